This is an optimization exercise on Yosys and OpenROAD, whose aim is small area, a short achievable clock period and few clock cycles per item, not a production implementation.
Where RTL was checked, it was by simulation tests only, not by an equivalence proof against the original.
The runs stand in the order in which they began. Some may have run side by side, so a run need not build on the results above it, and the first need not be the original design.
Not every run is shown, and edits may drop behaviour that the tests do not exercise.
Only the layout flow was run in runs 2, 4, 6 to 10, 14, 15, 20, 21 and 26; the RTL was not checked for function there.
Power figures rest on the tool's default switching activity, not on a simulated workload.

==> flow/design.v <==
`timescale 1ns / 1ps
package mtsed_pkg;
    localparam int MAX_POINTS = 2;
    localparam int SLOT_W     = 1;
    localparam int RAW_SHIFT  = 12;               
    localparam int PROD_W     = 44;
    localparam int MS_W       = 42;
    localparam int FRAC_W     = 11;
    localparam int RECIP_W    = 21;
    localparam int RECIP_SH   = 30;
    localparam int CFG_IDX_W  = 4;
    localparam int CFG_DATA_W = 12;
    localparam logic signed [31:0] MAX_POINTS_VAL = 32'(MAX_POINTS);
    localparam logic signed [31:0] TRACK_RELEASE  = -32'sd1;
    localparam logic signed [31:0] PRESSURE_MAX   = 32'sd255;
    localparam logic [9:0]         MS_PER_S       = 10'd1000;
    localparam logic [RECIP_W-1:0] US_RECIP       = 21'd1073742;
    localparam logic [PROD_W-1:0]  ROUND_BIAS     = PROD_W'((1 << RAW_SHIFT) - 1);
    localparam logic [4:0] TYPE_SYN = 5'd0;
    localparam logic [4:0] TYPE_ABS = 5'd3;
    localparam logic [9:0] CODE_SYN_REPORT  = 10'd0;
    localparam logic [9:0] CODE_X           = 10'd0;
    localparam logic [9:0] CODE_Y           = 10'd1;
    localparam logic [9:0] CODE_PRESSURE    = 10'd24;
    localparam logic [9:0] CODE_SLOT        = 10'd47;
    localparam logic [9:0] CODE_MT_X        = 10'd53;
    localparam logic [9:0] CODE_MT_Y        = 10'd54;
    localparam logic [9:0] CODE_TRACK       = 10'd57;
    localparam logic [9:0] CODE_MT_PRESSURE = 10'd58;
    localparam logic [1:0] KIND_NONE    = 2'd0;
    localparam logic [1:0] KIND_PRESS   = 2'd1;
    localparam logic [1:0] KIND_MOVE    = 2'd2;
    localparam logic [1:0] KIND_RELEASE = 2'd3;
    localparam logic [CFG_IDX_W-1:0] CFG_PANEL_WIDTH  = 4'd0;
    localparam logic [CFG_IDX_W-1:0] CFG_PANEL_HEIGHT = 4'd1;
    localparam logic [CFG_DATA_W-1:0] PANEL_WIDTH_RST  = 12'd480;
    localparam logic [CFG_DATA_W-1:0] PANEL_HEIGHT_RST = 12'd800;
    typedef enum logic [2:0] {
        OP_NONE,
        OP_SLOT,
        OP_TRACK,
        OP_X,
        OP_Y,
        OP_PRESSURE,
        OP_SYNC
    } t_op;
    typedef struct packed {
        logic [4:0]         event_type;
        logic [9:0]         event_code;
        logic signed [31:0] event_value;
        logic [31:0]        time_seconds;
        logic [19:0]        time_microseconds;
    } t_event;
    typedef struct packed {
        t_op                      op;
        logic signed [31:0]       value;
        logic signed [PROD_W-1:0] prod;
        logic [MS_W-1:0]          ms_base;
        logic [FRAC_W-1:0]        ms_frac;
    } t_prod;
    typedef struct packed {
        logic              processed;
        logic [SLOT_W-1:0] slot_index;
        logic              slot_valid;
        logic [15:0]       slot_x;
        logic [15:0]       slot_y;
        logic [7:0]        slot_pressure;
        logic [1:0]        slot_kind;
        logic [1:0]        touch_count;
        logic [MS_W-1:0]   report_time_ms;
    } t_result;
endpackage
`timescale 1ns / 1ps
module mtsed_prod (
    input  logic                     i_clk,
    input  logic                     i_rst_n,
    input  logic                     i_valid,
    input  mtsed_pkg::t_event        i_event,
    input  logic [mtsed_pkg::CFG_DATA_W-1:0] i_width,
    input  logic [mtsed_pkg::CFG_DATA_W-1:0] i_height,
    input  logic                     i_down_en,
    output logic                     o_en,
    output logic                     o_valid,
    output mtsed_pkg::t_prod         o_prod
);
    logic                                    r_valid;
    mtsed_pkg::t_prod                        r_prod;
    mtsed_pkg::t_prod                        n_prod;
    logic [mtsed_pkg::CFG_DATA_W-1:0]        numer;
    logic signed [mtsed_pkg::PROD_W-1:0]     value_ext;
    logic signed [mtsed_pkg::PROD_W-1:0]     numer_ext;
    logic [mtsed_pkg::FRAC_W+mtsed_pkg::RECIP_SH-1:0] frac_prod;
    assign o_en = !r_valid || i_down_en;
    always_comb begin
        n_prod.op = mtsed_pkg::OP_NONE;
        if (i_event.event_type == mtsed_pkg::TYPE_ABS) begin
            unique case (i_event.event_code)
                mtsed_pkg::CODE_SLOT:  n_prod.op = mtsed_pkg::OP_SLOT;
                mtsed_pkg::CODE_TRACK: n_prod.op = mtsed_pkg::OP_TRACK;
                mtsed_pkg::CODE_X, mtsed_pkg::CODE_MT_X: n_prod.op = mtsed_pkg::OP_X;
                mtsed_pkg::CODE_Y, mtsed_pkg::CODE_MT_Y: n_prod.op = mtsed_pkg::OP_Y;
                mtsed_pkg::CODE_PRESSURE, mtsed_pkg::CODE_MT_PRESSURE: begin
                    n_prod.op = mtsed_pkg::OP_PRESSURE;
                end
                default: n_prod.op = mtsed_pkg::OP_NONE;
            endcase
        end else if (i_event.event_type == mtsed_pkg::TYPE_SYN &&
                     i_event.event_code == mtsed_pkg::CODE_SYN_REPORT) begin
            n_prod.op = mtsed_pkg::OP_SYNC;
        end
        numer     = (n_prod.op == mtsed_pkg::OP_Y) ? i_height : i_width;
        value_ext = mtsed_pkg::PROD_W'(i_event.event_value);
        numer_ext = $signed(mtsed_pkg::PROD_W'(numer));
        n_prod.value   = i_event.event_value;
        n_prod.prod    = value_ext * numer_ext;
        n_prod.ms_base = mtsed_pkg::MS_W'(i_event.time_seconds) *
                         mtsed_pkg::MS_W'(mtsed_pkg::MS_PER_S);
        frac_prod      = (mtsed_pkg::FRAC_W + mtsed_pkg::RECIP_SH)'(i_event.time_microseconds) *
                         (mtsed_pkg::FRAC_W + mtsed_pkg::RECIP_SH)'(mtsed_pkg::US_RECIP);
        n_prod.ms_frac = frac_prod[mtsed_pkg::FRAC_W+mtsed_pkg::RECIP_SH-1:mtsed_pkg::RECIP_SH];
    end
    always_ff @(posedge i_clk) begin
        if (!i_rst_n) begin
            r_valid <= 1'b0;
        end else if (o_en) begin
            r_valid <= i_valid;
        end
        if (o_en && i_valid) begin
            r_prod <= n_prod;
        end
    end
    assign o_valid = r_valid;
    assign o_prod  = r_prod;
endmodule
`timescale 1ns / 1ps
module mtsed_track (
    input  logic               i_clk,
    input  logic               i_rst_n,
    input  logic               i_valid,
    input  mtsed_pkg::t_prod   i_prod,
    input  logic               i_ready,
    output logic               o_en,
    output logic               o_valid,
    output mtsed_pkg::t_result o_result
);
    logic [mtsed_pkg::SLOT_W-1:0] r_cur;
    logic [mtsed_pkg::MAX_POINTS-1:0] r_pvalid;
    logic [mtsed_pkg::MAX_POINTS-1:0][15:0] r_px;
    logic [mtsed_pkg::MAX_POINTS-1:0][15:0] r_py;
    logic [mtsed_pkg::MAX_POINTS-1:0][7:0] r_ppress;
    logic [mtsed_pkg::MAX_POINTS-1:0][1:0] r_pkind;
    logic [1:0]                   r_count;
    logic [mtsed_pkg::MS_W-1:0]   r_report_ms;
    logic                         r_valid;
    mtsed_pkg::t_result           r_result;
    logic [mtsed_pkg::SLOT_W-1:0] n_cur;
    logic [mtsed_pkg::MAX_POINTS-1:0] n_pvalid;
    logic [mtsed_pkg::MAX_POINTS-1:0][15:0] n_px;
    logic [mtsed_pkg::MAX_POINTS-1:0][15:0] n_py;
    logic [mtsed_pkg::MAX_POINTS-1:0][7:0] n_ppress;
    logic [mtsed_pkg::MAX_POINTS-1:0][1:0] n_pkind;
    logic [1:0]                   n_count;
    logic [mtsed_pkg::MS_W-1:0]   n_report_ms;
    mtsed_pkg::t_result           n_result;
    logic [mtsed_pkg::PROD_W-1:0] rounded;
    logic [15:0]                  pos;
    logic [1:0]                   count;
    logic [mtsed_pkg::SLOT_W-1:0] s;
    logic                         update;
    assign o_en   = !r_valid || i_ready;
    assign update = o_en && i_valid;
    always_comb begin
        rounded = i_prod.prod + (i_prod.prod[mtsed_pkg::PROD_W-1] ? mtsed_pkg::ROUND_BIAS
                                                                   : '0);
        pos     = rounded[mtsed_pkg::RAW_SHIFT+15:mtsed_pkg::RAW_SHIFT];
        count   = '0;
        for (int i = 0; i < mtsed_pkg::MAX_POINTS; i++) begin
            count = count + 2'(r_pvalid[i]);
        end
        s           = r_cur;
        n_cur       = r_cur;
        n_pvalid    = r_pvalid;
        n_px        = r_px;
        n_py        = r_py;
        n_ppress    = r_ppress;
        n_pkind     = r_pkind;
        n_count     = r_count;
        n_report_ms = r_report_ms;
        n_result.processed = 1'b0;
        unique case (i_prod.op)
            mtsed_pkg::OP_SLOT: begin
                if (i_prod.value >= 0 && i_prod.value < mtsed_pkg::MAX_POINTS_VAL) begin
                    n_cur = i_prod.value[mtsed_pkg::SLOT_W-1:0];
                end else begin
                    n_cur = '0;
                end
            end
            mtsed_pkg::OP_TRACK: begin
                if (i_prod.value == mtsed_pkg::TRACK_RELEASE) begin
                    n_pvalid[s] = 1'b0;
                    n_pkind[s]  = mtsed_pkg::KIND_RELEASE;
                end else begin
                    n_pvalid[s] = 1'b1;
                    n_pkind[s]  = mtsed_pkg::KIND_PRESS;
                end
                n_result.processed = 1'b1;
            end
            mtsed_pkg::OP_X: begin
                n_px[s] = pos;
                if (r_pvalid[s]) begin
                    n_pkind[s]         = mtsed_pkg::KIND_MOVE;
                    n_result.processed = 1'b1;
                end
            end
            mtsed_pkg::OP_Y: begin
                n_py[s] = pos;
                if (r_pvalid[s]) begin
                    n_pkind[s]         = mtsed_pkg::KIND_MOVE;
                    n_result.processed = 1'b1;
                end
            end
            mtsed_pkg::OP_PRESSURE: begin
                if (i_prod.value > mtsed_pkg::PRESSURE_MAX) begin
                    n_ppress[s] = 8'hFF;
                end else begin
                    n_ppress[s] = i_prod.value[7:0];
                end
            end
            mtsed_pkg::OP_SYNC: begin
                n_count            = count;
                n_report_ms        = i_prod.ms_base + mtsed_pkg::MS_W'(i_prod.ms_frac);
                n_result.processed = 1'b1;
            end
            default: begin
            end
        endcase
        n_result.slot_index     = n_cur;
        n_result.slot_valid     = n_pvalid[n_cur];
        n_result.slot_x         = n_px[n_cur];
        n_result.slot_y         = n_py[n_cur];
        n_result.slot_pressure  = n_ppress[n_cur];
        n_result.slot_kind      = n_pkind[n_cur];
        n_result.touch_count    = n_count;
        n_result.report_time_ms = n_report_ms;
    end
    always_ff @(posedge i_clk) begin
        if (!i_rst_n) begin
            r_valid     <= 1'b0;
            r_cur       <= '0;
            r_count     <= '0;
            r_report_ms <= '0;
            for (int i = 0; i < mtsed_pkg::MAX_POINTS; i++) begin
                r_pvalid[i] <= 1'b0;
                r_px[i]     <= '0;
                r_py[i]     <= '0;
                r_ppress[i] <= '0;
                r_pkind[i]  <= mtsed_pkg::KIND_NONE;
            end
        end else begin
            if (o_en) begin
                r_valid <= i_valid;
            end
            if (update) begin
                r_cur       <= n_cur;
                r_pvalid    <= n_pvalid;
                r_px        <= n_px;
                r_py        <= n_py;
                r_ppress    <= n_ppress;
                r_pkind     <= n_pkind;
                r_count     <= n_count;
                r_report_ms <= n_report_ms;
            end
        end
        if (update) begin
            r_result <= n_result;
        end
    end
    assign o_valid  = r_valid;
    assign o_result = r_result;
endmodule
`timescale 1ns / 1ps
module multitouch_slot_event_decoder_unit (
    input  logic               i_clk,
    input  logic               i_rst_n,
    input  logic               i_event_valid,
    output logic               o_event_ready,
    input  logic [4:0]         i_event_type,
    input  logic [9:0]         i_event_code,
    input  logic signed [31:0] i_event_value,
    input  logic [31:0]        i_time_seconds,
    input  logic [19:0]        i_time_microseconds,
    output logic               o_result_valid,
    input  logic               i_result_ready,
    output logic               o_result_processed,
    output logic               o_result_slot_index,
    output logic               o_result_slot_valid,
    output logic [15:0]        o_result_slot_x,
    output logic [15:0]        o_result_slot_y,
    output logic [7:0]         o_result_slot_pressure,
    output logic [1:0]         o_result_slot_kind,
    output logic [1:0]         o_result_touch_count,
    output logic [41:0]        o_result_report_time_ms,
    input  logic               i_cfg_valid,
    output logic               o_cfg_ready,
    input  logic [3:0]         i_cfg_index,
    input  logic [11:0]        i_cfg_data
);
    logic [mtsed_pkg::CFG_DATA_W-1:0] r_width;
    logic [mtsed_pkg::CFG_DATA_W-1:0] r_height;
    logic                             r_in_valid;
    mtsed_pkg::t_event                r_in;
    mtsed_pkg::t_event                n_in;
    logic               in_en;
    logic               prod_en;
    logic               prod_valid;
    mtsed_pkg::t_prod   prod;
    logic               track_en;
    logic               res_valid;
    mtsed_pkg::t_result res;
    assign o_cfg_ready = 1'b1;
    always_ff @(posedge i_clk) begin
        if (!i_rst_n) begin
            r_width  <= mtsed_pkg::PANEL_WIDTH_RST;
            r_height <= mtsed_pkg::PANEL_HEIGHT_RST;
        end else if (i_cfg_valid) begin
            if (i_cfg_index == mtsed_pkg::CFG_PANEL_WIDTH) begin
                r_width <= i_cfg_data;
            end else if (i_cfg_index == mtsed_pkg::CFG_PANEL_HEIGHT) begin
                r_height <= i_cfg_data;
            end
        end
    end
    assign in_en         = !r_in_valid || prod_en;
    assign o_event_ready = in_en;
    always_comb begin
        n_in.event_type        = i_event_type;
        n_in.event_code        = i_event_code;
        n_in.event_value       = i_event_value;
        n_in.time_seconds      = i_time_seconds;
        n_in.time_microseconds = i_time_microseconds;
    end
    always_ff @(posedge i_clk) begin
        if (!i_rst_n) begin
            r_in_valid <= 1'b0;
        end else if (in_en) begin
            r_in_valid <= i_event_valid;
        end
        if (in_en && i_event_valid) begin
            r_in <= n_in;
        end
    end
    mtsed_prod u_prod (
        .i_clk     (i_clk),
        .i_rst_n   (i_rst_n),
        .i_valid   (r_in_valid),
        .i_event   (r_in),
        .i_width   (r_width),
        .i_height  (r_height),
        .i_down_en (track_en),
        .o_en      (prod_en),
        .o_valid   (prod_valid),
        .o_prod    (prod)
    );
    mtsed_track u_track (
        .i_clk    (i_clk),
        .i_rst_n  (i_rst_n),
        .i_valid  (prod_valid),
        .i_prod   (prod),
        .i_ready  (i_result_ready),
        .o_en     (track_en),
        .o_valid  (res_valid),
        .o_result (res)
    );
    assign o_result_valid          = res_valid;
    assign o_result_processed      = res.processed;
    assign o_result_slot_index     = res.slot_index;
    assign o_result_slot_valid     = res.slot_valid;
    assign o_result_slot_x         = res.slot_x;
    assign o_result_slot_y         = res.slot_y;
    assign o_result_slot_pressure  = res.slot_pressure;
    assign o_result_slot_kind      = res.slot_kind;
    assign o_result_touch_count    = res.touch_count;
    assign o_result_report_time_ms = res.report_time_ms;
endmodule
==> flow/run.sh <==
#!/bin/bash
# synth_recipe.tcl (not shown) runs the flow's synth.tcl, then flattens the netlist and writes it again
# the make line also repeats each setting of config.mk as NAME=value (left out here)
make -C /OpenROAD-flow-scripts/flow DESIGN_CONFIG=/design/flow/config.mk WORK_HOME=/design/flow/orfs CLKGATE_MAP_FILE= SYNTH_SCRIPT=/design/flow/synth_recipe.tcl finish
==> flow/config.mk <==
export PLATFORM = sky130hd
export DESIGN_NAME = multitouch_slot_event_decoder_unit
export DESIGN_NICKNAME = multitouch_slot_event_decoder_unit
export VERILOG_FILES = /design/flow/design.v
export SDC_FILE = /design/flow/constraint.sdc
export NUM_CORES = 4
export LEC_CHECK = 0
export CAP_MARGIN = 20
export CORE_MARGIN = 2
export CORE_UTILIZATION = 40
export SLEW_MARGIN = 20
==> flow/constraint.sdc <==
create_clock -name core_clock -period 9.0 [get_ports {i_clk}]
set_input_delay 1.8000 -clock core_clock [delete_from_list [all_inputs] [get_ports {i_clk}]]
set_output_delay 1.8000 -clock core_clock [all_outputs]
set_load 0.01 [all_outputs]
==> results of run 1 <==
-- power by group through the flow --
| stage | registers, mW | logic [mW] | clock network, mW |
|---|---|---|---|
| after floorplan | 2.99 | 6.34 | 0 |
| after global placement | 3.14 | 8.11 | 0 |
| after detailed placement | 3.15 | 8.22 | 0 |
| after CTS | 3.10 | 8.28 | 2.31 |
| after global routing | 3.14 | 9.46 | 2.38 |
| final | 3.10 | 8.23 | 2.24 |
-- per-stage QoR --
step | utilization, % | power (mW) | cell area [um^2] | worst slack (ps)
after global placement | 43.7 | 11.2 | 44500 | 837
after global routing | 45.5 | 15.0 | 46300 | 300
after floorplan | - | 9.32 | 41000 | 1120
after CTS | 45.5 | 13.7 | 46300 | 716
after detailed placement | 43.7 | 11.4 | 44500 | 691
final | 45.5 | 13.6 | 46300 | 759
-- routing by layer --
| layer | part of all wire, % | vias to the layer above |
|---|---|---|
| li1 | - | 13291 |
| met1 | 45 | 13821 |
| met2 | 48 | 569 |
| met3 | 3.7 | 143 |
| met4 | 2.9 | 0 |
| met5 | 0 | - |
-- sequential cells by signal, summed over array words and instances (netlist names) --
name and count:
u_track.r_report_ms 42, u_track.r_px 32, r_height 12, r_width 12, u_track.r_valid 1, u_track.r_count 2, u_track.r_cur 1, u_track.r_result 89
u_track.r_ppress 16, u_track.r_pvalid 2, u_prod.r_prod 114, r_in_valid 1, u_track.r_py 32, r_in 99, u_track.r_pkind 4, u_prod.r_valid 1
-- worst max-delay path by stage --
stage                             end  cells after the start
floorplan            u_prod.r_prod[0]                      2
global placement    u_prod.r_prod[96]                     26
detailed placement  u_prod.r_prod[96]                     26
CTS                 u_prod.r_prod[96]                     26
global route        u_prod.r_prod[96]                     27
finish              u_prod.r_prod[96]                     26
-- cell families after synthesis --
family                   count (synthesis)  synth area share (%)
AND/OR/NAND/NOR                       1001                  11.8
adder cells (fa/ha/maj)                909                  37.6
buffers and inverters                  798                  7.44
AO/OA/AOI/OAI                          636                  9.90
flip-flops                             460                  29.9
XOR/XNOR                               117                  2.54
multiplexers                            32                 0.822
other                                    1               0.00915
-- layout make-up --
| class | instances | area, um^2 |
|---|---|---|
| fill | 9466 | 55400 |
| clock inverter | 23 | 300 |
| multi-input combinational | 2696 | 25800 |
| inverter | 631 | 2370 |
| clock buffer | 71 | 1520 |
| timing repair buffer | 249 | 2390 |
| antenna | 1 | 2.50 |
| tap | 1368 | 1710 |
| sequential | 460 | 12200 |
-- critical path, stage by stage (launching register included) --
cell	delay (ps)
edfxtp_1	350
nor4_1	580
and4b_1	350
a31o_2	130
a21oi_2	40
nand3_1	490
buf_4	250
mux2_2	550
nand2_1	140
fa_1	500
inv_1	50
fa_1	500
inv_1	50
fa_1	470
inv_1	60
fa_1	530
inv_1	50
fa_1	530
inv_1	40
ha_1	380
and4_1	240
a31oi_1	260
o221ai_1	290
a2111oi_2	630
nor3_1	210
a31oi_1	230
xnor2_1	80
-- synth_stat cells (all sizes together) (7+ instances only) --
library cell,count
a2111oi,11
a211o,8
a211oi,62
a21boi,7
a21o,55
a21oi,161
a31oi,18
a32oi,8
and2,40
and3,24
buf,45
clkbuf,122
dfxtp,158
edfxtp,302
fa,539
ha,370
inv,630
mux2,13
mux2i,19
nand2,363
nand2b,29
nand3,36
nand4,35
nor2,205
nor2b,161
nor3,53
nor4,17
o211ai,16
o21a,17
o21ai,200
o21bai,11
o31ai,8
o32ai,12
or2,8
or3,8
xnor2,93
xor2,24
==> impl_metrics.ini, run 1 <==
[status]
status = finished clean

[setup_path]
rr_endpoint = u_prod.r_prod[96]
r2r_cells = 26
cp-startpoint = r_in[91]
critPathMaxFanout = 22
worstSetupEndpointType = flop
critical_path_required_ps = 9370
startpoint_type = flop
reg2reg_slack_ps = 760
arrival_ps = 8610
path_class = reg2reg
r2r-start = r_in[91]

[global_route]
antenna_found_initial = 2
grt_pass1_wl_um = 161000
grt_use_met1_pct = 26.8
grt_util_met2_pct = 33.2
use_met3_pct = 1.85
grt_max_degree = 80
overflow = 0
grt_pass1_vias = 29015
grt_use_total_pct = 19.7
busiest_layer = met2

[route]
first_pass_iters = 6
drt-total-wl_um = 99700
vias = 27824
drc = 0
drtIter0Drc = 1725
wl_per_cell_um = 18.1
ant_nets = 0
via_per_inst = 5.06

[timing]
hold_ws_ps = 452
setup_violations = 0
finalHoldViolCount = 0
worst_pin_slew_ps = 1100
fmax_mhz = 121
tns_ps = 0
maxSlewHeadroom_pct = 25.9
drv_slew = 0
finalCritPeriodShare_pct = 91.6
rsz0062_at_grt = no
fin_skew_ps = 29.0
min_period_ps = 8240

[cts]
cts_resized = 0
clockRootBuffer = clkbuf_16
tritoncts = built
cts.sinks = 460
postCtsSetupBuffers = 0
clkTransAtPathRegs_ps = 70
clock_latency_ps = 610
h-tree-depth = 2
cts_buffers = 50
holdBufCountCts = 0
clockBufferDepth = 3

[logic_synthesis]
synth_edf_count = 302
syn-num-nets = 4983
ys_ff_latch = 460
yosysTopAreaCell = fa_1
synth_top_area_share_pct = 26.3
ys_seq_area_share_pct = 29.9
ys_types = 90
syn_area_per_cell_um2 = 10.4
ys.flop_type = edfxtp_1
ys_top_cells_by_area = fa_1 26%, edfxtp_1 22%, ha_1 11%
ys_warn_count = 3
syn_inst = 3954
async_reset_ff_share_pct = 0
synthesis.area_mm2 = 0.0410

[pwr]
peakVddDrop_mv = 0.191
switchingPower_mw = 5.89
clkPwrFrac_pct = 16.5
pwr_density_cell_mw_per_mm2 = 293
leakage_nw = 20.1
switching_share_pct = 43.4
seqPwrFrac_pct = 22.9
intPower_mw = 7.69
p_comb_share_pct = 60.6

[place]
dp_cells = 5404
dpl.hpwl_um = 78200
port_buffers = 210
place.gp.congestion = 0.849

[hold_path]
min_to = u_track.r_report_ms[4]
hold_class = reg2reg
min_from = u_track.r_report_ms[4]
whs_path_depth = 2

[job]
cap_violations = 0

[layout]
layout.cells.most_common = inv_1
final_cell_mix = 629 x inv_1, 539 x fa_1, 370 x ha_1, 363 x nand2_1, 302 x edfxtp_1
drive_above_1_share_pct = 4.55
finalNetCount = 5117
areaGrowthSynthToFinish_pct = 13.1
fin_cells = 5499

[floorplanning]
row_count = 117
die_h_um = 324
start_util_pct = 40.3
core-area_mm2 = 0.102
die_w_um = 324
dieArea_mm2 = 0.105
ioPinCount = 212
Testbench counts, summed over its fixed seeds: cycles 12,044, items 12,012.
==> run 2: changes to the inputs <==
==> flow/design.v (replaced) <==
`timescale 1ns / 1ps
package mtsed_pkg;
    localparam logic [4:0] TYPE_SYN = 5'd0;
    localparam logic [4:0] TYPE_ABS = 5'd3;
    localparam logic [9:0] CODE_SYN_REPORT  = 10'd0;
    localparam logic [9:0] CODE_X           = 10'd0;
    localparam logic [9:0] CODE_Y           = 10'd1;
    localparam logic [9:0] CODE_PRESSURE    = 10'd24;
    localparam logic [9:0] CODE_SLOT        = 10'd47;
    localparam logic [9:0] CODE_MT_X        = 10'd53;
    localparam logic [9:0] CODE_MT_Y        = 10'd54;
    localparam logic [9:0] CODE_TRACK       = 10'd57;
    localparam logic [9:0] CODE_MT_PRESSURE = 10'd58;
    localparam logic [1:0] KIND_NONE    = 2'd0;
    localparam logic [1:0] KIND_PRESS   = 2'd1;
    localparam logic [1:0] KIND_MOVE    = 2'd2;
    localparam logic [1:0] KIND_RELEASE = 2'd3;
    localparam logic [11:0] PANEL_WIDTH_RST  = 12'd480;
    localparam logic [11:0] PANEL_HEIGHT_RST = 12'd800;
endpackage
`timescale 1ns / 1ps
module mtsed_scale (
    input  logic [27:0] i_v,
    input  logic        i_neg,
    input  logic [6:0]  i_one,
    input  logic [6:0]  i_two,
    input  logic [6:0]  i_ng,
    output logic [15:0] o_pos
);
    logic sc_1;
    logic sc_2;
    assign sc_1 = (((i_one[0] & i_v[8]) | (i_two[0] & i_v[7])) ^ i_ng[0]) ^ (((i_one[1] & i_v[6]) | (i_two[1] & i_v[5])) ^ i_ng[1]);
    assign sc_2 = (((i_one[0] & i_v[8]) | (i_two[0] & i_v[7])) ^ i_ng[0]) & (((i_one[1] & i_v[6]) | (i_two[1] & i_v[5])) ^ i_ng[1]);
    logic sc_3;
    logic sc_4;
    assign sc_3 = (((i_one[0] & i_v[9]) | (i_two[0] & i_v[8])) ^ i_ng[0]) ^ (((i_one[1] & i_v[7]) | (i_two[1] & i_v[6])) ^ i_ng[1]);
    assign sc_4 = (((i_one[0] & i_v[9]) | (i_two[0] & i_v[8])) ^ i_ng[0]) & (((i_one[1] & i_v[7]) | (i_two[1] & i_v[6])) ^ i_ng[1]);
    logic sc_5;
    logic sc_6;
    assign sc_5 = (((i_one[0] & i_v[10]) | (i_two[0] & i_v[9])) ^ i_ng[0]) ^ (((i_one[1] & i_v[8]) | (i_two[1] & i_v[7])) ^ i_ng[1]) ^ (((i_one[2] & i_v[6]) | (i_two[2] & i_v[5])) ^ i_ng[2]);
    assign sc_6 = ((((i_one[0] & i_v[10]) | (i_two[0] & i_v[9])) ^ i_ng[0]) & (((i_one[1] & i_v[8]) | (i_two[1] & i_v[7])) ^ i_ng[1])) | ((((i_one[0] & i_v[10]) | (i_two[0] & i_v[9])) ^ i_ng[0]) & (((i_one[2] & i_v[6]) | (i_two[2] & i_v[5])) ^ i_ng[2])) | ((((i_one[1] & i_v[8]) | (i_two[1] & i_v[7])) ^ i_ng[1]) & (((i_one[2] & i_v[6]) | (i_two[2] & i_v[5])) ^ i_ng[2]));
    logic sc_7;
    logic sc_8;
    assign sc_7 = (((i_one[3] & i_v[4]) | (i_two[3] & i_v[3])) ^ i_ng[3]) ^ (((i_one[4] & i_v[2]) | (i_two[4] & i_v[1])) ^ i_ng[4]);
    assign sc_8 = (((i_one[3] & i_v[4]) | (i_two[3] & i_v[3])) ^ i_ng[3]) & (((i_one[4] & i_v[2]) | (i_two[4] & i_v[1])) ^ i_ng[4]);
    logic sc_9;
    logic sc_10;
    assign sc_9 = (((i_one[0] & i_v[11]) | (i_two[0] & i_v[10])) ^ i_ng[0]) ^ (((i_one[1] & i_v[9]) | (i_two[1] & i_v[8])) ^ i_ng[1]) ^ (((i_one[2] & i_v[7]) | (i_two[2] & i_v[6])) ^ i_ng[2]);
    assign sc_10 = ((((i_one[0] & i_v[11]) | (i_two[0] & i_v[10])) ^ i_ng[0]) & (((i_one[1] & i_v[9]) | (i_two[1] & i_v[8])) ^ i_ng[1])) | ((((i_one[0] & i_v[11]) | (i_two[0] & i_v[10])) ^ i_ng[0]) & (((i_one[2] & i_v[7]) | (i_two[2] & i_v[6])) ^ i_ng[2])) | ((((i_one[1] & i_v[9]) | (i_two[1] & i_v[8])) ^ i_ng[1]) & (((i_one[2] & i_v[7]) | (i_two[2] & i_v[6])) ^ i_ng[2]));
    logic sc_11;
    logic sc_12;
    assign sc_11 = (((i_one[3] & i_v[5]) | (i_two[3] & i_v[4])) ^ i_ng[3]) ^ (((i_one[4] & i_v[3]) | (i_two[4] & i_v[2])) ^ i_ng[4]);
    assign sc_12 = (((i_one[3] & i_v[5]) | (i_two[3] & i_v[4])) ^ i_ng[3]) & (((i_one[4] & i_v[3]) | (i_two[4] & i_v[2])) ^ i_ng[4]);
    logic sc_13;
    logic sc_14;
    assign sc_13 = (((i_one[0] & i_v[12]) | (i_two[0] & i_v[11])) ^ i_ng[0]) ^ (((i_one[1] & i_v[10]) | (i_two[1] & i_v[9])) ^ i_ng[1]) ^ (((i_one[2] & i_v[8]) | (i_two[2] & i_v[7])) ^ i_ng[2]);
    assign sc_14 = ((((i_one[0] & i_v[12]) | (i_two[0] & i_v[11])) ^ i_ng[0]) & (((i_one[1] & i_v[10]) | (i_two[1] & i_v[9])) ^ i_ng[1])) | ((((i_one[0] & i_v[12]) | (i_two[0] & i_v[11])) ^ i_ng[0]) & (((i_one[2] & i_v[8]) | (i_two[2] & i_v[7])) ^ i_ng[2])) | ((((i_one[1] & i_v[10]) | (i_two[1] & i_v[9])) ^ i_ng[1]) & (((i_one[2] & i_v[8]) | (i_two[2] & i_v[7])) ^ i_ng[2]));
    logic sc_15;
    logic sc_16;
    assign sc_15 = (((i_one[3] & i_v[6]) | (i_two[3] & i_v[5])) ^ i_ng[3]) ^ (((i_one[4] & i_v[4]) | (i_two[4] & i_v[3])) ^ i_ng[4]) ^ (((i_one[5] & i_v[2]) | (i_two[5] & i_v[1])) ^ i_ng[5]);
    assign sc_16 = ((((i_one[3] & i_v[6]) | (i_two[3] & i_v[5])) ^ i_ng[3]) & (((i_one[4] & i_v[4]) | (i_two[4] & i_v[3])) ^ i_ng[4])) | ((((i_one[3] & i_v[6]) | (i_two[3] & i_v[5])) ^ i_ng[3]) & (((i_one[5] & i_v[2]) | (i_two[5] & i_v[1])) ^ i_ng[5])) | ((((i_one[4] & i_v[4]) | (i_two[4] & i_v[3])) ^ i_ng[4]) & (((i_one[5] & i_v[2]) | (i_two[5] & i_v[1])) ^ i_ng[5]));
    logic sc_17;
    logic sc_18;
    assign sc_17 = (((i_one[0] & i_v[13]) | (i_two[0] & i_v[12])) ^ i_ng[0]) ^ (((i_one[1] & i_v[11]) | (i_two[1] & i_v[10])) ^ i_ng[1]) ^ (((i_one[2] & i_v[9]) | (i_two[2] & i_v[8])) ^ i_ng[2]);
    assign sc_18 = ((((i_one[0] & i_v[13]) | (i_two[0] & i_v[12])) ^ i_ng[0]) & (((i_one[1] & i_v[11]) | (i_two[1] & i_v[10])) ^ i_ng[1])) | ((((i_one[0] & i_v[13]) | (i_two[0] & i_v[12])) ^ i_ng[0]) & (((i_one[2] & i_v[9]) | (i_two[2] & i_v[8])) ^ i_ng[2])) | ((((i_one[1] & i_v[11]) | (i_two[1] & i_v[10])) ^ i_ng[1]) & (((i_one[2] & i_v[9]) | (i_two[2] & i_v[8])) ^ i_ng[2]));
    logic sc_19;
    logic sc_20;
    assign sc_19 = (((i_one[3] & i_v[7]) | (i_two[3] & i_v[6])) ^ i_ng[3]) ^ (((i_one[4] & i_v[5]) | (i_two[4] & i_v[4])) ^ i_ng[4]);
    assign sc_20 = (((i_one[3] & i_v[7]) | (i_two[3] & i_v[6])) ^ i_ng[3]) & (((i_one[4] & i_v[5]) | (i_two[4] & i_v[4])) ^ i_ng[4]);
    logic sc_21;
    logic sc_22;
    assign sc_21 = (((i_one[0] & i_v[14]) | (i_two[0] & i_v[13])) ^ i_ng[0]) ^ (((i_one[1] & i_v[12]) | (i_two[1] & i_v[11])) ^ i_ng[1]) ^ (((i_one[2] & i_v[10]) | (i_two[2] & i_v[9])) ^ i_ng[2]);
    assign sc_22 = ((((i_one[0] & i_v[14]) | (i_two[0] & i_v[13])) ^ i_ng[0]) & (((i_one[1] & i_v[12]) | (i_two[1] & i_v[11])) ^ i_ng[1])) | ((((i_one[0] & i_v[14]) | (i_two[0] & i_v[13])) ^ i_ng[0]) & (((i_one[2] & i_v[10]) | (i_two[2] & i_v[9])) ^ i_ng[2])) | ((((i_one[1] & i_v[12]) | (i_two[1] & i_v[11])) ^ i_ng[1]) & (((i_one[2] & i_v[10]) | (i_two[2] & i_v[9])) ^ i_ng[2]));
    logic sc_23;
    logic sc_24;
    assign sc_23 = (((i_one[3] & i_v[8]) | (i_two[3] & i_v[7])) ^ i_ng[3]) ^ (((i_one[4] & i_v[6]) | (i_two[4] & i_v[5])) ^ i_ng[4]);
    assign sc_24 = (((i_one[3] & i_v[8]) | (i_two[3] & i_v[7])) ^ i_ng[3]) & (((i_one[4] & i_v[6]) | (i_two[4] & i_v[5])) ^ i_ng[4]);
    logic sc_25;
    logic sc_26;
    assign sc_25 = (((i_one[0] & i_v[15]) | (i_two[0] & i_v[14])) ^ i_ng[0]) ^ (((i_one[1] & i_v[13]) | (i_two[1] & i_v[12])) ^ i_ng[1]) ^ (((i_one[2] & i_v[11]) | (i_two[2] & i_v[10])) ^ i_ng[2]);
    assign sc_26 = ((((i_one[0] & i_v[15]) | (i_two[0] & i_v[14])) ^ i_ng[0]) & (((i_one[1] & i_v[13]) | (i_two[1] & i_v[12])) ^ i_ng[1])) | ((((i_one[0] & i_v[15]) | (i_two[0] & i_v[14])) ^ i_ng[0]) & (((i_one[2] & i_v[11]) | (i_two[2] & i_v[10])) ^ i_ng[2])) | ((((i_one[1] & i_v[13]) | (i_two[1] & i_v[12])) ^ i_ng[1]) & (((i_one[2] & i_v[11]) | (i_two[2] & i_v[10])) ^ i_ng[2]));
    logic sc_27;
    logic sc_28;
    assign sc_27 = (((i_one[3] & i_v[9]) | (i_two[3] & i_v[8])) ^ i_ng[3]) ^ (((i_one[4] & i_v[7]) | (i_two[4] & i_v[6])) ^ i_ng[4]);
    assign sc_28 = (((i_one[3] & i_v[9]) | (i_two[3] & i_v[8])) ^ i_ng[3]) & (((i_one[4] & i_v[7]) | (i_two[4] & i_v[6])) ^ i_ng[4]);
    logic sc_29;
    logic sc_30;
    assign sc_29 = (((i_one[0] & i_v[16]) | (i_two[0] & i_v[15])) ^ i_ng[0]) ^ (((i_one[1] & i_v[14]) | (i_two[1] & i_v[13])) ^ i_ng[1]) ^ (((i_one[2] & i_v[12]) | (i_two[2] & i_v[11])) ^ i_ng[2]);
    assign sc_30 = ((((i_one[0] & i_v[16]) | (i_two[0] & i_v[15])) ^ i_ng[0]) & (((i_one[1] & i_v[14]) | (i_two[1] & i_v[13])) ^ i_ng[1])) | ((((i_one[0] & i_v[16]) | (i_two[0] & i_v[15])) ^ i_ng[0]) & (((i_one[2] & i_v[12]) | (i_two[2] & i_v[11])) ^ i_ng[2])) | ((((i_one[1] & i_v[14]) | (i_two[1] & i_v[13])) ^ i_ng[1]) & (((i_one[2] & i_v[12]) | (i_two[2] & i_v[11])) ^ i_ng[2]));
    logic sc_31;
    logic sc_32;
    assign sc_31 = (((i_one[3] & i_v[10]) | (i_two[3] & i_v[9])) ^ i_ng[3]) ^ (((i_one[4] & i_v[8]) | (i_two[4] & i_v[7])) ^ i_ng[4]);
    assign sc_32 = (((i_one[3] & i_v[10]) | (i_two[3] & i_v[9])) ^ i_ng[3]) & (((i_one[4] & i_v[8]) | (i_two[4] & i_v[7])) ^ i_ng[4]);
    logic sc_33;
    logic sc_34;
    assign sc_33 = (((i_one[0] & i_v[17]) | (i_two[0] & i_v[16])) ^ i_ng[0]) ^ (((i_one[1] & i_v[15]) | (i_two[1] & i_v[14])) ^ i_ng[1]) ^ (((i_one[2] & i_v[13]) | (i_two[2] & i_v[12])) ^ i_ng[2]);
    assign sc_34 = ((((i_one[0] & i_v[17]) | (i_two[0] & i_v[16])) ^ i_ng[0]) & (((i_one[1] & i_v[15]) | (i_two[1] & i_v[14])) ^ i_ng[1])) | ((((i_one[0] & i_v[17]) | (i_two[0] & i_v[16])) ^ i_ng[0]) & (((i_one[2] & i_v[13]) | (i_two[2] & i_v[12])) ^ i_ng[2])) | ((((i_one[1] & i_v[15]) | (i_two[1] & i_v[14])) ^ i_ng[1]) & (((i_one[2] & i_v[13]) | (i_two[2] & i_v[12])) ^ i_ng[2]));
    logic sc_35;
    logic sc_36;
    assign sc_35 = (((i_one[3] & i_v[11]) | (i_two[3] & i_v[10])) ^ i_ng[3]) ^ (((i_one[4] & i_v[9]) | (i_two[4] & i_v[8])) ^ i_ng[4]);
    assign sc_36 = (((i_one[3] & i_v[11]) | (i_two[3] & i_v[10])) ^ i_ng[3]) & (((i_one[4] & i_v[9]) | (i_two[4] & i_v[8])) ^ i_ng[4]);
    logic sc_37;
    logic sc_38;
    assign sc_37 = (((i_one[0] & i_v[18]) | (i_two[0] & i_v[17])) ^ i_ng[0]) ^ (((i_one[1] & i_v[16]) | (i_two[1] & i_v[15])) ^ i_ng[1]) ^ (((i_one[2] & i_v[14]) | (i_two[2] & i_v[13])) ^ i_ng[2]);
    assign sc_38 = ((((i_one[0] & i_v[18]) | (i_two[0] & i_v[17])) ^ i_ng[0]) & (((i_one[1] & i_v[16]) | (i_two[1] & i_v[15])) ^ i_ng[1])) | ((((i_one[0] & i_v[18]) | (i_two[0] & i_v[17])) ^ i_ng[0]) & (((i_one[2] & i_v[14]) | (i_two[2] & i_v[13])) ^ i_ng[2])) | ((((i_one[1] & i_v[16]) | (i_two[1] & i_v[15])) ^ i_ng[1]) & (((i_one[2] & i_v[14]) | (i_two[2] & i_v[13])) ^ i_ng[2]));
    logic sc_39;
    logic sc_40;
    assign sc_39 = (((i_one[3] & i_v[12]) | (i_two[3] & i_v[11])) ^ i_ng[3]) ^ (((i_one[4] & i_v[10]) | (i_two[4] & i_v[9])) ^ i_ng[4]);
    assign sc_40 = (((i_one[3] & i_v[12]) | (i_two[3] & i_v[11])) ^ i_ng[3]) & (((i_one[4] & i_v[10]) | (i_two[4] & i_v[9])) ^ i_ng[4]);
    logic sc_41;
    logic sc_42;
    assign sc_41 = (((i_one[0] & i_v[19]) | (i_two[0] & i_v[18])) ^ i_ng[0]) ^ (((i_one[1] & i_v[17]) | (i_two[1] & i_v[16])) ^ i_ng[1]) ^ (((i_one[2] & i_v[15]) | (i_two[2] & i_v[14])) ^ i_ng[2]);
    assign sc_42 = ((((i_one[0] & i_v[19]) | (i_two[0] & i_v[18])) ^ i_ng[0]) & (((i_one[1] & i_v[17]) | (i_two[1] & i_v[16])) ^ i_ng[1])) | ((((i_one[0] & i_v[19]) | (i_two[0] & i_v[18])) ^ i_ng[0]) & (((i_one[2] & i_v[15]) | (i_two[2] & i_v[14])) ^ i_ng[2])) | ((((i_one[1] & i_v[17]) | (i_two[1] & i_v[16])) ^ i_ng[1]) & (((i_one[2] & i_v[15]) | (i_two[2] & i_v[14])) ^ i_ng[2]));
    logic sc_43;
    logic sc_44;
    assign sc_43 = (((i_one[3] & i_v[13]) | (i_two[3] & i_v[12])) ^ i_ng[3]) ^ (((i_one[4] & i_v[11]) | (i_two[4] & i_v[10])) ^ i_ng[4]);
    assign sc_44 = (((i_one[3] & i_v[13]) | (i_two[3] & i_v[12])) ^ i_ng[3]) & (((i_one[4] & i_v[11]) | (i_two[4] & i_v[10])) ^ i_ng[4]);
    logic sc_45;
    logic sc_46;
    assign sc_45 = (((i_one[0] & i_v[20]) | (i_two[0] & i_v[19])) ^ i_ng[0]) ^ (((i_one[1] & i_v[18]) | (i_two[1] & i_v[17])) ^ i_ng[1]) ^ (((i_one[2] & i_v[16]) | (i_two[2] & i_v[15])) ^ i_ng[2]);
    assign sc_46 = ((((i_one[0] & i_v[20]) | (i_two[0] & i_v[19])) ^ i_ng[0]) & (((i_one[1] & i_v[18]) | (i_two[1] & i_v[17])) ^ i_ng[1])) | ((((i_one[0] & i_v[20]) | (i_two[0] & i_v[19])) ^ i_ng[0]) & (((i_one[2] & i_v[16]) | (i_two[2] & i_v[15])) ^ i_ng[2])) | ((((i_one[1] & i_v[18]) | (i_two[1] & i_v[17])) ^ i_ng[1]) & (((i_one[2] & i_v[16]) | (i_two[2] & i_v[15])) ^ i_ng[2]));
    logic sc_47;
    logic sc_48;
    assign sc_47 = (((i_one[3] & i_v[14]) | (i_two[3] & i_v[13])) ^ i_ng[3]) ^ (((i_one[4] & i_v[12]) | (i_two[4] & i_v[11])) ^ i_ng[4]);
    assign sc_48 = (((i_one[3] & i_v[14]) | (i_two[3] & i_v[13])) ^ i_ng[3]) & (((i_one[4] & i_v[12]) | (i_two[4] & i_v[11])) ^ i_ng[4]);
    logic sc_49;
    logic sc_50;
    assign sc_49 = (((i_one[0] & i_v[21]) | (i_two[0] & i_v[20])) ^ i_ng[0]) ^ (((i_one[1] & i_v[19]) | (i_two[1] & i_v[18])) ^ i_ng[1]) ^ (((i_one[2] & i_v[17]) | (i_two[2] & i_v[16])) ^ i_ng[2]);
    assign sc_50 = ((((i_one[0] & i_v[21]) | (i_two[0] & i_v[20])) ^ i_ng[0]) & (((i_one[1] & i_v[19]) | (i_two[1] & i_v[18])) ^ i_ng[1])) | ((((i_one[0] & i_v[21]) | (i_two[0] & i_v[20])) ^ i_ng[0]) & (((i_one[2] & i_v[17]) | (i_two[2] & i_v[16])) ^ i_ng[2])) | ((((i_one[1] & i_v[19]) | (i_two[1] & i_v[18])) ^ i_ng[1]) & (((i_one[2] & i_v[17]) | (i_two[2] & i_v[16])) ^ i_ng[2]));
    logic sc_51;
    logic sc_52;
    assign sc_51 = (((i_one[3] & i_v[15]) | (i_two[3] & i_v[14])) ^ i_ng[3]) ^ (((i_one[4] & i_v[13]) | (i_two[4] & i_v[12])) ^ i_ng[4]);
    assign sc_52 = (((i_one[3] & i_v[15]) | (i_two[3] & i_v[14])) ^ i_ng[3]) & (((i_one[4] & i_v[13]) | (i_two[4] & i_v[12])) ^ i_ng[4]);
    logic sc_53;
    logic sc_54;
    assign sc_53 = (((i_one[0] & i_v[22]) | (i_two[0] & i_v[21])) ^ i_ng[0]) ^ (((i_one[1] & i_v[20]) | (i_two[1] & i_v[19])) ^ i_ng[1]) ^ (((i_one[2] & i_v[18]) | (i_two[2] & i_v[17])) ^ i_ng[2]);
    assign sc_54 = ((((i_one[0] & i_v[22]) | (i_two[0] & i_v[21])) ^ i_ng[0]) & (((i_one[1] & i_v[20]) | (i_two[1] & i_v[19])) ^ i_ng[1])) | ((((i_one[0] & i_v[22]) | (i_two[0] & i_v[21])) ^ i_ng[0]) & (((i_one[2] & i_v[18]) | (i_two[2] & i_v[17])) ^ i_ng[2])) | ((((i_one[1] & i_v[20]) | (i_two[1] & i_v[19])) ^ i_ng[1]) & (((i_one[2] & i_v[18]) | (i_two[2] & i_v[17])) ^ i_ng[2]));
    logic sc_55;
    logic sc_56;
    assign sc_55 = (((i_one[3] & i_v[16]) | (i_two[3] & i_v[15])) ^ i_ng[3]) ^ (((i_one[4] & i_v[14]) | (i_two[4] & i_v[13])) ^ i_ng[4]);
    assign sc_56 = (((i_one[3] & i_v[16]) | (i_two[3] & i_v[15])) ^ i_ng[3]) & (((i_one[4] & i_v[14]) | (i_two[4] & i_v[13])) ^ i_ng[4]);
    logic sc_57;
    logic sc_58;
    assign sc_57 = (((i_one[0] & i_v[23]) | (i_two[0] & i_v[22])) ^ i_ng[0]) ^ (((i_one[1] & i_v[21]) | (i_two[1] & i_v[20])) ^ i_ng[1]) ^ (((i_one[2] & i_v[19]) | (i_two[2] & i_v[18])) ^ i_ng[2]);
    assign sc_58 = ((((i_one[0] & i_v[23]) | (i_two[0] & i_v[22])) ^ i_ng[0]) & (((i_one[1] & i_v[21]) | (i_two[1] & i_v[20])) ^ i_ng[1])) | ((((i_one[0] & i_v[23]) | (i_two[0] & i_v[22])) ^ i_ng[0]) & (((i_one[2] & i_v[19]) | (i_two[2] & i_v[18])) ^ i_ng[2])) | ((((i_one[1] & i_v[21]) | (i_two[1] & i_v[20])) ^ i_ng[1]) & (((i_one[2] & i_v[19]) | (i_two[2] & i_v[18])) ^ i_ng[2]));
    logic sc_59;
    logic sc_60;
    assign sc_59 = (((i_one[3] & i_v[17]) | (i_two[3] & i_v[16])) ^ i_ng[3]) ^ (((i_one[4] & i_v[15]) | (i_two[4] & i_v[14])) ^ i_ng[4]);
    assign sc_60 = (((i_one[3] & i_v[17]) | (i_two[3] & i_v[16])) ^ i_ng[3]) & (((i_one[4] & i_v[15]) | (i_two[4] & i_v[14])) ^ i_ng[4]);
    logic sc_61;
    logic sc_62;
    assign sc_61 = (((i_one[0] & i_v[24]) | (i_two[0] & i_v[23])) ^ i_ng[0]) ^ (((i_one[1] & i_v[22]) | (i_two[1] & i_v[21])) ^ i_ng[1]) ^ (((i_one[2] & i_v[20]) | (i_two[2] & i_v[19])) ^ i_ng[2]);
    assign sc_62 = ((((i_one[0] & i_v[24]) | (i_two[0] & i_v[23])) ^ i_ng[0]) & (((i_one[1] & i_v[22]) | (i_two[1] & i_v[21])) ^ i_ng[1])) | ((((i_one[0] & i_v[24]) | (i_two[0] & i_v[23])) ^ i_ng[0]) & (((i_one[2] & i_v[20]) | (i_two[2] & i_v[19])) ^ i_ng[2])) | ((((i_one[1] & i_v[22]) | (i_two[1] & i_v[21])) ^ i_ng[1]) & (((i_one[2] & i_v[20]) | (i_two[2] & i_v[19])) ^ i_ng[2]));
    logic sc_63;
    logic sc_64;
    assign sc_63 = (((i_one[3] & i_v[18]) | (i_two[3] & i_v[17])) ^ i_ng[3]) ^ (((i_one[4] & i_v[16]) | (i_two[4] & i_v[15])) ^ i_ng[4]);
    assign sc_64 = (((i_one[3] & i_v[18]) | (i_two[3] & i_v[17])) ^ i_ng[3]) & (((i_one[4] & i_v[16]) | (i_two[4] & i_v[15])) ^ i_ng[4]);
    logic sc_65;
    logic sc_66;
    assign sc_65 = (((i_one[0] & i_v[25]) | (i_two[0] & i_v[24])) ^ i_ng[0]) ^ (((i_one[1] & i_v[23]) | (i_two[1] & i_v[22])) ^ i_ng[1]) ^ (((i_one[2] & i_v[21]) | (i_two[2] & i_v[20])) ^ i_ng[2]);
    assign sc_66 = ((((i_one[0] & i_v[25]) | (i_two[0] & i_v[24])) ^ i_ng[0]) & (((i_one[1] & i_v[23]) | (i_two[1] & i_v[22])) ^ i_ng[1])) | ((((i_one[0] & i_v[25]) | (i_two[0] & i_v[24])) ^ i_ng[0]) & (((i_one[2] & i_v[21]) | (i_two[2] & i_v[20])) ^ i_ng[2])) | ((((i_one[1] & i_v[23]) | (i_two[1] & i_v[22])) ^ i_ng[1]) & (((i_one[2] & i_v[21]) | (i_two[2] & i_v[20])) ^ i_ng[2]));
    logic sc_67;
    logic sc_68;
    assign sc_67 = (((i_one[3] & i_v[19]) | (i_two[3] & i_v[18])) ^ i_ng[3]) ^ (((i_one[4] & i_v[17]) | (i_two[4] & i_v[16])) ^ i_ng[4]);
    assign sc_68 = (((i_one[3] & i_v[19]) | (i_two[3] & i_v[18])) ^ i_ng[3]) & (((i_one[4] & i_v[17]) | (i_two[4] & i_v[16])) ^ i_ng[4]);
    logic sc_69;
    logic sc_70;
    assign sc_69 = (((i_one[0] & i_v[26]) | (i_two[0] & i_v[25])) ^ i_ng[0]) ^ (((i_one[1] & i_v[24]) | (i_two[1] & i_v[23])) ^ i_ng[1]) ^ (((i_one[2] & i_v[22]) | (i_two[2] & i_v[21])) ^ i_ng[2]);
    assign sc_70 = ((((i_one[0] & i_v[26]) | (i_two[0] & i_v[25])) ^ i_ng[0]) & (((i_one[1] & i_v[24]) | (i_two[1] & i_v[23])) ^ i_ng[1])) | ((((i_one[0] & i_v[26]) | (i_two[0] & i_v[25])) ^ i_ng[0]) & (((i_one[2] & i_v[22]) | (i_two[2] & i_v[21])) ^ i_ng[2])) | ((((i_one[1] & i_v[24]) | (i_two[1] & i_v[23])) ^ i_ng[1]) & (((i_one[2] & i_v[22]) | (i_two[2] & i_v[21])) ^ i_ng[2]));
    logic sc_71;
    logic sc_72;
    assign sc_71 = (((i_one[3] & i_v[20]) | (i_two[3] & i_v[19])) ^ i_ng[3]) ^ (((i_one[4] & i_v[18]) | (i_two[4] & i_v[17])) ^ i_ng[4]);
    assign sc_72 = (((i_one[3] & i_v[20]) | (i_two[3] & i_v[19])) ^ i_ng[3]) & (((i_one[4] & i_v[18]) | (i_two[4] & i_v[17])) ^ i_ng[4]);
    logic sc_73;
    logic sc_74;
    assign sc_73 = (((i_one[0] & i_v[27]) | (i_two[0] & i_v[26])) ^ i_ng[0]) ^ (((i_one[1] & i_v[25]) | (i_two[1] & i_v[24])) ^ i_ng[1]) ^ (((i_one[2] & i_v[23]) | (i_two[2] & i_v[22])) ^ i_ng[2]);
    assign sc_74 = ((((i_one[0] & i_v[27]) | (i_two[0] & i_v[26])) ^ i_ng[0]) & (((i_one[1] & i_v[25]) | (i_two[1] & i_v[24])) ^ i_ng[1])) | ((((i_one[0] & i_v[27]) | (i_two[0] & i_v[26])) ^ i_ng[0]) & (((i_one[2] & i_v[23]) | (i_two[2] & i_v[22])) ^ i_ng[2])) | ((((i_one[1] & i_v[25]) | (i_two[1] & i_v[24])) ^ i_ng[1]) & (((i_one[2] & i_v[23]) | (i_two[2] & i_v[22])) ^ i_ng[2]));
    logic sc_75;
    logic sc_76;
    assign sc_75 = (((i_one[3] & i_v[21]) | (i_two[3] & i_v[20])) ^ i_ng[3]) ^ (((i_one[4] & i_v[19]) | (i_two[4] & i_v[18])) ^ i_ng[4]);
    assign sc_76 = (((i_one[3] & i_v[21]) | (i_two[3] & i_v[20])) ^ i_ng[3]) & (((i_one[4] & i_v[19]) | (i_two[4] & i_v[18])) ^ i_ng[4]);
    logic sc_77;
    logic sc_78;
    assign sc_77 = (((i_one[0] & i_v[4]) | (i_two[0] & i_v[3])) ^ i_ng[0]) ^ (((i_one[1] & i_v[2]) | (i_two[1] & i_v[1])) ^ i_ng[1]);
    assign sc_78 = (((i_one[0] & i_v[4]) | (i_two[0] & i_v[3])) ^ i_ng[0]) & (((i_one[1] & i_v[2]) | (i_two[1] & i_v[1])) ^ i_ng[1]);
    logic sc_79;
    logic sc_80;
    assign sc_79 = (((i_one[0] & i_v[5]) | (i_two[0] & i_v[4])) ^ i_ng[0]) ^ (((i_one[1] & i_v[3]) | (i_two[1] & i_v[2])) ^ i_ng[1]);
    assign sc_80 = (((i_one[0] & i_v[5]) | (i_two[0] & i_v[4])) ^ i_ng[0]) & (((i_one[1] & i_v[3]) | (i_two[1] & i_v[2])) ^ i_ng[1]);
    logic sc_81;
    logic sc_82;
    assign sc_81 = (((i_one[0] & i_v[6]) | (i_two[0] & i_v[5])) ^ i_ng[0]) ^ (((i_one[1] & i_v[4]) | (i_two[1] & i_v[3])) ^ i_ng[1]) ^ (((i_one[2] & i_v[2]) | (i_two[2] & i_v[1])) ^ i_ng[2]);
    assign sc_82 = ((((i_one[0] & i_v[6]) | (i_two[0] & i_v[5])) ^ i_ng[0]) & (((i_one[1] & i_v[4]) | (i_two[1] & i_v[3])) ^ i_ng[1])) | ((((i_one[0] & i_v[6]) | (i_two[0] & i_v[5])) ^ i_ng[0]) & (((i_one[2] & i_v[2]) | (i_two[2] & i_v[1])) ^ i_ng[2])) | ((((i_one[1] & i_v[4]) | (i_two[1] & i_v[3])) ^ i_ng[1]) & (((i_one[2] & i_v[2]) | (i_two[2] & i_v[1])) ^ i_ng[2]));
    logic sc_83;
    logic sc_84;
    assign sc_83 = (((i_one[3] & i_v[0]) | (i_two[3] & 1'b0)) ^ i_ng[3]) ^ i_ng[3];
    assign sc_84 = (((i_one[3] & i_v[0]) | (i_two[3] & 1'b0)) ^ i_ng[3]) & i_ng[3];
    logic sc_85;
    logic sc_86;
    assign sc_85 = (((i_one[0] & i_v[7]) | (i_two[0] & i_v[6])) ^ i_ng[0]) ^ (((i_one[1] & i_v[5]) | (i_two[1] & i_v[4])) ^ i_ng[1]) ^ (((i_one[2] & i_v[3]) | (i_two[2] & i_v[2])) ^ i_ng[2]);
    assign sc_86 = ((((i_one[0] & i_v[7]) | (i_two[0] & i_v[6])) ^ i_ng[0]) & (((i_one[1] & i_v[5]) | (i_two[1] & i_v[4])) ^ i_ng[1])) | ((((i_one[0] & i_v[7]) | (i_two[0] & i_v[6])) ^ i_ng[0]) & (((i_one[2] & i_v[3]) | (i_two[2] & i_v[2])) ^ i_ng[2])) | ((((i_one[1] & i_v[5]) | (i_two[1] & i_v[4])) ^ i_ng[1]) & (((i_one[2] & i_v[3]) | (i_two[2] & i_v[2])) ^ i_ng[2]));
    logic sc_87;
    logic sc_88;
    assign sc_87 = (((i_one[3] & i_v[1]) | (i_two[3] & i_v[0])) ^ i_ng[3]) ^ i_neg;
    assign sc_88 = (((i_one[3] & i_v[1]) | (i_two[3] & i_v[0])) ^ i_ng[3]) & i_neg;
    logic sc_89;
    logic sc_90;
    assign sc_89 = sc_1 ^ (((i_one[2] & i_v[4]) | (i_two[2] & i_v[3])) ^ i_ng[2]) ^ (((i_one[3] & i_v[2]) | (i_two[3] & i_v[1])) ^ i_ng[3]);
    assign sc_90 = (sc_1 & (((i_one[2] & i_v[4]) | (i_two[2] & i_v[3])) ^ i_ng[2])) | (sc_1 & (((i_one[3] & i_v[2]) | (i_two[3] & i_v[1])) ^ i_ng[3])) | ((((i_one[2] & i_v[4]) | (i_two[2] & i_v[3])) ^ i_ng[2]) & (((i_one[3] & i_v[2]) | (i_two[3] & i_v[1])) ^ i_ng[3]));
    logic sc_91;
    logic sc_92;
    assign sc_91 = (((i_one[4] & i_v[0]) | (i_two[4] & 1'b0)) ^ i_ng[4]) ^ i_ng[4] ^ i_neg;
    assign sc_92 = ((((i_one[4] & i_v[0]) | (i_two[4] & 1'b0)) ^ i_ng[4]) & i_ng[4]) | ((((i_one[4] & i_v[0]) | (i_two[4] & 1'b0)) ^ i_ng[4]) & i_neg) | (i_ng[4] & i_neg);
    logic sc_93;
    logic sc_94;
    assign sc_93 = sc_3 ^ (((i_one[2] & i_v[5]) | (i_two[2] & i_v[4])) ^ i_ng[2]) ^ (((i_one[3] & i_v[3]) | (i_two[3] & i_v[2])) ^ i_ng[3]);
    assign sc_94 = (sc_3 & (((i_one[2] & i_v[5]) | (i_two[2] & i_v[4])) ^ i_ng[2])) | (sc_3 & (((i_one[3] & i_v[3]) | (i_two[3] & i_v[2])) ^ i_ng[3])) | ((((i_one[2] & i_v[5]) | (i_two[2] & i_v[4])) ^ i_ng[2]) & (((i_one[3] & i_v[3]) | (i_two[3] & i_v[2])) ^ i_ng[3]));
    logic sc_95;
    logic sc_96;
    assign sc_95 = (((i_one[4] & i_v[1]) | (i_two[4] & i_v[0])) ^ i_ng[4]) ^ i_neg ^ sc_2;
    assign sc_96 = ((((i_one[4] & i_v[1]) | (i_two[4] & i_v[0])) ^ i_ng[4]) & i_neg) | ((((i_one[4] & i_v[1]) | (i_two[4] & i_v[0])) ^ i_ng[4]) & sc_2) | (i_neg & sc_2);
    logic sc_97;
    logic sc_98;
    assign sc_97 = sc_5 ^ sc_7 ^ (((i_one[5] & i_v[0]) | (i_two[5] & 1'b0)) ^ i_ng[5]);
    assign sc_98 = (sc_5 & sc_7) | (sc_5 & (((i_one[5] & i_v[0]) | (i_two[5] & 1'b0)) ^ i_ng[5])) | (sc_7 & (((i_one[5] & i_v[0]) | (i_two[5] & 1'b0)) ^ i_ng[5]));
    logic sc_99;
    logic sc_100;
    assign sc_99 = i_ng[5] ^ i_neg ^ sc_4;
    assign sc_100 = (i_ng[5] & i_neg) | (i_ng[5] & sc_4) | (i_neg & sc_4);
    logic sc_101;
    logic sc_102;
    assign sc_101 = sc_9 ^ sc_11 ^ (((i_one[5] & i_v[1]) | (i_two[5] & i_v[0])) ^ i_ng[5]);
    assign sc_102 = (sc_9 & sc_11) | (sc_9 & (((i_one[5] & i_v[1]) | (i_two[5] & i_v[0])) ^ i_ng[5])) | (sc_11 & (((i_one[5] & i_v[1]) | (i_two[5] & i_v[0])) ^ i_ng[5]));
    logic sc_103;
    logic sc_104;
    assign sc_103 = i_neg ^ sc_6 ^ sc_8;
    assign sc_104 = (i_neg & sc_6) | (i_neg & sc_8) | (sc_6 & sc_8);
    logic sc_105;
    logic sc_106;
    assign sc_105 = sc_13 ^ sc_15 ^ (((i_one[6] & i_v[0]) | (i_two[6] & 1'b0)) ^ i_ng[6]);
    assign sc_106 = (sc_13 & sc_15) | (sc_13 & (((i_one[6] & i_v[0]) | (i_two[6] & 1'b0)) ^ i_ng[6])) | (sc_15 & (((i_one[6] & i_v[0]) | (i_two[6] & 1'b0)) ^ i_ng[6]));
    logic sc_107;
    logic sc_108;
    assign sc_107 = i_ng[6] ^ sc_10 ^ sc_12;
    assign sc_108 = (i_ng[6] & sc_10) | (i_ng[6] & sc_12) | (sc_10 & sc_12);
    logic sc_109;
    logic sc_110;
    assign sc_109 = sc_17 ^ sc_19 ^ (((i_one[5] & i_v[3]) | (i_two[5] & i_v[2])) ^ i_ng[5]);
    assign sc_110 = (sc_17 & sc_19) | (sc_17 & (((i_one[5] & i_v[3]) | (i_two[5] & i_v[2])) ^ i_ng[5])) | (sc_19 & (((i_one[5] & i_v[3]) | (i_two[5] & i_v[2])) ^ i_ng[5]));
    logic sc_111;
    logic sc_112;
    assign sc_111 = (((i_one[6] & i_v[1]) | (i_two[6] & i_v[0])) ^ i_ng[6]) ^ sc_14 ^ sc_16;
    assign sc_112 = ((((i_one[6] & i_v[1]) | (i_two[6] & i_v[0])) ^ i_ng[6]) & sc_14) | ((((i_one[6] & i_v[1]) | (i_two[6] & i_v[0])) ^ i_ng[6]) & sc_16) | (sc_14 & sc_16);
    logic sc_113;
    logic sc_114;
    assign sc_113 = sc_21 ^ sc_23 ^ (((i_one[5] & i_v[4]) | (i_two[5] & i_v[3])) ^ i_ng[5]);
    assign sc_114 = (sc_21 & sc_23) | (sc_21 & (((i_one[5] & i_v[4]) | (i_two[5] & i_v[3])) ^ i_ng[5])) | (sc_23 & (((i_one[5] & i_v[4]) | (i_two[5] & i_v[3])) ^ i_ng[5]));
    logic sc_115;
    logic sc_116;
    assign sc_115 = (((i_one[6] & i_v[2]) | (i_two[6] & i_v[1])) ^ i_ng[6]) ^ sc_18 ^ sc_20;
    assign sc_116 = ((((i_one[6] & i_v[2]) | (i_two[6] & i_v[1])) ^ i_ng[6]) & sc_18) | ((((i_one[6] & i_v[2]) | (i_two[6] & i_v[1])) ^ i_ng[6]) & sc_20) | (sc_18 & sc_20);
    logic sc_117;
    logic sc_118;
    assign sc_117 = sc_25 ^ sc_27 ^ (((i_one[5] & i_v[5]) | (i_two[5] & i_v[4])) ^ i_ng[5]);
    assign sc_118 = (sc_25 & sc_27) | (sc_25 & (((i_one[5] & i_v[5]) | (i_two[5] & i_v[4])) ^ i_ng[5])) | (sc_27 & (((i_one[5] & i_v[5]) | (i_two[5] & i_v[4])) ^ i_ng[5]));
    logic sc_119;
    logic sc_120;
    assign sc_119 = (((i_one[6] & i_v[3]) | (i_two[6] & i_v[2])) ^ i_ng[6]) ^ sc_22 ^ sc_24;
    assign sc_120 = ((((i_one[6] & i_v[3]) | (i_two[6] & i_v[2])) ^ i_ng[6]) & sc_22) | ((((i_one[6] & i_v[3]) | (i_two[6] & i_v[2])) ^ i_ng[6]) & sc_24) | (sc_22 & sc_24);
    logic sc_121;
    logic sc_122;
    assign sc_121 = sc_29 ^ sc_31 ^ (((i_one[5] & i_v[6]) | (i_two[5] & i_v[5])) ^ i_ng[5]);
    assign sc_122 = (sc_29 & sc_31) | (sc_29 & (((i_one[5] & i_v[6]) | (i_two[5] & i_v[5])) ^ i_ng[5])) | (sc_31 & (((i_one[5] & i_v[6]) | (i_two[5] & i_v[5])) ^ i_ng[5]));
    logic sc_123;
    logic sc_124;
    assign sc_123 = (((i_one[6] & i_v[4]) | (i_two[6] & i_v[3])) ^ i_ng[6]) ^ sc_26 ^ sc_28;
    assign sc_124 = ((((i_one[6] & i_v[4]) | (i_two[6] & i_v[3])) ^ i_ng[6]) & sc_26) | ((((i_one[6] & i_v[4]) | (i_two[6] & i_v[3])) ^ i_ng[6]) & sc_28) | (sc_26 & sc_28);
    logic sc_125;
    logic sc_126;
    assign sc_125 = sc_33 ^ sc_35 ^ (((i_one[5] & i_v[7]) | (i_two[5] & i_v[6])) ^ i_ng[5]);
    assign sc_126 = (sc_33 & sc_35) | (sc_33 & (((i_one[5] & i_v[7]) | (i_two[5] & i_v[6])) ^ i_ng[5])) | (sc_35 & (((i_one[5] & i_v[7]) | (i_two[5] & i_v[6])) ^ i_ng[5]));
    logic sc_127;
    logic sc_128;
    assign sc_127 = (((i_one[6] & i_v[5]) | (i_two[6] & i_v[4])) ^ i_ng[6]) ^ sc_30 ^ sc_32;
    assign sc_128 = ((((i_one[6] & i_v[5]) | (i_two[6] & i_v[4])) ^ i_ng[6]) & sc_30) | ((((i_one[6] & i_v[5]) | (i_two[6] & i_v[4])) ^ i_ng[6]) & sc_32) | (sc_30 & sc_32);
    logic sc_129;
    logic sc_130;
    assign sc_129 = sc_37 ^ sc_39 ^ (((i_one[5] & i_v[8]) | (i_two[5] & i_v[7])) ^ i_ng[5]);
    assign sc_130 = (sc_37 & sc_39) | (sc_37 & (((i_one[5] & i_v[8]) | (i_two[5] & i_v[7])) ^ i_ng[5])) | (sc_39 & (((i_one[5] & i_v[8]) | (i_two[5] & i_v[7])) ^ i_ng[5]));
    logic sc_131;
    logic sc_132;
    assign sc_131 = (((i_one[6] & i_v[6]) | (i_two[6] & i_v[5])) ^ i_ng[6]) ^ sc_34 ^ sc_36;
    assign sc_132 = ((((i_one[6] & i_v[6]) | (i_two[6] & i_v[5])) ^ i_ng[6]) & sc_34) | ((((i_one[6] & i_v[6]) | (i_two[6] & i_v[5])) ^ i_ng[6]) & sc_36) | (sc_34 & sc_36);
    logic sc_133;
    logic sc_134;
    assign sc_133 = sc_41 ^ sc_43 ^ (((i_one[5] & i_v[9]) | (i_two[5] & i_v[8])) ^ i_ng[5]);
    assign sc_134 = (sc_41 & sc_43) | (sc_41 & (((i_one[5] & i_v[9]) | (i_two[5] & i_v[8])) ^ i_ng[5])) | (sc_43 & (((i_one[5] & i_v[9]) | (i_two[5] & i_v[8])) ^ i_ng[5]));
    logic sc_135;
    logic sc_136;
    assign sc_135 = (((i_one[6] & i_v[7]) | (i_two[6] & i_v[6])) ^ i_ng[6]) ^ sc_38 ^ sc_40;
    assign sc_136 = ((((i_one[6] & i_v[7]) | (i_two[6] & i_v[6])) ^ i_ng[6]) & sc_38) | ((((i_one[6] & i_v[7]) | (i_two[6] & i_v[6])) ^ i_ng[6]) & sc_40) | (sc_38 & sc_40);
    logic sc_137;
    logic sc_138;
    assign sc_137 = sc_45 ^ sc_47 ^ (((i_one[5] & i_v[10]) | (i_two[5] & i_v[9])) ^ i_ng[5]);
    assign sc_138 = (sc_45 & sc_47) | (sc_45 & (((i_one[5] & i_v[10]) | (i_two[5] & i_v[9])) ^ i_ng[5])) | (sc_47 & (((i_one[5] & i_v[10]) | (i_two[5] & i_v[9])) ^ i_ng[5]));
    logic sc_139;
    logic sc_140;
    assign sc_139 = (((i_one[6] & i_v[8]) | (i_two[6] & i_v[7])) ^ i_ng[6]) ^ sc_42 ^ sc_44;
    assign sc_140 = ((((i_one[6] & i_v[8]) | (i_two[6] & i_v[7])) ^ i_ng[6]) & sc_42) | ((((i_one[6] & i_v[8]) | (i_two[6] & i_v[7])) ^ i_ng[6]) & sc_44) | (sc_42 & sc_44);
    logic sc_141;
    logic sc_142;
    assign sc_141 = sc_49 ^ sc_51 ^ (((i_one[5] & i_v[11]) | (i_two[5] & i_v[10])) ^ i_ng[5]);
    assign sc_142 = (sc_49 & sc_51) | (sc_49 & (((i_one[5] & i_v[11]) | (i_two[5] & i_v[10])) ^ i_ng[5])) | (sc_51 & (((i_one[5] & i_v[11]) | (i_two[5] & i_v[10])) ^ i_ng[5]));
    logic sc_143;
    logic sc_144;
    assign sc_143 = (((i_one[6] & i_v[9]) | (i_two[6] & i_v[8])) ^ i_ng[6]) ^ sc_46 ^ sc_48;
    assign sc_144 = ((((i_one[6] & i_v[9]) | (i_two[6] & i_v[8])) ^ i_ng[6]) & sc_46) | ((((i_one[6] & i_v[9]) | (i_two[6] & i_v[8])) ^ i_ng[6]) & sc_48) | (sc_46 & sc_48);
    logic sc_145;
    logic sc_146;
    assign sc_145 = sc_53 ^ sc_55 ^ (((i_one[5] & i_v[12]) | (i_two[5] & i_v[11])) ^ i_ng[5]);
    assign sc_146 = (sc_53 & sc_55) | (sc_53 & (((i_one[5] & i_v[12]) | (i_two[5] & i_v[11])) ^ i_ng[5])) | (sc_55 & (((i_one[5] & i_v[12]) | (i_two[5] & i_v[11])) ^ i_ng[5]));
    logic sc_147;
    logic sc_148;
    assign sc_147 = (((i_one[6] & i_v[10]) | (i_two[6] & i_v[9])) ^ i_ng[6]) ^ sc_50 ^ sc_52;
    assign sc_148 = ((((i_one[6] & i_v[10]) | (i_two[6] & i_v[9])) ^ i_ng[6]) & sc_50) | ((((i_one[6] & i_v[10]) | (i_two[6] & i_v[9])) ^ i_ng[6]) & sc_52) | (sc_50 & sc_52);
    logic sc_149;
    logic sc_150;
    assign sc_149 = sc_57 ^ sc_59 ^ (((i_one[5] & i_v[13]) | (i_two[5] & i_v[12])) ^ i_ng[5]);
    assign sc_150 = (sc_57 & sc_59) | (sc_57 & (((i_one[5] & i_v[13]) | (i_two[5] & i_v[12])) ^ i_ng[5])) | (sc_59 & (((i_one[5] & i_v[13]) | (i_two[5] & i_v[12])) ^ i_ng[5]));
    logic sc_151;
    logic sc_152;
    assign sc_151 = (((i_one[6] & i_v[11]) | (i_two[6] & i_v[10])) ^ i_ng[6]) ^ sc_54 ^ sc_56;
    assign sc_152 = ((((i_one[6] & i_v[11]) | (i_two[6] & i_v[10])) ^ i_ng[6]) & sc_54) | ((((i_one[6] & i_v[11]) | (i_two[6] & i_v[10])) ^ i_ng[6]) & sc_56) | (sc_54 & sc_56);
    logic sc_153;
    logic sc_154;
    assign sc_153 = sc_61 ^ sc_63 ^ (((i_one[5] & i_v[14]) | (i_two[5] & i_v[13])) ^ i_ng[5]);
    assign sc_154 = (sc_61 & sc_63) | (sc_61 & (((i_one[5] & i_v[14]) | (i_two[5] & i_v[13])) ^ i_ng[5])) | (sc_63 & (((i_one[5] & i_v[14]) | (i_two[5] & i_v[13])) ^ i_ng[5]));
    logic sc_155;
    logic sc_156;
    assign sc_155 = (((i_one[6] & i_v[12]) | (i_two[6] & i_v[11])) ^ i_ng[6]) ^ sc_58 ^ sc_60;
    assign sc_156 = ((((i_one[6] & i_v[12]) | (i_two[6] & i_v[11])) ^ i_ng[6]) & sc_58) | ((((i_one[6] & i_v[12]) | (i_two[6] & i_v[11])) ^ i_ng[6]) & sc_60) | (sc_58 & sc_60);
    logic sc_157;
    logic sc_158;
    assign sc_157 = sc_65 ^ sc_67 ^ (((i_one[5] & i_v[15]) | (i_two[5] & i_v[14])) ^ i_ng[5]);
    assign sc_158 = (sc_65 & sc_67) | (sc_65 & (((i_one[5] & i_v[15]) | (i_two[5] & i_v[14])) ^ i_ng[5])) | (sc_67 & (((i_one[5] & i_v[15]) | (i_two[5] & i_v[14])) ^ i_ng[5]));
    logic sc_159;
    logic sc_160;
    assign sc_159 = (((i_one[6] & i_v[13]) | (i_two[6] & i_v[12])) ^ i_ng[6]) ^ sc_62 ^ sc_64;
    assign sc_160 = ((((i_one[6] & i_v[13]) | (i_two[6] & i_v[12])) ^ i_ng[6]) & sc_62) | ((((i_one[6] & i_v[13]) | (i_two[6] & i_v[12])) ^ i_ng[6]) & sc_64) | (sc_62 & sc_64);
    logic sc_161;
    logic sc_162;
    assign sc_161 = sc_69 ^ sc_71 ^ (((i_one[5] & i_v[16]) | (i_two[5] & i_v[15])) ^ i_ng[5]);
    assign sc_162 = (sc_69 & sc_71) | (sc_69 & (((i_one[5] & i_v[16]) | (i_two[5] & i_v[15])) ^ i_ng[5])) | (sc_71 & (((i_one[5] & i_v[16]) | (i_two[5] & i_v[15])) ^ i_ng[5]));
    logic sc_163;
    logic sc_164;
    assign sc_163 = (((i_one[6] & i_v[14]) | (i_two[6] & i_v[13])) ^ i_ng[6]) ^ sc_66 ^ sc_68;
    assign sc_164 = ((((i_one[6] & i_v[14]) | (i_two[6] & i_v[13])) ^ i_ng[6]) & sc_66) | ((((i_one[6] & i_v[14]) | (i_two[6] & i_v[13])) ^ i_ng[6]) & sc_68) | (sc_66 & sc_68);
    logic sc_165;
    logic sc_166;
    assign sc_165 = sc_73 ^ sc_75 ^ (((i_one[5] & i_v[17]) | (i_two[5] & i_v[16])) ^ i_ng[5]);
    assign sc_166 = (sc_73 & sc_75) | (sc_73 & (((i_one[5] & i_v[17]) | (i_two[5] & i_v[16])) ^ i_ng[5])) | (sc_75 & (((i_one[5] & i_v[17]) | (i_two[5] & i_v[16])) ^ i_ng[5]));
    logic sc_167;
    logic sc_168;
    assign sc_167 = (((i_one[6] & i_v[15]) | (i_two[6] & i_v[14])) ^ i_ng[6]) ^ sc_70 ^ sc_72;
    assign sc_168 = ((((i_one[6] & i_v[15]) | (i_two[6] & i_v[14])) ^ i_ng[6]) & sc_70) | ((((i_one[6] & i_v[15]) | (i_two[6] & i_v[14])) ^ i_ng[6]) & sc_72) | (sc_70 & sc_72);
    logic sc_169;
    logic sc_170;
    assign sc_169 = (((i_one[0] & i_v[2]) | (i_two[0] & i_v[1])) ^ i_ng[0]) ^ (((i_one[1] & i_v[0]) | (i_two[1] & 1'b0)) ^ i_ng[1]);
    assign sc_170 = (((i_one[0] & i_v[2]) | (i_two[0] & i_v[1])) ^ i_ng[0]) & (((i_one[1] & i_v[0]) | (i_two[1] & 1'b0)) ^ i_ng[1]);
    logic sc_171;
    logic sc_172;
    assign sc_171 = (((i_one[0] & i_v[3]) | (i_two[0] & i_v[2])) ^ i_ng[0]) ^ (((i_one[1] & i_v[1]) | (i_two[1] & i_v[0])) ^ i_ng[1]);
    assign sc_172 = (((i_one[0] & i_v[3]) | (i_two[0] & i_v[2])) ^ i_ng[0]) & (((i_one[1] & i_v[1]) | (i_two[1] & i_v[0])) ^ i_ng[1]);
    logic sc_173;
    logic sc_174;
    assign sc_173 = sc_77 ^ (((i_one[2] & i_v[0]) | (i_two[2] & 1'b0)) ^ i_ng[2]) ^ i_ng[2];
    assign sc_174 = (sc_77 & (((i_one[2] & i_v[0]) | (i_two[2] & 1'b0)) ^ i_ng[2])) | (sc_77 & i_ng[2]) | ((((i_one[2] & i_v[0]) | (i_two[2] & 1'b0)) ^ i_ng[2]) & i_ng[2]);
    logic sc_175;
    logic sc_176;
    assign sc_175 = sc_79 ^ (((i_one[2] & i_v[1]) | (i_two[2] & i_v[0])) ^ i_ng[2]) ^ i_neg;
    assign sc_176 = (sc_79 & (((i_one[2] & i_v[1]) | (i_two[2] & i_v[0])) ^ i_ng[2])) | (sc_79 & i_neg) | ((((i_one[2] & i_v[1]) | (i_two[2] & i_v[0])) ^ i_ng[2]) & i_neg);
    logic sc_177;
    logic sc_178;
    assign sc_177 = sc_81 ^ sc_83 ^ i_neg;
    assign sc_178 = (sc_81 & sc_83) | (sc_81 & i_neg) | (sc_83 & i_neg);
    logic sc_179;
    logic sc_180;
    assign sc_179 = sc_85 ^ sc_87 ^ sc_82;
    assign sc_180 = (sc_85 & sc_87) | (sc_85 & sc_82) | (sc_87 & sc_82);
    logic sc_181;
    logic sc_182;
    assign sc_181 = sc_89 ^ sc_91 ^ sc_86;
    assign sc_182 = (sc_89 & sc_91) | (sc_89 & sc_86) | (sc_91 & sc_86);
    logic sc_183;
    logic sc_184;
    assign sc_183 = sc_93 ^ sc_95 ^ sc_90;
    assign sc_184 = (sc_93 & sc_95) | (sc_93 & sc_90) | (sc_95 & sc_90);
    logic sc_185;
    logic sc_186;
    assign sc_185 = sc_97 ^ sc_99 ^ sc_94;
    assign sc_186 = (sc_97 & sc_99) | (sc_97 & sc_94) | (sc_99 & sc_94);
    logic sc_187;
    logic sc_188;
    assign sc_187 = sc_101 ^ sc_103 ^ sc_98;
    assign sc_188 = (sc_101 & sc_103) | (sc_101 & sc_98) | (sc_103 & sc_98);
    logic sc_189;
    logic sc_190;
    assign sc_189 = sc_105 ^ sc_107 ^ sc_102;
    assign sc_190 = (sc_105 & sc_107) | (sc_105 & sc_102) | (sc_107 & sc_102);
    logic sc_191;
    logic sc_192;
    assign sc_191 = sc_109 ^ sc_111 ^ sc_106;
    assign sc_192 = (sc_109 & sc_111) | (sc_109 & sc_106) | (sc_111 & sc_106);
    logic sc_193;
    logic sc_194;
    assign sc_193 = sc_113 ^ sc_115 ^ sc_110;
    assign sc_194 = (sc_113 & sc_115) | (sc_113 & sc_110) | (sc_115 & sc_110);
    logic sc_195;
    logic sc_196;
    assign sc_195 = sc_117 ^ sc_119 ^ sc_114;
    assign sc_196 = (sc_117 & sc_119) | (sc_117 & sc_114) | (sc_119 & sc_114);
    logic sc_197;
    logic sc_198;
    assign sc_197 = sc_121 ^ sc_123 ^ sc_118;
    assign sc_198 = (sc_121 & sc_123) | (sc_121 & sc_118) | (sc_123 & sc_118);
    logic sc_199;
    logic sc_200;
    assign sc_199 = sc_125 ^ sc_127 ^ sc_122;
    assign sc_200 = (sc_125 & sc_127) | (sc_125 & sc_122) | (sc_127 & sc_122);
    logic sc_201;
    logic sc_202;
    assign sc_201 = sc_129 ^ sc_131 ^ sc_126;
    assign sc_202 = (sc_129 & sc_131) | (sc_129 & sc_126) | (sc_131 & sc_126);
    logic sc_203;
    logic sc_204;
    assign sc_203 = sc_133 ^ sc_135 ^ sc_130;
    assign sc_204 = (sc_133 & sc_135) | (sc_133 & sc_130) | (sc_135 & sc_130);
    logic sc_205;
    logic sc_206;
    assign sc_205 = sc_137 ^ sc_139 ^ sc_134;
    assign sc_206 = (sc_137 & sc_139) | (sc_137 & sc_134) | (sc_139 & sc_134);
    logic sc_207;
    logic sc_208;
    assign sc_207 = sc_141 ^ sc_143 ^ sc_138;
    assign sc_208 = (sc_141 & sc_143) | (sc_141 & sc_138) | (sc_143 & sc_138);
    logic sc_209;
    logic sc_210;
    assign sc_209 = sc_145 ^ sc_147 ^ sc_142;
    assign sc_210 = (sc_145 & sc_147) | (sc_145 & sc_142) | (sc_147 & sc_142);
    logic sc_211;
    logic sc_212;
    assign sc_211 = sc_149 ^ sc_151 ^ sc_146;
    assign sc_212 = (sc_149 & sc_151) | (sc_149 & sc_146) | (sc_151 & sc_146);
    logic sc_213;
    logic sc_214;
    assign sc_213 = sc_153 ^ sc_155 ^ sc_150;
    assign sc_214 = (sc_153 & sc_155) | (sc_153 & sc_150) | (sc_155 & sc_150);
    logic sc_215;
    logic sc_216;
    assign sc_215 = sc_157 ^ sc_159 ^ sc_154;
    assign sc_216 = (sc_157 & sc_159) | (sc_157 & sc_154) | (sc_159 & sc_154);
    logic sc_217;
    logic sc_218;
    assign sc_217 = sc_161 ^ sc_163 ^ sc_158;
    assign sc_218 = (sc_161 & sc_163) | (sc_161 & sc_158) | (sc_163 & sc_158);
    logic sc_219;
    logic sc_220;
    assign sc_219 = sc_165 ^ sc_167 ^ sc_162;
    assign sc_220 = (sc_165 & sc_167) | (sc_165 & sc_162) | (sc_167 & sc_162);
    logic sc_221;
    logic sc_222;
    assign sc_221 = (((i_one[0] & i_v[0]) | (i_two[0] & 1'b0)) ^ i_ng[0]) ^ i_ng[0];
    assign sc_222 = (((i_one[0] & i_v[0]) | (i_two[0] & 1'b0)) ^ i_ng[0]) & i_ng[0];
    logic sc_223;
    logic sc_224;
    assign sc_223 = (((i_one[0] & i_v[1]) | (i_two[0] & i_v[0])) ^ i_ng[0]) ^ i_neg;
    assign sc_224 = (((i_one[0] & i_v[1]) | (i_two[0] & i_v[0])) ^ i_ng[0]) & i_neg;
    logic sc_225;
    logic sc_226;
    assign sc_225 = sc_169 ^ i_ng[1] ^ i_neg;
    assign sc_226 = (sc_169 & i_ng[1]) | (sc_169 & i_neg) | (i_ng[1] & i_neg);
    logic sc_227;
    logic sc_228;
    assign sc_227 = sc_171 ^ i_neg ^ sc_170;
    assign sc_228 = (sc_171 & i_neg) | (sc_171 & sc_170) | (i_neg & sc_170);
    logic sc_229;
    logic sc_230;
    assign sc_229 = sc_173 ^ i_neg ^ sc_172;
    assign sc_230 = (sc_173 & i_neg) | (sc_173 & sc_172) | (i_neg & sc_172);
    logic sc_231;
    logic sc_232;
    assign sc_231 = sc_175 ^ sc_78 ^ sc_174;
    assign sc_232 = (sc_175 & sc_78) | (sc_175 & sc_174) | (sc_78 & sc_174);
    logic sc_233;
    logic sc_234;
    assign sc_233 = sc_177 ^ sc_80 ^ sc_176;
    assign sc_234 = (sc_177 & sc_80) | (sc_177 & sc_176) | (sc_80 & sc_176);
    logic sc_235;
    logic sc_236;
    assign sc_235 = sc_179 ^ sc_84 ^ sc_178;
    assign sc_236 = (sc_179 & sc_84) | (sc_179 & sc_178) | (sc_84 & sc_178);
    logic sc_237;
    logic sc_238;
    assign sc_237 = sc_181 ^ sc_88 ^ sc_180;
    assign sc_238 = (sc_181 & sc_88) | (sc_181 & sc_180) | (sc_88 & sc_180);
    logic sc_239;
    logic sc_240;
    assign sc_239 = sc_183 ^ sc_92 ^ sc_182;
    assign sc_240 = (sc_183 & sc_92) | (sc_183 & sc_182) | (sc_92 & sc_182);
    logic sc_241;
    logic sc_242;
    assign sc_241 = sc_185 ^ sc_96 ^ sc_184;
    assign sc_242 = (sc_185 & sc_96) | (sc_185 & sc_184) | (sc_96 & sc_184);
    logic sc_243;
    logic sc_244;
    assign sc_243 = sc_187 ^ sc_100 ^ sc_186;
    assign sc_244 = (sc_187 & sc_100) | (sc_187 & sc_186) | (sc_100 & sc_186);
    logic sc_245;
    logic sc_246;
    assign sc_245 = sc_189 ^ sc_104 ^ sc_188;
    assign sc_246 = (sc_189 & sc_104) | (sc_189 & sc_188) | (sc_104 & sc_188);
    logic sc_247;
    logic sc_248;
    assign sc_247 = sc_191 ^ sc_108 ^ sc_190;
    assign sc_248 = (sc_191 & sc_108) | (sc_191 & sc_190) | (sc_108 & sc_190);
    logic sc_249;
    logic sc_250;
    assign sc_249 = sc_193 ^ sc_112 ^ sc_192;
    assign sc_250 = (sc_193 & sc_112) | (sc_193 & sc_192) | (sc_112 & sc_192);
    logic sc_251;
    logic sc_252;
    assign sc_251 = sc_195 ^ sc_116 ^ sc_194;
    assign sc_252 = (sc_195 & sc_116) | (sc_195 & sc_194) | (sc_116 & sc_194);
    logic sc_253;
    logic sc_254;
    assign sc_253 = sc_197 ^ sc_120 ^ sc_196;
    assign sc_254 = (sc_197 & sc_120) | (sc_197 & sc_196) | (sc_120 & sc_196);
    logic sc_255;
    logic sc_256;
    assign sc_255 = sc_199 ^ sc_124 ^ sc_198;
    assign sc_256 = (sc_199 & sc_124) | (sc_199 & sc_198) | (sc_124 & sc_198);
    logic sc_257;
    logic sc_258;
    assign sc_257 = sc_201 ^ sc_128 ^ sc_200;
    assign sc_258 = (sc_201 & sc_128) | (sc_201 & sc_200) | (sc_128 & sc_200);
    logic sc_259;
    logic sc_260;
    assign sc_259 = sc_203 ^ sc_132 ^ sc_202;
    assign sc_260 = (sc_203 & sc_132) | (sc_203 & sc_202) | (sc_132 & sc_202);
    logic sc_261;
    logic sc_262;
    assign sc_261 = sc_205 ^ sc_136 ^ sc_204;
    assign sc_262 = (sc_205 & sc_136) | (sc_205 & sc_204) | (sc_136 & sc_204);
    logic sc_263;
    logic sc_264;
    assign sc_263 = sc_207 ^ sc_140 ^ sc_206;
    assign sc_264 = (sc_207 & sc_140) | (sc_207 & sc_206) | (sc_140 & sc_206);
    logic sc_265;
    logic sc_266;
    assign sc_265 = sc_209 ^ sc_144 ^ sc_208;
    assign sc_266 = (sc_209 & sc_144) | (sc_209 & sc_208) | (sc_144 & sc_208);
    logic sc_267;
    logic sc_268;
    assign sc_267 = sc_211 ^ sc_148 ^ sc_210;
    assign sc_268 = (sc_211 & sc_148) | (sc_211 & sc_210) | (sc_148 & sc_210);
    logic sc_269;
    logic sc_270;
    assign sc_269 = sc_213 ^ sc_152 ^ sc_212;
    assign sc_270 = (sc_213 & sc_152) | (sc_213 & sc_212) | (sc_152 & sc_212);
    logic sc_271;
    logic sc_272;
    assign sc_271 = sc_215 ^ sc_156 ^ sc_214;
    assign sc_272 = (sc_215 & sc_156) | (sc_215 & sc_214) | (sc_156 & sc_214);
    logic sc_273;
    logic sc_274;
    assign sc_273 = sc_217 ^ sc_160 ^ sc_216;
    assign sc_274 = (sc_217 & sc_160) | (sc_217 & sc_216) | (sc_160 & sc_216);
    logic sc_275;
    logic sc_276;
    assign sc_275 = sc_219 ^ sc_164 ^ sc_218;
    assign sc_276 = (sc_219 & sc_164) | (sc_219 & sc_218) | (sc_164 & sc_218);
    logic [27:0] sc_a;
    logic [27:0] sc_b;
    logic [27:0] sc_s;
    assign sc_a = {sc_275, sc_273, sc_271, sc_269, sc_267, sc_265, sc_263, sc_261, sc_259, sc_257, sc_255, sc_253, sc_251, sc_249, sc_247, sc_245, sc_243, sc_241, sc_239, sc_237, sc_235, sc_233, sc_231, sc_229, sc_227, sc_225, sc_223, sc_221};
    assign sc_b = {sc_274, sc_272, sc_270, sc_268, sc_266, sc_264, sc_262, sc_260, sc_258, sc_256, sc_254, sc_252, sc_250, sc_248, sc_246, sc_244, sc_242, sc_240, sc_238, sc_236, sc_234, sc_232, sc_230, sc_228, sc_226, sc_224, sc_222, i_neg};
    assign sc_s = sc_a + sc_b;
    assign o_pos = sc_s[27:12];
endmodule
module mtsed_ms (
    input  logic [31:0] i_secs,
    input  logic [16:0] i_us8,
    output logic [41:0] o_ms
);
    logic ms_1;
    logic ms_2;
    assign ms_1 = i_us8[3] ^ i_us8[4];
    assign ms_2 = i_us8[3] & i_us8[4];
    logic ms_3;
    logic ms_4;
    assign ms_3 = i_us8[4] ^ i_us8[5] ^ i_us8[9];
    assign ms_4 = (i_us8[4] & i_us8[5]) | (i_us8[4] & i_us8[9]) | (i_us8[5] & i_us8[9]);
    logic ms_5;
    logic ms_6;
    assign ms_5 = i_us8[5] ^ i_us8[6] ^ i_us8[10];
    assign ms_6 = (i_us8[5] & i_us8[6]) | (i_us8[5] & i_us8[10]) | (i_us8[6] & i_us8[10]);
    logic ms_7;
    logic ms_8;
    assign ms_7 = i_us8[13] ^ i_us8[15];
    assign ms_8 = i_us8[13] & i_us8[15];
    logic ms_9;
    logic ms_10;
    assign ms_9 = i_us8[0] ^ i_us8[6] ^ i_us8[7];
    assign ms_10 = (i_us8[0] & i_us8[6]) | (i_us8[0] & i_us8[7]) | (i_us8[6] & i_us8[7]);
    logic ms_11;
    logic ms_12;
    assign ms_11 = i_us8[11] ^ i_us8[14] ^ i_us8[16];
    assign ms_12 = (i_us8[11] & i_us8[14]) | (i_us8[11] & i_us8[16]) | (i_us8[14] & i_us8[16]);
    logic ms_13;
    logic ms_14;
    assign ms_13 = i_us8[1] ^ i_us8[7] ^ i_us8[8];
    assign ms_14 = (i_us8[1] & i_us8[7]) | (i_us8[1] & i_us8[8]) | (i_us8[7] & i_us8[8]);
    logic ms_15;
    logic ms_16;
    assign ms_15 = i_us8[12] ^ i_us8[15];
    assign ms_16 = i_us8[12] & i_us8[15];
    logic ms_17;
    logic ms_18;
    assign ms_17 = i_us8[2] ^ i_us8[8] ^ i_us8[9];
    assign ms_18 = (i_us8[2] & i_us8[8]) | (i_us8[2] & i_us8[9]) | (i_us8[8] & i_us8[9]);
    logic ms_19;
    logic ms_20;
    assign ms_19 = i_us8[13] ^ i_us8[16];
    assign ms_20 = i_us8[13] & i_us8[16];
    logic ms_21;
    logic ms_22;
    assign ms_21 = i_us8[3] ^ i_us8[9] ^ i_us8[10];
    assign ms_22 = (i_us8[3] & i_us8[9]) | (i_us8[3] & i_us8[10]) | (i_us8[9] & i_us8[10]);
    logic ms_23;
    logic ms_24;
    assign ms_23 = i_us8[4] ^ i_us8[10];
    assign ms_24 = i_us8[4] & i_us8[10];
    logic ms_25;
    logic ms_26;
    assign ms_25 = i_us8[5] ^ i_us8[11];
    assign ms_26 = i_us8[5] & i_us8[11];
    logic ms_27;
    logic ms_28;
    assign ms_27 = ms_1 ^ i_us8[8];
    assign ms_28 = ms_1 & i_us8[8];
    logic ms_29;
    logic ms_30;
    assign ms_29 = ms_3 ^ i_us8[12] ^ i_us8[14];
    assign ms_30 = (ms_3 & i_us8[12]) | (ms_3 & i_us8[14]) | (i_us8[12] & i_us8[14]);
    logic ms_31;
    logic ms_32;
    assign ms_31 = ms_5 ^ ms_7 ^ 1'b1;
    assign ms_32 = (ms_5 & ms_7) | (ms_5 & 1'b1) | (ms_7 & 1'b1);
    logic ms_33;
    logic ms_34;
    assign ms_33 = ms_9 ^ ms_11 ^ ms_6;
    assign ms_34 = (ms_9 & ms_11) | (ms_9 & ms_6) | (ms_11 & ms_6);
    logic ms_35;
    logic ms_36;
    assign ms_35 = ms_13 ^ ms_15 ^ ms_10;
    assign ms_36 = (ms_13 & ms_15) | (ms_13 & ms_10) | (ms_15 & ms_10);
    logic ms_37;
    logic ms_38;
    assign ms_37 = ms_17 ^ ms_19 ^ ms_14;
    assign ms_38 = (ms_17 & ms_19) | (ms_17 & ms_14) | (ms_19 & ms_14);
    logic ms_39;
    logic ms_40;
    assign ms_39 = ms_21 ^ i_us8[14] ^ ms_18;
    assign ms_40 = (ms_21 & i_us8[14]) | (ms_21 & ms_18) | (i_us8[14] & ms_18);
    logic ms_41;
    logic ms_42;
    assign ms_41 = ms_23 ^ i_us8[11] ^ i_us8[15];
    assign ms_42 = (ms_23 & i_us8[11]) | (ms_23 & i_us8[15]) | (i_us8[11] & i_us8[15]);
    logic ms_43;
    logic ms_44;
    assign ms_43 = ms_25 ^ i_us8[12] ^ i_us8[16];
    assign ms_44 = (ms_25 & i_us8[12]) | (ms_25 & i_us8[16]) | (i_us8[12] & i_us8[16]);
    logic ms_45;
    logic ms_46;
    assign ms_45 = i_us8[6] ^ i_us8[12] ^ i_us8[13];
    assign ms_46 = (i_us8[6] & i_us8[12]) | (i_us8[6] & i_us8[13]) | (i_us8[12] & i_us8[13]);
    logic ms_47;
    logic ms_48;
    assign ms_47 = i_us8[7] ^ i_us8[13];
    assign ms_48 = i_us8[7] & i_us8[13];
    logic ms_49;
    logic ms_50;
    assign ms_49 = i_us8[8] ^ i_us8[14];
    assign ms_50 = i_us8[8] & i_us8[14];
    logic ms_51;
    logic ms_52;
    assign ms_51 = i_us8[9] ^ i_us8[15];
    assign ms_52 = i_us8[9] & i_us8[15];
    logic ms_53;
    logic ms_54;
    assign ms_53 = i_secs[0] ^ i_us8[10];
    assign ms_54 = i_secs[0] & i_us8[10];
    logic ms_55;
    logic ms_56;
    assign ms_55 = i_secs[2] ^ (~i_secs[0]);
    assign ms_56 = i_secs[2] & (~i_secs[0]);
    logic ms_57;
    logic ms_58;
    assign ms_57 = i_secs[3] ^ (~i_secs[1]);
    assign ms_58 = i_secs[3] & (~i_secs[1]);
    logic ms_59;
    logic ms_60;
    assign ms_59 = i_secs[4] ^ (~i_secs[2]);
    assign ms_60 = i_secs[4] & (~i_secs[2]);
    logic ms_61;
    logic ms_62;
    assign ms_61 = i_secs[5] ^ (~i_secs[3]);
    assign ms_62 = i_secs[5] & (~i_secs[3]);
    logic ms_63;
    logic ms_64;
    assign ms_63 = i_secs[6] ^ (~i_secs[4]);
    assign ms_64 = i_secs[6] & (~i_secs[4]);
    logic ms_65;
    logic ms_66;
    assign ms_65 = i_secs[0] ^ i_secs[7];
    assign ms_66 = i_secs[0] & i_secs[7];
    logic ms_67;
    logic ms_68;
    assign ms_67 = i_secs[1] ^ i_secs[8];
    assign ms_68 = i_secs[1] & i_secs[8];
    logic ms_69;
    logic ms_70;
    assign ms_69 = i_secs[2] ^ i_secs[9];
    assign ms_70 = i_secs[2] & i_secs[9];
    logic ms_71;
    logic ms_72;
    assign ms_71 = i_secs[3] ^ i_secs[10];
    assign ms_72 = i_secs[3] & i_secs[10];
    logic ms_73;
    logic ms_74;
    assign ms_73 = i_secs[4] ^ i_secs[11];
    assign ms_74 = i_secs[4] & i_secs[11];
    logic ms_75;
    logic ms_76;
    assign ms_75 = i_secs[5] ^ i_secs[12];
    assign ms_76 = i_secs[5] & i_secs[12];
    logic ms_77;
    logic ms_78;
    assign ms_77 = i_secs[6] ^ i_secs[13];
    assign ms_78 = i_secs[6] & i_secs[13];
    logic ms_79;
    logic ms_80;
    assign ms_79 = i_secs[7] ^ i_secs[14];
    assign ms_80 = i_secs[7] & i_secs[14];
    logic ms_81;
    logic ms_82;
    assign ms_81 = i_secs[8] ^ i_secs[15];
    assign ms_82 = i_secs[8] & i_secs[15];
    logic ms_83;
    logic ms_84;
    assign ms_83 = i_secs[9] ^ i_secs[16];
    assign ms_84 = i_secs[9] & i_secs[16];
    logic ms_85;
    logic ms_86;
    assign ms_85 = i_secs[10] ^ i_secs[17];
    assign ms_86 = i_secs[10] & i_secs[17];
    logic ms_87;
    logic ms_88;
    assign ms_87 = i_secs[11] ^ i_secs[18];
    assign ms_88 = i_secs[11] & i_secs[18];
    logic ms_89;
    logic ms_90;
    assign ms_89 = i_secs[12] ^ i_secs[19];
    assign ms_90 = i_secs[12] & i_secs[19];
    logic ms_91;
    logic ms_92;
    assign ms_91 = i_secs[13] ^ i_secs[20];
    assign ms_92 = i_secs[13] & i_secs[20];
    logic ms_93;
    logic ms_94;
    assign ms_93 = i_secs[14] ^ i_secs[21];
    assign ms_94 = i_secs[14] & i_secs[21];
    logic ms_95;
    logic ms_96;
    assign ms_95 = i_secs[15] ^ i_secs[22];
    assign ms_96 = i_secs[15] & i_secs[22];
    logic ms_97;
    logic ms_98;
    assign ms_97 = i_secs[16] ^ i_secs[23];
    assign ms_98 = i_secs[16] & i_secs[23];
    logic ms_99;
    logic ms_100;
    assign ms_99 = i_secs[17] ^ i_secs[24];
    assign ms_100 = i_secs[17] & i_secs[24];
    logic ms_101;
    logic ms_102;
    assign ms_101 = i_secs[18] ^ i_secs[25];
    assign ms_102 = i_secs[18] & i_secs[25];
    logic ms_103;
    logic ms_104;
    assign ms_103 = i_secs[19] ^ i_secs[26];
    assign ms_104 = i_secs[19] & i_secs[26];
    logic ms_105;
    logic ms_106;
    assign ms_105 = i_secs[20] ^ i_secs[27];
    assign ms_106 = i_secs[20] & i_secs[27];
    logic ms_107;
    logic ms_108;
    assign ms_107 = i_secs[21] ^ i_secs[28];
    assign ms_108 = i_secs[21] & i_secs[28];
    logic ms_109;
    logic ms_110;
    assign ms_109 = i_secs[22] ^ i_secs[29];
    assign ms_110 = i_secs[22] & i_secs[29];
    logic ms_111;
    logic ms_112;
    assign ms_111 = i_secs[23] ^ i_secs[30];
    assign ms_112 = i_secs[23] & i_secs[30];
    logic ms_113;
    logic ms_114;
    assign ms_113 = i_secs[24] ^ i_secs[31];
    assign ms_114 = i_secs[24] & i_secs[31];
    logic ms_115;
    logic ms_116;
    assign ms_115 = ms_27 ^ i_us8[11];
    assign ms_116 = ms_27 & i_us8[11];
    logic ms_117;
    logic ms_118;
    assign ms_117 = ms_29 ^ ms_2 ^ ms_28;
    assign ms_118 = (ms_29 & ms_2) | (ms_29 & ms_28) | (ms_2 & ms_28);
    logic ms_119;
    logic ms_120;
    assign ms_119 = ms_31 ^ ms_4 ^ ms_30;
    assign ms_120 = (ms_31 & ms_4) | (ms_31 & ms_30) | (ms_4 & ms_30);
    logic ms_121;
    logic ms_122;
    assign ms_121 = ms_33 ^ ms_8 ^ ms_32;
    assign ms_122 = (ms_33 & ms_8) | (ms_33 & ms_32) | (ms_8 & ms_32);
    logic ms_123;
    logic ms_124;
    assign ms_123 = ms_35 ^ ms_12 ^ ms_34;
    assign ms_124 = (ms_35 & ms_12) | (ms_35 & ms_34) | (ms_12 & ms_34);
    logic ms_125;
    logic ms_126;
    assign ms_125 = ms_37 ^ ms_16 ^ ms_36;
    assign ms_126 = (ms_37 & ms_16) | (ms_37 & ms_36) | (ms_16 & ms_36);
    logic ms_127;
    logic ms_128;
    assign ms_127 = ms_39 ^ ms_20 ^ ms_38;
    assign ms_128 = (ms_39 & ms_20) | (ms_39 & ms_38) | (ms_20 & ms_38);
    logic ms_129;
    logic ms_130;
    assign ms_129 = ms_41 ^ ms_22 ^ ms_40;
    assign ms_130 = (ms_41 & ms_22) | (ms_41 & ms_40) | (ms_22 & ms_40);
    logic ms_131;
    logic ms_132;
    assign ms_131 = ms_43 ^ ms_24 ^ ms_42;
    assign ms_132 = (ms_43 & ms_24) | (ms_43 & ms_42) | (ms_24 & ms_42);
    logic ms_133;
    logic ms_134;
    assign ms_133 = ms_45 ^ ms_26 ^ ms_44;
    assign ms_134 = (ms_45 & ms_26) | (ms_45 & ms_44) | (ms_26 & ms_44);
    logic ms_135;
    logic ms_136;
    assign ms_135 = ms_47 ^ i_us8[14] ^ ms_46;
    assign ms_136 = (ms_47 & i_us8[14]) | (ms_47 & ms_46) | (i_us8[14] & ms_46);
    logic ms_137;
    logic ms_138;
    assign ms_137 = ms_49 ^ i_us8[15] ^ ms_48;
    assign ms_138 = (ms_49 & i_us8[15]) | (ms_49 & ms_48) | (i_us8[15] & ms_48);
    logic ms_139;
    logic ms_140;
    assign ms_139 = ms_51 ^ i_us8[16] ^ ms_50;
    assign ms_140 = (ms_51 & i_us8[16]) | (ms_51 & ms_50) | (i_us8[16] & ms_50);
    logic ms_141;
    logic ms_142;
    assign ms_141 = ms_53 ^ i_us8[16] ^ ms_52;
    assign ms_142 = (ms_53 & i_us8[16]) | (ms_53 & ms_52) | (i_us8[16] & ms_52);
    logic ms_143;
    logic ms_144;
    assign ms_143 = i_secs[1] ^ i_us8[11] ^ ms_54;
    assign ms_144 = (i_secs[1] & i_us8[11]) | (i_secs[1] & ms_54) | (i_us8[11] & ms_54);
    logic ms_145;
    logic ms_146;
    assign ms_145 = ms_55 ^ i_us8[12] ^ 1'b1;
    assign ms_146 = (ms_55 & i_us8[12]) | (ms_55 & 1'b1) | (i_us8[12] & 1'b1);
    logic ms_147;
    logic ms_148;
    assign ms_147 = ms_57 ^ i_us8[13] ^ ms_56;
    assign ms_148 = (ms_57 & i_us8[13]) | (ms_57 & ms_56) | (i_us8[13] & ms_56);
    logic ms_149;
    logic ms_150;
    assign ms_149 = ms_59 ^ i_us8[14] ^ ms_58;
    assign ms_150 = (ms_59 & i_us8[14]) | (ms_59 & ms_58) | (i_us8[14] & ms_58);
    logic ms_151;
    logic ms_152;
    assign ms_151 = ms_61 ^ i_us8[15] ^ ms_60;
    assign ms_152 = (ms_61 & i_us8[15]) | (ms_61 & ms_60) | (i_us8[15] & ms_60);
    logic ms_153;
    logic ms_154;
    assign ms_153 = ms_63 ^ i_us8[16] ^ ms_62;
    assign ms_154 = (ms_63 & i_us8[16]) | (ms_63 & ms_62) | (i_us8[16] & ms_62);
    logic ms_155;
    logic ms_156;
    assign ms_155 = ms_65 ^ (~i_secs[5]) ^ ms_64;
    assign ms_156 = (ms_65 & (~i_secs[5])) | (ms_65 & ms_64) | ((~i_secs[5]) & ms_64);
    logic ms_157;
    logic ms_158;
    assign ms_157 = ms_67 ^ (~i_secs[6]) ^ ms_66;
    assign ms_158 = (ms_67 & (~i_secs[6])) | (ms_67 & ms_66) | ((~i_secs[6]) & ms_66);
    logic ms_159;
    logic ms_160;
    assign ms_159 = ms_69 ^ (~i_secs[7]) ^ ms_68;
    assign ms_160 = (ms_69 & (~i_secs[7])) | (ms_69 & ms_68) | ((~i_secs[7]) & ms_68);
    logic ms_161;
    logic ms_162;
    assign ms_161 = ms_71 ^ (~i_secs[8]) ^ ms_70;
    assign ms_162 = (ms_71 & (~i_secs[8])) | (ms_71 & ms_70) | ((~i_secs[8]) & ms_70);
    logic ms_163;
    logic ms_164;
    assign ms_163 = ms_73 ^ (~i_secs[9]) ^ ms_72;
    assign ms_164 = (ms_73 & (~i_secs[9])) | (ms_73 & ms_72) | ((~i_secs[9]) & ms_72);
    logic ms_165;
    logic ms_166;
    assign ms_165 = ms_75 ^ (~i_secs[10]) ^ ms_74;
    assign ms_166 = (ms_75 & (~i_secs[10])) | (ms_75 & ms_74) | ((~i_secs[10]) & ms_74);
    logic ms_167;
    logic ms_168;
    assign ms_167 = ms_77 ^ (~i_secs[11]) ^ ms_76;
    assign ms_168 = (ms_77 & (~i_secs[11])) | (ms_77 & ms_76) | ((~i_secs[11]) & ms_76);
    logic ms_169;
    logic ms_170;
    assign ms_169 = ms_79 ^ (~i_secs[12]) ^ ms_78;
    assign ms_170 = (ms_79 & (~i_secs[12])) | (ms_79 & ms_78) | ((~i_secs[12]) & ms_78);
    logic ms_171;
    logic ms_172;
    assign ms_171 = ms_81 ^ (~i_secs[13]) ^ ms_80;
    assign ms_172 = (ms_81 & (~i_secs[13])) | (ms_81 & ms_80) | ((~i_secs[13]) & ms_80);
    logic ms_173;
    logic ms_174;
    assign ms_173 = ms_83 ^ (~i_secs[14]) ^ ms_82;
    assign ms_174 = (ms_83 & (~i_secs[14])) | (ms_83 & ms_82) | ((~i_secs[14]) & ms_82);
    logic ms_175;
    logic ms_176;
    assign ms_175 = ms_85 ^ (~i_secs[15]) ^ ms_84;
    assign ms_176 = (ms_85 & (~i_secs[15])) | (ms_85 & ms_84) | ((~i_secs[15]) & ms_84);
    logic ms_177;
    logic ms_178;
    assign ms_177 = ms_87 ^ (~i_secs[16]) ^ ms_86;
    assign ms_178 = (ms_87 & (~i_secs[16])) | (ms_87 & ms_86) | ((~i_secs[16]) & ms_86);
    logic ms_179;
    logic ms_180;
    assign ms_179 = ms_89 ^ (~i_secs[17]) ^ ms_88;
    assign ms_180 = (ms_89 & (~i_secs[17])) | (ms_89 & ms_88) | ((~i_secs[17]) & ms_88);
    logic ms_181;
    logic ms_182;
    assign ms_181 = ms_91 ^ (~i_secs[18]) ^ ms_90;
    assign ms_182 = (ms_91 & (~i_secs[18])) | (ms_91 & ms_90) | ((~i_secs[18]) & ms_90);
    logic ms_183;
    logic ms_184;
    assign ms_183 = ms_93 ^ (~i_secs[19]) ^ ms_92;
    assign ms_184 = (ms_93 & (~i_secs[19])) | (ms_93 & ms_92) | ((~i_secs[19]) & ms_92);
    logic ms_185;
    logic ms_186;
    assign ms_185 = ms_95 ^ (~i_secs[20]) ^ ms_94;
    assign ms_186 = (ms_95 & (~i_secs[20])) | (ms_95 & ms_94) | ((~i_secs[20]) & ms_94);
    logic ms_187;
    logic ms_188;
    assign ms_187 = ms_97 ^ (~i_secs[21]) ^ ms_96;
    assign ms_188 = (ms_97 & (~i_secs[21])) | (ms_97 & ms_96) | ((~i_secs[21]) & ms_96);
    logic ms_189;
    logic ms_190;
    assign ms_189 = ms_99 ^ (~i_secs[22]) ^ ms_98;
    assign ms_190 = (ms_99 & (~i_secs[22])) | (ms_99 & ms_98) | ((~i_secs[22]) & ms_98);
    logic ms_191;
    logic ms_192;
    assign ms_191 = ms_101 ^ (~i_secs[23]) ^ ms_100;
    assign ms_192 = (ms_101 & (~i_secs[23])) | (ms_101 & ms_100) | ((~i_secs[23]) & ms_100);
    logic ms_193;
    logic ms_194;
    assign ms_193 = ms_103 ^ (~i_secs[24]) ^ ms_102;
    assign ms_194 = (ms_103 & (~i_secs[24])) | (ms_103 & ms_102) | ((~i_secs[24]) & ms_102);
    logic ms_195;
    logic ms_196;
    assign ms_195 = ms_105 ^ (~i_secs[25]) ^ ms_104;
    assign ms_196 = (ms_105 & (~i_secs[25])) | (ms_105 & ms_104) | ((~i_secs[25]) & ms_104);
    logic ms_197;
    logic ms_198;
    assign ms_197 = ms_107 ^ (~i_secs[26]) ^ ms_106;
    assign ms_198 = (ms_107 & (~i_secs[26])) | (ms_107 & ms_106) | ((~i_secs[26]) & ms_106);
    logic ms_199;
    logic ms_200;
    assign ms_199 = ms_109 ^ (~i_secs[27]) ^ ms_108;
    assign ms_200 = (ms_109 & (~i_secs[27])) | (ms_109 & ms_108) | ((~i_secs[27]) & ms_108);
    logic ms_201;
    logic ms_202;
    assign ms_201 = ms_111 ^ (~i_secs[28]) ^ ms_110;
    assign ms_202 = (ms_111 & (~i_secs[28])) | (ms_111 & ms_110) | ((~i_secs[28]) & ms_110);
    logic ms_203;
    logic ms_204;
    assign ms_203 = ms_113 ^ (~i_secs[29]) ^ ms_112;
    assign ms_204 = (ms_113 & (~i_secs[29])) | (ms_113 & ms_112) | ((~i_secs[29]) & ms_112);
    logic ms_205;
    logic ms_206;
    assign ms_205 = i_secs[25] ^ (~i_secs[30]) ^ ms_114;
    assign ms_206 = (i_secs[25] & (~i_secs[30])) | (i_secs[25] & ms_114) | ((~i_secs[30]) & ms_114);
    logic ms_207;
    logic ms_208;
    assign ms_207 = i_secs[26] ^ (~i_secs[31]);
    assign ms_208 = i_secs[26] & (~i_secs[31]);
    logic ms_209;
    logic ms_210;
    assign ms_209 = i_secs[27] ^ 1'b1;
    assign ms_210 = i_secs[27] & 1'b1;
    logic ms_211;
    logic ms_212;
    assign ms_211 = i_secs[28] ^ 1'b1;
    assign ms_212 = i_secs[28] & 1'b1;
    logic ms_213;
    logic ms_214;
    assign ms_213 = i_secs[29] ^ 1'b1;
    assign ms_214 = i_secs[29] & 1'b1;
    logic ms_215;
    logic ms_216;
    assign ms_215 = i_secs[30] ^ 1'b1;
    assign ms_216 = i_secs[30] & 1'b1;
    logic ms_217;
    logic ms_218;
    assign ms_217 = i_secs[31] ^ 1'b1;
    assign ms_218 = i_secs[31] & 1'b1;
    logic [51:0] ms_a;
    logic [51:0] ms_b;
    logic [51:0] ms_s;
    assign ms_a = {ms_217, ms_215, ms_213, ms_211, ms_209, ms_207, ms_205, ms_203, ms_201, ms_199, ms_197, ms_195, ms_193, ms_191, ms_189, ms_187, ms_185, ms_183, ms_181, ms_179, ms_177, ms_175, ms_173, ms_171, ms_169, ms_167, ms_165, ms_163, ms_161, ms_159, ms_157, ms_155, ms_153, ms_151, ms_149, ms_147, ms_145, ms_143, ms_141, ms_139, ms_137, ms_135, ms_133, ms_131, ms_129, ms_127, ms_125, ms_123, ms_121, ms_119, ms_117, ms_115};
    assign ms_b = {ms_216, ms_214, ms_212, ms_210, ms_208, ms_206, ms_204, ms_202, ms_200, ms_198, ms_196, ms_194, ms_192, ms_190, ms_188, ms_186, ms_184, ms_182, ms_180, ms_178, ms_176, ms_174, ms_172, ms_170, ms_168, ms_166, ms_164, ms_162, ms_160, ms_158, ms_156, ms_154, ms_152, ms_150, ms_148, ms_146, ms_144, ms_142, ms_140, ms_138, ms_136, ms_134, ms_132, ms_130, ms_128, ms_126, ms_124, ms_122, ms_120, ms_118, ms_116, i_us8[13]};
    assign ms_s = ms_a + ms_b;
    assign o_ms = ms_s[51:10];
endmodule
`timescale 1ns / 1ps
`timescale 1ns / 1ps
module multitouch_slot_event_decoder_unit (
    input  logic               i_clk,
    input  logic               i_rst_n,
    input  logic               i_event_valid,
    output logic               o_event_ready,
    input  logic [4:0]         i_event_type,
    input  logic [9:0]         i_event_code,
    input  logic signed [31:0] i_event_value,
    input  logic [31:0]        i_time_seconds,
    input  logic [19:0]        i_time_microseconds,
    output logic               o_result_valid,
    input  logic               i_result_ready,
    output logic               o_result_processed,
    output logic               o_result_slot_index,
    output logic               o_result_slot_valid,
    output logic [15:0]        o_result_slot_x,
    output logic [15:0]        o_result_slot_y,
    output logic [7:0]         o_result_slot_pressure,
    output logic [1:0]         o_result_slot_kind,
    output logic [1:0]         o_result_touch_count,
    output logic [41:0]        o_result_report_time_ms,
    input  logic               i_cfg_valid,
    output logic               o_cfg_ready,
    input  logic [3:0]         i_cfg_index,
    input  logic [11:0]        i_cfg_data
);
    logic [11:0] r_w;
    logic [11:0] r_h;
    assign o_cfg_ready = 1'b1;
    always_ff @(posedge i_clk) begin
        if (!i_rst_n) begin
            r_w <= mtsed_pkg::PANEL_WIDTH_RST;
            r_h <= mtsed_pkg::PANEL_HEIGHT_RST;
        end else if (i_cfg_valid) begin
            if (i_cfg_index == 4'd0) r_w <= i_cfg_data;
            if (i_cfg_index == 4'd1) r_h <= i_cfg_data;
        end
    end
    logic        is_abs;
    logic        d_slot, d_trk, d_x, d_y, d_prs, d_syn;
    assign is_abs = (i_event_type == mtsed_pkg::TYPE_ABS);
    assign d_slot = is_abs && (i_event_code == mtsed_pkg::CODE_SLOT);
    assign d_trk  = is_abs && (i_event_code == mtsed_pkg::CODE_TRACK);
    assign d_x    = is_abs && (i_event_code == mtsed_pkg::CODE_X ||
                               i_event_code == mtsed_pkg::CODE_MT_X);
    assign d_y    = is_abs && (i_event_code == mtsed_pkg::CODE_Y ||
                               i_event_code == mtsed_pkg::CODE_MT_Y);
    assign d_prs  = is_abs && (i_event_code == mtsed_pkg::CODE_PRESSURE ||
                               i_event_code == mtsed_pkg::CODE_MT_PRESSURE);
    assign d_syn  = (i_event_type == mtsed_pkg::TYPE_SYN) &&
                    (i_event_code == mtsed_pkg::CODE_SYN_REPORT);
    logic [11:0] n_sel;
    logic [13:0] n_ext;
    logic [6:0]  n_one, n_two, n_ng;
    assign n_sel = d_y ? r_h : r_w;
    assign n_ext = {2'b00, n_sel};
    always_comb begin
        for (int j = 0; j < 7; j++) begin
            logic b2, b1, b0;
            b2 = n_ext[2*j+1];
            b1 = n_ext[2*j];
            b0 = (j > 0) ? n_ext[2*j-1] : 1'b0;
            n_one[j] = b1 ^ b0;
            n_two[j] = (b2 & ~b1 & ~b0) | (~b2 & b1 & b0);
            n_ng[j]  = b2 & ~(b1 & b0);
        end
    end
    logic [49:0] pl;
    assign pl = d_syn ? {1'b0, i_time_microseconds[19:3], i_time_seconds}
                      : {n_ng, n_two, n_one, i_event_value[31], i_event_value[27:0]};
    logic        a_valid;
    logic        a_slot, a_trk, a_x, a_y, a_prs, a_syn;
    logic        a_newcur;      
    logic        a_rel;         
    logic        a_clamp;       
    logic [49:0] a_pl;
    logic        res_valid;
    logic        s_free;        
    logic        a_en;
    logic        adv;
    assign s_free        = !res_valid || i_result_ready;
    assign a_en          = !a_valid || s_free;
    assign adv           = a_valid && s_free;
    assign o_event_ready = a_en;
    always_ff @(posedge i_clk) begin
        if (!i_rst_n) begin
            a_valid <= 1'b0;
        end else if (a_en) begin
            a_valid <= i_event_valid;
        end
        if (a_en) begin
            a_slot   <= d_slot;
            a_trk    <= d_trk;
            a_x      <= d_x;
            a_y      <= d_y;
            a_prs    <= d_prs;
            a_syn    <= d_syn;
            a_newcur <= i_event_value[0] && (i_event_value[31:1] == 31'd0);
            a_rel    <= &i_event_value;
            a_clamp  <= !i_event_value[31] && (|i_event_value[30:8]);
            a_pl     <= pl;
        end
    end
    logic [15:0] pos;
    logic [41:0] ms;
    mtsed_scale u_scale (
        .i_v   (a_pl[27:0]),
        .i_neg (a_pl[28]),
        .i_one (a_pl[35:29]),
        .i_two (a_pl[42:36]),
        .i_ng  (a_pl[49:43]),
        .o_pos (pos)
    );
    mtsed_ms u_ms (
        .i_secs (a_pl[31:0]),
        .i_us8  (a_pl[48:32]),
        .o_ms   (ms)
    );
    logic        r_cur;
    logic [1:0]  r_pv;
    logic [15:0] r_x [2];
    logic [15:0] r_y [2];
    logic [7:0]  r_p [2];
    logic [1:0]  r_kind [2];
    logic [1:0]  r_count;
    logic [41:0] r_ms;
    logic        r_proc;
    logic        cur_valid;
    logic        move;
    assign cur_valid = r_pv[r_cur];
    assign move      = (a_x || a_y) && cur_valid;
    always_ff @(posedge i_clk) begin
        if (!i_rst_n) begin
            res_valid <= 1'b0;
            r_cur     <= 1'b0;
            r_pv      <= 2'b00;
            r_count   <= '0;
            r_ms      <= '0;
            for (int i = 0; i < 2; i++) begin
                r_x[i]    <= '0;
                r_y[i]    <= '0;
                r_p[i]    <= '0;
                r_kind[i] <= mtsed_pkg::KIND_NONE;
            end
        end else begin
            if (s_free) begin
                res_valid <= a_valid;
            end
            if (adv) begin
                if (a_slot) begin
                    r_cur <= a_newcur;
                end
                if (a_trk) begin
                    r_pv[r_cur]   <= !a_rel;
                    r_kind[r_cur] <= a_rel ? mtsed_pkg::KIND_RELEASE : mtsed_pkg::KIND_PRESS;
                end
                if (a_x) begin
                    r_x[r_cur] <= pos;
                end
                if (a_y) begin
                    r_y[r_cur] <= pos;
                end
                if (move) begin
                    r_kind[r_cur] <= mtsed_pkg::KIND_MOVE;
                end
                if (a_prs) begin
                    r_p[r_cur] <= a_clamp ? 8'hFF : a_pl[7:0];
                end
                if (a_syn) begin
                    r_count <= 2'(r_pv[0]) + 2'(r_pv[1]);
                    r_ms    <= ms;
                end
            end
        end
        if (adv) begin
            r_proc <= a_trk || move || a_syn;
        end
    end
    assign o_result_valid          = res_valid;
    assign o_result_processed      = r_proc;
    assign o_result_slot_index     = r_cur;
    assign o_result_slot_valid     = cur_valid;
    assign o_result_slot_x         = r_x[r_cur];
    assign o_result_slot_y         = r_y[r_cur];
    assign o_result_slot_pressure  = r_p[r_cur];
    assign o_result_slot_kind      = r_kind[r_cur];
    assign o_result_touch_count    = r_count;
    assign o_result_report_time_ms = r_ms;
endmodule
--- a/flow/config.mk
+++ b/flow/config.mk
@@ -9,3 +9,4 @@
 export CORE_MARGIN = 2
 export CORE_UTILIZATION = 40
+export SETUP_SLACK_MARGIN = 4
 export SLEW_MARGIN = 20
==> run 2 against run 1 <==
Compared with the run above: still clean; synthesized area fell by 51%; maximum frequency rose by 59%; global-route usage rose by 3.1 points; combinational power fell by 66%; sequential cell count fell by 243; clock-buffer cell count fell by 40; register-to-register slack improved by 3100 ps; clock power fell by 56%; critical endpoint is now r_y[0][13]; largest cell class unchanged; highest routed layer unchanged.
==> impl_metrics.ini, run 2 <==
[timing]
finalHoldViolCount = 0
fmax_mhz = 193
tns_ps = 0
min_period_ps = 5170
hold_ws_ps = 453
worst_pin_slew_ps = 870
setup_violations = 0
rsz0062_at_grt = yes
finalCritPeriodShare_pct = 57.5
fin_skew_ps = 19.3
maxSlewHeadroom_pct = 42.0
drv_slew = 0

[route]
drt-total-wl_um = 61700
drtIter0Drc = 1380
wl_per_cell_um = 20.5
via_per_inst = 5.58
ant_nets = 0
drc = 0
vias = 16772
first_pass_iters = 5

[global_route]
antenna_found_initial = 0
grt_pass1_vias = 17144
busiest_layer = met2
grt_util_met2_pct = 38.3
grt_use_met1_pct = 29.2
grt_use_total_pct = 22.8
use_met3_pct = 4.05
grt_pass1_wl_um = 94300
overflow = 0
grt_max_degree = 62

[layout]
diodes = 0
areaGrowthSynthToFinish_pct = 26.9
largest_reg_flops = 49
drive_above_1_share_pct = 16.6
final_cell_mix = 229 x inv_1, 205 x clkdlybuf4s50_1, 158 x fa_1, 151 x xnor2_1, 149 x nand2_1
layout.cells.most_common = inv_1
top_register = a_pl
reg.largest.list = a_pl: 49 flops, r_ms: 42 flops
finalNetCount = 2751

[floorplanning]
ioPinCount = 212
core-area_mm2 = 0.0499
die_h_um = 228
row_count = 82
dieArea_mm2 = 0.0520
die_w_um = 228
start_util_pct = 40.3

[setup_path]
crit_slowest_cell = fa_1
crit_chain = buf_6, buf_12, a22oi_1, xnor2_1, fa_1, fa_1, fa_1, fa_1, ha_4, nand2_2, nor2_4, o31a_1, o2111ai_4, a31oi_4, a21o_1, xnor2_2, nor2_1
worst-path-buf-inv = 2
worstSetupEndpointType = flop
arrival_ps = 5460
crit_path_max_incr_delay_ps = 580
startpoint_type = flop
path_class = reg2reg
critPathMaxFanout = 8
crit_family = adder cells
critical_path_required_ps = 9290
cpMostUsedCell = fa_1

[logic_synthesis]
synth.most_common_cell = inv_1
synth_top_area_share_pct = 21.4
syn-num-nets = 2497
yosysTopAreaCell = edfxtp_1
ys_ff_latch = 217
syn_area_per_cell_um2 = 9.74
ys_types = 76
ys_warn_count = 1
ys_seq_area_share_pct = 28.8
synth_edf_count = 143
ys.flop_type = edfxtp_1
synth_commonest_cells = 240 x inv_1, 162 x fa_1, 160 x xnor2_1
ys_top_cells_by_area = edfxtp_1 21%, fa_1 16%, ha_1 9.5%
synthesis.area_mm2 = 0.0201
async_reset_ff_share_pct = 0
syn_inst = 2062

[cts]
clockBufferDepth = 3
clockRootBuffer = clkbuf_16
clkTransAtPathRegs_ps = 60
h-tree-depth = 1
cts.sinks = 217
tritoncts = built
holdBufCountCts = 0
clock_latency_ps = 570
cts_buffers = 26

[pwr]
finalPower_mw = 4.94
leakage_nw = 10.5
pwr_density_cell_mw_per_mm2 = 194
peakVddDrop_mv = 0.139

[place]
dpl.hpwl_um = 41500
port_buffers = 207
place.gp.congestion = 0.851

[status]
status = finished clean

[hold_path]
hold_class = reg2reg

[job]
cap_violations = 0
## run 2: cell types whose count changed after synthesis, sizes merged, moves of 150 or more
cell / previous run / this run
ha: 370 / 153
nor2b: 161 / 7
o21ai: 200 / 50
inv: 630 / 240
edfxtp: 302 / 143
nand2: 363 / 156
fa: 539 / 162
## run 2: path summary, 6_finish.rpt
path	start	end	slack [ps]	depth (start not counted)
hold reg to reg	r_ms[36]	r_ms[36]	450	2
hold / removal	r_ms[36]	r_ms[36]	450	2
setup reg to reg	a_pl[29]	r_y[0][13]	3830	17
setup / recovery	a_pl[29]	r_y[0][13]	3830	17
## run 2: metrics by stage
| stage | cell area (um^2) | util [%] | instances | setup WS, ps |
|---|---|---|---|---|
| final | 25500 | 51.1 | 3007 | 3830 |
| after detailed placement | 22800 | 45.7 | 2845 | 3100 |
| after CTS | 24800 | 49.8 | 2980 | 3900 |
| after global routing | 25500 | 51.1 | 3007 | 3630 |
| after global placement | 22800 | 45.7 | 2845 | 3270 |
| after floorplan | 20200 | - | 2062 | 4000 |
## run 2: area by class of cell
type,instances,area (um^2)
multi-input cells,1477,13600
well taps,672,841
repair buffers,353,3540
clock buffers,31,669
fillers,4597,24400
clock inverters,16,123
inverters,241,925
flip-flops and latches,217,5780
## run 2: routing by layer
metal  part of all wire (%)  vias to the layer above  wire length [um]
li1                       -                     7653                 -
met1                     41                     8262             25300
met2                     47                      699             29300
met3                    7.6                      158              4670
met4                    4.0                        0              2450
met5                      0                        -                 0
## run 2: cell families (layout without fill, tap and decap cells)
| logic type | count (synthesis) | after routing | share of synthesized area (%) |
|---|---|---|---|
| xor+xnor | 181 | 181 | 7.89 |
| buf+inv | 368 | 641 | 6.95 |
| fa+ha+maj | 315 | 315 | 25.7 |
| flops | 217 | 217 | 28.8 |
| simple gates | 460 | 460 | 10.7 |
| mux | 112 | 112 | 6.12 |
| other cells | 1 | 1 | 0.0187 |
| compound gates | 408 | 408 | 13.8 |
## run 2: repair_timing
item	CTS	global route
pin swaps	36	60
resized for setup	81	86
setup buffers	83	23
setup endpoints to repair	97	105
gates cloned	5	3
## run 2: report_power, final
group | internal, mW | switching (mW) | total [mW] | leakage (nW)
clock network | 0.560 | 0.434 | 0.995 | 0.378
logic | 1.23 | 1.60 | 2.83 | 8.02
registers | 1.09 | 0.0228 | 1.11 | 2.12
## run 2: tightest hold or removal path: cells and delay by family, from the launching register on
family	cells	cell delay, ps
flops	1	310
simple gates	1	50
compound gates	1	50
==> run 3: changes to the inputs <==
--- a/flow/design.v
+++ b/flow/design.v
@@ -26,5 +26,6 @@
     input  logic [6:0]  i_two,
     input  logic [6:0]  i_ng,
-    output logic [15:0] o_pos
+    output logic [27:0] o_a,
+    output logic [27:0] o_b
 );
     logic sc_1;
@@ -580,460 +581,453 @@
     assign sc_275 = sc_219 ^ sc_164 ^ sc_218;
     assign sc_276 = (sc_219 & sc_164) | (sc_219 & sc_218) | (sc_164 & sc_218);
-    logic [27:0] sc_a;
-    logic [27:0] sc_b;
-    logic [27:0] sc_s;
-    assign sc_a = {sc_275, sc_273, sc_271, sc_269, sc_267, sc_265, sc_263, sc_261, sc_259, sc_257, sc_255, sc_253, sc_251, sc_249, sc_247, sc_245, sc_243, sc_241, sc_239, sc_237, sc_235, sc_233, sc_231, sc_229, sc_227, sc_225, sc_223, sc_221};
-    assign sc_b = {sc_274, sc_272, sc_270, sc_268, sc_266, sc_264, sc_262, sc_260, sc_258, sc_256, sc_254, sc_252, sc_250, sc_248, sc_246, sc_244, sc_242, sc_240, sc_238, sc_236, sc_234, sc_232, sc_230, sc_228, sc_226, sc_224, sc_222, i_neg};
-    assign sc_s = sc_a + sc_b;
-    assign o_pos = sc_s[27:12];
+    assign o_a = {sc_275, sc_273, sc_271, sc_269, sc_267, sc_265, sc_263, sc_261, sc_259, sc_257, sc_255, sc_253, sc_251, sc_249, sc_247, sc_245, sc_243, sc_241, sc_239, sc_237, sc_235, sc_233, sc_231, sc_229, sc_227, sc_225, sc_223, sc_221};
+    assign o_b = {sc_274, sc_272, sc_270, sc_268, sc_266, sc_264, sc_262, sc_260, sc_258, sc_256, sc_254, sc_252, sc_250, sc_248, sc_246, sc_244, sc_242, sc_240, sc_238, sc_236, sc_234, sc_232, sc_230, sc_228, sc_226, sc_224, sc_222, i_neg};
+endmodule
+module mtsed_quot (
+    input  logic [16:0] i_us8,
+    output logic [10:0] o_q
+);
+    logic qt_1;
+    logic qt_2;
+    assign qt_1 = i_us8[3] ^ i_us8[4];
+    assign qt_2 = i_us8[3] & i_us8[4];
+    logic qt_3;
+    logic qt_4;
+    assign qt_3 = i_us8[4] ^ i_us8[5] ^ i_us8[9];
+    assign qt_4 = (i_us8[4] & i_us8[5]) | (i_us8[4] & i_us8[9]) | (i_us8[5] & i_us8[9]);
+    logic qt_5;
+    logic qt_6;
+    assign qt_5 = i_us8[5] ^ i_us8[6] ^ i_us8[10];
+    assign qt_6 = (i_us8[5] & i_us8[6]) | (i_us8[5] & i_us8[10]) | (i_us8[6] & i_us8[10]);
+    logic qt_7;
+    logic qt_8;
+    assign qt_7 = i_us8[13] ^ i_us8[15];
+    assign qt_8 = i_us8[13] & i_us8[15];
+    logic qt_9;
+    logic qt_10;
+    assign qt_9 = i_us8[0] ^ i_us8[6] ^ i_us8[7];
+    assign qt_10 = (i_us8[0] & i_us8[6]) | (i_us8[0] & i_us8[7]) | (i_us8[6] & i_us8[7]);
+    logic qt_11;
+    logic qt_12;
+    assign qt_11 = i_us8[11] ^ i_us8[14] ^ i_us8[16];
+    assign qt_12 = (i_us8[11] & i_us8[14]) | (i_us8[11] & i_us8[16]) | (i_us8[14] & i_us8[16]);
+    logic qt_13;
+    logic qt_14;
+    assign qt_13 = i_us8[1] ^ i_us8[7] ^ i_us8[8];
+    assign qt_14 = (i_us8[1] & i_us8[7]) | (i_us8[1] & i_us8[8]) | (i_us8[7] & i_us8[8]);
+    logic qt_15;
+    logic qt_16;
+    assign qt_15 = i_us8[12] ^ i_us8[15];
+    assign qt_16 = i_us8[12] & i_us8[15];
+    logic qt_17;
+    logic qt_18;
+    assign qt_17 = i_us8[2] ^ i_us8[8] ^ i_us8[9];
+    assign qt_18 = (i_us8[2] & i_us8[8]) | (i_us8[2] & i_us8[9]) | (i_us8[8] & i_us8[9]);
+    logic qt_19;
+    logic qt_20;
+    assign qt_19 = i_us8[13] ^ i_us8[16];
+    assign qt_20 = i_us8[13] & i_us8[16];
+    logic qt_21;
+    logic qt_22;
+    assign qt_21 = i_us8[3] ^ i_us8[9] ^ i_us8[10];
+    assign qt_22 = (i_us8[3] & i_us8[9]) | (i_us8[3] & i_us8[10]) | (i_us8[9] & i_us8[10]);
+    logic qt_23;
+    logic qt_24;
+    assign qt_23 = i_us8[4] ^ i_us8[10];
+    assign qt_24 = i_us8[4] & i_us8[10];
+    logic qt_25;
+    logic qt_26;
+    assign qt_25 = i_us8[5] ^ i_us8[11];
+    assign qt_26 = i_us8[5] & i_us8[11];
+    logic qt_27;
+    logic qt_28;
+    assign qt_27 = qt_1 ^ i_us8[8];
+    assign qt_28 = qt_1 & i_us8[8];
+    logic qt_29;
+    logic qt_30;
+    assign qt_29 = qt_3 ^ i_us8[12] ^ i_us8[14];
+    assign qt_30 = (qt_3 & i_us8[12]) | (qt_3 & i_us8[14]) | (i_us8[12] & i_us8[14]);
+    logic qt_31;
+    logic qt_32;
+    assign qt_31 = qt_5 ^ qt_7 ^ 1'b1;
+    assign qt_32 = (qt_5 & qt_7) | (qt_5 & 1'b1) | (qt_7 & 1'b1);
+    logic qt_33;
+    logic qt_34;
+    assign qt_33 = qt_9 ^ qt_11 ^ qt_6;
+    assign qt_34 = (qt_9 & qt_11) | (qt_9 & qt_6) | (qt_11 & qt_6);
+    logic qt_35;
+    logic qt_36;
+    assign qt_35 = qt_13 ^ qt_15 ^ qt_10;
+    assign qt_36 = (qt_13 & qt_15) | (qt_13 & qt_10) | (qt_15 & qt_10);
+    logic qt_37;
+    logic qt_38;
+    assign qt_37 = qt_17 ^ qt_19 ^ qt_14;
+    assign qt_38 = (qt_17 & qt_19) | (qt_17 & qt_14) | (qt_19 & qt_14);
+    logic qt_39;
+    logic qt_40;
+    assign qt_39 = qt_21 ^ i_us8[14] ^ qt_18;
+    assign qt_40 = (qt_21 & i_us8[14]) | (qt_21 & qt_18) | (i_us8[14] & qt_18);
+    logic qt_41;
+    logic qt_42;
+    assign qt_41 = qt_23 ^ i_us8[11] ^ i_us8[15];
+    assign qt_42 = (qt_23 & i_us8[11]) | (qt_23 & i_us8[15]) | (i_us8[11] & i_us8[15]);
+    logic qt_43;
+    logic qt_44;
+    assign qt_43 = qt_25 ^ i_us8[12] ^ i_us8[16];
+    assign qt_44 = (qt_25 & i_us8[12]) | (qt_25 & i_us8[16]) | (i_us8[12] & i_us8[16]);
+    logic qt_45;
+    logic qt_46;
+    assign qt_45 = i_us8[6] ^ i_us8[12] ^ i_us8[13];
+    assign qt_46 = (i_us8[6] & i_us8[12]) | (i_us8[6] & i_us8[13]) | (i_us8[12] & i_us8[13]);
+    logic qt_47;
+    logic qt_48;
+    assign qt_47 = i_us8[7] ^ i_us8[13];
+    assign qt_48 = i_us8[7] & i_us8[13];
+    logic qt_49;
+    logic qt_50;
+    assign qt_49 = i_us8[8] ^ i_us8[14];
+    assign qt_50 = i_us8[8] & i_us8[14];
+    logic qt_51;
+    logic qt_52;
+    assign qt_51 = i_us8[9] ^ i_us8[15];
+    assign qt_52 = i_us8[9] & i_us8[15];
+    logic qt_53;
+    logic qt_54;
+    assign qt_53 = qt_27 ^ i_us8[11];
+    assign qt_54 = qt_27 & i_us8[11];
+    logic qt_55;
+    logic qt_56;
+    assign qt_55 = qt_29 ^ qt_2 ^ qt_28;
+    assign qt_56 = (qt_29 & qt_2) | (qt_29 & qt_28) | (qt_2 & qt_28);
+    logic qt_57;
+    logic qt_58;
+    assign qt_57 = qt_31 ^ qt_4 ^ qt_30;
+    assign qt_58 = (qt_31 & qt_4) | (qt_31 & qt_30) | (qt_4 & qt_30);
+    logic qt_59;
+    logic qt_60;
+    assign qt_59 = qt_33 ^ qt_8 ^ qt_32;
+    assign qt_60 = (qt_33 & qt_8) | (qt_33 & qt_32) | (qt_8 & qt_32);
+    logic qt_61;
+    logic qt_62;
+    assign qt_61 = qt_35 ^ qt_12 ^ qt_34;
+    assign qt_62 = (qt_35 & qt_12) | (qt_35 & qt_34) | (qt_12 & qt_34);
+    logic qt_63;
+    logic qt_64;
+    assign qt_63 = qt_37 ^ qt_16 ^ qt_36;
+    assign qt_64 = (qt_37 & qt_16) | (qt_37 & qt_36) | (qt_16 & qt_36);
+    logic qt_65;
+    logic qt_66;
+    assign qt_65 = qt_39 ^ qt_20 ^ qt_38;
+    assign qt_66 = (qt_39 & qt_20) | (qt_39 & qt_38) | (qt_20 & qt_38);
+    logic qt_67;
+    logic qt_68;
+    assign qt_67 = qt_41 ^ qt_22 ^ qt_40;
+    assign qt_68 = (qt_41 & qt_22) | (qt_41 & qt_40) | (qt_22 & qt_40);
+    logic qt_69;
+    logic qt_70;
+    assign qt_69 = qt_43 ^ qt_24 ^ qt_42;
+    assign qt_70 = (qt_43 & qt_24) | (qt_43 & qt_42) | (qt_24 & qt_42);
+    logic qt_71;
+    logic qt_72;
+    assign qt_71 = qt_45 ^ qt_26 ^ qt_44;
+    assign qt_72 = (qt_45 & qt_26) | (qt_45 & qt_44) | (qt_26 & qt_44);
+    logic qt_73;
+    logic qt_74;
+    assign qt_73 = qt_47 ^ i_us8[14] ^ qt_46;
+    assign qt_74 = (qt_47 & i_us8[14]) | (qt_47 & qt_46) | (i_us8[14] & qt_46);
+    logic qt_75;
+    logic qt_76;
+    assign qt_75 = qt_49 ^ i_us8[15] ^ qt_48;
+    assign qt_76 = (qt_49 & i_us8[15]) | (qt_49 & qt_48) | (i_us8[15] & qt_48);
+    logic qt_77;
+    logic qt_78;
+    assign qt_77 = qt_51 ^ i_us8[16] ^ qt_50;
+    assign qt_78 = (qt_51 & i_us8[16]) | (qt_51 & qt_50) | (i_us8[16] & qt_50);
+    logic qt_79;
+    logic qt_80;
+    assign qt_79 = i_us8[10] ^ i_us8[16] ^ qt_52;
+    assign qt_80 = (i_us8[10] & i_us8[16]) | (i_us8[10] & qt_52) | (i_us8[16] & qt_52);
+    logic [20:0] qt_a;
+    logic [20:0] qt_b;
+    logic [20:0] qt_s;
+    assign qt_a = {1'b0, i_us8[16], i_us8[15], i_us8[14], i_us8[13], i_us8[12], i_us8[11], qt_79, qt_77, qt_75, qt_73, qt_71, qt_69, qt_67, qt_65, qt_63, qt_61, qt_59, qt_57, qt_55, qt_53};
+    assign qt_b = {1'b0, 1'b0, 1'b0, 1'b0, 1'b0, 1'b0, qt_80, qt_78, qt_76, qt_74, qt_72, qt_70, qt_68, qt_66, qt_64, qt_62, qt_60, qt_58, qt_56, qt_54, i_us8[13]};
+    assign qt_s = qt_a + qt_b;
+    assign o_q = qt_s[20:10];
 endmodule
 module mtsed_ms (
     input  logic [31:0] i_secs,
-    input  logic [16:0] i_us8,
+    input  logic [10:0] i_q,
     output logic [41:0] o_ms
 );
     logic ms_1;
     logic ms_2;
-    assign ms_1 = i_us8[3] ^ i_us8[4];
-    assign ms_2 = i_us8[3] & i_us8[4];
+    assign ms_1 = i_secs[2] ^ (~i_secs[0]);
+    assign ms_2 = i_secs[2] & (~i_secs[0]);
     logic ms_3;
     logic ms_4;
-    assign ms_3 = i_us8[4] ^ i_us8[5] ^ i_us8[9];
-    assign ms_4 = (i_us8[4] & i_us8[5]) | (i_us8[4] & i_us8[9]) | (i_us8[5] & i_us8[9]);
+    assign ms_3 = i_secs[3] ^ (~i_secs[1]);
+    assign ms_4 = i_secs[3] & (~i_secs[1]);
     logic ms_5;
     logic ms_6;
-    assign ms_5 = i_us8[5] ^ i_us8[6] ^ i_us8[10];
-    assign ms_6 = (i_us8[5] & i_us8[6]) | (i_us8[5] & i_us8[10]) | (i_us8[6] & i_us8[10]);
+    assign ms_5 = i_secs[4] ^ (~i_secs[2]);
+    assign ms_6 = i_secs[4] & (~i_secs[2]);
     logic ms_7;
     logic ms_8;
-    assign ms_7 = i_us8[13] ^ i_us8[15];
-    assign ms_8 = i_us8[13] & i_us8[15];
+    assign ms_7 = i_secs[5] ^ (~i_secs[3]);
+    assign ms_8 = i_secs[5] & (~i_secs[3]);
     logic ms_9;
     logic ms_10;
-    assign ms_9 = i_us8[0] ^ i_us8[6] ^ i_us8[7];
-    assign ms_10 = (i_us8[0] & i_us8[6]) | (i_us8[0] & i_us8[7]) | (i_us8[6] & i_us8[7]);
+    assign ms_9 = i_secs[6] ^ (~i_secs[4]);
+    assign ms_10 = i_secs[6] & (~i_secs[4]);
     logic ms_11;
     logic ms_12;
-    assign ms_11 = i_us8[11] ^ i_us8[14] ^ i_us8[16];
-    assign ms_12 = (i_us8[11] & i_us8[14]) | (i_us8[11] & i_us8[16]) | (i_us8[14] & i_us8[16]);
+    assign ms_11 = i_secs[0] ^ i_secs[7] ^ (~i_secs[5]);
+    assign ms_12 = (i_secs[0] & i_secs[7]) | (i_secs[0] & (~i_secs[5])) | (i_secs[7] & (~i_secs[5]));
     logic ms_13;
     logic ms_14;
-    assign ms_13 = i_us8[1] ^ i_us8[7] ^ i_us8[8];
-    assign ms_14 = (i_us8[1] & i_us8[7]) | (i_us8[1] & i_us8[8]) | (i_us8[7] & i_us8[8]);
+    assign ms_13 = i_secs[1] ^ i_secs[8];
+    assign ms_14 = i_secs[1] & i_secs[8];
     logic ms_15;
     logic ms_16;
-    assign ms_15 = i_us8[12] ^ i_us8[15];
-    assign ms_16 = i_us8[12] & i_us8[15];
+    assign ms_15 = i_secs[2] ^ i_secs[9];
+    assign ms_16 = i_secs[2] & i_secs[9];
     logic ms_17;
     logic ms_18;
-    assign ms_17 = i_us8[2] ^ i_us8[8] ^ i_us8[9];
-    assign ms_18 = (i_us8[2] & i_us8[8]) | (i_us8[2] & i_us8[9]) | (i_us8[8] & i_us8[9]);
+    assign ms_17 = i_secs[3] ^ i_secs[10];
+    assign ms_18 = i_secs[3] & i_secs[10];
     logic ms_19;
     logic ms_20;
-    assign ms_19 = i_us8[13] ^ i_us8[16];
-    assign ms_20 = i_us8[13] & i_us8[16];
+    assign ms_19 = i_secs[4] ^ i_secs[11];
+    assign ms_20 = i_secs[4] & i_secs[11];
     logic ms_21;
     logic ms_22;
-    assign ms_21 = i_us8[3] ^ i_us8[9] ^ i_us8[10];
-    assign ms_22 = (i_us8[3] & i_us8[9]) | (i_us8[3] & i_us8[10]) | (i_us8[9] & i_us8[10]);
+    assign ms_21 = i_secs[5] ^ i_secs[12];
+    assign ms_22 = i_secs[5] & i_secs[12];
     logic ms_23;
     logic ms_24;
-    assign ms_23 = i_us8[4] ^ i_us8[10];
-    assign ms_24 = i_us8[4] & i_us8[10];
+    assign ms_23 = i_secs[6] ^ i_secs[13];
+    assign ms_24 = i_secs[6] & i_secs[13];
     logic ms_25;
     logic ms_26;
-    assign ms_25 = i_us8[5] ^ i_us8[11];
-    assign ms_26 = i_us8[5] & i_us8[11];
+    assign ms_25 = i_secs[7] ^ i_secs[14];
+    assign ms_26 = i_secs[7] & i_secs[14];
     logic ms_27;
     logic ms_28;
-    assign ms_27 = ms_1 ^ i_us8[8];
-    assign ms_28 = ms_1 & i_us8[8];
+    assign ms_27 = i_secs[8] ^ i_secs[15];
+    assign ms_28 = i_secs[8] & i_secs[15];
     logic ms_29;
     logic ms_30;
-    assign ms_29 = ms_3 ^ i_us8[12] ^ i_us8[14];
-    assign ms_30 = (ms_3 & i_us8[12]) | (ms_3 & i_us8[14]) | (i_us8[12] & i_us8[14]);
+    assign ms_29 = i_secs[9] ^ i_secs[16];
+    assign ms_30 = i_secs[9] & i_secs[16];
     logic ms_31;
     logic ms_32;
-    assign ms_31 = ms_5 ^ ms_7 ^ 1'b1;
-    assign ms_32 = (ms_5 & ms_7) | (ms_5 & 1'b1) | (ms_7 & 1'b1);
+    assign ms_31 = i_secs[10] ^ i_secs[17];
+    assign ms_32 = i_secs[10] & i_secs[17];
     logic ms_33;
     logic ms_34;
-    assign ms_33 = ms_9 ^ ms_11 ^ ms_6;
-    assign ms_34 = (ms_9 & ms_11) | (ms_9 & ms_6) | (ms_11 & ms_6);
+    assign ms_33 = i_secs[11] ^ i_secs[18];
+    assign ms_34 = i_secs[11] & i_secs[18];
     logic ms_35;
     logic ms_36;
-    assign ms_35 = ms_13 ^ ms_15 ^ ms_10;
-    assign ms_36 = (ms_13 & ms_15) | (ms_13 & ms_10) | (ms_15 & ms_10);
+    assign ms_35 = i_secs[12] ^ i_secs[19];
+    assign ms_36 = i_secs[12] & i_secs[19];
     logic ms_37;
     logic ms_38;
-    assign ms_37 = ms_17 ^ ms_19 ^ ms_14;
-    assign ms_38 = (ms_17 & ms_19) | (ms_17 & ms_14) | (ms_19 & ms_14);
+    assign ms_37 = i_secs[13] ^ i_secs[20];
+    assign ms_38 = i_secs[13] & i_secs[20];
     logic ms_39;
     logic ms_40;
-    assign ms_39 = ms_21 ^ i_us8[14] ^ ms_18;
-    assign ms_40 = (ms_21 & i_us8[14]) | (ms_21 & ms_18) | (i_us8[14] & ms_18);
+    assign ms_39 = i_secs[14] ^ i_secs[21];
+    assign ms_40 = i_secs[14] & i_secs[21];
     logic ms_41;
     logic ms_42;
-    assign ms_41 = ms_23 ^ i_us8[11] ^ i_us8[15];
-    assign ms_42 = (ms_23 & i_us8[11]) | (ms_23 & i_us8[15]) | (i_us8[11] & i_us8[15]);
+    assign ms_41 = i_secs[15] ^ i_secs[22];
+    assign ms_42 = i_secs[15] & i_secs[22];
     logic ms_43;
     logic ms_44;
-    assign ms_43 = ms_25 ^ i_us8[12] ^ i_us8[16];
-    assign ms_44 = (ms_25 & i_us8[12]) | (ms_25 & i_us8[16]) | (i_us8[12] & i_us8[16]);
+    assign ms_43 = i_secs[16] ^ i_secs[23];
+    assign ms_44 = i_secs[16] & i_secs[23];
     logic ms_45;
     logic ms_46;
-    assign ms_45 = i_us8[6] ^ i_us8[12] ^ i_us8[13];
-    assign ms_46 = (i_us8[6] & i_us8[12]) | (i_us8[6] & i_us8[13]) | (i_us8[12] & i_us8[13]);
+    assign ms_45 = i_secs[17] ^ i_secs[24];
+    assign ms_46 = i_secs[17] & i_secs[24];
     logic ms_47;
     logic ms_48;
-    assign ms_47 = i_us8[7] ^ i_us8[13];
-    assign ms_48 = i_us8[7] & i_us8[13];
+    assign ms_47 = i_secs[18] ^ i_secs[25];
+    assign ms_48 = i_secs[18] & i_secs[25];
     logic ms_49;
     logic ms_50;
-    assign ms_49 = i_us8[8] ^ i_us8[14];
-    assign ms_50 = i_us8[8] & i_us8[14];
+    assign ms_49 = i_secs[19] ^ i_secs[26];
+    assign ms_50 = i_secs[19] & i_secs[26];
     logic ms_51;
     logic ms_52;
-    assign ms_51 = i_us8[9] ^ i_us8[15];
-    assign ms_52 = i_us8[9] & i_us8[15];
+    assign ms_51 = i_secs[20] ^ i_secs[27];
+    assign ms_52 = i_secs[20] & i_secs[27];
     logic ms_53;
     logic ms_54;
-    assign ms_53 = i_secs[0] ^ i_us8[10];
-    assign ms_54 = i_secs[0] & i_us8[10];
+    assign ms_53 = i_secs[21] ^ i_secs[28];
+    assign ms_54 = i_secs[21] & i_secs[28];
     logic ms_55;
     logic ms_56;
-    assign ms_55 = i_secs[2] ^ (~i_secs[0]);
-    assign ms_56 = i_secs[2] & (~i_secs[0]);
+    assign ms_55 = i_secs[22] ^ i_secs[29];
+    assign ms_56 = i_secs[22] & i_secs[29];
     logic ms_57;
     logic ms_58;
-    assign ms_57 = i_secs[3] ^ (~i_secs[1]);
-    assign ms_58 = i_secs[3] & (~i_secs[1]);
+    assign ms_57 = i_secs[23] ^ i_secs[30];
+    assign ms_58 = i_secs[23] & i_secs[30];
     logic ms_59;
     logic ms_60;
-    assign ms_59 = i_secs[4] ^ (~i_secs[2]);
-    assign ms_60 = i_secs[4] & (~i_secs[2]);
+    assign ms_59 = i_secs[24] ^ i_secs[31];
+    assign ms_60 = i_secs[24] & i_secs[31];
     logic ms_61;
     logic ms_62;
-    assign ms_61 = i_secs[5] ^ (~i_secs[3]);
-    assign ms_62 = i_secs[5] & (~i_secs[3]);
+    assign ms_61 = ms_1 ^ i_q[5];
+    assign ms_62 = ms_1 & i_q[5];
     logic ms_63;
     logic ms_64;
-    assign ms_63 = i_secs[6] ^ (~i_secs[4]);
-    assign ms_64 = i_secs[6] & (~i_secs[4]);
+    assign ms_63 = ms_3 ^ i_q[6] ^ ms_2;
+    assign ms_64 = (ms_3 & i_q[6]) | (ms_3 & ms_2) | (i_q[6] & ms_2);
     logic ms_65;
     logic ms_66;
-    assign ms_65 = i_secs[0] ^ i_secs[7];
-    assign ms_66 = i_secs[0] & i_secs[7];
+    assign ms_65 = ms_5 ^ i_q[7] ^ ms_4;
+    assign ms_66 = (ms_5 & i_q[7]) | (ms_5 & ms_4) | (i_q[7] & ms_4);
     logic ms_67;
     logic ms_68;
-    assign ms_67 = i_secs[1] ^ i_secs[8];
-    assign ms_68 = i_secs[1] & i_secs[8];
+    assign ms_67 = ms_7 ^ i_q[8] ^ ms_6;
+    assign ms_68 = (ms_7 & i_q[8]) | (ms_7 & ms_6) | (i_q[8] & ms_6);
     logic ms_69;
     logic ms_70;
-    assign ms_69 = i_secs[2] ^ i_secs[9];
-    assign ms_70 = i_secs[2] & i_secs[9];
+    assign ms_69 = ms_9 ^ i_q[9] ^ ms_8;
+    assign ms_70 = (ms_9 & i_q[9]) | (ms_9 & ms_8) | (i_q[9] & ms_8);
     logic ms_71;
     logic ms_72;
-    assign ms_71 = i_secs[3] ^ i_secs[10];
-    assign ms_72 = i_secs[3] & i_secs[10];
+    assign ms_71 = ms_11 ^ i_q[10] ^ ms_10;
+    assign ms_72 = (ms_11 & i_q[10]) | (ms_11 & ms_10) | (i_q[10] & ms_10);
     logic ms_73;
     logic ms_74;
-    assign ms_73 = i_secs[4] ^ i_secs[11];
-    assign ms_74 = i_secs[4] & i_secs[11];
+    assign ms_73 = ms_13 ^ (~i_secs[6]) ^ ms_12;
+    assign ms_74 = (ms_13 & (~i_secs[6])) | (ms_13 & ms_12) | ((~i_secs[6]) & ms_12);
     logic ms_75;
     logic ms_76;
-    assign ms_75 = i_secs[5] ^ i_secs[12];
-    assign ms_76 = i_secs[5] & i_secs[12];
+    assign ms_75 = ms_15 ^ (~i_secs[7]) ^ ms_14;
+    assign ms_76 = (ms_15 & (~i_secs[7])) | (ms_15 & ms_14) | ((~i_secs[7]) & ms_14);
     logic ms_77;
     logic ms_78;
-    assign ms_77 = i_secs[6] ^ i_secs[13];
-    assign ms_78 = i_secs[6] & i_secs[13];
+    assign ms_77 = ms_17 ^ (~i_secs[8]) ^ ms_16;
+    assign ms_78 = (ms_17 & (~i_secs[8])) | (ms_17 & ms_16) | ((~i_secs[8]) & ms_16);
     logic ms_79;
     logic ms_80;
-    assign ms_79 = i_secs[7] ^ i_secs[14];
-    assign ms_80 = i_secs[7] & i_secs[14];
+    assign ms_79 = ms_19 ^ (~i_secs[9]) ^ ms_18;
+    assign ms_80 = (ms_19 & (~i_secs[9])) | (ms_19 & ms_18) | ((~i_secs[9]) & ms_18);
     logic ms_81;
     logic ms_82;
-    assign ms_81 = i_secs[8] ^ i_secs[15];
-    assign ms_82 = i_secs[8] & i_secs[15];
+    assign ms_81 = ms_21 ^ (~i_secs[10]) ^ ms_20;
+    assign ms_82 = (ms_21 & (~i_secs[10])) | (ms_21 & ms_20) | ((~i_secs[10]) & ms_20);
     logic ms_83;
     logic ms_84;
-    assign ms_83 = i_secs[9] ^ i_secs[16];
-    assign ms_84 = i_secs[9] & i_secs[16];
+    assign ms_83 = ms_23 ^ (~i_secs[11]) ^ ms_22;
+    assign ms_84 = (ms_23 & (~i_secs[11])) | (ms_23 & ms_22) | ((~i_secs[11]) & ms_22);
     logic ms_85;
     logic ms_86;
-    assign ms_85 = i_secs[10] ^ i_secs[17];
-    assign ms_86 = i_secs[10] & i_secs[17];
+    assign ms_85 = ms_25 ^ (~i_secs[12]) ^ ms_24;
+    assign ms_86 = (ms_25 & (~i_secs[12])) | (ms_25 & ms_24) | ((~i_secs[12]) & ms_24);
     logic ms_87;
     logic ms_88;
-    assign ms_87 = i_secs[11] ^ i_secs[18];
-    assign ms_88 = i_secs[11] & i_secs[18];
+    assign ms_87 = ms_27 ^ (~i_secs[13]) ^ ms_26;
+    assign ms_88 = (ms_27 & (~i_secs[13])) | (ms_27 & ms_26) | ((~i_secs[13]) & ms_26);
     logic ms_89;
     logic ms_90;
-    assign ms_89 = i_secs[12] ^ i_secs[19];
-    assign ms_90 = i_secs[12] & i_secs[19];
+    assign ms_89 = ms_29 ^ (~i_secs[14]) ^ ms_28;
+    assign ms_90 = (ms_29 & (~i_secs[14])) | (ms_29 & ms_28) | ((~i_secs[14]) & ms_28);
     logic ms_91;
     logic ms_92;
-    assign ms_91 = i_secs[13] ^ i_secs[20];
-    assign ms_92 = i_secs[13] & i_secs[20];
+    assign ms_91 = ms_31 ^ (~i_secs[15]) ^ ms_30;
+    assign ms_92 = (ms_31 & (~i_secs[15])) | (ms_31 & ms_30) | ((~i_secs[15]) & ms_30);
     logic ms_93;
     logic ms_94;
-    assign ms_93 = i_secs[14] ^ i_secs[21];
-    assign ms_94 = i_secs[14] & i_secs[21];
+    assign ms_93 = ms_33 ^ (~i_secs[16]) ^ ms_32;
+    assign ms_94 = (ms_33 & (~i_secs[16])) | (ms_33 & ms_32) | ((~i_secs[16]) & ms_32);
     logic ms_95;
     logic ms_96;
-    assign ms_95 = i_secs[15] ^ i_secs[22];
-    assign ms_96 = i_secs[15] & i_secs[22];
+    assign ms_95 = ms_35 ^ (~i_secs[17]) ^ ms_34;
+    assign ms_96 = (ms_35 & (~i_secs[17])) | (ms_35 & ms_34) | ((~i_secs[17]) & ms_34);
     logic ms_97;
     logic ms_98;
-    assign ms_97 = i_secs[16] ^ i_secs[23];
-    assign ms_98 = i_secs[16] & i_secs[23];
+    assign ms_97 = ms_37 ^ (~i_secs[18]) ^ ms_36;
+    assign ms_98 = (ms_37 & (~i_secs[18])) | (ms_37 & ms_36) | ((~i_secs[18]) & ms_36);
     logic ms_99;
     logic ms_100;
-    assign ms_99 = i_secs[17] ^ i_secs[24];
-    assign ms_100 = i_secs[17] & i_secs[24];
+    assign ms_99 = ms_39 ^ (~i_secs[19]) ^ ms_38;
+    assign ms_100 = (ms_39 & (~i_secs[19])) | (ms_39 & ms_38) | ((~i_secs[19]) & ms_38);
     logic ms_101;
     logic ms_102;
-    assign ms_101 = i_secs[18] ^ i_secs[25];
-    assign ms_102 = i_secs[18] & i_secs[25];
+    assign ms_101 = ms_41 ^ (~i_secs[20]) ^ ms_40;
+    assign ms_102 = (ms_41 & (~i_secs[20])) | (ms_41 & ms_40) | ((~i_secs[20]) & ms_40);
     logic ms_103;
     logic ms_104;
-    assign ms_103 = i_secs[19] ^ i_secs[26];
-    assign ms_104 = i_secs[19] & i_secs[26];
+    assign ms_103 = ms_43 ^ (~i_secs[21]) ^ ms_42;
+    assign ms_104 = (ms_43 & (~i_secs[21])) | (ms_43 & ms_42) | ((~i_secs[21]) & ms_42);
     logic ms_105;
     logic ms_106;
-    assign ms_105 = i_secs[20] ^ i_secs[27];
-    assign ms_106 = i_secs[20] & i_secs[27];
+    assign ms_105 = ms_45 ^ (~i_secs[22]) ^ ms_44;
+    assign ms_106 = (ms_45 & (~i_secs[22])) | (ms_45 & ms_44) | ((~i_secs[22]) & ms_44);
     logic ms_107;
     logic ms_108;
-    assign ms_107 = i_secs[21] ^ i_secs[28];
-    assign ms_108 = i_secs[21] & i_secs[28];
+    assign ms_107 = ms_47 ^ (~i_secs[23]) ^ ms_46;
+    assign ms_108 = (ms_47 & (~i_secs[23])) | (ms_47 & ms_46) | ((~i_secs[23]) & ms_46);
     logic ms_109;
     logic ms_110;
-    assign ms_109 = i_secs[22] ^ i_secs[29];
-    assign ms_110 = i_secs[22] & i_secs[29];
+    assign ms_109 = ms_49 ^ (~i_secs[24]) ^ ms_48;
+    assign ms_110 = (ms_49 & (~i_secs[24])) | (ms_49 & ms_48) | ((~i_secs[24]) & ms_48);
     logic ms_111;
     logic ms_112;
-    assign ms_111 = i_secs[23] ^ i_secs[30];
-    assign ms_112 = i_secs[23] & i_secs[30];
+    assign ms_111 = ms_51 ^ (~i_secs[25]) ^ ms_50;
+    assign ms_112 = (ms_51 & (~i_secs[25])) | (ms_51 & ms_50) | ((~i_secs[25]) & ms_50);
     logic ms_113;
     logic ms_114;
-    assign ms_113 = i_secs[24] ^ i_secs[31];
-    assign ms_114 = i_secs[24] & i_secs[31];
+    assign ms_113 = ms_53 ^ (~i_secs[26]) ^ ms_52;
+    assign ms_114 = (ms_53 & (~i_secs[26])) | (ms_53 & ms_52) | ((~i_secs[26]) & ms_52);
     logic ms_115;
     logic ms_116;
-    assign ms_115 = ms_27 ^ i_us8[11];
-    assign ms_116 = ms_27 & i_us8[11];
+    assign ms_115 = ms_55 ^ (~i_secs[27]) ^ ms_54;
+    assign ms_116 = (ms_55 & (~i_secs[27])) | (ms_55 & ms_54) | ((~i_secs[27]) & ms_54);
     logic ms_117;
     logic ms_118;
-    assign ms_117 = ms_29 ^ ms_2 ^ ms_28;
-    assign ms_118 = (ms_29 & ms_2) | (ms_29 & ms_28) | (ms_2 & ms_28);
+    assign ms_117 = ms_57 ^ (~i_secs[28]) ^ ms_56;
+    assign ms_118 = (ms_57 & (~i_secs[28])) | (ms_57 & ms_56) | ((~i_secs[28]) & ms_56);
     logic ms_119;
     logic ms_120;
-    assign ms_119 = ms_31 ^ ms_4 ^ ms_30;
-    assign ms_120 = (ms_31 & ms_4) | (ms_31 & ms_30) | (ms_4 & ms_30);
+    assign ms_119 = ms_59 ^ (~i_secs[29]) ^ ms_58;
+    assign ms_120 = (ms_59 & (~i_secs[29])) | (ms_59 & ms_58) | ((~i_secs[29]) & ms_58);
     logic ms_121;
     logic ms_122;
-    assign ms_121 = ms_33 ^ ms_8 ^ ms_32;
-    assign ms_122 = (ms_33 & ms_8) | (ms_33 & ms_32) | (ms_8 & ms_32);
+    assign ms_121 = i_secs[25] ^ (~i_secs[30]) ^ ms_60;
+    assign ms_122 = (i_secs[25] & (~i_secs[30])) | (i_secs[25] & ms_60) | ((~i_secs[30]) & ms_60);
     logic ms_123;
     logic ms_124;
-    assign ms_123 = ms_35 ^ ms_12 ^ ms_34;
-    assign ms_124 = (ms_35 & ms_12) | (ms_35 & ms_34) | (ms_12 & ms_34);
+    assign ms_123 = i_secs[26] ^ (~i_secs[31]);
+    assign ms_124 = i_secs[26] & (~i_secs[31]);
     logic ms_125;
     logic ms_126;
-    assign ms_125 = ms_37 ^ ms_16 ^ ms_36;
-    assign ms_126 = (ms_37 & ms_16) | (ms_37 & ms_36) | (ms_16 & ms_36);
+    assign ms_125 = i_secs[27] ^ 1'b1;
+    assign ms_126 = i_secs[27] & 1'b1;
     logic ms_127;
     logic ms_128;
-    assign ms_127 = ms_39 ^ ms_20 ^ ms_38;
-    assign ms_128 = (ms_39 & ms_20) | (ms_39 & ms_38) | (ms_20 & ms_38);
+    assign ms_127 = i_secs[28] ^ 1'b1;
+    assign ms_128 = i_secs[28] & 1'b1;
     logic ms_129;
     logic ms_130;
-    assign ms_129 = ms_41 ^ ms_22 ^ ms_40;
-    assign ms_130 = (ms_41 & ms_22) | (ms_41 & ms_40) | (ms_22 & ms_40);
+    assign ms_129 = i_secs[29] ^ 1'b1;
+    assign ms_130 = i_secs[29] & 1'b1;
     logic ms_131;
     logic ms_132;
-    assign ms_131 = ms_43 ^ ms_24 ^ ms_42;
-    assign ms_132 = (ms_43 & ms_24) | (ms_43 & ms_42) | (ms_24 & ms_42);
+    assign ms_131 = i_secs[30] ^ 1'b1;
+    assign ms_132 = i_secs[30] & 1'b1;
     logic ms_133;
     logic ms_134;
-    assign ms_133 = ms_45 ^ ms_26 ^ ms_44;
-    assign ms_134 = (ms_45 & ms_26) | (ms_45 & ms_44) | (ms_26 & ms_44);
-    logic ms_135;
-    logic ms_136;
-    assign ms_135 = ms_47 ^ i_us8[14] ^ ms_46;
-    assign ms_136 = (ms_47 & i_us8[14]) | (ms_47 & ms_46) | (i_us8[14] & ms_46);
-    logic ms_137;
-    logic ms_138;
-    assign ms_137 = ms_49 ^ i_us8[15] ^ ms_48;
-    assign ms_138 = (ms_49 & i_us8[15]) | (ms_49 & ms_48) | (i_us8[15] & ms_48);
-    logic ms_139;
-    logic ms_140;
-    assign ms_139 = ms_51 ^ i_us8[16] ^ ms_50;
-    assign ms_140 = (ms_51 & i_us8[16]) | (ms_51 & ms_50) | (i_us8[16] & ms_50);
-    logic ms_141;
-    logic ms_142;
-    assign ms_141 = ms_53 ^ i_us8[16] ^ ms_52;
-    assign ms_142 = (ms_53 & i_us8[16]) | (ms_53 & ms_52) | (i_us8[16] & ms_52);
-    logic ms_143;
-    logic ms_144;
-    assign ms_143 = i_secs[1] ^ i_us8[11] ^ ms_54;
-    assign ms_144 = (i_secs[1] & i_us8[11]) | (i_secs[1] & ms_54) | (i_us8[11] & ms_54);
-    logic ms_145;
-    logic ms_146;
-    assign ms_145 = ms_55 ^ i_us8[12] ^ 1'b1;
-    assign ms_146 = (ms_55 & i_us8[12]) | (ms_55 & 1'b1) | (i_us8[12] & 1'b1);
-    logic ms_147;
-    logic ms_148;
-    assign ms_147 = ms_57 ^ i_us8[13] ^ ms_56;
-    assign ms_148 = (ms_57 & i_us8[13]) | (ms_57 & ms_56) | (i_us8[13] & ms_56);
-    logic ms_149;
-    logic ms_150;
-    assign ms_149 = ms_59 ^ i_us8[14] ^ ms_58;
-    assign ms_150 = (ms_59 & i_us8[14]) | (ms_59 & ms_58) | (i_us8[14] & ms_58);
-    logic ms_151;
-    logic ms_152;
-    assign ms_151 = ms_61 ^ i_us8[15] ^ ms_60;
-    assign ms_152 = (ms_61 & i_us8[15]) | (ms_61 & ms_60) | (i_us8[15] & ms_60);
-    logic ms_153;
-    logic ms_154;
-    assign ms_153 = ms_63 ^ i_us8[16] ^ ms_62;
-    assign ms_154 = (ms_63 & i_us8[16]) | (ms_63 & ms_62) | (i_us8[16] & ms_62);
-    logic ms_155;
-    logic ms_156;
-    assign ms_155 = ms_65 ^ (~i_secs[5]) ^ ms_64;
-    assign ms_156 = (ms_65 & (~i_secs[5])) | (ms_65 & ms_64) | ((~i_secs[5]) & ms_64);
-    logic ms_157;
-    logic ms_158;
-    assign ms_157 = ms_67 ^ (~i_secs[6]) ^ ms_66;
-    assign ms_158 = (ms_67 & (~i_secs[6])) | (ms_67 & ms_66) | ((~i_secs[6]) & ms_66);
-    logic ms_159;
-    logic ms_160;
-    assign ms_159 = ms_69 ^ (~i_secs[7]) ^ ms_68;
-    assign ms_160 = (ms_69 & (~i_secs[7])) | (ms_69 & ms_68) | ((~i_secs[7]) & ms_68);
-    logic ms_161;
-    logic ms_162;
-    assign ms_161 = ms_71 ^ (~i_secs[8]) ^ ms_70;
-    assign ms_162 = (ms_71 & (~i_secs[8])) | (ms_71 & ms_70) | ((~i_secs[8]) & ms_70);
-    logic ms_163;
-    logic ms_164;
-    assign ms_163 = ms_73 ^ (~i_secs[9]) ^ ms_72;
-    assign ms_164 = (ms_73 & (~i_secs[9])) | (ms_73 & ms_72) | ((~i_secs[9]) & ms_72);
-    logic ms_165;
-    logic ms_166;
-    assign ms_165 = ms_75 ^ (~i_secs[10]) ^ ms_74;
-    assign ms_166 = (ms_75 & (~i_secs[10])) | (ms_75 & ms_74) | ((~i_secs[10]) & ms_74);
-    logic ms_167;
-    logic ms_168;
-    assign ms_167 = ms_77 ^ (~i_secs[11]) ^ ms_76;
-    assign ms_168 = (ms_77 & (~i_secs[11])) | (ms_77 & ms_76) | ((~i_secs[11]) & ms_76);
-    logic ms_169;
-    logic ms_170;
-    assign ms_169 = ms_79 ^ (~i_secs[12]) ^ ms_78;
-    assign ms_170 = (ms_79 & (~i_secs[12])) | (ms_79 & ms_78) | ((~i_secs[12]) & ms_78);
-    logic ms_171;
-    logic ms_172;
-    assign ms_171 = ms_81 ^ (~i_secs[13]) ^ ms_80;
-    assign ms_172 = (ms_81 & (~i_secs[13])) | (ms_81 & ms_80) | ((~i_secs[13]) & ms_80);
-    logic ms_173;
-    logic ms_174;
-    assign ms_173 = ms_83 ^ (~i_secs[14]) ^ ms_82;
-    assign ms_174 = (ms_83 & (~i_secs[14])) | (ms_83 & ms_82) | ((~i_secs[14]) & ms_82);
-    logic ms_175;
-    logic ms_176;
-    assign ms_175 = ms_85 ^ (~i_secs[15]) ^ ms_84;
-    assign ms_176 = (ms_85 & (~i_secs[15])) | (ms_85 & ms_84) | ((~i_secs[15]) & ms_84);
-    logic ms_177;
-    logic ms_178;
-    assign ms_177 = ms_87 ^ (~i_secs[16]) ^ ms_86;
-    assign ms_178 = (ms_87 & (~i_secs[16])) | (ms_87 & ms_86) | ((~i_secs[16]) & ms_86);
-    logic ms_179;
-    logic ms_180;
-    assign ms_179 = ms_89 ^ (~i_secs[17]) ^ ms_88;
-    assign ms_180 = (ms_89 & (~i_secs[17])) | (ms_89 & ms_88) | ((~i_secs[17]) & ms_88);
-    logic ms_181;
-    logic ms_182;
-    assign ms_181 = ms_91 ^ (~i_secs[18]) ^ ms_90;
-    assign ms_182 = (ms_91 & (~i_secs[18])) | (ms_91 & ms_90) | ((~i_secs[18]) & ms_90);
-    logic ms_183;
-    logic ms_184;
-    assign ms_183 = ms_93 ^ (~i_secs[19]) ^ ms_92;
-    assign ms_184 = (ms_93 & (~i_secs[19])) | (ms_93 & ms_92) | ((~i_secs[19]) & ms_92);
-    logic ms_185;
-    logic ms_186;
-    assign ms_185 = ms_95 ^ (~i_secs[20]) ^ ms_94;
-    assign ms_186 = (ms_95 & (~i_secs[20])) | (ms_95 & ms_94) | ((~i_secs[20]) & ms_94);
-    logic ms_187;
-    logic ms_188;
-    assign ms_187 = ms_97 ^ (~i_secs[21]) ^ ms_96;
-    assign ms_188 = (ms_97 & (~i_secs[21])) | (ms_97 & ms_96) | ((~i_secs[21]) & ms_96);
-    logic ms_189;
-    logic ms_190;
-    assign ms_189 = ms_99 ^ (~i_secs[22]) ^ ms_98;
-    assign ms_190 = (ms_99 & (~i_secs[22])) | (ms_99 & ms_98) | ((~i_secs[22]) & ms_98);
-    logic ms_191;
-    logic ms_192;
-    assign ms_191 = ms_101 ^ (~i_secs[23]) ^ ms_100;
-    assign ms_192 = (ms_101 & (~i_secs[23])) | (ms_101 & ms_100) | ((~i_secs[23]) & ms_100);
-    logic ms_193;
-    logic ms_194;
-    assign ms_193 = ms_103 ^ (~i_secs[24]) ^ ms_102;
-    assign ms_194 = (ms_103 & (~i_secs[24])) | (ms_103 & ms_102) | ((~i_secs[24]) & ms_102);
-    logic ms_195;
-    logic ms_196;
-    assign ms_195 = ms_105 ^ (~i_secs[25]) ^ ms_104;
-    assign ms_196 = (ms_105 & (~i_secs[25])) | (ms_105 & ms_104) | ((~i_secs[25]) & ms_104);
-    logic ms_197;
-    logic ms_198;
-    assign ms_197 = ms_107 ^ (~i_secs[26]) ^ ms_106;
-    assign ms_198 = (ms_107 & (~i_secs[26])) | (ms_107 & ms_106) | ((~i_secs[26]) & ms_106);
-    logic ms_199;
-    logic ms_200;
-    assign ms_199 = ms_109 ^ (~i_secs[27]) ^ ms_108;
-    assign ms_200 = (ms_109 & (~i_secs[27])) | (ms_109 & ms_108) | ((~i_secs[27]) & ms_108);
-    logic ms_201;
-    logic ms_202;
-    assign ms_201 = ms_111 ^ (~i_secs[28]) ^ ms_110;
-    assign ms_202 = (ms_111 & (~i_secs[28])) | (ms_111 & ms_110) | ((~i_secs[28]) & ms_110);
-    logic ms_203;
-    logic ms_204;
-    assign ms_203 = ms_113 ^ (~i_secs[29]) ^ ms_112;
-    assign ms_204 = (ms_113 & (~i_secs[29])) | (ms_113 & ms_112) | ((~i_secs[29]) & ms_112);
-    logic ms_205;
-    logic ms_206;
-    assign ms_205 = i_secs[25] ^ (~i_secs[30]) ^ ms_114;
-    assign ms_206 = (i_secs[25] & (~i_secs[30])) | (i_secs[25] & ms_114) | ((~i_secs[30]) & ms_114);
-    logic ms_207;
-    logic ms_208;
-    assign ms_207 = i_secs[26] ^ (~i_secs[31]);
-    assign ms_208 = i_secs[26] & (~i_secs[31]);
-    logic ms_209;
-    logic ms_210;
-    assign ms_209 = i_secs[27] ^ 1'b1;
-    assign ms_210 = i_secs[27] & 1'b1;
-    logic ms_211;
-    logic ms_212;
-    assign ms_211 = i_secs[28] ^ 1'b1;
-    assign ms_212 = i_secs[28] & 1'b1;
-    logic ms_213;
-    logic ms_214;
-    assign ms_213 = i_secs[29] ^ 1'b1;
-    assign ms_214 = i_secs[29] & 1'b1;
-    logic ms_215;
-    logic ms_216;
-    assign ms_215 = i_secs[30] ^ 1'b1;
-    assign ms_216 = i_secs[30] & 1'b1;
-    logic ms_217;
-    logic ms_218;
-    assign ms_217 = i_secs[31] ^ 1'b1;
-    assign ms_218 = i_secs[31] & 1'b1;
-    logic [51:0] ms_a;
-    logic [51:0] ms_b;
-    logic [51:0] ms_s;
-    assign ms_a = {ms_217, ms_215, ms_213, ms_211, ms_209, ms_207, ms_205, ms_203, ms_201, ms_199, ms_197, ms_195, ms_193, ms_191, ms_189, ms_187, ms_185, ms_183, ms_181, ms_179, ms_177, ms_175, ms_173, ms_171, ms_169, ms_167, ms_165, ms_163, ms_161, ms_159, ms_157, ms_155, ms_153, ms_151, ms_149, ms_147, ms_145, ms_143, ms_141, ms_139, ms_137, ms_135, ms_133, ms_131, ms_129, ms_127, ms_125, ms_123, ms_121, ms_119, ms_117, ms_115};
-    assign ms_b = {ms_216, ms_214, ms_212, ms_210, ms_208, ms_206, ms_204, ms_202, ms_200, ms_198, ms_196, ms_194, ms_192, ms_190, ms_188, ms_186, ms_184, ms_182, ms_180, ms_178, ms_176, ms_174, ms_172, ms_170, ms_168, ms_166, ms_164, ms_162, ms_160, ms_158, ms_156, ms_154, ms_152, ms_150, ms_148, ms_146, ms_144, ms_142, ms_140, ms_138, ms_136, ms_134, ms_132, ms_130, ms_128, ms_126, ms_124, ms_122, ms_120, ms_118, ms_116, i_us8[13]};
-    assign ms_s = ms_a + ms_b;
-    assign o_ms = ms_s[51:10];
+    assign ms_133 = i_secs[31] ^ 1'b1;
+    assign ms_134 = i_secs[31] & 1'b1;
+    assign o_ms = {ms_133, ms_131, ms_129, ms_127, ms_125, ms_123, ms_121, ms_119, ms_117, ms_115, ms_113, ms_111, ms_109, ms_107, ms_105, ms_103, ms_101, ms_99, ms_97, ms_95, ms_93, ms_91, ms_89, ms_87, ms_85, ms_83, ms_81, ms_79, ms_77, ms_75, ms_73, ms_71, ms_69, ms_67, ms_65, ms_63, ms_61, i_secs[1], i_secs[0], i_q[2], i_q[1], i_q[0]} + {ms_132, ms_130, ms_128, ms_126, ms_124, ms_122, ms_120, ms_118, ms_116, ms_114, ms_112, ms_110, ms_108, ms_106, ms_104, ms_102, ms_100, ms_98, ms_96, ms_94, ms_92, ms_90, ms_88, ms_86, ms_84, ms_82, ms_80, ms_78, ms_76, ms_74, ms_72, ms_70, ms_68, ms_66, ms_64, ms_62, 1'b1, i_q[4], i_q[3], 1'b0, 1'b0, 1'b0};
 endmodule
 `timescale 1ns / 1ps
@@ -1116,10 +1110,13 @@
     logic [49:0] a_pl;
     logic        res_valid;
+    logic        m_valid;
     logic        s_free;        
-    logic        a_en;
-    logic        adv;
+    logic        m_en;          
+    logic        a_en;          
+    logic        adv;           
     assign s_free        = !res_valid || i_result_ready;
-    assign a_en          = !a_valid || s_free;
-    assign adv           = a_valid && s_free;
+    assign m_en          = !m_valid || s_free;
+    assign a_en          = !a_valid || m_en;
+    assign adv           = m_valid && s_free;
     assign o_event_ready = a_en;
     always_ff @(posedge i_clk) begin
@@ -1142,6 +1139,8 @@
         end
     end
-    logic [15:0] pos;
-    logic [41:0] ms;
+    logic [27:0] sc_a;
+    logic [27:0] sc_b;
+    logic [10:0] quot;
+    logic [55:0] m_in;
     mtsed_scale u_scale (
         .i_v   (a_pl[27:0]),
@@ -1150,9 +1149,44 @@
         .i_two (a_pl[42:36]),
         .i_ng  (a_pl[49:43]),
-        .o_pos (pos)
+        .o_a   (sc_a),
+        .o_b   (sc_b)
+    );
+    mtsed_quot u_quot (
+        .i_us8 (a_pl[48:32]),
+        .o_q   (quot)
     );
+    assign m_in = (a_x || a_y) ? {sc_b, sc_a} : {13'd0, quot, a_pl[31:0]};
+    logic        m_slot, m_trk, m_x, m_y, m_prs, m_syn;
+    logic        m_newcur;
+    logic        m_rel;
+    logic        m_clamp;
+    logic [55:0] m_pl;
+    always_ff @(posedge i_clk) begin
+        if (!i_rst_n) begin
+            m_valid <= 1'b0;
+        end else if (m_en) begin
+            m_valid <= a_valid;
+        end
+        if (m_en) begin
+            m_slot   <= a_slot;
+            m_trk    <= a_trk;
+            m_x      <= a_x;
+            m_y      <= a_y;
+            m_prs    <= a_prs;
+            m_syn    <= a_syn;
+            m_newcur <= a_newcur;
+            m_rel    <= a_rel;
+            m_clamp  <= a_clamp;
+            m_pl     <= m_in;
+        end
+    end
+    logic [27:0] prod;
+    logic [15:0] pos;
+    logic [41:0] ms;
+    assign prod = m_pl[27:0] + m_pl[55:28];
+    assign pos  = prod[27:12];
     mtsed_ms u_ms (
-        .i_secs (a_pl[31:0]),
-        .i_us8  (a_pl[48:32]),
+        .i_secs (m_pl[31:0]),
+        .i_q    (m_pl[42:32]),
         .o_ms   (ms)
     );
@@ -1169,5 +1203,5 @@
     logic        move;
     assign cur_valid = r_pv[r_cur];
-    assign move      = (a_x || a_y) && cur_valid;
+    assign move      = (m_x || m_y) && cur_valid;
     always_ff @(posedge i_clk) begin
         if (!i_rst_n) begin
@@ -1185,18 +1219,18 @@
         end else begin
             if (s_free) begin
-                res_valid <= a_valid;
+                res_valid <= m_valid;
             end
             if (adv) begin
-                if (a_slot) begin
-                    r_cur <= a_newcur;
+                if (m_slot) begin
+                    r_cur <= m_newcur;
                 end
-                if (a_trk) begin
-                    r_pv[r_cur]   <= !a_rel;
-                    r_kind[r_cur] <= a_rel ? mtsed_pkg::KIND_RELEASE : mtsed_pkg::KIND_PRESS;
+                if (m_trk) begin
+                    r_pv[r_cur]   <= !m_rel;
+                    r_kind[r_cur] <= m_rel ? mtsed_pkg::KIND_RELEASE : mtsed_pkg::KIND_PRESS;
                 end
-                if (a_x) begin
+                if (m_x) begin
                     r_x[r_cur] <= pos;
                 end
-                if (a_y) begin
+                if (m_y) begin
                     r_y[r_cur] <= pos;
                 end
@@ -1204,8 +1238,8 @@
                     r_kind[r_cur] <= mtsed_pkg::KIND_MOVE;
                 end
-                if (a_prs) begin
-                    r_p[r_cur] <= a_clamp ? 8'hFF : a_pl[7:0];
+                if (m_prs) begin
+                    r_p[r_cur] <= m_clamp ? 8'hFF : m_pl[7:0];
                 end
-                if (a_syn) begin
+                if (m_syn) begin
                     r_count <= 2'(r_pv[0]) + 2'(r_pv[1]);
                     r_ms    <= ms;
@@ -1214,5 +1248,5 @@
         end
         if (adv) begin
-            r_proc <= a_trk || move || a_syn;
+            r_proc <= m_trk || move || m_syn;
         end
     end
==> run 3 against run 2 <==
Compared with the run above: largest power group is now sequential cells; total power shrank 19%; combinational power shrank 62%; via count grew 1.7%; worst hold slack lost 38 ps; synthesized cell count grew 7.4%; register-to-register slack gained 330 ps; critical path type unchanged; non-clock buffer count shrank 114; synthesized area grew 12%; largest cell class unchanged.
==> impl_metrics.ini, run 3 <==
[status]
status = finished clean

[floorplanning]
die_w_um = 241
die_h_um = 241
start_util_pct = 40.6
row_count = 86
core-area_mm2 = 0.0553
dieArea_mm2 = 0.0580
ioPinCount = 212

[setup_path]
worst-path-buf-inv = 2
path_class = reg2reg
crit_family = adder cells
critical_path_required_ps = 9260
crit_path_max_incr_delay_ps = 780
worstSetupEndpointType = flop
startpoint_type = flop
crit_slowest_cell = edfxtp_1
critPathMaxFanout = 11
arrival_ps = 5100
crit_chain = inv_1, fa_1, fa_1, fa_1, inv_1, ha_1, a31o_2, a21oi_1, o21ai_0, and3_1, o21a_1, a31o_2, nand4_1, xnor2_1, o21ai_0
cpMostUsedCell = fa_1

[cts]
cts_buffers = 35
clock_latency_ps = 560
clockBufferDepth = 3
tritoncts = built
clockRootBuffer = clkbuf_16
cts.sinks = 283
h-tree-depth = 2
clkTransAtPathRegs_ps = 50
holdBufCountCts = 0

[timing]
fin_ws_ps = 4160
maxSlewHeadroom_pct = 30.3
finalHoldViolCount = 0
drv_slew = 0
fmax_mhz = 206
rsz0062_at_grt = yes
min_period_ps = 4840
hold_ws_ps = 415
finalCritPeriodShare_pct = 53.8
tns_ps = 0
fin_skew_ps = 21.4
setup_violations = 0
worst_pin_slew_ps = 1040

[logic_synthesis]
ys_seq_area_share_pct = 34.5
yosysTopAreaCell = edfxtp_1
synthesis.area_mm2 = 0.0224
synth_commonest_cells = 247 x nand2_1, 208 x edfxtp_1, 208 x inv_1
ys_top_cells_by_area = edfxtp_1 28%, fa_1 15%, ha_1 8.5%
synth_edf_count = 208
ys.flop_type = edfxtp_1
async_reset_ff_share_pct = 0
synth_top_area_share_pct = 27.8
synth.most_common_cell = nand2_1
syn-num-nets = 2650
syn_area_per_cell_um2 = 10.1
syn_inst = 2214
ys_types = 73
ys_warn_count = 1
ys_ff_latch = 283

[pwr]
pwr_density_cell_mw_per_mm2 = 151
leakage_nw = 11.0
peakVddDrop_mv = 0.121

[layout]
final_cell_mix = 245 x nand2_1, 208 x inv_1, 208 x edfxtp_1, 206 x clkdlybuf4s50_1, 163 x fa_1
reg.largest.list = m_pl: 56 flops, a_pl: 49 flops, r_ms: 42 flops
drive_above_1_share_pct = 8.13
top_register = m_pl
areaGrowthSynthToFinish_pct = 17.6
largest_reg_flops = 56
diodes = 0
layout.cells.most_common = nand2_1
finalNetCount = 2798

[global_route]
grt_use_total_pct = 21.9
grt_max_degree = 70
overflow = 0
antenna_found_initial = 0
grt_pass1_vias = 17572
grt_pass1_wl_um = 97900

[route]
wl_per_cell_um = 20.1
vias = 17056
drc = 0
via_per_inst = 5.44
drtIter0Drc = 1184
ant_nets = 0
first_pass_iters = 5
drt-total-wl_um = 63000

[place]
dpl.hpwl_um = 44400
place.gp.congestion = 0.895
post-place-ws_ps = 3610
port_buffers = 207

[job]
cap_violations = 0

[hold_path]
hold_class = reg2reg
run 3: cell types whose count changed after synthesis, moves of 17 or more:
| cell | before | now |
|---|---|---|
| edfxtp_1 | 143 | 208 |
| inv_1 | 240 | 208 |
| nand2_1 | 156 | 247 |
| nor2_1 | 126 | 143 |
| xnor2_1 | 160 | 140 |
| xor2_1 | 21 | 65 |
run 3: area by class of cell:
type                            instances  area (um^2)
Sequential cell                       283         7750
Fill cell                            5267        28900
Inverter                              210          788
Timing Repair Buffer                  239         2330
Multi-Input combinational cell       1593        13400
Tap cell                              748          936
Clock inverter                         22          251
Clock buffer                           40          895
run 3: final timing paths:
| path | start | end | slack, ps | depth (start not counted) |
|---|---|---|---|---|
| max reg2reg | a_pl[41] | m_pl[41] | 4160 | 15 |
| max | a_pl[41] | m_pl[41] | 4160 | 15 |
| min | a_syn | m_syn | 420 | 0 |
| min reg2reg | a_syn | m_syn | 420 | 0 |
run 3: logic make-up (layout without fill, tap and decap cells):
family | Yosys count | after routing | synth area share (%)
flops | 283 | 283 | 34.5
compound gates | 403 | 403 | 12.0
xor+xnor | 205 | 205 | 8.00
simple gates | 560 | 560 | 11.3
fa+ha+maj | 316 | 316 | 23.1
buf+inv | 338 | 511 | 5.76
other cells | 1 | 1 | 0.0167
mux | 108 | 108 | 5.29
run 3: per-stage QoR:
stage / instances / util (%) / area [um^2] / total power, mW
2_1_floorplan: 2214 / - / 22400 / 2.26
3_3_place_gp: 3066 / 45.5 / 25100 / 2.57
3_5_place_dp: 3066 / 45.5 / 25200 / 2.59
4_1_cts: 3130 / 47.6 / 26300 / 4.02
5_1_grt: 3135 / 47.7 / 26400 / 4.20
6_report: 3135 / 47.7 / 26400 / 3.98
run 3: what timing repair did:
item,4_1_cts,5_1_grt
setup buffers,2,5
setup endpoints to repair,3,26
resized for setup,5,1
run 3: where the power goes:
part	switching, mW	leakage (nW)	total (mW)	internal (mW)
logic	0.590	7.53	1.07	0.477
clock network	0.571	0.556	1.41	0.837
registers	0.0705	2.87	1.50	1.43
run 3: per-layer routing:
| layer | GRT usage [%] | part of all wire [%] |
|---|---|---|
| met2 | 35.6 | 47 |
| met3 | 3.88 | 7.3 |
| met4 | 10.1 | 4.4 |
| met5 | 0 | 0 |
| met1 | 28.4 | 42 |
Testbench counts for the RTL of run 3, summed over its fixed seeds: cycles 12,044, items 12,012.
==> run 4: changes to the inputs <==
--- a/flow/design.v
+++ b/flow/design.v
@@ -756,278 +756,157 @@
     assign o_q = qt_s[20:10];
 endmodule
-module mtsed_ms (
+module mtsed_sec125 (
     input  logic [31:0] i_secs,
-    input  logic [10:0] i_q,
-    output logic [41:0] o_ms
+    output logic [38:0] o_y
 );
-    logic ms_1;
-    logic ms_2;
-    assign ms_1 = i_secs[2] ^ (~i_secs[0]);
-    assign ms_2 = i_secs[2] & (~i_secs[0]);
-    logic ms_3;
-    logic ms_4;
-    assign ms_3 = i_secs[3] ^ (~i_secs[1]);
-    assign ms_4 = i_secs[3] & (~i_secs[1]);
-    logic ms_5;
-    logic ms_6;
-    assign ms_5 = i_secs[4] ^ (~i_secs[2]);
-    assign ms_6 = i_secs[4] & (~i_secs[2]);
-    logic ms_7;
-    logic ms_8;
-    assign ms_7 = i_secs[5] ^ (~i_secs[3]);
-    assign ms_8 = i_secs[5] & (~i_secs[3]);
-    logic ms_9;
-    logic ms_10;
-    assign ms_9 = i_secs[6] ^ (~i_secs[4]);
-    assign ms_10 = i_secs[6] & (~i_secs[4]);
-    logic ms_11;
-    logic ms_12;
-    assign ms_11 = i_secs[0] ^ i_secs[7] ^ (~i_secs[5]);
-    assign ms_12 = (i_secs[0] & i_secs[7]) | (i_secs[0] & (~i_secs[5])) | (i_secs[7] & (~i_secs[5]));
-    logic ms_13;
-    logic ms_14;
-    assign ms_13 = i_secs[1] ^ i_secs[8];
-    assign ms_14 = i_secs[1] & i_secs[8];
-    logic ms_15;
-    logic ms_16;
-    assign ms_15 = i_secs[2] ^ i_secs[9];
-    assign ms_16 = i_secs[2] & i_secs[9];
-    logic ms_17;
-    logic ms_18;
-    assign ms_17 = i_secs[3] ^ i_secs[10];
-    assign ms_18 = i_secs[3] & i_secs[10];
-    logic ms_19;
-    logic ms_20;
-    assign ms_19 = i_secs[4] ^ i_secs[11];
-    assign ms_20 = i_secs[4] & i_secs[11];
-    logic ms_21;
-    logic ms_22;
-    assign ms_21 = i_secs[5] ^ i_secs[12];
-    assign ms_22 = i_secs[5] & i_secs[12];
-    logic ms_23;
-    logic ms_24;
-    assign ms_23 = i_secs[6] ^ i_secs[13];
-    assign ms_24 = i_secs[6] & i_secs[13];
-    logic ms_25;
-    logic ms_26;
-    assign ms_25 = i_secs[7] ^ i_secs[14];
-    assign ms_26 = i_secs[7] & i_secs[14];
-    logic ms_27;
-    logic ms_28;
-    assign ms_27 = i_secs[8] ^ i_secs[15];
-    assign ms_28 = i_secs[8] & i_secs[15];
-    logic ms_29;
-    logic ms_30;
-    assign ms_29 = i_secs[9] ^ i_secs[16];
-    assign ms_30 = i_secs[9] & i_secs[16];
-    logic ms_31;
-    logic ms_32;
-    assign ms_31 = i_secs[10] ^ i_secs[17];
-    assign ms_32 = i_secs[10] & i_secs[17];
-    logic ms_33;
-    logic ms_34;
-    assign ms_33 = i_secs[11] ^ i_secs[18];
-    assign ms_34 = i_secs[11] & i_secs[18];
-    logic ms_35;
-    logic ms_36;
-    assign ms_35 = i_secs[12] ^ i_secs[19];
-    assign ms_36 = i_secs[12] & i_secs[19];
-    logic ms_37;
-    logic ms_38;
-    assign ms_37 = i_secs[13] ^ i_secs[20];
-    assign ms_38 = i_secs[13] & i_secs[20];
-    logic ms_39;
-    logic ms_40;
-    assign ms_39 = i_secs[14] ^ i_secs[21];
-    assign ms_40 = i_secs[14] & i_secs[21];
-    logic ms_41;
-    logic ms_42;
-    assign ms_41 = i_secs[15] ^ i_secs[22];
-    assign ms_42 = i_secs[15] & i_secs[22];
-    logic ms_43;
-    logic ms_44;
-    assign ms_43 = i_secs[16] ^ i_secs[23];
-    assign ms_44 = i_secs[16] & i_secs[23];
-    logic ms_45;
-    logic ms_46;
-    assign ms_45 = i_secs[17] ^ i_secs[24];
-    assign ms_46 = i_secs[17] & i_secs[24];
-    logic ms_47;
-    logic ms_48;
-    assign ms_47 = i_secs[18] ^ i_secs[25];
-    assign ms_48 = i_secs[18] & i_secs[25];
-    logic ms_49;
-    logic ms_50;
-    assign ms_49 = i_secs[19] ^ i_secs[26];
-    assign ms_50 = i_secs[19] & i_secs[26];
-    logic ms_51;
-    logic ms_52;
-    assign ms_51 = i_secs[20] ^ i_secs[27];
-    assign ms_52 = i_secs[20] & i_secs[27];
-    logic ms_53;
-    logic ms_54;
-    assign ms_53 = i_secs[21] ^ i_secs[28];
-    assign ms_54 = i_secs[21] & i_secs[28];
-    logic ms_55;
-    logic ms_56;
-    assign ms_55 = i_secs[22] ^ i_secs[29];
-    assign ms_56 = i_secs[22] & i_secs[29];
-    logic ms_57;
-    logic ms_58;
-    assign ms_57 = i_secs[23] ^ i_secs[30];
-    assign ms_58 = i_secs[23] & i_secs[30];
-    logic ms_59;
-    logic ms_60;
-    assign ms_59 = i_secs[24] ^ i_secs[31];
-    assign ms_60 = i_secs[24] & i_secs[31];
-    logic ms_61;
-    logic ms_62;
-    assign ms_61 = ms_1 ^ i_q[5];
-    assign ms_62 = ms_1 & i_q[5];
-    logic ms_63;
-    logic ms_64;
-    assign ms_63 = ms_3 ^ i_q[6] ^ ms_2;
-    assign ms_64 = (ms_3 & i_q[6]) | (ms_3 & ms_2) | (i_q[6] & ms_2);
-    logic ms_65;
-    logic ms_66;
-    assign ms_65 = ms_5 ^ i_q[7] ^ ms_4;
-    assign ms_66 = (ms_5 & i_q[7]) | (ms_5 & ms_4) | (i_q[7] & ms_4);
-    logic ms_67;
-    logic ms_68;
-    assign ms_67 = ms_7 ^ i_q[8] ^ ms_6;
-    assign ms_68 = (ms_7 & i_q[8]) | (ms_7 & ms_6) | (i_q[8] & ms_6);
-    logic ms_69;
-    logic ms_70;
-    assign ms_69 = ms_9 ^ i_q[9] ^ ms_8;
-    assign ms_70 = (ms_9 & i_q[9]) | (ms_9 & ms_8) | (i_q[9] & ms_8);
-    logic ms_71;
-    logic ms_72;
-    assign ms_71 = ms_11 ^ i_q[10] ^ ms_10;
-    assign ms_72 = (ms_11 & i_q[10]) | (ms_11 & ms_10) | (i_q[10] & ms_10);
-    logic ms_73;
-    logic ms_74;
-    assign ms_73 = ms_13 ^ (~i_secs[6]) ^ ms_12;
-    assign ms_74 = (ms_13 & (~i_secs[6])) | (ms_13 & ms_12) | ((~i_secs[6]) & ms_12);
-    logic ms_75;
-    logic ms_76;
-    assign ms_75 = ms_15 ^ (~i_secs[7]) ^ ms_14;
-    assign ms_76 = (ms_15 & (~i_secs[7])) | (ms_15 & ms_14) | ((~i_secs[7]) & ms_14);
-    logic ms_77;
-    logic ms_78;
-    assign ms_77 = ms_17 ^ (~i_secs[8]) ^ ms_16;
-    assign ms_78 = (ms_17 & (~i_secs[8])) | (ms_17 & ms_16) | ((~i_secs[8]) & ms_16);
-    logic ms_79;
-    logic ms_80;
-    assign ms_79 = ms_19 ^ (~i_secs[9]) ^ ms_18;
-    assign ms_80 = (ms_19 & (~i_secs[9])) | (ms_19 & ms_18) | ((~i_secs[9]) & ms_18);
-    logic ms_81;
-    logic ms_82;
-    assign ms_81 = ms_21 ^ (~i_secs[10]) ^ ms_20;
-    assign ms_82 = (ms_21 & (~i_secs[10])) | (ms_21 & ms_20) | ((~i_secs[10]) & ms_20);
-    logic ms_83;
-    logic ms_84;
-    assign ms_83 = ms_23 ^ (~i_secs[11]) ^ ms_22;
-    assign ms_84 = (ms_23 & (~i_secs[11])) | (ms_23 & ms_22) | ((~i_secs[11]) & ms_22);
-    logic ms_85;
-    logic ms_86;
-    assign ms_85 = ms_25 ^ (~i_secs[12]) ^ ms_24;
-    assign ms_86 = (ms_25 & (~i_secs[12])) | (ms_25 & ms_24) | ((~i_secs[12]) & ms_24);
-    logic ms_87;
-    logic ms_88;
-    assign ms_87 = ms_27 ^ (~i_secs[13]) ^ ms_26;
-    assign ms_88 = (ms_27 & (~i_secs[13])) | (ms_27 & ms_26) | ((~i_secs[13]) & ms_26);
-    logic ms_89;
-    logic ms_90;
-    assign ms_89 = ms_29 ^ (~i_secs[14]) ^ ms_28;
-    assign ms_90 = (ms_29 & (~i_secs[14])) | (ms_29 & ms_28) | ((~i_secs[14]) & ms_28);
-    logic ms_91;
-    logic ms_92;
-    assign ms_91 = ms_31 ^ (~i_secs[15]) ^ ms_30;
-    assign ms_92 = (ms_31 & (~i_secs[15])) | (ms_31 & ms_30) | ((~i_secs[15]) & ms_30);
-    logic ms_93;
-    logic ms_94;
-    assign ms_93 = ms_33 ^ (~i_secs[16]) ^ ms_32;
-    assign ms_94 = (ms_33 & (~i_secs[16])) | (ms_33 & ms_32) | ((~i_secs[16]) & ms_32);
-    logic ms_95;
-    logic ms_96;
-    assign ms_95 = ms_35 ^ (~i_secs[17]) ^ ms_34;
-    assign ms_96 = (ms_35 & (~i_secs[17])) | (ms_35 & ms_34) | ((~i_secs[17]) & ms_34);
-    logic ms_97;
-    logic ms_98;
-    assign ms_97 = ms_37 ^ (~i_secs[18]) ^ ms_36;
-    assign ms_98 = (ms_37 & (~i_secs[18])) | (ms_37 & ms_36) | ((~i_secs[18]) & ms_36);
-    logic ms_99;
-    logic ms_100;
-    assign ms_99 = ms_39 ^ (~i_secs[19]) ^ ms_38;
-    assign ms_100 = (ms_39 & (~i_secs[19])) | (ms_39 & ms_38) | ((~i_secs[19]) & ms_38);
-    logic ms_101;
-    logic ms_102;
-    assign ms_101 = ms_41 ^ (~i_secs[20]) ^ ms_40;
-    assign ms_102 = (ms_41 & (~i_secs[20])) | (ms_41 & ms_40) | ((~i_secs[20]) & ms_40);
-    logic ms_103;
-    logic ms_104;
-    assign ms_103 = ms_43 ^ (~i_secs[21]) ^ ms_42;
-    assign ms_104 = (ms_43 & (~i_secs[21])) | (ms_43 & ms_42) | ((~i_secs[21]) & ms_42);
-    logic ms_105;
-    logic ms_106;
-    assign ms_105 = ms_45 ^ (~i_secs[22]) ^ ms_44;
-    assign ms_106 = (ms_45 & (~i_secs[22])) | (ms_45 & ms_44) | ((~i_secs[22]) & ms_44);
-    logic ms_107;
-    logic ms_108;
-    assign ms_107 = ms_47 ^ (~i_secs[23]) ^ ms_46;
-    assign ms_108 = (ms_47 & (~i_secs[23])) | (ms_47 & ms_46) | ((~i_secs[23]) & ms_46);
-    logic ms_109;
-    logic ms_110;
-    assign ms_109 = ms_49 ^ (~i_secs[24]) ^ ms_48;
-    assign ms_110 = (ms_49 & (~i_secs[24])) | (ms_49 & ms_48) | ((~i_secs[24]) & ms_48);
-    logic ms_111;
-    logic ms_112;
-    assign ms_111 = ms_51 ^ (~i_secs[25]) ^ ms_50;
-    assign ms_112 = (ms_51 & (~i_secs[25])) | (ms_51 & ms_50) | ((~i_secs[25]) & ms_50);
-    logic ms_113;
-    logic ms_114;
-    assign ms_113 = ms_53 ^ (~i_secs[26]) ^ ms_52;
-    assign ms_114 = (ms_53 & (~i_secs[26])) | (ms_53 & ms_52) | ((~i_secs[26]) & ms_52);
-    logic ms_115;
-    logic ms_116;
-    assign ms_115 = ms_55 ^ (~i_secs[27]) ^ ms_54;
-    assign ms_116 = (ms_55 & (~i_secs[27])) | (ms_55 & ms_54) | ((~i_secs[27]) & ms_54);
-    logic ms_117;
-    logic ms_118;
-    assign ms_117 = ms_57 ^ (~i_secs[28]) ^ ms_56;
-    assign ms_118 = (ms_57 & (~i_secs[28])) | (ms_57 & ms_56) | ((~i_secs[28]) & ms_56);
-    logic ms_119;
-    logic ms_120;
-    assign ms_119 = ms_59 ^ (~i_secs[29]) ^ ms_58;
-    assign ms_120 = (ms_59 & (~i_secs[29])) | (ms_59 & ms_58) | ((~i_secs[29]) & ms_58);
-    logic ms_121;
-    logic ms_122;
-    assign ms_121 = i_secs[25] ^ (~i_secs[30]) ^ ms_60;
-    assign ms_122 = (i_secs[25] & (~i_secs[30])) | (i_secs[25] & ms_60) | ((~i_secs[30]) & ms_60);
-    logic ms_123;
-    logic ms_124;
-    assign ms_123 = i_secs[26] ^ (~i_secs[31]);
-    assign ms_124 = i_secs[26] & (~i_secs[31]);
-    logic ms_125;
-    logic ms_126;
-    assign ms_125 = i_secs[27] ^ 1'b1;
-    assign ms_126 = i_secs[27] & 1'b1;
-    logic ms_127;
-    logic ms_128;
-    assign ms_127 = i_secs[28] ^ 1'b1;
-    assign ms_128 = i_secs[28] & 1'b1;
-    logic ms_129;
-    logic ms_130;
-    assign ms_129 = i_secs[29] ^ 1'b1;
-    assign ms_130 = i_secs[29] & 1'b1;
-    logic ms_131;
-    logic ms_132;
-    assign ms_131 = i_secs[30] ^ 1'b1;
-    assign ms_132 = i_secs[30] & 1'b1;
-    logic ms_133;
-    logic ms_134;
-    assign ms_133 = i_secs[31] ^ 1'b1;
-    assign ms_134 = i_secs[31] & 1'b1;
-    assign o_ms = {ms_133, ms_131, ms_129, ms_127, ms_125, ms_123, ms_121, ms_119, ms_117, ms_115, ms_113, ms_111, ms_109, ms_107, ms_105, ms_103, ms_101, ms_99, ms_97, ms_95, ms_93, ms_91, ms_89, ms_87, ms_85, ms_83, ms_81, ms_79, ms_77, ms_75, ms_73, ms_71, ms_69, ms_67, ms_65, ms_63, ms_61, i_secs[1], i_secs[0], i_q[2], i_q[1], i_q[0]} + {ms_132, ms_130, ms_128, ms_126, ms_124, ms_122, ms_120, ms_118, ms_116, ms_114, ms_112, ms_110, ms_108, ms_106, ms_104, ms_102, ms_100, ms_98, ms_96, ms_94, ms_92, ms_90, ms_88, ms_86, ms_84, ms_82, ms_80, ms_78, ms_76, ms_74, ms_72, ms_70, ms_68, ms_66, ms_64, ms_62, 1'b1, i_q[4], i_q[3], 1'b0, 1'b0, 1'b0};
+    logic sk_1;
+    logic sk_2;
+    assign sk_1 = i_secs[2] ^ (~i_secs[0]);
+    assign sk_2 = i_secs[2] & (~i_secs[0]);
+    logic sk_3;
+    logic sk_4;
+    assign sk_3 = i_secs[3] ^ (~i_secs[1]);
+    assign sk_4 = i_secs[3] & (~i_secs[1]);
+    logic sk_5;
+    logic sk_6;
+    assign sk_5 = i_secs[4] ^ (~i_secs[2]);
+    assign sk_6 = i_secs[4] & (~i_secs[2]);
+    logic sk_7;
+    logic sk_8;
+    assign sk_7 = i_secs[5] ^ (~i_secs[3]);
+    assign sk_8 = i_secs[5] & (~i_secs[3]);
+    logic sk_9;
+    logic sk_10;
+    assign sk_9 = i_secs[6] ^ (~i_secs[4]);
+    assign sk_10 = i_secs[6] & (~i_secs[4]);
+    logic sk_11;
+    logic sk_12;
+    assign sk_11 = i_secs[0] ^ i_secs[7] ^ (~i_secs[5]);
+    assign sk_12 = (i_secs[0] & i_secs[7]) | (i_secs[0] & (~i_secs[5])) | (i_secs[7] & (~i_secs[5]));
+    logic sk_13;
+    logic sk_14;
+    assign sk_13 = i_secs[1] ^ i_secs[8] ^ (~i_secs[6]);
+    assign sk_14 = (i_secs[1] & i_secs[8]) | (i_secs[1] & (~i_secs[6])) | (i_secs[8] & (~i_secs[6]));
+    logic sk_15;
+    logic sk_16;
+    assign sk_15 = i_secs[2] ^ i_secs[9] ^ (~i_secs[7]);
+    assign sk_16 = (i_secs[2] & i_secs[9]) | (i_secs[2] & (~i_secs[7])) | (i_secs[9] & (~i_secs[7]));
+    logic sk_17;
+    logic sk_18;
+    assign sk_17 = i_secs[3] ^ i_secs[10] ^ (~i_secs[8]);
+    assign sk_18 = (i_secs[3] & i_secs[10]) | (i_secs[3] & (~i_secs[8])) | (i_secs[10] & (~i_secs[8]));
+    logic sk_19;
+    logic sk_20;
+    assign sk_19 = i_secs[4] ^ i_secs[11] ^ (~i_secs[9]);
+    assign sk_20 = (i_secs[4] & i_secs[11]) | (i_secs[4] & (~i_secs[9])) | (i_secs[11] & (~i_secs[9]));
+    logic sk_21;
+    logic sk_22;
+    assign sk_21 = i_secs[5] ^ i_secs[12] ^ (~i_secs[10]);
+    assign sk_22 = (i_secs[5] & i_secs[12]) | (i_secs[5] & (~i_secs[10])) | (i_secs[12] & (~i_secs[10]));
+    logic sk_23;
+    logic sk_24;
+    assign sk_23 = i_secs[6] ^ i_secs[13] ^ (~i_secs[11]);
+    assign sk_24 = (i_secs[6] & i_secs[13]) | (i_secs[6] & (~i_secs[11])) | (i_secs[13] & (~i_secs[11]));
+    logic sk_25;
+    logic sk_26;
+    assign sk_25 = i_secs[7] ^ i_secs[14] ^ (~i_secs[12]);
+    assign sk_26 = (i_secs[7] & i_secs[14]) | (i_secs[7] & (~i_secs[12])) | (i_secs[14] & (~i_secs[12]));
+    logic sk_27;
+    logic sk_28;
+    assign sk_27 = i_secs[8] ^ i_secs[15] ^ (~i_secs[13]);
+    assign sk_28 = (i_secs[8] & i_secs[15]) | (i_secs[8] & (~i_secs[13])) | (i_secs[15] & (~i_secs[13]));
+    logic sk_29;
+    logic sk_30;
+    assign sk_29 = i_secs[9] ^ i_secs[16] ^ (~i_secs[14]);
+    assign sk_30 = (i_secs[9] & i_secs[16]) | (i_secs[9] & (~i_secs[14])) | (i_secs[16] & (~i_secs[14]));
+    logic sk_31;
+    logic sk_32;
+    assign sk_31 = i_secs[10] ^ i_secs[17] ^ (~i_secs[15]);
+    assign sk_32 = (i_secs[10] & i_secs[17]) | (i_secs[10] & (~i_secs[15])) | (i_secs[17] & (~i_secs[15]));
+    logic sk_33;
+    logic sk_34;
+    assign sk_33 = i_secs[11] ^ i_secs[18] ^ (~i_secs[16]);
+    assign sk_34 = (i_secs[11] & i_secs[18]) | (i_secs[11] & (~i_secs[16])) | (i_secs[18] & (~i_secs[16]));
+    logic sk_35;
+    logic sk_36;
+    assign sk_35 = i_secs[12] ^ i_secs[19] ^ (~i_secs[17]);
+    assign sk_36 = (i_secs[12] & i_secs[19]) | (i_secs[12] & (~i_secs[17])) | (i_secs[19] & (~i_secs[17]));
+    logic sk_37;
+    logic sk_38;
+    assign sk_37 = i_secs[13] ^ i_secs[20] ^ (~i_secs[18]);
+    assign sk_38 = (i_secs[13] & i_secs[20]) | (i_secs[13] & (~i_secs[18])) | (i_secs[20] & (~i_secs[18]));
+    logic sk_39;
+    logic sk_40;
+    assign sk_39 = i_secs[14] ^ i_secs[21] ^ (~i_secs[19]);
+    assign sk_40 = (i_secs[14] & i_secs[21]) | (i_secs[14] & (~i_secs[19])) | (i_secs[21] & (~i_secs[19]));
+    logic sk_41;
+    logic sk_42;
+    assign sk_41 = i_secs[15] ^ i_secs[22] ^ (~i_secs[20]);
+    assign sk_42 = (i_secs[15] & i_secs[22]) | (i_secs[15] & (~i_secs[20])) | (i_secs[22] & (~i_secs[20]));
+    logic sk_43;
+    logic sk_44;
+    assign sk_43 = i_secs[16] ^ i_secs[23] ^ (~i_secs[21]);
+    assign sk_44 = (i_secs[16] & i_secs[23]) | (i_secs[16] & (~i_secs[21])) | (i_secs[23] & (~i_secs[21]));
+    logic sk_45;
+    logic sk_46;
+    assign sk_45 = i_secs[17] ^ i_secs[24] ^ (~i_secs[22]);
+    assign sk_46 = (i_secs[17] & i_secs[24]) | (i_secs[17] & (~i_secs[22])) | (i_secs[24] & (~i_secs[22]));
+    logic sk_47;
+    logic sk_48;
+    assign sk_47 = i_secs[18] ^ i_secs[25] ^ (~i_secs[23]);
+    assign sk_48 = (i_secs[18] & i_secs[25]) | (i_secs[18] & (~i_secs[23])) | (i_secs[25] & (~i_secs[23]));
+    logic sk_49;
+    logic sk_50;
+    assign sk_49 = i_secs[19] ^ i_secs[26] ^ (~i_secs[24]);
+    assign sk_50 = (i_secs[19] & i_secs[26]) | (i_secs[19] & (~i_secs[24])) | (i_secs[26] & (~i_secs[24]));
+    logic sk_51;
+    logic sk_52;
+    assign sk_51 = i_secs[20] ^ i_secs[27] ^ (~i_secs[25]);
+    assign sk_52 = (i_secs[20] & i_secs[27]) | (i_secs[20] & (~i_secs[25])) | (i_secs[27] & (~i_secs[25]));
+    logic sk_53;
+    logic sk_54;
+    assign sk_53 = i_secs[21] ^ i_secs[28] ^ (~i_secs[26]);
+    assign sk_54 = (i_secs[21] & i_secs[28]) | (i_secs[21] & (~i_secs[26])) | (i_secs[28] & (~i_secs[26]));
+    logic sk_55;
+    logic sk_56;
+    assign sk_55 = i_secs[22] ^ i_secs[29] ^ (~i_secs[27]);
+    assign sk_56 = (i_secs[22] & i_secs[29]) | (i_secs[22] & (~i_secs[27])) | (i_secs[29] & (~i_secs[27]));
+    logic sk_57;
+    logic sk_58;
+    assign sk_57 = i_secs[23] ^ i_secs[30] ^ (~i_secs[28]);
+    assign sk_58 = (i_secs[23] & i_secs[30]) | (i_secs[23] & (~i_secs[28])) | (i_secs[30] & (~i_secs[28]));
+    logic sk_59;
+    logic sk_60;
+    assign sk_59 = i_secs[24] ^ i_secs[31] ^ (~i_secs[29]);
+    assign sk_60 = (i_secs[24] & i_secs[31]) | (i_secs[24] & (~i_secs[29])) | (i_secs[31] & (~i_secs[29]));
+    logic sk_61;
+    logic sk_62;
+    assign sk_61 = i_secs[25] ^ (~i_secs[30]);
+    assign sk_62 = i_secs[25] & (~i_secs[30]);
+    logic sk_63;
+    logic sk_64;
+    assign sk_63 = i_secs[26] ^ (~i_secs[31]);
+    assign sk_64 = i_secs[26] & (~i_secs[31]);
+    logic sk_65;
+    logic sk_66;
+    assign sk_65 = i_secs[27] ^ 1'b1;
+    assign sk_66 = i_secs[27] & 1'b1;
+    logic sk_67;
+    logic sk_68;
+    assign sk_67 = i_secs[28] ^ 1'b1;
+    assign sk_68 = i_secs[28] & 1'b1;
+    logic sk_69;
+    logic sk_70;
+    assign sk_69 = i_secs[29] ^ 1'b1;
+    assign sk_70 = i_secs[29] & 1'b1;
+    logic sk_71;
+    logic sk_72;
+    assign sk_71 = i_secs[30] ^ 1'b1;
+    assign sk_72 = i_secs[30] & 1'b1;
+    logic sk_73;
+    logic sk_74;
+    assign sk_73 = i_secs[31] ^ 1'b1;
+    assign sk_74 = i_secs[31] & 1'b1;
+    assign o_y = {sk_73, sk_71, sk_69, sk_67, sk_65, sk_63, sk_61, sk_59, sk_57, sk_55, sk_53, sk_51, sk_49, sk_47, sk_45, sk_43, sk_41, sk_39, sk_37, sk_35, sk_33, sk_31, sk_29, sk_27, sk_25, sk_23, sk_21, sk_19, sk_17, sk_15, sk_13, sk_11, sk_9, sk_7, sk_5, sk_3, sk_1, i_secs[1], i_secs[0]} + {sk_72, sk_70, sk_68, sk_66, sk_64, sk_62, sk_60, sk_58, sk_56, sk_54, sk_52, sk_50, sk_48, sk_46, sk_44, sk_42, sk_40, sk_38, sk_36, sk_34, sk_32, sk_30, sk_28, sk_26, sk_24, sk_22, sk_20, sk_18, sk_16, sk_14, sk_12, sk_10, sk_8, sk_6, sk_4, sk_2, 1'b1, 1'b0, 1'b0};
 endmodule
 `timescale 1ns / 1ps
@@ -1071,21 +950,23 @@
         end
     end
+    typedef struct packed {
+        logic        slot;
+        logic        trk;
+        logic        x;
+        logic        y;
+        logic        prs;
+        logic        syn;
+        logic        newcur;    
+        logic        rel;       
+        logic        clamp;     
+        logic [49:0] pl;
+    } t_dec;
+    t_dec        d;
     logic        is_abs;
-    logic        d_slot, d_trk, d_x, d_y, d_prs, d_syn;
     assign is_abs = (i_event_type == mtsed_pkg::TYPE_ABS);
-    assign d_slot = is_abs && (i_event_code == mtsed_pkg::CODE_SLOT);
-    assign d_trk  = is_abs && (i_event_code == mtsed_pkg::CODE_TRACK);
-    assign d_x    = is_abs && (i_event_code == mtsed_pkg::CODE_X ||
-                               i_event_code == mtsed_pkg::CODE_MT_X);
-    assign d_y    = is_abs && (i_event_code == mtsed_pkg::CODE_Y ||
-                               i_event_code == mtsed_pkg::CODE_MT_Y);
-    assign d_prs  = is_abs && (i_event_code == mtsed_pkg::CODE_PRESSURE ||
-                               i_event_code == mtsed_pkg::CODE_MT_PRESSURE);
-    assign d_syn  = (i_event_type == mtsed_pkg::TYPE_SYN) &&
-                    (i_event_code == mtsed_pkg::CODE_SYN_REPORT);
     logic [11:0] n_sel;
     logic [13:0] n_ext;
     logic [6:0]  n_one, n_two, n_ng;
-    assign n_sel = d_y ? r_h : r_w;
+    assign n_sel = d.y ? r_h : r_w;
     assign n_ext = {2'b00, n_sel};
     always_comb begin
@@ -1100,41 +981,44 @@
         end
     end
-    logic [49:0] pl;
-    assign pl = d_syn ? {1'b0, i_time_microseconds[19:3], i_time_seconds}
-                      : {n_ng, n_two, n_one, i_event_value[31], i_event_value[27:0]};
-    logic        a_valid;
-    logic        a_slot, a_trk, a_x, a_y, a_prs, a_syn;
-    logic        a_newcur;      
-    logic        a_rel;         
-    logic        a_clamp;       
-    logic [49:0] a_pl;
+    always_comb begin
+        d.slot   = is_abs && (i_event_code == mtsed_pkg::CODE_SLOT);
+        d.trk    = is_abs && (i_event_code == mtsed_pkg::CODE_TRACK);
+        d.x      = is_abs && (i_event_code == mtsed_pkg::CODE_X ||
+                              i_event_code == mtsed_pkg::CODE_MT_X);
+        d.y      = is_abs && (i_event_code == mtsed_pkg::CODE_Y ||
+                              i_event_code == mtsed_pkg::CODE_MT_Y);
+        d.prs    = is_abs && (i_event_code == mtsed_pkg::CODE_PRESSURE ||
+                              i_event_code == mtsed_pkg::CODE_MT_PRESSURE);
+        d.syn    = (i_event_type == mtsed_pkg::TYPE_SYN) &&
+                   (i_event_code == mtsed_pkg::CODE_SYN_REPORT);
+        d.newcur = i_event_value[0] && (i_event_value[31:1] == 31'd0);
+        d.rel    = &i_event_value;
+        d.clamp  = !i_event_value[31] && (|i_event_value[30:8]);
+        d.pl     = d.syn ? {1'b0, i_time_microseconds[19:3], i_time_seconds}
+                         : {n_ng, n_two, n_one, i_event_value[31], i_event_value[27:0]};
+    end
     logic        res_valid;
-    logic        m_valid;
-    logic        s_free;        
-    logic        m_en;          
-    logic        a_en;          
-    logic        adv;           
-    assign s_free        = !res_valid || i_result_ready;
-    assign m_en          = !m_valid || s_free;
-    assign a_en          = !a_valid || m_en;
-    assign adv           = m_valid && s_free;
-    assign o_event_ready = a_en;
+    logic        stall;         
+    logic        k_valid;
+    t_dec        k;
+    logic        a_valid;
+    t_dec        a;
+    assign stall         = res_valid && !i_result_ready;
+    assign o_event_ready = !k_valid;
     always_ff @(posedge i_clk) begin
         if (!i_rst_n) begin
+            k_valid <= 1'b0;
             a_valid <= 1'b0;
-        end else if (a_en) begin
-            a_valid <= i_event_valid;
+        end else if (stall) begin
+            k_valid <= k_valid || i_event_valid;
+        end else begin
+            k_valid <= 1'b0;
+            a_valid <= k_valid || i_event_valid;
         end
-        if (a_en) begin
-            a_slot   <= d_slot;
-            a_trk    <= d_trk;
-            a_x      <= d_x;
-            a_y      <= d_y;
-            a_prs    <= d_prs;
-            a_syn    <= d_syn;
-            a_newcur <= i_event_value[0] && (i_event_value[31:1] == 31'd0);
-            a_rel    <= &i_event_value;
-            a_clamp  <= !i_event_value[31] && (|i_event_value[30:8]);
-            a_pl     <= pl;
+        if (stall && !k_valid) begin
+            k <= d;
+        end
+        if (!stall) begin
+            a <= k_valid ? k : d;
         end
     end
@@ -1142,40 +1026,46 @@
     logic [27:0] sc_b;
     logic [10:0] quot;
-    logic [55:0] m_in;
+    logic [38:0] s125;
+    logic [57:0] m_in;
     mtsed_scale u_scale (
-        .i_v   (a_pl[27:0]),
-        .i_neg (a_pl[28]),
-        .i_one (a_pl[35:29]),
-        .i_two (a_pl[42:36]),
-        .i_ng  (a_pl[49:43]),
+        .i_v   (a.pl[27:0]),
+        .i_neg (a.pl[28]),
+        .i_one (a.pl[35:29]),
+        .i_two (a.pl[42:36]),
+        .i_ng  (a.pl[49:43]),
         .o_a   (sc_a),
         .o_b   (sc_b)
     );
     mtsed_quot u_quot (
-        .i_us8 (a_pl[48:32]),
+        .i_us8 (a.pl[48:32]),
         .o_q   (quot)
     );
-    assign m_in = (a_x || a_y) ? {sc_b, sc_a} : {13'd0, quot, a_pl[31:0]};
+    mtsed_sec125 u_sec125 (
+        .i_secs (a.pl[31:0]),
+        .o_y    (s125)
+    );
+    assign m_in = (a.x || a.y) ? {a.pl[7:6], sc_b, sc_a} : {a.pl[7:0], quot, s125};
+    logic        m_valid;
     logic        m_slot, m_trk, m_x, m_y, m_prs, m_syn;
     logic        m_newcur;
     logic        m_rel;
     logic        m_clamp;
-    logic [55:0] m_pl;
+    logic [57:0] m_pl;
     always_ff @(posedge i_clk) begin
         if (!i_rst_n) begin
             m_valid <= 1'b0;
-        end else if (m_en) begin
+        end else if (!stall) begin
             m_valid <= a_valid;
         end
-        if (m_en) begin
-            m_slot   <= a_slot;
-            m_trk    <= a_trk;
-            m_x      <= a_x;
-            m_y      <= a_y;
-            m_prs    <= a_prs;
-            m_syn    <= a_syn;
-            m_newcur <= a_newcur;
-            m_rel    <= a_rel;
-            m_clamp  <= a_clamp;
+        if (!stall) begin
+            m_slot   <= a.slot;
+            m_trk    <= a.trk;
+            m_x      <= a.x;
+            m_y      <= a.y;
+            m_prs    <= a.prs;
+            m_syn    <= a.syn;
+            m_newcur <= a.newcur;
+            m_rel    <= a.rel;
+            m_clamp  <= a.clamp;
             m_pl     <= m_in;
         end
@@ -1183,40 +1073,43 @@
     logic [27:0] prod;
     logic [15:0] pos;
+    logic [38:0] ms_hi;
     logic [41:0] ms;
-    assign prod = m_pl[27:0] + m_pl[55:28];
-    assign pos  = prod[27:12];
-    mtsed_ms u_ms (
-        .i_secs (m_pl[31:0]),
-        .i_q    (m_pl[42:32]),
-        .o_ms   (ms)
-    );
+    assign prod  = m_pl[27:0] + m_pl[55:28];
+    assign pos   = prod[27:12];
+    assign ms_hi = m_pl[38:0] + 39'(m_pl[49:42]);
+    assign ms    = {ms_hi, m_pl[41:39]};
     logic        r_cur;
-    logic [1:0]  r_pv;
-    logic [15:0] r_x [2];
-    logic [15:0] r_y [2];
-    logic [7:0]  r_p [2];
-    logic [1:0]  r_kind [2];
+    logic        c_valid, o_valid;
+    logic [15:0] c_x, o_x;
+    logic [15:0] c_y, o_y;
+    logic [7:0]  c_p, o_p;
+    logic [1:0]  c_kind, o_kind;
     logic [1:0]  r_count;
     logic [41:0] r_ms;
     logic        r_proc;
-    logic        cur_valid;
+    logic        adv;
+    logic        swap;
     logic        move;
-    assign cur_valid = r_pv[r_cur];
-    assign move      = (m_x || m_y) && cur_valid;
+    assign adv  = m_valid && !stall;
+    assign swap = m_slot && (m_newcur != r_cur);
+    assign move = (m_x || m_y) && c_valid;
     always_ff @(posedge i_clk) begin
         if (!i_rst_n) begin
             res_valid <= 1'b0;
             r_cur     <= 1'b0;
-            r_pv      <= 2'b00;
+            c_valid   <= 1'b0;
+            o_valid   <= 1'b0;
+            c_x       <= '0;
+            o_x       <= '0;
+            c_y       <= '0;
+            o_y       <= '0;
+            c_p       <= '0;
+            o_p       <= '0;
+            c_kind    <= mtsed_pkg::KIND_NONE;
+            o_kind    <= mtsed_pkg::KIND_NONE;
             r_count   <= '0;
             r_ms      <= '0;
-            for (int i = 0; i < 2; i++) begin
-                r_x[i]    <= '0;
-                r_y[i]    <= '0;
-                r_p[i]    <= '0;
-                r_kind[i] <= mtsed_pkg::KIND_NONE;
-            end
         end else begin
-            if (s_free) begin
+            if (!stall) begin
                 res_valid <= m_valid;
             end
@@ -1225,22 +1118,34 @@
                     r_cur <= m_newcur;
                 end
+                if (swap) begin
+                    c_valid <= o_valid;
+                    o_valid <= c_valid;
+                    c_x     <= o_x;
+                    o_x     <= c_x;
+                    c_y     <= o_y;
+                    o_y     <= c_y;
+                    c_p     <= o_p;
+                    o_p     <= c_p;
+                    c_kind  <= o_kind;
+                    o_kind  <= c_kind;
+                end
                 if (m_trk) begin
-                    r_pv[r_cur]   <= !m_rel;
-                    r_kind[r_cur] <= m_rel ? mtsed_pkg::KIND_RELEASE : mtsed_pkg::KIND_PRESS;
+                    c_valid <= !m_rel;
+                    c_kind  <= m_rel ? mtsed_pkg::KIND_RELEASE : mtsed_pkg::KIND_PRESS;
                 end
                 if (m_x) begin
-                    r_x[r_cur] <= pos;
+                    c_x <= pos;
                 end
                 if (m_y) begin
-                    r_y[r_cur] <= pos;
+                    c_y <= pos;
                 end
                 if (move) begin
-                    r_kind[r_cur] <= mtsed_pkg::KIND_MOVE;
+                    c_kind <= mtsed_pkg::KIND_MOVE;
                 end
                 if (m_prs) begin
-                    r_p[r_cur] <= m_clamp ? 8'hFF : m_pl[7:0];
+                    c_p <= m_clamp ? 8'hFF : m_pl[57:50];
                 end
                 if (m_syn) begin
-                    r_count <= 2'(r_pv[0]) + 2'(r_pv[1]);
+                    r_count <= 2'(c_valid) + 2'(o_valid);
                     r_ms    <= ms;
                 end
@@ -1254,9 +1159,9 @@
     assign o_result_processed      = r_proc;
     assign o_result_slot_index     = r_cur;
-    assign o_result_slot_valid     = cur_valid;
-    assign o_result_slot_x         = r_x[r_cur];
-    assign o_result_slot_y         = r_y[r_cur];
-    assign o_result_slot_pressure  = r_p[r_cur];
-    assign o_result_slot_kind      = r_kind[r_cur];
+    assign o_result_slot_valid     = c_valid;
+    assign o_result_slot_x         = c_x;
+    assign o_result_slot_y         = c_y;
+    assign o_result_slot_pressure  = c_p;
+    assign o_result_slot_kind      = c_kind;
     assign o_result_touch_count    = r_count;
     assign o_result_report_time_ms = r_ms;
--- a/flow/config.mk
+++ b/flow/config.mk
@@ -9,4 +9,4 @@
 export CORE_MARGIN = 2
 export CORE_UTILIZATION = 40
-export SETUP_SLACK_MARGIN = 4
+export SETUP_SLACK_MARGIN = 5
 export SLEW_MARGIN = 20
==> run 4 against run 3 <==
Compared with the run above: die area grew 12%; critical path depth is the same; maximum frequency grew 14%; sequential power grew 35%; critical path type unchanged; still clean; cell count grew 20%; design area grew 18%; highest routed layer unchanged; largest cell class unchanged.
==> impl_metrics.ini, run 4 <==
[status]
status = finished clean

[floorplanning]
die_h_um = 255
die_w_um = 255
dieArea_mm2 = 0.0649
row_count = 91
start_util_pct = 40.6
core-area_mm2 = 0.0619
ioPinCount = 212

[place]
place.gp.congestion = 0.926
port_buffers = 207
dpl.hpwl_um = 55100
post-place-ws_ps = 3880

[logic_synthesis]
synth_edf_count = 184
ys_types = 78
syn_inst = 2651
ys_warn_count = 1
ys_seq_area_share_pct = 34.6
synthesis.area_mm2 = 0.0252
ys_top_cells_by_area = edfxtp_1 22%, dfxtp_1 13%, fa_1 13%
ys_ff_latch = 343
syn-num-nets = 3067
syn_area_per_cell_um2 = 9.49
yosysTopAreaCell = edfxtp_1
ys.flop_type = edfxtp_1
async_reset_ff_share_pct = 0
synth_top_area_share_pct = 22.0
synth.most_common_cell = nand2_1
synth_commonest_cells = 385 x nand2_1, 210 x inv_1, 184 x edfxtp_1

[layout]
diodes = 0
layout.cells.most_common = nand2_1
final_cell_mix = 381 x nand2_1, 197 x clkdlybuf4s50_1, 195 x inv_1, 184 x edfxtp_1, 159 x dfxtp_1
reg.largest.list = a: 58 flops, k: 58 flops, m_pl: 58 flops
finalNetCount = 3319
drive_above_1_share_pct = 13.9
areaGrowthSynthToFinish_pct = 24.2

[cts]
clockRootBuffer = clkbuf_16
cts.sinks = 343
clockBufferDepth = 3
tritoncts = built
cts_buffers = 39
h-tree-depth = 2
clkTransAtPathRegs_ps = 60
holdBufCountCts = 0
clock_latency_ps = 560

[global_route]
grt_pass1_vias = 20959
grt_pass1_wl_um = 123000
grt_max_degree = 101
overflow = 0
grt_use_total_pct = 24.7
antenna_found_initial = 0

[timing]
finalHoldViolCount = 0
maxSlewHeadroom_pct = 26.9
setup_violations = 0
fin_skew_ps = 20.5
fmax_mhz = 236
finalCritPeriodShare_pct = 47.1
drv_slew = 0
rsz0062_at_grt = yes
worst_pin_slew_ps = 1100
min_period_ps = 4240
tns_ps = 0
fin_ws_ps = 4760

[setup_path]
arrival_ps = 4530
r2r-start = a[37]
startpoint_type = flop
critPathMaxFanout = 7
cp-startpoint = a[37]
critical_path_required_ps = 9290
path_class = reg2reg
worstSetupEndpointType = flop

[route]
drc = 0
drtIter0Drc = 1700
wl_per_cell_um = 21.5
drt-total-wl_um = 81200
ant_nets = 0
via_per_inst = 5.58
vias = 21009
first_pass_iters = 6

[pwr]
peakVddDrop_mv = 0.143
leakage_nw = 12.5
pwr_density_cell_mw_per_mm2 = 193

[hold_path]
min_from = a[52]
hold_class = reg2reg

[job]
cap_violations = 0
-- run 4: final cells by class --
type | count | area (um^2)
tap | 837 | 1050
sequential | 343 | 8710
inverter | 216 | 850
timing repair buffer | 370 | 3830
fill | 5630 | 30700
multi-input combinational | 1933 | 15600
clock inverter | 15 | 136
clock buffer | 54 | 1120
-- run 4: critical path, stage by stage (launching register included) --
cell,delay [ps]
edfxtp_1,440
buf_12,180
buf_4,180
a21oi_1,210
xnor2_1,110
fa_1,400
inv_1,100
fa_1,450
fa_1,430
xnor2_1,210
xnor2_1,170
xnor2_1,170
xnor2_1,130
xnor2_2,380
a21oi_2,90
a211o_1,320
-- run 4: cell families after synthesis --
group	after synthesis	synth area share, %
mux	102	4.37
simple gates	715	12.7
compound gates	592	15.4
buf+inv	377	5.68
flops	343	34.6
fa+ha+maj	296	19.4
other cells	1	0.0149
xor+xnor	225	7.83
-- run 4: final timing paths --
kind / to / slack [ps] / cells past startpoint
worst min-delay path: m_newcur / 420 / 0
worst max-delay path: m_pl[27] / 4760 / 15
worst min register to register: m_newcur / 420 / 0
worst max register to register: m_pl[27] / 4760 / 15
-- run 4: stage by stage --
stage / cell area [um^2] / hold WS, ps / util (%) / power, mW / cells
3_5_place_dp: 28100 / 410 / 45.3 / 4.32 / 3575
4_1_cts: 30600 / 424 / 49.4 / 5.99 / 3719
2_1_floorplan: 25300 / 400 / - / 3.50 / 2651
3_3_place_gp: 28100 / 411 / 45.3 / 4.27 / 3574
6_report: 31200 / 422 / 50.4 / 6.03 / 3768
5_1_grt: 31200 / 438 / 50.4 / 6.38 / 3768
-- run 4: what timing repair did --
item / 4_1_cts / 5_1_grt
pin swaps: 17 / 41
resized for setup: 119 / 81
gates cloned: 12 / 2
setup endpoints to repair: 179 / 69
hold endpoints to repair: 0 / 0
setup buffers: 63 / 47
-- run 4: routing by layer --
layer	global-route usage, %	wire (um)	vias up
li1	-	-	9755
met1	31.9	33600	10162
met2	40.7	38000	871
met3	4.57	6020	221
met4	9.94	3600	0
met5	0	0	-
-- run 4: where the power goes --
part	switching [mW]	internal (mW)	total, mW
clock	0.651	0.908	1.56
combinational	1.40	1.04	2.44
sequential	0.214	1.81	2.02
total	2.27	3.76	6.03
==> run 5: changes to the inputs <==
==> flow/design.v: back to that of run 3 <==
==> run 5 against run 4 <==
Compared with the run above: clock power down 16%; sequential share of layout area down 0.18 points; sequential power down 26%; setup slack better by 12 ps; synthesized cell count down 16%; critical path type unchanged; largest cell class unchanged; largest power group is now sequential cells.
==> impl_metrics.ini, run 5 <==
[global_route]
grt_pass1_wl_um = 101000
grt_max_degree = 70
grt_pass1_vias = 17854
grt_use_total_pct = 22.7
antenna_found_initial = 0
overflow = 0

[cts]
cts_buffers = 34
h-tree-depth = 2
cts.sinks = 283
holdBufCountCts = 0
tritoncts = built
clock_latency_ps = 550
clkTransAtPathRegs_ps = 60
clockRootBuffer = clkbuf_16
clockBufferDepth = 3

[logic_synthesis]
async_reset_ff_share_pct = 0
synth_edf_count = 208
ys_warn_count = 1
ys_types = 73
ys_top_cells_by_area = edfxtp_1 28%, fa_1 15%, ha_1 8.5%
ys_ff_latch = 283
syn_inst = 2214
synth_top_area_share_pct = 27.8
synthesis.area_mm2 = 0.0224
yosysTopAreaCell = edfxtp_1
synth.most_common_cell = nand2_1
ys_seq_area_share_pct = 34.5
syn_area_per_cell_um2 = 10.1
syn-num-nets = 2650
ys.flop_type = edfxtp_1
synth_commonest_cells = 247 x nand2_1, 208 x edfxtp_1, 208 x inv_1

[status]
status = finished clean

[pwr]
peakVddDrop_mv = 0.105
p_comb_share_pct = 29.0
leakage_nw = 11.8
seqPwrFrac_pct = 37.9
switchingPower_mw = 1.24
pwr_density_cell_mw_per_mm2 = 141
intPower_mw = 2.71
clkPwrFrac_pct = 33.1
switching_share_pct = 31.4

[setup_path]
r2r_cells = 15
path_class = reg2reg
crit_end = m_pl[38]
crit_slowest_cell = fa_1
critPathMaxFanout = 5
startpoint_type = flop
critical_path_required_ps = 9260
cp_num_cells = 15
r2r-start = a_pl[41]
crit_path_max_incr_delay_ps = 620
reg2reg_slack_ps = 4770
crit_family = adder cells
arrival_ps = 4480
crit_chain = buf_4, fa_1, fa_1, fa_1, ha_4, a21o_1, a21o_1, a21oi_2, o21ai_2, o21a_4, a31o_4, buf_4, buf_6, xnor2_2, o21ai_1
cp-startpoint = a_pl[41]
worstSetupEndpointType = flop
rr_endpoint = m_pl[38]
cpMostUsedCell = fa_1
worst-path-buf-inv = 3

[timing]
drv_slew = 0
finalCritPeriodShare_pct = 47.0
tns_ps = 0
fmax_mhz = 237
min_period_ps = 4230
finalHoldViolCount = 0
rsz0062_at_grt = yes
worst_pin_slew_ps = 856
fin_ws_ps = 4770
fin_skew_ps = 16.8
maxSlewHeadroom_pct = 42.9
setup_violations = 0

[route]
first_pass_iters = 7
drt-total-wl_um = 66800
drc = 0
wl_per_cell_um = 20.6
vias = 17686
ant_nets = 0
drtIter0Drc = 1259
via_per_inst = 5.46

[hold_path]
hold_class = reg2reg

[place]
port_buffers = 207
post-place-ws_ps = 3460
place.gp.congestion = 0.890
dpl.hpwl_um = 44500

[floorplanning]
ioPinCount = 212
core-area_mm2 = 0.0553
die_w_um = 241
row_count = 86
dieArea_mm2 = 0.0580
die_h_um = 241
start_util_pct = 40.6

[layout]
diodes = 0
drive_above_1_share_pct = 14.9
reg.largest.list = m_pl: 56 flops, a_pl: 49 flops, r_ms: 42 flops
layout.cells.most_common = nand2_1
areaGrowthSynthToFinish_pct = 24.8
largest_reg_flops = 56
final_cell_mix = 232 x nand2_1, 208 x edfxtp_1, 199 x inv_1, 198 x clkdlybuf4s50_1, 162 x fa_1
top_register = m_pl
finalNetCount = 2903

[job]
cap_violations = 0
[run 5: logic make-up (layout without fill, tap and decap cells)]
kind of cell / after synthesis / in the layout / share of synthesized area, %
compound gates: 403 / 403 / 12.0
xor+xnor: 205 / 205 / 8.00
fa+ha+maj: 316 / 316 / 23.1
buf+inv: 338 / 615 / 5.76
flops: 283 / 283 / 34.5
mux: 108 / 108 / 5.29
other cells: 1 / 1 / 0.0167
simple gates: 560 / 561 / 11.3
[run 5: worst min path at each step]
| stage | from | endpoint | slack (ps) | cells after the start |
|---|---|---|---|---|
| final | a_syn | m_syn | 420 | 0 |
| after global routing | a_slot | m_slot | 420 | 0 |
| after CTS | a_syn | m_syn | 420 | 0 |
| after detailed placement | a_syn | m_syn | 400 | 0 |
| after global placement | a_trk | m_trk | 400 | 0 |
| after floorplan | a_clamp | m_clamp | 400 | 0 |
[run 5: what timing repair did]
item                       in CTS  in global routing
pin swaps                      17                 25
setup buffers                  36                 67
gates cloned                    7                  2
resized for setup              87                 78
setup endpoints to repair     194                117
[run 5: final cells by class]
type | count | area [um^2]
Clock buffer | 47 | 972
Clock inverter | 14 | 90.1
Fill cell | 5097 | 27300
Inverter | 210 | 802
Multi-Input combinational cell | 1594 | 14000
Sequential cell | 283 | 7750
Tap cell | 748 | 936
Timing Repair Buffer | 344 | 3480
[run 5: per-layer routing]
metal  track usage, %  vias to the layer above  part of all wire (%)
met3             4.28                      160                   7.9
li1                 -                     8142                     -
met4             8.75                        0                   3.4
met2             37.8                      715                    48
met1             29.2                     8669                    41
met5                0                        -                     0
[run 5: metrics by stage]
step | util [%] | instances | hold slack [ps] | power (mW) | cell area [um^2]
floorplan | - | 2214 | 400 | 2.27 | 22600
global placement | 45.6 | 3067 | 404 | 2.57 | 25200
detailed placement | 45.6 | 3067 | 405 | 2.59 | 25200
CTS | 48.9 | 3171 | 418 | 3.93 | 27000
global route | 50.6 | 3240 | 420 | 4.18 | 28000
finish | 50.6 | 3240 | 415 | 3.96 | 28000
[run 5: power groups by stage]
stage / clock [mW] / combinational [mW] / sequential, mW
after floorplan: 0 / 0.782 / 1.48
after global placement: 0 / 1.03 / 1.54
after detailed placement: 0 / 1.05 / 1.54
after CTS: 1.34 / 1.09 / 1.50
after global routing: 1.39 / 1.29 / 1.50
final: 1.31 / 1.15 / 1.50
Testbench counts for the RTL of run 5, summed over its fixed seeds: cycles 12,044, items 12,012.
--- run 6: outline of the changes from run 5 ---
flow/design.v: 1263 -> 1274 lines; modules unchanged: 0
  mtsed_scale: edited, 564 -> 562 lines, shown in part
  mtsed_quot: edited, 172 -> 177 lines
  mtsed_ms: edited, 275 -> 273 lines
  multitouch_slot_event_decoder_unit: edited, 229 -> 239 lines
==> module mtsed_scale, changes in run 6, first 16 of 617 lines <==
@@ -154,411 +154,409 @@
     logic sc_73;
     logic sc_74;
-    assign sc_73 = (((i_one[0] & i_v[27]) | (i_two[0] & i_v[26])) ^ i_ng[0]) ^ (((i_one[1] & i_v[25]) | (i_two[1] & i_v[24])) ^ i_ng[1]) ^ (((i_one[2] & i_v[23]) | (i_two[2] & i_v[22])) ^ i_ng[2]);
-    assign sc_74 = ((((i_one[0] & i_v[27]) | (i_two[0] & i_v[26])) ^ i_ng[0]) & (((i_one[1] & i_v[25]) | (i_two[1] & i_v[24])) ^ i_ng[1])) | ((((i_one[0] & i_v[27]) | (i_two[0] & i_v[26])) ^ i_ng[0]) & (((i_one[2] & i_v[23]) | (i_two[2] & i_v[22])) ^ i_ng[2])) | ((((i_one[1] & i_v[25]) | (i_two[1] & i_v[24])) ^ i_ng[1]) & (((i_one[2] & i_v[23]) | (i_two[2] & i_v[22])) ^ i_ng[2]));
+    assign sc_73 = (((i_one[0] & i_v[4]) | (i_two[0] & i_v[3])) ^ i_ng[0]) ^ (((i_one[1] & i_v[2]) | (i_two[1] & i_v[1])) ^ i_ng[1]);
+    assign sc_74 = (((i_one[0] & i_v[4]) | (i_two[0] & i_v[3])) ^ i_ng[0]) & (((i_one[1] & i_v[2]) | (i_two[1] & i_v[1])) ^ i_ng[1]);
     logic sc_75;
     logic sc_76;
-    assign sc_75 = (((i_one[3] & i_v[21]) | (i_two[3] & i_v[20])) ^ i_ng[3]) ^ (((i_one[4] & i_v[19]) | (i_two[4] & i_v[18])) ^ i_ng[4]);
-    assign sc_76 = (((i_one[3] & i_v[21]) | (i_two[3] & i_v[20])) ^ i_ng[3]) & (((i_one[4] & i_v[19]) | (i_two[4] & i_v[18])) ^ i_ng[4]);
+    assign sc_75 = (((i_one[0] & i_v[5]) | (i_two[0] & i_v[4])) ^ i_ng[0]) ^ (((i_one[1] & i_v[3]) | (i_two[1] & i_v[2])) ^ i_ng[1]);
+    assign sc_76 = (((i_one[0] & i_v[5]) | (i_two[0] & i_v[4])) ^ i_ng[0]) & (((i_one[1] & i_v[3]) | (i_two[1] & i_v[2])) ^ i_ng[1]);
     logic sc_77;
     logic sc_78;
-    assign sc_77 = (((i_one[0] & i_v[4]) | (i_two[0] & i_v[3])) ^ i_ng[0]) ^ (((i_one[1] & i_v[2]) | (i_two[1] & i_v[1])) ^ i_ng[1]);
==> module mtsed_quot, changes in run 6 <==
@@ -163,10 +163,15 @@
     assign qt_79 = i_us8[10] ^ i_us8[16] ^ qt_52;
     assign qt_80 = (i_us8[10] & i_us8[16]) | (i_us8[10] & qt_52) | (i_us8[16] & qt_52);
-    logic [20:0] qt_a;
-    logic [20:0] qt_b;
-    logic [20:0] qt_s;
-    assign qt_a = {1'b0, i_us8[16], i_us8[15], i_us8[14], i_us8[13], i_us8[12], i_us8[11], qt_79, qt_77, qt_75, qt_73, qt_71, qt_69, qt_67, qt_65, qt_63, qt_61, qt_59, qt_57, qt_55, qt_53};
-    assign qt_b = {1'b0, 1'b0, 1'b0, 1'b0, 1'b0, 1'b0, qt_80, qt_78, qt_76, qt_74, qt_72, qt_70, qt_68, qt_66, qt_64, qt_62, qt_60, qt_58, qt_56, qt_54, i_us8[13]};
-    assign qt_s = qt_a + qt_b;
-    assign o_q = qt_s[20:10];
+    logic [9:0]  qt_la, qt_lb;
+    logic [10:0] qt_ha, qt_hb;
+    logic [10:0] qt_l;
+    logic [10:0] qt_h0, qt_h1;
+    assign qt_la = {qt_71, qt_69, qt_67, qt_65, qt_63, qt_61, qt_59, qt_57, qt_55, qt_53};
+    assign qt_lb = {qt_70, qt_68, qt_66, qt_64, qt_62, qt_60, qt_58, qt_56, qt_54, i_us8[13]};
+    assign qt_ha = {1'b0, i_us8[16], i_us8[15], i_us8[14], i_us8[13], i_us8[12], i_us8[11], qt_79, qt_77, qt_75, qt_73};
+    assign qt_hb = {1'b0, 1'b0, 1'b0, 1'b0, 1'b0, 1'b0, qt_80, qt_78, qt_76, qt_74, qt_72};
+    assign qt_l  = 11'(qt_la) + 11'(qt_lb);
+    assign qt_h0 = qt_ha + qt_hb;
+    assign qt_h1 = qt_ha + qt_hb + 11'd1;
+    assign o_q   = qt_l[10] ? qt_h1 : qt_h0;
 endmodule
==> module mtsed_ms, changes in run 6 <==
@@ -269,7 +269,5 @@
     assign ms_132 = i_secs[30] & 1'b1;
     logic ms_133;
-    logic ms_134;
     assign ms_133 = i_secs[31] ^ 1'b1;
-    assign ms_134 = i_secs[31] & 1'b1;
     assign o_ms = {ms_133, ms_131, ms_129, ms_127, ms_125, ms_123, ms_121, ms_119, ms_117, ms_115, ms_113, ms_111, ms_109, ms_107, ms_105, ms_103, ms_101, ms_99, ms_97, ms_95, ms_93, ms_91, ms_89, ms_87, ms_85, ms_83, ms_81, ms_79, ms_77, ms_75, ms_73, ms_71, ms_69, ms_67, ms_65, ms_63, ms_61, i_secs[1], i_secs[0], i_q[2], i_q[1], i_q[0]} + {ms_132, ms_130, ms_128, ms_126, ms_124, ms_122, ms_120, ms_118, ms_116, ms_114, ms_112, ms_110, ms_108, ms_106, ms_104, ms_102, ms_100, ms_98, ms_96, ms_94, ms_92, ms_90, ms_88, ms_86, ms_84, ms_82, ms_80, ms_78, ms_76, ms_74, ms_72, ms_70, ms_68, ms_66, ms_64, ms_62, 1'b1, i_q[4], i_q[3], 1'b0, 1'b0, 1'b0};
 endmodule
==> module multitouch_slot_event_decoder_unit, changes in run 6 <==
@@ -81,9 +81,19 @@
     logic        a_en;          
     logic        adv;           
+    logic        r_full;        
     assign s_free        = !res_valid || i_result_ready;
     assign m_en          = !m_valid || s_free;
     assign a_en          = !a_valid || m_en;
     assign adv           = m_valid && s_free;
-    assign o_event_ready = a_en;
+    assign o_event_ready = i_result_ready || !r_full;
+    always_ff @(posedge i_clk) begin
+        if (!i_rst_n) begin
+            r_full <= 1'b0;
+        end else begin
+            r_full <= (a_en ? i_event_valid : a_valid) &&
+                      (m_en ? a_valid : m_valid) &&
+                      (s_free ? m_valid : res_valid);
+        end
+    end
     always_ff @(posedge i_clk) begin
         if (!i_rst_n) begin
==> run 6 against run 5 <==
Compared with the run above: utilization is 0.94 points lower; critical path depth is 1 higher; wire length is 1.2% higher; design area is 0.14% lower; critical path type unchanged; largest cell class unchanged; highest routed layer unchanged.
==> impl_metrics.ini, run 6 <==
[status]
status = finished clean

[setup_path]
cpMostUsedCell = fa_1
r2r-start = a_pl[36]
startpoint_type = flop
worst-path-buf-inv = 5
cp_num_cells = 16
critical_path_required_ps = 9360
path_class = reg2reg
rr_endpoint = m_pl[41]
crit_path_max_incr_delay_ps = 520
crit_family = adder cells
crit_chain = buf_12, fa_1, inv_1, fa_1, fa_1, inv_1, ha_1, a31o_2, a21oi_4, o21ai_4, o221ai_4, buf_4, buf_6, nor2_4, nor4b_4, o31ai_4
critPathMaxFanout = 3
r2r_cells = 16
reg2reg_slack_ps = 4870
arrival_ps = 4490
worstSetupEndpointType = flop
crit_slowest_cell = fa_1

[global_route]
antenna_found_initial = 1
overflow = 0
grt_pass1_wl_um = 103000
grt_max_degree = 69
grt_pass1_vias = 18387
grt_use_total_pct = 22.3

[route]
vias = 18028
drt-total-wl_um = 67600
ant_nets = 0
wl_per_cell_um = 20.8
via_per_inst = 5.56
drtIter0Drc = 1335
drc = 0
first_pass_iters = 6

[timing]
fmax_mhz = 242
fin_skew_ps = 17.7
drv_slew = 0
setup_violations = 0
min_period_ps = 4130
tns_ps = 0
rsz0062_at_grt = yes
finalCritPeriodShare_pct = 45.9
maxSlewHeadroom_pct = 39.6
hold_ws_ps = 417
worst_pin_slew_ps = 906
finalHoldViolCount = 0
fin_ws_ps = 4870

[floorplanning]
die_h_um = 243
core-area_mm2 = 0.0563
dieArea_mm2 = 0.0588
die_w_um = 243
ioPinCount = 212
row_count = 87
start_util_pct = 40.5

[layout]
fin_area_mm2 = 0.0280
top_register = m_pl
areaGrowthSynthToFinish_pct = 22.8
layout.cells.most_common = nand2_1
diodes = 0
largest_reg_flops = 56
reg.largest.list = m_pl: 56 flops, a_pl: 49 flops, r_ms: 42 flops
finalNetCount = 2900
final_cell_mix = 237 x nand2_1, 208 x edfxtp_1, 197 x clkdlybuf4s50_1, 185 x inv_1
drive_above_1_share_pct = 12.4

[logic_synthesis]
synthesis.area_mm2 = 0.0228
synth.most_common_cell = nand2_1
syn_inst = 2256
synth_edf_count = 208
yosysTopAreaCell = edfxtp_1
synth_top_area_share_pct = 27.4
ys_warn_count = 1
ys_top_cells_by_area = edfxtp_1 27%, fa_1 14%, ha_1 8.5%
ys_ff_latch = 284
ys_types = 75
synth_commonest_cells = 246 x nand2_1, 208 x edfxtp_1, 191 x inv_1
syn_area_per_cell_um2 = 10.1
ys.flop_type = edfxtp_1
syn-num-nets = 2694
ys_seq_area_share_pct = 34.1
async_reset_ff_share_pct = 0

[cts]
cts.sinks = 284
clkTransAtPathRegs_ps = 70
tritoncts = built
cts_buffers = 34
holdBufCountCts = 0
clockRootBuffer = clkbuf_16
clockBufferDepth = 3
clock_latency_ps = 540
h-tree-depth = 2

[hold_path]
min_from = a_slot
min_to = m_slot
whs_path_depth = 0
hold_class = reg2reg

[job]
cap_violations = 0

[pwr]
switchingPower_mw = 1.25
leakage_nw = 11.5
peakVddDrop_mv = 0.122
finalPower_mw = 4.04
switching_share_pct = 30.9
pwr_density_cell_mw_per_mm2 = 145
p_comb_share_pct = 28.2
seqPwrFrac_pct = 37.2
clkPwrFrac_pct = 34.6
intPower_mw = 2.79

[place]
port_buffers = 207
dpl.hpwl_um = 46900
post-place-ws_ps = 3520
place.gp.congestion = 0.855
placed_cell_area_mm2 = 0.0256
[run 6: cell count changes in the layout (fill, tap and decap cells not counted), sizes merged, moves of 7 or more]
| cell | previous run | this run |
|---|---|---|
| inv | 209 | 195 |
| o21a | 4 | 11 |
| a21oi | 98 | 89 |
| nor2 | 143 | 156 |
| or3 | 6 | 13 |
| xnor2 | 140 | 165 |
| a21o | 32 | 25 |
| buf | 131 | 86 |
| xor2 | 65 | 39 |
[run 6: worst max-delay path by stage]
stage	from	end	slack [ps]
5_1_grt	a_pl[36]	m_pl[39]	4760
3_5_place_dp	i_result_ready	r_x[0][11]	3520
6_report	a_pl[36]	m_pl[41]	4870
2_1_floorplan	i_event_code[7]	a_pl[31]	4900
4_1_cts	a_pl[36]	m_pl[39]	4900
3_3_place_gp	i_result_ready	r_x[0][12]	3610
[run 6: area by class of cell]
class	count	area (um^2)
clock inverter	15	193
multi-input combinational	1649	14200
inverter	194	729
clock buffer	46	932
tap	756	946
fill	5197	28300
sequential	284	7770
timing repair buffer	299	3160
[run 6: power groups by stage]
stage                     registers [mW]  clock network (mW)  logic (mW)
after global placement              1.53                   0        1.06
after detailed placement            1.53                   0        1.08
after floorplan                     1.49                   0       0.781
final                               1.50                1.40        1.14
after CTS                           1.50                1.43        1.12
after global routing                1.51                1.48        1.28
[run 6: through the flow]
step	std cells	util, %
floorplan	2256	-
global placement	3117	45.4
detailed placement	3117	45.4
CTS	3216	48.8
global route	3243	49.7
finish	3243	49.7
[run 6: logic make-up (layout without fill, tap and decap cells)]
| family | after synthesis | in the layout | share of synthesized area, % |
|---|---|---|---|
| buffers and inverters | 323 | 554 | 5.39 |
| adder cells (fa/ha/maj) | 318 | 318 | 22.9 |
| other | 1 | 1 | 0.0165 |
| XOR/XNOR | 204 | 204 | 7.85 |
| AO/OA/AOI/OAI | 419 | 419 | 12.6 |
| multiplexers | 107 | 107 | 5.19 |
| flip-flops | 284 | 284 | 34.1 |
| AND/OR/NAND/NOR | 600 | 600 | 12.0 |
[run 6: layer usage]
layer	part of all wire, %	global-route usage [%]	wire length, um	vias up
met4	3.5	8.19	2390	0
met1	41	27.7	27600	8961
met5	0	0	0	-
li1	-	-	-	8280
met2	49	38.9	33100	652
met3	6.6	3.76	4490	135
[run 6: what timing repair did]
item | 4_1_cts | 5_1_grt
pin swaps | 20 | 20
endpoints found under the setup margin | 198 | 78
gates resized for setup | 95 | 43
setup buffers | 31 | 24
gates cloned | 7 | 3
==> run 7: changes to the inputs <==
--- a/flow/config.mk
+++ b/flow/config.mk
@@ -6,4 +6,5 @@
 export NUM_CORES = 4
 export LEC_CHECK = 0
+export ABC_AREA = 1
 export CAP_MARGIN = 20
 export CORE_MARGIN = 2
==> run 7 against run 6 <==
Compared with the run above: setup slack improved by 200 ps; synthesized area rose by 7.6%; clock power barely moved; utilization fell by 1.8 points; synthesized cell count rose by 31%; register-to-register slack improved by 250 ps.
==> impl_metrics.ini, run 7 <==
[layout]
diodes = 0
final_cell_mix = 606 x nand2_1, 430 x inv_1, 247 x nor2_1, 208 x edfxtp_1, 204 x clkdlybuf4s50_1
reg.largest.list = m_pl: 56 flops, a_pl: 49 flops, r_ms: 42 flops
areaGrowthSynthToFinish_pct = 18.2
layout.cells.most_common = nand2_1
largest_reg_flops = 56
finalNetCount = 3606
top_register = m_pl
drive_above_1_share_pct = 7.99

[route]
drt-total-wl_um = 74700
vias = 21123
drc = 0
via_per_inst = 5.32
ant_nets = 0
wl_per_cell_um = 18.8
drtIter0Drc = 1438
first_pass_iters = 5

[place]
dpl.hpwl_um = 55800
place.gp.congestion = 0.924
port_buffers = 207

[logic_synthesis]
ys.flop_type = edfxtp_1
syn_area_per_cell_um2 = 8.27
async_reset_ff_share_pct = 0
yosysTopAreaCell = edfxtp_1
syn-num-nets = 3398
ys_ff_latch = 284
synth_top_area_share_pct = 25.5
synth_commonest_cells = 615 x nand2_1, 445 x inv_1, 251 x nor2_1
ys_top_cells_by_area = edfxtp_1 26%, fa_1 13%, nand2_1 9.4%
synth_edf_count = 208
ys_seq_area_share_pct = 31.7
ys_types = 51
synthesis.area_mm2 = 0.0245
synth.most_common_cell = nand2_1
ys_warn_count = 1
syn_inst = 2960

[setup_path]
critPathMaxFanout = 2
crit_path_max_incr_delay_ps = 130
startpoint_type = input pin
worstSetupEndpointType = primary output
critical_path_required_ps = 7200
arrival_ps = 2130
crit_slowest_cell = buf_2
crit_chain = buf_2, inv_1, nand2_1, buf_2
path_class = in2out
cpMostUsedCell = buf_2

[floorplanning]
ioPinCount = 212
row_count = 90
die_h_um = 251
core-area_mm2 = 0.0605
dieArea_mm2 = 0.0632
start_util_pct = 40.5
die_w_um = 251

[cts]
clockRootBuffer = clkbuf_16
clkTransAtPathRegs_ps = 60
clockBufferDepth = 3
clock_latency_ps = 560
cts.sinks = 284
cts_buffers = 34
h-tree-depth = 2
tritoncts = built
holdBufCountCts = 0

[timing]
hold_ws_ps = 420
worst_pin_slew_ps = 1000
setup_violations = 0
min_period_ps = 3930
finalCritPeriodShare_pct = 43.7
tns_ps = 0
drv_slew = 0
fin_skew_ps = 26.3
finalHoldViolCount = 0
maxSlewHeadroom_pct = 32.4
fmax_mhz = 254
rsz0062_at_grt = yes

[global_route]
grt_use_total_pct = 23.4
grt_pass1_vias = 21067
antenna_found_initial = 0
grt_max_degree = 73
grt_pass1_wl_um = 116000
overflow = 0

[pwr]
finalPower_mw = 4.29
leakage_nw = 13.6
pwr_density_cell_mw_per_mm2 = 148
peakVddDrop_mv = 0.119

[status]
status = finished clean

[job]
cap_violations = 0

[hold_path]
hold_class = reg2reg
[run 7: cells by family (layout without fill, tap and decap cells)]
family	Yosys count	after routing	share of synthesized area, %
simple gates	1110	1110	19.2
buf+inv	571	803	8.98
compound gates	464	464	10.8
fa+ha+maj	318	318	21.3
flops	284	284	31.7
xor+xnor	170	170	6.08
mux	42	42	1.93
other cells	1	1	0.0153
[run 7: critical path, delay by kind of cell]
kind | cells | cell delay (ps)
buffers and inverters | 3 | 280
and+or+nand+nor | 1 | 50
[run 7: stage by stage]
step | util, % | area [um^2] | setup slack (ps) | cells
6_report | 47.9 | 28900 | 5070 | 3974
5_1_grt | 47.9 | 28900 | 4980 | 3974
2_1_floorplan | - | 24500 | 5190 | 2960
3_3_place_gp | 44.9 | 27200 | 4190 | 3853
4_1_cts | 47.3 | 28600 | 4960 | 3941
3_5_place_dp | 45.0 | 27200 | 4160 | 3853
[run 7: area by class of cell]
cell class                      count  area (um^2)
Timing Repair Buffer              273         2620
Inverter                          462         1810
Clock buffer                       43          905
Clock inverter                     17          215
Timing Repair inverter              8         52.6
Tap cell                          782          978
Fill cell                        5875        31500
Multi-Input combinational cell   2105        14600
Sequential cell                   284         7770
[run 7: what timing repair did]
action | in CTS | in global routing
gates cloned | 6 | 2
pin swaps | 1 | 10
setup buffers | 22 | 31
resized for setup | 28 | 35
endpoints found under the setup margin | 105 | 130
[run 7: where the power goes]
| part | switching (mW) | internal (mW) | total, mW |
|---|---|---|---|
| Combinational | 0.884 | 0.545 | 1.43 |
| Clock | 0.566 | 0.808 | 1.37 |
| Sequential | 0.0462 | 1.44 | 1.49 |
| Total | 1.50 | 2.79 | 4.29 |
[run 7: metal layers]
layer	GRT usage, %	vias to the layer above	routed length, um
met5	0	-	0
met4	7.62	0	2420
met3	3.61	149	5130
met2	39.7	810	35400
met1	30.6	10072	31800
li1	-	10092	-
[run 7: path summary, 6_finish.rpt]
kind	startpoint	end	slack, ps	cells after the start
min	a_prs	m_prs	420	0
max reg2reg	a_pl[43]	m_pl[37]	5120	18
min reg2reg	a_prs	m_prs	420	0
max	i_result_ready	o_event_ready	5070	4
--- run 8: outline of the changes from run 7 ---
flow/design.v: 1274 -> 1243 lines; modules unchanged: 2
  mtsed_scale: edited, 562 -> 518 lines, shown in part
  multitouch_slot_event_decoder_unit: edited, 239 -> 252 lines
==> module mtsed_scale, changes in run 8, first 29 of 823 lines <==
@@ -1,562 +1,518 @@
 module mtsed_scale (
     input  logic [27:0] i_v,
-    input  logic        i_neg,
+    input  logic        i_round,
     input  logic [6:0]  i_one,
     input  logic [6:0]  i_two,
     input  logic [6:0]  i_ng,
-    output logic [27:0] o_a,
-    output logic [27:0] o_b
+    output logic [20:0] o_a,
+    output logic [20:0] o_b,
+    output logic        o_c
 );
     logic sc_1;
     logic sc_2;
-    assign sc_1 = (((i_one[0] & i_v[8]) | (i_two[0] & i_v[7])) ^ i_ng[0]) ^ (((i_one[1] & i_v[6]) | (i_two[1] & i_v[5])) ^ i_ng[1]);
-    assign sc_2 = (((i_one[0] & i_v[8]) | (i_two[0] & i_v[7])) ^ i_ng[0]) & (((i_one[1] & i_v[6]) | (i_two[1] & i_v[5])) ^ i_ng[1]);
+    assign sc_1 = (((i_one[0] & i_v[10]) | (i_two[0] & i_v[9])) ^ i_ng[0]) ^ (((i_one[1] & i_v[8]) | (i_two[1] & i_v[7])) ^ i_ng[1]);
+    assign sc_2 = (((i_one[0] & i_v[10]) | (i_two[0] & i_v[9])) ^ i_ng[0]) & (((i_one[1] & i_v[8]) | (i_two[1] & i_v[7])) ^ i_ng[1]);
     logic sc_3;
     logic sc_4;
-    assign sc_3 = (((i_one[0] & i_v[9]) | (i_two[0] & i_v[8])) ^ i_ng[0]) ^ (((i_one[1] & i_v[7]) | (i_two[1] & i_v[6])) ^ i_ng[1]);
-    assign sc_4 = (((i_one[0] & i_v[9]) | (i_two[0] & i_v[8])) ^ i_ng[0]) & (((i_one[1] & i_v[7]) | (i_two[1] & i_v[6])) ^ i_ng[1]);
+    assign sc_3 = (((i_one[0] & i_v[11]) | (i_two[0] & i_v[10])) ^ i_ng[0]) ^ (((i_one[1] & i_v[9]) | (i_two[1] & i_v[8])) ^ i_ng[1]);
+    assign sc_4 = (((i_one[0] & i_v[11]) | (i_two[0] & i_v[10])) ^ i_ng[0]) & (((i_one[1] & i_v[9]) | (i_two[1] & i_v[8])) ^ i_ng[1]);
     logic sc_5;
     logic sc_6;
-    assign sc_5 = (((i_one[0] & i_v[10]) | (i_two[0] & i_v[9])) ^ i_ng[0]) ^ (((i_one[1] & i_v[8]) | (i_two[1] & i_v[7])) ^ i_ng[1]) ^ (((i_one[2] & i_v[6]) | (i_two[2] & i_v[5])) ^ i_ng[2]);
==> module multitouch_slot_event_decoder_unit, changes in run 8 <==
@@ -66,12 +66,27 @@
         end
     end
+    logic [12:0] v_tz;     
+    logic [12:0] n_tz;     
+    logic        low_zero;
+    logic        round;
+    always_comb begin
+        v_tz[0] = 1'b1;
+        n_tz[0] = 1'b1;
+        for (int k = 1; k <= 12; k++) begin
+            v_tz[k] = v_tz[k-1] && !i_event_value[k-1];
+            n_tz[k] = n_tz[k-1] && !n_sel[k-1];
+        end
+        low_zero = 1'b0;
+        for (int k = 0; k <= 12; k++) begin
+            low_zero = low_zero || (v_tz[k] && n_tz[12-k]);
+        end
+    end
+    assign round = i_event_value[31] && !low_zero;
     logic [49:0] pl;
     assign pl = d_syn ? {1'b0, i_time_microseconds[19:3], i_time_seconds}
-                      : {n_ng, n_two, n_one, i_event_value[31], i_event_value[27:0]};
+                      : {n_ng, n_two, n_one, round, i_event_value[27:0]};
     logic        a_valid;
     logic        a_slot, a_trk, a_x, a_y, a_prs, a_syn;
-    logic        a_newcur;      
-    logic        a_rel;         
-    logic        a_clamp;       
+    logic        a_f;           
     logic [49:0] a_pl;
     logic        res_valid;
@@ -109,22 +124,24 @@
             a_prs    <= d_prs;
             a_syn    <= d_syn;
-            a_newcur <= i_event_value[0] && (i_event_value[31:1] == 31'd0);
-            a_rel    <= &i_event_value;
-            a_clamp  <= !i_event_value[31] && (|i_event_value[30:8]);
+            a_f      <= d_slot ? (i_event_value[0] && (i_event_value[31:1] == 31'd0)) :
+                        d_trk  ? (&i_event_value) :
+                                 (!i_event_value[31] && (|i_event_value[30:8]));
             a_pl     <= pl;
         end
     end
-    logic [27:0] sc_a;
-    logic [27:0] sc_b;
+    logic [20:0] sc_a;
+    logic [20:0] sc_b;
+    logic        sc_c;
     logic [10:0] quot;
-    logic [55:0] m_in;
+    logic [42:0] m_in;
     mtsed_scale u_scale (
         .i_v   (a_pl[27:0]),
-        .i_neg (a_pl[28]),
+        .i_round (a_pl[28]),
         .i_one (a_pl[35:29]),
         .i_two (a_pl[42:36]),
         .i_ng  (a_pl[49:43]),
         .o_a   (sc_a),
-        .o_b   (sc_b)
+        .o_b   (sc_b),
+        .o_c   (sc_c)
     );
     mtsed_quot u_quot (
@@ -132,10 +149,8 @@
         .o_q   (quot)
     );
-    assign m_in = (a_x || a_y) ? {sc_b, sc_a} : {13'd0, quot, a_pl[31:0]};
+    assign m_in = (a_x || a_y) ? {sc_c, sc_b, sc_a} : {quot, a_pl[31:0]};
     logic        m_slot, m_trk, m_x, m_y, m_prs, m_syn;
-    logic        m_newcur;
-    logic        m_rel;
-    logic        m_clamp;
-    logic [55:0] m_pl;
+    logic        m_f;
+    logic [42:0] m_pl;
     always_ff @(posedge i_clk) begin
         if (!i_rst_n) begin
@@ -151,15 +166,13 @@
             m_prs    <= a_prs;
             m_syn    <= a_syn;
-            m_newcur <= a_newcur;
-            m_rel    <= a_rel;
-            m_clamp  <= a_clamp;
+            m_f      <= a_f;
             m_pl     <= m_in;
         end
     end
-    logic [27:0] prod;
+    logic [20:0] prod;      
     logic [15:0] pos;
     logic [41:0] ms;
-    assign prod = m_pl[27:0] + m_pl[55:28];
-    assign pos  = prod[27:12];
+    assign prod = m_pl[20:0] + m_pl[41:21] + 21'(m_pl[42]);
+    assign pos  = prod[20:5];
     mtsed_ms u_ms (
         .i_secs (m_pl[31:0]),
@@ -199,9 +212,9 @@
             if (adv) begin
                 if (m_slot) begin
-                    r_cur <= m_newcur;
+                    r_cur <= m_f;
                 end
                 if (m_trk) begin
-                    r_pv[r_cur]   <= !m_rel;
-                    r_kind[r_cur] <= m_rel ? mtsed_pkg::KIND_RELEASE : mtsed_pkg::KIND_PRESS;
+                    r_pv[r_cur]   <= !m_f;
+                    r_kind[r_cur] <= m_f ? mtsed_pkg::KIND_RELEASE : mtsed_pkg::KIND_PRESS;
                 end
                 if (m_x) begin
@@ -215,5 +228,5 @@
                 end
                 if (m_prs) begin
-                    r_p[r_cur] <= m_clamp ? 8'hFF : m_pl[7:0];
+                    r_p[r_cur] <= m_f ? 8'hFF : m_pl[7:0];
                 end
                 if (m_syn) begin
--- a/flow/config.mk
+++ b/flow/config.mk
@@ -6,5 +6,4 @@
 export NUM_CORES = 4
 export LEC_CHECK = 0
-export ABC_AREA = 1
 export CAP_MARGIN = 20
 export CORE_MARGIN = 2
==> run 8 against run 7 <==
Compared with the run above: first-iteration DRC count down 1.3%; worst hold slack improved by 4.9 ps; wire length down 10%; via count is 17% lower; sequential share of layout area increased by 0.088 points; setup slack worse by 110 ps; critical path depth up 12; largest cell class unchanged; highest routed layer unchanged.
==> impl_metrics.ini, run 8 <==
[cts]
tritoncts = built
clockBufferDepth = 3
holdBufCountCts = 0
cts_buffers = 31
clkTransAtPathRegs_ps = 60
cts.sinks = 267
clock_latency_ps = 600
clockRootBuffer = clkbuf_16
h-tree-depth = 1

[floorplanning]
dieArea_mm2 = 0.0562
ioPinCount = 212
start_util_pct = 40.4
die_w_um = 237
core-area_mm2 = 0.0538
row_count = 85
die_h_um = 237

[setup_path]
arrival_ps = 4390
reg2reg_slack_ps = 4960
cp-startpoint = a_pl[37]
r2r-start = a_pl[37]
r2r_cells = 16
startpoint_type = flop
critical_path_required_ps = 9350
path_class = reg2reg
rr_endpoint = m_pl[40]
worstSetupEndpointType = flop
critPathMaxFanout = 5

[timing]
fin_skew_ps = 25.9
setup_violations = 0
worst_pin_slew_ps = 1030
rsz0062_at_grt = yes
finalCritPeriodShare_pct = 44.9
maxSlewHeadroom_pct = 31.0
fmax_mhz = 248
finalHoldViolCount = 0
drv_slew = 0
min_period_ps = 4040
tns_ps = 0

[layout]
final_cell_mix = 259 x nand2_1, 195 x clkdlybuf4s50_1, 191 x edfxtp_1, 178 x inv_1, 157 x xnor2_1
diodes = 0
fin_cells = 3138
largest_reg_flops = 49
reg.largest.list = a_pl: 49 flops, m_pl: 43 flops, r_ms: 42 flops
multi_input_area_mm2 = 0.0136
regArea_mm2 = 0.00726
finalNetCount = 2842
areaGrowthSynthToFinish_pct = 24.0
nFillCells = 4886
drive_above_1_share_pct = 12.4
layout.cells.most_common = nand2_1
top_register = a_pl

[global_route]
antenna_found_initial = 0
grt_max_degree = 65
overflow = 0
grt_pass1_vias = 17775
grt_use_total_pct = 23.0
grt_pass1_wl_um = 101000

[route]
wl_per_cell_um = 21.3
via_per_inst = 5.59
drc = 0
drt-total-wl_um = 67000
first_pass_iters = 6
ant_nets = 0
vias = 17548
drtIter0Drc = 1420

[logic_synthesis]
ys.flop_type = edfxtp_1
synth.most_common_cell = nand2_1
ys_types = 72
ys_warn_count = 1
synth_edf_count = 191
ys_ff_latch = 267
synth_commonest_cells = 271 x nand2_1, 191 x edfxtp_1, 184 x inv_1
syn_area_per_cell_um2 = 9.93
syn_inst = 2189
ys_seq_area_share_pct = 33.4
syn-num-nets = 2614
synth_top_area_share_pct = 26.4
ys_top_cells_by_area = edfxtp_1 26%, fa_1 14%, ha_1 8.7%
async_reset_ff_share_pct = 0
yosysTopAreaCell = edfxtp_1
synthesis.area_mm2 = 0.0217

[place]
dpl.hpwl_um = 44900
port_buffers = 207
place.gp.congestion = 0.875
dp_cells = 2995

[hold_path]
min_to = m_slot
whs_path_depth = 0
hold_class = reg2reg
min_from = a_slot

[pwr]
peakVddDrop_mv = 0.179
leakage_nw = 11.2
switching_share_pct = 31.4
pwr_density_cell_mw_per_mm2 = 146
seqPwrFrac_pct = 36.0
intPower_mw = 2.70
clkPwrFrac_pct = 35.4
switchingPower_mw = 1.24
p_comb_share_pct = 28.6

[job]
cap_violations = 0

[status]
status = finished clean
## run 8: cells by family after synthesis
logic type,count (synthesis),synth area share [%]
muxes,107,5.54
adders and majority gates,305,22.9
other,1,0.0173
and+or+nand+nor,584,11.9
xor gates and xnor gates,201,8.10
DFF,267,33.4
buffers and inverters,310,5.43
AOI/OAI and AO/OA,414,12.7
## run 8: metrics by stage
step           instance area, um^2  hold slack (ps)  utilization, %  worst slack [ps]  power [mW]
3_5_place_dp                 24500              411            45.5              3540        2.49
6_report                     27000              425            50.1              4960        3.93
2_1_floorplan                21800              400               -              4930        2.16
5_1_grt                      27000              433            50.1              4850        4.13
3_3_place_gp                 24500              410            45.5              3610        2.47
4_1_cts                      26500              424            49.2              4920        3.92
## run 8: critical path, stage by stage (launching register included)
cell and delay (ps):
edfxtp_1 440, buf_12 170, fa_1 500, inv_1 50
fa_1 470, fa_1 490, inv_1 40, ha_1 270
a31o_2 250, a21oi_2 120, o21ai_1 90, o22a_2 310
nand3_4 120, nor3_4 60, o21ai_2 180, a21boi_2 170
o21ai_1 80
## run 8: repair_timing
action | CTS | global route
endpoints found under the setup margin | 216 | 94
gates cloned | 7 | 2
pin swaps | 21 | 34
gates resized for setup | 80 | 53
endpoints found under the hold margin | 0 | 0
setup buffers | 47 | 29
## run 8: worst max-delay path by stage
stage / slack, ps / to
6_report: 4960 / m_pl[40]
5_1_grt: 4850 / m_pl[40]
3_5_place_dp: 3540 / r_x[0][9]
2_1_floorplan: 4930 / m_pl[40]
4_1_cts: 4920 / m_pl[40]
3_3_place_gp: 3610 / r_x[0][9]
## run 8: per-layer routing
metal / track usage (%) / routed length (um) / vias up
li1: - / - / 8053
met1: 29.8 / 27700 / 8635
met2: 38.2 / 31500 / 726
met3: 4.09 / 5230 / 134
met4: 9.13 / 2510 / 0
met5: 0 / 0 / -
## run 8: power by group through the flow
stage	combinational [mW]	sequential [mW]	clock, mW
after floorplan	0.758	1.40	0
after global placement	1.02	1.44	0
after detailed placement	1.04	1.44	0
after CTS	1.08	1.42	1.42
after global routing	1.25	1.42	1.46
final	1.12	1.41	1.39
## run 8: layout make-up
class / count / area share, %
Clock buffer: 35 / 2.97
Inverter: 189 / 2.68
Tap cell: 696 / 3.23
Clock inverter: 23 / 1.17
Multi-Input combinational cell: 1612 / 50.6
Sequential cell: 267 / 26.9
Timing Repair Buffer: 316 / 12.4
==> run 9: changes to the inputs <==
--- a/flow/config.mk
+++ b/flow/config.mk
@@ -6,4 +6,5 @@
 export NUM_CORES = 4
 export LEC_CHECK = 0
+export ABC_AREA = 1
 export CAP_MARGIN = 20
 export CORE_MARGIN = 2
==> run 9 against run 8 <==
Compared with the run above: register-to-register slack gained 20 ps; still clean on timing, DRC and antenna; synthesized area up 4.7%; sequential share of layout area fell by 0.41 points; die area up 4.6%; maximum frequency increased by 0.56%; global-route usage increased by 1.7 points; critical endpoint unchanged.
==> impl_metrics.ini, run 9 <==
[status]
status = finished clean

[job]
cap_violations = 0

[place]
port_buffers = 207
place.gp.congestion = 0.946
dp_cells = 3500
dpl.hpwl_um = 55200

[setup_path]
critPathMaxFanout = 4
crit_family = adder cells
crit_path_max_incr_delay_ps = 520
critical_path_required_ps = 9310
crit_slowest_cell = fa_1
r2r-start = a_pl[43]
arrival_ps = 4330
cp-startpoint = a_pl[43]
r2r_cells = 18
cp_num_cells = 18
worst-path-buf-inv = 4
worstSetupEndpointType = flop
crit_chain = buf_12, fa_1, inv_1, fa_1, inv_2, fa_1, ha_4, a21oi_1, o21ai_1, nand2_1, nand3_4, buf_4, nand2_2, nor2_4, nand4_1, nor2_1, nand3b_1, nand2_1
cpMostUsedCell = fa_1
path_class = reg2reg
startpoint_type = flop

[floorplanning]
die_h_um = 242
die_w_um = 242
row_count = 87
dieArea_mm2 = 0.0588
start_util_pct = 40.4
ioPinCount = 212
core-area_mm2 = 0.0563

[cts]
clock_latency_ps = 580
h-tree-depth = 1
clockBufferDepth = 3
cts_buffers = 30
cts.sinks = 267
clkTransAtPathRegs_ps = 60
tritoncts = built
clockRootBuffer = clkbuf_16

[timing]
finalHoldViolCount = 0
rsz0062_at_grt = yes
maxSlewHeadroom_pct = 40.6
finalCritPeriodShare_pct = 44.6
drv_slew = 0
min_period_ps = 4020
setup_violations = 0
worst_pin_slew_ps = 888
tns_ps = 0
fmax_mhz = 249
fin_skew_ps = 28.5

[route]
wl_per_cell_um = 20.5
drt-total-wl_um = 74300
drc = 0
ant_nets = 0
first_pass_iters = 7
via_per_inst = 5.46
vias = 19821
drtIter0Drc = 1769

[pwr]
leakage_nw = 12.3
pwr_density_cell_mw_per_mm2 = 145
peakVddDrop_mv = 0.133

[logic_synthesis]
ys_seq_area_share_pct = 31.9
ys_ff_latch = 267
syn_area_per_cell_um2 = 8.67
syn_inst = 2624
synth_top_area_share_pct = 25.2
async_reset_ff_share_pct = 0
synthesis.area_mm2 = 0.0227
yosysTopAreaCell = edfxtp_1
ys.flop_type = edfxtp_1
syn-num-nets = 3049
synth.most_common_cell = inv_1
ys_top_cells_by_area = edfxtp_1 25%, fa_1 14%, ha_1 8.3%
synth_commonest_cells = 415 x inv_1, 360 x nand2_1, 198 x nor2_1
ys_warn_count = 1
synth_edf_count = 191
ys_types = 60

[layout]
finalNetCount = 3277
diodes = 0
areaGrowthSynthToFinish_pct = 20.2
layout.cells.most_common = inv_1
nFillCells = 5411
fin_cells = 3630
largest_reg_flops = 49
top_register = a_pl
final_cell_mix = 399 x inv_1, 356 x nand2_1, 204 x clkdlybuf4s50_1, 194 x nor2_1, 191 x edfxtp_1
multi_input_area_mm2 = 0.0135
drive_above_1_share_pct = 9.15
regArea_mm2 = 0.00726
reg.largest.list = a_pl: 49 flops, m_pl: 43 flops, r_ms: 42 flops

[hold_path]
hold_class = reg2reg
min_from = a_prs
whs_path_depth = 0

[global_route]
grt_pass1_wl_um = 113000
grt_use_total_pct = 24.7
grt_max_degree = 86
overflow = 0
antenna_found_initial = 0
grt_pass1_vias = 20085
-- run 9: per-stage QoR --
step                      area (um^2)  hold slack (ps)  setup slack (ps)  power, mW  utilization, %
after floorplan                 22800              400              5200       2.37               -
after global placement          25500              404              4230       2.78            45.3
after detailed placement        25500              405              4170       2.81            45.3
after CTS                       26900              417              4940       3.97            47.8
after global routing            27400              433              4840       4.24            48.6
final                           27400              417              4980       3.97            48.6
-- run 9: routing by layer --
metal  wire, um  share of wire [%]  GRT usage (%)  vias to the layer above
met1      29400                 40           31.1                     9448
met2      35800                 48           42.4                      936
met5          0                  0              0                        -
met4       3900                5.2           11.3                        0
met3       5230                7.0           2.77                      213
li1           -                  -              -                     9224
-- run 9: cell type report --
cell class	instances	area share, %
multi-input combinational	1817	49.5
sequential	267	26.5
timing repair buffer	297	10.8
inverter	433	6.28
tap	756	3.46
clock buffer	44	3.05
clock inverter	10	0.238
timing repair inverter	6	0.142
-- run 9: worst reg2reg max path: stages (launching register included) --
cell	delay, ps
edfxtp_1	420
buf_12	160
fa_1	520
inv_1	50
fa_1	510
inv_2	40
fa_1	480
ha_4	290
a21oi_1	60
o21ai_1	120
nand2_1	100
nand3_4	100
buf_4	130
nand2_2	70
nor2_4	200
nand4_1	150
nor2_1	160
nand3b_1	120
nand2_1	70
-- run 9: logic make-up (layout without fill, tap and decap cells) --
group	count (synthesis)	after routing	synth area share (%)
AND/OR/NAND/NOR	721	721	13.5
AO/OA/AOI/OAI	566	566	14.5
buffers and inverters	540	790	9.17
adder cells (fa/ha/maj)	305	305	21.9
flip-flops	267	267	31.9
XOR/XNOR	181	181	7.00
multiplexers	43	43	2.13
other	1	1	0.0165
-- run 9: worst paths after layout --
check,slack (ps),to
worst max-delay path,4980,m_pl[40]
worst min-delay path,420,m_prs
worst max register to register,4980,m_pl[40]
worst min register to register,420,m_prs
-- run 9: power by group --
group | total, mW | internal [mW] | leakage, nW | switching [mW]
Combinational | 1.44 | 0.554 | 9.23 | 0.890
Sequential | 1.40 | 1.36 | 2.67 | 0.0396
Clock | 1.13 | 0.642 | 0.436 | 0.492
Total | 3.97 | 2.55 | 12.3 | 1.42
-- run 9: repair_timing --
| item | in CTS | in global routing |
|---|---|---|
| pin swaps | 14 | 13 |
| setup buffers | 32 | 36 |
| resized for setup | 58 | 40 |
| endpoints found under the setup margin | 100 | 39 |
| hold buffers | 0 | 0 |
| cloned | 7 | 1 |
==> run 10: changes to the inputs <==
==> flow/flow/run.sh (new file) <==
#!/bin/bash
# the standard layout, with the port buffers made from the smallest plain buffer
# (the resizer still upsizes the ones on critical paths)
cp standard.sh standard_sh.log
export BUFFER_PORTS_ARGS="-buffer_cell sky130_fd_sc_hd__buf_1"
bash standard.sh > standard.log 2>&1
==> flow/standard.sh (new file) <==
#!/bin/bash
# synth_recipe.tcl (not shown) runs the flow's synth.tcl, then flattens the netlist and writes it again
# the make line also repeats each setting of config.mk as NAME=value (left out here)
make -C /OpenROAD-flow-scripts/flow DESIGN_CONFIG=/design/flow/config.mk WORK_HOME=/design/flow/orfs CLKGATE_MAP_FILE= SYNTH_SCRIPT=/design/flow/synth_recipe.tcl "${@:-finish}"
removed: flow/run.sh
==> run 10 against run 9 <==
Compared with the run above: still clean on timing, DRC and antenna; sequential share of layout area increased by 1.5 points; non-clock buffer count decreased by 36; clock skew increased by 18 ps; combinational power decreased by 3%; setup slack improved by 3.0 ps; sequential cell count unchanged; worst hold slack improved by 2.0 ps; global-route usage decreased by 1.1 points; clock-buffer cell count decreased by 14; die area unchanged; register-to-register slack about the same; utilization decreased by 2.6 points.
==> impl_metrics.ini, run 10 <==
[status]
status = finished clean

[cts]
tritoncts = built
clockBufferDepth = 3
cts.sinks = 267
h-tree-depth = 1
clock_latency_ps = 590
cts_buffers = 29
clkTransAtPathRegs_ps = 60
clockRootBuffer = clkbuf_16

[global_route]
antenna_found_initial = 0
grt_use_total_pct = 23.5
grt_pass1_vias = 19628
grt_pass1_wl_um = 109000
grt_max_degree = 81
overflow = 0

[logic_synthesis]
ys_ff_latch = 267
synth_fa_ha_area_share_pct = 21.9
ys_seq_area_share_pct = 31.9
synth-simple-area-share_pct = 13.5
ys.flop_type = edfxtp_1
synth.most_common_cell = inv_1
syn_inst = 2624
async_reset_ff_share_pct = 0
synth_mux_area_share_pct = 2.13
synth-xor-area-share_pct = 7.00
syn_area_per_cell_um2 = 8.67
synth_compound_area_share_pct = 14.5
synth_edf_count = 191
ys_top_cells_by_area = edfxtp_1 25%, fa_1 14%, ha_1 8.3%
yosysTopAreaCell = edfxtp_1
synthesis.area_mm2 = 0.0227
ys_types = 60
ys_warn_count = 1
syn-num-nets = 3049
synth_top_area_share_pct = 25.2
synth_comb_area_leader = adder cells
synth_commonest_cells = 415 x inv_1, 360 x nand2_1, 198 x nor2_1

[hold_path]
hold_class = reg2reg

[setup_path]
path_class = reg2reg
critical_path_required_ps = 9270
critPathMaxFanout = 15
arrival_ps = 4280
worstSetupEndpointType = flop
startpoint_type = flop

[timing]
tns_ps = 0
rsz0062_at_grt = yes
finalHoldViolCount = 0
maxSlewHeadroom_pct = 40.3
fmax_mhz = 249
fin_skew_ps = 46.2
min_period_ps = 4010
setup_violations = 0
drv_slew = 0
hold_ws_ps = 419
fin_ws_ps = 4990
worst_pin_slew_ps = 886
finalCritPeriodShare_pct = 44.6

[floorplanning]
die_w_um = 242
dieArea_mm2 = 0.0588
ioPinCount = 212
row_count = 87
start_util_pct = 40.4
core-area_mm2 = 0.0563
die_h_um = 242

[job]
cap_violations = 0

[layout]
drive_above_1_share_pct = 8.32
layout.cells.most_common = inv_1
top_register = a_pl
diodes = 0
finalNetCount = 3237
final_core_util_pct = 46.0
fin_cells = 3591
areaGrowthSynthToFinish_pct = 13.7
fin_area_mm2 = 0.0259
reg.largest.list = a_pl: 49 flops, m_pl: 43 flops, r_ms: 42 flops
largest_reg_flops = 49
final_cell_mix = 401 x inv_1, 354 x nand2_1, 206 x buf_1, 194 x nor2_1, 191 x edfxtp_1

[place]
dp_cells = 3499
port_buffers = 207
placed_cell_area_mm2 = 0.0242
place.gp.congestion = 0.957
dpl.hpwl_um = 53700
post-place-ws_ps = 4250

[route]
first_pass_iters = 6
wl_per_cell_um = 19.9
drtIter0Drc = 1420
vias = 19474
drc = 0
ant_nets = 0
via_per_inst = 5.42
drt-total-wl_um = 71600

[pwr]
pwr_density_cell_mw_per_mm2 = 158
finalPower_mw = 4.10
peakVddDrop_mv = 0.156
leakage_nw = 11.7
[run 10: cell counts after synthesis]
No cell type changed its count.
[run 10: routing by layer]
layer / part of all wire (%) / track usage (%) / up-vias
met5: 0 / 0 / -
met4: 3.9 / 8.91 / 0
met3: 6.5 / 3.05 / 157
met2: 49 / 41.3 / 793
met1: 41 / 29.5 / 9369
li1: - / - / 9155
[run 10: layout make-up]
cell class              count  area [um^2]
multi-input cells        1817        13600
clock inverters            24          323
fillers                  5545        30400
repair inverters            3         22.5
repair buffers            261         1330
clock buffers              30          729
well taps                 756          946
flip-flops and latches    267         7260
inverters                 433         1690
[run 10: cells by family (layout without fill, tap and decap cells)]
kind of cell / after synthesis / in the layout
xor gates and xnor gates: 181 / 181
AOI/OAI and AO/OA: 566 / 566
and+or+nand+nor: 721 / 721
muxes: 43 / 43
adders and majority gates: 305 / 305
DFF: 267 / 267
buffers and inverters: 540 / 751
other: 1 / 1
[run 10: critical path, stage by stage (launching register included)]
cell	delay, ps
edfxtp_1	430
inv_1	590
o22ai_1	170
xor2_1	200
fa_1	540
inv_1	50
fa_1	480
fa_1	540
fa_1	440
nand2_1	80
o21ai_0	190
[run 10: where the power goes]
group / switching (mW) / internal [mW] / total (mW)
clock: 0.512 / 0.793 / 1.31
sequential: 0.0373 / 1.36 / 1.39
combinational: 0.892 / 0.510 / 1.40
total: 1.44 / 2.66 / 4.10
[run 10: timing repair]
action / CTS / global route
hold buffers: 0 / 0
resized for setup: 36 / 53
setup endpoints to repair: 37 / 34
pin swaps: 19 / 26
setup buffers: 21 / 12
cloned: 4 / 1
[run 10: path summary, 6_finish.rpt]
kind                            startpoint       end  slack, ps  depth (start not counted)
worst max-delay path               a_pl[5]  m_pl[27]       4990                         10
worst min-delay path                a_slot    m_slot        420                          0
worst max register to register     a_pl[5]  m_pl[27]       4990                         10
worst min register to register      a_slot    m_slot        420                          0
==> run 11: changes to the inputs <==
--- a/flow/design.v
+++ b/flow/design.v
@@ -539,179 +539,73 @@
 endmodule
 module mtsed_quot (
-    input  logic [16:0] i_us8,
+    input  logic [9:0]  i_h,
+    input  logic [11:0] i_z,
     output logic [10:0] o_q
 );
     logic qt_1;
     logic qt_2;
-    assign qt_1 = i_us8[3] ^ i_us8[4];
-    assign qt_2 = i_us8[3] & i_us8[4];
+    assign qt_1 = i_z[4] ^ i_z[5];
+    assign qt_2 = i_z[4] & i_z[5];
     logic qt_3;
     logic qt_4;
-    assign qt_3 = i_us8[4] ^ i_us8[5] ^ i_us8[9];
-    assign qt_4 = (i_us8[4] & i_us8[5]) | (i_us8[4] & i_us8[9]) | (i_us8[5] & i_us8[9]);
+    assign qt_3 = i_z[5] ^ i_z[6] ^ i_z[10];
+    assign qt_4 = (i_z[5] & i_z[6]) | (i_z[5] & i_z[10]) | (i_z[6] & i_z[10]);
     logic qt_5;
     logic qt_6;
-    assign qt_5 = i_us8[5] ^ i_us8[6] ^ i_us8[10];
-    assign qt_6 = (i_us8[5] & i_us8[6]) | (i_us8[5] & i_us8[10]) | (i_us8[6] & i_us8[10]);
+    assign qt_5 = i_z[0] ^ i_z[6] ^ i_z[7];
+    assign qt_6 = (i_z[0] & i_z[6]) | (i_z[0] & i_z[7]) | (i_z[6] & i_z[7]);
     logic qt_7;
     logic qt_8;
-    assign qt_7 = i_us8[13] ^ i_us8[15];
-    assign qt_8 = i_us8[13] & i_us8[15];
+    assign qt_7 = i_z[1] ^ i_z[7];
+    assign qt_8 = i_z[1] & i_z[7];
     logic qt_9;
     logic qt_10;
-    assign qt_9 = i_us8[0] ^ i_us8[6] ^ i_us8[7];
-    assign qt_10 = (i_us8[0] & i_us8[6]) | (i_us8[0] & i_us8[7]) | (i_us8[6] & i_us8[7]);
+    assign qt_9 = i_z[2] ^ i_z[8];
+    assign qt_10 = i_z[2] & i_z[8];
     logic qt_11;
     logic qt_12;
-    assign qt_11 = i_us8[11] ^ i_us8[14] ^ i_us8[16];
-    assign qt_12 = (i_us8[11] & i_us8[14]) | (i_us8[11] & i_us8[16]) | (i_us8[14] & i_us8[16]);
+    assign qt_11 = i_z[3] ^ i_z[9];
+    assign qt_12 = i_z[3] & i_z[9];
     logic qt_13;
     logic qt_14;
-    assign qt_13 = i_us8[1] ^ i_us8[7] ^ i_us8[8];
-    assign qt_14 = (i_us8[1] & i_us8[7]) | (i_us8[1] & i_us8[8]) | (i_us8[7] & i_us8[8]);
+    assign qt_13 = i_z[4] ^ i_z[10];
+    assign qt_14 = i_z[4] & i_z[10];
     logic qt_15;
     logic qt_16;
-    assign qt_15 = i_us8[12] ^ i_us8[15];
-    assign qt_16 = i_us8[12] & i_us8[15];
+    assign qt_15 = qt_1 ^ i_z[9];
+    assign qt_16 = qt_1 & i_z[9];
     logic qt_17;
     logic qt_18;
-    assign qt_17 = i_us8[2] ^ i_us8[8] ^ i_us8[9];
-    assign qt_18 = (i_us8[2] & i_us8[8]) | (i_us8[2] & i_us8[9]) | (i_us8[8] & i_us8[9]);
+    assign qt_17 = qt_3 ^ 1'b1 ^ qt_2;
+    assign qt_18 = (qt_3 & 1'b1) | (qt_3 & qt_2) | (1'b1 & qt_2);
     logic qt_19;
     logic qt_20;
-    assign qt_19 = i_us8[13] ^ i_us8[16];
-    assign qt_20 = i_us8[13] & i_us8[16];
+    assign qt_19 = qt_5 ^ i_z[11] ^ qt_4;
+    assign qt_20 = (qt_5 & i_z[11]) | (qt_5 & qt_4) | (i_z[11] & qt_4);
     logic qt_21;
     logic qt_22;
-    assign qt_21 = i_us8[3] ^ i_us8[9] ^ i_us8[10];
-    assign qt_22 = (i_us8[3] & i_us8[9]) | (i_us8[3] & i_us8[10]) | (i_us8[9] & i_us8[10]);
+    assign qt_21 = qt_7 ^ i_z[8] ^ qt_6;
+    assign qt_22 = (qt_7 & i_z[8]) | (qt_7 & qt_6) | (i_z[8] & qt_6);
     logic qt_23;
     logic qt_24;
-    assign qt_23 = i_us8[4] ^ i_us8[10];
-    assign qt_24 = i_us8[4] & i_us8[10];
+    assign qt_23 = qt_9 ^ i_z[9] ^ qt_8;
+    assign qt_24 = (qt_9 & i_z[9]) | (qt_9 & qt_8) | (i_z[9] & qt_8);
     logic qt_25;
     logic qt_26;
-    assign qt_25 = i_us8[5] ^ i_us8[11];
-    assign qt_26 = i_us8[5] & i_us8[11];
+    assign qt_25 = qt_11 ^ i_z[10] ^ qt_10;
+    assign qt_26 = (qt_11 & i_z[10]) | (qt_11 & qt_10) | (i_z[10] & qt_10);
     logic qt_27;
     logic qt_28;
-    assign qt_27 = qt_1 ^ i_us8[8];
-    assign qt_28 = qt_1 & i_us8[8];
+    assign qt_27 = qt_13 ^ i_z[11] ^ qt_12;
+    assign qt_28 = (qt_13 & i_z[11]) | (qt_13 & qt_12) | (i_z[11] & qt_12);
     logic qt_29;
     logic qt_30;
-    assign qt_29 = qt_3 ^ i_us8[12] ^ i_us8[14];
-    assign qt_30 = (qt_3 & i_us8[12]) | (qt_3 & i_us8[14]) | (i_us8[12] & i_us8[14]);
-    logic qt_31;
-    logic qt_32;
-    assign qt_31 = qt_5 ^ qt_7 ^ 1'b1;
-    assign qt_32 = (qt_5 & qt_7) | (qt_5 & 1'b1) | (qt_7 & 1'b1);
-    logic qt_33;
-    logic qt_34;
-    assign qt_33 = qt_9 ^ qt_11 ^ qt_6;
-    assign qt_34 = (qt_9 & qt_11) | (qt_9 & qt_6) | (qt_11 & qt_6);
-    logic qt_35;
-    logic qt_36;
-    assign qt_35 = qt_13 ^ qt_15 ^ qt_10;
-    assign qt_36 = (qt_13 & qt_15) | (qt_13 & qt_10) | (qt_15 & qt_10);
-    logic qt_37;
-    logic qt_38;
-    assign qt_37 = qt_17 ^ qt_19 ^ qt_14;
-    assign qt_38 = (qt_17 & qt_19) | (qt_17 & qt_14) | (qt_19 & qt_14);
-    logic qt_39;
-    logic qt_40;
-    assign qt_39 = qt_21 ^ i_us8[14] ^ qt_18;
-    assign qt_40 = (qt_21 & i_us8[14]) | (qt_21 & qt_18) | (i_us8[14] & qt_18);
-    logic qt_41;
-    logic qt_42;
-    assign qt_41 = qt_23 ^ i_us8[11] ^ i_us8[15];
-    assign qt_42 = (qt_23 & i_us8[11]) | (qt_23 & i_us8[15]) | (i_us8[11] & i_us8[15]);
-    logic qt_43;
-    logic qt_44;
-    assign qt_43 = qt_25 ^ i_us8[12] ^ i_us8[16];
-    assign qt_44 = (qt_25 & i_us8[12]) | (qt_25 & i_us8[16]) | (i_us8[12] & i_us8[16]);
-    logic qt_45;
-    logic qt_46;
-    assign qt_45 = i_us8[6] ^ i_us8[12] ^ i_us8[13];
-    assign qt_46 = (i_us8[6] & i_us8[12]) | (i_us8[6] & i_us8[13]) | (i_us8[12] & i_us8[13]);
-    logic qt_47;
-    logic qt_48;
-    assign qt_47 = i_us8[7] ^ i_us8[13];
-    assign qt_48 = i_us8[7] & i_us8[13];
-    logic qt_49;
-    logic qt_50;
-    assign qt_49 = i_us8[8] ^ i_us8[14];
-    assign qt_50 = i_us8[8] & i_us8[14];
-    logic qt_51;
-    logic qt_52;
-    assign qt_51 = i_us8[9] ^ i_us8[15];
-    assign qt_52 = i_us8[9] & i_us8[15];
-    logic qt_53;
-    logic qt_54;
-    assign qt_53 = qt_27 ^ i_us8[11];
-    assign qt_54 = qt_27 & i_us8[11];
-    logic qt_55;
-    logic qt_56;
-    assign qt_55 = qt_29 ^ qt_2 ^ qt_28;
-    assign qt_56 = (qt_29 & qt_2) | (qt_29 & qt_28) | (qt_2 & qt_28);
-    logic qt_57;
-    logic qt_58;
-    assign qt_57 = qt_31 ^ qt_4 ^ qt_30;
-    assign qt_58 = (qt_31 & qt_4) | (qt_31 & qt_30) | (qt_4 & qt_30);
-    logic qt_59;
-    logic qt_60;
-    assign qt_59 = qt_33 ^ qt_8 ^ qt_32;
-    assign qt_60 = (qt_33 & qt_8) | (qt_33 & qt_32) | (qt_8 & qt_32);
-    logic qt_61;
-    logic qt_62;
-    assign qt_61 = qt_35 ^ qt_12 ^ qt_34;
-    assign qt_62 = (qt_35 & qt_12) | (qt_35 & qt_34) | (qt_12 & qt_34);
-    logic qt_63;
-    logic qt_64;
-    assign qt_63 = qt_37 ^ qt_16 ^ qt_36;
-    assign qt_64 = (qt_37 & qt_16) | (qt_37 & qt_36) | (qt_16 & qt_36);
-    logic qt_65;
-    logic qt_66;
-    assign qt_65 = qt_39 ^ qt_20 ^ qt_38;
-    assign qt_66 = (qt_39 & qt_20) | (qt_39 & qt_38) | (qt_20 & qt_38);
-    logic qt_67;
-    logic qt_68;
-    assign qt_67 = qt_41 ^ qt_22 ^ qt_40;
-    assign qt_68 = (qt_41 & qt_22) | (qt_41 & qt_40) | (qt_22 & qt_40);
-    logic qt_69;
-    logic qt_70;
-    assign qt_69 = qt_43 ^ qt_24 ^ qt_42;
-    assign qt_70 = (qt_43 & qt_24) | (qt_43 & qt_42) | (qt_24 & qt_42);
-    logic qt_71;
-    logic qt_72;
-    assign qt_71 = qt_45 ^ qt_26 ^ qt_44;
-    assign qt_72 = (qt_45 & qt_26) | (qt_45 & qt_44) | (qt_26 & qt_44);
-    logic qt_73;
-    logic qt_74;
-    assign qt_73 = qt_47 ^ i_us8[14] ^ qt_46;
-    assign qt_74 = (qt_47 & i_us8[14]) | (qt_47 & qt_46) | (i_us8[14] & qt_46);
-    logic qt_75;
-    logic qt_76;
-    assign qt_75 = qt_49 ^ i_us8[15] ^ qt_48;
-    assign qt_76 = (qt_49 & i_us8[15]) | (qt_49 & qt_48) | (i_us8[15] & qt_48);
-    logic qt_77;
-    logic qt_78;
-    assign qt_77 = qt_51 ^ i_us8[16] ^ qt_50;
-    assign qt_78 = (qt_51 & i_us8[16]) | (qt_51 & qt_50) | (i_us8[16] & qt_50);
-    logic qt_79;
-    logic qt_80;
-    assign qt_79 = i_us8[10] ^ i_us8[16] ^ qt_52;
-    assign qt_80 = (i_us8[10] & i_us8[16]) | (i_us8[10] & qt_52) | (i_us8[16] & qt_52);
-    logic [9:0]  qt_la, qt_lb;
-    logic [10:0] qt_ha, qt_hb;
-    logic [10:0] qt_l;
-    logic [10:0] qt_h0, qt_h1;
-    assign qt_la = {qt_71, qt_69, qt_67, qt_65, qt_63, qt_61, qt_59, qt_57, qt_55, qt_53};
-    assign qt_lb = {qt_70, qt_68, qt_66, qt_64, qt_62, qt_60, qt_58, qt_56, qt_54, i_us8[13]};
-    assign qt_ha = {1'b0, i_us8[16], i_us8[15], i_us8[14], i_us8[13], i_us8[12], i_us8[11], qt_79, qt_77, qt_75, qt_73};
-    assign qt_hb = {1'b0, 1'b0, 1'b0, 1'b0, 1'b0, 1'b0, qt_80, qt_78, qt_76, qt_74, qt_72};
-    assign qt_l  = 11'(qt_la) + 11'(qt_lb);
-    assign qt_h0 = qt_ha + qt_hb;
-    assign qt_h1 = qt_ha + qt_hb + 11'd1;
-    assign o_q   = qt_l[10] ? qt_h1 : qt_h0;
+    assign qt_29 = i_z[5] ^ i_z[11] ^ qt_14;
+    assign qt_30 = (i_z[5] & i_z[11]) | (i_z[5] & qt_14) | (i_z[11] & qt_14);
+    logic [19:0] qt_a, qt_b, qt_s;
+    assign qt_a = {1'b0, i_h[9], i_h[8], i_h[7], i_h[6], i_h[5], i_z[11], i_z[10], i_z[9], i_z[8], i_z[7], i_z[6], qt_29, qt_27, qt_25, qt_23, qt_21, qt_19, qt_17, qt_15};
+    assign qt_b = {1'b0, 1'b0, 1'b0, 1'b0, 1'b0, 1'b0, i_h[4], i_h[3], i_h[2], i_h[1], i_h[0], qt_30, qt_28, qt_26, qt_24, qt_22, qt_20, qt_18, qt_16, 1'b1};
+    assign qt_s = qt_a + qt_b;
+    assign o_q  = qt_s[19:9];
 endmodule
 module mtsed_ms (
@@ -1074,11 +968,16 @@
     end
     assign round = i_event_value[31] && !low_zero;
-    logic [49:0] pl;
-    assign pl = d_syn ? {1'b0, i_time_microseconds[19:3], i_time_seconds}
-                      : {n_ng, n_two, n_one, round, i_event_value[27:0]};
+    logic [9:0]  us_h;
+    logic [11:0] us_z;
+    assign us_h = i_time_microseconds[19:10];
+    assign us_z = {1'b0, us_h, 1'b0} + {2'b00, us_h} + {5'd0, i_time_microseconds[9:3]};
+    logic [53:0] pl;
+    assign pl[53:50] = us_z[11:8];
+    assign pl[49:0]  = d_syn ? {us_z[7:0], us_h, i_time_seconds}
+                             : {n_ng, n_two, n_one, round, i_event_value[27:0]};
     logic        a_valid;
     logic        a_slot, a_trk, a_x, a_y, a_prs, a_syn;
     logic        a_f;           
-    logic [49:0] a_pl;
+    logic [53:0] a_pl;
     logic        res_valid;
     logic        m_valid;
@@ -1137,6 +1036,7 @@
     );
     mtsed_quot u_quot (
-        .i_us8 (a_pl[48:32]),
-        .o_q   (quot)
+        .i_h (a_pl[41:32]),
+        .i_z (a_pl[53:42]),
+        .o_q (quot)
     );
     assign m_in = (a_x || a_y) ? {sc_c, sc_b, sc_a} : {quot, a_pl[31:0]};
==> flow/run.sh (new file) <==
#!/bin/bash
# synth_recipe.tcl (not shown) runs the flow's synth.tcl, then flattens the netlist and writes it again
# the make line also repeats each setting of config.mk as NAME=value (left out here)
make -C /OpenROAD-flow-scripts/flow DESIGN_CONFIG=/design/flow/config.mk WORK_HOME=/design/flow/orfs CLKGATE_MAP_FILE= SYNTH_SCRIPT=/design/flow/synth_recipe.tcl finish
--- a/flow/config.mk
+++ b/flow/config.mk
@@ -6,5 +6,4 @@
 export NUM_CORES = 4
 export LEC_CHECK = 0
-export ABC_AREA = 1
 export CAP_MARGIN = 20
 export CORE_MARGIN = 2
removed: flow/flow/run.sh
removed: flow/standard.sh
==> run 11 against run 10 <==
Compared with the run above: design area is 3.6% higher; synthesized area is 3.1% lower; sequential share of layout area is 0.39 points lower; maximum frequency is 0.68% lower; die area is 3.1% lower; largest cell class unchanged; still clean on timing, DRC and antenna; sequential cell count is 5 higher; wire length is 5.7% lower; clock-buffer cell count is 15 higher; setup slack worse by 27 ps; register-to-register slack better by 70 ps; first-iteration DRC count is 0.35% higher.
==> impl_metrics.ini, run 11 <==
[layout]
fin_area_mm2 = 0.0268
layout.cells.most_common = nand2_1
largest_reg_flops = 54
areaGrowthSynthToFinish_pct = 21.6
top_register = a_pl
finalNetCount = 2922
nFillCells = 5051
reg.largest.list = a_pl: 54 flops, m_pl: 43 flops, r_ms: 42 flops
final_cell_mix = 335 x nand2_1, 198 x clkdlybuf4s50_1, 196 x edfxtp_1, 180 x inv_1, 166 x nor2_1
diodes = 0
drive_above_1_share_pct = 11.0

[route]
first_pass_iters = 5
ant_nets = 0
via_per_inst = 5.56
drt-total-wl_um = 67500
wl_per_cell_um = 20.9
drtIter0Drc = 1425
drc = 0
vias = 17992

[logic_synthesis]
syn_area_per_cell_um2 = 9.56
async_reset_ff_share_pct = 0
syn_inst = 2305
ys.flop_type = edfxtp_1
synth_edf_count = 196
synthesis.area_mm2 = 0.0220
yosysTopAreaCell = edfxtp_1
syn-num-nets = 2723
synth.most_common_cell = nand2_1
ys_top_cells_by_area = edfxtp_1 27%, fa_1 13%, ha_1 8.9%
ys_types = 81
ys_ff_latch = 272
synth_top_area_share_pct = 26.7
synth_commonest_cells = 348 x nand2_1, 196 x edfxtp_1, 185 x inv_1
ys_warn_count = 1
ys_seq_area_share_pct = 33.6

[cts]
cts_buffers = 34
clkTransAtPathRegs_ps = 50
tritoncts = built
clock_latency_ps = 560
clockRootBuffer = clkbuf_16
holdBufCountCts = 0
h-tree-depth = 2
cts.sinks = 272
clockBufferDepth = 3

[global_route]
antenna_found_initial = 1
grt_pass1_wl_um = 102000
grt_max_degree = 63
overflow = 0
grt_pass1_vias = 17955
grt_use_total_pct = 23.1

[pwr]
pwr_density_cell_mw_per_mm2 = 155
peakVddDrop_mv = 0.0924
leakage_nw = 11.0

[place]
port_buffers = 207
place.gp.congestion = 0.902
placed_cell_area_mm2 = 0.0247
dpl.hpwl_um = 47000

[timing]
drv_slew = 0
hold_ws_ps = 414
maxSlewHeadroom_pct = 37.0
tns_ps = 0
finalCritPeriodShare_pct = 44.9
worst_pin_slew_ps = 944
finalHoldViolCount = 0
setup_violations = 0
rsz0062_at_grt = yes
fmax_mhz = 247
min_period_ps = 4040
fin_skew_ps = 32.2

[job]
cap_violations = 0

[floorplanning]
start_util_pct = 40.2
die_w_um = 239
ioPinCount = 212
core-area_mm2 = 0.0548
die_h_um = 239
dieArea_mm2 = 0.0570
row_count = 86

[setup_path]
arrival_ps = 4260
startpoint_type = input pin
path_class = in2reg
critical_path_required_ps = 9220
critPathMaxFanout = 59
worstSetupEndpointType = flop

[hold_path]
hold_class = reg2reg

[status]
status = finished clean
[run 11: path summary, 6_finish.rpt]
| check | startpoint | to | slack, ps | depth (start not counted) |
|---|---|---|---|---|
| worst max-delay path | i_rst_n | r_x[0][9] | 4960 | 7 |
| worst min-delay path | a_slot | m_slot | 410 | 0 |
| worst max register to register | a_pl[6] | m_pl[5] | 5060 | 9 |
| worst min register to register | a_slot | m_slot | 410 | 0 |
[run 11: what timing repair did]
item | 4_1_cts | 5_1_grt
cloned | 1 | 1
hold endpoints to repair | 0 | 0
pin swaps | 9 | 22
setup buffers | 21 | 44
setup endpoints to repair | 222 | 121
resized for setup | 51 | 56
[run 11: per-stage QoR]
step | setup slack (ps) | power, mW | util, % | std cells
6_report | 4960 | 4.15 | 48.9 | 3234
5_1_grt | 4850 | 4.37 | 48.9 | 3234
2_1_floorplan | 4990 | 2.31 | - | 2305
3_5_place_dp | 3490 | 2.69 | 45.1 | 3105
3_3_place_gp | 3580 | 2.66 | 45.1 | 3105
4_1_cts | 4920 | 4.12 | 47.7 | 3189
[run 11: logic make-up (layout without fill, tap and decap cells)]
logic type | Yosys count | in the layout | share of synthesized area [%]
and+or+nand+nor | 698 | 698 | 13.8
AOI/OAI and AO/OA | 421 | 421 | 12.9
buffers and inverters | 325 | 550 | 5.58
adders and majority gates | 298 | 298 | 21.7
DFF | 272 | 272 | 33.6
xor gates and xnor gates | 217 | 217 | 8.63
muxes | 73 | 73 | 3.73
other | 1 | 1 | 0.0170
[run 11: where the power goes]
group | internal (mW) | switching [mW]
Sequential | 1.39 | 0.0710
Combinational | 0.566 | 0.722
Clock | 0.844 | 0.558
Total | 2.80 | 1.35
[run 11: critical path, stage by stage]
cell             delay, ps
clkdlybuf4s50_1        460
clkbuf_8               360
inv_2                  150
buf_4                  330
nor2_2                 380
nand2_2                320
nand2_4                330
[run 11: layer usage]
metal / share of wire, % / global-route usage [%] / routed length, um
met3: 6.9 / 3.29 / 4670
met5: 0.013 / 0 / 9
met1: 41 / 30.1 / 27700
met2: 48 / 39.2 / 32600
met4: 3.8 / 8.43 / 2570
[run 11: area by class of cell]
cell class	count	area, um^2	area share, %
clock inverter	17	208	0.775
clock buffer	45	926	3.46
timing repair buffer	301	2950	11.0
tap	704	881	3.29
timing repair inverter	1	5.00	0.0187
inverter	186	702	2.62
sequential	272	7410	27.7
multi-input combinational	1708	13700	51.2
Testbench counts for the RTL of run 11, summed over its fixed seeds: cycles 12,044, items 12,012.
==> run 12: changes to the inputs <==
==> flow/flow/run.sh (new file) <==
#!/bin/bash
# the standard layout, with the port buffers made from the smallest plain buffer
# (the resizer still upsizes the ones on critical paths), and the resizer free to
# pick any size of a cell, not only sizes of the same footprint
cp standard.sh standard_sh.log
export BUFFER_PORTS_ARGS="-buffer_cell sky130_fd_sc_hd__buf_1"
bash standard.sh MATCH_CELL_FOOTPRINT=0 finish > standard.log 2>&1
==> flow/standard.sh (new file) <==
#!/bin/bash
# synth_recipe.tcl (not shown) runs the flow's synth.tcl, then flattens the netlist and writes it again
# the make line also repeats each setting of config.mk as NAME=value (left out here)
make -C /OpenROAD-flow-scripts/flow DESIGN_CONFIG=/design/flow/config.mk WORK_HOME=/design/flow/orfs CLKGATE_MAP_FILE= SYNTH_SCRIPT=/design/flow/synth_recipe.tcl "${@:-finish}"
removed: flow/run.sh
==> run 12 against run 11 <==
Compared with the run above: clock-buffer cell count fell by 4; utilization fell by 3.5 points; clock skew fell by 23 ps; global-route usage fell by 0.90 points; largest power group unchanged; clock power fell by 7%; critical path depth fell by 4.
==> impl_metrics.ini, run 12 <==
[pwr]
pwr_density_cell_mw_per_mm2 = 160
finalPower_mw = 3.97
leakage_nw = 10.2
peakVddDrop_mv = 0.144

[global_route]
grt_pass1_vias = 17818
grt_util_met2_pct = 37.5
grt_pass1_wl_um = 99800
overflow = 0
grt_max_degree = 66
busiest_layer = met2
use_met3_pct = 3.38
antenna_found_initial = 1
grt_use_total_pct = 22.2
grt_use_met1_pct = 28.7

[cts]
clockBufferDepth = 3
clockRootBuffer = clkbuf_16
clkTransAtPathRegs_ps = 60
clock_latency_ps = 580
cts_buffers = 31
cts.sinks = 272
h-tree-depth = 1
tritoncts = built

[status]
status = finished clean

[layout]
final_core_util_pct = 45.4
areaGrowthSynthToFinish_pct = 12.8
diodes = 0
fin_area_mm2 = 0.0249
reg.largest.list = a_pl: 54 flops, m_pl: 43 flops, r_ms: 42 flops
drive_above_1_share_pct = 8.64
final_cell_mix = 341 x nand2_1, 205 x buf_1, 196 x edfxtp_1, 180 x inv_1, 169 x nor2_1
finalNetCount = 2881
layout.cells.most_common = nand2_1
largest_reg_flops = 54
fin_cells = 3191
top_register = a_pl

[timing]
fin_skew_ps = 9.27
hold_ws_ps = 424
fin_ws_ps = 5070
tns_ps = 0
finalHoldViolCount = 0
drv_slew = 0
worst_pin_slew_ps = 985
maxSlewHeadroom_pct = 34.3
rsz0062_at_grt = yes
finalCritPeriodShare_pct = 43.6
min_period_ps = 3930
setup_violations = 0
fmax_mhz = 255

[logic_synthesis]
ys_warn_count = 1
ys_ff_latch = 272
ys_seq_area_share_pct = 33.6
ys.flop_type = edfxtp_1
yosysTopAreaCell = edfxtp_1
synth_commonest_cells = 348 x nand2_1, 196 x edfxtp_1, 185 x inv_1
syn_area_per_cell_um2 = 9.56
synth.most_common_cell = nand2_1
synthesis.area_mm2 = 0.0220
synth_edf_count = 196
ys_top_cells_by_area = edfxtp_1 27%, fa_1 13%, ha_1 8.9%
syn_inst = 2305
synth_top_area_share_pct = 26.7
syn-num-nets = 2723
ys_types = 81
async_reset_ff_share_pct = 0

[setup_path]
critPathMaxFanout = 2
crit_path_max_incr_delay_ps = 130
crit_slowest_cell = nand2b_1
crit_chain = buf_1, nand2b_1, buf_1
critical_path_required_ps = 7200
worstSetupEndpointType = primary output
arrival_ps = 2130
crit_family = buffers and inverters
path_class = in2out
startpoint_type = input pin
worst-path-buf-inv = 2
cpMostUsedCell = buf_1

[place]
dpl.hpwl_um = 45800
port_buffers = 207
dp_cells = 3104
place.gp.congestion = 0.912
placed_cell_area_mm2 = 0.0234
post-place-ws_ps = 3980

[floorplanning]
start_util_pct = 40.2
row_count = 86
core-area_mm2 = 0.0548
dieArea_mm2 = 0.0570
ioPinCount = 212
die_w_um = 239
die_h_um = 239

[route]
drc = 0
first_pass_iters = 5
vias = 17815
drtIter0Drc = 1306
via_per_inst = 5.58
drt-total-wl_um = 64500
ant_nets = 0
wl_per_cell_um = 20.2

[hold_path]
hold_class = reg2reg

[job]
cap_violations = 0
==> run 12: cells by family (layout without fill, tap and decap cells) <==
family	after synthesis	in the layout	share of synthesized area (%)
other	1	1	0.0170
flip-flops	272	272	33.6
multiplexers	73	73	3.73
buffers and inverters	325	507	5.58
XOR/XNOR	217	217	8.63
adder cells (fa/ha/maj)	298	298	21.7
AND/OR/NAND/NOR	698	698	13.8
AO/OA/AOI/OAI	421	421	12.9
==> run 12: path summary, 6_finish.rpt <==
check / startpoint / to / slack, ps / depth (start not counted)
worst max-delay path: i_result_ready / o_event_ready / 5070 / 3
worst min-delay path: a_syn / m_syn / 420 / 0
worst min register to register: a_syn / m_syn / 420 / 0
worst max register to register: a_pl[41] / m_pl[5] / 5100 / 9
==> run 12: per-layer routing <==
metal  vias up  share of wire (%)  wire [um]
met4         2                3.9       2520
met2       751                 48      30900
met3       171                7.2       4650
met5         -              0.020         13
met1      8647                 41      26400
li1       8244                  -          -
==> run 12: power by group <==
group          switching, mW  internal, mW  total [mW]
sequential            0.0773          1.39        1.46
combinational          0.701         0.501        1.20
clock                  0.526         0.778        1.30
==> run 12: timing repair <==
item / in CTS / in global routing
pin swaps: 2 / 11
resized for setup: 9 / 37
hold buffers: 0 / 0
setup endpoints to repair: 139 / 114
setup buffers: 7 / 23
==> run 12: layout make-up <==
class | count | area, um^2
Clock buffer | 41 | 890
Clock inverter | 16 | 165
Fill cell | 5199 | 29900
Inverter | 186 | 702
Multi-Input combinational cell | 1708 | 13600
Sequential cell | 272 | 7410
Tap cell | 704 | 881
Timing Repair Buffer | 264 | 1260
==> run 13: changes to the inputs <==
==> flow/flow/run.sh (replaced) <==
#!/bin/bash
# the standard layout, with the port buffers made from the smallest plain buffer
# (the resizer still upsizes the ones on critical paths)
cp standard.sh standard_sh.log
export BUFFER_PORTS_ARGS="-buffer_cell sky130_fd_sc_hd__buf_1"
bash standard.sh > standard.log 2>&1
==> run 13 against run 12 <==
Compared with the run above: still clean; register-to-register slack about the same; clock skew unchanged; via count unchanged; total power unchanged; clock power about the same; synthesized cell count unchanged; non-clock buffer count unchanged; first-iteration DRC count unchanged; clock-buffer cell count unchanged; die area unchanged; largest cell class unchanged.
==> impl_metrics.ini, run 13 <==
[logic_synthesis]
ys_ff_latch = 272
async_reset_ff_share_pct = 0
ys_top_cells_by_area = edfxtp_1 27%, fa_1 13%, ha_1 8.9%
ys_types = 81
synth.most_common_cell = nand2_1
ys.flop_type = edfxtp_1
synth_edf_count = 196
ys_warn_count = 1
synthesis.area_mm2 = 0.0220
ys_seq_area_share_pct = 33.6
synth_top_area_share_pct = 26.7
synth_commonest_cells = 348 x nand2_1, 196 x edfxtp_1, 185 x inv_1
yosysTopAreaCell = edfxtp_1
syn_inst = 2305
syn_area_per_cell_um2 = 9.56
syn-num-nets = 2723

[setup_path]
arrival_ps = 2130
cpMostUsedCell = buf_1
cp-startpoint = i_result_ready
r2r_cells = 9
path_class = in2out
critPathMaxFanout = 2
crit_path_max_incr_delay_ps = 130
worstSetupEndpointType = primary output
crit_chain = buf_1, nand2b_1, buf_1
startpoint_type = input pin
critical_path_required_ps = 7200
crit_slowest_cell = nand2b_1
r2r-start = a_pl[41]

[floorplanning]
die_w_um = 239
row_count = 86
dieArea_mm2 = 0.0570
core-area_mm2 = 0.0548
die_h_um = 239
start_util_pct = 40.2
ioPinCount = 212

[timing]
maxSlewHeadroom_pct = 34.3
worst_pin_slew_ps = 985
fin_skew_ps = 9.27
drv_slew = 0
rsz0062_at_grt = yes
hold_ws_ps = 424
finalCritPeriodShare_pct = 43.6
min_period_ps = 3930
setup_violations = 0
tns_ps = 0
finalHoldViolCount = 0
fmax_mhz = 255

[pwr]
pwr_density_cell_mw_per_mm2 = 160
finalPower_mw = 3.97
peakVddDrop_mv = 0.144
leakage_nw = 10.2

[cts]
holdBufCountCts = 0
clkTransAtPathRegs_ps = 60
h-tree-depth = 1
clock_latency_ps = 580
tritoncts = built
clockBufferDepth = 3
cts.sinks = 272
cts_buffers = 31
clockRootBuffer = clkbuf_16

[layout]
nFillCells = 5199
regArea_mm2 = 0.00741
largest_reg_flops = 54
final_core_util_pct = 45.4
fin_area_mm2 = 0.0249
areaGrowthSynthToFinish_pct = 12.8
diodes = 0
drive_above_1_share_pct = 8.64
final_cell_mix = 341 x nand2_1, 205 x buf_1, 196 x edfxtp_1, 180 x inv_1, 169 x nor2_1
multi_input_area_mm2 = 0.0136
top_register = a_pl
finalNetCount = 2881
layout.cells.most_common = nand2_1
reg.largest.list = a_pl: 54 flops, m_pl: 43 flops, r_ms: 42 flops

[route]
first_pass_iters = 5
ant_nets = 0
drtIter0Drc = 1306
wl_per_cell_um = 20.2
via_per_inst = 5.58
vias = 17815
drt-total-wl_um = 64500
drc = 0

[status]
status = finished clean

[global_route]
grt_pass1_wl_um = 99800
grt_pass1_vias = 17818
grt_use_total_pct = 22.2
grt_max_degree = 66
antenna_found_initial = 1
overflow = 0

[place]
place.gp.congestion = 0.912
dpl.hpwl_um = 45800
placed_cell_area_mm2 = 0.0234
port_buffers = 207

[hold_path]
min_from = a_syn
whs_path_depth = 0
hold_class = reg2reg

[job]
cap_violations = 0
run 13: cell counts in the layout (fill, tap and decap cells not counted):
Identical to the previous run, type by type.
run 13: worst max-delay path: cells and delay by family:
kind / cells / cell delay, ps
and+or+nand+nor: 1 / 130
buffers and inverters: 2 / 200
run 13: per-layer routing:
metal / share of wire (%) / wire [um] / global-route usage (%) / vias up
met3: 7.2 / 4650 / 3.38 / 171
li1: - / - / - / 8244
met2: 48 / 30900 / 37.5 / 751
met4: 3.9 / 2520 / 8.58 / 2
met5: 0.020 / 13 / 0 / -
met1: 41 / 26400 / 28.7 / 8647
run 13: worst paths after layout:
kind	endpoint	slack [ps]
max	o_event_ready	5070
min	m_syn	420
max reg2reg	m_pl[5]	5100
min reg2reg	m_syn	420
run 13: stage by stage:
step,setup WS [ps],std cells
after floorplan,4990,2305
after global placement,4050,3104
after detailed placement,3980,3104
after CTS,5010,3168
after global routing,4940,3191
final,5070,3191
run 13: logic make-up after synthesis:
| kind of cell | synth area share, % |
|---|---|
| buf+inv | 5.58 |
| fa+ha+maj | 21.7 |
| other cells | 0.0170 |
| compound gates | 12.9 |
| simple gates | 13.8 |
| mux | 3.73 |
| flops | 33.6 |
| xor+xnor | 8.63 |
run 13: where the power goes:
group	switching, mW	internal (mW)
logic	0.701	0.501
registers	0.0773	1.39
clock network	0.526	0.778
total	1.30	2.67
run 13: cell type report:
cell class	count	share of cell area (%)
Sequential cell	272	29.8
Tap cell	704	3.54
Clock buffer	41	3.58
Inverter	186	2.82
Timing Repair Buffer	264	5.09
Multi-Input combinational cell	1708	54.5
Clock inverter	16	0.664
run 13: what timing repair did:
item,in CTS,in global routing
pin swaps,2,11
resized for setup,9,37
endpoints found under the setup margin,139,114
hold endpoints to repair,0,0
setup buffers,7,23
==> run 14: changes to the inputs <==
--- a/flow/design.v
+++ b/flow/design.v
@@ -935,37 +935,46 @@
     assign d_syn  = (i_event_type == mtsed_pkg::TYPE_SYN) &&
                     (i_event_code == mtsed_pkg::CODE_SYN_REPORT);
-    logic [11:0] n_sel;
-    logic [13:0] n_ext;
-    logic [6:0]  n_one, n_two, n_ng;
-    assign n_sel = d_y ? r_h : r_w;
-    assign n_ext = {2'b00, n_sel};
-    always_comb begin
+    function automatic logic [20:0] booth(input logic [11:0] n);
+        logic [13:0] e;
+        logic [6:0]  one, two, ng;
+        e = {2'b00, n};
         for (int j = 0; j < 7; j++) begin
             logic b2, b1, b0;
-            b2 = n_ext[2*j+1];
-            b1 = n_ext[2*j];
-            b0 = (j > 0) ? n_ext[2*j-1] : 1'b0;
-            n_one[j] = b1 ^ b0;
-            n_two[j] = (b2 & ~b1 & ~b0) | (~b2 & b1 & b0);
-            n_ng[j]  = b2 & ~(b1 & b0);
+            b2 = e[2*j+1];
+            b1 = e[2*j];
+            b0 = (j > 0) ? e[2*j-1] : 1'b0;
+            one[j] = b1 ^ b0;
+            two[j] = (b2 & ~b1 & ~b0) | (~b2 & b1 & b0);
+            ng[j]  = b2 & ~(b1 & b0);
+        end
+        booth = {ng, two, one};
+    endfunction
+    function automatic logic [12:0] tz(input logic [11:0] n);
+        logic [12:0] z;
+        z[0] = 1'b1;
+        for (int k = 1; k <= 12; k++) begin
+            z[k] = z[k-1] && !n[k-1];
         end
-    end
-    logic [12:0] v_tz;     
-    logic [12:0] n_tz;     
-    logic        low_zero;
+        tz = z;
+    endfunction
+    logic [20:0] dig_w, dig_h, dig;
+    assign dig_w = booth(r_w);
+    assign dig_h = booth(r_h);
+    assign dig   = d_y ? dig_h : dig_w;
+    logic [12:0] v_tz, w_tz, h_tz;
+    logic        lz_w, lz_h;
     logic        round;
+    assign v_tz = tz(i_event_value[11:0]);
+    assign w_tz = tz(r_w);
+    assign h_tz = tz(r_h);
     always_comb begin
-        v_tz[0] = 1'b1;
-        n_tz[0] = 1'b1;
-        for (int k = 1; k <= 12; k++) begin
-            v_tz[k] = v_tz[k-1] && !i_event_value[k-1];
-            n_tz[k] = n_tz[k-1] && !n_sel[k-1];
-        end
-        low_zero = 1'b0;
+        lz_w = 1'b0;
+        lz_h = 1'b0;
         for (int k = 0; k <= 12; k++) begin
-            low_zero = low_zero || (v_tz[k] && n_tz[12-k]);
+            lz_w = lz_w || (v_tz[k] && w_tz[12-k]);
+            lz_h = lz_h || (v_tz[k] && h_tz[12-k]);
         end
     end
-    assign round = i_event_value[31] && !low_zero;
+    assign round = i_event_value[31] && !(d_y ? lz_h : lz_w);
     logic [9:0]  us_h;
     logic [11:0] us_z;
@@ -975,5 +984,5 @@
     assign pl[53:50] = us_z[11:8];
     assign pl[49:0]  = d_syn ? {us_z[7:0], us_h, i_time_seconds}
-                             : {n_ng, n_two, n_one, round, i_event_value[27:0]};
+                             : {dig, round, i_event_value[27:0]};
     logic        a_valid;
     logic        a_slot, a_trk, a_x, a_y, a_prs, a_syn;
@@ -1084,7 +1093,17 @@
     assign cur_valid = r_pv[r_cur];
     assign move      = (m_x || m_y) && cur_valid;
+    logic        r_srst;
+    always_ff @(posedge i_clk) begin
+        r_srst <= !i_rst_n;
+    end
     always_ff @(posedge i_clk) begin
         if (!i_rst_n) begin
             res_valid <= 1'b0;
+        end else if (s_free) begin
+            res_valid <= m_valid;
+        end
+    end
+    always_ff @(posedge i_clk) begin
+        if (r_srst) begin
             r_cur     <= 1'b0;
             r_pv      <= 2'b00;
@@ -1097,32 +1116,27 @@
                 r_kind[i] <= mtsed_pkg::KIND_NONE;
             end
-        end else begin
-            if (s_free) begin
-                res_valid <= m_valid;
+        end else if (adv) begin
+            if (m_slot) begin
+                r_cur <= m_f;
+            end
+            if (m_trk) begin
+                r_pv[r_cur]   <= !m_f;
+                r_kind[r_cur] <= m_f ? mtsed_pkg::KIND_RELEASE : mtsed_pkg::KIND_PRESS;
+            end
+            if (m_x) begin
+                r_x[r_cur] <= pos;
+            end
+            if (m_y) begin
+                r_y[r_cur] <= pos;
+            end
+            if (move) begin
+                r_kind[r_cur] <= mtsed_pkg::KIND_MOVE;
+            end
+            if (m_prs) begin
+                r_p[r_cur] <= m_f ? 8'hFF : m_pl[7:0];
             end
-            if (adv) begin
-                if (m_slot) begin
-                    r_cur <= m_f;
-                end
-                if (m_trk) begin
-                    r_pv[r_cur]   <= !m_f;
-                    r_kind[r_cur] <= m_f ? mtsed_pkg::KIND_RELEASE : mtsed_pkg::KIND_PRESS;
-                end
-                if (m_x) begin
-                    r_x[r_cur] <= pos;
-                end
-                if (m_y) begin
-                    r_y[r_cur] <= pos;
-                end
-                if (move) begin
-                    r_kind[r_cur] <= mtsed_pkg::KIND_MOVE;
-                end
-                if (m_prs) begin
-                    r_p[r_cur] <= m_f ? 8'hFF : m_pl[7:0];
-                end
-                if (m_syn) begin
-                    r_count <= 2'(r_pv[0]) + 2'(r_pv[1]);
-                    r_ms    <= ms;
-                end
+            if (m_syn) begin
+                r_count <= 2'(r_pv[0]) + 2'(r_pv[1]);
+                r_ms    <= ms;
             end
         end
--- a/flow/config.mk
+++ b/flow/config.mk
@@ -6,4 +6,5 @@
 export NUM_CORES = 4
 export LEC_CHECK = 0
+export ABC_AREA = 1
 export CAP_MARGIN = 20
 export CORE_MARGIN = 2
==> run 14 against run 13 <==
Compared with the run above: wire length grew 18%; die area rose by 10%; register-to-register slack worse by 70 ps; sequential power about the same; critical path depth grew 8; clock-buffer cell count shrank 1; global-route usage rose by 1.8 points.
==> impl_metrics.ini, run 14 <==
[floorplanning]
core-area_mm2 = 0.0602
die_w_um = 250
row_count = 90
die_h_um = 250
dieArea_mm2 = 0.0627
start_util_pct = 40.3
ioPinCount = 212

[global_route]
overflow = 0
grt_pass1_wl_um = 117000
grt_use_total_pct = 24.0
antenna_found_initial = 2
grt_pass1_vias = 20561
grt_max_degree = 74

[logic_synthesis]
ys_ff_latch = 273
syn-num-nets = 3473
ys_top_cells_by_area = edfxtp_1 24%, fa_1 12%, nand2_1 10%
syn_inst = 3050
ys_seq_area_share_pct = 30.6
synth_edf_count = 196
async_reset_ff_share_pct = 0
ys_types = 45
syn_area_per_cell_um2 = 7.96
synth_commonest_cells = 657 x nand2_1, 500 x inv_1, 233 x nor2_1
synth_top_area_share_pct = 24.2
ys_warn_count = 1
yosysTopAreaCell = edfxtp_1
ys.flop_type = edfxtp_1
synth.most_common_cell = nand2_1
synthesis.area_mm2 = 0.0243

[place]
post-place-ws_ps = 4560
place.gp.congestion = 0.957
dpl.hpwl_um = 57800
port_buffers = 207

[layout]
diodes = 0
reg.largest.list = a_pl: 54 flops, m_pl: 43 flops, r_ms: 42 flops
multi_input_area_mm2 = 0.0144
finalNetCount = 3643
layout.cells.most_common = nand2_1
drive_above_1_share_pct = 5.88
areaGrowthSynthToFinish_pct = 11.5
final_cell_mix = 656 x nand2_1, 486 x inv_1, 233 x nor2_1, 207 x buf_1, 196 x edfxtp_1
top_register = a_pl
final_core_util_pct = 45.0
nFillCells = 6195
regArea_mm2 = 0.00743
largest_reg_flops = 54

[status]
status = finished clean

[cts]
cts.sinks = 273
cts_buffers = 34
h-tree-depth = 2
tritoncts = built
clockBufferDepth = 3
clockRootBuffer = clkbuf_16
clock_latency_ps = 560
clkTransAtPathRegs_ps = 60

[timing]
fmax_mhz = 252
drv_slew = 0
finalCritPeriodShare_pct = 44.2
finalHoldViolCount = 0
min_period_ps = 3970
rsz0062_at_grt = yes
tns_ps = 0
maxSlewHeadroom_pct = 37.4
hold_ws_ps = 420
worst_pin_slew_ps = 938
setup_violations = 0
fin_skew_ps = 39.8
fin_ws_ps = 5030

[setup_path]
path_class = reg2reg
cp-startpoint = a_pl[38]
startpoint_type = flop
crit_chain = clkinvlp_4, buf_4, o22ai_1, xor2_1, fa_1, inv_1, fa_1, fa_1, fa_1, nand2_1, o21ai_0
arrival_ps = 4240
worst-path-buf-inv = 3
crit_family = adder cells
cpMostUsedCell = fa_1
r2r-start = a_pl[38]
crit_slowest_cell = edfxtp_1
crit_path_max_incr_delay_ps = 570
critPathMaxFanout = 12
critical_path_required_ps = 9270
worstSetupEndpointType = flop

[route]
via_per_inst = 5.22
vias = 21039
drc = 0
drtIter0Drc = 1606
first_pass_iters = 5
drt-total-wl_um = 76200
wl_per_cell_um = 18.9
ant_nets = 0

[hold_path]
min_from = a_syn
hold_class = reg2reg

[pwr]
pwr_density_cell_mw_per_mm2 = 165
leakage_nw = 12.9
peakVddDrop_mv = 0.111
finalPower_mw = 4.48

[job]
cap_violations = 0
## run 14: changes by cell type in the layout (fill, tap and decap cells not counted), moves of 64 or more
| cell | delta |
|---|---|
| nand2_1 | +315 |
| inv_1 | +306 |
| o22ai_1 | +144 |
| a22oi_1 | -147 |
| nand3_1 | +81 |
| nor2_1 | +64 |
| xnor2_1 | -110 |
| o21ai_0 | +92 |
| xor2_1 | +77 |
## run 14: worst paths after layout
check,depth (start not counted),slack [ps],endpoint
min,0,420,m_syn
max reg2reg,11,5030,m_pl[6]
min reg2reg,0,420,m_syn
max,11,5030,m_pl[6]
## run 14: metal layers
layer / global-route usage [%] / wire, um / vias up / part of all wire [%]
li1: - / - / 10280 / -
met1: 31.2 / 32400 / 9918 / 43
met2: 41.2 / 36600 / 701 / 48
met3: 3.14 / 4670 / 136 / 6.1
met4: 8.18 / 2500 / 4 / 3.3
met5: 0 / 28 / - / 0.037
## run 14: logic make-up (layout without fill, tap and decap cells)
kind of cell    count (synthesis)  in the layout  share of synthesized area [%]
compound gates                501            501                           11.8
xor+xnor                      184            184                           6.63
fa+ha+maj                     303            303                           20.0
buf+inv                       630            826                           10.0
flops                         273            273                           30.6
mux                            43             43                           1.99
other cells                     1              1                         0.0154
simple gates                 1115           1115                           19.0
## run 14: cell type report
cell class / instances / share of cell area, %
repair buffers: 237 / 3.76
flip-flops and latches: 273 / 27.4
well taps: 782 / 3.61
clock inverters: 22 / 0.910
inverters: 523 / 7.54
repair inverters: 4 / 0.111
clock buffers: 40 / 3.37
multi-input cells: 2147 / 53.3
## run 14: through the flow
step | cells | area [um^2]
2_1_floorplan | 3050 | 24300
3_3_place_gp | 3945 | 25700
3_5_place_dp | 3945 | 25700
4_1_cts | 4010 | 26900
5_1_grt | 4028 | 27100
6_report | 4028 | 27100
## run 14: timing repair
action | 4_1_cts | 5_1_grt
endpoints found under the hold margin | 0 | 0
hold buffers | 0 | 0
setup buffers | 2 | 15
cloned | 1 | 3
setup endpoints to repair | 57 | 29
resized for setup | 10 | 27
## run 14: power by group
group	total (mW)	leakage (nW)	internal (mW)	switching, mW
sequential	1.46	2.73	1.40	0.0601
combinational	1.60	9.57	0.572	1.03
clock	1.42	0.567	0.850	0.569
==> run 15: changes to the inputs <==
--- a/flow/config.mk
+++ b/flow/config.mk
@@ -6,5 +6,4 @@
 export NUM_CORES = 4
 export LEC_CHECK = 0
-export ABC_AREA = 1
 export CAP_MARGIN = 20
 export CORE_MARGIN = 2
==> run 15 against run 14 <==
Compared with the run above: highest routed layer unchanged; maximum frequency is 0.33% lower; largest cell class unchanged; utilization up 1.0 points; wire length down 17%.
==> impl_metrics.ini, run 15 <==
[hold_path]
min_from = a_syn
whs_path_depth = 0
min_to = m_syn
hold_class = reg2reg

[floorplanning]
die_h_um = 240
dieArea_mm2 = 0.0577
ioPinCount = 212
core-area_mm2 = 0.0551
die_w_um = 240
row_count = 86
start_util_pct = 40.5

[layout]
nFillCells = 5328
top_register = a_pl
drive_above_1_share_pct = 9.38
fin_area_mm2 = 0.0253
areaGrowthSynthToFinish_pct = 13.5
multi_input_area_mm2 = 0.0138
final_cell_mix = 273 x nand2_1, 205 x buf_1, 196 x edfxtp_1, 194 x inv_1, 158 x ha_1
regArea_mm2 = 0.00743
layout.cells.most_common = nand2_1
fin_cells = 3234
finalNetCount = 2882
reg.largest.list = a_pl: 54 flops, m_pl: 43 flops, r_ms: 42 flops
largest_reg_flops = 54

[setup_path]
r2r-start = m_pl[11]
crit_slowest_cell = o41a_1
rr_endpoint = r_ms[40]
critPathMaxFanout = 5
r2r_cells = 12
path_class = reg2reg
startpoint_type = flop
cpMostUsedCell = ha_1
worstSetupEndpointType = flop
arrival_ps = 4500
crit_chain = ha_1, fa_1, ha_1, and2_1, and3_1, a221oi_2, o211ai_1, a21oi_4, o31ai_4, o41a_1, nor4b_2, a211o_1
crit_path_max_incr_delay_ps = 490
worst-path-buf-inv = 0
cp_num_cells = 12
crit_family = compound AO/OA/AOI/OAI gates
critical_path_required_ps = 9510
reg2reg_slack_ps = 5010

[timing]
setup_violations = 0
finalCritPeriodShare_pct = 44.3
rsz0062_at_grt = yes
maxSlewHeadroom_pct = 27.9
tns_ps = 0
min_period_ps = 3990
fin_skew_ps = 23.4
worst_pin_slew_ps = 1070
drv_slew = 0
finalHoldViolCount = 0
fmax_mhz = 251

[place]
port_buffers = 207
place.gp.congestion = 0.892
dpl.hpwl_um = 45800
dp_cells = 3139
placed_cell_area_mm2 = 0.0238

[logic_synthesis]
ys_warn_count = 1
ys_top_cells_by_area = edfxtp_1 26%, fa_1 13%, ha_1 9.1%
synth.most_common_cell = nand2_1
syn-num-nets = 2715
syn_inst = 2292
yosysTopAreaCell = edfxtp_1
synth_top_area_share_pct = 26.4
syn_area_per_cell_um2 = 9.74
ys_ff_latch = 273
ys_types = 67
synth_edf_count = 196
ys.flop_type = edfxtp_1
synthesis.area_mm2 = 0.0223
synth_commonest_cells = 274 x nand2_1, 196 x edfxtp_1, 196 x inv_1
ys_seq_area_share_pct = 33.3
async_reset_ff_share_pct = 0

[global_route]
overflow = 0
grt_pass1_vias = 17912
grt_pass1_wl_um = 98700
grt_use_total_pct = 22.0
grt_max_degree = 75
antenna_found_initial = 3

[cts]
holdBufCountCts = 0
cts.sinks = 273
clockBufferDepth = 3
tritoncts = built
cts_buffers = 34
clock_latency_ps = 570
clockRootBuffer = clkbuf_16
clkTransAtPathRegs_ps = 60
h-tree-depth = 2

[route]
ant_nets = 0
vias = 17633
wl_per_cell_um = 19.6
drt-total-wl_um = 63400
drc = 0
drtIter0Drc = 1164
first_pass_iters = 5
via_per_inst = 5.45

[job]
cap_violations = 0

[status]
status = finished clean

[pwr]
pwr_density_cell_mw_per_mm2 = 162
leakage_nw = 10.3
peakVddDrop_mv = 0.151
## run 15: where the power goes
| part | switching [mW] | internal (mW) |
|---|---|---|
| Clock | 0.577 | 0.819 |
| Combinational | 0.706 | 0.524 |
| Sequential | 0.0728 | 1.39 |
| Total | 1.36 | 2.74 |
## run 15: cell families after synthesis
logic type	synth area share [%]
and+or+nand+nor	12.4
AOI/OAI and AO/OA	13.7
buffers and inverters	5.58
adders and majority gates	21.7
DFF	33.3
xor gates and xnor gates	8.63
muxes	4.62
other	0.0168
## run 15: layout make-up
class                      count  area share [%]
antenna                        1         0.00988
clock buffer                  48            3.78
clock inverter                14           0.780
inverter                     196            2.90
multi-input combinational   1689            54.6
sequential                   273            29.3
tap                          748            3.69
timing repair buffer         265            4.87
## run 15: layer usage
layer / vias to the layer above / share of wire (%) / wire length [um] / global-route usage [%]
li1: 8298 / - / - / -
met3: 134 / 6.0 / 3790 / 3.43
met4: 4 / 3.1 / 1980 / 7.81
met1: 8604 / 43 / 27100 / 28.4
met5: - / 0.046 / 29 / 0
met2: 593 / 48 / 30400 / 37.3
## run 15: timing repair
| action | 4_1_cts | 5_1_grt |
|---|---|---|
| endpoints found under the setup margin | 78 | 71 |
| pin swaps | 1 | 7 |
| gates resized for setup | 11 | 34 |
| setup buffers | 13 | 19 |
## run 15: how the worst max path moves through the flow
stage	end	slack (ps)	start
floorplan	a_pl[53]	5000	i_time_microseconds[4]
global placement	r_x[1][2]	4380	i_result_ready
detailed placement	r_x[1][15]	4340	i_result_ready
CTS	r_ms[29]	5010	m_pl[7]
global route	r_ms[40]	4860	m_pl[11]
finish	r_ms[40]	5010	m_pl[11]
## run 15: stage by stage
stage               setup WS, ps  total power, mW  hold WS, ps  utilization, %
CTS                         5010             4.09          401            45.5
global route                4860             4.33          425            46.0
floorplan                   5000             2.33          400               -
finish                      5010             4.09          406            46.0
detailed placement          4340             2.66          405            43.1
global placement            4380             2.64          407            43.1
==> run 16: changes to the inputs <==
==> flow/design.v: back to that of run 11 <==
--- a/flow/config.mk
+++ b/flow/config.mk
@@ -9,4 +9,5 @@
 export CORE_MARGIN = 2
 export CORE_UTILIZATION = 40
+export CTS_BUF_LIST = sky130_fd_sc_hd__clkbuf_8
 export SETUP_SLACK_MARGIN = 5
 export SLEW_MARGIN = 20
==> run 16 against run 15 <==
Compared with the run above: still clean on timing, DRC and antenna; first-iteration DRC count rose by 18%; synthesized area fell by 1.3%; critical endpoint is now o_event_ready; cell count fell by 0.74%; sequential power barely moved; die area fell by 1.3%; non-clock buffer count fell by 12; register-to-register slack improved by 90 ps; highest routed layer is now met4.
==> impl_metrics.ini, run 16 <==
[logic_synthesis]
synthesis.area_mm2 = 0.0220
ys_warn_count = 1
syn_inst = 2305
synth_commonest_cells = 348 x nand2_1, 196 x edfxtp_1, 185 x inv_1
ys_ff_latch = 272
synth_top_area_share_pct = 26.7
ys.flop_type = edfxtp_1
synth.most_common_cell = nand2_1
synth_edf_count = 196
yosysTopAreaCell = edfxtp_1
syn_area_per_cell_um2 = 9.56
syn-num-nets = 2723
async_reset_ff_share_pct = 0
ys_types = 81
ys_seq_area_share_pct = 33.6
ys_top_cells_by_area = edfxtp_1 27%, fa_1 13%, ha_1 8.9%

[place]
port_buffers = 207
place.gp.congestion = 0.912
dpl.hpwl_um = 45800

[floorplanning]
ioPinCount = 212
die_h_um = 239
die_w_um = 239
core-area_mm2 = 0.0548
dieArea_mm2 = 0.0570
start_util_pct = 40.2
row_count = 86

[setup_path]
worst-path-buf-inv = 2
crit_family = buffers and inverters
crit_path_max_incr_delay_ps = 130
crit_chain = buf_1, nand2b_1, buf_1
cpMostUsedCell = buf_1
critical_path_required_ps = 7200
crit_slowest_cell = nand2b_1
arrival_ps = 2130
startpoint_type = input pin
critPathMaxFanout = 2
worstSetupEndpointType = primary output
path_class = in2out

[timing]
fmax_mhz = 255
setup_violations = 0
finalHoldViolCount = 0
rsz0062_at_grt = no
tns_ps = 0
maxSlewHeadroom_pct = 37.8
min_period_ps = 3930
finalCritPeriodShare_pct = 43.6
drv_slew = 0
fin_skew_ps = 34.6
worst_pin_slew_ps = 934

[cts]
clockBufferDepth = 3
cts.sinks = 272
tritoncts = built
holdBufCountCts = 0
clockRootBuffer = clkbuf_8
h-tree-depth = 2
cts_buffers = 49
clock_latency_ps = 650
clkTransAtPathRegs_ps = 50

[hold_path]
hold_class = reg2reg

[layout]
reg.largest.list = a_pl: 54 flops, m_pl: 43 flops, r_ms: 42 flops
finalNetCount = 2888
drive_above_1_share_pct = 8.74
final_cell_mix = 341 x nand2_1, 206 x buf_1, 196 x edfxtp_1, 195 x inv_1, 169 x nor2_1
top_register = a_pl
areaGrowthSynthToFinish_pct = 12.4
largest_reg_flops = 54
layout.cells.most_common = nand2_1

[route]
ant_nets = 0
drt-total-wl_um = 64700
first_pass_iters = 6
drtIter0Drc = 1377
via_per_inst = 5.56
vias = 17840
wl_per_cell_um = 20.2
drc = 0

[global_route]
grt_pass1_vias = 17923
antenna_found_initial = 1
grt_max_degree = 66
overflow = 0
grt_pass1_wl_um = 100000
grt_use_total_pct = 22.5

[status]
status = finished clean

[pwr]
pwr_density_cell_mw_per_mm2 = 158
leakage_nw = 10.2
finalPower_mw = 3.91
peakVddDrop_mv = 0.0885

[job]
cap_violations = 0
-- run 16: report_power, final --
group          internal (mW)  switching, mW
Combinational          0.501          0.701
Sequential              1.39         0.0800
Clock                  0.699          0.542
-- run 16: routing by layer --
layer | track usage, % | vias to the layer above | part of all wire, %
met5 | 0 | - | 0
met4 | 10.5 | 0 | 4.5
met3 | 3.63 | 182 | 7.2
met2 | 37.2 | 736 | 48
met1 | 28.7 | 8659 | 41
li1 | - | 8263 | -
-- run 16: timing repair --
item,in CTS,in global routing
resized for setup,9,41
gates cloned,0,0
endpoints found under the setup margin,126,100
pin swaps,1,13
setup buffers,6,13
-- run 16: final cells by class --
cell class / count / area (um^2)
Tap cell: 704 / 881
Sequential cell: 272 / 7410
Inverter: 186 / 702
Clock buffer: 51 / 702
Multi-Input combinational cell: 1708 / 13600
Antenna cell: 1 / 2.50
Clock inverter: 35 / 317
Timing Repair Buffer: 253 / 1170
Fill cell: 5232 / 30000
-- run 16: cell families (layout without fill, tap and decap cells) --
kind of cell | count (synthesis) | after routing | synth area share, %
fa+ha+maj | 298 | 298 | 21.7
flops | 272 | 272 | 33.6
simple gates | 698 | 698 | 13.8
other cells | 1 | 2 | 0.0170
mux | 73 | 73 | 3.73
compound gates | 421 | 421 | 12.9
buf+inv | 325 | 525 | 5.58
xor+xnor | 217 | 217 | 8.63
-- run 16: final timing paths --
path / start / to / slack [ps] / depth (start not counted)
hold / removal: a_syn / m_syn / 420 / 0
setup / recovery: i_result_ready / o_event_ready / 5070 / 3
hold reg to reg: a_syn / m_syn / 420 / 0
setup reg to reg: a_pl[31] / m_pl[20] / 5100 / 13
-- run 16: through the flow --
stage	instances	hold WS (ps)	area [um^2]	util (%)	worst slack (ps)
floorplan	2305	400	22000	-	4990
global placement	3104	407	23400	42.7	4050
detailed placement	3104	413	23400	42.7	3980
CTS	3196	424	24500	44.7	5000
global route	3210	436	24800	45.2	4980
finish	3210	421	24800	45.2	5070
Testbench counts for the RTL of run 16, summed over its fixed seeds: cycles 12,044, items 12,012.
==> run 17: changes to the inputs <==
--- a/flow/config.mk
+++ b/flow/config.mk
@@ -8,6 +8,5 @@
 export CAP_MARGIN = 20
 export CORE_MARGIN = 2
-export CORE_UTILIZATION = 40
-export CTS_BUF_LIST = sky130_fd_sc_hd__clkbuf_8
+export CORE_UTILIZATION = 60
 export SETUP_SLACK_MARGIN = 5
 export SLEW_MARGIN = 20
==> run 17 against run 16 <==
Compared with the run above: still clean on timing, DRC and antenna; utilization increased by 22 points; clock power is 7% lower; wire length is 9.2% lower; design area is 1.5% lower; worst hold slack better by 3.3 ps; maximum frequency is 0.16% lower; register-to-register slack got worse by 20 ps; clock-buffer cell count fell by 10; synthesized area is the same; largest power group unchanged.
==> impl_metrics.ini, run 17 <==
[pwr]
seqPwrFrac_pct = 38.5
clkPwrFrac_pct = 30.3
switchingPower_mw = 1.24
p_comb_share_pct = 31.2
pwr_density_cell_mw_per_mm2 = 155
intPower_mw = 2.55
leakage_nw = 10.1
peakVddDrop_mv = 0.153
switching_share_pct = 32.7

[route]
drt-total-wl_um = 58800
wl_per_cell_um = 19.9
via_per_inst = 5.92
ant_nets = 0
first_pass_iters = 6
drtIter0Drc = 1349
drc = 0
vias = 17452

[logic_synthesis]
synth_edf_count = 196
async_reset_ff_share_pct = 0
syn_area_per_cell_um2 = 9.56
syn_inst = 2305
ys_warn_count = 1
synthesis.area_mm2 = 0.0220
ys.flop_type = edfxtp_1
ys_ff_latch = 272
synth.most_common_cell = nand2_1
ys_top_cells_by_area = edfxtp_1 27%, fa_1 13%, ha_1 8.9%
ys_types = 81
synth_commonest_cells = 348 x nand2_1, 196 x edfxtp_1, 185 x inv_1
syn-num-nets = 2723
synth_top_area_share_pct = 26.7
ys_seq_area_share_pct = 33.6
yosysTopAreaCell = edfxtp_1

[layout]
drive_above_1_share_pct = 8.50
finalNetCount = 2877
reg.largest.list = a_pl: 54 flops, m_pl: 43 flops, r_ms: 42 flops
nFillCells = 3073
layout.cells.most_common = nand2_1
top_register = a_pl
fin_cells = 2949
diodes = 0
largest_reg_flops = 54
final_cell_mix = 338 x nand2_1, 206 x buf_1, 196 x edfxtp_1, 181 x inv_1, 169 x nor2_1
areaGrowthSynthToFinish_pct = 10.7

[cts]
h-tree-depth = 1
clockRootBuffer = clkbuf_16
clockBufferDepth = 3
cts.sinks = 272
tritoncts = built
clock_latency_ps = 570
clkTransAtPathRegs_ps = 60
cts_buffers = 29

[setup_path]
cpMostUsedCell = buf_1
startpoint_type = input pin
path_class = in2out
cp_num_cells = 3
r2r_cells = 14
critical_path_required_ps = 7200
crit_slowest_cell = nand2b_1
crit_chain = buf_1, nand2b_1, buf_1
worstSetupEndpointType = primary output
crit_path_max_incr_delay_ps = 130
crit_family = buffers and inverters
worst-path-buf-inv = 2
critPathMaxFanout = 2
arrival_ps = 2130

[hold_path]
hold_class = reg2reg
whs_path_depth = 0

[global_route]
grt_use_met1_pct = 40.3
overflow = 0
use_met3_pct = 3.64
grt_util_met2_pct = 52.6
busiest_layer = met2
grt_use_total_pct = 30.6
grt_max_degree = 68
antenna_found_initial = 0
grt_pass1_wl_um = 92000
grt_pass1_vias = 16854

[floorplanning]
core-area_mm2 = 0.0363
row_count = 70
die_w_um = 196
die_h_um = 196
start_util_pct = 60.6
ioPinCount = 212
dieArea_mm2 = 0.0383

[timing]
tns_ps = 0
fmax_mhz = 254
setup_violations = 0
maxSlewHeadroom_pct = 28.7
rsz0062_at_grt = yes
finalCritPeriodShare_pct = 43.7
min_period_ps = 3930
hold_ws_ps = 424
drv_slew = 0
finalHoldViolCount = 0
fin_skew_ps = 17.3
worst_pin_slew_ps = 1070

[place]
dpl.hpwl_um = 42400
dp_cells = 2867
place.gp.congestion = 0.889
port_buffers = 207

[status]
status = finished clean

[job]
cap_violations = 0
## run 17: cell counts after synthesis
Identical to the previous run, type by type.
## run 17: worst paths after layout
kind                                      from             to  slack [ps]
worst max register to register         m_pl[7]       r_ms[38]        5080
worst max-delay path            i_result_ready  o_event_ready        5070
worst min-delay path                    a_slot         m_slot         420
worst min register to register          a_slot         m_slot         420
## run 17: metrics by stage
step | utilization, % | setup slack, ps | power, mW | cell area (um^2)
6_report | 67.1 | 5070 | 3.79 | 24400
5_1_grt | 67.1 | 4930 | 4.01 | 24400
4_1_cts | 66.2 | 5000 | 3.77 | 24100
3_5_place_dp | 63.5 | 3950 | 2.61 | 23100
3_3_place_gp | 63.5 | 3980 | 2.58 | 23100
2_1_floorplan | - | 4990 | 2.31 | 22000
## run 17: layer usage
metal	share of wire [%]	vias to the layer above
met5	0	-
met4	3.4	0
met3	6.7	114
met2	49	676
met1	41	8422
li1	-	8240
## run 17: layout make-up
| type | count | area (um^2) | area share, % |
|---|---|---|---|
| Multi-Input combinational cell | 1708 | 13600 | 55.6 |
| Sequential cell | 272 | 7410 | 30.4 |
| Tap cell | 468 | 586 | 2.40 |
| Clock inverter | 12 | 92.6 | 0.380 |
| Timing Repair Buffer | 262 | 1220 | 5.02 |
| Inverter | 186 | 698 | 2.86 |
| Clock buffer | 41 | 822 | 3.37 |
## run 17: kinds of logic after synthesis
family	share of synthesized area (%)
adder cells (fa/ha/maj)	21.7
AO/OA/AOI/OAI	12.9
AND/OR/NAND/NOR	13.8
multiplexers	3.73
other	0.0170
XOR/XNOR	8.63
flip-flops	33.6
buffers and inverters	5.58
## run 17: power groups by stage
| stage | clock network [mW] | registers [mW] | logic (mW) |
|---|---|---|---|
| after CTS | 1.17 | 1.46 | 1.15 |
| after floorplan | 0 | 1.44 | 0.869 |
| final | 1.15 | 1.46 | 1.18 |
| after detailed placement | 0 | 1.48 | 1.13 |
| after global placement | 0 | 1.48 | 1.10 |
| after global routing | 1.21 | 1.46 | 1.33 |
## run 17: what timing repair did
action / 4_1_cts / 5_1_grt
pin swaps: 2 / 10
setup buffers: 3 / 26
gates resized for setup: 16 / 36
hold buffers: 0 / 0
endpoints found under the setup margin: 114 / 60
==> run 18: changes to the inputs <==
--- a/flow/design.v
+++ b/flow/design.v
@@ -935,4 +935,14 @@
     assign d_syn  = (i_event_type == mtsed_pkg::TYPE_SYN) &&
                     (i_event_code == mtsed_pkg::CODE_SYN_REPORT);
+    logic [2:0]  op_code;
+    always_comb begin
+        op_code = 3'd0;
+        if (d_slot) op_code = 3'd1;
+        if (d_trk)  op_code = 3'd2;
+        if (d_prs)  op_code = 3'd3;
+        if (d_x)    op_code = 3'd4;
+        if (d_y)    op_code = 3'd5;
+        if (d_syn)  op_code = 3'd6;
+    end
     logic [11:0] n_sel;
     logic [13:0] n_ext;
@@ -977,5 +987,5 @@
                              : {n_ng, n_two, n_one, round, i_event_value[27:0]};
     logic        a_valid;
-    logic        a_slot, a_trk, a_x, a_y, a_prs, a_syn;
+    logic [2:0]  a_op;          
     logic        a_f;           
     logic [53:0] a_pl;
@@ -1008,10 +1018,5 @@
         end
         if (a_en) begin
-            a_slot   <= d_slot;
-            a_trk    <= d_trk;
-            a_x      <= d_x;
-            a_y      <= d_y;
-            a_prs    <= d_prs;
-            a_syn    <= d_syn;
+            a_op     <= op_code;
             a_f      <= d_slot ? (i_event_value[0] && (i_event_value[31:1] == 31'd0)) :
                         d_trk  ? (&i_event_value) :
@@ -1040,5 +1045,6 @@
         .o_q (quot)
     );
-    assign m_in = (a_x || a_y) ? {sc_c, sc_b, sc_a} : {quot, a_pl[31:0]};
+    assign m_in = (a_op[2:1] == 2'b10) ? {sc_c, sc_b, sc_a} : {quot, a_pl[31:0]};
+    logic [2:0]  m_op;
     logic        m_slot, m_trk, m_x, m_y, m_prs, m_syn;
     logic        m_f;
@@ -1051,14 +1057,15 @@
         end
         if (m_en) begin
-            m_slot   <= a_slot;
-            m_trk    <= a_trk;
-            m_x      <= a_x;
-            m_y      <= a_y;
-            m_prs    <= a_prs;
-            m_syn    <= a_syn;
+            m_op     <= a_op;
             m_f      <= a_f;
             m_pl     <= m_in;
         end
     end
+    assign m_slot = (m_op == 3'd1);
+    assign m_trk  = (m_op == 3'd2);
+    assign m_prs  = (m_op == 3'd3);
+    assign m_x    = (m_op == 3'd4);
+    assign m_y    = (m_op == 3'd5);
+    assign m_syn  = (m_op == 3'd6);
     logic [20:0] prod;      
     logic [15:0] pos;
--- a/flow/config.mk
+++ b/flow/config.mk
@@ -8,5 +8,6 @@
 export CAP_MARGIN = 20
 export CORE_MARGIN = 2
-export CORE_UTILIZATION = 60
+export CORE_UTILIZATION = 40
+export CTS_BUF_LIST = sky130_fd_sc_hd__clkbuf_8
 export SETUP_SLACK_MARGIN = 5
 export SLEW_MARGIN = 20
==> run 18 against run 17 <==
Compared with the run above: maximum frequency shrank 1.8%; via count grew 1.7%; setup slack lost 72 ps; utilization shrank 21 points; clock-buffer cell count grew 15; critical path type is now in2reg; global-route usage shrank 8.4 points; synthesized area shrank 0.86%; largest power group unchanged; cell count grew 8.7%; combinational power is essentially flat.
==> impl_metrics.ini, run 18 <==
[timing]
maxSlewHeadroom_pct = 35.6
drv_slew = 0
tns_ps = 0
fin_skew_ps = 31.5
rsz0062_at_grt = yes
finalCritPeriodShare_pct = 44.5
fmax_mhz = 250
setup_violations = 0
worst_pin_slew_ps = 966
min_period_ps = 4010
finalHoldViolCount = 0
fin_ws_ps = 4990

[setup_path]
arrival_ps = 4290
reg2reg_slack_ps = 5100
startpoint_type = input pin
critical_path_required_ps = 9290
path_class = in2reg
r2r-start = a_pl[41]
critPathMaxFanout = 17
r2r_cells = 9
worstSetupEndpointType = flop
rr_endpoint = m_pl[5]

[layout]
top_register = a_pl
final_cell_mix = 335 x nand2_1, 206 x buf_1, 190 x edfxtp_1, 185 x inv_1, 173 x nor2_1
nFillCells = 5168
areaGrowthSynthToFinish_pct = 12.9
multi_input_area_mm2 = 0.0135
fin_area_mm2 = 0.0247
layout.cells.most_common = nand2_1
largest_reg_flops = 54
reg.largest.list = a_pl: 54 flops, m_pl: 43 flops, r_ms: 42 flops
drive_above_1_share_pct = 8.61
finalNetCount = 2887
diodes = 0
regArea_mm2 = 0.00723
fin_cells = 3206

[global_route]
grt_pass1_vias = 17879
antenna_found_initial = 0
grt_max_degree = 59
overflow = 0
grt_pass1_wl_um = 98200
grt_use_total_pct = 22.2

[route]
top_layer = met4
wl_per_cell_um = 19.9
via_per_inst = 5.53
met3_length_um = 4560
ant_nets = 0
drt-total-wl_um = 63700
vias = 17740
drc = 0
wl_met1_um = 26300
drtIter0Drc = 1276
route.met2.wl_um = 30500
first_pass_iters = 8

[place]
dpl.hpwl_um = 45400
post-place-ws_ps = 3780
port_buffers = 207
dp_cells = 3089
placed_cell_area_mm2 = 0.0232
place.gp.congestion = 0.897

[hold_path]
min_to = m_op[0]
min_from = a_op[0]
whs_path_depth = 0
hold_class = reg2reg

[logic_synthesis]
synth_commonest_cells = 340 x nand2_1, 190 x edfxtp_1, 178 x inv_1
yosysTopAreaCell = edfxtp_1
ys_types = 74
ys.flop_type = edfxtp_1
synth_edf_count = 190
ys_warn_count = 1
syn-num-nets = 2714
ys_seq_area_share_pct = 33.1
syn_inst = 2296
async_reset_ff_share_pct = 0
synth.most_common_cell = nand2_1
ys_ff_latch = 266
synth_top_area_share_pct = 26.1
synthesis.area_mm2 = 0.0218
syn_area_per_cell_um2 = 9.51
ys_top_cells_by_area = edfxtp_1 26%, fa_1 13%, ha_1 9.0%

[cts]
clockBufferDepth = 3
h-tree-depth = 2
cts.sinks = 266
clkTransAtPathRegs_ps = 70
clockRootBuffer = clkbuf_8
clock_latency_ps = 650
tritoncts = built
cts_buffers = 50

[floorplanning]
die_h_um = 238
core-area_mm2 = 0.0539
row_count = 85
die_w_um = 238
dieArea_mm2 = 0.0565
start_util_pct = 40.5
ioPinCount = 212

[status]
status = finished clean

[pwr]
pwr_density_cell_mw_per_mm2 = 160
peakVddDrop_mv = 0.119
leakage_nw = 10.3

[job]
cap_violations = 0
-- run 18: cell type report --
class / count / share of cell area, %
tap: 696 / 3.53
multi-input combinational: 1714 / 54.9
sequential: 266 / 29.3
clock inverter: 37 / 1.53
clock buffer: 56 / 3.12
inverter: 181 / 2.75
timing repair buffer: 256 / 4.89
-- run 18: kinds of logic (layout without fill, tap and decap cells) --
family                     after synthesis  after routing  synth area share [%]
other                                    1              1                0.0172
and+or+nand+nor                        687            687                  13.6
xor gates and xnor gates               216            216                  8.66
DFF                                    266            266                  33.1
adders and majority gates              298            298                  21.9
buffers and inverters                  316            530                  5.52
muxes                                   73             73                  3.74
AOI/OAI and AO/OA                      439            439                  13.5
-- run 18: how the worst max path moves through the flow --
stage / from / endpoint / slack (ps) / depth (start not counted)
floorplan: i_event_code[1] / a_pl[28] / 4970 / 9
global placement: i_rst_n / r_x[0][12] / 3880 / 5
detailed placement: i_rst_n / r_y[0][12] / 3780 / 5
CTS: a_pl[40] / m_pl[5] / 5020 / 9
global route: i_result_ready / r_x[0][5] / 4800 / 8
finish: i_result_ready / r_x[0][15] / 4990 / 8
-- run 18: worst max-delay path, cell delays in order --
cell and delay (ps):
buf_1 80, nor2b_1 60, nand2b_1 330, inv_1 200, nand2_1 120, nor3_2 470, nand3_1 620, nand2_2 590
-- run 18: repair_timing --
item                       4_1_cts  5_1_grt
gates resized for setup         15        7
hold buffers                     0        0
pin swaps                        0        2
setup buffers                    1       23
setup endpoints to repair      125       57
-- run 18: metrics by stage --
step           power, mW  hold slack (ps)  util, %
2_1_floorplan       2.27              400        -
3_3_place_gp        2.58              423     43.0
3_5_place_dp        2.60              411     43.0
4_1_cts             3.97              416     45.3
5_1_grt             4.20              434     45.7
6_report            3.95              415     45.7
-- run 18: per-layer routing --
metal  up-vias  global-route usage [%]
li1       8296                       -
met2       678                    37.4
met5         -                       0
met3       135                    3.89
met1      8631                    28.3
met4         0                    8.90
-- run 18: where the power goes --
| group | leakage, nW | switching (mW) | internal [mW] | total, mW |
|---|---|---|---|---|
| logic | 7.00 | 0.676 | 0.491 | 1.17 |
| registers | 2.65 | 0.0750 | 1.36 | 1.43 |
| clock network | 0.621 | 0.568 | 0.782 | 1.35 |
| total | 10.3 | 1.32 | 2.63 | 3.95 |
Testbench counts for the RTL of run 18, summed over its fixed seeds: cycles 12,044, items 12,012.
==> run 19: changes to the inputs <==
--- a/flow/config.mk
+++ b/flow/config.mk
@@ -8,6 +8,7 @@
 export CAP_MARGIN = 20
 export CORE_MARGIN = 2
-export CORE_UTILIZATION = 40
+export CORE_UTILIZATION = 60
 export CTS_BUF_LIST = sky130_fd_sc_hd__clkbuf_8
 export SETUP_SLACK_MARGIN = 5
 export SLEW_MARGIN = 20
+export TNS_END_PERCENT = 10
==> run 19 against run 18 <==
Compared with the run above: critical path depth shrank 6; critical endpoint is now o_result_slot_y[15]; still clean on timing, DRC and antenna; highest routed layer unchanged; synthesized cell count is the same; total power shrank 5.7%; largest power group unchanged; die area shrank 33%; setup slack lost 35 ps.
==> impl_metrics.ini, run 19 <==
[timing]
tns_ps = 0
finalCritPeriodShare_pct = 44.9
worst_pin_slew_ps = 1110
min_period_ps = 4040
rsz0062_at_grt = yes
fin_ws_ps = 4960
maxSlewHeadroom_pct = 25.5
drv_slew = 0
fmax_mhz = 248
setup_violations = 0
finalHoldViolCount = 0
fin_skew_ps = 28.5

[floorplanning]
start_util_pct = 61.1
row_count = 69
ioPinCount = 212
core-area_mm2 = 0.0357
die_w_um = 195
dieArea_mm2 = 0.0380
die_h_um = 195

[cts]
clockBufferDepth = 3
h-tree-depth = 2
clockRootBuffer = clkbuf_8
clkTransAtPathRegs_ps = 60
clock_latency_ps = 630
cts.sinks = 266
holdBufCountCts = 0
cts_buffers = 47
tritoncts = built

[layout]
layout.cells.most_common = nand2_1
top_register = a_pl
fin_area_mm2 = 0.0240
regArea_mm2 = 0.00723
final_core_util_pct = 67.1
drive_above_1_share_pct = 7.36
multi_input_area_mm2 = 0.0135
areaGrowthSynthToFinish_pct = 9.77
largest_reg_flops = 54
finalNetCount = 2867
final_cell_mix = 335 x nand2_1, 206 x buf_1, 193 x inv_1, 190 x edfxtp_1, 173 x nor2_1
reg.largest.list = a_pl: 54 flops, m_pl: 43 flops, r_ms: 42 flops
diodes = 0
nFillCells = 2996

[logic_synthesis]
ys_seq_area_share_pct = 33.1
yosysTopAreaCell = edfxtp_1
syn_area_per_cell_um2 = 9.51
synth_edf_count = 190
ys.flop_type = edfxtp_1
synth_commonest_cells = 340 x nand2_1, 190 x edfxtp_1, 178 x inv_1
synth_top_area_share_pct = 26.1
ys_warn_count = 1
syn_inst = 2296
syn-num-nets = 2714
async_reset_ff_share_pct = 0
synth.most_common_cell = nand2_1
synthesis.area_mm2 = 0.0218
ys_top_cells_by_area = edfxtp_1 26%, fa_1 13%, ha_1 9.0%
ys_ff_latch = 266
ys_types = 74

[status]
status = finished clean

[route]
drc = 0
drt-total-wl_um = 58700
first_pass_iters = 8
wl_per_cell_um = 19.9
via_per_inst = 6.00
drtIter0Drc = 1350
vias = 17689
ant_nets = 0

[setup_path]
reg2reg_slack_ps = 5070
r2r-start = a_pl[36]
startpoint_type = flop
arrival_ps = 2240
worstSetupEndpointType = primary output
crit_family = flip-flops
critPathMaxFanout = 42
worst-path-buf-inv = 1
crit_chain = mux2_2, buf_1
critical_path_required_ps = 7200
crit_slowest_cell = dfxtp_2
path_class = reg2out
crit_path_max_incr_delay_ps = 1020

[pwr]
p_comb_share_pct = 30.9
switching_share_pct = 33.9
clkPwrFrac_pct = 30.6
pwr_density_cell_mw_per_mm2 = 155
seqPwrFrac_pct = 38.5
finalPower_mw = 3.72
intPower_mw = 2.46
peakVddDrop_mv = 0.133
leakage_nw = 10.1
switchingPower_mw = 1.26

[place]
dpl.hpwl_um = 42700
place.gp.congestion = 0.915
placed_cell_area_mm2 = 0.0229
post-place-ws_ps = 3710
port_buffers = 207

[global_route]
grt_pass1_vias = 17603
grt_use_total_pct = 31.2
antenna_found_initial = 0
grt_pass1_wl_um = 93700
overflow = 0
grt_max_degree = 60

[hold_path]
min_from = a_op[0]
hold_class = reg2reg

[job]
cap_violations = 0
==> run 19: repair_timing <==
item,4_1_cts,5_1_grt
resized for setup,8,9
endpoints found under the hold margin,0,0
setup endpoints to repair,115,129
setup buffers,0,0
==> run 19: cells by family after synthesis <==
kind of cell / Yosys count / share of synthesized area, %
AOI/OAI and AO/OA: 439 / 13.5
xor gates and xnor gates: 216 / 8.66
adders and majority gates: 298 / 21.9
buffers and inverters: 316 / 5.52
DFF: 266 / 33.1
muxes: 73 / 3.74
other: 1 / 0.0172
and+or+nand+nor: 687 / 13.6
==> run 19: power groups by stage <==
stage                     clock (mW)  sequential, mW  combinational (mW)
after floorplan                    0            1.41               0.864
after global placement             0            1.46                1.12
after detailed placement           0            1.46                1.14
after CTS                       1.16            1.43                1.15
after global routing            1.21            1.44                1.30
final                           1.14            1.44                1.15
==> run 19: metal layers <==
metal,global-route usage [%],share of wire [%],vias up,wire length (um)
li1,-,-,8256,-
met1,40.1,41,8448,23800
met2,51.8,47,812,27500
met3,5.31,7.7,173,4500
met4,14.8,5.0,0,2940
met5,0,0,-,0
==> run 19: final timing paths <==
check,endpoint,depth (start not counted)
setup / recovery,o_result_slot_y[15],2
hold / removal,m_op[0],0
setup reg to reg,m_pl[20],13
hold reg to reg,m_op[0],0
==> run 19: layout make-up <==
class                   instances  area share, %
inverters                     181           2.83
multi-input cells            1714           56.4
well taps                     461           2.41
clock inverters                34          0.981
clock buffers                  52           2.98
flip-flops and latches        266           30.1
repair buffers                239           4.26
==> run 19: stage by stage <==
step | hold WS [ps] | std cells
floorplan | 400 | 2296
global placement | 437 | 2860
detailed placement | 436 | 2861
CTS | 444 | 2947
global route | 454 | 2947
finish | 441 | 2947
==> run 20: changes to the inputs <==
--- a/flow/design.v
+++ b/flow/design.v
@@ -1091,7 +1091,37 @@
     assign cur_valid = r_pv[r_cur];
     assign move      = (m_x || m_y) && cur_valid;
+    logic [1:0]  w_x, w_y, w_p, w_trk, w_kind;
+    logic        w_cur, w_syn, w_proc;
+    logic        e_cur, e_syn, e_proc;
+    logic [1:0]  e_x, e_y, e_p, e_trk, e_kind;
+    always_comb begin
+        for (int i = 0; i < 2; i++) begin
+            w_x[i]    = m_valid && m_x && (r_cur == 1'(i));
+            w_y[i]    = m_valid && m_y && (r_cur == 1'(i));
+            w_p[i]    = m_valid && m_prs && (r_cur == 1'(i));
+            w_trk[i]  = m_valid && m_trk && (r_cur == 1'(i));
+            w_kind[i] = m_valid && (m_trk || move) && (r_cur == 1'(i));
+        end
+        w_cur  = m_valid && m_slot;
+        w_syn  = m_valid && m_syn;
+        w_proc = m_valid;
+        e_x    = w_x & {2{s_free}};
+        e_y    = w_y & {2{s_free}};
+        e_p    = w_p & {2{s_free}};
+        e_trk  = w_trk & {2{s_free}};
+        e_kind = w_kind & {2{s_free}};
+        e_cur  = w_cur && s_free;
+        e_syn  = w_syn && s_free;
+        e_proc = w_proc && s_free;
+    end
     always_ff @(posedge i_clk) begin
         if (!i_rst_n) begin
             res_valid <= 1'b0;
+        end else if (s_free) begin
+            res_valid <= m_valid;
+        end
+    end
+    always_ff @(posedge i_clk) begin
+        if (!i_rst_n) begin
             r_cur     <= 1'b0;
             r_pv      <= 2'b00;
@@ -1105,34 +1135,31 @@
             end
         end else begin
-            if (s_free) begin
-                res_valid <= m_valid;
+            if (e_cur) begin
+                r_cur <= m_f;
             end
-            if (adv) begin
-                if (m_slot) begin
-                    r_cur <= m_f;
-                end
-                if (m_trk) begin
-                    r_pv[r_cur]   <= !m_f;
-                    r_kind[r_cur] <= m_f ? mtsed_pkg::KIND_RELEASE : mtsed_pkg::KIND_PRESS;
-                end
-                if (m_x) begin
-                    r_x[r_cur] <= pos;
+            for (int i = 0; i < 2; i++) begin
+                if (e_trk[i]) begin
+                    r_pv[i] <= !m_f;
                 end
-                if (m_y) begin
-                    r_y[r_cur] <= pos;
+                if (e_kind[i]) begin
+                    r_kind[i] <= m_trk ? (m_f ? mtsed_pkg::KIND_RELEASE : mtsed_pkg::KIND_PRESS)
+                                       : mtsed_pkg::KIND_MOVE;
                 end
-                if (move) begin
-                    r_kind[r_cur] <= mtsed_pkg::KIND_MOVE;
+                if (e_x[i]) begin
+                    r_x[i] <= pos;
                 end
-                if (m_prs) begin
-                    r_p[r_cur] <= m_f ? 8'hFF : m_pl[7:0];
+                if (e_y[i]) begin
+                    r_y[i] <= pos;
                 end
-                if (m_syn) begin
-                    r_count <= 2'(r_pv[0]) + 2'(r_pv[1]);
-                    r_ms    <= ms;
+                if (e_p[i]) begin
+                    r_p[i] <= m_f ? 8'hFF : m_pl[7:0];
                 end
             end
+            if (e_syn) begin
+                r_count <= 2'(r_pv[0]) + 2'(r_pv[1]);
+                r_ms    <= ms;
+            end
         end
-        if (adv) begin
+        if (e_proc) begin
             r_proc <= m_trk || move || m_syn;
         end
--- a/flow/config.mk
+++ b/flow/config.mk
@@ -12,3 +12,2 @@
 export SETUP_SLACK_MARGIN = 5
 export SLEW_MARGIN = 20
-export TNS_END_PERCENT = 10
==> run 20 against run 19 <==
Compared with the run above: still clean on timing, DRC and antenna; sequential share of layout area down 3.7 points; cell count up 4.2%; setup slack improved by 120 ps; design area up 0.42%; worst hold slack lost 24 ps; register-to-register slack better by 40 ps; synthesized cell count grew 5.5%; total power down 1.8%; maximum frequency rose by 2.9%; die area down 0.49%; first-iteration DRC count is 1.4% higher; critical path type is now in2out.
==> impl_metrics.ini, run 20 <==
[timing]
worst_pin_slew_ps = 949
tns_ps = 0
min_period_ps = 3920
maxSlewHeadroom_pct = 36.7
fmax_mhz = 255
drv_slew = 0
setup_violations = 0
finalCritPeriodShare_pct = 43.6
fin_skew_ps = 33.7
rsz0062_at_grt = no
finalHoldViolCount = 0

[pwr]
peakVddDrop_mv = 0.125
seqPwrFrac_pct = 37.0
leakage_nw = 10.1
p_comb_share_pct = 32.1
clkPwrFrac_pct = 30.8
switchingPower_mw = 1.26
switching_share_pct = 34.4
pwr_density_cell_mw_per_mm2 = 152
intPower_mw = 2.40

[setup_path]
crit_slowest_cell = nand2b_1
crit_end = o_event_ready
path_class = in2out
rr_endpoint = m_pl[5]
critPathMaxFanout = 2
critical_path_required_ps = 7200
r2r_cells = 9
startpoint_type = input pin
crit_chain = buf_1, nand2b_1, buf_1
arrival_ps = 2120
worstSetupEndpointType = primary output
crit_path_max_incr_delay_ps = 130
reg2reg_slack_ps = 5110
cp_num_cells = 3
cp-startpoint = i_result_ready
r2r-start = a_pl[12]
crit_family = buffers and inverters
worst-path-buf-inv = 2
cpMostUsedCell = buf_1

[cts]
h-tree-depth = 2
holdBufCountCts = 0
clkTransAtPathRegs_ps = 60
clockBufferDepth = 3
tritoncts = built
clockRootBuffer = clkbuf_8
cts.sinks = 265
clock_latency_ps = 620
cts_buffers = 45

[status]
status = finished clean

[layout]
fin_area_mm2 = 0.0241
finalNetCount = 2993
regArea_mm2 = 0.00637
nFillCells = 3025
final_cell_mix = 394 x nand2_1, 205 x buf_1, 192 x inv_1, 158 x dfxtp_1, 156 x ha_1
largest_reg_flops = 54
multi_input_area_mm2 = 0.0142
drive_above_1_share_pct = 8.47
reg.largest.list = a_pl: 54 flops, m_pl: 43 flops, r_ms: 42 flops
layout.cells.most_common = nand2_1
diodes = 0
areaGrowthSynthToFinish_pct = 10.8
top_register = a_pl

[place]
placed_cell_area_mm2 = 0.0228
place.gp.congestion = 0.894
dpl.hpwl_um = 43900
port_buffers = 207

[floorplanning]
core-area_mm2 = 0.0357
dieArea_mm2 = 0.0378
ioPinCount = 212
die_w_um = 194
row_count = 69
die_h_um = 194
start_util_pct = 61.0

[route]
route.met2.wl_um = 30600
met3_length_um = 4720
drt-total-wl_um = 61300
wl_met1_um = 23700
drtIter0Drc = 1369
first_pass_iters = 24
ant_nets = 0
vias = 18351
drc = 0
via_per_inst = 5.98
wl_per_cell_um = 20.0
top_layer = met4

[logic_synthesis]
ys_types = 81
ys_seq_area_share_pct = 29.3
ys_warn_count = 5
synth_edf_count = 106
synth.most_common_cell = nand2_1
syn-num-nets = 2840
synth_commonest_cells = 395 x nand2_1, 179 x inv_1, 159 x dfxtp_1
async_reset_ff_share_pct = 0
ys.flop_type = dfxtp_1
syn_inst = 2422
ys_ff_latch = 265
ys_top_cells_by_area = dfxtp_1 15%, edfxtp_1 15%, fa_1 13%
yosysTopAreaCell = dfxtp_1
synth_top_area_share_pct = 14.6
synthesis.area_mm2 = 0.0217
syn_area_per_cell_um2 = 8.97

[global_route]
grt_pass1_vias = 18054
grt_use_total_pct = 32.2
grt_max_degree = 72
antenna_found_initial = 0
overflow = 0
grt_pass1_wl_um = 96300

[job]
cap_violations = 0

[hold_path]
hold_class = reg2reg
-- run 20: cell count changes after synthesis, sizes merged, moves of 22 or more --
cell / delta
a21oi: +41
nand2: +55
dfxtp: +83
nor2: -38
o21ai: +26
edfxtp: -84
a211oi: +22
-- run 20: final cells by class --
cell class	instances	share of cell area [%]
Tap cell	461	2.40
Sequential cell	265	26.5
Multi-Input combinational cell	1824	59.2
Timing Repair Buffer	259	5.22
Inverter	180	2.81
Clock buffer	53	3.03
Clock inverter	29	0.909
-- run 20: stage by stage --
step / hold WS, ps / total power [mW] / util [%] / instances / setup WS, ps
4_1_cts: 419 / 3.66 / 66.7 / 3050 / 4970
5_1_grt: 424 / 3.88 / 67.5 / 3071 / 5000
3_5_place_dp: 405 / 2.51 / 63.8 / 2966 / 4510
3_3_place_gp: 407 / 2.48 / 63.8 / 2966 / 4540
2_1_floorplan: 400 / 2.19 / - / 2422 / 5000
6_report: 417 / 3.66 / 67.5 / 3071 / 5080
-- run 20: how the worst min path moves through the flow --
stage | startpoint | to | slack, ps | cells after the start
detailed placement | a_op[0] | m_op[0] | 400 | 0
finish | a_op[0] | m_op[0] | 420 | 0
global route | a_op[0] | m_op[0] | 420 | 0
global placement | a_op[0] | m_op[0] | 410 | 0
CTS | a_op[0] | m_op[0] | 420 | 0
floorplan | a_f | m_f | 400 | 0
-- run 20: what timing repair did --
| item | CTS | global route |
|---|---|---|
| setup buffers | 2 | 18 |
| resized for setup | 8 | 29 |
| endpoints found under the setup margin | 43 | 60 |
| pin swaps | 0 | 11 |
| gates cloned | 0 | 2 |
-- run 20: cells by family after synthesis --
logic type | count (synthesis) | share of synthesized area [%]
compound gates | 510 | 15.6
xor+xnor | 219 | 8.82
fa+ha+maj | 298 | 22.0
buf+inv | 333 | 5.82
flops | 265 | 29.3
mux | 81 | 4.11
other cells | 1 | 0.0173
simple gates | 715 | 14.3
-- run 20: power by group through the flow --
stage	sequential (mW)	clock, mW	combinational (mW)
2_1_floorplan	1.33	0	0.859
3_3_place_gp	1.38	0	1.10
3_5_place_dp	1.38	0	1.13
4_1_cts	1.35	1.16	1.15
5_1_grt	1.36	1.21	1.31
6_report	1.35	1.13	1.18
-- run 20: layer usage --
| layer | up-vias | GRT usage, % |
|---|---|---|
| met5 | - | 0 |
| li1 | 8612 | - |
| met1 | 8745 | 38.6 |
| met4 | 0 | 12.3 |
| met3 | 157 | 6.61 |
| met2 | 837 | 56.9 |
==> run 21: changes to the inputs <==
--- a/flow/design.v
+++ b/flow/design.v
@@ -998,8 +998,8 @@
     logic        r_full;        
     assign s_free        = !res_valid || i_result_ready;
-    assign m_en          = !m_valid || s_free;
-    assign a_en          = !a_valid || m_en;
+    assign m_en          = !(m_valid && res_valid) || i_result_ready;
+    assign a_en          = !r_full || i_result_ready;
     assign adv           = m_valid && s_free;
-    assign o_event_ready = i_result_ready || !r_full;
+    assign o_event_ready = a_en;
     always_ff @(posedge i_clk) begin
         if (!i_rst_n) begin
==> run 21 against run 20 <==
Compared with the run above: utilization grew 0.21 points; wire length shrank 2.0%; first-iteration DRC count shrank 7.2%; total power shrank 1.5%; critical path type unchanged; cell count shrank 0.42%; clock-buffer cell count shrank 6; via count shrank 0.97%.
==> impl_metrics.ini, run 21 <==
[logic_synthesis]
syn_area_per_cell_um2 = 9.11
synth_edf_count = 106
synth_top_area_share_pct = 14.5
ys_top_cells_by_area = dfxtp_1 15%, edfxtp_1 15%, fa_1 13%
synth.most_common_cell = nand2_1
syn_inst = 2403
ys_types = 83
synth_commonest_cells = 436 x nand2_1, 179 x inv_1, 159 x dfxtp_1
ys_seq_area_share_pct = 29.1
async_reset_ff_share_pct = 0
yosysTopAreaCell = dfxtp_1
ys.flop_type = dfxtp_1
synthesis.area_mm2 = 0.0219
syn-num-nets = 2821
ys_warn_count = 5
ys_ff_latch = 265

[floorplanning]
core-area_mm2 = 0.0357
die_w_um = 195
dieArea_mm2 = 0.0380
row_count = 69
die_h_um = 195
ioPinCount = 212
start_util_pct = 61.3

[global_route]
grt_pass1_vias = 17692
grt_max_degree = 103
overflow = 0
grt_pass1_wl_um = 94700
antenna_found_initial = 0
grt_use_total_pct = 31.6

[place]
place.gp.congestion = 0.923
dpl.hpwl_um = 43200
port_buffers = 207
post-place-ws_ps = 4450

[timing]
maxSlewHeadroom_pct = 36.5
finalCritPeriodShare_pct = 46.2
rsz0062_at_grt = yes
min_period_ps = 4160
drv_slew = 0
setup_violations = 0
fin_skew_ps = 32.9
worst_pin_slew_ps = 952
fin_ws_ps = 4840
hold_ws_ps = 420
fmax_mhz = 240
tns_ps = 0
finalHoldViolCount = 0

[route]
drc = 0
via_per_inst = 5.94
drt-total-wl_um = 60100
ant_nets = 0
drtIter0Drc = 1270
first_pass_iters = 6
vias = 18173
wl_per_cell_um = 19.6

[hold_path]
hold_class = reg2reg
whs_path_depth = 0

[layout]
reg.largest.list = a_pl: 54 flops, m_pl: 43 flops, r_ms: 42 flops
areaGrowthSynthToFinish_pct = 10.6
diodes = 0
final_cell_mix = 434 x nand2_1, 204 x buf_1, 189 x inv_1, 158 x dfxtp_1, 153 x ha_1
finalNetCount = 2985
layout.cells.most_common = nand2_1
top_register = a_pl
drive_above_1_share_pct = 9.20
largest_reg_flops = 54

[cts]
clkTransAtPathRegs_ps = 60
tritoncts = built
cts_buffers = 46
clockRootBuffer = clkbuf_8
clock_latency_ps = 610
h-tree-depth = 2
clockBufferDepth = 3
cts.sinks = 265

[setup_path]
startpoint_type = input pin
arrival_ps = 2360
critPathMaxFanout = 3
r2r_cells = 15
crit_path_max_incr_delay_ps = 160
worstSetupEndpointType = primary output
crit_chain = buf_6, nor2b_4, clkinvlp_4, buf_6
path_class = in2out
critical_path_required_ps = 7200
cpMostUsedCell = buf_6
crit_slowest_cell = clkinvlp_4
reg2reg_slack_ps = 4940

[job]
cap_violations = 0

[pwr]
pwr_density_cell_mw_per_mm2 = 149
peakVddDrop_mv = 0.109
leakage_nw = 10.5

[status]
status = finished clean
run 21: cell count changes in the layout (fill, tap and decap cells not counted), moves of 13 or more:
cell      previous run  this run
nand3_1             46        33
and2_1               6        37
o211a_1              1        26
a211oi_1            26         6
a21boi_0             1        63
nor2_1             133        60
nand2_1            394       434
nor2b_1             11        25
a21oi_1            133        62
o21ai_0             76        62
run 21: critical path: cells and delay by family:
family	cells	cell delay [ps]
buffers and inverters	3	410
and+or+nand+nor	1	150
run 21: area by class of cell:
type | instances | area (um^2)
Timing Repair Buffer | 262 | 1270
Fill cell | 3027 | 11500
Sequential cell | 265 | 6370
Clock buffer | 47 | 647
Inverter | 182 | 687
Clock inverter | 31 | 136
Multi-Input combinational cell | 1810 | 14500
Tap cell | 461 | 577
run 21: per-layer routing:
| metal | global-route usage, % | up-vias | wire length (um) | share of wire (%) |
|---|---|---|---|---|
| met5 | 0 | - | 0 | 0 |
| met4 | 14.4 | 0 | 2600 | 4.3 |
| met3 | 4.39 | 145 | 4400 | 7.3 |
| met2 | 52.9 | 780 | 28400 | 47 |
| met1 | 41.0 | 8687 | 24600 | 41 |
| li1 | - | 8561 | - | - |
run 21: metrics by stage:
step | instances | cell area, um^2 | util, % | total power [mW]
floorplan | 2403 | 21900 | - | 2.25
global placement | 2957 | 23000 | 64.3 | 2.55
detailed placement | 2957 | 23000 | 64.3 | 2.58
CTS | 3041 | 23900 | 66.9 | 3.58
global route | 3058 | 24200 | 67.7 | 3.85
finish | 3058 | 24200 | 67.7 | 3.60
run 21: path summary, 6_finish.rpt:
kind	from	end
worst max-delay path	i_result_ready	o_event_ready
worst min-delay path	a_op[0]	m_op[0]
worst max register to register	m_pl[7]	r_ms[41]
worst min register to register	a_op[0]	m_op[0]
run 21: kinds of logic after synthesis:
logic type	after synthesis	synth area share [%]
compound gates	520	16.7
xor+xnor	217	8.68
fa+ha+maj	298	21.9
buf+inv	328	5.68
flops	265	29.1
mux	70	3.59
other cells	1	0.0171
simple gates	704	14.4
run 21: power breakdown:
| group | internal [mW] | leakage (nW) | total [mW] | switching [mW] |
|---|---|---|---|---|
| clock network | 0.482 | 0.457 | 0.963 | 0.481 |
| registers | 1.29 | 2.45 | 1.36 | 0.0761 |
| logic | 0.553 | 7.59 | 1.28 | 0.727 |
| total | 2.32 | 10.5 | 3.60 | 1.28 |
run 21: repair_timing:
item | CTS | global route
setup buffers | 6 | 17
hold buffers | 0 | 0
gates resized for setup | 23 | 37
pin swaps | 5 | 26
endpoints found under the setup margin | 57 | 25
==> run 22: changes to the inputs <==
==> flow/design.v: back to that of run 18 <==
==> run 22 against run 21 <==
Compared with the run above: still clean; sequential share of layout area up 3.8 points; design area shrank 0.66%; global-route usage down 0.22 points; maximum frequency is 6.0% higher; critical path type unchanged; highest routed layer unchanged.
==> impl_metrics.ini, run 22 <==
[status]
status = finished clean

[setup_path]
worstSetupEndpointType = primary output
critPathMaxFanout = 2
startpoint_type = input pin
path_class = in2out
critical_path_required_ps = 7200
arrival_ps = 2130

[floorplanning]
die_w_um = 195
dieArea_mm2 = 0.0380
ioPinCount = 212
core-area_mm2 = 0.0357
die_h_um = 195
start_util_pct = 61.1
row_count = 69

[layout]
fin_cells = 2946
finalNetCount = 2867
layout.cells.most_common = nand2_1
reg.largest.list = a_pl: 54 flops, m_pl: 43 flops, r_ms: 42 flops
nFillCells = 2931
diodes = 0
final_cell_mix = 335 x nand2_1, 206 x buf_1, 190 x inv_1, 190 x edfxtp_1, 173 x nor2_1
top_register = a_pl
drive_above_1_share_pct = 7.61
largest_reg_flops = 54
areaGrowthSynthToFinish_pct = 10.1

[logic_synthesis]
synth_top_area_share_pct = 26.1
yosysTopAreaCell = edfxtp_1
ys_types = 74
ys_seq_area_share_pct = 33.1
ys.flop_type = edfxtp_1
syn_area_per_cell_um2 = 9.51
ys_warn_count = 1
synthesis.area_mm2 = 0.0218
syn-num-nets = 2714
async_reset_ff_share_pct = 0
ys_ff_latch = 266
synth_commonest_cells = 340 x nand2_1, 190 x edfxtp_1, 178 x inv_1
synth.most_common_cell = nand2_1
syn_inst = 2296
synth_edf_count = 190
ys_top_cells_by_area = edfxtp_1 26%, fa_1 13%, ha_1 9.0%

[pwr]
peakVddDrop_mv = 0.124
finalPower_mw = 3.78
leakage_nw = 10.1
pwr_density_cell_mw_per_mm2 = 157

[route]
vias = 17805
drtIter0Drc = 1421
wl_per_cell_um = 20.1
drc = 0
drt-total-wl_um = 59100
via_per_inst = 6.04
first_pass_iters = 6
ant_nets = 0

[cts]
clockBufferDepth = 3
tritoncts = built
clkTransAtPathRegs_ps = 60
clock_latency_ps = 650
holdBufCountCts = 0
h-tree-depth = 2
cts_buffers = 47
cts.sinks = 266
clockRootBuffer = clkbuf_8

[global_route]
grt_pass1_wl_um = 93900
grt_pass1_vias = 17567
overflow = 0
grt_max_degree = 59
antenna_found_initial = 0
grt_use_total_pct = 31.4

[timing]
finalCritPeriodShare_pct = 43.6
worst_pin_slew_ps = 990
fmax_mhz = 255
tns_ps = 0
drv_slew = 0
fin_ws_ps = 5070
min_period_ps = 3930
fin_skew_ps = 38.7
maxSlewHeadroom_pct = 34.0
finalHoldViolCount = 0
rsz0062_at_grt = no
setup_violations = 0

[place]
place.gp.congestion = 0.928
dpl.hpwl_um = 42500
port_buffers = 207
post-place-ws_ps = 3900
dp_cells = 2859

[job]
cap_violations = 0

[hold_path]
hold_class = reg2reg
==> run 22: changes by cell type in the layout (fill, tap and decap cells not counted), sizes merged, moves of 28 or more <==
| cell | before | now |
|---|---|---|
| a21boi | 65 | 4 |
| nor2 | 61 | 174 |
| dfxtp | 159 | 76 |
| edfxtp | 106 | 190 |
| a21oi | 72 | 100 |
| nand2 | 437 | 340 |
| and2 | 38 | 8 |
==> run 22: worst paths after layout <==
kind | startpoint | end | slack [ps] | cells past startpoint
setup / recovery | i_result_ready | o_event_ready | 5070 | 3
hold / removal | r_ms[21] | r_ms[21] | 450 | 2
setup reg to reg | a_pl[12] | m_pl[5] | 5090 | 9
hold reg to reg | r_ms[21] | r_ms[21] | 450 | 2
==> run 22: logic make-up after synthesis <==
kind of cell / Yosys count / synth area share, %
DFF: 266 / 33.1
xor gates and xnor gates: 216 / 8.66
and+or+nand+nor: 687 / 13.6
buffers and inverters: 316 / 5.52
muxes: 73 / 3.74
other: 1 / 0.0172
AOI/OAI and AO/OA: 439 / 13.5
adders and majority gates: 298 / 21.9
==> run 22: worst max-delay path, stage by stage <==
cell and delay [ps]:
buf_1 80, nand2b_1 130, buf_1 120
==> run 22: timing repair <==
item,in CTS,in global routing
endpoints found under the hold margin,0,0
setup endpoints to repair,113,77
gates resized for setup,11,15
pin swaps,0,2
setup buffers,0,2
==> run 22: power by group <==
part / switching [mW] / leakage, nW / internal, mW
combinational: 0.669 / 6.90 / 0.486
sequential: 0.0766 / 2.65 / 1.36
clock: 0.534 / 0.543 / 0.654
==> run 22: cell type report <==
cell class                      count  area [um^2]  share of cell area [%]
Clock buffer                       49          674                    2.80
Sequential cell                   266         7230                    30.1
Clock inverter                     36          305                    1.27
Inverter                          181          679                    2.82
Tap cell                          461          577                    2.40
Timing Repair Buffer              239         1030                    4.29
Multi-Input combinational cell   1714        13600                    56.4
==> run 22: per-layer routing <==
layer / global-route usage (%) / wire, um / part of all wire (%) / vias up
met2: 52.1 / 28100 / 47 / 797
met3: 4.60 / 4300 / 7.3 / 162
met1: 41.0 / 24100 / 41 / 8590
met5: 0 / 0 / 0 / -
li1: - / - / - / 8256
met4: 14.4 / 2600 / 4.4 / 0
==> run 22: through the flow <==
| stage | cell area [um^2] | hold slack, ps | utilization (%) |
|---|---|---|---|
| final | 24100 | 448 | 67.3 |
| after global routing | 24100 | 470 | 67.3 |
| after CTS | 24000 | 452 | 67.0 |
| after detailed placement | 22900 | 444 | 64.2 |
| after global placement | 22900 | 438 | 64.2 |
| after floorplan | 21900 | 400 | - |
Testbench counts for the RTL of run 22, summed over its fixed seeds: cycles 12,044, items 12,012.
==> run 23: changes to the inputs <==
--- a/flow/config.mk
+++ b/flow/config.mk
@@ -8,5 +8,5 @@
 export CAP_MARGIN = 20
 export CORE_MARGIN = 2
-export CORE_UTILIZATION = 60
+export CORE_UTILIZATION = 50
 export CTS_BUF_LIST = sky130_fd_sc_hd__clkbuf_8
 export SETUP_SLACK_MARGIN = 5
==> run 23 against run 22 <==
Compared with the run above: still clean; critical path depth grew 6; cell count grew 4.4%; synthesized area is the same; design area grew 0.98%; wire length grew 3.9%; via count shrank 0.78%; global-route usage shrank 4.0 points; synthesized cell count is the same; sequential share of layout area shrank 0.29 points; die area grew 20%.
==> impl_metrics.ini, run 23 <==
[status]
status = finished clean

[cts]
cts_buffers = 46
holdBufCountCts = 0
clockRootBuffer = clkbuf_8
clock_latency_ps = 640
clkTransAtPathRegs_ps = 60
h-tree-depth = 2
cts.sinks = 266
clockBufferDepth = 3
tritoncts = built

[timing]
fmax_mhz = 254
finalCritPeriodShare_pct = 43.8
rsz0062_at_grt = no
maxSlewHeadroom_pct = 30.5
min_period_ps = 3940
setup_violations = 0
worst_pin_slew_ps = 1040
hold_ws_ps = 448
drv_slew = 0
tns_ps = 0
finalHoldViolCount = 0
fin_skew_ps = 55.6

[layout]
final_cell_mix = 335 x nand2_1, 206 x buf_1, 190 x edfxtp_1, 187 x inv_1, 173 x nor2_1
diodes = 0
largest_reg_flops = 54
finalNetCount = 2871
drive_above_1_share_pct = 8.03
areaGrowthSynthToFinish_pct = 11.2
reg.largest.list = a_pl: 54 flops, m_pl: 43 flops, r_ms: 42 flops
layout.cells.most_common = nand2_1
top_register = a_pl

[setup_path]
r2r-start = a_pl[13]
r2r_cells = 9
worstSetupEndpointType = flop
startpoint_type = flop
cp-startpoint = a_pl[13]
crit_path_max_incr_delay_ps = 850
critPathMaxFanout = 15
crit_chain = a22oi_1, xor2_1, fa_1, inv_1, fa_1, fa_1, fa_1, nand2_1, nand2_1
crit_slowest_cell = edfxtp_1
arrival_ps = 4310
path_class = reg2reg
reg2reg_slack_ps = 5060
cpMostUsedCell = fa_1
critical_path_required_ps = 9370
crit_end = m_pl[6]
rr_endpoint = m_pl[6]

[route]
drtIter0Drc = 1304
vias = 17666
via_per_inst = 5.74
first_pass_iters = 5
wl_per_cell_um = 20.0
drc = 0
drt-total-wl_um = 61400
ant_nets = 0

[logic_synthesis]
synth.most_common_cell = nand2_1
ys_seq_area_share_pct = 33.1
ys_ff_latch = 266
ys.flop_type = edfxtp_1
syn_area_per_cell_um2 = 9.51
yosysTopAreaCell = edfxtp_1
ys_types = 74
async_reset_ff_share_pct = 0
synth_edf_count = 190
synthesis.area_mm2 = 0.0218
syn-num-nets = 2714
syn_inst = 2296
synth_commonest_cells = 340 x nand2_1, 190 x edfxtp_1, 178 x inv_1
ys_warn_count = 1
synth_top_area_share_pct = 26.1
ys_top_cells_by_area = edfxtp_1 26%, fa_1 13%, ha_1 9.0%

[floorplanning]
dieArea_mm2 = 0.0454
start_util_pct = 50.7
core-area_mm2 = 0.0431
die_w_um = 213
die_h_um = 213
ioPinCount = 212
row_count = 76

[global_route]
use_met3_pct = 4.63
overflow = 0
busiest_layer = met2
grt_use_met1_pct = 34.8
grt_util_met2_pct = 45.0
grt_pass1_vias = 17848
grt_pass1_wl_um = 95600
grt_max_degree = 59
antenna_found_initial = 0
grt_use_total_pct = 27.4

[place]
place.gp.congestion = 0.968
dpl.hpwl_um = 44200
port_buffers = 207

[pwr]
clkPwrFrac_pct = 32.1
pwr_density_cell_mw_per_mm2 = 157
intPower_mw = 2.54
switching_share_pct = 33.5
leakage_nw = 10.1
peakVddDrop_mv = 0.100
p_comb_share_pct = 30.2
switchingPower_mw = 1.28
seqPwrFrac_pct = 37.6

[job]
cap_violations = 0

[hold_path]
hold_class = reg2reg
## run 23: cell types whose count changed in the layout (fill, tap and decap cells not counted), sizes merged
cell | previous run | this run
buf | 238 | 243
clkinv | 15 | 17
inv | 195 | 193
bufinv | 5 | 6
clkbuf | 50 | 51
clkinvlp | 2 | 1
## run 23: layer usage
metal  share of wire (%)  vias up
li1                    -     8263
met1                  41     8532
met2                  47      714
met3                 7.0      157
met4                 4.8        0
met5                   0        -
## run 23: worst min-delay path by stage
stage	start	depth (start not counted)	endpoint
finish	r_ms[31]	2	r_ms[31]
floorplan	a_f	0	m_f
detailed placement	r_ms[35]	2	r_ms[35]
global placement	r_ms[33]	2	r_ms[33]
CTS	r_ms[31]	2	r_ms[31]
global route	r_ms[25]	2	r_ms[25]
## run 23: cells by family after synthesis
family,count (synthesis),share of synthesized area (%)
simple gates,687,13.6
compound gates,439,13.5
buf+inv,316,5.52
fa+ha+maj,298,21.9
flops,266,33.1
xor+xnor,216,8.66
mux,73,3.74
other cells,1,0.0172
## run 23: through the flow
step | std cells | worst slack (ps) | area (um^2) | utilization, % | power, mW
4_1_cts | 3068 | 5000 | 24200 | 56.1 | 3.84
2_1_floorplan | 2296 | 4970 | 21900 | - | 2.27
3_5_place_dp | 2982 | 3790 | 23100 | 53.6 | 2.60
3_3_place_gp | 2982 | 3860 | 23100 | 53.6 | 2.57
6_report | 3076 | 5060 | 24300 | 56.4 | 3.81
5_1_grt | 3076 | 5010 | 24300 | 56.4 | 4.04
## run 23: cell type report
cell class / instances / area [um^2]
fillers: 3945 / 18800
multi-input cells: 1714 / 13600
flip-flops and latches: 266 / 7230
repair buffers: 244 / 1070
well taps: 585 / 732
clock buffers: 50 / 688
inverters: 181 / 679
clock inverters: 36 / 333
## run 23: power groups by stage
| stage | clock network (mW) | registers, mW | logic (mW) |
|---|---|---|---|
| 2_1_floorplan | 0 | 1.41 | 0.865 |
| 6_report | 1.23 | 1.44 | 1.15 |
| 3_3_place_gp | 0 | 1.46 | 1.11 |
| 3_5_place_dp | 0 | 1.46 | 1.13 |
| 4_1_cts | 1.26 | 1.43 | 1.15 |
| 5_1_grt | 1.30 | 1.44 | 1.30 |
## run 23: critical path, delay by kind of cell, from the launching register on
kind                       cells  cell delay (ps)
AOI/OAI and AO/OA              1              240
DFF                            1              850
adders and majority gates      4             2090
xor gates and xnor gates       1              220
and+or+nand+nor                2              190
buffers and inverters          1               60
## run 23: what timing repair did
item	in CTS	in global routing
setup buffers	0	8
endpoints found under the setup margin	114	21
endpoints found under the hold margin	0	0
gates resized for setup	15	11
pin swaps	0	2
==> run 24: changes to the inputs <==
==> flow/flow/run.sh (replaced) <==
#!/bin/bash
cp standard.sh standard_sh.log
export BUFFER_PORTS_ARGS="-buffer_cell sky130_fd_sc_hd__buf_1"
bash standard.sh SETUP_SLACK_MARGIN=5.3 finish > standard.log 2>&1
--- a/flow/config.mk
+++ b/flow/config.mk
@@ -8,5 +8,5 @@
 export CAP_MARGIN = 20
 export CORE_MARGIN = 2
-export CORE_UTILIZATION = 50
+export CORE_UTILIZATION = 60
 export CTS_BUF_LIST = sky130_fd_sc_hd__clkbuf_8
 export SETUP_SLACK_MARGIN = 5
==> run 24 against run 23 <==
Compared with the run above: wire length up 1.2%; highest routed layer unchanged; still clean on timing, DRC and antenna; largest cell class unchanged; cell count down 1.3%; synthesized cell count unchanged.
==> impl_metrics.ini, run 24 <==
[layout]
finalNetCount = 2955
top_register = a_pl
reg.largest.list = a_pl: 54 flops, m_pl: 43 flops, r_ms: 42 flops
final_core_util_pct = 70.2
final_cell_mix = 333 x nand2_1, 200 x buf_1, 192 x inv_1, 190 x edfxtp_1, 172 x nor2_1
drive_above_1_share_pct = 12.7
areaGrowthSynthToFinish_pct = 14.9
layout.cells.most_common = nand2_1
diodes = 0
largest_reg_flops = 54

[global_route]
grt_use_total_pct = 32.1
grt_max_degree = 59
grt_pass1_vias = 17818
antenna_found_initial = 0
grt_pass1_wl_um = 95700
overflow = 0

[cts]
clock_latency_ps = 640
clockRootBuffer = clkbuf_8
holdBufCountCts = 0
tritoncts = built
clockBufferDepth = 3
h-tree-depth = 2
clkTransAtPathRegs_ps = 50
cts.sinks = 266
cts_buffers = 46

[timing]
worst_pin_slew_ps = 835
min_period_ps = 3930
setup_violations = 0
maxSlewHeadroom_pct = 44.4
fin_skew_ps = 42.1
fmax_mhz = 255
finalCritPeriodShare_pct = 43.6
drv_slew = 0
rsz0062_at_grt = yes
hold_ws_ps = 447
tns_ps = 0
finalHoldViolCount = 0

[status]
status = finished clean

[route]
drtIter0Drc = 1712
first_pass_iters = 6
drt-total-wl_um = 62100
via_per_inst = 6.01
wl_per_cell_um = 20.5
vias = 18242
ant_nets = 0
drc = 0

[floorplanning]
ioPinCount = 212
dieArea_mm2 = 0.0380
die_h_um = 195
start_util_pct = 61.1
die_w_um = 195
row_count = 69
core-area_mm2 = 0.0357

[place]
port_buffers = 207
place.gp.congestion = 0.920
dpl.hpwl_um = 43000

[hold_path]
hold_class = reg2reg

[pwr]
peakVddDrop_mv = 0.102
leakage_nw = 10.6
pwr_density_cell_mw_per_mm2 = 153

[logic_synthesis]
syn_inst = 2296
syn_area_per_cell_um2 = 9.51
async_reset_ff_share_pct = 0
ys_ff_latch = 266
yosysTopAreaCell = edfxtp_1
syn-num-nets = 2714
ys_seq_area_share_pct = 33.1
synth_commonest_cells = 340 x nand2_1, 190 x edfxtp_1, 178 x inv_1
ys.flop_type = edfxtp_1
synth_top_area_share_pct = 26.1
synthesis.area_mm2 = 0.0218
ys_types = 74
synth.most_common_cell = nand2_1
synth_edf_count = 190
ys_warn_count = 1
ys_top_cells_by_area = edfxtp_1 26%, fa_1 13%, ha_1 9.0%

[setup_path]
critPathMaxFanout = 2
startpoint_type = input pin
arrival_ps = 2130
path_class = in2out
worstSetupEndpointType = primary output
critical_path_required_ps = 7200

[job]
cap_violations = 0
run 24: cell counts after synthesis:
Identical to the previous run, type by type.
run 24: timing repair:
item                                    CTS  global route
cloned                                    1             1
pin swaps                                 2            16
endpoints found under the setup margin  172           123
endpoints found under the hold margin     0             0
resized for setup                        18            84
setup buffers                            42            48
run 24: path summary, 6_finish.rpt:
check | from | endpoint | slack, ps | cells past startpoint
hold reg to reg | r_ms[10] | r_ms[10] | 450 | 2
setup / recovery | i_result_ready | o_event_ready | 5070 | 3
hold / removal | r_ms[10] | r_ms[10] | 450 | 2
setup reg to reg | a_pl[31] | m_pl[20] | 5260 | 13
run 24: report_power, final:
part / switching, mW / leakage (nW) / internal (mW)
sequential: 0.0602 / 2.65 / 1.36
clock: 0.529 / 0.557 / 0.640
combinational: 0.723 / 7.42 / 0.532
total: 1.31 / 10.6 / 2.53
run 24: worst max-delay path, cell delays in order:
cell and delay, ps:
buf_6 90, nand2b_4 120, buf_6 110
run 24: area by class of cell:
cell class	count	area [um^2]
multi-input cells	1715	13800
fillers	2871	10600
flip-flops and latches	266	7230
repair buffers	327	1810
clock buffers	51	702
inverters	181	682
well taps	461	577
clock inverters	35	265
run 24: cell families (layout without fill, tap and decap cells):
family / Yosys count / in the layout / share of synthesized area, %
simple gates: 687 / 688 / 13.6
compound gates: 439 / 439 / 13.5
buf+inv: 316 / 594 / 5.52
fa+ha+maj: 298 / 298 / 21.9
flops: 266 / 266 / 33.1
xor+xnor: 216 / 216 / 8.66
mux: 73 / 73 / 3.74
other cells: 1 / 1 / 0.0172
run 24: metal layers:
layer | vias to the layer above | track usage [%] | part of all wire [%]
li1 | 8442 | - | -
met5 | - | 0 | 0
met2 | 872 | 53.8 | 48
met4 | 0 | 14.0 | 4.1
met3 | 177 | 5.78 | 7.9
met1 | 8751 | 41.0 | 40
run 24: metrics by stage:
step / instances / area (um^2) / total power [mW] / setup slack [ps]
global placement: 2858 / 23000 / 2.58 / 4210
detailed placement: 2858 / 23000 / 2.61 / 4190
floorplan: 2296 / 21900 / 2.28 / 4970
global route: 3036 / 25100 / 4.05 / 5060
finish: 3036 / 25100 / 3.84 / 5070
CTS: 2987 / 24400 / 3.80 / 5020
==> run 25: changes to the inputs <==
==> flow/flow/run.sh (replaced) <==
#!/bin/bash
# the standard layout, with the port buffers made from the smallest plain buffer
# (the resizer still upsizes the ones on critical paths)
cp standard.sh standard_sh.log
export BUFFER_PORTS_ARGS="-buffer_cell sky130_fd_sc_hd__buf_1"
bash standard.sh > standard.log 2>&1
--- a/flow/config.mk
+++ b/flow/config.mk
@@ -9,5 +9,5 @@
 export CORE_MARGIN = 2
 export CORE_UTILIZATION = 60
-export CTS_BUF_LIST = sky130_fd_sc_hd__clkbuf_8
+export CTS_BUF_LIST = sky130_fd_sc_hd__clkbuf_4
 export SETUP_SLACK_MARGIN = 5
 export SLEW_MARGIN = 20
==> run 25 against run 24 <==
Compared with the run above: register-to-register slack got worse by 130 ps; die area stayed put; cell count fell by 1.4%; non-clock buffer count shrank 89; critical endpoint unchanged.
==> impl_metrics.ini, run 25 <==
[cts]
clockBufferDepth = 3
cts_buffers = 73
h-tree-depth = 3
tritoncts = built
cts.sinks = 266
clkTransAtPathRegs_ps = 60
clockRootBuffer = clkbuf_4
holdBufCountCts = 0
clock_latency_ps = 830

[global_route]
grt_use_total_pct = 31.6
grt_pass1_wl_um = 94100
grt_max_degree = 59
overflow = 0
antenna_found_initial = 3
grt_pass1_vias = 17761

[job]
cap_violations = 0

[logic_synthesis]
synth_mux_area_share_pct = 3.74
ys_types = 74
synth-xor-area-share_pct = 8.66
synth_commonest_cells = 340 x nand2_1, 190 x edfxtp_1, 178 x inv_1
ys_warn_count = 1
synth_fa_ha_area_share_pct = 21.9
synth-simple-area-share_pct = 13.6
async_reset_ff_share_pct = 0
syn-num-nets = 2714
yosysTopAreaCell = edfxtp_1
synth_top_area_share_pct = 26.1
synth_edf_count = 190
ys_top_cells_by_area = edfxtp_1 26%, fa_1 13%, ha_1 9.0%
ys_seq_area_share_pct = 33.1
synth_compound_area_share_pct = 13.5
ys_ff_latch = 266
synthesis.area_mm2 = 0.0218
ys.flop_type = edfxtp_1
syn_area_per_cell_um2 = 9.51
synth.most_common_cell = nand2_1
syn_inst = 2296
synth_comb_area_leader = adder cells

[timing]
fin_skew_ps = 97.9
rsz0062_at_grt = no
finalHoldViolCount = 0
setup_violations = 0
tns_ps = 0
min_period_ps = 3930
maxSlewHeadroom_pct = 34.0
worst_pin_slew_ps = 990
finalCritPeriodShare_pct = 43.6
fmax_mhz = 255
drv_slew = 0

[layout]
areaGrowthSynthToFinish_pct = 10.1
nFillCells = 2965
finalNetCount = 2892
reg.largest.list = a_pl: 54 flops, m_pl: 43 flops, r_ms: 42 flops
top_register = a_pl
regArea_mm2 = 0.00723
layout.cells.most_common = nand2_1
largest_reg_flops = 54
multi_input_area_mm2 = 0.0135
final_cell_mix = 335 x nand2_1, 206 x buf_1, 190 x edfxtp_1, 177 x inv_1, 173 x nor2_1
drive_above_1_share_pct = 9.73

[setup_path]
crit_family = buffers and inverters
arrival_ps = 2130
crit_path_max_incr_delay_ps = 130
reg2reg_slack_ps = 5130
r2r-start = a_pl[12]
worstSetupEndpointType = primary output
critical_path_required_ps = 7200
crit_chain = buf_1, nand2b_1, buf_1
rr_endpoint = m_pl[6]
critPathMaxFanout = 2
startpoint_type = input pin
cpMostUsedCell = buf_1
worst-path-buf-inv = 2
path_class = in2out
crit_slowest_cell = nand2b_1
r2r_cells = 9

[route]
first_pass_iters = 5
vias = 17965
via_per_inst = 6.00
drtIter0Drc = 1434
wl_per_cell_um = 19.8
ant_nets = 0
drc = 0
drt-total-wl_um = 59200

[place]
port_buffers = 207
dpl.hpwl_um = 42500
place.gp.congestion = 0.928

[floorplanning]
dieArea_mm2 = 0.0380
core-area_mm2 = 0.0357
die_h_um = 195
die_w_um = 195
ioPinCount = 212
start_util_pct = 61.1
row_count = 69

[pwr]
leakage_nw = 10.1
peakVddDrop_mv = 0.104
pwr_density_cell_mw_per_mm2 = 157
finalPower_mw = 3.77

[hold_path]
hold_class = reg2reg
min_to = r_ms[30]
min_from = r_ms[30]
whs_path_depth = 2

[status]
status = finished clean
==> run 25: through the flow <==
stage / area [um^2] / std cells / util, % / hold WS (ps) / worst slack, ps
floorplan: 21900 / 2296 / - / 400 / 4970
global placement: 22900 / 2859 / 64.2 / 438 / 3920
detailed placement: 22900 / 2859 / 64.2 / 444 / 3900
CTS: 24000 / 2989 / 67.0 / 452 / 4870
global route: 24000 / 2993 / 67.3 / 472 / 4970
finish: 24000 / 2993 / 67.3 / 448 / 5070
==> run 25: cells by family (layout without fill, tap and decap cells) <==
group	count (synthesis)	in the layout
flops	266	266
fa+ha+maj	298	298
buf+inv	316	549
compound gates	439	439
mux	73	73
other cells	1	4
simple gates	687	687
xor+xnor	216	216
==> run 25: area by class of cell <==
type | count | share of cell area, %
clock buffer | 110 | 3.43
multi-input combinational | 1714 | 56.3
clock inverter | 20 | 0.728
sequential | 266 | 30.1
antenna | 3 | 0.0312
timing repair buffer | 238 | 4.20
inverter | 181 | 2.83
tap | 461 | 2.40
==> run 25: worst min-delay path: stages, from the launching register on <==
cell     delay (ps)
dfxtp_1         310
nand2_1          50
a21oi_1          50
==> run 25: worst max-delay path by stage <==
| stage | start | to | slack, ps | cells past startpoint |
|---|---|---|---|---|
| finish | i_result_ready | o_event_ready | 5070 | 3 |
| global route | m_pl[7] | r_ms[26] | 4970 | 13 |
| CTS | i_result_ready | r_x[0][0] | 4870 | 8 |
| detailed placement | i_result_ready | r_x[0][11] | 3900 | 8 |
| floorplan | i_event_code[1] | a_pl[28] | 4970 | 9 |
| global placement | i_result_ready | r_x[1][11] | 3920 | 8 |
==> run 25: timing repair <==
action / in CTS / in global routing
pin swaps: 0 / 2
setup endpoints to repair: 115 / 67
setup buffers: 0 / 1
gates resized for setup: 9 / 15
cloned: 0 / 0
==> run 25: layer usage <==
layer  track usage [%]  part of all wire (%)  vias up
met5                 0                 0.022        -
met2              52.0                    47      785
met1              40.7                    41     8671
met3              6.02                   7.9      158
met4              14.2                   4.1        2
li1                  -                     -     8349
==> run 25: report_power, final <==
part | total, mW | internal (mW) | switching [mW]
logic | 1.15 | 0.485 | 0.667
registers | 1.43 | 1.36 | 0.0761
clock network | 1.18 | 0.647 | 0.537
total | 3.77 | 2.49 | 1.28
==> run 26: changes to the inputs <==
==> flow/design.v: back to that of run 20 <==
--- a/flow/config.mk
+++ b/flow/config.mk
@@ -8,5 +8,5 @@
 export CAP_MARGIN = 20
 export CORE_MARGIN = 2
-export CORE_UTILIZATION = 60
+export CORE_UTILIZATION = 50
 export CTS_BUF_LIST = sky130_fd_sc_hd__clkbuf_4
 export SETUP_SLACK_MARGIN = 5
==> run 26 against run 25 <==
Compared with the run above: critical path type unchanged; worst hold slack gained 2.9 ps; cell count increased by 8.2%; still clean on timing, DRC and antenna; sequential power shrank 6%.
==> impl_metrics.ini, run 26 <==
[status]
status = finished clean

[layout]
layout.cells.most_common = nand2_1
drive_above_1_share_pct = 9.86
largest_reg_flops = 54
fin_area_mm2 = 0.0241
multi_input_area_mm2 = 0.0142
finalNetCount = 3019
areaGrowthSynthToFinish_pct = 11.1
reg.largest.list = a_pl: 54 flops, m_pl: 43 flops, r_ms: 42 flops
regArea_mm2 = 0.00637
final_cell_mix = 394 x nand2_1, 206 x buf_1, 176 x inv_1, 158 x dfxtp_1, 157 x ha_1
nFillCells = 4016
top_register = a_pl

[global_route]
antenna_found_initial = 2
grt_pass1_wl_um = 97800
grt_pass1_vias = 18154
grt_max_degree = 92
overflow = 0
grt_use_total_pct = 28.0

[floorplanning]
ioPinCount = 212
die_h_um = 213
row_count = 76
die_w_um = 213
dieArea_mm2 = 0.0452
core-area_mm2 = 0.0430
start_util_pct = 50.6

[place]
post-place-ws_ps = 4480
place.gp.congestion = 0.915
port_buffers = 207
placed_cell_area_mm2 = 0.0229
dpl.hpwl_um = 45000

[pwr]
pwr_density_cell_mw_per_mm2 = 150
p_comb_share_pct = 32.0
finalPower_mw = 3.63
switching_share_pct = 34.8
switchingPower_mw = 1.26
intPower_mw = 2.36
seqPwrFrac_pct = 37.3
clkPwrFrac_pct = 30.7
leakage_nw = 10.1
peakVddDrop_mv = 0.0693

[route]
drc = 0
wl_per_cell_um = 19.5
route.met2.wl_um = 30200
drt-total-wl_um = 63200
met3_length_um = 4040
via_per_inst = 5.66
vias = 18315
ant_nets = 0
drtIter0Drc = 1297
top_layer = met4
wl_met1_um = 26600
first_pass_iters = 5

[logic_synthesis]
async_reset_ff_share_pct = 0
ys_ff_latch = 265
yosysTopAreaCell = dfxtp_1
syn_area_per_cell_um2 = 8.97
synthesis.area_mm2 = 0.0217
ys_warn_count = 5
synth_edf_count = 106
ys_seq_area_share_pct = 29.3
ys_types = 81
syn-num-nets = 2840
synth_commonest_cells = 395 x nand2_1, 179 x inv_1, 159 x dfxtp_1
synth.most_common_cell = nand2_1
ys.flop_type = dfxtp_1
syn_inst = 2422
synth_top_area_share_pct = 14.6
ys_top_cells_by_area = dfxtp_1 15%, edfxtp_1 15%, fa_1 13%

[cts]
clockBufferDepth = 3
clkTransAtPathRegs_ps = 60
h-tree-depth = 3
cts_buffers = 71
clockRootBuffer = clkbuf_4
holdBufCountCts = 0
cts.sinks = 265
tritoncts = built
clock_latency_ps = 810

[timing]
rsz0062_at_grt = no
fin_ws_ps = 5070
min_period_ps = 3930
worst_pin_slew_ps = 1090
setup_violations = 0
drv_slew = 0
finalHoldViolCount = 0
fin_skew_ps = 26.1
finalCritPeriodShare_pct = 43.7
maxSlewHeadroom_pct = 26.9
tns_ps = 0
fmax_mhz = 254

[setup_path]
startpoint_type = input pin
worstSetupEndpointType = primary output
critPathMaxFanout = 2
cpMostUsedCell = buf_1
crit_path_max_incr_delay_ps = 130
path_class = in2out
crit_slowest_cell = nand2b_1
critical_path_required_ps = 7200
crit_chain = buf_1, nand2b_1, buf_1
arrival_ps = 2130

[hold_path]
hold_class = reg2reg

[job]
cap_violations = 0
==> run 26: changes by cell type after synthesis, sizes merged, moves of 10 or more <==
cell	change
edfxtp	-84
xor2	-11
dfxtp	+83
a211oi	+22
nor2	-38
nand2	+55
o21ai	+26
clkbuf	+10
a21oi	+41
xnor2	+14
==> run 26: metal layers <==
metal / global-route usage (%) / vias up
li1: - / 8717
met1: 35.5 / 8794
met2: 46.7 / 665
met3: 5.08 / 139
met4: 12.4 / 0
met5: 0 / -
==> run 26: critical path, delay by kind of cell <==
family | cells | cell delay [ps]
buf+inv | 2 | 200
simple gates | 1 | 130
==> run 26: per-stage QoR <==
stage,utilization [%],std cells,hold slack [ps]
5_1_grt,56.2,3238,471
3_3_place_gp,53.3,3090,439
4_1_cts,55.6,3212,452
6_report,56.2,3238,451
3_5_place_dp,53.3,3090,444
2_1_floorplan,-,2422,400
==> run 26: power groups by stage <==
stage          logic (mW)  registers, mW  clock network (mW)
6_report             1.16           1.35                1.11
5_1_grt              1.31           1.35                1.21
4_1_cts              1.14           1.35                1.15
3_5_place_dp         1.12           1.38                   0
3_3_place_gp         1.10           1.38                   0
2_1_floorplan       0.859           1.33                   0
==> run 26: worst paths after layout <==
kind,from,endpoint,slack [ps],cells past startpoint
worst max-delay path,i_result_ready,o_event_ready,5070,3
worst min-delay path,r_ms[22],r_ms[22],450,2
worst max register to register,a_pl[11],m_pl[6],5080,9
worst min register to register,r_ms[22],r_ms[22],450,2
==> run 26: timing repair <==
item / 4_1_cts / 5_1_grt
resized for setup: 7 / 18
setup buffers: 2 / 19
gates cloned: 0 / 1
setup endpoints to repair: 52 / 49
pin swaps: 0 / 14
==> run 26: kinds of logic after synthesis <==
family                     synth area share, %
DFF                                       29.3
AOI/OAI and AO/OA                         15.6
buffers and inverters                     5.82
xor gates and xnor gates                  8.82
muxes                                     4.11
other                                   0.0173
and+or+nand+nor                           14.3
adders and majority gates                 22.0
==> run 26: area by class of cell <==
type / instances / share of cell area (%)
timing repair buffer: 259 / 5.08
clock inverter: 21 / 0.725
tap: 585 / 3.03
inverter: 180 / 2.81
clock buffer: 99 / 3.08
antenna: 5 / 0.0518
sequential: 265 / 26.4
multi-input combinational: 1824 / 58.9
==> run 27: changes to the inputs <==
==> flow/design.v: back to that of run 18 <==
--- a/flow/config.mk
+++ b/flow/config.mk
@@ -6,7 +6,8 @@
 export NUM_CORES = 4
 export LEC_CHECK = 0
+export ABC_AREA = 1
 export CAP_MARGIN = 20
 export CORE_MARGIN = 2
-export CORE_UTILIZATION = 50
+export CORE_UTILIZATION = 60
 export CTS_BUF_LIST = sky130_fd_sc_hd__clkbuf_4
 export SETUP_SLACK_MARGIN = 5
==> run 27 against run 26 <==
Compared with the run above: via count is 11% higher; still clean on timing, DRC and antenna; global-route usage is 4.8 points higher; critical path type is now reg2reg; worst hold slack worse by 28 ps; utilization is 11 points higher; largest power group is now combinational cells.
==> impl_metrics.ini, run 27 <==
[layout]
finalNetCount = 3381
drive_above_1_share_pct = 8.90
top_register = a_pl
final_cell_mix = 428 x inv_1, 364 x nand2_1, 270 x nor2_1, 206 x buf_1, 190 x edfxtp_1
layout.cells.most_common = inv_1
areaGrowthSynthToFinish_pct = 9.76
final_core_util_pct = 67.1
largest_reg_flops = 54
reg.largest.list = a_pl: 54 flops, m_pl: 43 flops, r_ms: 42 flops

[timing]
finalCritPeriodShare_pct = 44.6
tns_ps = 0
fmax_mhz = 249
fin_ws_ps = 4990
fin_skew_ps = 66.3
min_period_ps = 4010
worst_pin_slew_ps = 857
setup_violations = 0
maxSlewHeadroom_pct = 42.8
finalHoldViolCount = 0
rsz0062_at_grt = yes
drv_slew = 0
hold_ws_ps = 423

[logic_synthesis]
yosysTopAreaCell = edfxtp_1
synth_commonest_cells = 436 x inv_1, 369 x nand2_1, 271 x nor2_1
synth-xor-area-share_pct = 7.50
synth_fa_ha_area_share_pct = 20.7
syn_inst = 2758
ys_warn_count = 1
ys.flop_type = edfxtp_1
syn_area_per_cell_um2 = 8.38
syn-num-nets = 3176
synth_comb_area_leader = adder cells
synth-simple-area-share_pct = 14.8
synthesis.area_mm2 = 0.0231
synth_mux_area_share_pct = 2.09
async_reset_ff_share_pct = 0
synth_edf_count = 190
ys_ff_latch = 266
synth.most_common_cell = inv_1
ys_seq_area_share_pct = 31.3
ys_types = 59
synth_top_area_share_pct = 24.7
ys_top_cells_by_area = edfxtp_1 25%, fa_1 12%, ha_1 8.5%
synth_compound_area_share_pct = 14.0

[pwr]
leakage_nw = 11.8
peakVddDrop_mv = 0.0995
pwr_density_cell_mw_per_mm2 = 158

[route]
top_layer = met5
drc = 0
drt-total-wl_um = 67100
wl_met1_um = 26300
drtIter0Drc = 1604
route.met2.wl_um = 31400
ant_nets = 0
met3_length_um = 5740
via_per_inst = 5.78
wl_per_cell_um = 19.1
first_pass_iters = 6
vias = 20347

[setup_path]
startpoint_type = flop
r2r-start = a_pl[32]
worstSetupEndpointType = flop
crit_family = adder cells
cpMostUsedCell = fa_1
path_class = reg2reg
reg2reg_slack_ps = 4990
rr_endpoint = m_pl[32]
r2r_cells = 11
crit_chain = clkinvlp_2, o22ai_1, xor2_1, ha_1, inv_1, fa_1, inv_1, fa_1, fa_1, nand2_1, o31ai_1
critical_path_required_ps = 9460
arrival_ps = 4470
worst-path-buf-inv = 3
crit_path_max_incr_delay_ps = 670
critPathMaxFanout = 10
crit_slowest_cell = clkinvlp_2

[hold_path]
min_from = a_op[0]
whs_path_depth = 0
min_to = m_op[0]
hold_class = reg2reg

[global_route]
overflow = 0
grt_pass1_wl_um = 104000
grt_use_total_pct = 32.9
grt_max_degree = 87
grt_pass1_vias = 19763
antenna_found_initial = 2

[place]
place.gp.congestion = 0.916
dpl.hpwl_um = 50500
port_buffers = 207
post-place-ws_ps = 4120

[cts]
clock_latency_ps = 800
holdBufCountCts = 0
tritoncts = built
clockRootBuffer = clkbuf_4
clockBufferDepth = 3
cts.sinks = 266
cts_buffers = 69
clkTransAtPathRegs_ps = 60
h-tree-depth = 3

[floorplanning]
start_util_pct = 61.1
ioPinCount = 212
die_w_um = 200
row_count = 71
dieArea_mm2 = 0.0401
die_h_um = 200
core-area_mm2 = 0.0378

[job]
cap_violations = 0

[status]
status = finished clean
==> run 27: cell count changes after synthesis, sizes merged, moves of 83 or more <==
cell	previous run	this run
inv	180	452
a22oi	149	0
o22ai	2	147
nor2	136	279
o21ai	88	203
xnor2	129	20
xor2	90	178
edfxtp	106	190
dfxtp	159	76
==> run 27: where the power goes <==
| group | switching [mW] | internal (mW) | total [mW] |
|---|---|---|---|
| combinational | 0.975 | 0.554 | 1.53 |
| clock | 0.507 | 0.568 | 1.08 |
| sequential | 0.0526 | 1.36 | 1.41 |
==> run 27: cell type report <==
| class | count | area (um^2) |
|---|---|---|
| Sequential cell | 266 | 7230 |
| Inverter | 468 | 1840 |
| Timing Repair Buffer | 236 | 1040 |
| Fill cell | 3235 | 12500 |
| Antenna cell | 1 | 2.50 |
| Timing Repair inverter | 5 | 25.0 |
| Clock inverter | 20 | 155 |
| Clock buffer | 99 | 743 |
| Tap cell | 511 | 639 |
| Multi-Input combinational cell | 1917 | 13700 |
==> run 27: worst max path at each step <==
stage | start | endpoint | slack [ps] | cells past startpoint
3_3_place_gp | i_rst_n | r_x[1][12] | 4180 | 8
6_report | a_pl[32] | m_pl[32] | 4990 | 11
3_5_place_dp | i_rst_n | r_x[1][14] | 4120 | 8
5_1_grt | a_pl[36] | m_pl[20] | 4910 | 14
2_1_floorplan | i_time_microseconds[4] | a_pl[53] | 5020 | 15
4_1_cts | a_pl[38] | m_pl[20] | 4950 | 14
==> run 27: cell families (layout without fill, tap and decap cells) <==
kind of cell | count (synthesis) | after routing
simple gates | 811 | 811
buf+inv | 575 | 828
compound gates | 566 | 566
fa+ha+maj | 298 | 298
flops | 266 | 266
xor+xnor | 198 | 198
mux | 43 | 43
other cells | 1 | 2
==> run 27: timing repair <==
item,CTS,global route
resized for setup,12,34
setup buffers,2,14
gates cloned,0,5
endpoints found under the hold margin,0,0
setup endpoints to repair,107,81
==> run 27: worst register-to-register path: cells and delay by family, from the launching register on <==
kind,cells,cell delay [ps]
AOI/OAI and AO/OA,2,490
buffers and inverters,3,780
and+or+nand+nor,1,100
adders and majority gates,4,1630
xor gates and xnor gates,1,190
DFF,1,550
==> run 27: stage by stage <==
stage	cell area, um^2	power [mW]	std cells
CTS	25100	4.02	3503
finish	25400	4.02	3523
global route	25400	4.29	3523
global placement	24200	2.89	3382
detailed placement	24200	2.93	3382
floorplan	23100	2.49	2758
==> run 27: per-layer routing <==
layer,vias up,GRT usage (%)
met5,-,0
met4,2,17.1
met3,216,5.74
met2,1039,54.7
met1,9493,41.2
li1,9597,-
Testbench counts for the RTL of run 27, summed over its fixed seeds: cycles 12,044, items 12,012.

what the ideal ports hide:
How much do the figures lean on ideal ports? The routed layouts below were timed once more, with nothing changed but the port constraints. Step 1 sets driving cells, clkbuf_16 on the clock port and buf_2 on the other inputs (assumed; they add their load-dependent delay and slew). Step 2, shift: input delay + t, output delay - t, t = (earliest + latest rising clock arrival at the registers) / 2. This alone moves slack from input paths to output paths. Three values: ideal, step 1, step 2; two values: the first two.
run	shift t [ns]	slack for setup (ns)	clock arrival spread, ns	worst register clock-pin slew, ns
run 1	0.663	0.759 / 0.759 / 0.759	0.029 / 0.029	0.07 / 0.07
run 2	0.615	3.826 / 3.826 / 3.739	0.020 / 0.020	0.06 / 0.06
run 3	0.607	4.155 / 4.146 / 3.637	0.024 / 0.023	0.06 / 0.06
run 4	0.612	4.761 / 4.761 / 4.547	0.024 / 0.024	0.06 / 0.06
run 5	0.603	4.774 / 4.774 / 4.571	0.017 / 0.017	0.07 / 0.07
run 6	0.595	4.867 / 4.867 / 4.498	0.020 / 0.020	0.07 / 0.07
run 7	0.609	5.067 / 5.047 / 4.653	0.028 / 0.028	0.07 / 0.07
run 8	0.648	4.961 / 4.961 / 4.511	0.026 / 0.026	0.07 / 0.07
run 9	0.623	4.984 / 4.984 / 4.570	0.029 / 0.029	0.07 / 0.07
run 10	0.628	4.987 / 4.987 / 4.608	0.046 / 0.046	0.07 / 0.07
run 11	0.605	4.959 / 4.994 / 4.389	0.033 / 0.033	0.06 / 0.06
run 12	0.635	5.074 / 5.053 / 4.538	0.011 / 0.011	0.06 / 0.06
run 13	0.635	5.074 / 5.053 / 4.538	0.011 / 0.011	0.06 / 0.06
run 14	0.599	5.025 / 5.025 / 4.677	0.040 / 0.040	0.06 / 0.06
run 15	0.619	5.012 / 5.012 / 4.618	0.026 / 0.026	0.06 / 0.06
run 16	0.690	5.073 / 5.053 / 4.518	0.035 / 0.034	0.07 / 0.07
run 17	0.625	5.067 / 5.042 / 4.612	0.018 / 0.017	0.06 / 0.06
run 18	0.688	4.995 / 5.028 / 4.340	0.033 / 0.032	0.07 / 0.07
run 19	0.669	4.960 / 4.908 / 4.353	0.028 / 0.029	0.07 / 0.07
run 20	0.660	5.075 / 5.052 / 4.471	0.034 / 0.034	0.07 / 0.07
run 21	0.651	4.839 / 4.807 / 4.558	0.037 / 0.036	0.07 / 0.07
run 22	0.686	5.073 / 5.047 / 4.557	0.043 / 0.043	0.07 / 0.07
run 23	0.673	5.060 / 5.058 / 4.551	0.056 / 0.056	0.07 / 0.07
run 24	0.676	5.072 / 5.041 / 4.705	0.042 / 0.042	0.07 / 0.07
run 25	0.834	5.074 / 5.049 / 4.397	0.098 / 0.097	0.07 / 0.07
run 26	0.853	5.069 / 5.046 / 4.479	0.028 / 0.027	0.07 / 0.07
run 27	0.815	4.986 / 4.986 / 4.480	0.074 / 0.074	0.07 / 0.07
After both steps every run listed still meets setup and hold. The setup slack of run 25, which loses most, moves by -0.025 ns with the drivers and by -0.677 ns with both steps.
